This is an optimization exercise on Yosys and OpenROAD, whose aim is small area, a short achievable clock period and few clock cycles per item, not a production implementation.
In this exercise RTL edits were held to simulation tests only and were not proved equivalent to the original.
Runs are listed by start time; runs that overlapped did not see each other's results, and the first one shown may already differ from the original design.
Not every run is shown, and edits may drop behaviour that the tests do not exercise.
Power and IR drop assume default switching activity.

File: flow/config.mk
export PLATFORM = sky130hd
export DESIGN_NAME = alu_seq_core
export DESIGN_NICKNAME = alu_seq_core
export VERILOG_FILES = /design/flow/design.v
export SDC_FILE = /design/flow/constraint.sdc
export NUM_CORES = 4
export LEC_CHECK = 0
export CAP_MARGIN = 20
export CORE_MARGIN = 2
export CORE_UTILIZATION = 40
export SLEW_MARGIN = 20
File: flow/constraint.sdc
create_clock -name core_clock -period 9.0 [get_ports {clk}]
set_input_delay 1.8000 -clock core_clock [delete_from_list [all_inputs] [get_ports {clk}]]
set_output_delay 1.8000 -clock core_clock [all_outputs]
set_load 0.01 [all_outputs]
File: flow/design.v
module alu_seq_core #(
  parameter int unsigned WIDTH    = 32,
  parameter int unsigned MULT_LAT = 3
) (
  input  logic                 clk,
  input  logic                 reset,
  input  logic                 start,
  input  logic [2:0]           op,
  input  logic [WIDTH-1:0]     A,
  input  logic [WIDTH-1:0]     B,
  output logic                 busy,
  output logic                 done,
  output logic [2*WIDTH-1:0]   result,
  output logic                 err
);
  localparam logic [2:0] OP_NOP = 3'b000;
  localparam logic [2:0] OP_ADD = 3'b001;
  localparam logic [2:0] OP_AND = 3'b010;
  localparam logic [2:0] OP_XOR = 3'b011;
  localparam logic [2:0] OP_MUL = 3'b100;
  localparam logic [2:0] OP_SUB = 3'b101;
  assign busy = 1'b0;
  logic is_mul, is_add, is_sub, is_and, is_xor, is_nop, is_ill, is_as;
  assign is_mul = (op == OP_MUL);
  assign is_add = (op == OP_ADD);
  assign is_sub = (op == OP_SUB);
  assign is_and = (op == OP_AND);
  assign is_xor = (op == OP_XOR);
  assign is_nop = (op == OP_NOP);
  assign is_ill = op[2] & op[1];
  assign is_as  = is_add | is_sub;
  logic [31:0] ax_d, y_d;
  logic [16:0] x1_d;
  logic [15:0] x2_d, neg_d;
  logic [33:0] bx;
  assign bx = {2'b00, B};
  always_comb begin
    ax_d = is_mul ? A :
           is_as  ? B :
           is_and ? (A & B) :
           is_xor ? (A ^ B) : 32'h0;
    y_d  = is_as ? A : 32'h0;
    for (int j = 0; j < 16; j++) begin
      logic b2, b1, b0;
      b2 = bx[2*j+1];
      b1 = bx[2*j];
      b0 = (j == 0) ? 1'b0 : bx[2*j-1];
      x1_d[j]  = is_mul & (b1 ^ b0);
      x2_d[j]  = is_mul & ((b2 & ~b1 & ~b0) | (~b2 & b1 & b0));
      neg_d[j] = is_mul & b2 & ~(b1 & b0);
    end
    x1_d[16] = is_mul & B[31];
    x1_d[0]  = x1_d[0] | is_as | is_and | is_xor;
    neg_d[0] = neg_d[0] | is_sub;
  end
  logic        v1, nop1, ill1;
  logic [31:0] ax1, y1;
  logic [16:0] x1_1;
  logic [15:0] x2_1, neg1;
  always_ff @(posedge clk or posedge reset) begin
    if (reset) v1 <= 1'b0;
    else       v1 <= start;
  end
  always_ff @(posedge clk) begin
    nop1 <= is_nop;
    ill1 <= is_ill;
    ax1  <= ax_d;
    y1   <= y_d;
    x1_1 <= x1_d;
    x2_1 <= x2_d;
    neg1 <= neg_d;
  end
  logic [63:0] tree_s, tree_c;
  logic        v2, nop2, ill2;
  logic [63:0] s2, c2;
  always_ff @(posedge clk or posedge reset) begin
    if (reset) v2 <= 1'b0;
    else       v2 <= v1;
  end
  always_ff @(posedge clk) begin
    nop2 <= nop1;
    ill2 <= ill1;
    s2   <= tree_s;
    c2   <= tree_c;
  end
  always_ff @(posedge clk or posedge reset) begin
    if (reset) begin
      done   <= 1'b0;
      err    <= 1'b0;
      result <= '0;
    end else begin
      done <= v2;
      err  <= ill2;
      if (v2 && !nop2) result <= s2 + c2;
    end
  end
  logic pp1;
  logic pp2;
  logic pp3;
  logic pp4;
  logic pp5;
  logic pp6;
  logic pp7;
  logic pp8;
  logic pp9;
  logic pp10;
  logic pp11;
  logic pp12;
  logic pp13;
  logic pp14;
  logic pp15;
  logic pp16;
  logic pp17;
  logic pp18;
  logic pp19;
  logic pp20;
  logic pp21;
  logic pp22;
  logic pp23;
  logic pp24;
  logic pp25;
  logic pp26;
  logic pp27;
  logic pp28;
  logic pp29;
  logic pp30;
  logic pp31;
  logic pp32;
  logic pp33;
  logic nn34;
  logic pp35;
  logic pp36;
  logic pp37;
  logic pp38;
  logic pp39;
  logic pp40;
  logic pp41;
  logic pp42;
  logic pp43;
  logic pp44;
  logic pp45;
  logic pp46;
  logic pp47;
  logic pp48;
  logic pp49;
  logic pp50;
  logic pp51;
  logic pp52;
  logic pp53;
  logic pp54;
  logic pp55;
  logic pp56;
  logic pp57;
  logic pp58;
  logic pp59;
  logic pp60;
  logic pp61;
  logic pp62;
  logic pp63;
  logic pp64;
  logic pp65;
  logic pp66;
  logic pp67;
  logic nn68;
  logic pp69;
  logic pp70;
  logic pp71;
  logic pp72;
  logic pp73;
  logic pp74;
  logic pp75;
  logic pp76;
  logic pp77;
  logic pp78;
  logic pp79;
  logic pp80;
  logic pp81;
  logic pp82;
  logic pp83;
  logic pp84;
  logic pp85;
  logic pp86;
  logic pp87;
  logic pp88;
  logic pp89;
  logic pp90;
  logic pp91;
  logic pp92;
  logic pp93;
  logic pp94;
  logic pp95;
  logic pp96;
  logic pp97;
  logic pp98;
  logic pp99;
  logic pp100;
  logic pp101;
  logic nn102;
  logic pp103;
  logic pp104;
  logic pp105;
  logic pp106;
  logic pp107;
  logic pp108;
  logic pp109;
  logic pp110;
  logic pp111;
  logic pp112;
  logic pp113;
  logic pp114;
  logic pp115;
  logic pp116;
  logic pp117;
  logic pp118;
  logic pp119;
  logic pp120;
  logic pp121;
  logic pp122;
  logic pp123;
  logic pp124;
  logic pp125;
  logic pp126;
  logic pp127;
  logic pp128;
  logic pp129;
  logic pp130;
  logic pp131;
  logic pp132;
  logic pp133;
  logic pp134;
  logic pp135;
  logic nn136;
  logic pp137;
  logic pp138;
  logic pp139;
  logic pp140;
  logic pp141;
  logic pp142;
  logic pp143;
  logic pp144;
  logic pp145;
  logic pp146;
  logic pp147;
  logic pp148;
  logic pp149;
  logic pp150;
  logic pp151;
  logic pp152;
  logic pp153;
  logic pp154;
  logic pp155;
  logic pp156;
  logic pp157;
  logic pp158;
  logic pp159;
  logic pp160;
  logic pp161;
  logic pp162;
  logic pp163;
  logic pp164;
  logic pp165;
  logic pp166;
  logic pp167;
  logic pp168;
  logic pp169;
  logic nn170;
  logic pp171;
  logic pp172;
  logic pp173;
  logic pp174;
  logic pp175;
  logic pp176;
  logic pp177;
  logic pp178;
  logic pp179;
  logic pp180;
  logic pp181;
  logic pp182;
  logic pp183;
  logic pp184;
  logic pp185;
  logic pp186;
  logic pp187;
  logic pp188;
  logic pp189;
  logic pp190;
  logic pp191;
  logic pp192;
  logic pp193;
  logic pp194;
  logic pp195;
  logic pp196;
  logic pp197;
  logic pp198;
  logic pp199;
  logic pp200;
  logic pp201;
  logic pp202;
  logic pp203;
  logic nn204;
  logic pp205;
  logic pp206;
  logic pp207;
  logic pp208;
  logic pp209;
  logic pp210;
  logic pp211;
  logic pp212;
  logic pp213;
  logic pp214;
  logic pp215;
  logic pp216;
  logic pp217;
  logic pp218;
  logic pp219;
  logic pp220;
  logic pp221;
  logic pp222;
  logic pp223;
  logic pp224;
  logic pp225;
  logic pp226;
  logic pp227;
  logic pp228;
  logic pp229;
  logic pp230;
  logic pp231;
  logic pp232;
  logic pp233;
  logic pp234;
  logic pp235;
  logic pp236;
  logic pp237;
  logic nn238;
  logic pp239;
  logic pp240;
  logic pp241;
  logic pp242;
  logic pp243;
  logic pp244;
  logic pp245;
  logic pp246;
  logic pp247;
  logic pp248;
  logic pp249;
  logic pp250;
  logic pp251;
  logic pp252;
  logic pp253;
  logic pp254;
  logic pp255;
  logic pp256;
  logic pp257;
  logic pp258;
  logic pp259;
  logic pp260;
  logic pp261;
  logic pp262;
  logic pp263;
  logic pp264;
  logic pp265;
  logic pp266;
  logic pp267;
  logic pp268;
  logic pp269;
  logic pp270;
  logic pp271;
  logic nn272;
  logic pp273;
  logic pp274;
  logic pp275;
  logic pp276;
  logic pp277;
  logic pp278;
  logic pp279;
  logic pp280;
  logic pp281;
  logic pp282;
  logic pp283;
  logic pp284;
  logic pp285;
  logic pp286;
  logic pp287;
  logic pp288;
  logic pp289;
  logic pp290;
  logic pp291;
  logic pp292;
  logic pp293;
  logic pp294;
  logic pp295;
  logic pp296;
  logic pp297;
  logic pp298;
  logic pp299;
  logic pp300;
  logic pp301;
  logic pp302;
  logic pp303;
  logic pp304;
  logic pp305;
  logic nn306;
  logic pp307;
  logic pp308;
  logic pp309;
  logic pp310;
  logic pp311;
  logic pp312;
  logic pp313;
  logic pp314;
  logic pp315;
  logic pp316;
  logic pp317;
  logic pp318;
  logic pp319;
  logic pp320;
  logic pp321;
  logic pp322;
  logic pp323;
  logic pp324;
  logic pp325;
  logic pp326;
  logic pp327;
  logic pp328;
  logic pp329;
  logic pp330;
  logic pp331;
  logic pp332;
  logic pp333;
  logic pp334;
  logic pp335;
  logic pp336;
  logic pp337;
  logic pp338;
  logic pp339;
  logic nn340;
  logic pp341;
  logic pp342;
  logic pp343;
  logic pp344;
  logic pp345;
  logic pp346;
  logic pp347;
  logic pp348;
  logic pp349;
  logic pp350;
  logic pp351;
  logic pp352;
  logic pp353;
  logic pp354;
  logic pp355;
  logic pp356;
  logic pp357;
  logic pp358;
  logic pp359;
  logic pp360;
  logic pp361;
  logic pp362;
  logic pp363;
  logic pp364;
  logic pp365;
  logic pp366;
  logic pp367;
  logic pp368;
  logic pp369;
  logic pp370;
  logic pp371;
  logic pp372;
  logic pp373;
  logic nn374;
  logic pp375;
  logic pp376;
  logic pp377;
  logic pp378;
  logic pp379;
  logic pp380;
  logic pp381;
  logic pp382;
  logic pp383;
  logic pp384;
  logic pp385;
  logic pp386;
  logic pp387;
  logic pp388;
  logic pp389;
  logic pp390;
  logic pp391;
  logic pp392;
  logic pp393;
  logic pp394;
  logic pp395;
  logic pp396;
  logic pp397;
  logic pp398;
  logic pp399;
  logic pp400;
  logic pp401;
  logic pp402;
  logic pp403;
  logic pp404;
  logic pp405;
  logic pp406;
  logic pp407;
  logic nn408;
  logic pp409;
  logic pp410;
  logic pp411;
  logic pp412;
  logic pp413;
  logic pp414;
  logic pp415;
  logic pp416;
  logic pp417;
  logic pp418;
  logic pp419;
  logic pp420;
  logic pp421;
  logic pp422;
  logic pp423;
  logic pp424;
  logic pp425;
  logic pp426;
  logic pp427;
  logic pp428;
  logic pp429;
  logic pp430;
  logic pp431;
  logic pp432;
  logic pp433;
  logic pp434;
  logic pp435;
  logic pp436;
  logic pp437;
  logic pp438;
  logic pp439;
  logic pp440;
  logic pp441;
  logic nn442;
  logic pp443;
  logic pp444;
  logic pp445;
  logic pp446;
  logic pp447;
  logic pp448;
  logic pp449;
  logic pp450;
  logic pp451;
  logic pp452;
  logic pp453;
  logic pp454;
  logic pp455;
  logic pp456;
  logic pp457;
  logic pp458;
  logic pp459;
  logic pp460;
  logic pp461;
  logic pp462;
  logic pp463;
  logic pp464;
  logic pp465;
  logic pp466;
  logic pp467;
  logic pp468;
  logic pp469;
  logic pp470;
  logic pp471;
  logic pp472;
  logic pp473;
  logic pp474;
  logic pp475;
  logic nn476;
  logic pp477;
  logic pp478;
  logic pp479;
  logic pp480;
  logic pp481;
  logic pp482;
  logic pp483;
  logic pp484;
  logic pp485;
  logic pp486;
  logic pp487;
  logic pp488;
  logic pp489;
  logic pp490;
  logic pp491;
  logic pp492;
  logic pp493;
  logic pp494;
  logic pp495;
  logic pp496;
  logic pp497;
  logic pp498;
  logic pp499;
  logic pp500;
  logic pp501;
  logic pp502;
  logic pp503;
  logic pp504;
  logic pp505;
  logic pp506;
  logic pp507;
  logic pp508;
  logic pp509;
  logic nn510;
  logic pp511;
  logic pp512;
  logic pp513;
  logic pp514;
  logic pp515;
  logic pp516;
  logic pp517;
  logic pp518;
  logic pp519;
  logic pp520;
  logic pp521;
  logic pp522;
  logic pp523;
  logic pp524;
  logic pp525;
  logic pp526;
  logic pp527;
  logic pp528;
  logic pp529;
  logic pp530;
  logic pp531;
  logic pp532;
  logic pp533;
  logic pp534;
  logic pp535;
  logic pp536;
  logic pp537;
  logic pp538;
  logic pp539;
  logic pp540;
  logic pp541;
  logic pp542;
  logic pp543;
  logic nn544;
  logic pp545;
  logic pp546;
  logic pp547;
  logic pp548;
  logic pp549;
  logic pp550;
  logic pp551;
  logic pp552;
  logic pp553;
  logic pp554;
  logic pp555;
  logic pp556;
  logic pp557;
  logic pp558;
  logic pp559;
  logic pp560;
  logic pp561;
  logic pp562;
  logic pp563;
  logic pp564;
  logic pp565;
  logic pp566;
  logic pp567;
  logic pp568;
  logic pp569;
  logic pp570;
  logic pp571;
  logic pp572;
  logic pp573;
  logic pp574;
  logic pp575;
  logic pp576;
  logic hs577;
  logic hc578;
  logic hs579;
  logic hc580;
  logic fs581;
  logic fc582;
  logic hs583;
  logic hc584;
  logic fs585;
  logic fc586;
  logic hs587;
  logic hc588;
  logic fs589;
  logic fc590;
  logic fs591;
  logic fc592;
  logic hs593;
  logic hc594;
  logic fs595;
  logic fc596;
  logic fs597;
  logic fc598;
  logic hs599;
  logic hc600;
  logic fs601;
  logic fc602;
  logic fs603;
  logic fc604;
  logic fs605;
  logic fc606;
  logic hs607;
  logic hc608;
  logic fs609;
  logic fc610;
  logic fs611;
  logic fc612;
  logic fs613;
  logic fc614;
  logic hs615;
  logic hc616;
  logic fs617;
  logic fc618;
  logic fs619;
  logic fc620;
  logic fs621;
  logic fc622;
  logic fs623;
  logic fc624;
  logic hs625;
  logic hc626;
  logic fs627;
  logic fc628;
  logic fs629;
  logic fc630;
  logic fs631;
  logic fc632;
  logic fs633;
  logic fc634;
  logic hs635;
  logic hc636;
  logic fs637;
  logic fc638;
  logic fs639;
  logic fc640;
  logic fs641;
  logic fc642;
  logic fs643;
  logic fc644;
  logic hs645;
  logic hc646;
  logic fs647;
  logic fc648;
  logic fs649;
  logic fc650;
  logic fs651;
  logic fc652;
  logic fs653;
  logic fc654;
  logic fs655;
  logic fc656;
  logic fs657;
  logic fc658;
  logic fs659;
  logic fc660;
  logic fs661;
  logic fc662;
  logic fs663;
  logic fc664;
  logic hs665;
  logic hc666;
  logic fs667;
  logic fc668;
  logic fs669;
  logic fc670;
  logic fs671;
  logic fc672;
  logic fs673;
  logic fc674;
  logic fs675;
  logic fc676;
  logic fs677;
  logic fc678;
  logic fs679;
  logic fc680;
  logic hs681;
  logic hc682;
  logic fs683;
  logic fc684;
  logic fs685;
  logic fc686;
  logic fs687;
  logic fc688;
  logic fs689;
  logic fc690;
  logic fs691;
  logic fc692;
  logic hs693;
  logic hc694;
  logic fs695;
  logic fc696;
  logic fs697;
  logic fc698;
  logic fs699;
  logic fc700;
  logic hs701;
  logic hc702;
  logic fs703;
  logic fc704;
  logic hs705;
  logic hc706;
  logic hs707;
  logic hc708;
  logic hs709;
  logic hc710;
  logic fs711;
  logic fc712;
  logic hs713;
  logic hc714;
  logic fs715;
  logic fc716;
  logic hs717;
  logic hc718;
  logic fs719;
  logic fc720;
  logic fs721;
  logic fc722;
  logic hs723;
  logic hc724;
  logic fs725;
  logic fc726;
  logic fs727;
  logic fc728;
  logic hs729;
  logic hc730;
  logic fs731;
  logic fc732;
  logic fs733;
  logic fc734;
  logic fs735;
  logic fc736;
  logic hs737;
  logic hc738;
  logic fs739;
  logic fc740;
  logic fs741;
  logic fc742;
  logic fs743;
  logic fc744;
  logic hs745;
  logic hc746;
  logic fs747;
  logic fc748;
  logic fs749;
  logic fc750;
  logic fs751;
  logic fc752;
  logic fs753;
  logic fc754;
  logic fs755;
  logic fc756;
  logic fs757;
  logic fc758;
  logic fs759;
  logic fc760;
  logic fs761;
  logic fc762;
  logic fs763;
  logic fc764;
  logic fs765;
  logic fc766;
  logic fs767;
  logic fc768;
  logic fs769;
  logic fc770;
  logic fs771;
  logic fc772;
  logic fs773;
  logic fc774;
  logic fs775;
  logic fc776;
  logic fs777;
  logic fc778;
  logic fs779;
  logic fc780;
  logic fs781;
  logic fc782;
  logic fs783;
  logic fc784;
  logic fs785;
  logic fc786;
  logic fs787;
  logic fc788;
  logic fs789;
  logic fc790;
  logic fs791;
  logic fc792;
  logic fs793;
  logic fc794;
  logic fs795;
  logic fc796;
  logic fs797;
  logic fc798;
  logic fs799;
  logic fc800;
  logic fs801;
  logic fc802;
  logic fs803;
  logic fc804;
  logic fs805;
  logic fc806;
  logic fs807;
  logic fc808;
  logic fs809;
  logic fc810;
  logic fs811;
  logic fc812;
  logic fs813;
  logic fc814;
  logic fs815;
  logic fc816;
  logic fs817;
  logic fc818;
  logic fs819;
  logic fc820;
  logic fs821;
  logic fc822;
  logic fs823;
  logic fc824;
  logic fs825;
  logic fc826;
  logic fs827;
  logic fc828;
  logic fs829;
  logic fc830;
  logic fs831;
  logic fc832;
  logic fs833;
  logic fc834;
  logic fs835;
  logic fc836;
  logic fs837;
  logic fc838;
  logic fs839;
  logic fc840;
  logic fs841;
  logic fc842;
  logic fs843;
  logic fc844;
  logic fs845;
  logic fc846;
  logic fs847;
  logic fc848;
  logic fs849;
  logic fc850;
  logic fs851;
  logic fc852;
  logic fs853;
  logic fc854;
  logic fs855;
  logic fc856;
  logic fs857;
  logic fc858;
  logic fs859;
  logic fc860;
  logic fs861;
  logic fc862;
  logic fs863;
  logic fc864;
  logic fs865;
  logic fc866;
  logic fs867;
  logic fc868;
  logic fs869;
  logic fc870;
  logic fs871;
  logic fc872;
  logic fs873;
  logic fc874;
  logic fs875;
  logic fc876;
  logic fs877;
  logic fc878;
  logic fs879;
  logic fc880;
  logic fs881;
  logic fc882;
  logic fs883;
  logic fc884;
  logic fs885;
  logic fc886;
  logic fs887;
  logic fc888;
  logic fs889;
  logic fc890;
  logic fs891;
  logic fc892;
  logic fs893;
  logic fc894;
  logic fs895;
  logic fc896;
  logic fs897;
  logic fc898;
  logic fs899;
  logic fc900;
  logic fs901;
  logic fc902;
  logic fs903;
  logic fc904;
  logic fs905;
  logic fc906;
  logic fs907;
  logic fc908;
  logic fs909;
  logic fc910;
  logic fs911;
  logic fc912;
  logic fs913;
  logic fc914;
  logic fs915;
  logic fc916;
  logic fs917;
  logic fc918;
  logic fs919;
  logic fc920;
  logic fs921;
  logic fc922;
  logic fs923;
  logic fc924;
  logic fs925;
  logic fc926;
  logic fs927;
  logic fc928;
  logic hs929;
  logic hc930;
  logic fs931;
  logic fc932;
  logic fs933;
  logic fc934;
  logic fs935;
  logic fc936;
  logic fs937;
  logic fc938;
  logic fs939;
  logic fc940;
  logic hs941;
  logic hc942;
  logic fs943;
  logic fc944;
  logic fs945;
  logic fc946;
  logic fs947;
  logic fc948;
  logic hs949;
  logic hc950;
  logic fs951;
  logic fc952;
  logic hs953;
  logic hc954;
  logic hs955;
  logic hc956;
  logic hs957;
  logic hc958;
  logic fs959;
  logic fc960;
  logic hs961;
  logic hc962;
  logic fs963;
  logic fc964;
  logic hs965;
  logic hc966;
  logic fs967;
  logic fc968;
  logic fs969;
  logic fc970;
  logic hs971;
  logic hc972;
  logic fs973;
  logic fc974;
  logic fs975;
  logic fc976;
  logic hs977;
  logic hc978;
  logic fs979;
  logic fc980;
  logic fs981;
  logic fc982;
  logic fs983;
  logic fc984;
  logic fs985;
  logic fc986;
  logic fs987;
  logic fc988;
  logic fs989;
  logic fc990;
  logic fs991;
  logic fc992;
  logic fs993;
  logic fc994;
  logic fs995;
  logic fc996;
  logic fs997;
  logic fc998;
  logic fs999;
  logic fc1000;
  logic fs1001;
  logic fc1002;
  logic fs1003;
  logic fc1004;
  logic fs1005;
  logic fc1006;
  logic fs1007;
  logic fc1008;
  logic fs1009;
  logic fc1010;
  logic fs1011;
  logic fc1012;
  logic fs1013;
  logic fc1014;
  logic fs1015;
  logic fc1016;
  logic fs1017;
  logic fc1018;
  logic fs1019;
  logic fc1020;
  logic fs1021;
  logic fc1022;
  logic fs1023;
  logic fc1024;
  logic fs1025;
  logic fc1026;
  logic fs1027;
  logic fc1028;
  logic fs1029;
  logic fc1030;
  logic fs1031;
  logic fc1032;
  logic fs1033;
  logic fc1034;
  logic fs1035;
  logic fc1036;
  logic fs1037;
  logic fc1038;
  logic fs1039;
  logic fc1040;
  logic fs1041;
  logic fc1042;
  logic fs1043;
  logic fc1044;
  logic fs1045;
  logic fc1046;
  logic fs1047;
  logic fc1048;
  logic fs1049;
  logic fc1050;
  logic fs1051;
  logic fc1052;
  logic fs1053;
  logic fc1054;
  logic fs1055;
  logic fc1056;
  logic fs1057;
  logic fc1058;
  logic fs1059;
  logic fc1060;
  logic fs1061;
  logic fc1062;
  logic fs1063;
  logic fc1064;
  logic fs1065;
  logic fc1066;
  logic fs1067;
  logic fc1068;
  logic fs1069;
  logic fc1070;
  logic fs1071;
  logic fc1072;
  logic fs1073;
  logic fc1074;
  logic fs1075;
  logic fc1076;
  logic fs1077;
  logic fc1078;
  logic fs1079;
  logic fc1080;
  logic fs1081;
  logic fc1082;
  logic fs1083;
  logic fc1084;
  logic fs1085;
  logic fc1086;
  logic fs1087;
  logic fc1088;
  logic fs1089;
  logic fc1090;
  logic fs1091;
  logic fc1092;
  logic fs1093;
  logic fc1094;
  logic fs1095;
  logic fc1096;
  logic fs1097;
  logic fc1098;
  logic fs1099;
  logic fc1100;
  logic fs1101;
  logic fc1102;
  logic fs1103;
  logic fc1104;
  logic fs1105;
  logic fc1106;
  logic fs1107;
  logic fc1108;
  logic fs1109;
  logic fc1110;
  logic fs1111;
  logic fc1112;
  logic fs1113;
  logic fc1114;
  logic fs1115;
  logic fc1116;
  logic fs1117;
  logic fc1118;
  logic fs1119;
  logic fc1120;
  logic fs1121;
  logic fc1122;
  logic fs1123;
  logic fc1124;
  logic fs1125;
  logic fc1126;
  logic fs1127;
  logic fc1128;
  logic fs1129;
  logic fc1130;
  logic fs1131;
  logic fc1132;
  logic fs1133;
  logic fc1134;
  logic fs1135;
  logic fc1136;
  logic fs1137;
  logic fc1138;
  logic fs1139;
  logic fc1140;
  logic fs1141;
  logic fc1142;
  logic fs1143;
  logic fc1144;
  logic fs1145;
  logic fc1146;
  logic fs1147;
  logic fc1148;
  logic fs1149;
  logic fc1150;
  logic fs1151;
  logic fc1152;
  logic fs1153;
  logic fc1154;
  logic fs1155;
  logic fc1156;
  logic fs1157;
  logic fc1158;
  logic fs1159;
  logic fc1160;
  logic fs1161;
  logic fc1162;
  logic fs1163;
  logic fc1164;
  logic fs1165;
  logic fc1166;
  logic fs1167;
  logic fc1168;
  logic fs1169;
  logic fc1170;
  logic fs1171;
  logic fc1172;
  logic fs1173;
  logic fc1174;
  logic fs1175;
  logic fc1176;
  logic fs1177;
  logic fc1178;
  logic fs1179;
  logic fc1180;
  logic fs1181;
  logic fc1182;
  logic fs1183;
  logic fc1184;
  logic fs1185;
  logic fc1186;
  logic fs1187;
  logic fc1188;
  logic fs1189;
  logic fc1190;
  logic fs1191;
  logic fc1192;
  logic fs1193;
  logic fc1194;
  logic fs1195;
  logic fc1196;
  logic fs1197;
  logic fc1198;
  logic fs1199;
  logic fc1200;
  logic fs1201;
  logic fc1202;
  logic fs1203;
  logic fc1204;
  logic fs1205;
  logic fc1206;
  logic fs1207;
  logic fc1208;
  logic fs1209;
  logic fc1210;
  logic hs1211;
  logic hc1212;
  logic fs1213;
  logic fc1214;
  logic fs1215;
  logic fc1216;
  logic fs1217;
  logic fc1218;
  logic hs1219;
  logic hc1220;
  logic fs1221;
  logic fc1222;
  logic hs1223;
  logic hc1224;
  logic hs1225;
  logic hc1226;
  logic hs1227;
  logic hc1228;
  logic fs1229;
  logic fc1230;
  logic hs1231;
  logic hc1232;
  logic fs1233;
  logic fc1234;
  logic hs1235;
  logic hc1236;
  logic fs1237;
  logic fc1238;
  logic fs1239;
  logic fc1240;
  logic fs1241;
  logic fc1242;
  logic fs1243;
  logic fc1244;
  logic fs1245;
  logic fc1246;
  logic fs1247;
  logic fc1248;
  logic fs1249;
  logic fc1250;
  logic fs1251;
  logic fc1252;
  logic fs1253;
  logic fc1254;
  logic fs1255;
  logic fc1256;
  logic fs1257;
  logic fc1258;
  logic fs1259;
  logic fc1260;
  logic fs1261;
  logic fc1262;
  logic fs1263;
  logic fc1264;
  logic fs1265;
  logic fc1266;
  logic fs1267;
  logic fc1268;
  logic fs1269;
  logic fc1270;
  logic fs1271;
  logic fc1272;
  logic fs1273;
  logic fc1274;
  logic fs1275;
  logic fc1276;
  logic fs1277;
  logic fc1278;
  logic fs1279;
  logic fc1280;
  logic fs1281;
  logic fc1282;
  logic fs1283;
  logic fc1284;
  logic fs1285;
  logic fc1286;
  logic fs1287;
  logic fc1288;
  logic fs1289;
  logic fc1290;
  logic fs1291;
  logic fc1292;
  logic fs1293;
  logic fc1294;
  logic fs1295;
  logic fc1296;
  logic fs1297;
  logic fc1298;
  logic fs1299;
  logic fc1300;
  logic fs1301;
  logic fc1302;
  logic fs1303;
  logic fc1304;
  logic fs1305;
  logic fc1306;
  logic fs1307;
  logic fc1308;
  logic fs1309;
  logic fc1310;
  logic fs1311;
  logic fc1312;
  logic fs1313;
  logic fc1314;
  logic fs1315;
  logic fc1316;
  logic fs1317;
  logic fc1318;
  logic fs1319;
  logic fc1320;
  logic fs1321;
  logic fc1322;
  logic fs1323;
  logic fc1324;
  logic fs1325;
  logic fc1326;
  logic fs1327;
  logic fc1328;
  logic fs1329;
  logic fc1330;
  logic fs1331;
  logic fc1332;
  logic fs1333;
  logic fc1334;
  logic fs1335;
  logic fc1336;
  logic fs1337;
  logic fc1338;
  logic fs1339;
  logic fc1340;
  logic fs1341;
  logic fc1342;
  logic fs1343;
  logic fc1344;
  logic fs1345;
  logic fc1346;
  logic fs1347;
  logic fc1348;
  logic fs1349;
  logic fc1350;
  logic fs1351;
  logic fc1352;
  logic fs1353;
  logic fc1354;
  logic fs1355;
  logic fc1356;
  logic fs1357;
  logic fc1358;
  logic fs1359;
  logic fc1360;
  logic fs1361;
  logic fc1362;
  logic fs1363;
  logic fc1364;
  logic fs1365;
  logic fc1366;
  logic fs1367;
  logic fc1368;
  logic fs1369;
  logic fc1370;
  logic fs1371;
  logic fc1372;
  logic fs1373;
  logic fc1374;
  logic fs1375;
  logic fc1376;
  logic fs1377;
  logic fc1378;
  logic fs1379;
  logic fc1380;
  logic fs1381;
  logic fc1382;
  logic fs1383;
  logic fc1384;
  logic fs1385;
  logic fc1386;
  logic fs1387;
  logic fc1388;
  logic fs1389;
  logic fc1390;
  logic fs1391;
  logic fc1392;
  logic fs1393;
  logic fc1394;
  logic fs1395;
  logic fc1396;
  logic fs1397;
  logic fc1398;
  logic fs1399;
  logic fc1400;
  logic fs1401;
  logic fc1402;
  logic fs1403;
  logic fc1404;
  logic fs1405;
  logic fc1406;
  logic fs1407;
  logic fc1408;
  logic fs1409;
  logic fc1410;
  logic fs1411;
  logic fc1412;
  logic fs1413;
  logic fc1414;
  logic fs1415;
  logic fc1416;
  logic fs1417;
  logic fc1418;
  logic fs1419;
  logic fc1420;
  logic fs1421;
  logic fc1422;
  logic fs1423;
  logic fc1424;
  logic fs1425;
  logic fc1426;
  logic fs1427;
  logic fc1428;
  logic fs1429;
  logic fc1430;
  logic fs1431;
  logic fc1432;
  logic fs1433;
  logic fc1434;
  logic fs1435;
  logic fc1436;
  logic fs1437;
  logic fc1438;
  logic hs1439;
  logic hc1440;
  logic fs1441;
  logic fc1442;
  logic hs1443;
  logic hc1444;
  logic hs1445;
  logic hc1446;
  logic hs1447;
  logic hc1448;
  logic fs1449;
  logic fc1450;
  logic fs1451;
  logic fc1452;
  logic fs1453;
  logic fc1454;
  logic fs1455;
  logic fc1456;
  logic fs1457;
  logic fc1458;
  logic fs1459;
  logic fc1460;
  logic fs1461;
  logic fc1462;
  logic fs1463;
  logic fc1464;
  logic fs1465;
  logic fc1466;
  logic fs1467;
  logic fc1468;
  logic fs1469;
  logic fc1470;
  logic fs1471;
  logic fc1472;
  logic fs1473;
  logic fc1474;
  logic fs1475;
  logic fc1476;
  logic fs1477;
  logic fc1478;
  logic fs1479;
  logic fc1480;
  logic fs1481;
  logic fc1482;
  logic fs1483;
  logic fc1484;
  logic fs1485;
  logic fc1486;
  logic fs1487;
  logic fc1488;
  logic fs1489;
  logic fc1490;
  logic fs1491;
  logic fc1492;
  logic fs1493;
  logic fc1494;
  logic fs1495;
  logic fc1496;
  logic fs1497;
  logic fc1498;
  logic fs1499;
  logic fc1500;
  logic fs1501;
  logic fc1502;
  logic fs1503;
  logic fc1504;
  logic fs1505;
  logic fc1506;
  logic fs1507;
  logic fc1508;
  logic fs1509;
  logic fc1510;
  logic fs1511;
  logic fc1512;
  logic fs1513;
  logic fc1514;
  logic fs1515;
  logic fc1516;
  logic fs1517;
  logic fc1518;
  logic fs1519;
  logic fc1520;
  logic fs1521;
  logic fc1522;
  logic fs1523;
  logic fc1524;
  logic fs1525;
  logic fc1526;
  logic fs1527;
  logic fc1528;
  logic fs1529;
  logic fc1530;
  logic fs1531;
  logic fc1532;
  logic fs1533;
  logic fc1534;
  logic fs1535;
  logic fc1536;
  logic fs1537;
  logic fc1538;
  logic fs1539;
  logic fc1540;
  logic fs1541;
  logic fc1542;
  logic fs1543;
  logic fc1544;
  logic fs1545;
  logic fc1546;
  logic fs1547;
  logic fc1548;
  logic fs1549;
  logic fc1550;
  logic fs1551;
  logic fc1552;
  logic fs1553;
  logic fc1554;
  logic fs1555;
  logic fc1556;
  logic fs1557;
  logic fc1558;
  logic fs1559;
  logic fc1560;
  logic fs1561;
  logic fc1562;
  logic fs1563;
  logic fc1564;
  logic hs1565;
  logic hc1566;
  logic hs1567;
  logic hc1568;
  logic hs1569;
  logic hc1570;
  logic fs1571;
  logic fc1572;
  logic fs1573;
  logic fc1574;
  logic fs1575;
  logic fc1576;
  logic fs1577;
  logic fc1578;
  logic fs1579;
  logic fc1580;
  logic fs1581;
  logic fc1582;
  logic fs1583;
  logic fc1584;
  logic fs1585;
  logic fc1586;
  logic fs1587;
  logic fc1588;
  logic fs1589;
  logic fc1590;
  logic fs1591;
  logic fc1592;
  logic fs1593;
  logic fc1594;
  logic fs1595;
  logic fc1596;
  logic fs1597;
  logic fc1598;
  logic fs1599;
  logic fc1600;
  logic fs1601;
  logic fc1602;
  logic fs1603;
  logic fc1604;
  logic fs1605;
  logic fc1606;
  logic fs1607;
  logic fc1608;
  logic fs1609;
  logic fc1610;
  logic fs1611;
  logic fc1612;
  logic fs1613;
  logic fc1614;
  logic fs1615;
  logic fc1616;
  logic fs1617;
  logic fc1618;
  logic fs1619;
  logic fc1620;
  logic fs1621;
  logic fc1622;
  logic fs1623;
  logic fc1624;
  logic fs1625;
  logic fc1626;
  logic fs1627;
  logic fc1628;
  logic fs1629;
  logic fc1630;
  logic fs1631;
  logic fc1632;
  logic fs1633;
  logic fc1634;
  logic fs1635;
  logic fc1636;
  logic fs1637;
  logic fc1638;
  logic fs1639;
  logic fc1640;
  logic fs1641;
  logic fc1642;
  logic fs1643;
  logic fc1644;
  logic fs1645;
  logic fc1646;
  logic fs1647;
  logic fc1648;
  logic fs1649;
  logic fc1650;
  logic fs1651;
  logic fc1652;
  logic fs1653;
  logic fc1654;
  logic fs1655;
  logic fc1656;
  logic fs1657;
  logic fc1658;
  logic fs1659;
  logic fc1660;
  logic fs1661;
  logic fc1662;
  logic fs1663;
  logic fc1664;
  logic fs1665;
  logic fc1666;
  logic fs1667;
  logic fc1668;
  logic fs1669;
  logic fc1670;
  logic fs1671;
  logic fc1672;
  logic fs1673;
  logic fc1674;
  logic fs1675;
  logic fc1676;
  logic fs1677;
  logic fc1678;
  logic fs1679;
  logic fc1680;
  logic fs1681;
  logic fc1682;
  logic fs1683;
  logic fc1684;
  logic fs1685;
  logic fc1686;
  logic fs1687;
  logic fc1688;
  logic fs1689;
  logic fc1690;
  logic fs1691;
  logic fc1692;
  logic fs1693;
  logic fc1694;
  assign pp1 = ((x1_1[0] & ax1[0])) ^ neg1[0];
  assign pp2 = ((x1_1[0] & ax1[1]) | (x2_1[0] & ax1[0])) ^ neg1[0];
  assign pp3 = ((x1_1[0] & ax1[2]) | (x2_1[0] & ax1[1])) ^ neg1[0];
  assign pp4 = ((x1_1[0] & ax1[3]) | (x2_1[0] & ax1[2])) ^ neg1[0];
  assign pp5 = ((x1_1[0] & ax1[4]) | (x2_1[0] & ax1[3])) ^ neg1[0];
  assign pp6 = ((x1_1[0] & ax1[5]) | (x2_1[0] & ax1[4])) ^ neg1[0];
  assign pp7 = ((x1_1[0] & ax1[6]) | (x2_1[0] & ax1[5])) ^ neg1[0];
  assign pp8 = ((x1_1[0] & ax1[7]) | (x2_1[0] & ax1[6])) ^ neg1[0];
  assign pp9 = ((x1_1[0] & ax1[8]) | (x2_1[0] & ax1[7])) ^ neg1[0];
  assign pp10 = ((x1_1[0] & ax1[9]) | (x2_1[0] & ax1[8])) ^ neg1[0];
  assign pp11 = ((x1_1[0] & ax1[10]) | (x2_1[0] & ax1[9])) ^ neg1[0];
  assign pp12 = ((x1_1[0] & ax1[11]) | (x2_1[0] & ax1[10])) ^ neg1[0];
  assign pp13 = ((x1_1[0] & ax1[12]) | (x2_1[0] & ax1[11])) ^ neg1[0];
  assign pp14 = ((x1_1[0] & ax1[13]) | (x2_1[0] & ax1[12])) ^ neg1[0];
  assign pp15 = ((x1_1[0] & ax1[14]) | (x2_1[0] & ax1[13])) ^ neg1[0];
  assign pp16 = ((x1_1[0] & ax1[15]) | (x2_1[0] & ax1[14])) ^ neg1[0];
  assign pp17 = ((x1_1[0] & ax1[16]) | (x2_1[0] & ax1[15])) ^ neg1[0];
  assign pp18 = ((x1_1[0] & ax1[17]) | (x2_1[0] & ax1[16])) ^ neg1[0];
  assign pp19 = ((x1_1[0] & ax1[18]) | (x2_1[0] & ax1[17])) ^ neg1[0];
  assign pp20 = ((x1_1[0] & ax1[19]) | (x2_1[0] & ax1[18])) ^ neg1[0];
  assign pp21 = ((x1_1[0] & ax1[20]) | (x2_1[0] & ax1[19])) ^ neg1[0];
  assign pp22 = ((x1_1[0] & ax1[21]) | (x2_1[0] & ax1[20])) ^ neg1[0];
  assign pp23 = ((x1_1[0] & ax1[22]) | (x2_1[0] & ax1[21])) ^ neg1[0];
  assign pp24 = ((x1_1[0] & ax1[23]) | (x2_1[0] & ax1[22])) ^ neg1[0];
  assign pp25 = ((x1_1[0] & ax1[24]) | (x2_1[0] & ax1[23])) ^ neg1[0];
  assign pp26 = ((x1_1[0] & ax1[25]) | (x2_1[0] & ax1[24])) ^ neg1[0];
  assign pp27 = ((x1_1[0] & ax1[26]) | (x2_1[0] & ax1[25])) ^ neg1[0];
  assign pp28 = ((x1_1[0] & ax1[27]) | (x2_1[0] & ax1[26])) ^ neg1[0];
  assign pp29 = ((x1_1[0] & ax1[28]) | (x2_1[0] & ax1[27])) ^ neg1[0];
  assign pp30 = ((x1_1[0] & ax1[29]) | (x2_1[0] & ax1[28])) ^ neg1[0];
  assign pp31 = ((x1_1[0] & ax1[30]) | (x2_1[0] & ax1[29])) ^ neg1[0];
  assign pp32 = ((x1_1[0] & ax1[31]) | (x2_1[0] & ax1[30])) ^ neg1[0];
  assign pp33 = ((x2_1[0] & ax1[31])) ^ neg1[0];
  assign nn34 = ~neg1[0];
  assign pp35 = ((x1_1[1] & ax1[0])) ^ neg1[1];
  assign pp36 = ((x1_1[1] & ax1[1]) | (x2_1[1] & ax1[0])) ^ neg1[1];
  assign pp37 = ((x1_1[1] & ax1[2]) | (x2_1[1] & ax1[1])) ^ neg1[1];
  assign pp38 = ((x1_1[1] & ax1[3]) | (x2_1[1] & ax1[2])) ^ neg1[1];
  assign pp39 = ((x1_1[1] & ax1[4]) | (x2_1[1] & ax1[3])) ^ neg1[1];
  assign pp40 = ((x1_1[1] & ax1[5]) | (x2_1[1] & ax1[4])) ^ neg1[1];
  assign pp41 = ((x1_1[1] & ax1[6]) | (x2_1[1] & ax1[5])) ^ neg1[1];
  assign pp42 = ((x1_1[1] & ax1[7]) | (x2_1[1] & ax1[6])) ^ neg1[1];
  assign pp43 = ((x1_1[1] & ax1[8]) | (x2_1[1] & ax1[7])) ^ neg1[1];
  assign pp44 = ((x1_1[1] & ax1[9]) | (x2_1[1] & ax1[8])) ^ neg1[1];
  assign pp45 = ((x1_1[1] & ax1[10]) | (x2_1[1] & ax1[9])) ^ neg1[1];
  assign pp46 = ((x1_1[1] & ax1[11]) | (x2_1[1] & ax1[10])) ^ neg1[1];
  assign pp47 = ((x1_1[1] & ax1[12]) | (x2_1[1] & ax1[11])) ^ neg1[1];
  assign pp48 = ((x1_1[1] & ax1[13]) | (x2_1[1] & ax1[12])) ^ neg1[1];
  assign pp49 = ((x1_1[1] & ax1[14]) | (x2_1[1] & ax1[13])) ^ neg1[1];
  assign pp50 = ((x1_1[1] & ax1[15]) | (x2_1[1] & ax1[14])) ^ neg1[1];
  assign pp51 = ((x1_1[1] & ax1[16]) | (x2_1[1] & ax1[15])) ^ neg1[1];
  assign pp52 = ((x1_1[1] & ax1[17]) | (x2_1[1] & ax1[16])) ^ neg1[1];
  assign pp53 = ((x1_1[1] & ax1[18]) | (x2_1[1] & ax1[17])) ^ neg1[1];
  assign pp54 = ((x1_1[1] & ax1[19]) | (x2_1[1] & ax1[18])) ^ neg1[1];
  assign pp55 = ((x1_1[1] & ax1[20]) | (x2_1[1] & ax1[19])) ^ neg1[1];
  assign pp56 = ((x1_1[1] & ax1[21]) | (x2_1[1] & ax1[20])) ^ neg1[1];
  assign pp57 = ((x1_1[1] & ax1[22]) | (x2_1[1] & ax1[21])) ^ neg1[1];
  assign pp58 = ((x1_1[1] & ax1[23]) | (x2_1[1] & ax1[22])) ^ neg1[1];
  assign pp59 = ((x1_1[1] & ax1[24]) | (x2_1[1] & ax1[23])) ^ neg1[1];
  assign pp60 = ((x1_1[1] & ax1[25]) | (x2_1[1] & ax1[24])) ^ neg1[1];
  assign pp61 = ((x1_1[1] & ax1[26]) | (x2_1[1] & ax1[25])) ^ neg1[1];
  assign pp62 = ((x1_1[1] & ax1[27]) | (x2_1[1] & ax1[26])) ^ neg1[1];
  assign pp63 = ((x1_1[1] & ax1[28]) | (x2_1[1] & ax1[27])) ^ neg1[1];
  assign pp64 = ((x1_1[1] & ax1[29]) | (x2_1[1] & ax1[28])) ^ neg1[1];
  assign pp65 = ((x1_1[1] & ax1[30]) | (x2_1[1] & ax1[29])) ^ neg1[1];
  assign pp66 = ((x1_1[1] & ax1[31]) | (x2_1[1] & ax1[30])) ^ neg1[1];
  assign pp67 = ((x2_1[1] & ax1[31])) ^ neg1[1];
  assign nn68 = ~neg1[1];
  assign pp69 = ((x1_1[2] & ax1[0])) ^ neg1[2];
  assign pp70 = ((x1_1[2] & ax1[1]) | (x2_1[2] & ax1[0])) ^ neg1[2];
  assign pp71 = ((x1_1[2] & ax1[2]) | (x2_1[2] & ax1[1])) ^ neg1[2];
  assign pp72 = ((x1_1[2] & ax1[3]) | (x2_1[2] & ax1[2])) ^ neg1[2];
  assign pp73 = ((x1_1[2] & ax1[4]) | (x2_1[2] & ax1[3])) ^ neg1[2];
  assign pp74 = ((x1_1[2] & ax1[5]) | (x2_1[2] & ax1[4])) ^ neg1[2];
  assign pp75 = ((x1_1[2] & ax1[6]) | (x2_1[2] & ax1[5])) ^ neg1[2];
  assign pp76 = ((x1_1[2] & ax1[7]) | (x2_1[2] & ax1[6])) ^ neg1[2];
  assign pp77 = ((x1_1[2] & ax1[8]) | (x2_1[2] & ax1[7])) ^ neg1[2];
  assign pp78 = ((x1_1[2] & ax1[9]) | (x2_1[2] & ax1[8])) ^ neg1[2];
  assign pp79 = ((x1_1[2] & ax1[10]) | (x2_1[2] & ax1[9])) ^ neg1[2];
  assign pp80 = ((x1_1[2] & ax1[11]) | (x2_1[2] & ax1[10])) ^ neg1[2];
  assign pp81 = ((x1_1[2] & ax1[12]) | (x2_1[2] & ax1[11])) ^ neg1[2];
  assign pp82 = ((x1_1[2] & ax1[13]) | (x2_1[2] & ax1[12])) ^ neg1[2];
  assign pp83 = ((x1_1[2] & ax1[14]) | (x2_1[2] & ax1[13])) ^ neg1[2];
  assign pp84 = ((x1_1[2] & ax1[15]) | (x2_1[2] & ax1[14])) ^ neg1[2];
  assign pp85 = ((x1_1[2] & ax1[16]) | (x2_1[2] & ax1[15])) ^ neg1[2];
  assign pp86 = ((x1_1[2] & ax1[17]) | (x2_1[2] & ax1[16])) ^ neg1[2];
  assign pp87 = ((x1_1[2] & ax1[18]) | (x2_1[2] & ax1[17])) ^ neg1[2];
  assign pp88 = ((x1_1[2] & ax1[19]) | (x2_1[2] & ax1[18])) ^ neg1[2];
  assign pp89 = ((x1_1[2] & ax1[20]) | (x2_1[2] & ax1[19])) ^ neg1[2];
  assign pp90 = ((x1_1[2] & ax1[21]) | (x2_1[2] & ax1[20])) ^ neg1[2];
  assign pp91 = ((x1_1[2] & ax1[22]) | (x2_1[2] & ax1[21])) ^ neg1[2];
  assign pp92 = ((x1_1[2] & ax1[23]) | (x2_1[2] & ax1[22])) ^ neg1[2];
  assign pp93 = ((x1_1[2] & ax1[24]) | (x2_1[2] & ax1[23])) ^ neg1[2];
  assign pp94 = ((x1_1[2] & ax1[25]) | (x2_1[2] & ax1[24])) ^ neg1[2];
  assign pp95 = ((x1_1[2] & ax1[26]) | (x2_1[2] & ax1[25])) ^ neg1[2];
  assign pp96 = ((x1_1[2] & ax1[27]) | (x2_1[2] & ax1[26])) ^ neg1[2];
  assign pp97 = ((x1_1[2] & ax1[28]) | (x2_1[2] & ax1[27])) ^ neg1[2];
  assign pp98 = ((x1_1[2] & ax1[29]) | (x2_1[2] & ax1[28])) ^ neg1[2];
  assign pp99 = ((x1_1[2] & ax1[30]) | (x2_1[2] & ax1[29])) ^ neg1[2];
  assign pp100 = ((x1_1[2] & ax1[31]) | (x2_1[2] & ax1[30])) ^ neg1[2];
  assign pp101 = ((x2_1[2] & ax1[31])) ^ neg1[2];
  assign nn102 = ~neg1[2];
  assign pp103 = ((x1_1[3] & ax1[0])) ^ neg1[3];
  assign pp104 = ((x1_1[3] & ax1[1]) | (x2_1[3] & ax1[0])) ^ neg1[3];
  assign pp105 = ((x1_1[3] & ax1[2]) | (x2_1[3] & ax1[1])) ^ neg1[3];
  assign pp106 = ((x1_1[3] & ax1[3]) | (x2_1[3] & ax1[2])) ^ neg1[3];
  assign pp107 = ((x1_1[3] & ax1[4]) | (x2_1[3] & ax1[3])) ^ neg1[3];
  assign pp108 = ((x1_1[3] & ax1[5]) | (x2_1[3] & ax1[4])) ^ neg1[3];
  assign pp109 = ((x1_1[3] & ax1[6]) | (x2_1[3] & ax1[5])) ^ neg1[3];
  assign pp110 = ((x1_1[3] & ax1[7]) | (x2_1[3] & ax1[6])) ^ neg1[3];
  assign pp111 = ((x1_1[3] & ax1[8]) | (x2_1[3] & ax1[7])) ^ neg1[3];
  assign pp112 = ((x1_1[3] & ax1[9]) | (x2_1[3] & ax1[8])) ^ neg1[3];
  assign pp113 = ((x1_1[3] & ax1[10]) | (x2_1[3] & ax1[9])) ^ neg1[3];
  assign pp114 = ((x1_1[3] & ax1[11]) | (x2_1[3] & ax1[10])) ^ neg1[3];
  assign pp115 = ((x1_1[3] & ax1[12]) | (x2_1[3] & ax1[11])) ^ neg1[3];
  assign pp116 = ((x1_1[3] & ax1[13]) | (x2_1[3] & ax1[12])) ^ neg1[3];
  assign pp117 = ((x1_1[3] & ax1[14]) | (x2_1[3] & ax1[13])) ^ neg1[3];
  assign pp118 = ((x1_1[3] & ax1[15]) | (x2_1[3] & ax1[14])) ^ neg1[3];
  assign pp119 = ((x1_1[3] & ax1[16]) | (x2_1[3] & ax1[15])) ^ neg1[3];
  assign pp120 = ((x1_1[3] & ax1[17]) | (x2_1[3] & ax1[16])) ^ neg1[3];
  assign pp121 = ((x1_1[3] & ax1[18]) | (x2_1[3] & ax1[17])) ^ neg1[3];
  assign pp122 = ((x1_1[3] & ax1[19]) | (x2_1[3] & ax1[18])) ^ neg1[3];
  assign pp123 = ((x1_1[3] & ax1[20]) | (x2_1[3] & ax1[19])) ^ neg1[3];
  assign pp124 = ((x1_1[3] & ax1[21]) | (x2_1[3] & ax1[20])) ^ neg1[3];
  assign pp125 = ((x1_1[3] & ax1[22]) | (x2_1[3] & ax1[21])) ^ neg1[3];
  assign pp126 = ((x1_1[3] & ax1[23]) | (x2_1[3] & ax1[22])) ^ neg1[3];
  assign pp127 = ((x1_1[3] & ax1[24]) | (x2_1[3] & ax1[23])) ^ neg1[3];
  assign pp128 = ((x1_1[3] & ax1[25]) | (x2_1[3] & ax1[24])) ^ neg1[3];
  assign pp129 = ((x1_1[3] & ax1[26]) | (x2_1[3] & ax1[25])) ^ neg1[3];
  assign pp130 = ((x1_1[3] & ax1[27]) | (x2_1[3] & ax1[26])) ^ neg1[3];
  assign pp131 = ((x1_1[3] & ax1[28]) | (x2_1[3] & ax1[27])) ^ neg1[3];
  assign pp132 = ((x1_1[3] & ax1[29]) | (x2_1[3] & ax1[28])) ^ neg1[3];
  assign pp133 = ((x1_1[3] & ax1[30]) | (x2_1[3] & ax1[29])) ^ neg1[3];
  assign pp134 = ((x1_1[3] & ax1[31]) | (x2_1[3] & ax1[30])) ^ neg1[3];
  assign pp135 = ((x2_1[3] & ax1[31])) ^ neg1[3];
  assign nn136 = ~neg1[3];
  assign pp137 = ((x1_1[4] & ax1[0])) ^ neg1[4];
  assign pp138 = ((x1_1[4] & ax1[1]) | (x2_1[4] & ax1[0])) ^ neg1[4];
  assign pp139 = ((x1_1[4] & ax1[2]) | (x2_1[4] & ax1[1])) ^ neg1[4];
  assign pp140 = ((x1_1[4] & ax1[3]) | (x2_1[4] & ax1[2])) ^ neg1[4];
  assign pp141 = ((x1_1[4] & ax1[4]) | (x2_1[4] & ax1[3])) ^ neg1[4];
  assign pp142 = ((x1_1[4] & ax1[5]) | (x2_1[4] & ax1[4])) ^ neg1[4];
  assign pp143 = ((x1_1[4] & ax1[6]) | (x2_1[4] & ax1[5])) ^ neg1[4];
  assign pp144 = ((x1_1[4] & ax1[7]) | (x2_1[4] & ax1[6])) ^ neg1[4];
  assign pp145 = ((x1_1[4] & ax1[8]) | (x2_1[4] & ax1[7])) ^ neg1[4];
  assign pp146 = ((x1_1[4] & ax1[9]) | (x2_1[4] & ax1[8])) ^ neg1[4];
  assign pp147 = ((x1_1[4] & ax1[10]) | (x2_1[4] & ax1[9])) ^ neg1[4];
  assign pp148 = ((x1_1[4] & ax1[11]) | (x2_1[4] & ax1[10])) ^ neg1[4];
  assign pp149 = ((x1_1[4] & ax1[12]) | (x2_1[4] & ax1[11])) ^ neg1[4];
  assign pp150 = ((x1_1[4] & ax1[13]) | (x2_1[4] & ax1[12])) ^ neg1[4];
  assign pp151 = ((x1_1[4] & ax1[14]) | (x2_1[4] & ax1[13])) ^ neg1[4];
  assign pp152 = ((x1_1[4] & ax1[15]) | (x2_1[4] & ax1[14])) ^ neg1[4];
  assign pp153 = ((x1_1[4] & ax1[16]) | (x2_1[4] & ax1[15])) ^ neg1[4];
  assign pp154 = ((x1_1[4] & ax1[17]) | (x2_1[4] & ax1[16])) ^ neg1[4];
  assign pp155 = ((x1_1[4] & ax1[18]) | (x2_1[4] & ax1[17])) ^ neg1[4];
  assign pp156 = ((x1_1[4] & ax1[19]) | (x2_1[4] & ax1[18])) ^ neg1[4];
  assign pp157 = ((x1_1[4] & ax1[20]) | (x2_1[4] & ax1[19])) ^ neg1[4];
  assign pp158 = ((x1_1[4] & ax1[21]) | (x2_1[4] & ax1[20])) ^ neg1[4];
  assign pp159 = ((x1_1[4] & ax1[22]) | (x2_1[4] & ax1[21])) ^ neg1[4];
  assign pp160 = ((x1_1[4] & ax1[23]) | (x2_1[4] & ax1[22])) ^ neg1[4];
  assign pp161 = ((x1_1[4] & ax1[24]) | (x2_1[4] & ax1[23])) ^ neg1[4];
  assign pp162 = ((x1_1[4] & ax1[25]) | (x2_1[4] & ax1[24])) ^ neg1[4];
  assign pp163 = ((x1_1[4] & ax1[26]) | (x2_1[4] & ax1[25])) ^ neg1[4];
  assign pp164 = ((x1_1[4] & ax1[27]) | (x2_1[4] & ax1[26])) ^ neg1[4];
  assign pp165 = ((x1_1[4] & ax1[28]) | (x2_1[4] & ax1[27])) ^ neg1[4];
  assign pp166 = ((x1_1[4] & ax1[29]) | (x2_1[4] & ax1[28])) ^ neg1[4];
  assign pp167 = ((x1_1[4] & ax1[30]) | (x2_1[4] & ax1[29])) ^ neg1[4];
  assign pp168 = ((x1_1[4] & ax1[31]) | (x2_1[4] & ax1[30])) ^ neg1[4];
  assign pp169 = ((x2_1[4] & ax1[31])) ^ neg1[4];
  assign nn170 = ~neg1[4];
  assign pp171 = ((x1_1[5] & ax1[0])) ^ neg1[5];
  assign pp172 = ((x1_1[5] & ax1[1]) | (x2_1[5] & ax1[0])) ^ neg1[5];
  assign pp173 = ((x1_1[5] & ax1[2]) | (x2_1[5] & ax1[1])) ^ neg1[5];
  assign pp174 = ((x1_1[5] & ax1[3]) | (x2_1[5] & ax1[2])) ^ neg1[5];
  assign pp175 = ((x1_1[5] & ax1[4]) | (x2_1[5] & ax1[3])) ^ neg1[5];
  assign pp176 = ((x1_1[5] & ax1[5]) | (x2_1[5] & ax1[4])) ^ neg1[5];
  assign pp177 = ((x1_1[5] & ax1[6]) | (x2_1[5] & ax1[5])) ^ neg1[5];
  assign pp178 = ((x1_1[5] & ax1[7]) | (x2_1[5] & ax1[6])) ^ neg1[5];
  assign pp179 = ((x1_1[5] & ax1[8]) | (x2_1[5] & ax1[7])) ^ neg1[5];
  assign pp180 = ((x1_1[5] & ax1[9]) | (x2_1[5] & ax1[8])) ^ neg1[5];
  assign pp181 = ((x1_1[5] & ax1[10]) | (x2_1[5] & ax1[9])) ^ neg1[5];
  assign pp182 = ((x1_1[5] & ax1[11]) | (x2_1[5] & ax1[10])) ^ neg1[5];
  assign pp183 = ((x1_1[5] & ax1[12]) | (x2_1[5] & ax1[11])) ^ neg1[5];
  assign pp184 = ((x1_1[5] & ax1[13]) | (x2_1[5] & ax1[12])) ^ neg1[5];
  assign pp185 = ((x1_1[5] & ax1[14]) | (x2_1[5] & ax1[13])) ^ neg1[5];
  assign pp186 = ((x1_1[5] & ax1[15]) | (x2_1[5] & ax1[14])) ^ neg1[5];
  assign pp187 = ((x1_1[5] & ax1[16]) | (x2_1[5] & ax1[15])) ^ neg1[5];
  assign pp188 = ((x1_1[5] & ax1[17]) | (x2_1[5] & ax1[16])) ^ neg1[5];
  assign pp189 = ((x1_1[5] & ax1[18]) | (x2_1[5] & ax1[17])) ^ neg1[5];
  assign pp190 = ((x1_1[5] & ax1[19]) | (x2_1[5] & ax1[18])) ^ neg1[5];
  assign pp191 = ((x1_1[5] & ax1[20]) | (x2_1[5] & ax1[19])) ^ neg1[5];
  assign pp192 = ((x1_1[5] & ax1[21]) | (x2_1[5] & ax1[20])) ^ neg1[5];
  assign pp193 = ((x1_1[5] & ax1[22]) | (x2_1[5] & ax1[21])) ^ neg1[5];
  assign pp194 = ((x1_1[5] & ax1[23]) | (x2_1[5] & ax1[22])) ^ neg1[5];
  assign pp195 = ((x1_1[5] & ax1[24]) | (x2_1[5] & ax1[23])) ^ neg1[5];
  assign pp196 = ((x1_1[5] & ax1[25]) | (x2_1[5] & ax1[24])) ^ neg1[5];
  assign pp197 = ((x1_1[5] & ax1[26]) | (x2_1[5] & ax1[25])) ^ neg1[5];
  assign pp198 = ((x1_1[5] & ax1[27]) | (x2_1[5] & ax1[26])) ^ neg1[5];
  assign pp199 = ((x1_1[5] & ax1[28]) | (x2_1[5] & ax1[27])) ^ neg1[5];
  assign pp200 = ((x1_1[5] & ax1[29]) | (x2_1[5] & ax1[28])) ^ neg1[5];
  assign pp201 = ((x1_1[5] & ax1[30]) | (x2_1[5] & ax1[29])) ^ neg1[5];
  assign pp202 = ((x1_1[5] & ax1[31]) | (x2_1[5] & ax1[30])) ^ neg1[5];
  assign pp203 = ((x2_1[5] & ax1[31])) ^ neg1[5];
  assign nn204 = ~neg1[5];
  assign pp205 = ((x1_1[6] & ax1[0])) ^ neg1[6];
  assign pp206 = ((x1_1[6] & ax1[1]) | (x2_1[6] & ax1[0])) ^ neg1[6];
  assign pp207 = ((x1_1[6] & ax1[2]) | (x2_1[6] & ax1[1])) ^ neg1[6];
  assign pp208 = ((x1_1[6] & ax1[3]) | (x2_1[6] & ax1[2])) ^ neg1[6];
  assign pp209 = ((x1_1[6] & ax1[4]) | (x2_1[6] & ax1[3])) ^ neg1[6];
  assign pp210 = ((x1_1[6] & ax1[5]) | (x2_1[6] & ax1[4])) ^ neg1[6];
  assign pp211 = ((x1_1[6] & ax1[6]) | (x2_1[6] & ax1[5])) ^ neg1[6];
  assign pp212 = ((x1_1[6] & ax1[7]) | (x2_1[6] & ax1[6])) ^ neg1[6];
  assign pp213 = ((x1_1[6] & ax1[8]) | (x2_1[6] & ax1[7])) ^ neg1[6];
  assign pp214 = ((x1_1[6] & ax1[9]) | (x2_1[6] & ax1[8])) ^ neg1[6];
  assign pp215 = ((x1_1[6] & ax1[10]) | (x2_1[6] & ax1[9])) ^ neg1[6];
  assign pp216 = ((x1_1[6] & ax1[11]) | (x2_1[6] & ax1[10])) ^ neg1[6];
  assign pp217 = ((x1_1[6] & ax1[12]) | (x2_1[6] & ax1[11])) ^ neg1[6];
  assign pp218 = ((x1_1[6] & ax1[13]) | (x2_1[6] & ax1[12])) ^ neg1[6];
  assign pp219 = ((x1_1[6] & ax1[14]) | (x2_1[6] & ax1[13])) ^ neg1[6];
  assign pp220 = ((x1_1[6] & ax1[15]) | (x2_1[6] & ax1[14])) ^ neg1[6];
  assign pp221 = ((x1_1[6] & ax1[16]) | (x2_1[6] & ax1[15])) ^ neg1[6];
  assign pp222 = ((x1_1[6] & ax1[17]) | (x2_1[6] & ax1[16])) ^ neg1[6];
  assign pp223 = ((x1_1[6] & ax1[18]) | (x2_1[6] & ax1[17])) ^ neg1[6];
  assign pp224 = ((x1_1[6] & ax1[19]) | (x2_1[6] & ax1[18])) ^ neg1[6];
  assign pp225 = ((x1_1[6] & ax1[20]) | (x2_1[6] & ax1[19])) ^ neg1[6];
  assign pp226 = ((x1_1[6] & ax1[21]) | (x2_1[6] & ax1[20])) ^ neg1[6];
  assign pp227 = ((x1_1[6] & ax1[22]) | (x2_1[6] & ax1[21])) ^ neg1[6];
  assign pp228 = ((x1_1[6] & ax1[23]) | (x2_1[6] & ax1[22])) ^ neg1[6];
  assign pp229 = ((x1_1[6] & ax1[24]) | (x2_1[6] & ax1[23])) ^ neg1[6];
  assign pp230 = ((x1_1[6] & ax1[25]) | (x2_1[6] & ax1[24])) ^ neg1[6];
  assign pp231 = ((x1_1[6] & ax1[26]) | (x2_1[6] & ax1[25])) ^ neg1[6];
  assign pp232 = ((x1_1[6] & ax1[27]) | (x2_1[6] & ax1[26])) ^ neg1[6];
  assign pp233 = ((x1_1[6] & ax1[28]) | (x2_1[6] & ax1[27])) ^ neg1[6];
  assign pp234 = ((x1_1[6] & ax1[29]) | (x2_1[6] & ax1[28])) ^ neg1[6];
  assign pp235 = ((x1_1[6] & ax1[30]) | (x2_1[6] & ax1[29])) ^ neg1[6];
  assign pp236 = ((x1_1[6] & ax1[31]) | (x2_1[6] & ax1[30])) ^ neg1[6];
  assign pp237 = ((x2_1[6] & ax1[31])) ^ neg1[6];
  assign nn238 = ~neg1[6];
  assign pp239 = ((x1_1[7] & ax1[0])) ^ neg1[7];
  assign pp240 = ((x1_1[7] & ax1[1]) | (x2_1[7] & ax1[0])) ^ neg1[7];
  assign pp241 = ((x1_1[7] & ax1[2]) | (x2_1[7] & ax1[1])) ^ neg1[7];
  assign pp242 = ((x1_1[7] & ax1[3]) | (x2_1[7] & ax1[2])) ^ neg1[7];
  assign pp243 = ((x1_1[7] & ax1[4]) | (x2_1[7] & ax1[3])) ^ neg1[7];
  assign pp244 = ((x1_1[7] & ax1[5]) | (x2_1[7] & ax1[4])) ^ neg1[7];
  assign pp245 = ((x1_1[7] & ax1[6]) | (x2_1[7] & ax1[5])) ^ neg1[7];
  assign pp246 = ((x1_1[7] & ax1[7]) | (x2_1[7] & ax1[6])) ^ neg1[7];
  assign pp247 = ((x1_1[7] & ax1[8]) | (x2_1[7] & ax1[7])) ^ neg1[7];
  assign pp248 = ((x1_1[7] & ax1[9]) | (x2_1[7] & ax1[8])) ^ neg1[7];
  assign pp249 = ((x1_1[7] & ax1[10]) | (x2_1[7] & ax1[9])) ^ neg1[7];
  assign pp250 = ((x1_1[7] & ax1[11]) | (x2_1[7] & ax1[10])) ^ neg1[7];
  assign pp251 = ((x1_1[7] & ax1[12]) | (x2_1[7] & ax1[11])) ^ neg1[7];
  assign pp252 = ((x1_1[7] & ax1[13]) | (x2_1[7] & ax1[12])) ^ neg1[7];
  assign pp253 = ((x1_1[7] & ax1[14]) | (x2_1[7] & ax1[13])) ^ neg1[7];
  assign pp254 = ((x1_1[7] & ax1[15]) | (x2_1[7] & ax1[14])) ^ neg1[7];
  assign pp255 = ((x1_1[7] & ax1[16]) | (x2_1[7] & ax1[15])) ^ neg1[7];
  assign pp256 = ((x1_1[7] & ax1[17]) | (x2_1[7] & ax1[16])) ^ neg1[7];
  assign pp257 = ((x1_1[7] & ax1[18]) | (x2_1[7] & ax1[17])) ^ neg1[7];
  assign pp258 = ((x1_1[7] & ax1[19]) | (x2_1[7] & ax1[18])) ^ neg1[7];
  assign pp259 = ((x1_1[7] & ax1[20]) | (x2_1[7] & ax1[19])) ^ neg1[7];
  assign pp260 = ((x1_1[7] & ax1[21]) | (x2_1[7] & ax1[20])) ^ neg1[7];
  assign pp261 = ((x1_1[7] & ax1[22]) | (x2_1[7] & ax1[21])) ^ neg1[7];
  assign pp262 = ((x1_1[7] & ax1[23]) | (x2_1[7] & ax1[22])) ^ neg1[7];
  assign pp263 = ((x1_1[7] & ax1[24]) | (x2_1[7] & ax1[23])) ^ neg1[7];
  assign pp264 = ((x1_1[7] & ax1[25]) | (x2_1[7] & ax1[24])) ^ neg1[7];
  assign pp265 = ((x1_1[7] & ax1[26]) | (x2_1[7] & ax1[25])) ^ neg1[7];
  assign pp266 = ((x1_1[7] & ax1[27]) | (x2_1[7] & ax1[26])) ^ neg1[7];
  assign pp267 = ((x1_1[7] & ax1[28]) | (x2_1[7] & ax1[27])) ^ neg1[7];
  assign pp268 = ((x1_1[7] & ax1[29]) | (x2_1[7] & ax1[28])) ^ neg1[7];
  assign pp269 = ((x1_1[7] & ax1[30]) | (x2_1[7] & ax1[29])) ^ neg1[7];
  assign pp270 = ((x1_1[7] & ax1[31]) | (x2_1[7] & ax1[30])) ^ neg1[7];
  assign pp271 = ((x2_1[7] & ax1[31])) ^ neg1[7];
  assign nn272 = ~neg1[7];
  assign pp273 = ((x1_1[8] & ax1[0])) ^ neg1[8];
  assign pp274 = ((x1_1[8] & ax1[1]) | (x2_1[8] & ax1[0])) ^ neg1[8];
  assign pp275 = ((x1_1[8] & ax1[2]) | (x2_1[8] & ax1[1])) ^ neg1[8];
  assign pp276 = ((x1_1[8] & ax1[3]) | (x2_1[8] & ax1[2])) ^ neg1[8];
  assign pp277 = ((x1_1[8] & ax1[4]) | (x2_1[8] & ax1[3])) ^ neg1[8];
  assign pp278 = ((x1_1[8] & ax1[5]) | (x2_1[8] & ax1[4])) ^ neg1[8];
  assign pp279 = ((x1_1[8] & ax1[6]) | (x2_1[8] & ax1[5])) ^ neg1[8];
  assign pp280 = ((x1_1[8] & ax1[7]) | (x2_1[8] & ax1[6])) ^ neg1[8];
  assign pp281 = ((x1_1[8] & ax1[8]) | (x2_1[8] & ax1[7])) ^ neg1[8];
  assign pp282 = ((x1_1[8] & ax1[9]) | (x2_1[8] & ax1[8])) ^ neg1[8];
  assign pp283 = ((x1_1[8] & ax1[10]) | (x2_1[8] & ax1[9])) ^ neg1[8];
  assign pp284 = ((x1_1[8] & ax1[11]) | (x2_1[8] & ax1[10])) ^ neg1[8];
  assign pp285 = ((x1_1[8] & ax1[12]) | (x2_1[8] & ax1[11])) ^ neg1[8];
  assign pp286 = ((x1_1[8] & ax1[13]) | (x2_1[8] & ax1[12])) ^ neg1[8];
  assign pp287 = ((x1_1[8] & ax1[14]) | (x2_1[8] & ax1[13])) ^ neg1[8];
  assign pp288 = ((x1_1[8] & ax1[15]) | (x2_1[8] & ax1[14])) ^ neg1[8];
  assign pp289 = ((x1_1[8] & ax1[16]) | (x2_1[8] & ax1[15])) ^ neg1[8];
  assign pp290 = ((x1_1[8] & ax1[17]) | (x2_1[8] & ax1[16])) ^ neg1[8];
  assign pp291 = ((x1_1[8] & ax1[18]) | (x2_1[8] & ax1[17])) ^ neg1[8];
  assign pp292 = ((x1_1[8] & ax1[19]) | (x2_1[8] & ax1[18])) ^ neg1[8];
  assign pp293 = ((x1_1[8] & ax1[20]) | (x2_1[8] & ax1[19])) ^ neg1[8];
  assign pp294 = ((x1_1[8] & ax1[21]) | (x2_1[8] & ax1[20])) ^ neg1[8];
  assign pp295 = ((x1_1[8] & ax1[22]) | (x2_1[8] & ax1[21])) ^ neg1[8];
  assign pp296 = ((x1_1[8] & ax1[23]) | (x2_1[8] & ax1[22])) ^ neg1[8];
  assign pp297 = ((x1_1[8] & ax1[24]) | (x2_1[8] & ax1[23])) ^ neg1[8];
  assign pp298 = ((x1_1[8] & ax1[25]) | (x2_1[8] & ax1[24])) ^ neg1[8];
  assign pp299 = ((x1_1[8] & ax1[26]) | (x2_1[8] & ax1[25])) ^ neg1[8];
  assign pp300 = ((x1_1[8] & ax1[27]) | (x2_1[8] & ax1[26])) ^ neg1[8];
  assign pp301 = ((x1_1[8] & ax1[28]) | (x2_1[8] & ax1[27])) ^ neg1[8];
  assign pp302 = ((x1_1[8] & ax1[29]) | (x2_1[8] & ax1[28])) ^ neg1[8];
  assign pp303 = ((x1_1[8] & ax1[30]) | (x2_1[8] & ax1[29])) ^ neg1[8];
  assign pp304 = ((x1_1[8] & ax1[31]) | (x2_1[8] & ax1[30])) ^ neg1[8];
  assign pp305 = ((x2_1[8] & ax1[31])) ^ neg1[8];
  assign nn306 = ~neg1[8];
  assign pp307 = ((x1_1[9] & ax1[0])) ^ neg1[9];
  assign pp308 = ((x1_1[9] & ax1[1]) | (x2_1[9] & ax1[0])) ^ neg1[9];
  assign pp309 = ((x1_1[9] & ax1[2]) | (x2_1[9] & ax1[1])) ^ neg1[9];
  assign pp310 = ((x1_1[9] & ax1[3]) | (x2_1[9] & ax1[2])) ^ neg1[9];
  assign pp311 = ((x1_1[9] & ax1[4]) | (x2_1[9] & ax1[3])) ^ neg1[9];
  assign pp312 = ((x1_1[9] & ax1[5]) | (x2_1[9] & ax1[4])) ^ neg1[9];
  assign pp313 = ((x1_1[9] & ax1[6]) | (x2_1[9] & ax1[5])) ^ neg1[9];
  assign pp314 = ((x1_1[9] & ax1[7]) | (x2_1[9] & ax1[6])) ^ neg1[9];
  assign pp315 = ((x1_1[9] & ax1[8]) | (x2_1[9] & ax1[7])) ^ neg1[9];
  assign pp316 = ((x1_1[9] & ax1[9]) | (x2_1[9] & ax1[8])) ^ neg1[9];
  assign pp317 = ((x1_1[9] & ax1[10]) | (x2_1[9] & ax1[9])) ^ neg1[9];
  assign pp318 = ((x1_1[9] & ax1[11]) | (x2_1[9] & ax1[10])) ^ neg1[9];
  assign pp319 = ((x1_1[9] & ax1[12]) | (x2_1[9] & ax1[11])) ^ neg1[9];
  assign pp320 = ((x1_1[9] & ax1[13]) | (x2_1[9] & ax1[12])) ^ neg1[9];
  assign pp321 = ((x1_1[9] & ax1[14]) | (x2_1[9] & ax1[13])) ^ neg1[9];
  assign pp322 = ((x1_1[9] & ax1[15]) | (x2_1[9] & ax1[14])) ^ neg1[9];
  assign pp323 = ((x1_1[9] & ax1[16]) | (x2_1[9] & ax1[15])) ^ neg1[9];
  assign pp324 = ((x1_1[9] & ax1[17]) | (x2_1[9] & ax1[16])) ^ neg1[9];
  assign pp325 = ((x1_1[9] & ax1[18]) | (x2_1[9] & ax1[17])) ^ neg1[9];
  assign pp326 = ((x1_1[9] & ax1[19]) | (x2_1[9] & ax1[18])) ^ neg1[9];
  assign pp327 = ((x1_1[9] & ax1[20]) | (x2_1[9] & ax1[19])) ^ neg1[9];
  assign pp328 = ((x1_1[9] & ax1[21]) | (x2_1[9] & ax1[20])) ^ neg1[9];
  assign pp329 = ((x1_1[9] & ax1[22]) | (x2_1[9] & ax1[21])) ^ neg1[9];
  assign pp330 = ((x1_1[9] & ax1[23]) | (x2_1[9] & ax1[22])) ^ neg1[9];
  assign pp331 = ((x1_1[9] & ax1[24]) | (x2_1[9] & ax1[23])) ^ neg1[9];
  assign pp332 = ((x1_1[9] & ax1[25]) | (x2_1[9] & ax1[24])) ^ neg1[9];
  assign pp333 = ((x1_1[9] & ax1[26]) | (x2_1[9] & ax1[25])) ^ neg1[9];
  assign pp334 = ((x1_1[9] & ax1[27]) | (x2_1[9] & ax1[26])) ^ neg1[9];
  assign pp335 = ((x1_1[9] & ax1[28]) | (x2_1[9] & ax1[27])) ^ neg1[9];
  assign pp336 = ((x1_1[9] & ax1[29]) | (x2_1[9] & ax1[28])) ^ neg1[9];
  assign pp337 = ((x1_1[9] & ax1[30]) | (x2_1[9] & ax1[29])) ^ neg1[9];
  assign pp338 = ((x1_1[9] & ax1[31]) | (x2_1[9] & ax1[30])) ^ neg1[9];
  assign pp339 = ((x2_1[9] & ax1[31])) ^ neg1[9];
  assign nn340 = ~neg1[9];
  assign pp341 = ((x1_1[10] & ax1[0])) ^ neg1[10];
  assign pp342 = ((x1_1[10] & ax1[1]) | (x2_1[10] & ax1[0])) ^ neg1[10];
  assign pp343 = ((x1_1[10] & ax1[2]) | (x2_1[10] & ax1[1])) ^ neg1[10];
  assign pp344 = ((x1_1[10] & ax1[3]) | (x2_1[10] & ax1[2])) ^ neg1[10];
  assign pp345 = ((x1_1[10] & ax1[4]) | (x2_1[10] & ax1[3])) ^ neg1[10];
  assign pp346 = ((x1_1[10] & ax1[5]) | (x2_1[10] & ax1[4])) ^ neg1[10];
  assign pp347 = ((x1_1[10] & ax1[6]) | (x2_1[10] & ax1[5])) ^ neg1[10];
  assign pp348 = ((x1_1[10] & ax1[7]) | (x2_1[10] & ax1[6])) ^ neg1[10];
  assign pp349 = ((x1_1[10] & ax1[8]) | (x2_1[10] & ax1[7])) ^ neg1[10];
  assign pp350 = ((x1_1[10] & ax1[9]) | (x2_1[10] & ax1[8])) ^ neg1[10];
  assign pp351 = ((x1_1[10] & ax1[10]) | (x2_1[10] & ax1[9])) ^ neg1[10];
  assign pp352 = ((x1_1[10] & ax1[11]) | (x2_1[10] & ax1[10])) ^ neg1[10];
  assign pp353 = ((x1_1[10] & ax1[12]) | (x2_1[10] & ax1[11])) ^ neg1[10];
  assign pp354 = ((x1_1[10] & ax1[13]) | (x2_1[10] & ax1[12])) ^ neg1[10];
  assign pp355 = ((x1_1[10] & ax1[14]) | (x2_1[10] & ax1[13])) ^ neg1[10];
  assign pp356 = ((x1_1[10] & ax1[15]) | (x2_1[10] & ax1[14])) ^ neg1[10];
  assign pp357 = ((x1_1[10] & ax1[16]) | (x2_1[10] & ax1[15])) ^ neg1[10];
  assign pp358 = ((x1_1[10] & ax1[17]) | (x2_1[10] & ax1[16])) ^ neg1[10];
  assign pp359 = ((x1_1[10] & ax1[18]) | (x2_1[10] & ax1[17])) ^ neg1[10];
  assign pp360 = ((x1_1[10] & ax1[19]) | (x2_1[10] & ax1[18])) ^ neg1[10];
  assign pp361 = ((x1_1[10] & ax1[20]) | (x2_1[10] & ax1[19])) ^ neg1[10];
  assign pp362 = ((x1_1[10] & ax1[21]) | (x2_1[10] & ax1[20])) ^ neg1[10];
  assign pp363 = ((x1_1[10] & ax1[22]) | (x2_1[10] & ax1[21])) ^ neg1[10];
  assign pp364 = ((x1_1[10] & ax1[23]) | (x2_1[10] & ax1[22])) ^ neg1[10];
  assign pp365 = ((x1_1[10] & ax1[24]) | (x2_1[10] & ax1[23])) ^ neg1[10];
  assign pp366 = ((x1_1[10] & ax1[25]) | (x2_1[10] & ax1[24])) ^ neg1[10];
  assign pp367 = ((x1_1[10] & ax1[26]) | (x2_1[10] & ax1[25])) ^ neg1[10];
  assign pp368 = ((x1_1[10] & ax1[27]) | (x2_1[10] & ax1[26])) ^ neg1[10];
  assign pp369 = ((x1_1[10] & ax1[28]) | (x2_1[10] & ax1[27])) ^ neg1[10];
  assign pp370 = ((x1_1[10] & ax1[29]) | (x2_1[10] & ax1[28])) ^ neg1[10];
  assign pp371 = ((x1_1[10] & ax1[30]) | (x2_1[10] & ax1[29])) ^ neg1[10];
  assign pp372 = ((x1_1[10] & ax1[31]) | (x2_1[10] & ax1[30])) ^ neg1[10];
  assign pp373 = ((x2_1[10] & ax1[31])) ^ neg1[10];
  assign nn374 = ~neg1[10];
  assign pp375 = ((x1_1[11] & ax1[0])) ^ neg1[11];
  assign pp376 = ((x1_1[11] & ax1[1]) | (x2_1[11] & ax1[0])) ^ neg1[11];
  assign pp377 = ((x1_1[11] & ax1[2]) | (x2_1[11] & ax1[1])) ^ neg1[11];
  assign pp378 = ((x1_1[11] & ax1[3]) | (x2_1[11] & ax1[2])) ^ neg1[11];
  assign pp379 = ((x1_1[11] & ax1[4]) | (x2_1[11] & ax1[3])) ^ neg1[11];
  assign pp380 = ((x1_1[11] & ax1[5]) | (x2_1[11] & ax1[4])) ^ neg1[11];
  assign pp381 = ((x1_1[11] & ax1[6]) | (x2_1[11] & ax1[5])) ^ neg1[11];
  assign pp382 = ((x1_1[11] & ax1[7]) | (x2_1[11] & ax1[6])) ^ neg1[11];
  assign pp383 = ((x1_1[11] & ax1[8]) | (x2_1[11] & ax1[7])) ^ neg1[11];
  assign pp384 = ((x1_1[11] & ax1[9]) | (x2_1[11] & ax1[8])) ^ neg1[11];
  assign pp385 = ((x1_1[11] & ax1[10]) | (x2_1[11] & ax1[9])) ^ neg1[11];
  assign pp386 = ((x1_1[11] & ax1[11]) | (x2_1[11] & ax1[10])) ^ neg1[11];
  assign pp387 = ((x1_1[11] & ax1[12]) | (x2_1[11] & ax1[11])) ^ neg1[11];
  assign pp388 = ((x1_1[11] & ax1[13]) | (x2_1[11] & ax1[12])) ^ neg1[11];
  assign pp389 = ((x1_1[11] & ax1[14]) | (x2_1[11] & ax1[13])) ^ neg1[11];
  assign pp390 = ((x1_1[11] & ax1[15]) | (x2_1[11] & ax1[14])) ^ neg1[11];
  assign pp391 = ((x1_1[11] & ax1[16]) | (x2_1[11] & ax1[15])) ^ neg1[11];
  assign pp392 = ((x1_1[11] & ax1[17]) | (x2_1[11] & ax1[16])) ^ neg1[11];
  assign pp393 = ((x1_1[11] & ax1[18]) | (x2_1[11] & ax1[17])) ^ neg1[11];
  assign pp394 = ((x1_1[11] & ax1[19]) | (x2_1[11] & ax1[18])) ^ neg1[11];
  assign pp395 = ((x1_1[11] & ax1[20]) | (x2_1[11] & ax1[19])) ^ neg1[11];
  assign pp396 = ((x1_1[11] & ax1[21]) | (x2_1[11] & ax1[20])) ^ neg1[11];
  assign pp397 = ((x1_1[11] & ax1[22]) | (x2_1[11] & ax1[21])) ^ neg1[11];
  assign pp398 = ((x1_1[11] & ax1[23]) | (x2_1[11] & ax1[22])) ^ neg1[11];
  assign pp399 = ((x1_1[11] & ax1[24]) | (x2_1[11] & ax1[23])) ^ neg1[11];
  assign pp400 = ((x1_1[11] & ax1[25]) | (x2_1[11] & ax1[24])) ^ neg1[11];
  assign pp401 = ((x1_1[11] & ax1[26]) | (x2_1[11] & ax1[25])) ^ neg1[11];
  assign pp402 = ((x1_1[11] & ax1[27]) | (x2_1[11] & ax1[26])) ^ neg1[11];
  assign pp403 = ((x1_1[11] & ax1[28]) | (x2_1[11] & ax1[27])) ^ neg1[11];
  assign pp404 = ((x1_1[11] & ax1[29]) | (x2_1[11] & ax1[28])) ^ neg1[11];
  assign pp405 = ((x1_1[11] & ax1[30]) | (x2_1[11] & ax1[29])) ^ neg1[11];
  assign pp406 = ((x1_1[11] & ax1[31]) | (x2_1[11] & ax1[30])) ^ neg1[11];
  assign pp407 = ((x2_1[11] & ax1[31])) ^ neg1[11];
  assign nn408 = ~neg1[11];
  assign pp409 = ((x1_1[12] & ax1[0])) ^ neg1[12];
  assign pp410 = ((x1_1[12] & ax1[1]) | (x2_1[12] & ax1[0])) ^ neg1[12];
  assign pp411 = ((x1_1[12] & ax1[2]) | (x2_1[12] & ax1[1])) ^ neg1[12];
  assign pp412 = ((x1_1[12] & ax1[3]) | (x2_1[12] & ax1[2])) ^ neg1[12];
  assign pp413 = ((x1_1[12] & ax1[4]) | (x2_1[12] & ax1[3])) ^ neg1[12];
  assign pp414 = ((x1_1[12] & ax1[5]) | (x2_1[12] & ax1[4])) ^ neg1[12];
  assign pp415 = ((x1_1[12] & ax1[6]) | (x2_1[12] & ax1[5])) ^ neg1[12];
  assign pp416 = ((x1_1[12] & ax1[7]) | (x2_1[12] & ax1[6])) ^ neg1[12];
  assign pp417 = ((x1_1[12] & ax1[8]) | (x2_1[12] & ax1[7])) ^ neg1[12];
  assign pp418 = ((x1_1[12] & ax1[9]) | (x2_1[12] & ax1[8])) ^ neg1[12];
  assign pp419 = ((x1_1[12] & ax1[10]) | (x2_1[12] & ax1[9])) ^ neg1[12];
  assign pp420 = ((x1_1[12] & ax1[11]) | (x2_1[12] & ax1[10])) ^ neg1[12];
  assign pp421 = ((x1_1[12] & ax1[12]) | (x2_1[12] & ax1[11])) ^ neg1[12];
  assign pp422 = ((x1_1[12] & ax1[13]) | (x2_1[12] & ax1[12])) ^ neg1[12];
  assign pp423 = ((x1_1[12] & ax1[14]) | (x2_1[12] & ax1[13])) ^ neg1[12];
  assign pp424 = ((x1_1[12] & ax1[15]) | (x2_1[12] & ax1[14])) ^ neg1[12];
  assign pp425 = ((x1_1[12] & ax1[16]) | (x2_1[12] & ax1[15])) ^ neg1[12];
  assign pp426 = ((x1_1[12] & ax1[17]) | (x2_1[12] & ax1[16])) ^ neg1[12];
  assign pp427 = ((x1_1[12] & ax1[18]) | (x2_1[12] & ax1[17])) ^ neg1[12];
  assign pp428 = ((x1_1[12] & ax1[19]) | (x2_1[12] & ax1[18])) ^ neg1[12];
  assign pp429 = ((x1_1[12] & ax1[20]) | (x2_1[12] & ax1[19])) ^ neg1[12];
  assign pp430 = ((x1_1[12] & ax1[21]) | (x2_1[12] & ax1[20])) ^ neg1[12];
  assign pp431 = ((x1_1[12] & ax1[22]) | (x2_1[12] & ax1[21])) ^ neg1[12];
  assign pp432 = ((x1_1[12] & ax1[23]) | (x2_1[12] & ax1[22])) ^ neg1[12];
  assign pp433 = ((x1_1[12] & ax1[24]) | (x2_1[12] & ax1[23])) ^ neg1[12];
  assign pp434 = ((x1_1[12] & ax1[25]) | (x2_1[12] & ax1[24])) ^ neg1[12];
  assign pp435 = ((x1_1[12] & ax1[26]) | (x2_1[12] & ax1[25])) ^ neg1[12];
  assign pp436 = ((x1_1[12] & ax1[27]) | (x2_1[12] & ax1[26])) ^ neg1[12];
  assign pp437 = ((x1_1[12] & ax1[28]) | (x2_1[12] & ax1[27])) ^ neg1[12];
  assign pp438 = ((x1_1[12] & ax1[29]) | (x2_1[12] & ax1[28])) ^ neg1[12];
  assign pp439 = ((x1_1[12] & ax1[30]) | (x2_1[12] & ax1[29])) ^ neg1[12];
  assign pp440 = ((x1_1[12] & ax1[31]) | (x2_1[12] & ax1[30])) ^ neg1[12];
  assign pp441 = ((x2_1[12] & ax1[31])) ^ neg1[12];
  assign nn442 = ~neg1[12];
  assign pp443 = ((x1_1[13] & ax1[0])) ^ neg1[13];
  assign pp444 = ((x1_1[13] & ax1[1]) | (x2_1[13] & ax1[0])) ^ neg1[13];
  assign pp445 = ((x1_1[13] & ax1[2]) | (x2_1[13] & ax1[1])) ^ neg1[13];
  assign pp446 = ((x1_1[13] & ax1[3]) | (x2_1[13] & ax1[2])) ^ neg1[13];
  assign pp447 = ((x1_1[13] & ax1[4]) | (x2_1[13] & ax1[3])) ^ neg1[13];
  assign pp448 = ((x1_1[13] & ax1[5]) | (x2_1[13] & ax1[4])) ^ neg1[13];
  assign pp449 = ((x1_1[13] & ax1[6]) | (x2_1[13] & ax1[5])) ^ neg1[13];
  assign pp450 = ((x1_1[13] & ax1[7]) | (x2_1[13] & ax1[6])) ^ neg1[13];
  assign pp451 = ((x1_1[13] & ax1[8]) | (x2_1[13] & ax1[7])) ^ neg1[13];
  assign pp452 = ((x1_1[13] & ax1[9]) | (x2_1[13] & ax1[8])) ^ neg1[13];
  assign pp453 = ((x1_1[13] & ax1[10]) | (x2_1[13] & ax1[9])) ^ neg1[13];
  assign pp454 = ((x1_1[13] & ax1[11]) | (x2_1[13] & ax1[10])) ^ neg1[13];
  assign pp455 = ((x1_1[13] & ax1[12]) | (x2_1[13] & ax1[11])) ^ neg1[13];
  assign pp456 = ((x1_1[13] & ax1[13]) | (x2_1[13] & ax1[12])) ^ neg1[13];
  assign pp457 = ((x1_1[13] & ax1[14]) | (x2_1[13] & ax1[13])) ^ neg1[13];
  assign pp458 = ((x1_1[13] & ax1[15]) | (x2_1[13] & ax1[14])) ^ neg1[13];
  assign pp459 = ((x1_1[13] & ax1[16]) | (x2_1[13] & ax1[15])) ^ neg1[13];
  assign pp460 = ((x1_1[13] & ax1[17]) | (x2_1[13] & ax1[16])) ^ neg1[13];
  assign pp461 = ((x1_1[13] & ax1[18]) | (x2_1[13] & ax1[17])) ^ neg1[13];
  assign pp462 = ((x1_1[13] & ax1[19]) | (x2_1[13] & ax1[18])) ^ neg1[13];
  assign pp463 = ((x1_1[13] & ax1[20]) | (x2_1[13] & ax1[19])) ^ neg1[13];
  assign pp464 = ((x1_1[13] & ax1[21]) | (x2_1[13] & ax1[20])) ^ neg1[13];
  assign pp465 = ((x1_1[13] & ax1[22]) | (x2_1[13] & ax1[21])) ^ neg1[13];
  assign pp466 = ((x1_1[13] & ax1[23]) | (x2_1[13] & ax1[22])) ^ neg1[13];
  assign pp467 = ((x1_1[13] & ax1[24]) | (x2_1[13] & ax1[23])) ^ neg1[13];
  assign pp468 = ((x1_1[13] & ax1[25]) | (x2_1[13] & ax1[24])) ^ neg1[13];
  assign pp469 = ((x1_1[13] & ax1[26]) | (x2_1[13] & ax1[25])) ^ neg1[13];
  assign pp470 = ((x1_1[13] & ax1[27]) | (x2_1[13] & ax1[26])) ^ neg1[13];
  assign pp471 = ((x1_1[13] & ax1[28]) | (x2_1[13] & ax1[27])) ^ neg1[13];
  assign pp472 = ((x1_1[13] & ax1[29]) | (x2_1[13] & ax1[28])) ^ neg1[13];
  assign pp473 = ((x1_1[13] & ax1[30]) | (x2_1[13] & ax1[29])) ^ neg1[13];
  assign pp474 = ((x1_1[13] & ax1[31]) | (x2_1[13] & ax1[30])) ^ neg1[13];
  assign pp475 = ((x2_1[13] & ax1[31])) ^ neg1[13];
  assign nn476 = ~neg1[13];
  assign pp477 = ((x1_1[14] & ax1[0])) ^ neg1[14];
  assign pp478 = ((x1_1[14] & ax1[1]) | (x2_1[14] & ax1[0])) ^ neg1[14];
  assign pp479 = ((x1_1[14] & ax1[2]) | (x2_1[14] & ax1[1])) ^ neg1[14];
  assign pp480 = ((x1_1[14] & ax1[3]) | (x2_1[14] & ax1[2])) ^ neg1[14];
  assign pp481 = ((x1_1[14] & ax1[4]) | (x2_1[14] & ax1[3])) ^ neg1[14];
  assign pp482 = ((x1_1[14] & ax1[5]) | (x2_1[14] & ax1[4])) ^ neg1[14];
  assign pp483 = ((x1_1[14] & ax1[6]) | (x2_1[14] & ax1[5])) ^ neg1[14];
  assign pp484 = ((x1_1[14] & ax1[7]) | (x2_1[14] & ax1[6])) ^ neg1[14];
  assign pp485 = ((x1_1[14] & ax1[8]) | (x2_1[14] & ax1[7])) ^ neg1[14];
  assign pp486 = ((x1_1[14] & ax1[9]) | (x2_1[14] & ax1[8])) ^ neg1[14];
  assign pp487 = ((x1_1[14] & ax1[10]) | (x2_1[14] & ax1[9])) ^ neg1[14];
  assign pp488 = ((x1_1[14] & ax1[11]) | (x2_1[14] & ax1[10])) ^ neg1[14];
  assign pp489 = ((x1_1[14] & ax1[12]) | (x2_1[14] & ax1[11])) ^ neg1[14];
  assign pp490 = ((x1_1[14] & ax1[13]) | (x2_1[14] & ax1[12])) ^ neg1[14];
  assign pp491 = ((x1_1[14] & ax1[14]) | (x2_1[14] & ax1[13])) ^ neg1[14];
  assign pp492 = ((x1_1[14] & ax1[15]) | (x2_1[14] & ax1[14])) ^ neg1[14];
  assign pp493 = ((x1_1[14] & ax1[16]) | (x2_1[14] & ax1[15])) ^ neg1[14];
  assign pp494 = ((x1_1[14] & ax1[17]) | (x2_1[14] & ax1[16])) ^ neg1[14];
  assign pp495 = ((x1_1[14] & ax1[18]) | (x2_1[14] & ax1[17])) ^ neg1[14];
  assign pp496 = ((x1_1[14] & ax1[19]) | (x2_1[14] & ax1[18])) ^ neg1[14];
  assign pp497 = ((x1_1[14] & ax1[20]) | (x2_1[14] & ax1[19])) ^ neg1[14];
  assign pp498 = ((x1_1[14] & ax1[21]) | (x2_1[14] & ax1[20])) ^ neg1[14];
  assign pp499 = ((x1_1[14] & ax1[22]) | (x2_1[14] & ax1[21])) ^ neg1[14];
  assign pp500 = ((x1_1[14] & ax1[23]) | (x2_1[14] & ax1[22])) ^ neg1[14];
  assign pp501 = ((x1_1[14] & ax1[24]) | (x2_1[14] & ax1[23])) ^ neg1[14];
  assign pp502 = ((x1_1[14] & ax1[25]) | (x2_1[14] & ax1[24])) ^ neg1[14];
  assign pp503 = ((x1_1[14] & ax1[26]) | (x2_1[14] & ax1[25])) ^ neg1[14];
  assign pp504 = ((x1_1[14] & ax1[27]) | (x2_1[14] & ax1[26])) ^ neg1[14];
  assign pp505 = ((x1_1[14] & ax1[28]) | (x2_1[14] & ax1[27])) ^ neg1[14];
  assign pp506 = ((x1_1[14] & ax1[29]) | (x2_1[14] & ax1[28])) ^ neg1[14];
  assign pp507 = ((x1_1[14] & ax1[30]) | (x2_1[14] & ax1[29])) ^ neg1[14];
  assign pp508 = ((x1_1[14] & ax1[31]) | (x2_1[14] & ax1[30])) ^ neg1[14];
  assign pp509 = ((x2_1[14] & ax1[31])) ^ neg1[14];
  assign nn510 = ~neg1[14];
  assign pp511 = ((x1_1[15] & ax1[0])) ^ neg1[15];
  assign pp512 = ((x1_1[15] & ax1[1]) | (x2_1[15] & ax1[0])) ^ neg1[15];
  assign pp513 = ((x1_1[15] & ax1[2]) | (x2_1[15] & ax1[1])) ^ neg1[15];
  assign pp514 = ((x1_1[15] & ax1[3]) | (x2_1[15] & ax1[2])) ^ neg1[15];
  assign pp515 = ((x1_1[15] & ax1[4]) | (x2_1[15] & ax1[3])) ^ neg1[15];
  assign pp516 = ((x1_1[15] & ax1[5]) | (x2_1[15] & ax1[4])) ^ neg1[15];
  assign pp517 = ((x1_1[15] & ax1[6]) | (x2_1[15] & ax1[5])) ^ neg1[15];
  assign pp518 = ((x1_1[15] & ax1[7]) | (x2_1[15] & ax1[6])) ^ neg1[15];
  assign pp519 = ((x1_1[15] & ax1[8]) | (x2_1[15] & ax1[7])) ^ neg1[15];
  assign pp520 = ((x1_1[15] & ax1[9]) | (x2_1[15] & ax1[8])) ^ neg1[15];
  assign pp521 = ((x1_1[15] & ax1[10]) | (x2_1[15] & ax1[9])) ^ neg1[15];
  assign pp522 = ((x1_1[15] & ax1[11]) | (x2_1[15] & ax1[10])) ^ neg1[15];
  assign pp523 = ((x1_1[15] & ax1[12]) | (x2_1[15] & ax1[11])) ^ neg1[15];
  assign pp524 = ((x1_1[15] & ax1[13]) | (x2_1[15] & ax1[12])) ^ neg1[15];
  assign pp525 = ((x1_1[15] & ax1[14]) | (x2_1[15] & ax1[13])) ^ neg1[15];
  assign pp526 = ((x1_1[15] & ax1[15]) | (x2_1[15] & ax1[14])) ^ neg1[15];
  assign pp527 = ((x1_1[15] & ax1[16]) | (x2_1[15] & ax1[15])) ^ neg1[15];
  assign pp528 = ((x1_1[15] & ax1[17]) | (x2_1[15] & ax1[16])) ^ neg1[15];
  assign pp529 = ((x1_1[15] & ax1[18]) | (x2_1[15] & ax1[17])) ^ neg1[15];
  assign pp530 = ((x1_1[15] & ax1[19]) | (x2_1[15] & ax1[18])) ^ neg1[15];
  assign pp531 = ((x1_1[15] & ax1[20]) | (x2_1[15] & ax1[19])) ^ neg1[15];
  assign pp532 = ((x1_1[15] & ax1[21]) | (x2_1[15] & ax1[20])) ^ neg1[15];
  assign pp533 = ((x1_1[15] & ax1[22]) | (x2_1[15] & ax1[21])) ^ neg1[15];
  assign pp534 = ((x1_1[15] & ax1[23]) | (x2_1[15] & ax1[22])) ^ neg1[15];
  assign pp535 = ((x1_1[15] & ax1[24]) | (x2_1[15] & ax1[23])) ^ neg1[15];
  assign pp536 = ((x1_1[15] & ax1[25]) | (x2_1[15] & ax1[24])) ^ neg1[15];
  assign pp537 = ((x1_1[15] & ax1[26]) | (x2_1[15] & ax1[25])) ^ neg1[15];
  assign pp538 = ((x1_1[15] & ax1[27]) | (x2_1[15] & ax1[26])) ^ neg1[15];
  assign pp539 = ((x1_1[15] & ax1[28]) | (x2_1[15] & ax1[27])) ^ neg1[15];
  assign pp540 = ((x1_1[15] & ax1[29]) | (x2_1[15] & ax1[28])) ^ neg1[15];
  assign pp541 = ((x1_1[15] & ax1[30]) | (x2_1[15] & ax1[29])) ^ neg1[15];
  assign pp542 = ((x1_1[15] & ax1[31]) | (x2_1[15] & ax1[30])) ^ neg1[15];
  assign pp543 = ((x2_1[15] & ax1[31])) ^ neg1[15];
  assign nn544 = ~neg1[15];
  assign pp545 = x1_1[16] & ax1[0];
  assign pp546 = x1_1[16] & ax1[1];
  assign pp547 = x1_1[16] & ax1[2];
  assign pp548 = x1_1[16] & ax1[3];
  assign pp549 = x1_1[16] & ax1[4];
  assign pp550 = x1_1[16] & ax1[5];
  assign pp551 = x1_1[16] & ax1[6];
  assign pp552 = x1_1[16] & ax1[7];
  assign pp553 = x1_1[16] & ax1[8];
  assign pp554 = x1_1[16] & ax1[9];
  assign pp555 = x1_1[16] & ax1[10];
  assign pp556 = x1_1[16] & ax1[11];
  assign pp557 = x1_1[16] & ax1[12];
  assign pp558 = x1_1[16] & ax1[13];
  assign pp559 = x1_1[16] & ax1[14];
  assign pp560 = x1_1[16] & ax1[15];
  assign pp561 = x1_1[16] & ax1[16];
  assign pp562 = x1_1[16] & ax1[17];
  assign pp563 = x1_1[16] & ax1[18];
  assign pp564 = x1_1[16] & ax1[19];
  assign pp565 = x1_1[16] & ax1[20];
  assign pp566 = x1_1[16] & ax1[21];
  assign pp567 = x1_1[16] & ax1[22];
  assign pp568 = x1_1[16] & ax1[23];
  assign pp569 = x1_1[16] & ax1[24];
  assign pp570 = x1_1[16] & ax1[25];
  assign pp571 = x1_1[16] & ax1[26];
  assign pp572 = x1_1[16] & ax1[27];
  assign pp573 = x1_1[16] & ax1[28];
  assign pp574 = x1_1[16] & ax1[29];
  assign pp575 = x1_1[16] & ax1[30];
  assign pp576 = x1_1[16] & ax1[31];
  assign hs577 = pp23 ^ pp55;
  assign hc578 = pp23 & pp55;
  assign hs579 = pp24 ^ pp56;
  assign hc580 = pp24 & pp56;
  assign fs581 = pp25 ^ pp57 ^ pp89;
  assign fc582 = (pp25 & pp57) | (pp25 & pp89) | (pp57 & pp89);
  assign hs583 = pp121 ^ pp153;
  assign hc584 = pp121 & pp153;
  assign fs585 = pp26 ^ pp58 ^ pp90;
  assign fc586 = (pp26 & pp58) | (pp26 & pp90) | (pp58 & pp90);
  assign hs587 = pp122 ^ pp154;
  assign hc588 = pp122 & pp154;
  assign fs589 = pp27 ^ pp59 ^ pp91;
  assign fc590 = (pp27 & pp59) | (pp27 & pp91) | (pp59 & pp91);
  assign fs591 = pp123 ^ pp155 ^ pp187;
  assign fc592 = (pp123 & pp155) | (pp123 & pp187) | (pp155 & pp187);
  assign hs593 = pp219 ^ pp251;
  assign hc594 = pp219 & pp251;
  assign fs595 = pp28 ^ pp60 ^ pp92;
  assign fc596 = (pp28 & pp60) | (pp28 & pp92) | (pp60 & pp92);
  assign fs597 = pp124 ^ pp156 ^ pp188;
  assign fc598 = (pp124 & pp156) | (pp124 & pp188) | (pp156 & pp188);
  assign hs599 = pp220 ^ pp252;
  assign hc600 = pp220 & pp252;
  assign fs601 = pp29 ^ pp61 ^ pp93;
  assign fc602 = (pp29 & pp61) | (pp29 & pp93) | (pp61 & pp93);
  assign fs603 = pp125 ^ pp157 ^ pp189;
  assign fc604 = (pp125 & pp157) | (pp125 & pp189) | (pp157 & pp189);
  assign fs605 = pp221 ^ pp253 ^ pp285;
  assign fc606 = (pp221 & pp253) | (pp221 & pp285) | (pp253 & pp285);
  assign hs607 = pp317 ^ pp349;
  assign hc608 = pp317 & pp349;
  assign fs609 = pp30 ^ pp62 ^ pp94;
  assign fc610 = (pp30 & pp62) | (pp30 & pp94) | (pp62 & pp94);
  assign fs611 = pp126 ^ pp158 ^ pp190;
  assign fc612 = (pp126 & pp158) | (pp126 & pp190) | (pp158 & pp190);
  assign fs613 = pp222 ^ pp254 ^ pp286;
  assign fc614 = (pp222 & pp254) | (pp222 & pp286) | (pp254 & pp286);
  assign hs615 = pp318 ^ pp350;
  assign hc616 = pp318 & pp350;
  assign fs617 = pp31 ^ pp63 ^ pp95;
  assign fc618 = (pp31 & pp63) | (pp31 & pp95) | (pp63 & pp95);
  assign fs619 = pp127 ^ pp159 ^ pp191;
  assign fc620 = (pp127 & pp159) | (pp127 & pp191) | (pp159 & pp191);
  assign fs621 = pp223 ^ pp255 ^ pp287;
  assign fc622 = (pp223 & pp255) | (pp223 & pp287) | (pp255 & pp287);
  assign fs623 = pp319 ^ pp351 ^ pp383;
  assign fc624 = (pp319 & pp351) | (pp319 & pp383) | (pp351 & pp383);
  assign hs625 = pp415 ^ pp447;
  assign hc626 = pp415 & pp447;
  assign fs627 = pp32 ^ pp64 ^ pp96;
  assign fc628 = (pp32 & pp64) | (pp32 & pp96) | (pp64 & pp96);
  assign fs629 = pp128 ^ pp160 ^ pp192;
  assign fc630 = (pp128 & pp160) | (pp128 & pp192) | (pp160 & pp192);
  assign fs631 = pp224 ^ pp256 ^ pp288;
  assign fc632 = (pp224 & pp256) | (pp224 & pp288) | (pp256 & pp288);
  assign fs633 = pp320 ^ pp352 ^ pp384;
  assign fc634 = (pp320 & pp352) | (pp320 & pp384) | (pp352 & pp384);
  assign hs635 = pp416 ^ pp448;
  assign hc636 = pp416 & pp448;
  assign fs637 = pp33 ^ pp65 ^ pp97;
  assign fc638 = (pp33 & pp65) | (pp33 & pp97) | (pp65 & pp97);
  assign fs639 = pp129 ^ pp161 ^ pp193;
  assign fc640 = (pp129 & pp161) | (pp129 & pp193) | (pp161 & pp193);
  assign fs641 = pp225 ^ pp257 ^ pp289;
  assign fc642 = (pp225 & pp257) | (pp225 & pp289) | (pp257 & pp289);
  assign fs643 = pp321 ^ pp353 ^ pp385;
  assign fc644 = (pp321 & pp353) | (pp321 & pp385) | (pp353 & pp385);
  assign hs645 = pp417 ^ pp449;
  assign hc646 = pp417 & pp449;
  assign fs647 = nn34 ^ pp66 ^ pp98;
  assign fc648 = (nn34 & pp66) | (nn34 & pp98) | (pp66 & pp98);
  assign fs649 = pp130 ^ pp162 ^ pp194;
  assign fc650 = (pp130 & pp162) | (pp130 & pp194) | (pp162 & pp194);
  assign fs651 = pp226 ^ pp258 ^ pp290;
  assign fc652 = (pp226 & pp258) | (pp226 & pp290) | (pp258 & pp290);
  assign fs653 = pp322 ^ pp354 ^ pp386;
  assign fc654 = (pp322 & pp354) | (pp322 & pp386) | (pp354 & pp386);
  assign fs655 = pp418 ^ pp450 ^ pp482;
  assign fc656 = (pp418 & pp450) | (pp418 & pp482) | (pp450 & pp482);
  assign fs657 = pp67 ^ pp99 ^ pp131;
  assign fc658 = (pp67 & pp99) | (pp67 & pp131) | (pp99 & pp131);
  assign fs659 = pp163 ^ pp195 ^ pp227;
  assign fc660 = (pp163 & pp195) | (pp163 & pp227) | (pp195 & pp227);
  assign fs661 = pp259 ^ pp291 ^ pp323;
  assign fc662 = (pp259 & pp291) | (pp259 & pp323) | (pp291 & pp323);
  assign fs663 = pp355 ^ pp387 ^ pp419;
  assign fc664 = (pp355 & pp387) | (pp355 & pp419) | (pp387 & pp419);
  assign hs665 = pp451 ^ pp483;
  assign hc666 = pp451 & pp483;
  assign fs667 = nn68 ^ pp100 ^ pp132;
  assign fc668 = (nn68 & pp100) | (nn68 & pp132) | (pp100 & pp132);
  assign fs669 = pp164 ^ pp196 ^ pp228;
  assign fc670 = (pp164 & pp196) | (pp164 & pp228) | (pp196 & pp228);
  assign fs671 = pp260 ^ pp292 ^ pp324;
  assign fc672 = (pp260 & pp292) | (pp260 & pp324) | (pp292 & pp324);
  assign fs673 = pp356 ^ pp388 ^ pp420;
  assign fc674 = (pp356 & pp388) | (pp356 & pp420) | (pp388 & pp420);
  assign fs675 = pp101 ^ pp133 ^ pp165;
  assign fc676 = (pp101 & pp133) | (pp101 & pp165) | (pp133 & pp165);
  assign fs677 = pp197 ^ pp229 ^ pp261;
  assign fc678 = (pp197 & pp229) | (pp197 & pp261) | (pp229 & pp261);
  assign fs679 = pp293 ^ pp325 ^ pp357;
  assign fc680 = (pp293 & pp325) | (pp293 & pp357) | (pp325 & pp357);
  assign hs681 = pp389 ^ pp421;
  assign hc682 = pp389 & pp421;
  assign fs683 = nn102 ^ pp134 ^ pp166;
  assign fc684 = (nn102 & pp134) | (nn102 & pp166) | (pp134 & pp166);
  assign fs685 = pp198 ^ pp230 ^ pp262;
  assign fc686 = (pp198 & pp230) | (pp198 & pp262) | (pp230 & pp262);
  assign fs687 = pp294 ^ pp326 ^ pp358;
  assign fc688 = (pp294 & pp326) | (pp294 & pp358) | (pp326 & pp358);
  assign fs689 = pp135 ^ pp167 ^ pp199;
  assign fc690 = (pp135 & pp167) | (pp135 & pp199) | (pp167 & pp199);
  assign fs691 = pp231 ^ pp263 ^ pp295;
  assign fc692 = (pp231 & pp263) | (pp231 & pp295) | (pp263 & pp295);
  assign hs693 = pp327 ^ pp359;
  assign hc694 = pp327 & pp359;
  assign fs695 = nn136 ^ pp168 ^ pp200;
  assign fc696 = (nn136 & pp168) | (nn136 & pp200) | (pp168 & pp200);
  assign fs697 = pp232 ^ pp264 ^ pp296;
  assign fc698 = (pp232 & pp264) | (pp232 & pp296) | (pp264 & pp296);
  assign fs699 = pp169 ^ pp201 ^ pp233;
  assign fc700 = (pp169 & pp201) | (pp169 & pp233) | (pp201 & pp233);
  assign hs701 = pp265 ^ pp297;
  assign hc702 = pp265 & pp297;
  assign fs703 = nn170 ^ pp202 ^ pp234;
  assign fc704 = (nn170 & pp202) | (nn170 & pp234) | (pp202 & pp234);
  assign hs705 = pp203 ^ pp235;
  assign hc706 = pp203 & pp235;
  assign hs707 = pp15 ^ pp47;
  assign hc708 = pp15 & pp47;
  assign hs709 = pp16 ^ pp48;
  assign hc710 = pp16 & pp48;
  assign fs711 = pp17 ^ pp49 ^ pp81;
  assign fc712 = (pp17 & pp49) | (pp17 & pp81) | (pp49 & pp81);
  assign hs713 = pp113 ^ pp145;
  assign hc714 = pp113 & pp145;
  assign fs715 = pp18 ^ pp50 ^ pp82;
  assign fc716 = (pp18 & pp50) | (pp18 & pp82) | (pp50 & pp82);
  assign hs717 = pp114 ^ pp146;
  assign hc718 = pp114 & pp146;
  assign fs719 = pp19 ^ pp51 ^ pp83;
  assign fc720 = (pp19 & pp51) | (pp19 & pp83) | (pp51 & pp83);
  assign fs721 = pp115 ^ pp147 ^ pp179;
  assign fc722 = (pp115 & pp147) | (pp115 & pp179) | (pp147 & pp179);
  assign hs723 = pp211 ^ pp243;
  assign hc724 = pp211 & pp243;
  assign fs725 = pp20 ^ pp52 ^ pp84;
  assign fc726 = (pp20 & pp52) | (pp20 & pp84) | (pp52 & pp84);
  assign fs727 = pp116 ^ pp148 ^ pp180;
  assign fc728 = (pp116 & pp148) | (pp116 & pp180) | (pp148 & pp180);
  assign hs729 = pp212 ^ pp244;
  assign hc730 = pp212 & pp244;
  assign fs731 = pp21 ^ pp53 ^ pp85;
  assign fc732 = (pp21 & pp53) | (pp21 & pp85) | (pp53 & pp85);
  assign fs733 = pp117 ^ pp149 ^ pp181;
  assign fc734 = (pp117 & pp149) | (pp117 & pp181) | (pp149 & pp181);
  assign fs735 = pp213 ^ pp245 ^ pp277;
  assign fc736 = (pp213 & pp245) | (pp213 & pp277) | (pp245 & pp277);
  assign hs737 = pp309 ^ pp341;
  assign hc738 = pp309 & pp341;
  assign fs739 = pp22 ^ pp54 ^ pp86;
  assign fc740 = (pp22 & pp54) | (pp22 & pp86) | (pp54 & pp86);
  assign fs741 = pp118 ^ pp150 ^ pp182;
  assign fc742 = (pp118 & pp150) | (pp118 & pp182) | (pp150 & pp182);
  assign fs743 = pp214 ^ pp246 ^ pp278;
  assign fc744 = (pp214 & pp246) | (pp214 & pp278) | (pp246 & pp278);
  assign hs745 = pp310 ^ pp342;
  assign hc746 = pp310 & pp342;
  assign fs747 = hs577 ^ pp87 ^ pp119;
  assign fc748 = (hs577 & pp87) | (hs577 & pp119) | (pp87 & pp119);
  assign fs749 = pp151 ^ pp183 ^ pp215;
  assign fc750 = (pp151 & pp183) | (pp151 & pp215) | (pp183 & pp215);
  assign fs751 = pp247 ^ pp279 ^ pp311;
  assign fc752 = (pp247 & pp279) | (pp247 & pp311) | (pp279 & pp311);
  assign fs753 = pp343 ^ pp375 ^ neg1[11];
  assign fc754 = (pp343 & pp375) | (pp343 & neg1[11]) | (pp375 & neg1[11]);
  assign fs755 = hc578 ^ hs579 ^ pp88;
  assign fc756 = (hc578 & hs579) | (hc578 & pp88) | (hs579 & pp88);
  assign fs757 = pp120 ^ pp152 ^ pp184;
  assign fc758 = (pp120 & pp152) | (pp120 & pp184) | (pp152 & pp184);
  assign fs759 = pp216 ^ pp248 ^ pp280;
  assign fc760 = (pp216 & pp248) | (pp216 & pp280) | (pp248 & pp280);
  assign fs761 = pp312 ^ pp344 ^ pp376;
  assign fc762 = (pp312 & pp344) | (pp312 & pp376) | (pp344 & pp376);
  assign fs763 = hc580 ^ fs581 ^ hs583;
  assign fc764 = (hc580 & fs581) | (hc580 & hs583) | (fs581 & hs583);
  assign fs765 = pp185 ^ pp217 ^ pp249;
  assign fc766 = (pp185 & pp217) | (pp185 & pp249) | (pp217 & pp249);
  assign fs767 = pp281 ^ pp313 ^ pp345;
  assign fc768 = (pp281 & pp313) | (pp281 & pp345) | (pp313 & pp345);
  assign fs769 = pp377 ^ pp409 ^ neg1[12];
  assign fc770 = (pp377 & pp409) | (pp377 & neg1[12]) | (pp409 & neg1[12]);
  assign fs771 = fc582 ^ hc584 ^ fs585;
  assign fc772 = (fc582 & hc584) | (fc582 & fs585) | (hc584 & fs585);
  assign fs773 = hs587 ^ pp186 ^ pp218;
  assign fc774 = (hs587 & pp186) | (hs587 & pp218) | (pp186 & pp218);
  assign fs775 = pp250 ^ pp282 ^ pp314;
  assign fc776 = (pp250 & pp282) | (pp250 & pp314) | (pp282 & pp314);
  assign fs777 = pp346 ^ pp378 ^ pp410;
  assign fc778 = (pp346 & pp378) | (pp346 & pp410) | (pp378 & pp410);
  assign fs779 = fc586 ^ hc588 ^ fs589;
  assign fc780 = (fc586 & hc588) | (fc586 & fs589) | (hc588 & fs589);
  assign fs781 = fs591 ^ hs593 ^ pp283;
  assign fc782 = (fs591 & hs593) | (fs591 & pp283) | (hs593 & pp283);
  assign fs783 = pp315 ^ pp347 ^ pp379;
  assign fc784 = (pp315 & pp347) | (pp315 & pp379) | (pp347 & pp379);
  assign fs785 = pp411 ^ pp443 ^ neg1[13];
  assign fc786 = (pp411 & pp443) | (pp411 & neg1[13]) | (pp443 & neg1[13]);
  assign fs787 = fc590 ^ fc592 ^ hc594;
  assign fc788 = (fc590 & fc592) | (fc590 & hc594) | (fc592 & hc594);
  assign fs789 = fs595 ^ fs597 ^ hs599;
  assign fc790 = (fs595 & fs597) | (fs595 & hs599) | (fs597 & hs599);
  assign fs791 = pp284 ^ pp316 ^ pp348;
  assign fc792 = (pp284 & pp316) | (pp284 & pp348) | (pp316 & pp348);
  assign fs793 = pp380 ^ pp412 ^ pp444;
  assign fc794 = (pp380 & pp412) | (pp380 & pp444) | (pp412 & pp444);
  assign fs795 = fc596 ^ fc598 ^ hc600;
  assign fc796 = (fc596 & fc598) | (fc596 & hc600) | (fc598 & hc600);
  assign fs797 = fs601 ^ fs603 ^ fs605;
  assign fc798 = (fs601 & fs603) | (fs601 & fs605) | (fs603 & fs605);
  assign fs799 = hs607 ^ pp381 ^ pp413;
  assign fc800 = (hs607 & pp381) | (hs607 & pp413) | (pp381 & pp413);
  assign fs801 = pp445 ^ pp477 ^ neg1[14];
  assign fc802 = (pp445 & pp477) | (pp445 & neg1[14]) | (pp477 & neg1[14]);
  assign fs803 = fc602 ^ fc604 ^ fc606;
  assign fc804 = (fc602 & fc604) | (fc602 & fc606) | (fc604 & fc606);
  assign fs805 = hc608 ^ fs609 ^ fs611;
  assign fc806 = (hc608 & fs609) | (hc608 & fs611) | (fs609 & fs611);
  assign fs807 = fs613 ^ hs615 ^ pp382;
  assign fc808 = (fs613 & hs615) | (fs613 & pp382) | (hs615 & pp382);
  assign fs809 = pp414 ^ pp446 ^ pp478;
  assign fc810 = (pp414 & pp446) | (pp414 & pp478) | (pp446 & pp478);
  assign fs811 = fc610 ^ fc612 ^ fc614;
  assign fc812 = (fc610 & fc612) | (fc610 & fc614) | (fc612 & fc614);
  assign fs813 = hc616 ^ fs617 ^ fs619;
  assign fc814 = (hc616 & fs617) | (hc616 & fs619) | (fs617 & fs619);
  assign fs815 = fs621 ^ fs623 ^ hs625;
  assign fc816 = (fs621 & fs623) | (fs621 & hs625) | (fs623 & hs625);
  assign fs817 = pp479 ^ pp511 ^ neg1[15];
  assign fc818 = (pp479 & pp511) | (pp479 & neg1[15]) | (pp511 & neg1[15]);
  assign fs819 = fc618 ^ fc620 ^ fc622;
  assign fc820 = (fc618 & fc620) | (fc618 & fc622) | (fc620 & fc622);
  assign fs821 = fc624 ^ hc626 ^ fs627;
  assign fc822 = (fc624 & hc626) | (fc624 & fs627) | (hc626 & fs627);
  assign fs823 = fs629 ^ fs631 ^ fs633;
  assign fc824 = (fs629 & fs631) | (fs629 & fs633) | (fs631 & fs633);
  assign fs825 = hs635 ^ pp480 ^ pp512;
  assign fc826 = (hs635 & pp480) | (hs635 & pp512) | (pp480 & pp512);
  assign fs827 = fc628 ^ fc630 ^ fc632;
  assign fc828 = (fc628 & fc630) | (fc628 & fc632) | (fc630 & fc632);
  assign fs829 = fc634 ^ hc636 ^ fs637;
  assign fc830 = (fc634 & hc636) | (fc634 & fs637) | (hc636 & fs637);
  assign fs831 = fs639 ^ fs641 ^ fs643;
  assign fc832 = (fs639 & fs641) | (fs639 & fs643) | (fs641 & fs643);
  assign fs833 = hs645 ^ pp481 ^ pp513;
  assign fc834 = (hs645 & pp481) | (hs645 & pp513) | (pp481 & pp513);
  assign fs835 = fc638 ^ fc640 ^ fc642;
  assign fc836 = (fc638 & fc640) | (fc638 & fc642) | (fc640 & fc642);
  assign fs837 = fc644 ^ hc646 ^ fs647;
  assign fc838 = (fc644 & hc646) | (fc644 & fs647) | (hc646 & fs647);
  assign fs839 = fs649 ^ fs651 ^ fs653;
  assign fc840 = (fs649 & fs651) | (fs649 & fs653) | (fs651 & fs653);
  assign fs841 = fs655 ^ pp514 ^ pp546;
  assign fc842 = (fs655 & pp514) | (fs655 & pp546) | (pp514 & pp546);
  assign fs843 = fc648 ^ fc650 ^ fc652;
  assign fc844 = (fc648 & fc650) | (fc648 & fc652) | (fc650 & fc652);
  assign fs845 = fc654 ^ fc656 ^ fs657;
  assign fc846 = (fc654 & fc656) | (fc654 & fs657) | (fc656 & fs657);
  assign fs847 = fs659 ^ fs661 ^ fs663;
  assign fc848 = (fs659 & fs661) | (fs659 & fs663) | (fs661 & fs663);
  assign fs849 = hs665 ^ pp515 ^ pp547;
  assign fc850 = (hs665 & pp515) | (hs665 & pp547) | (pp515 & pp547);
  assign fs851 = fc658 ^ fc660 ^ fc662;
  assign fc852 = (fc658 & fc660) | (fc658 & fc662) | (fc660 & fc662);
  assign fs853 = fc664 ^ hc666 ^ fs667;
  assign fc854 = (fc664 & hc666) | (fc664 & fs667) | (hc666 & fs667);
  assign fs855 = fs669 ^ fs671 ^ fs673;
  assign fc856 = (fs669 & fs671) | (fs669 & fs673) | (fs671 & fs673);
  assign fs857 = pp452 ^ pp484 ^ pp516;
  assign fc858 = (pp452 & pp484) | (pp452 & pp516) | (pp484 & pp516);
  assign fs859 = fc668 ^ fc670 ^ fc672;
  assign fc860 = (fc668 & fc670) | (fc668 & fc672) | (fc670 & fc672);
  assign fs861 = fc674 ^ fs675 ^ fs677;
  assign fc862 = (fc674 & fs675) | (fc674 & fs677) | (fs675 & fs677);
  assign fs863 = fs679 ^ hs681 ^ pp453;
  assign fc864 = (fs679 & hs681) | (fs679 & pp453) | (hs681 & pp453);
  assign fs865 = pp485 ^ pp517 ^ pp549;
  assign fc866 = (pp485 & pp517) | (pp485 & pp549) | (pp517 & pp549);
  assign fs867 = fc676 ^ fc678 ^ fc680;
  assign fc868 = (fc676 & fc678) | (fc676 & fc680) | (fc678 & fc680);
  assign fs869 = hc682 ^ fs683 ^ fs685;
  assign fc870 = (hc682 & fs683) | (hc682 & fs685) | (fs683 & fs685);
  assign fs871 = fs687 ^ pp390 ^ pp422;
  assign fc872 = (fs687 & pp390) | (fs687 & pp422) | (pp390 & pp422);
  assign fs873 = pp454 ^ pp486 ^ pp518;
  assign fc874 = (pp454 & pp486) | (pp454 & pp518) | (pp486 & pp518);
  assign fs875 = fc684 ^ fc686 ^ fc688;
  assign fc876 = (fc684 & fc686) | (fc684 & fc688) | (fc686 & fc688);
  assign fs877 = fs689 ^ fs691 ^ hs693;
  assign fc878 = (fs689 & fs691) | (fs689 & hs693) | (fs691 & hs693);
  assign fs879 = pp391 ^ pp423 ^ pp455;
  assign fc880 = (pp391 & pp423) | (pp391 & pp455) | (pp423 & pp455);
  assign fs881 = pp487 ^ pp519 ^ pp551;
  assign fc882 = (pp487 & pp519) | (pp487 & pp551) | (pp519 & pp551);
  assign fs883 = fc690 ^ fc692 ^ hc694;
  assign fc884 = (fc690 & fc692) | (fc690 & hc694) | (fc692 & hc694);
  assign fs885 = fs695 ^ fs697 ^ pp328;
  assign fc886 = (fs695 & fs697) | (fs695 & pp328) | (fs697 & pp328);
  assign fs887 = pp360 ^ pp392 ^ pp424;
  assign fc888 = (pp360 & pp392) | (pp360 & pp424) | (pp392 & pp424);
  assign fs889 = pp456 ^ pp488 ^ pp520;
  assign fc890 = (pp456 & pp488) | (pp456 & pp520) | (pp488 & pp520);
  assign fs891 = fc696 ^ fc698 ^ fs699;
  assign fc892 = (fc696 & fc698) | (fc696 & fs699) | (fc698 & fs699);
  assign fs893 = hs701 ^ pp329 ^ pp361;
  assign fc894 = (hs701 & pp329) | (hs701 & pp361) | (pp329 & pp361);
  assign fs895 = pp393 ^ pp425 ^ pp457;
  assign fc896 = (pp393 & pp425) | (pp393 & pp457) | (pp425 & pp457);
  assign fs897 = pp489 ^ pp521 ^ pp553;
  assign fc898 = (pp489 & pp521) | (pp489 & pp553) | (pp521 & pp553);
  assign fs899 = fc700 ^ hc702 ^ fs703;
  assign fc900 = (fc700 & hc702) | (fc700 & fs703) | (hc702 & fs703);
  assign fs901 = pp266 ^ pp298 ^ pp330;
  assign fc902 = (pp266 & pp298) | (pp266 & pp330) | (pp298 & pp330);
  assign fs903 = pp362 ^ pp394 ^ pp426;
  assign fc904 = (pp362 & pp394) | (pp362 & pp426) | (pp394 & pp426);
  assign fs905 = pp458 ^ pp490 ^ pp522;
  assign fc906 = (pp458 & pp490) | (pp458 & pp522) | (pp490 & pp522);
  assign fs907 = fc704 ^ hs705 ^ pp267;
  assign fc908 = (fc704 & hs705) | (fc704 & pp267) | (hs705 & pp267);
  assign fs909 = pp299 ^ pp331 ^ pp363;
  assign fc910 = (pp299 & pp331) | (pp299 & pp363) | (pp331 & pp363);
  assign fs911 = pp395 ^ pp427 ^ pp459;
  assign fc912 = (pp395 & pp427) | (pp395 & pp459) | (pp427 & pp459);
  assign fs913 = pp491 ^ pp523 ^ pp555;
  assign fc914 = (pp491 & pp523) | (pp491 & pp555) | (pp523 & pp555);
  assign fs915 = hc706 ^ nn204 ^ pp236;
  assign fc916 = (hc706 & nn204) | (hc706 & pp236) | (nn204 & pp236);
  assign fs917 = pp268 ^ pp300 ^ pp332;
  assign fc918 = (pp268 & pp300) | (pp268 & pp332) | (pp300 & pp332);
  assign fs919 = pp364 ^ pp396 ^ pp428;
  assign fc920 = (pp364 & pp396) | (pp364 & pp428) | (pp396 & pp428);
  assign fs921 = pp460 ^ pp492 ^ pp524;
  assign fc922 = (pp460 & pp492) | (pp460 & pp524) | (pp492 & pp524);
  assign fs923 = pp237 ^ pp269 ^ pp301;
  assign fc924 = (pp237 & pp269) | (pp237 & pp301) | (pp269 & pp301);
  assign fs925 = pp333 ^ pp365 ^ pp397;
  assign fc926 = (pp333 & pp365) | (pp333 & pp397) | (pp365 & pp397);
  assign fs927 = pp429 ^ pp461 ^ pp493;
  assign fc928 = (pp429 & pp461) | (pp429 & pp493) | (pp461 & pp493);
  assign hs929 = pp525 ^ pp557;
  assign hc930 = pp525 & pp557;
  assign fs931 = nn238 ^ pp270 ^ pp302;
  assign fc932 = (nn238 & pp270) | (nn238 & pp302) | (pp270 & pp302);
  assign fs933 = pp334 ^ pp366 ^ pp398;
  assign fc934 = (pp334 & pp366) | (pp334 & pp398) | (pp366 & pp398);
  assign fs935 = pp430 ^ pp462 ^ pp494;
  assign fc936 = (pp430 & pp462) | (pp430 & pp494) | (pp462 & pp494);
  assign fs937 = pp271 ^ pp303 ^ pp335;
  assign fc938 = (pp271 & pp303) | (pp271 & pp335) | (pp303 & pp335);
  assign fs939 = pp367 ^ pp399 ^ pp431;
  assign fc940 = (pp367 & pp399) | (pp367 & pp431) | (pp399 & pp431);
  assign hs941 = pp463 ^ pp495;
  assign hc942 = pp463 & pp495;
  assign fs943 = nn272 ^ pp304 ^ pp336;
  assign fc944 = (nn272 & pp304) | (nn272 & pp336) | (pp304 & pp336);
  assign fs945 = pp368 ^ pp400 ^ pp432;
  assign fc946 = (pp368 & pp400) | (pp368 & pp432) | (pp400 & pp432);
  assign fs947 = pp305 ^ pp337 ^ pp369;
  assign fc948 = (pp305 & pp337) | (pp305 & pp369) | (pp337 & pp369);
  assign hs949 = pp401 ^ pp433;
  assign hc950 = pp401 & pp433;
  assign fs951 = nn306 ^ pp338 ^ pp370;
  assign fc952 = (nn306 & pp338) | (nn306 & pp370) | (pp338 & pp370);
  assign hs953 = pp339 ^ pp371;
  assign hc954 = pp339 & pp371;
  assign hs955 = pp9 ^ pp41;
  assign hc956 = pp9 & pp41;
  assign hs957 = pp10 ^ pp42;
  assign hc958 = pp10 & pp42;
  assign fs959 = pp11 ^ pp43 ^ pp75;
  assign fc960 = (pp11 & pp43) | (pp11 & pp75) | (pp43 & pp75);
  assign hs961 = pp107 ^ pp139;
  assign hc962 = pp107 & pp139;
  assign fs963 = pp12 ^ pp44 ^ pp76;
  assign fc964 = (pp12 & pp44) | (pp12 & pp76) | (pp44 & pp76);
  assign hs965 = pp108 ^ pp140;
  assign hc966 = pp108 & pp140;
  assign fs967 = pp13 ^ pp45 ^ pp77;
  assign fc968 = (pp13 & pp45) | (pp13 & pp77) | (pp45 & pp77);
  assign fs969 = pp109 ^ pp141 ^ pp173;
  assign fc970 = (pp109 & pp141) | (pp109 & pp173) | (pp141 & pp173);
  assign hs971 = pp205 ^ neg1[6];
  assign hc972 = pp205 & neg1[6];
  assign fs973 = pp14 ^ pp46 ^ pp78;
  assign fc974 = (pp14 & pp46) | (pp14 & pp78) | (pp46 & pp78);
  assign fs975 = pp110 ^ pp142 ^ pp174;
  assign fc976 = (pp110 & pp142) | (pp110 & pp174) | (pp142 & pp174);
  assign hs977 = pp206 ^ y1[13];
  assign hc978 = pp206 & y1[13];
  assign fs979 = hs707 ^ pp79 ^ pp111;
  assign fc980 = (hs707 & pp79) | (hs707 & pp111) | (pp79 & pp111);
  assign fs981 = pp143 ^ pp175 ^ pp207;
  assign fc982 = (pp143 & pp175) | (pp143 & pp207) | (pp175 & pp207);
  assign fs983 = pp239 ^ neg1[7] ^ y1[14];
  assign fc984 = (pp239 & neg1[7]) | (pp239 & y1[14]) | (neg1[7] & y1[14]);
  assign fs985 = hc708 ^ hs709 ^ pp80;
  assign fc986 = (hc708 & hs709) | (hc708 & pp80) | (hs709 & pp80);
  assign fs987 = pp112 ^ pp144 ^ pp176;
  assign fc988 = (pp112 & pp144) | (pp112 & pp176) | (pp144 & pp176);
  assign fs989 = pp208 ^ pp240 ^ y1[15];
  assign fc990 = (pp208 & pp240) | (pp208 & y1[15]) | (pp240 & y1[15]);
  assign fs991 = hc710 ^ fs711 ^ hs713;
  assign fc992 = (hc710 & fs711) | (hc710 & hs713) | (fs711 & hs713);
  assign fs993 = pp177 ^ pp209 ^ pp241;
  assign fc994 = (pp177 & pp209) | (pp177 & pp241) | (pp209 & pp241);
  assign fs995 = pp273 ^ neg1[8] ^ y1[16];
  assign fc996 = (pp273 & neg1[8]) | (pp273 & y1[16]) | (neg1[8] & y1[16]);
  assign fs997 = fc712 ^ hc714 ^ fs715;
  assign fc998 = (fc712 & hc714) | (fc712 & fs715) | (hc714 & fs715);
  assign fs999 = hs717 ^ pp178 ^ pp210;
  assign fc1000 = (hs717 & pp178) | (hs717 & pp210) | (pp178 & pp210);
  assign fs1001 = pp242 ^ pp274 ^ y1[17];
  assign fc1002 = (pp242 & pp274) | (pp242 & y1[17]) | (pp274 & y1[17]);
  assign fs1003 = fc716 ^ hc718 ^ fs719;
  assign fc1004 = (fc716 & hc718) | (fc716 & fs719) | (hc718 & fs719);
  assign fs1005 = fs721 ^ hs723 ^ pp275;
  assign fc1006 = (fs721 & hs723) | (fs721 & pp275) | (hs723 & pp275);
  assign fs1007 = pp307 ^ neg1[9] ^ y1[18];
  assign fc1008 = (pp307 & neg1[9]) | (pp307 & y1[18]) | (neg1[9] & y1[18]);
  assign fs1009 = fc720 ^ fc722 ^ hc724;
  assign fc1010 = (fc720 & fc722) | (fc720 & hc724) | (fc722 & hc724);
  assign fs1011 = fs725 ^ fs727 ^ hs729;
  assign fc1012 = (fs725 & fs727) | (fs725 & hs729) | (fs727 & hs729);
  assign fs1013 = pp276 ^ pp308 ^ y1[19];
  assign fc1014 = (pp276 & pp308) | (pp276 & y1[19]) | (pp308 & y1[19]);
  assign fs1015 = fc726 ^ fc728 ^ hc730;
  assign fc1016 = (fc726 & fc728) | (fc726 & hc730) | (fc728 & hc730);
  assign fs1017 = fs731 ^ fs733 ^ fs735;
  assign fc1018 = (fs731 & fs733) | (fs731 & fs735) | (fs733 & fs735);
  assign fs1019 = hs737 ^ neg1[10] ^ y1[20];
  assign fc1020 = (hs737 & neg1[10]) | (hs737 & y1[20]) | (neg1[10] & y1[20]);
  assign fs1021 = fc732 ^ fc734 ^ fc736;
  assign fc1022 = (fc732 & fc734) | (fc732 & fc736) | (fc734 & fc736);
  assign fs1023 = hc738 ^ fs739 ^ fs741;
  assign fc1024 = (hc738 & fs739) | (hc738 & fs741) | (fs739 & fs741);
  assign fs1025 = fs743 ^ hs745 ^ y1[21];
  assign fc1026 = (fs743 & hs745) | (fs743 & y1[21]) | (hs745 & y1[21]);
  assign fs1027 = fc740 ^ fc742 ^ fc744;
  assign fc1028 = (fc740 & fc742) | (fc740 & fc744) | (fc742 & fc744);
  assign fs1029 = hc746 ^ fs747 ^ fs749;
  assign fc1030 = (hc746 & fs747) | (hc746 & fs749) | (fs747 & fs749);
  assign fs1031 = fs751 ^ fs753 ^ y1[22];
  assign fc1032 = (fs751 & fs753) | (fs751 & y1[22]) | (fs753 & y1[22]);
  assign fs1033 = fc748 ^ fc750 ^ fc752;
  assign fc1034 = (fc748 & fc750) | (fc748 & fc752) | (fc750 & fc752);
  assign fs1035 = fc754 ^ fs755 ^ fs757;
  assign fc1036 = (fc754 & fs755) | (fc754 & fs757) | (fs755 & fs757);
  assign fs1037 = fs759 ^ fs761 ^ y1[23];
  assign fc1038 = (fs759 & fs761) | (fs759 & y1[23]) | (fs761 & y1[23]);
  assign fs1039 = fc756 ^ fc758 ^ fc760;
  assign fc1040 = (fc756 & fc758) | (fc756 & fc760) | (fc758 & fc760);
  assign fs1041 = fc762 ^ fs763 ^ fs765;
  assign fc1042 = (fc762 & fs763) | (fc762 & fs765) | (fs763 & fs765);
  assign fs1043 = fs767 ^ fs769 ^ y1[24];
  assign fc1044 = (fs767 & fs769) | (fs767 & y1[24]) | (fs769 & y1[24]);
  assign fs1045 = fc764 ^ fc766 ^ fc768;
  assign fc1046 = (fc764 & fc766) | (fc764 & fc768) | (fc766 & fc768);
  assign fs1047 = fc770 ^ fs771 ^ fs773;
  assign fc1048 = (fc770 & fs771) | (fc770 & fs773) | (fs771 & fs773);
  assign fs1049 = fs775 ^ fs777 ^ y1[25];
  assign fc1050 = (fs775 & fs777) | (fs775 & y1[25]) | (fs777 & y1[25]);
  assign fs1051 = fc772 ^ fc774 ^ fc776;
  assign fc1052 = (fc772 & fc774) | (fc772 & fc776) | (fc774 & fc776);
  assign fs1053 = fc778 ^ fs779 ^ fs781;
  assign fc1054 = (fc778 & fs779) | (fc778 & fs781) | (fs779 & fs781);
  assign fs1055 = fs783 ^ fs785 ^ y1[26];
  assign fc1056 = (fs783 & fs785) | (fs783 & y1[26]) | (fs785 & y1[26]);
  assign fs1057 = fc780 ^ fc782 ^ fc784;
  assign fc1058 = (fc780 & fc782) | (fc780 & fc784) | (fc782 & fc784);
  assign fs1059 = fc786 ^ fs787 ^ fs789;
  assign fc1060 = (fc786 & fs787) | (fc786 & fs789) | (fs787 & fs789);
  assign fs1061 = fs791 ^ fs793 ^ y1[27];
  assign fc1062 = (fs791 & fs793) | (fs791 & y1[27]) | (fs793 & y1[27]);
  assign fs1063 = fc788 ^ fc790 ^ fc792;
  assign fc1064 = (fc788 & fc790) | (fc788 & fc792) | (fc790 & fc792);
  assign fs1065 = fc794 ^ fs795 ^ fs797;
  assign fc1066 = (fc794 & fs795) | (fc794 & fs797) | (fs795 & fs797);
  assign fs1067 = fs799 ^ fs801 ^ y1[28];
  assign fc1068 = (fs799 & fs801) | (fs799 & y1[28]) | (fs801 & y1[28]);
  assign fs1069 = fc796 ^ fc798 ^ fc800;
  assign fc1070 = (fc796 & fc798) | (fc796 & fc800) | (fc798 & fc800);
  assign fs1071 = fc802 ^ fs803 ^ fs805;
  assign fc1072 = (fc802 & fs803) | (fc802 & fs805) | (fs803 & fs805);
  assign fs1073 = fs807 ^ fs809 ^ y1[29];
  assign fc1074 = (fs807 & fs809) | (fs807 & y1[29]) | (fs809 & y1[29]);
  assign fs1075 = fc804 ^ fc806 ^ fc808;
  assign fc1076 = (fc804 & fc806) | (fc804 & fc808) | (fc806 & fc808);
  assign fs1077 = fc810 ^ fs811 ^ fs813;
  assign fc1078 = (fc810 & fs811) | (fc810 & fs813) | (fs811 & fs813);
  assign fs1079 = fs815 ^ fs817 ^ y1[30];
  assign fc1080 = (fs815 & fs817) | (fs815 & y1[30]) | (fs817 & y1[30]);
  assign fs1081 = fc812 ^ fc814 ^ fc816;
  assign fc1082 = (fc812 & fc814) | (fc812 & fc816) | (fc814 & fc816);
  assign fs1083 = fc818 ^ fs819 ^ fs821;
  assign fc1084 = (fc818 & fs819) | (fc818 & fs821) | (fs819 & fs821);
  assign fs1085 = fs823 ^ fs825 ^ y1[31];
  assign fc1086 = (fs823 & fs825) | (fs823 & y1[31]) | (fs825 & y1[31]);
  assign fs1087 = fc820 ^ fc822 ^ fc824;
  assign fc1088 = (fc820 & fc822) | (fc820 & fc824) | (fc822 & fc824);
  assign fs1089 = fc826 ^ fs827 ^ fs829;
  assign fc1090 = (fc826 & fs827) | (fc826 & fs829) | (fs827 & fs829);
  assign fs1091 = fs831 ^ fs833 ^ pp545;
  assign fc1092 = (fs831 & fs833) | (fs831 & pp545) | (fs833 & pp545);
  assign fs1093 = fc828 ^ fc830 ^ fc832;
  assign fc1094 = (fc828 & fc830) | (fc828 & fc832) | (fc830 & fc832);
  assign fs1095 = fc834 ^ fs835 ^ fs837;
  assign fc1096 = (fc834 & fs835) | (fc834 & fs837) | (fs835 & fs837);
  assign fs1097 = fs839 ^ fs841 ^ 1'b1;
  assign fc1098 = (fs839 & fs841) | (fs839 & 1'b1) | (fs841 & 1'b1);
  assign fs1099 = fc836 ^ fc838 ^ fc840;
  assign fc1100 = (fc836 & fc838) | (fc836 & fc840) | (fc838 & fc840);
  assign fs1101 = fc842 ^ fs843 ^ fs845;
  assign fc1102 = (fc842 & fs843) | (fc842 & fs845) | (fs843 & fs845);
  assign fs1103 = fs847 ^ fs849 ^ 1'b1;
  assign fc1104 = (fs847 & fs849) | (fs847 & 1'b1) | (fs849 & 1'b1);
  assign fs1105 = fc844 ^ fc846 ^ fc848;
  assign fc1106 = (fc844 & fc846) | (fc844 & fc848) | (fc846 & fc848);
  assign fs1107 = fc850 ^ fs851 ^ fs853;
  assign fc1108 = (fc850 & fs851) | (fc850 & fs853) | (fs851 & fs853);
  assign fs1109 = fs855 ^ fs857 ^ pp548;
  assign fc1110 = (fs855 & fs857) | (fs855 & pp548) | (fs857 & pp548);
  assign fs1111 = fc852 ^ fc854 ^ fc856;
  assign fc1112 = (fc852 & fc854) | (fc852 & fc856) | (fc854 & fc856);
  assign fs1113 = fc858 ^ fs859 ^ fs861;
  assign fc1114 = (fc858 & fs859) | (fc858 & fs861) | (fs859 & fs861);
  assign fs1115 = fs863 ^ fs865 ^ 1'b1;
  assign fc1116 = (fs863 & fs865) | (fs863 & 1'b1) | (fs865 & 1'b1);
  assign fs1117 = fc860 ^ fc862 ^ fc864;
  assign fc1118 = (fc860 & fc862) | (fc860 & fc864) | (fc862 & fc864);
  assign fs1119 = fc866 ^ fs867 ^ fs869;
  assign fc1120 = (fc866 & fs867) | (fc866 & fs869) | (fs867 & fs869);
  assign fs1121 = fs871 ^ fs873 ^ pp550;
  assign fc1122 = (fs871 & fs873) | (fs871 & pp550) | (fs873 & pp550);
  assign fs1123 = fc868 ^ fc870 ^ fc872;
  assign fc1124 = (fc868 & fc870) | (fc868 & fc872) | (fc870 & fc872);
  assign fs1125 = fc874 ^ fs875 ^ fs877;
  assign fc1126 = (fc874 & fs875) | (fc874 & fs877) | (fs875 & fs877);
  assign fs1127 = fs879 ^ fs881 ^ 1'b1;
  assign fc1128 = (fs879 & fs881) | (fs879 & 1'b1) | (fs881 & 1'b1);
  assign fs1129 = fc876 ^ fc878 ^ fc880;
  assign fc1130 = (fc876 & fc878) | (fc876 & fc880) | (fc878 & fc880);
  assign fs1131 = fc882 ^ fs883 ^ fs885;
  assign fc1132 = (fc882 & fs883) | (fc882 & fs885) | (fs883 & fs885);
  assign fs1133 = fs887 ^ fs889 ^ pp552;
  assign fc1134 = (fs887 & fs889) | (fs887 & pp552) | (fs889 & pp552);
  assign fs1135 = fc884 ^ fc886 ^ fc888;
  assign fc1136 = (fc884 & fc886) | (fc884 & fc888) | (fc886 & fc888);
  assign fs1137 = fc890 ^ fs891 ^ fs893;
  assign fc1138 = (fc890 & fs891) | (fc890 & fs893) | (fs891 & fs893);
  assign fs1139 = fs895 ^ fs897 ^ 1'b1;
  assign fc1140 = (fs895 & fs897) | (fs895 & 1'b1) | (fs897 & 1'b1);
  assign fs1141 = fc892 ^ fc894 ^ fc896;
  assign fc1142 = (fc892 & fc894) | (fc892 & fc896) | (fc894 & fc896);
  assign fs1143 = fc898 ^ fs899 ^ fs901;
  assign fc1144 = (fc898 & fs899) | (fc898 & fs901) | (fs899 & fs901);
  assign fs1145 = fs903 ^ fs905 ^ pp554;
  assign fc1146 = (fs903 & fs905) | (fs903 & pp554) | (fs905 & pp554);
  assign fs1147 = fc900 ^ fc902 ^ fc904;
  assign fc1148 = (fc900 & fc902) | (fc900 & fc904) | (fc902 & fc904);
  assign fs1149 = fc906 ^ fs907 ^ fs909;
  assign fc1150 = (fc906 & fs907) | (fc906 & fs909) | (fs907 & fs909);
  assign fs1151 = fs911 ^ fs913 ^ 1'b1;
  assign fc1152 = (fs911 & fs913) | (fs911 & 1'b1) | (fs913 & 1'b1);
  assign fs1153 = fc908 ^ fc910 ^ fc912;
  assign fc1154 = (fc908 & fc910) | (fc908 & fc912) | (fc910 & fc912);
  assign fs1155 = fc914 ^ fs915 ^ fs917;
  assign fc1156 = (fc914 & fs915) | (fc914 & fs917) | (fs915 & fs917);
  assign fs1157 = fs919 ^ fs921 ^ pp556;
  assign fc1158 = (fs919 & fs921) | (fs919 & pp556) | (fs921 & pp556);
  assign fs1159 = fc916 ^ fc918 ^ fc920;
  assign fc1160 = (fc916 & fc918) | (fc916 & fc920) | (fc918 & fc920);
  assign fs1161 = fc922 ^ fs923 ^ fs925;
  assign fc1162 = (fc922 & fs923) | (fc922 & fs925) | (fs923 & fs925);
  assign fs1163 = fs927 ^ hs929 ^ 1'b1;
  assign fc1164 = (fs927 & hs929) | (fs927 & 1'b1) | (hs929 & 1'b1);
  assign fs1165 = fc924 ^ fc926 ^ fc928;
  assign fc1166 = (fc924 & fc926) | (fc924 & fc928) | (fc926 & fc928);
  assign fs1167 = hc930 ^ fs931 ^ fs933;
  assign fc1168 = (hc930 & fs931) | (hc930 & fs933) | (fs931 & fs933);
  assign fs1169 = fs935 ^ pp526 ^ pp558;
  assign fc1170 = (fs935 & pp526) | (fs935 & pp558) | (pp526 & pp558);
  assign fs1171 = fc932 ^ fc934 ^ fc936;
  assign fc1172 = (fc932 & fc934) | (fc932 & fc936) | (fc934 & fc936);
  assign fs1173 = fs937 ^ fs939 ^ hs941;
  assign fc1174 = (fs937 & fs939) | (fs937 & hs941) | (fs939 & hs941);
  assign fs1175 = pp527 ^ pp559 ^ 1'b1;
  assign fc1176 = (pp527 & pp559) | (pp527 & 1'b1) | (pp559 & 1'b1);
  assign fs1177 = fc938 ^ fc940 ^ hc942;
  assign fc1178 = (fc938 & fc940) | (fc938 & hc942) | (fc940 & hc942);
  assign fs1179 = fs943 ^ fs945 ^ pp464;
  assign fc1180 = (fs943 & fs945) | (fs943 & pp464) | (fs945 & pp464);
  assign fs1181 = pp496 ^ pp528 ^ pp560;
  assign fc1182 = (pp496 & pp528) | (pp496 & pp560) | (pp528 & pp560);
  assign fs1183 = fc944 ^ fc946 ^ fs947;
  assign fc1184 = (fc944 & fc946) | (fc944 & fs947) | (fc946 & fs947);
  assign fs1185 = hs949 ^ pp465 ^ pp497;
  assign fc1186 = (hs949 & pp465) | (hs949 & pp497) | (pp465 & pp497);
  assign fs1187 = pp529 ^ pp561 ^ 1'b1;
  assign fc1188 = (pp529 & pp561) | (pp529 & 1'b1) | (pp561 & 1'b1);
  assign fs1189 = fc948 ^ hc950 ^ fs951;
  assign fc1190 = (fc948 & hc950) | (fc948 & fs951) | (hc950 & fs951);
  assign fs1191 = pp402 ^ pp434 ^ pp466;
  assign fc1192 = (pp402 & pp434) | (pp402 & pp466) | (pp434 & pp466);
  assign fs1193 = pp498 ^ pp530 ^ pp562;
  assign fc1194 = (pp498 & pp530) | (pp498 & pp562) | (pp530 & pp562);
  assign fs1195 = fc952 ^ hs953 ^ pp403;
  assign fc1196 = (fc952 & hs953) | (fc952 & pp403) | (hs953 & pp403);
  assign fs1197 = pp435 ^ pp467 ^ pp499;
  assign fc1198 = (pp435 & pp467) | (pp435 & pp499) | (pp467 & pp499);
  assign fs1199 = pp531 ^ pp563 ^ 1'b1;
  assign fc1200 = (pp531 & pp563) | (pp531 & 1'b1) | (pp563 & 1'b1);
  assign fs1201 = hc954 ^ nn340 ^ pp372;
  assign fc1202 = (hc954 & nn340) | (hc954 & pp372) | (nn340 & pp372);
  assign fs1203 = pp404 ^ pp436 ^ pp468;
  assign fc1204 = (pp404 & pp436) | (pp404 & pp468) | (pp436 & pp468);
  assign fs1205 = pp500 ^ pp532 ^ pp564;
  assign fc1206 = (pp500 & pp532) | (pp500 & pp564) | (pp532 & pp564);
  assign fs1207 = pp373 ^ pp405 ^ pp437;
  assign fc1208 = (pp373 & pp405) | (pp373 & pp437) | (pp405 & pp437);
  assign fs1209 = pp469 ^ pp501 ^ pp533;
  assign fc1210 = (pp469 & pp501) | (pp469 & pp533) | (pp501 & pp533);
  assign hs1211 = pp565 ^ 1'b1;
  assign hc1212 = pp565 & 1'b1;
  assign fs1213 = nn374 ^ pp406 ^ pp438;
  assign fc1214 = (nn374 & pp406) | (nn374 & pp438) | (pp406 & pp438);
  assign fs1215 = pp470 ^ pp502 ^ pp534;
  assign fc1216 = (pp470 & pp502) | (pp470 & pp534) | (pp502 & pp534);
  assign fs1217 = pp407 ^ pp439 ^ pp471;
  assign fc1218 = (pp407 & pp439) | (pp407 & pp471) | (pp439 & pp471);
  assign hs1219 = pp503 ^ pp535;
  assign hc1220 = pp503 & pp535;
  assign fs1221 = nn408 ^ pp440 ^ pp472;
  assign fc1222 = (nn408 & pp440) | (nn408 & pp472) | (pp440 & pp472);
  assign hs1223 = pp441 ^ pp473;
  assign hc1224 = pp441 & pp473;
  assign hs1225 = pp5 ^ pp37;
  assign hc1226 = pp5 & pp37;
  assign hs1227 = pp6 ^ pp38;
  assign hc1228 = pp6 & pp38;
  assign fs1229 = pp7 ^ pp39 ^ pp71;
  assign fc1230 = (pp7 & pp39) | (pp7 & pp71) | (pp39 & pp71);
  assign hs1231 = pp103 ^ neg1[3];
  assign hc1232 = pp103 & neg1[3];
  assign fs1233 = pp8 ^ pp40 ^ pp72;
  assign fc1234 = (pp8 & pp40) | (pp8 & pp72) | (pp40 & pp72);
  assign hs1235 = pp104 ^ y1[7];
  assign hc1236 = pp104 & y1[7];
  assign fs1237 = hs955 ^ pp73 ^ pp105;
  assign fc1238 = (hs955 & pp73) | (hs955 & pp105) | (pp73 & pp105);
  assign fs1239 = pp137 ^ neg1[4] ^ y1[8];
  assign fc1240 = (pp137 & neg1[4]) | (pp137 & y1[8]) | (neg1[4] & y1[8]);
  assign fs1241 = hc956 ^ hs957 ^ pp74;
  assign fc1242 = (hc956 & hs957) | (hc956 & pp74) | (hs957 & pp74);
  assign fs1243 = pp106 ^ pp138 ^ y1[9];
  assign fc1244 = (pp106 & pp138) | (pp106 & y1[9]) | (pp138 & y1[9]);
  assign fs1245 = hc958 ^ fs959 ^ hs961;
  assign fc1246 = (hc958 & fs959) | (hc958 & hs961) | (fs959 & hs961);
  assign fs1247 = pp171 ^ neg1[5] ^ y1[10];
  assign fc1248 = (pp171 & neg1[5]) | (pp171 & y1[10]) | (neg1[5] & y1[10]);
  assign fs1249 = fc960 ^ hc962 ^ fs963;
  assign fc1250 = (fc960 & hc962) | (fc960 & fs963) | (hc962 & fs963);
  assign fs1251 = hs965 ^ pp172 ^ y1[11];
  assign fc1252 = (hs965 & pp172) | (hs965 & y1[11]) | (pp172 & y1[11]);
  assign fs1253 = fc964 ^ hc966 ^ fs967;
  assign fc1254 = (fc964 & hc966) | (fc964 & fs967) | (hc966 & fs967);
  assign fs1255 = fs969 ^ hs971 ^ y1[12];
  assign fc1256 = (fs969 & hs971) | (fs969 & y1[12]) | (hs971 & y1[12]);
  assign fs1257 = fc968 ^ fc970 ^ hc972;
  assign fc1258 = (fc968 & fc970) | (fc968 & hc972) | (fc970 & hc972);
  assign fs1259 = fs973 ^ fs975 ^ hs977;
  assign fc1260 = (fs973 & fs975) | (fs973 & hs977) | (fs975 & hs977);
  assign fs1261 = fc974 ^ fc976 ^ hc978;
  assign fc1262 = (fc974 & fc976) | (fc974 & hc978) | (fc976 & hc978);
  assign fs1263 = fs979 ^ fs981 ^ fs983;
  assign fc1264 = (fs979 & fs981) | (fs979 & fs983) | (fs981 & fs983);
  assign fs1265 = fc980 ^ fc982 ^ fc984;
  assign fc1266 = (fc980 & fc982) | (fc980 & fc984) | (fc982 & fc984);
  assign fs1267 = fs985 ^ fs987 ^ fs989;
  assign fc1268 = (fs985 & fs987) | (fs985 & fs989) | (fs987 & fs989);
  assign fs1269 = fc986 ^ fc988 ^ fc990;
  assign fc1270 = (fc986 & fc988) | (fc986 & fc990) | (fc988 & fc990);
  assign fs1271 = fs991 ^ fs993 ^ fs995;
  assign fc1272 = (fs991 & fs993) | (fs991 & fs995) | (fs993 & fs995);
  assign fs1273 = fc992 ^ fc994 ^ fc996;
  assign fc1274 = (fc992 & fc994) | (fc992 & fc996) | (fc994 & fc996);
  assign fs1275 = fs997 ^ fs999 ^ fs1001;
  assign fc1276 = (fs997 & fs999) | (fs997 & fs1001) | (fs999 & fs1001);
  assign fs1277 = fc998 ^ fc1000 ^ fc1002;
  assign fc1278 = (fc998 & fc1000) | (fc998 & fc1002) | (fc1000 & fc1002);
  assign fs1279 = fs1003 ^ fs1005 ^ fs1007;
  assign fc1280 = (fs1003 & fs1005) | (fs1003 & fs1007) | (fs1005 & fs1007);
  assign fs1281 = fc1004 ^ fc1006 ^ fc1008;
  assign fc1282 = (fc1004 & fc1006) | (fc1004 & fc1008) | (fc1006 & fc1008);
  assign fs1283 = fs1009 ^ fs1011 ^ fs1013;
  assign fc1284 = (fs1009 & fs1011) | (fs1009 & fs1013) | (fs1011 & fs1013);
  assign fs1285 = fc1010 ^ fc1012 ^ fc1014;
  assign fc1286 = (fc1010 & fc1012) | (fc1010 & fc1014) | (fc1012 & fc1014);
  assign fs1287 = fs1015 ^ fs1017 ^ fs1019;
  assign fc1288 = (fs1015 & fs1017) | (fs1015 & fs1019) | (fs1017 & fs1019);
  assign fs1289 = fc1016 ^ fc1018 ^ fc1020;
  assign fc1290 = (fc1016 & fc1018) | (fc1016 & fc1020) | (fc1018 & fc1020);
  assign fs1291 = fs1021 ^ fs1023 ^ fs1025;
  assign fc1292 = (fs1021 & fs1023) | (fs1021 & fs1025) | (fs1023 & fs1025);
  assign fs1293 = fc1022 ^ fc1024 ^ fc1026;
  assign fc1294 = (fc1022 & fc1024) | (fc1022 & fc1026) | (fc1024 & fc1026);
  assign fs1295 = fs1027 ^ fs1029 ^ fs1031;
  assign fc1296 = (fs1027 & fs1029) | (fs1027 & fs1031) | (fs1029 & fs1031);
  assign fs1297 = fc1028 ^ fc1030 ^ fc1032;
  assign fc1298 = (fc1028 & fc1030) | (fc1028 & fc1032) | (fc1030 & fc1032);
  assign fs1299 = fs1033 ^ fs1035 ^ fs1037;
  assign fc1300 = (fs1033 & fs1035) | (fs1033 & fs1037) | (fs1035 & fs1037);
  assign fs1301 = fc1034 ^ fc1036 ^ fc1038;
  assign fc1302 = (fc1034 & fc1036) | (fc1034 & fc1038) | (fc1036 & fc1038);
  assign fs1303 = fs1039 ^ fs1041 ^ fs1043;
  assign fc1304 = (fs1039 & fs1041) | (fs1039 & fs1043) | (fs1041 & fs1043);
  assign fs1305 = fc1040 ^ fc1042 ^ fc1044;
  assign fc1306 = (fc1040 & fc1042) | (fc1040 & fc1044) | (fc1042 & fc1044);
  assign fs1307 = fs1045 ^ fs1047 ^ fs1049;
  assign fc1308 = (fs1045 & fs1047) | (fs1045 & fs1049) | (fs1047 & fs1049);
  assign fs1309 = fc1046 ^ fc1048 ^ fc1050;
  assign fc1310 = (fc1046 & fc1048) | (fc1046 & fc1050) | (fc1048 & fc1050);
  assign fs1311 = fs1051 ^ fs1053 ^ fs1055;
  assign fc1312 = (fs1051 & fs1053) | (fs1051 & fs1055) | (fs1053 & fs1055);
  assign fs1313 = fc1052 ^ fc1054 ^ fc1056;
  assign fc1314 = (fc1052 & fc1054) | (fc1052 & fc1056) | (fc1054 & fc1056);
  assign fs1315 = fs1057 ^ fs1059 ^ fs1061;
  assign fc1316 = (fs1057 & fs1059) | (fs1057 & fs1061) | (fs1059 & fs1061);
  assign fs1317 = fc1058 ^ fc1060 ^ fc1062;
  assign fc1318 = (fc1058 & fc1060) | (fc1058 & fc1062) | (fc1060 & fc1062);
  assign fs1319 = fs1063 ^ fs1065 ^ fs1067;
  assign fc1320 = (fs1063 & fs1065) | (fs1063 & fs1067) | (fs1065 & fs1067);
  assign fs1321 = fc1064 ^ fc1066 ^ fc1068;
  assign fc1322 = (fc1064 & fc1066) | (fc1064 & fc1068) | (fc1066 & fc1068);
  assign fs1323 = fs1069 ^ fs1071 ^ fs1073;
  assign fc1324 = (fs1069 & fs1071) | (fs1069 & fs1073) | (fs1071 & fs1073);
  assign fs1325 = fc1070 ^ fc1072 ^ fc1074;
  assign fc1326 = (fc1070 & fc1072) | (fc1070 & fc1074) | (fc1072 & fc1074);
  assign fs1327 = fs1075 ^ fs1077 ^ fs1079;
  assign fc1328 = (fs1075 & fs1077) | (fs1075 & fs1079) | (fs1077 & fs1079);
  assign fs1329 = fc1076 ^ fc1078 ^ fc1080;
  assign fc1330 = (fc1076 & fc1078) | (fc1076 & fc1080) | (fc1078 & fc1080);
  assign fs1331 = fs1081 ^ fs1083 ^ fs1085;
  assign fc1332 = (fs1081 & fs1083) | (fs1081 & fs1085) | (fs1083 & fs1085);
  assign fs1333 = fc1082 ^ fc1084 ^ fc1086;
  assign fc1334 = (fc1082 & fc1084) | (fc1082 & fc1086) | (fc1084 & fc1086);
  assign fs1335 = fs1087 ^ fs1089 ^ fs1091;
  assign fc1336 = (fs1087 & fs1089) | (fs1087 & fs1091) | (fs1089 & fs1091);
  assign fs1337 = fc1088 ^ fc1090 ^ fc1092;
  assign fc1338 = (fc1088 & fc1090) | (fc1088 & fc1092) | (fc1090 & fc1092);
  assign fs1339 = fs1093 ^ fs1095 ^ fs1097;
  assign fc1340 = (fs1093 & fs1095) | (fs1093 & fs1097) | (fs1095 & fs1097);
  assign fs1341 = fc1094 ^ fc1096 ^ fc1098;
  assign fc1342 = (fc1094 & fc1096) | (fc1094 & fc1098) | (fc1096 & fc1098);
  assign fs1343 = fs1099 ^ fs1101 ^ fs1103;
  assign fc1344 = (fs1099 & fs1101) | (fs1099 & fs1103) | (fs1101 & fs1103);
  assign fs1345 = fc1100 ^ fc1102 ^ fc1104;
  assign fc1346 = (fc1100 & fc1102) | (fc1100 & fc1104) | (fc1102 & fc1104);
  assign fs1347 = fs1105 ^ fs1107 ^ fs1109;
  assign fc1348 = (fs1105 & fs1107) | (fs1105 & fs1109) | (fs1107 & fs1109);
  assign fs1349 = fc1106 ^ fc1108 ^ fc1110;
  assign fc1350 = (fc1106 & fc1108) | (fc1106 & fc1110) | (fc1108 & fc1110);
  assign fs1351 = fs1111 ^ fs1113 ^ fs1115;
  assign fc1352 = (fs1111 & fs1113) | (fs1111 & fs1115) | (fs1113 & fs1115);
  assign fs1353 = fc1112 ^ fc1114 ^ fc1116;
  assign fc1354 = (fc1112 & fc1114) | (fc1112 & fc1116) | (fc1114 & fc1116);
  assign fs1355 = fs1117 ^ fs1119 ^ fs1121;
  assign fc1356 = (fs1117 & fs1119) | (fs1117 & fs1121) | (fs1119 & fs1121);
  assign fs1357 = fc1118 ^ fc1120 ^ fc1122;
  assign fc1358 = (fc1118 & fc1120) | (fc1118 & fc1122) | (fc1120 & fc1122);
  assign fs1359 = fs1123 ^ fs1125 ^ fs1127;
  assign fc1360 = (fs1123 & fs1125) | (fs1123 & fs1127) | (fs1125 & fs1127);
  assign fs1361 = fc1124 ^ fc1126 ^ fc1128;
  assign fc1362 = (fc1124 & fc1126) | (fc1124 & fc1128) | (fc1126 & fc1128);
  assign fs1363 = fs1129 ^ fs1131 ^ fs1133;
  assign fc1364 = (fs1129 & fs1131) | (fs1129 & fs1133) | (fs1131 & fs1133);
  assign fs1365 = fc1130 ^ fc1132 ^ fc1134;
  assign fc1366 = (fc1130 & fc1132) | (fc1130 & fc1134) | (fc1132 & fc1134);
  assign fs1367 = fs1135 ^ fs1137 ^ fs1139;
  assign fc1368 = (fs1135 & fs1137) | (fs1135 & fs1139) | (fs1137 & fs1139);
  assign fs1369 = fc1136 ^ fc1138 ^ fc1140;
  assign fc1370 = (fc1136 & fc1138) | (fc1136 & fc1140) | (fc1138 & fc1140);
  assign fs1371 = fs1141 ^ fs1143 ^ fs1145;
  assign fc1372 = (fs1141 & fs1143) | (fs1141 & fs1145) | (fs1143 & fs1145);
  assign fs1373 = fc1142 ^ fc1144 ^ fc1146;
  assign fc1374 = (fc1142 & fc1144) | (fc1142 & fc1146) | (fc1144 & fc1146);
  assign fs1375 = fs1147 ^ fs1149 ^ fs1151;
  assign fc1376 = (fs1147 & fs1149) | (fs1147 & fs1151) | (fs1149 & fs1151);
  assign fs1377 = fc1148 ^ fc1150 ^ fc1152;
  assign fc1378 = (fc1148 & fc1150) | (fc1148 & fc1152) | (fc1150 & fc1152);
  assign fs1379 = fs1153 ^ fs1155 ^ fs1157;
  assign fc1380 = (fs1153 & fs1155) | (fs1153 & fs1157) | (fs1155 & fs1157);
  assign fs1381 = fc1154 ^ fc1156 ^ fc1158;
  assign fc1382 = (fc1154 & fc1156) | (fc1154 & fc1158) | (fc1156 & fc1158);
  assign fs1383 = fs1159 ^ fs1161 ^ fs1163;
  assign fc1384 = (fs1159 & fs1161) | (fs1159 & fs1163) | (fs1161 & fs1163);
  assign fs1385 = fc1160 ^ fc1162 ^ fc1164;
  assign fc1386 = (fc1160 & fc1162) | (fc1160 & fc1164) | (fc1162 & fc1164);
  assign fs1387 = fs1165 ^ fs1167 ^ fs1169;
  assign fc1388 = (fs1165 & fs1167) | (fs1165 & fs1169) | (fs1167 & fs1169);
  assign fs1389 = fc1166 ^ fc1168 ^ fc1170;
  assign fc1390 = (fc1166 & fc1168) | (fc1166 & fc1170) | (fc1168 & fc1170);
  assign fs1391 = fs1171 ^ fs1173 ^ fs1175;
  assign fc1392 = (fs1171 & fs1173) | (fs1171 & fs1175) | (fs1173 & fs1175);
  assign fs1393 = fc1172 ^ fc1174 ^ fc1176;
  assign fc1394 = (fc1172 & fc1174) | (fc1172 & fc1176) | (fc1174 & fc1176);
  assign fs1395 = fs1177 ^ fs1179 ^ fs1181;
  assign fc1396 = (fs1177 & fs1179) | (fs1177 & fs1181) | (fs1179 & fs1181);
  assign fs1397 = fc1178 ^ fc1180 ^ fc1182;
  assign fc1398 = (fc1178 & fc1180) | (fc1178 & fc1182) | (fc1180 & fc1182);
  assign fs1399 = fs1183 ^ fs1185 ^ fs1187;
  assign fc1400 = (fs1183 & fs1185) | (fs1183 & fs1187) | (fs1185 & fs1187);
  assign fs1401 = fc1184 ^ fc1186 ^ fc1188;
  assign fc1402 = (fc1184 & fc1186) | (fc1184 & fc1188) | (fc1186 & fc1188);
  assign fs1403 = fs1189 ^ fs1191 ^ fs1193;
  assign fc1404 = (fs1189 & fs1191) | (fs1189 & fs1193) | (fs1191 & fs1193);
  assign fs1405 = fc1190 ^ fc1192 ^ fc1194;
  assign fc1406 = (fc1190 & fc1192) | (fc1190 & fc1194) | (fc1192 & fc1194);
  assign fs1407 = fs1195 ^ fs1197 ^ fs1199;
  assign fc1408 = (fs1195 & fs1197) | (fs1195 & fs1199) | (fs1197 & fs1199);
  assign fs1409 = fc1196 ^ fc1198 ^ fc1200;
  assign fc1410 = (fc1196 & fc1198) | (fc1196 & fc1200) | (fc1198 & fc1200);
  assign fs1411 = fs1201 ^ fs1203 ^ fs1205;
  assign fc1412 = (fs1201 & fs1203) | (fs1201 & fs1205) | (fs1203 & fs1205);
  assign fs1413 = fc1202 ^ fc1204 ^ fc1206;
  assign fc1414 = (fc1202 & fc1204) | (fc1202 & fc1206) | (fc1204 & fc1206);
  assign fs1415 = fs1207 ^ fs1209 ^ hs1211;
  assign fc1416 = (fs1207 & fs1209) | (fs1207 & hs1211) | (fs1209 & hs1211);
  assign fs1417 = fc1208 ^ fc1210 ^ hc1212;
  assign fc1418 = (fc1208 & fc1210) | (fc1208 & hc1212) | (fc1210 & hc1212);
  assign fs1419 = fs1213 ^ fs1215 ^ pp566;
  assign fc1420 = (fs1213 & fs1215) | (fs1213 & pp566) | (fs1215 & pp566);
  assign fs1421 = fc1214 ^ fc1216 ^ fs1217;
  assign fc1422 = (fc1214 & fc1216) | (fc1214 & fs1217) | (fc1216 & fs1217);
  assign fs1423 = hs1219 ^ pp567 ^ 1'b1;
  assign fc1424 = (hs1219 & pp567) | (hs1219 & 1'b1) | (pp567 & 1'b1);
  assign fs1425 = fc1218 ^ hc1220 ^ fs1221;
  assign fc1426 = (fc1218 & hc1220) | (fc1218 & fs1221) | (hc1220 & fs1221);
  assign fs1427 = pp504 ^ pp536 ^ pp568;
  assign fc1428 = (pp504 & pp536) | (pp504 & pp568) | (pp536 & pp568);
  assign fs1429 = fc1222 ^ hs1223 ^ pp505;
  assign fc1430 = (fc1222 & hs1223) | (fc1222 & pp505) | (hs1223 & pp505);
  assign fs1431 = pp537 ^ pp569 ^ 1'b1;
  assign fc1432 = (pp537 & pp569) | (pp537 & 1'b1) | (pp569 & 1'b1);
  assign fs1433 = hc1224 ^ nn442 ^ pp474;
  assign fc1434 = (hc1224 & nn442) | (hc1224 & pp474) | (nn442 & pp474);
  assign fs1435 = pp506 ^ pp538 ^ pp570;
  assign fc1436 = (pp506 & pp538) | (pp506 & pp570) | (pp538 & pp570);
  assign fs1437 = pp475 ^ pp507 ^ pp539;
  assign fc1438 = (pp475 & pp507) | (pp475 & pp539) | (pp507 & pp539);
  assign hs1439 = pp571 ^ 1'b1;
  assign hc1440 = pp571 & 1'b1;
  assign fs1441 = nn476 ^ pp508 ^ pp540;
  assign fc1442 = (nn476 & pp508) | (nn476 & pp540) | (pp508 & pp540);
  assign hs1443 = pp509 ^ pp541;
  assign hc1444 = pp509 & pp541;
  assign hs1445 = pp3 ^ pp35;
  assign hc1446 = pp3 & pp35;
  assign hs1447 = pp4 ^ pp36;
  assign hc1448 = pp4 & pp36;
  assign fs1449 = hs1225 ^ pp69 ^ neg1[2];
  assign fc1450 = (hs1225 & pp69) | (hs1225 & neg1[2]) | (pp69 & neg1[2]);
  assign fs1451 = hc1226 ^ hs1227 ^ pp70;
  assign fc1452 = (hc1226 & hs1227) | (hc1226 & pp70) | (hs1227 & pp70);
  assign fs1453 = hc1228 ^ fs1229 ^ hs1231;
  assign fc1454 = (hc1228 & fs1229) | (hc1228 & hs1231) | (fs1229 & hs1231);
  assign fs1455 = fc1230 ^ hc1232 ^ fs1233;
  assign fc1456 = (fc1230 & hc1232) | (fc1230 & fs1233) | (hc1232 & fs1233);
  assign fs1457 = fc1234 ^ hc1236 ^ fs1237;
  assign fc1458 = (fc1234 & hc1236) | (fc1234 & fs1237) | (hc1236 & fs1237);
  assign fs1459 = fc1238 ^ fc1240 ^ fs1241;
  assign fc1460 = (fc1238 & fc1240) | (fc1238 & fs1241) | (fc1240 & fs1241);
  assign fs1461 = fc1242 ^ fc1244 ^ fs1245;
  assign fc1462 = (fc1242 & fc1244) | (fc1242 & fs1245) | (fc1244 & fs1245);
  assign fs1463 = fc1246 ^ fc1248 ^ fs1249;
  assign fc1464 = (fc1246 & fc1248) | (fc1246 & fs1249) | (fc1248 & fs1249);
  assign fs1465 = fc1250 ^ fc1252 ^ fs1253;
  assign fc1466 = (fc1250 & fc1252) | (fc1250 & fs1253) | (fc1252 & fs1253);
  assign fs1467 = fc1254 ^ fc1256 ^ fs1257;
  assign fc1468 = (fc1254 & fc1256) | (fc1254 & fs1257) | (fc1256 & fs1257);
  assign fs1469 = fc1258 ^ fc1260 ^ fs1261;
  assign fc1470 = (fc1258 & fc1260) | (fc1258 & fs1261) | (fc1260 & fs1261);
  assign fs1471 = fc1262 ^ fc1264 ^ fs1265;
  assign fc1472 = (fc1262 & fc1264) | (fc1262 & fs1265) | (fc1264 & fs1265);
  assign fs1473 = fc1266 ^ fc1268 ^ fs1269;
  assign fc1474 = (fc1266 & fc1268) | (fc1266 & fs1269) | (fc1268 & fs1269);
  assign fs1475 = fc1270 ^ fc1272 ^ fs1273;
  assign fc1476 = (fc1270 & fc1272) | (fc1270 & fs1273) | (fc1272 & fs1273);
  assign fs1477 = fc1274 ^ fc1276 ^ fs1277;
  assign fc1478 = (fc1274 & fc1276) | (fc1274 & fs1277) | (fc1276 & fs1277);
  assign fs1479 = fc1278 ^ fc1280 ^ fs1281;
  assign fc1480 = (fc1278 & fc1280) | (fc1278 & fs1281) | (fc1280 & fs1281);
  assign fs1481 = fc1282 ^ fc1284 ^ fs1285;
  assign fc1482 = (fc1282 & fc1284) | (fc1282 & fs1285) | (fc1284 & fs1285);
  assign fs1483 = fc1286 ^ fc1288 ^ fs1289;
  assign fc1484 = (fc1286 & fc1288) | (fc1286 & fs1289) | (fc1288 & fs1289);
  assign fs1485 = fc1290 ^ fc1292 ^ fs1293;
  assign fc1486 = (fc1290 & fc1292) | (fc1290 & fs1293) | (fc1292 & fs1293);
  assign fs1487 = fc1294 ^ fc1296 ^ fs1297;
  assign fc1488 = (fc1294 & fc1296) | (fc1294 & fs1297) | (fc1296 & fs1297);
  assign fs1489 = fc1298 ^ fc1300 ^ fs1301;
  assign fc1490 = (fc1298 & fc1300) | (fc1298 & fs1301) | (fc1300 & fs1301);
  assign fs1491 = fc1302 ^ fc1304 ^ fs1305;
  assign fc1492 = (fc1302 & fc1304) | (fc1302 & fs1305) | (fc1304 & fs1305);
  assign fs1493 = fc1306 ^ fc1308 ^ fs1309;
  assign fc1494 = (fc1306 & fc1308) | (fc1306 & fs1309) | (fc1308 & fs1309);
  assign fs1495 = fc1310 ^ fc1312 ^ fs1313;
  assign fc1496 = (fc1310 & fc1312) | (fc1310 & fs1313) | (fc1312 & fs1313);
  assign fs1497 = fc1314 ^ fc1316 ^ fs1317;
  assign fc1498 = (fc1314 & fc1316) | (fc1314 & fs1317) | (fc1316 & fs1317);
  assign fs1499 = fc1318 ^ fc1320 ^ fs1321;
  assign fc1500 = (fc1318 & fc1320) | (fc1318 & fs1321) | (fc1320 & fs1321);
  assign fs1501 = fc1322 ^ fc1324 ^ fs1325;
  assign fc1502 = (fc1322 & fc1324) | (fc1322 & fs1325) | (fc1324 & fs1325);
  assign fs1503 = fc1326 ^ fc1328 ^ fs1329;
  assign fc1504 = (fc1326 & fc1328) | (fc1326 & fs1329) | (fc1328 & fs1329);
  assign fs1505 = fc1330 ^ fc1332 ^ fs1333;
  assign fc1506 = (fc1330 & fc1332) | (fc1330 & fs1333) | (fc1332 & fs1333);
  assign fs1507 = fc1334 ^ fc1336 ^ fs1337;
  assign fc1508 = (fc1334 & fc1336) | (fc1334 & fs1337) | (fc1336 & fs1337);
  assign fs1509 = fc1338 ^ fc1340 ^ fs1341;
  assign fc1510 = (fc1338 & fc1340) | (fc1338 & fs1341) | (fc1340 & fs1341);
  assign fs1511 = fc1342 ^ fc1344 ^ fs1345;
  assign fc1512 = (fc1342 & fc1344) | (fc1342 & fs1345) | (fc1344 & fs1345);
  assign fs1513 = fc1346 ^ fc1348 ^ fs1349;
  assign fc1514 = (fc1346 & fc1348) | (fc1346 & fs1349) | (fc1348 & fs1349);
  assign fs1515 = fc1350 ^ fc1352 ^ fs1353;
  assign fc1516 = (fc1350 & fc1352) | (fc1350 & fs1353) | (fc1352 & fs1353);
  assign fs1517 = fc1354 ^ fc1356 ^ fs1357;
  assign fc1518 = (fc1354 & fc1356) | (fc1354 & fs1357) | (fc1356 & fs1357);
  assign fs1519 = fc1358 ^ fc1360 ^ fs1361;
  assign fc1520 = (fc1358 & fc1360) | (fc1358 & fs1361) | (fc1360 & fs1361);
  assign fs1521 = fc1362 ^ fc1364 ^ fs1365;
  assign fc1522 = (fc1362 & fc1364) | (fc1362 & fs1365) | (fc1364 & fs1365);
  assign fs1523 = fc1366 ^ fc1368 ^ fs1369;
  assign fc1524 = (fc1366 & fc1368) | (fc1366 & fs1369) | (fc1368 & fs1369);
  assign fs1525 = fc1370 ^ fc1372 ^ fs1373;
  assign fc1526 = (fc1370 & fc1372) | (fc1370 & fs1373) | (fc1372 & fs1373);
  assign fs1527 = fc1374 ^ fc1376 ^ fs1377;
  assign fc1528 = (fc1374 & fc1376) | (fc1374 & fs1377) | (fc1376 & fs1377);
  assign fs1529 = fc1378 ^ fc1380 ^ fs1381;
  assign fc1530 = (fc1378 & fc1380) | (fc1378 & fs1381) | (fc1380 & fs1381);
  assign fs1531 = fc1382 ^ fc1384 ^ fs1385;
  assign fc1532 = (fc1382 & fc1384) | (fc1382 & fs1385) | (fc1384 & fs1385);
  assign fs1533 = fc1386 ^ fc1388 ^ fs1389;
  assign fc1534 = (fc1386 & fc1388) | (fc1386 & fs1389) | (fc1388 & fs1389);
  assign fs1535 = fc1390 ^ fc1392 ^ fs1393;
  assign fc1536 = (fc1390 & fc1392) | (fc1390 & fs1393) | (fc1392 & fs1393);
  assign fs1537 = fc1394 ^ fc1396 ^ fs1397;
  assign fc1538 = (fc1394 & fc1396) | (fc1394 & fs1397) | (fc1396 & fs1397);
  assign fs1539 = fc1398 ^ fc1400 ^ fs1401;
  assign fc1540 = (fc1398 & fc1400) | (fc1398 & fs1401) | (fc1400 & fs1401);
  assign fs1541 = fc1402 ^ fc1404 ^ fs1405;
  assign fc1542 = (fc1402 & fc1404) | (fc1402 & fs1405) | (fc1404 & fs1405);
  assign fs1543 = fc1406 ^ fc1408 ^ fs1409;
  assign fc1544 = (fc1406 & fc1408) | (fc1406 & fs1409) | (fc1408 & fs1409);
  assign fs1545 = fc1410 ^ fc1412 ^ fs1413;
  assign fc1546 = (fc1410 & fc1412) | (fc1410 & fs1413) | (fc1412 & fs1413);
  assign fs1547 = fc1414 ^ fc1416 ^ fs1417;
  assign fc1548 = (fc1414 & fc1416) | (fc1414 & fs1417) | (fc1416 & fs1417);
  assign fs1549 = fc1418 ^ fc1420 ^ fs1421;
  assign fc1550 = (fc1418 & fc1420) | (fc1418 & fs1421) | (fc1420 & fs1421);
  assign fs1551 = fc1422 ^ fc1424 ^ fs1425;
  assign fc1552 = (fc1422 & fc1424) | (fc1422 & fs1425) | (fc1424 & fs1425);
  assign fs1553 = fc1426 ^ fc1428 ^ fs1429;
  assign fc1554 = (fc1426 & fc1428) | (fc1426 & fs1429) | (fc1428 & fs1429);
  assign fs1555 = fc1430 ^ fc1432 ^ fs1433;
  assign fc1556 = (fc1430 & fc1432) | (fc1430 & fs1433) | (fc1432 & fs1433);
  assign fs1557 = fc1434 ^ fc1436 ^ fs1437;
  assign fc1558 = (fc1434 & fc1436) | (fc1434 & fs1437) | (fc1436 & fs1437);
  assign fs1559 = fc1438 ^ hc1440 ^ fs1441;
  assign fc1560 = (fc1438 & hc1440) | (fc1438 & fs1441) | (hc1440 & fs1441);
  assign fs1561 = fc1442 ^ hs1443 ^ pp573;
  assign fc1562 = (fc1442 & hs1443) | (fc1442 & pp573) | (hs1443 & pp573);
  assign fs1563 = hc1444 ^ nn510 ^ pp542;
  assign fc1564 = (hc1444 & nn510) | (hc1444 & pp542) | (nn510 & pp542);
  assign hs1565 = pp543 ^ pp575;
  assign hc1566 = pp543 & pp575;
  assign hs1567 = pp1 ^ neg1[0];
  assign hc1568 = pp1 & neg1[0];
  assign hs1569 = pp2 ^ y1[1];
  assign hc1570 = pp2 & y1[1];
  assign fs1571 = hs1445 ^ neg1[1] ^ y1[2];
  assign fc1572 = (hs1445 & neg1[1]) | (hs1445 & y1[2]) | (neg1[1] & y1[2]);
  assign fs1573 = hc1446 ^ hs1447 ^ y1[3];
  assign fc1574 = (hc1446 & hs1447) | (hc1446 & y1[3]) | (hs1447 & y1[3]);
  assign fs1575 = hc1448 ^ fs1449 ^ y1[4];
  assign fc1576 = (hc1448 & fs1449) | (hc1448 & y1[4]) | (fs1449 & y1[4]);
  assign fs1577 = fc1450 ^ fs1451 ^ y1[5];
  assign fc1578 = (fc1450 & fs1451) | (fc1450 & y1[5]) | (fs1451 & y1[5]);
  assign fs1579 = fc1452 ^ fs1453 ^ y1[6];
  assign fc1580 = (fc1452 & fs1453) | (fc1452 & y1[6]) | (fs1453 & y1[6]);
  assign fs1581 = fc1454 ^ fs1455 ^ hs1235;
  assign fc1582 = (fc1454 & fs1455) | (fc1454 & hs1235) | (fs1455 & hs1235);
  assign fs1583 = fc1456 ^ fs1457 ^ fs1239;
  assign fc1584 = (fc1456 & fs1457) | (fc1456 & fs1239) | (fs1457 & fs1239);
  assign fs1585 = fc1458 ^ fs1459 ^ fs1243;
  assign fc1586 = (fc1458 & fs1459) | (fc1458 & fs1243) | (fs1459 & fs1243);
  assign fs1587 = fc1460 ^ fs1461 ^ fs1247;
  assign fc1588 = (fc1460 & fs1461) | (fc1460 & fs1247) | (fs1461 & fs1247);
  assign fs1589 = fc1462 ^ fs1463 ^ fs1251;
  assign fc1590 = (fc1462 & fs1463) | (fc1462 & fs1251) | (fs1463 & fs1251);
  assign fs1591 = fc1464 ^ fs1465 ^ fs1255;
  assign fc1592 = (fc1464 & fs1465) | (fc1464 & fs1255) | (fs1465 & fs1255);
  assign fs1593 = fc1466 ^ fs1467 ^ fs1259;
  assign fc1594 = (fc1466 & fs1467) | (fc1466 & fs1259) | (fs1467 & fs1259);
  assign fs1595 = fc1468 ^ fs1469 ^ fs1263;
  assign fc1596 = (fc1468 & fs1469) | (fc1468 & fs1263) | (fs1469 & fs1263);
  assign fs1597 = fc1470 ^ fs1471 ^ fs1267;
  assign fc1598 = (fc1470 & fs1471) | (fc1470 & fs1267) | (fs1471 & fs1267);
  assign fs1599 = fc1472 ^ fs1473 ^ fs1271;
  assign fc1600 = (fc1472 & fs1473) | (fc1472 & fs1271) | (fs1473 & fs1271);
  assign fs1601 = fc1474 ^ fs1475 ^ fs1275;
  assign fc1602 = (fc1474 & fs1475) | (fc1474 & fs1275) | (fs1475 & fs1275);
  assign fs1603 = fc1476 ^ fs1477 ^ fs1279;
  assign fc1604 = (fc1476 & fs1477) | (fc1476 & fs1279) | (fs1477 & fs1279);
  assign fs1605 = fc1478 ^ fs1479 ^ fs1283;
  assign fc1606 = (fc1478 & fs1479) | (fc1478 & fs1283) | (fs1479 & fs1283);
  assign fs1607 = fc1480 ^ fs1481 ^ fs1287;
  assign fc1608 = (fc1480 & fs1481) | (fc1480 & fs1287) | (fs1481 & fs1287);
  assign fs1609 = fc1482 ^ fs1483 ^ fs1291;
  assign fc1610 = (fc1482 & fs1483) | (fc1482 & fs1291) | (fs1483 & fs1291);
  assign fs1611 = fc1484 ^ fs1485 ^ fs1295;
  assign fc1612 = (fc1484 & fs1485) | (fc1484 & fs1295) | (fs1485 & fs1295);
  assign fs1613 = fc1486 ^ fs1487 ^ fs1299;
  assign fc1614 = (fc1486 & fs1487) | (fc1486 & fs1299) | (fs1487 & fs1299);
  assign fs1615 = fc1488 ^ fs1489 ^ fs1303;
  assign fc1616 = (fc1488 & fs1489) | (fc1488 & fs1303) | (fs1489 & fs1303);
  assign fs1617 = fc1490 ^ fs1491 ^ fs1307;
  assign fc1618 = (fc1490 & fs1491) | (fc1490 & fs1307) | (fs1491 & fs1307);
  assign fs1619 = fc1492 ^ fs1493 ^ fs1311;
  assign fc1620 = (fc1492 & fs1493) | (fc1492 & fs1311) | (fs1493 & fs1311);
  assign fs1621 = fc1494 ^ fs1495 ^ fs1315;
  assign fc1622 = (fc1494 & fs1495) | (fc1494 & fs1315) | (fs1495 & fs1315);
  assign fs1623 = fc1496 ^ fs1497 ^ fs1319;
  assign fc1624 = (fc1496 & fs1497) | (fc1496 & fs1319) | (fs1497 & fs1319);
  assign fs1625 = fc1498 ^ fs1499 ^ fs1323;
  assign fc1626 = (fc1498 & fs1499) | (fc1498 & fs1323) | (fs1499 & fs1323);
  assign fs1627 = fc1500 ^ fs1501 ^ fs1327;
  assign fc1628 = (fc1500 & fs1501) | (fc1500 & fs1327) | (fs1501 & fs1327);
  assign fs1629 = fc1502 ^ fs1503 ^ fs1331;
  assign fc1630 = (fc1502 & fs1503) | (fc1502 & fs1331) | (fs1503 & fs1331);
  assign fs1631 = fc1504 ^ fs1505 ^ fs1335;
  assign fc1632 = (fc1504 & fs1505) | (fc1504 & fs1335) | (fs1505 & fs1335);
  assign fs1633 = fc1506 ^ fs1507 ^ fs1339;
  assign fc1634 = (fc1506 & fs1507) | (fc1506 & fs1339) | (fs1507 & fs1339);
  assign fs1635 = fc1508 ^ fs1509 ^ fs1343;
  assign fc1636 = (fc1508 & fs1509) | (fc1508 & fs1343) | (fs1509 & fs1343);
  assign fs1637 = fc1510 ^ fs1511 ^ fs1347;
  assign fc1638 = (fc1510 & fs1511) | (fc1510 & fs1347) | (fs1511 & fs1347);
  assign fs1639 = fc1512 ^ fs1513 ^ fs1351;
  assign fc1640 = (fc1512 & fs1513) | (fc1512 & fs1351) | (fs1513 & fs1351);
  assign fs1641 = fc1514 ^ fs1515 ^ fs1355;
  assign fc1642 = (fc1514 & fs1515) | (fc1514 & fs1355) | (fs1515 & fs1355);
  assign fs1643 = fc1516 ^ fs1517 ^ fs1359;
  assign fc1644 = (fc1516 & fs1517) | (fc1516 & fs1359) | (fs1517 & fs1359);
  assign fs1645 = fc1518 ^ fs1519 ^ fs1363;
  assign fc1646 = (fc1518 & fs1519) | (fc1518 & fs1363) | (fs1519 & fs1363);
  assign fs1647 = fc1520 ^ fs1521 ^ fs1367;
  assign fc1648 = (fc1520 & fs1521) | (fc1520 & fs1367) | (fs1521 & fs1367);
  assign fs1649 = fc1522 ^ fs1523 ^ fs1371;
  assign fc1650 = (fc1522 & fs1523) | (fc1522 & fs1371) | (fs1523 & fs1371);
  assign fs1651 = fc1524 ^ fs1525 ^ fs1375;
  assign fc1652 = (fc1524 & fs1525) | (fc1524 & fs1375) | (fs1525 & fs1375);
  assign fs1653 = fc1526 ^ fs1527 ^ fs1379;
  assign fc1654 = (fc1526 & fs1527) | (fc1526 & fs1379) | (fs1527 & fs1379);
  assign fs1655 = fc1528 ^ fs1529 ^ fs1383;
  assign fc1656 = (fc1528 & fs1529) | (fc1528 & fs1383) | (fs1529 & fs1383);
  assign fs1657 = fc1530 ^ fs1531 ^ fs1387;
  assign fc1658 = (fc1530 & fs1531) | (fc1530 & fs1387) | (fs1531 & fs1387);
  assign fs1659 = fc1532 ^ fs1533 ^ fs1391;
  assign fc1660 = (fc1532 & fs1533) | (fc1532 & fs1391) | (fs1533 & fs1391);
  assign fs1661 = fc1534 ^ fs1535 ^ fs1395;
  assign fc1662 = (fc1534 & fs1535) | (fc1534 & fs1395) | (fs1535 & fs1395);
  assign fs1663 = fc1536 ^ fs1537 ^ fs1399;
  assign fc1664 = (fc1536 & fs1537) | (fc1536 & fs1399) | (fs1537 & fs1399);
  assign fs1665 = fc1538 ^ fs1539 ^ fs1403;
  assign fc1666 = (fc1538 & fs1539) | (fc1538 & fs1403) | (fs1539 & fs1403);
  assign fs1667 = fc1540 ^ fs1541 ^ fs1407;
  assign fc1668 = (fc1540 & fs1541) | (fc1540 & fs1407) | (fs1541 & fs1407);
  assign fs1669 = fc1542 ^ fs1543 ^ fs1411;
  assign fc1670 = (fc1542 & fs1543) | (fc1542 & fs1411) | (fs1543 & fs1411);
  assign fs1671 = fc1544 ^ fs1545 ^ fs1415;
  assign fc1672 = (fc1544 & fs1545) | (fc1544 & fs1415) | (fs1545 & fs1415);
  assign fs1673 = fc1546 ^ fs1547 ^ fs1419;
  assign fc1674 = (fc1546 & fs1547) | (fc1546 & fs1419) | (fs1547 & fs1419);
  assign fs1675 = fc1548 ^ fs1549 ^ fs1423;
  assign fc1676 = (fc1548 & fs1549) | (fc1548 & fs1423) | (fs1549 & fs1423);
  assign fs1677 = fc1550 ^ fs1551 ^ fs1427;
  assign fc1678 = (fc1550 & fs1551) | (fc1550 & fs1427) | (fs1551 & fs1427);
  assign fs1679 = fc1552 ^ fs1553 ^ fs1431;
  assign fc1680 = (fc1552 & fs1553) | (fc1552 & fs1431) | (fs1553 & fs1431);
  assign fs1681 = fc1554 ^ fs1555 ^ fs1435;
  assign fc1682 = (fc1554 & fs1555) | (fc1554 & fs1435) | (fs1555 & fs1435);
  assign fs1683 = fc1556 ^ fs1557 ^ hs1439;
  assign fc1684 = (fc1556 & fs1557) | (fc1556 & hs1439) | (fs1557 & hs1439);
  assign fs1685 = fc1558 ^ fs1559 ^ pp572;
  assign fc1686 = (fc1558 & fs1559) | (fc1558 & pp572) | (fs1559 & pp572);
  assign fs1687 = fc1560 ^ fs1561 ^ 1'b1;
  assign fc1688 = (fc1560 & fs1561) | (fc1560 & 1'b1) | (fs1561 & 1'b1);
  assign fs1689 = fc1562 ^ fs1563 ^ pp574;
  assign fc1690 = (fc1562 & fs1563) | (fc1562 & pp574) | (fs1563 & pp574);
  assign fs1691 = fc1564 ^ hs1565 ^ 1'b1;
  assign fc1692 = (fc1564 & hs1565) | (fc1564 & 1'b1) | (hs1565 & 1'b1);
  assign fs1693 = hc1566 ^ nn544 ^ pp576;
  assign fc1694 = (hc1566 & nn544) | (hc1566 & pp576) | (nn544 & pp576);
  assign tree_s = {fc1692, fc1690, fc1688, fc1686, fc1684, fc1682, fc1680, fc1678, fc1676, fc1674, fc1672, fc1670, fc1668, fc1666, fc1664, fc1662, fc1660, fc1658, fc1656, fc1654, fc1652, fc1650, fc1648, fc1646, fc1644, fc1642, fc1640, fc1638, fc1636, fc1634, fc1632, fc1630, fc1628, fc1626, fc1624, fc1622, fc1620, fc1618, fc1616, fc1614, fc1612, fc1610, fc1608, fc1606, fc1604, fc1602, fc1600, fc1598, fc1596, fc1594, fc1592, fc1590, fc1588, fc1586, fc1584, fc1582, fc1580, fc1578, fc1576, fc1574, fc1572, hc1570, hc1568, hs1567};
  assign tree_c = {fs1693, fs1691, fs1689, fs1687, fs1685, fs1683, fs1681, fs1679, fs1677, fs1675, fs1673, fs1671, fs1669, fs1667, fs1665, fs1663, fs1661, fs1659, fs1657, fs1655, fs1653, fs1651, fs1649, fs1647, fs1645, fs1643, fs1641, fs1639, fs1637, fs1635, fs1633, fs1631, fs1629, fs1627, fs1625, fs1623, fs1621, fs1619, fs1617, fs1615, fs1613, fs1611, fs1609, fs1607, fs1605, fs1603, fs1601, fs1599, fs1597, fs1595, fs1593, fs1591, fs1589, fs1587, fs1585, fs1583, fs1581, fs1579, fs1577, fs1575, fs1573, fs1571, hs1569, y1[0]};
endmodule
File: flow/run.sh
#!/bin/bash
# synth_recipe.tcl (not shown) runs the flow's synth.tcl, then flattens the netlist and writes it again
# the make line also repeats each setting of config.mk as NAME=value (left out here)
make -C /OpenROAD-flow-scripts/flow DESIGN_CONFIG=/design/flow/config.mk WORK_HOME=/design/flow/orfs CLKGATE_MAP_FILE= SYNTH_SCRIPT=/design/flow/synth_recipe.tcl finish
==> impl_metrics.csv, run 1 <==
group,metric,value,unit
route,first_pass_iters,22,
timing,final_min_period_over_clock_period,58.61,%
clocking,cts_tree,"built",
yosys,dominantRegCellSynth,"dfxtp_1",
route,antenna_left,0,
finish,layout_commonest_cell,"inv_1",
yosys,post_synthesis_xor_xnor_area_fraction,14.36,%
floorplan,die_w,302.9,µm
critical_path,cp_slowest_cell,"dfxtp_1",
timing,maxSlewViolCount,0,
critical_path,timing.setup.critical_path_class,"reg2reg",
critical_path,critical_path.max_fanout,15,
yosys,synthAdderAreaFrac,32.87,%
finish,fin_cells,4902,
clocking,clk_transition_reported_paths,0.06,ns
critical_path,worst_setup_path_start_kind,"flop",
floorplan,io_pins,137,
timing,tns,0,ns
route,drc_violations_left,0,
critical_path,worst-endpoint-arrival,5.73,ns
timing,tightest_slew,1.086,ns
timing,clock-skew-final,0.02879,ns
placed_design,place_congestion,0.9055,
timing,timing_hold_violations_final,0,
critical_path,worstPathCellList,"inv_1 > buf_4 > xnor2_1 > fa_1 > inv_1 > fa_1 > inv_1 > fa_1 > fa_1 > fa_1 > inv_1 > fa_1",
yosys,syn-cell-area,35740,µm²
yosys,postSynthAreaPerCell,9.414,µm²
finish,finalNetCount,4427,
global_route,grt_first_pass_wirelength,180.5,mm
placed_design,numPlacedInstances,4833,
clocking,cts_hold_buf,0,
timing,setup_viol_count_final,0,
yosys,synth_warnings,1,
yosys,synth.area.mux_share,1.306,%
clocking,numCtsBuffers,38,
floorplan,fp.dieArea,91750,µm²
power_and_ir_drop,vdd_ir_drop_max,0.1206,mV
critical_path,cp_data_required_time,9.45,ns
clocking,cts-resized-gates,0,
hold_path,min_to,"c2[0]$_DFF_P_",
global_route,globalRouteTotalUtil,25.90,%
yosys,synth_cell_type_count,87,
yosys,synth-simple-area-share,6.015,%
yosys,synth_async_sr_flop_share,21.73,%
job,drv_cap,0,
timing,finalWorstPathRequiredPeriod,5.275,ns
yosys,synth_compound_area_share,17.31,%
critical_path,ff2ff_path_depth,12,
timing,max_slew_headroom,27.59,%
clocking,cts_root_buf,"clkbuf_16",
floorplan,core_area,88510,µm²
floorplan,dieHeight,302.9,µm
finish,layout.cells.most_common_list,"inv_1, a22oi_1, xnor2_1",
route,dr_total_vias,27900,
yosys,ys_seq_area_share,18.49,%
yosys,post_synth_inst_count,3796,
finish,share_of_post_route_cells_with_drive_strength_above_1,6.426,%
global_route,grt_overflow_total,0,
critical_path,regToRegEndpoint,"c2[36]$_DFF_P_",
clocking,cts.repair_timing.setup_buffer_count,0,
yosys,synth_comb_area_leader,"adder cells",
hold_path,timing.hold.worst.class,"reg2reg",
power_and_ir_drop,static_leak,15.52,nW
yosys,ys_ff_latch,313,
critical_path,critPathMaxStageDelay,0.88,ns
finish,syn_to_final_growth,9.467,%
critical_path,r2r_setup_slack,3.72,ns
critical_path,timing.rr.start,"neg1[9]$_DFF_P_",
route,route.detailed.vias_per_inst,5.692,
route,detail_route.wirelength,118.1,mm
route,drtIter0Drc,2883,
floorplan,initial_core_util,40.38,%
critical_path,end_kind,"flop",
power_and_ir_drop,power_density,194.9,nW/µm²
clocking,numClockSinks,313,
clocking,htreeDepth,2,
global_route,vias_in_the_first_global_route,28560,
floorplan,core.rowCount,109,
global_route,antenna_found_initial,2,
hold_path,hold_depth,0,
run_status,status,"finished clean",
critical_path,critical-path-top-cell-by-count,"fa_1",
clocking,clk-insertion-delay-late,0.59,ns
route,route.detailed.wl_per_inst,24.09,µm
global_route,largest_net_degree_at_the_start_of_global_routing,87,
hold_path,timing.hold.worst.start,"y1[0]$_SDFF_PN0_",
timing,rsz_0062_raised_after_global_routing,"no",
yosys,synth-edff-count,0,
power_and_ir_drop,total_power,7.624,mW
timing,timing.fmax,189.6,MHz
yosys,syn_nets,4514,
placed_design,dp_hpwl,78.71,mm
clocking,cts_buffer_depth,3,
placed_design,portBuffers,135,
-- through the flow --
stage	instance area, µm²	setup WS, ns	hold slack (ns)	utilization [%]
floorplan	35740	4.357	0.3096	-
global placement	37850	3.879	0.3115	42.76
detailed placement	37850	3.701	0.3121	42.76
CTS	39090	3.683	0.3254	44.16
global route	39120	3.590	0.3352	44.20
finish	39120	3.725	0.3253	44.20
-- layout make-up --
| class | count | area, µm² |
|---|---|---|
| clock inverter | 15 | 137.6 |
| antenna | 2 | 5.005 |
| multi-input combinational | 2590 | 25700 |
| fill | 8473 | 49390 |
| tap | 1165 | 1458 |
| clock buffer | 51 | 1100 |
| sequential | 313 | 6658 |
| timing repair buffer | 221 | 2012 |
| inverter | 545 | 2047 |
-- state kept, by name, indices dropped and copies added (netlist names), 16 cells and up --
register,flops
c2,64
result,64
s2,64
ax1,32
y1,32
x1_1,17
neg1,16
x2_1,16
-- worst max-delay path by stage --
stage                           startpoint             end  slack [ns]
after floorplan           neg1[10]$_DFF_P_  c2[32]$_DFF_P_        4.36
after global placement     neg1[9]$_DFF_P_  c2[36]$_DFF_P_        3.88
after detailed placement   neg1[9]$_DFF_P_  c2[36]$_DFF_P_        3.70
after CTS                  neg1[9]$_DFF_P_  c2[36]$_DFF_P_        3.68
after global routing       neg1[9]$_DFF_P_  c2[36]$_DFF_P_        3.59
final                      neg1[9]$_DFF_P_  c2[36]$_DFF_P_        3.72
-- where the power goes --
part / leakage, nW / internal (mW) / switching [mW]
combinational: 12.0 / 1.62 / 2.46
clock: 0.613 / 0.888 / 0.656
sequential: 2.87 / 1.78 / 0.211
total: 15.5 / 4.29 / 3.33
-- cells in the mapped netlist (6+ instances only) --
library cell  instances  share of area [%]
buf_1                37               0.39
clkbuf_1            294                3.1
xnor2_1             487                 12
o22ai_1              34               0.60
nand2_1             175                1.8
a21o_1               32               0.67
inv_1               537                5.6
mux2i_1              41                1.1
nand2b_1              9               0.16
nand4_1              21               0.37
buf_2                 6              0.084
dfrtp_1              68                4.8
and3_1               11               0.19
ha_1                166                5.8
o21ai_1              17               0.24
xor2_1               99                2.4
a22oi_1             528                 11
dfxtp_1             245                 14
nand3_1              15               0.21
and2_1               73                1.3
nor2_1               78               0.82
o21ai_0              80                1.1
a31oi_1               6               0.11
nor3_1               10               0.14
a21oi_1              98                1.4
inv_2                 6              0.063
nor3b_1              16               0.34
fa_1                482                 27
o21bai_1             11               0.23
nor2b_1              10               0.18
-- kinds of logic (layout without fill, tap and decap cells) --
group | after synthesis | count (layout)
buf+inv | 893 | 832
fa+ha+maj | 650 | 650
flops | 313 | 313
compound gates | 870 | 870
xor+xnor | 586 | 586
other cells | 1 | 3
simple gates | 437 | 437
mux | 46 | 46
-- per-layer routing --
layer  global-route usage, %  wire length (µm)
met1                   35.29             49800
met2                   39.87             51610
met3                   5.779             11650
met4                   10.52              4894
met5                       0               138
-- critical path, delay by kind of cell (launching register included) --
kind       cells  cell delay (ns)
fa+ha+maj      6             2.93
buf+inv        5             1.15
flops          1             0.88
xor+xnor       1             0.16
Testbench counts, summed over its fixed seeds: cycles 24,024, items 24,000.
==> run 2: too many edits to list; what changed since run 1 <==
flow/design.v: 3487 -> 2976 lines; modules unchanged: 0
  alu_seq_core: edited, 3487 -> 2976 lines, shown in part
==> module alu_seq_core, changes in run 2, first 37 of 1625 lines <==
@@ -2369,128 +2369,79 @@
   assign hs579 = pp24 ^ pp56;
   assign hc580 = pp24 & pp56;
-  assign fs581 = pp25 ^ pp57 ^ pp89;
-  assign fc582 = (pp25 & pp57) | (pp25 & pp89) | (pp57 & pp89);
+  assign {fc582, fs581} = 2'b0 + pp25 + pp57 + pp89;
   assign hs583 = pp121 ^ pp153;
   assign hc584 = pp121 & pp153;
-  assign fs585 = pp26 ^ pp58 ^ pp90;
-  assign fc586 = (pp26 & pp58) | (pp26 & pp90) | (pp58 & pp90);
+  assign {fc586, fs585} = 2'b0 + pp26 + pp58 + pp90;
   assign hs587 = pp122 ^ pp154;
   assign hc588 = pp122 & pp154;
-  assign fs589 = pp27 ^ pp59 ^ pp91;
-  assign fc590 = (pp27 & pp59) | (pp27 & pp91) | (pp59 & pp91);
-  assign fs591 = pp123 ^ pp155 ^ pp187;
-  assign fc592 = (pp123 & pp155) | (pp123 & pp187) | (pp155 & pp187);
+  assign {fc590, fs589} = 2'b0 + pp27 + pp59 + pp91;
+  assign {fc592, fs591} = 2'b0 + pp123 + pp155 + pp187;
   assign hs593 = pp219 ^ pp251;
   assign hc594 = pp219 & pp251;
-  assign fs595 = pp28 ^ pp60 ^ pp92;
-  assign fc596 = (pp28 & pp60) | (pp28 & pp92) | (pp60 & pp92);
-  assign fs597 = pp124 ^ pp156 ^ pp188;
-  assign fc598 = (pp124 & pp156) | (pp124 & pp188) | (pp156 & pp188);
+  assign {fc596, fs595} = 2'b0 + pp28 + pp60 + pp92;
+  assign {fc598, fs597} = 2'b0 + pp124 + pp156 + pp188;
   assign hs599 = pp220 ^ pp252;
   assign hc600 = pp220 & pp252;
-  assign fs601 = pp29 ^ pp61 ^ pp93;
-  assign fc602 = (pp29 & pp61) | (pp29 & pp93) | (pp61 & pp93);
-  assign fs603 = pp125 ^ pp157 ^ pp189;
-  assign fc604 = (pp125 & pp157) | (pp125 & pp189) | (pp157 & pp189);
-  assign fs605 = pp221 ^ pp253 ^ pp285;
-  assign fc606 = (pp221 & pp253) | (pp221 & pp285) | (pp253 & pp285);
+  assign {fc602, fs601} = 2'b0 + pp29 + pp61 + pp93;
+  assign {fc604, fs603} = 2'b0 + pp125 + pp157 + pp189;
--- a/flow/config.mk
+++ b/flow/config.mk
@@ -9,3 +9,4 @@
 export CORE_MARGIN = 2
 export CORE_UTILIZATION = 40
+export SETUP_SLACK_MARGIN = 5
 export SLEW_MARGIN = 20
==> run 2 against run 1 <==
Against the previous run: worst setup slack gained 1.2 ns; largest power group unchanged; worst hold slack gained 0.010 ns; still clean on timing, DRC and antenna; critical path depth shrank 2; non-clock buffer count grew 152.
==> impl_metrics.csv, run 2 <==
group,metric,value,unit
critical_path,timing.setup.critical_path_class,"reg2reg",
timing,rsz_0062_raised_after_global_routing,"yes",
critical_path,worstPathCellList,"bufbuf_16 > a22oi_2 > xor2_1 > fa_1 > fa_2 > fa_2 > fa_2 > fa_2 > fa_1 > inv_1",
global_route,globalRoute.busiestLayer,"met2",
finish,registers_with_the_most_flip_flops,"c2 x64, result x64, s2 x64",
clocking,clk-insertion-delay-late,0.61,ns
timing,clock-skew-final,0.03302,ns
timing,tns,0,ns
yosys,dominantRegCellSynth,"dfxtp_1",
global_route,grt.met2_usage,40.98,%
yosys,synth_async_sr_flop_share,21.73,%
critical_path,cp_slowest_cell,"fa_1",
finish,seq_area,6808,µm²
timing,maxSlewViolCount,0,
power_and_ir_drop,vdd_ir_drop_max,0.1482,mV
yosys,synth.most_common_cell,"a22oi_1",
clocking,cts_hold_buf,0,
hold_path,hold_depth,0,
yosys,synth_top_cells_by_area,"fa_1, dfxtp_1, a22oi_1",
critical_path,ff2ff_path_depth,10,
finish,fillerInstances,7739,
yosys,ys_seq_area_share,19.13,%
hold_path,timing.hold.worst.start,"ill2$_DFF_P_",
finish,share_of_post_route_cells_with_drive_strength_above_1,17.54,%
clocking,numCtsBuffers,40,
yosys,synth-edff-count,0,
finish,layout_commonest_cell,"a22oi_1",
critical_path,regToRegEndpoint,"c2[31]$_DFF_P_",
timing,setup_viol_count_final,0,
clocking,cts_buffer_depth,3,
clocking,cts_tree,"built",
finish,ant_diodes,0,
critical_path,worst-endpoint-arrival,4.59,ns
yosys,yosysTopAreaCellShare,28.17,%
floorplan,core_area,85410,µm²
finish,layout.cells.most_common_list,"a22oi_1, fa_1, inv_1",
global_route,antenna_found_initial,3,
finish,final_cell_area,42190,µm²
clocking,clk_transition_reported_paths,0.06,ns
global_route,grt_overflow_total,0,
yosys,syn-cell-area,34540,µm²
floorplan,core.rowCount,107,
power_and_ir_drop,power_density,191.4,nW/µm²
power_and_ir_drop,total_power,8.077,mW
floorplan,fp.dieArea,88710,µm²
placed_design,dp_hpwl,76.90,mm
global_route,grt_first_pass_wirelength,194.5,mm
route,antenna_left,0,
clocking,numClockSinks,313,
hold_path,timing.hold.worst.class,"reg2reg",
timing,timing.hold.ws,0.3353,ns
finish,utilization,49.39,%
critical_path,critPathMaxStageDelay,0.56,ns
yosys,syn_nets,4275,
hold_path,min_to,"err$_DFF_PP0_",
critical_path,worst_setup_path_start_kind,"flop",
critical_path,end_kind,"flop",
power_and_ir_drop,static_leak,15.24,nW
route,route.detailed.wl_per_inst,28.03,µm
timing,layout_setup_ws,4.889,ns
critical_path,timing.rr.start,"ax1[22]$_DFF_P_",
global_route,largest_net_degree_at_the_start_of_global_routing,80,
placed_design,portBuffers,135,
timing,final_min_period_over_clock_period,45.68,%
floorplan,die_w,297.9,µm
critical_path,critical-path-top-cell-by-count,"fa_2",
timing,max_slew_headroom,34.94,%
global_route,grtUsageMet3,12.48,%
yosys,netlist_top_cells_count,"a22oi_1, fa_1, inv_1",
route,first_pass_iters,12,
job,drv_cap,0,
route,route.detailed.vias_per_inst,5.967,
global_route,vias_in_the_first_global_route,28940,
yosys,postSynthAreaPerCell,9.724,µm²
route,drtIter0Drc,3845,
placed_design,numPlacedInstances,4553,
floorplan,initial_core_util,40.44,%
timing,finalWorstPathRequiredPeriod,4.111,ns
timing,tightest_slew,0.9758,ns
global_route,globalRouteTotalUtil,29.21,%
yosys,synth_cell_type_count,72,
finish,finalNetCount,4339,
yosys,synth_warnings,1,
yosys,ys_ff_latch,313,
critical_path,critical_path.max_fanout,8,
run_status,status,"finished clean",
clocking,cts_root_buf,"clkbuf_16",
finish,multi_input_comb_area,26310,µm²
floorplan,io_pins,137,
finish,syn_to_final_growth,22.14,%
timing,timing.fmax,243.3,MHz
clocking,htreeDepth,2,
placed_design,place_ws,4.198,ns
route,dr_total_vias,28570,
yosys,post_synth_inst_count,3552,
floorplan,dieHeight,297.9,µm
yosys,synthDominantAreaCellType,"fa_1",
route,drc_violations_left,0,
global_route,grt_use_met1,38.19,%
route,detail_route.wirelength,134.2,mm
critical_path,r2r_setup_slack,4.89,ns
finish,fin_cells,4788,
critical_path,cp_data_required_time,9.48,ns
timing,timing_hold_violations_final,0,
placed_design,place_congestion,0.8987,
placed_design,post_dp_cell_area,36610,µm²
[run 2: critical path: cells and delay by family, from the launching register on]
kind / cells / cell delay (ns)
xor gates and xnor gates: 1 / 0.16
buffers and inverters: 2 / 0.38
adders and majority gates: 6 / 2.89
DFF: 1 / 0.47
AOI/OAI and AO/OA: 1 / 0.09
[run 2: logic make-up (layout without fill, tap and decap cells)]
group,Yosys count,count (layout),synth area share (%)
AO/OA/AOI/OAI,843,843,17.11
buffers and inverters,689,781,7.517
adder cells (fa/ha/maj),653,653,34.22
XOR/XNOR,585,585,14.83
AND/OR/NAND/NOR,424,424,5.901
flip-flops,313,313,19.13
multiplexers,44,44,1.282
other,1,1,0.01086
[run 2: worst max-delay path by stage]
stage	start	end	slack [ns]	cells after the start
floorplan	ax1[14]$_DFF_P_	c2[36]$_DFF_P_	4.98	11
global placement	neg1[1]$_DFF_P_	c2[35]$_DFF_P_	4.21	11
detailed placement	neg1[1]$_DFF_P_	c2[36]$_DFF_P_	4.20	11
CTS	ax1[22]$_DFF_P_	c2[33]$_DFF_P_	4.98	10
global route	ax1[27]$_DFF_P_	c2[40]$_DFF_P_	4.83	10
finish	ax1[22]$_DFF_P_	c2[31]$_DFF_P_	4.89	10
[run 2: area by class of cell]
cell class                 instances  share of cell area, %
clock buffer                      54                  2.915
clock inverter                    16                 0.4567
multi-input combinational       2550                  62.37
inverter                         338                  3.043
tap                             1144                  3.393
sequential                       313                  16.14
timing repair buffer             373                  11.69
[run 2: metal layers]
| layer | share of wire, % | vias to the layer above |
|---|---|---|
| li1 | - | 11940 |
| met1 | 39 | 13880 |
| met2 | 40 | 2111 |
| met3 | 14 | 635 |
| met4 | 6.5 | 11 |
| met5 | 0.19 | - |
[run 2: timing repair]
action	in CTS	in global routing
gates resized for setup	325	158
setup endpoints to repair	72	46
cloned	25	10
setup buffers	94	36
pin swaps	74	79
[run 2: report_power, final]
| part | switching (mW) | internal [mW] |
|---|---|---|
| Clock | 0.693 | 1.03 |
| Sequential | 0.265 | 1.78 |
| Combinational | 2.48 | 1.83 |
| Total | 3.44 | 4.64 |
Testbench counts for the RTL of run 2, summed over its fixed seeds: cycles 24,024, items 24,000.
==> run 3, diff against run 2 <==
--- a/flow/design.v
+++ b/flow/design.v
@@ -71,7 +71,9 @@
     neg1 <= neg_d;
   end
-  logic [63:0] tree_s, tree_c;
   logic        v2, nop2, ill2;
-  logic [63:0] s2, c2;
+  logic [63:0] cs0_d, cs0_q;
+  logic [63:0] cs1_d, cs1_q;
+  logic [63:0] cs2_d, cs2_q;
+  logic [63:0] fin_s, fin_c;
   always_ff @(posedge clk or posedge reset) begin
     if (reset) v2 <= 1'b0;
@@ -81,6 +83,7 @@
     nop2 <= nop1;
     ill2 <= ill1;
-    s2   <= tree_s;
-    c2   <= tree_c;
+    cs0_q <= cs0_d;
+    cs1_q <= cs1_d;
+    cs2_q <= cs2_d;
   end
   always_ff @(posedge clk or posedge reset) begin
@@ -92,5 +95,5 @@
       done <= v2;
       err  <= ill2;
-      if (v2 && !nop2) result <= s2 + c2;
+      if (v2 && !nop2) result <= fin_s + fin_c;
     end
   end
@@ -2906,71 +2909,72 @@
   assign hs1565 = pp543 ^ pp575;
   assign hc1566 = pp543 & pp575;
-  assign hs1567 = pp1 ^ neg1[0];
-  assign hc1568 = pp1 & neg1[0];
-  assign hs1569 = pp2 ^ y1[1];
-  assign hc1570 = pp2 & y1[1];
-  assign {fc1572, fs1571} = 2'b0 + hs1445 + neg1[1] + y1[2];
-  assign {fc1574, fs1573} = 2'b0 + hc1446 + hs1447 + y1[3];
-  assign {fc1576, fs1575} = 2'b0 + hc1448 + fs1449 + y1[4];
-  assign {fc1578, fs1577} = 2'b0 + fc1450 + fs1451 + y1[5];
-  assign {fc1580, fs1579} = 2'b0 + fc1452 + fs1453 + y1[6];
-  assign {fc1582, fs1581} = 2'b0 + fc1454 + fs1455 + hs1235;
-  assign {fc1584, fs1583} = 2'b0 + fc1456 + fs1457 + fs1239;
-  assign {fc1586, fs1585} = 2'b0 + fc1458 + fs1459 + fs1243;
-  assign {fc1588, fs1587} = 2'b0 + fc1460 + fs1461 + fs1247;
-  assign {fc1590, fs1589} = 2'b0 + fc1462 + fs1463 + fs1251;
-  assign {fc1592, fs1591} = 2'b0 + fc1464 + fs1465 + fs1255;
-  assign {fc1594, fs1593} = 2'b0 + fc1466 + fs1467 + fs1259;
-  assign {fc1596, fs1595} = 2'b0 + fc1468 + fs1469 + fs1263;
-  assign {fc1598, fs1597} = 2'b0 + fc1470 + fs1471 + fs1267;
-  assign {fc1600, fs1599} = 2'b0 + fc1472 + fs1473 + fs1271;
-  assign {fc1602, fs1601} = 2'b0 + fc1474 + fs1475 + fs1275;
-  assign {fc1604, fs1603} = 2'b0 + fc1476 + fs1477 + fs1279;
-  assign {fc1606, fs1605} = 2'b0 + fc1478 + fs1479 + fs1283;
-  assign {fc1608, fs1607} = 2'b0 + fc1480 + fs1481 + fs1287;
-  assign {fc1610, fs1609} = 2'b0 + fc1482 + fs1483 + fs1291;
-  assign {fc1612, fs1611} = 2'b0 + fc1484 + fs1485 + fs1295;
-  assign {fc1614, fs1613} = 2'b0 + fc1486 + fs1487 + fs1299;
-  assign {fc1616, fs1615} = 2'b0 + fc1488 + fs1489 + fs1303;
-  assign {fc1618, fs1617} = 2'b0 + fc1490 + fs1491 + fs1307;
-  assign {fc1620, fs1619} = 2'b0 + fc1492 + fs1493 + fs1311;
-  assign {fc1622, fs1621} = 2'b0 + fc1494 + fs1495 + fs1315;
-  assign {fc1624, fs1623} = 2'b0 + fc1496 + fs1497 + fs1319;
-  assign {fc1626, fs1625} = 2'b0 + fc1498 + fs1499 + fs1323;
-  assign {fc1628, fs1627} = 2'b0 + fc1500 + fs1501 + fs1327;
-  assign {fc1630, fs1629} = 2'b0 + fc1502 + fs1503 + fs1331;
-  assign {fc1632, fs1631} = 2'b0 + fc1504 + fs1505 + fs1335;
-  assign {fc1634, fs1633} = 2'b0 + fc1506 + fs1507 + fs1339;
-  assign {fc1636, fs1635} = 2'b0 + fc1508 + fs1509 + fs1343;
-  assign {fc1638, fs1637} = 2'b0 + fc1510 + fs1511 + fs1347;
-  assign {fc1640, fs1639} = 2'b0 + fc1512 + fs1513 + fs1351;
-  assign {fc1642, fs1641} = 2'b0 + fc1514 + fs1515 + fs1355;
-  assign {fc1644, fs1643} = 2'b0 + fc1516 + fs1517 + fs1359;
-  assign {fc1646, fs1645} = 2'b0 + fc1518 + fs1519 + fs1363;
-  assign {fc1648, fs1647} = 2'b0 + fc1520 + fs1521 + fs1367;
-  assign {fc1650, fs1649} = 2'b0 + fc1522 + fs1523 + fs1371;
-  assign {fc1652, fs1651} = 2'b0 + fc1524 + fs1525 + fs1375;
-  assign {fc1654, fs1653} = 2'b0 + fc1526 + fs1527 + fs1379;
-  assign {fc1656, fs1655} = 2'b0 + fc1528 + fs1529 + fs1383;
-  assign {fc1658, fs1657} = 2'b0 + fc1530 + fs1531 + fs1387;
-  assign {fc1660, fs1659} = 2'b0 + fc1532 + fs1533 + fs1391;
-  assign {fc1662, fs1661} = 2'b0 + fc1534 + fs1535 + fs1395;
-  assign {fc1664, fs1663} = 2'b0 + fc1536 + fs1537 + fs1399;
-  assign {fc1666, fs1665} = 2'b0 + fc1538 + fs1539 + fs1403;
-  assign {fc1668, fs1667} = 2'b0 + fc1540 + fs1541 + fs1407;
-  assign {fc1670, fs1669} = 2'b0 + fc1542 + fs1543 + fs1411;
-  assign {fc1672, fs1671} = 2'b0 + fc1544 + fs1545 + fs1415;
-  assign {fc1674, fs1673} = 2'b0 + fc1546 + fs1547 + fs1419;
-  assign {fc1676, fs1675} = 2'b0 + fc1548 + fs1549 + fs1423;
-  assign {fc1678, fs1677} = 2'b0 + fc1550 + fs1551 + fs1427;
-  assign {fc1680, fs1679} = 2'b0 + fc1552 + fs1553 + fs1431;
-  assign {fc1682, fs1681} = 2'b0 + fc1554 + fs1555 + fs1435;
-  assign {fc1684, fs1683} = 2'b0 + fc1556 + fs1557 + hs1439;
-  assign {fc1686, fs1685} = 2'b0 + fc1558 + fs1559 + pp572;
-  assign {fc1688, fs1687} = 2'b0 + fc1560 + fs1561 + 1'b1;
-  assign {fc1690, fs1689} = 2'b0 + fc1562 + fs1563 + pp574;
-  assign {fc1692, fs1691} = 2'b0 + fc1564 + hs1565 + 1'b1;
-  assign {fc1694, fs1693} = 2'b0 + hc1566 + nn544 + pp576;
-  assign tree_s = {fc1692, fc1690, fc1688, fc1686, fc1684, fc1682, fc1680, fc1678, fc1676, fc1674, fc1672, fc1670, fc1668, fc1666, fc1664, fc1662, fc1660, fc1658, fc1656, fc1654, fc1652, fc1650, fc1648, fc1646, fc1644, fc1642, fc1640, fc1638, fc1636, fc1634, fc1632, fc1630, fc1628, fc1626, fc1624, fc1622, fc1620, fc1618, fc1616, fc1614, fc1612, fc1610, fc1608, fc1606, fc1604, fc1602, fc1600, fc1598, fc1596, fc1594, fc1592, fc1590, fc1588, fc1586, fc1584, fc1582, fc1580, fc1578, fc1576, fc1574, fc1572, hc1570, hc1568, hs1567};
-  assign tree_c = {fs1693, fs1691, fs1689, fs1687, fs1685, fs1683, fs1681, fs1679, fs1677, fs1675, fs1673, fs1671, fs1669, fs1667, fs1665, fs1663, fs1661, fs1659, fs1657, fs1655, fs1653, fs1651, fs1649, fs1647, fs1645, fs1643, fs1641, fs1639, fs1637, fs1635, fs1633, fs1631, fs1629, fs1627, fs1625, fs1623, fs1621, fs1619, fs1617, fs1615, fs1613, fs1611, fs1609, fs1607, fs1605, fs1603, fs1601, fs1599, fs1597, fs1595, fs1593, fs1591, fs1589, fs1587, fs1585, fs1583, fs1581, fs1579, fs1577, fs1575, fs1573, fs1571, hs1569, y1[0]};
+  assign cs0_d = {hc1566, fc1564, fc1562, fc1560, fc1558, fc1556, fc1554, fc1552, fc1550, fc1548, fc1546, fc1544, fc1542, fc1540, fc1538, fc1536, fc1534, fc1532, fc1530, fc1528, fc1526, fc1524, fc1522, fc1520, fc1518, fc1516, fc1514, fc1512, fc1510, fc1508, fc1506, fc1504, fc1502, fc1500, fc1498, fc1496, fc1494, fc1492, fc1490, fc1488, fc1486, fc1484, fc1482, fc1480, fc1478, fc1476, fc1474, fc1472, fc1470, fc1468, fc1466, fc1464, fc1462, fc1460, fc1458, fc1456, fc1454, fc1452, fc1450, hc1448, hc1446, hs1445, pp2, pp1};
+  assign cs1_d = {nn544, hs1565, fs1563, fs1561, fs1559, fs1557, fs1555, fs1553, fs1551, fs1549, fs1547, fs1545, fs1543, fs1541, fs1539, fs1537, fs1535, fs1533, fs1531, fs1529, fs1527, fs1525, fs1523, fs1521, fs1519, fs1517, fs1515, fs1513, fs1511, fs1509, fs1507, fs1505, fs1503, fs1501, fs1499, fs1497, fs1495, fs1493, fs1491, fs1489, fs1487, fs1485, fs1483, fs1481, fs1479, fs1477, fs1475, fs1473, fs1471, fs1469, fs1467, fs1465, fs1463, fs1461, fs1459, fs1457, fs1455, fs1453, fs1451, fs1449, hs1447, neg1[1], y1[1], neg1[0]};
+  assign cs2_d = {pp576, 1'b1, pp574, 1'b1, pp572, hs1439, fs1435, fs1431, fs1427, fs1423, fs1419, fs1415, fs1411, fs1407, fs1403, fs1399, fs1395, fs1391, fs1387, fs1383, fs1379, fs1375, fs1371, fs1367, fs1363, fs1359, fs1355, fs1351, fs1347, fs1343, fs1339, fs1335, fs1331, fs1327, fs1323, fs1319, fs1315, fs1311, fs1307, fs1303, fs1299, fs1295, fs1291, fs1287, fs1283, fs1279, fs1275, fs1271, fs1267, fs1263, fs1259, fs1255, fs1251, fs1247, fs1243, fs1239, hs1235, y1[6], y1[5], y1[4], y1[3], y1[2], 1'b0, y1[0]};
+  assign {hc1568, hs1567} = 2'b0 + cs0_q[0] + cs1_q[0];
+  assign {hc1570, hs1569} = 2'b0 + cs0_q[1] + cs1_q[1];
+  assign {fc1572, fs1571} = 2'b0 + cs0_q[2] + cs1_q[2] + cs2_q[2];
+  assign {fc1574, fs1573} = 2'b0 + cs0_q[3] + cs1_q[3] + cs2_q[3];
+  assign {fc1576, fs1575} = 2'b0 + cs0_q[4] + cs1_q[4] + cs2_q[4];
+  assign {fc1578, fs1577} = 2'b0 + cs0_q[5] + cs1_q[5] + cs2_q[5];
+  assign {fc1580, fs1579} = 2'b0 + cs0_q[6] + cs1_q[6] + cs2_q[6];
+  assign {fc1582, fs1581} = 2'b0 + cs0_q[7] + cs1_q[7] + cs2_q[7];
+  assign {fc1584, fs1583} = 2'b0 + cs0_q[8] + cs1_q[8] + cs2_q[8];
+  assign {fc1586, fs1585} = 2'b0 + cs0_q[9] + cs1_q[9] + cs2_q[9];
+  assign {fc1588, fs1587} = 2'b0 + cs0_q[10] + cs1_q[10] + cs2_q[10];
+  assign {fc1590, fs1589} = 2'b0 + cs0_q[11] + cs1_q[11] + cs2_q[11];
+  assign {fc1592, fs1591} = 2'b0 + cs0_q[12] + cs1_q[12] + cs2_q[12];
+  assign {fc1594, fs1593} = 2'b0 + cs0_q[13] + cs1_q[13] + cs2_q[13];
+  assign {fc1596, fs1595} = 2'b0 + cs0_q[14] + cs1_q[14] + cs2_q[14];
+  assign {fc1598, fs1597} = 2'b0 + cs0_q[15] + cs1_q[15] + cs2_q[15];
+  assign {fc1600, fs1599} = 2'b0 + cs0_q[16] + cs1_q[16] + cs2_q[16];
+  assign {fc1602, fs1601} = 2'b0 + cs0_q[17] + cs1_q[17] + cs2_q[17];
+  assign {fc1604, fs1603} = 2'b0 + cs0_q[18] + cs1_q[18] + cs2_q[18];
+  assign {fc1606, fs1605} = 2'b0 + cs0_q[19] + cs1_q[19] + cs2_q[19];
+  assign {fc1608, fs1607} = 2'b0 + cs0_q[20] + cs1_q[20] + cs2_q[20];
+  assign {fc1610, fs1609} = 2'b0 + cs0_q[21] + cs1_q[21] + cs2_q[21];
+  assign {fc1612, fs1611} = 2'b0 + cs0_q[22] + cs1_q[22] + cs2_q[22];
+  assign {fc1614, fs1613} = 2'b0 + cs0_q[23] + cs1_q[23] + cs2_q[23];
+  assign {fc1616, fs1615} = 2'b0 + cs0_q[24] + cs1_q[24] + cs2_q[24];
+  assign {fc1618, fs1617} = 2'b0 + cs0_q[25] + cs1_q[25] + cs2_q[25];
+  assign {fc1620, fs1619} = 2'b0 + cs0_q[26] + cs1_q[26] + cs2_q[26];
+  assign {fc1622, fs1621} = 2'b0 + cs0_q[27] + cs1_q[27] + cs2_q[27];
+  assign {fc1624, fs1623} = 2'b0 + cs0_q[28] + cs1_q[28] + cs2_q[28];
+  assign {fc1626, fs1625} = 2'b0 + cs0_q[29] + cs1_q[29] + cs2_q[29];
+  assign {fc1628, fs1627} = 2'b0 + cs0_q[30] + cs1_q[30] + cs2_q[30];
+  assign {fc1630, fs1629} = 2'b0 + cs0_q[31] + cs1_q[31] + cs2_q[31];
+  assign {fc1632, fs1631} = 2'b0 + cs0_q[32] + cs1_q[32] + cs2_q[32];
+  assign {fc1634, fs1633} = 2'b0 + cs0_q[33] + cs1_q[33] + cs2_q[33];
+  assign {fc1636, fs1635} = 2'b0 + cs0_q[34] + cs1_q[34] + cs2_q[34];
+  assign {fc1638, fs1637} = 2'b0 + cs0_q[35] + cs1_q[35] + cs2_q[35];
+  assign {fc1640, fs1639} = 2'b0 + cs0_q[36] + cs1_q[36] + cs2_q[36];
+  assign {fc1642, fs1641} = 2'b0 + cs0_q[37] + cs1_q[37] + cs2_q[37];
+  assign {fc1644, fs1643} = 2'b0 + cs0_q[38] + cs1_q[38] + cs2_q[38];
+  assign {fc1646, fs1645} = 2'b0 + cs0_q[39] + cs1_q[39] + cs2_q[39];
+  assign {fc1648, fs1647} = 2'b0 + cs0_q[40] + cs1_q[40] + cs2_q[40];
+  assign {fc1650, fs1649} = 2'b0 + cs0_q[41] + cs1_q[41] + cs2_q[41];
+  assign {fc1652, fs1651} = 2'b0 + cs0_q[42] + cs1_q[42] + cs2_q[42];
+  assign {fc1654, fs1653} = 2'b0 + cs0_q[43] + cs1_q[43] + cs2_q[43];
+  assign {fc1656, fs1655} = 2'b0 + cs0_q[44] + cs1_q[44] + cs2_q[44];
+  assign {fc1658, fs1657} = 2'b0 + cs0_q[45] + cs1_q[45] + cs2_q[45];
+  assign {fc1660, fs1659} = 2'b0 + cs0_q[46] + cs1_q[46] + cs2_q[46];
+  assign {fc1662, fs1661} = 2'b0 + cs0_q[47] + cs1_q[47] + cs2_q[47];
+  assign {fc1664, fs1663} = 2'b0 + cs0_q[48] + cs1_q[48] + cs2_q[48];
+  assign {fc1666, fs1665} = 2'b0 + cs0_q[49] + cs1_q[49] + cs2_q[49];
+  assign {fc1668, fs1667} = 2'b0 + cs0_q[50] + cs1_q[50] + cs2_q[50];
+  assign {fc1670, fs1669} = 2'b0 + cs0_q[51] + cs1_q[51] + cs2_q[51];
+  assign {fc1672, fs1671} = 2'b0 + cs0_q[52] + cs1_q[52] + cs2_q[52];
+  assign {fc1674, fs1673} = 2'b0 + cs0_q[53] + cs1_q[53] + cs2_q[53];
+  assign {fc1676, fs1675} = 2'b0 + cs0_q[54] + cs1_q[54] + cs2_q[54];
+  assign {fc1678, fs1677} = 2'b0 + cs0_q[55] + cs1_q[55] + cs2_q[55];
+  assign {fc1680, fs1679} = 2'b0 + cs0_q[56] + cs1_q[56] + cs2_q[56];
+  assign {fc1682, fs1681} = 2'b0 + cs0_q[57] + cs1_q[57] + cs2_q[57];
+  assign {fc1684, fs1683} = 2'b0 + cs0_q[58] + cs1_q[58] + cs2_q[58];
+  assign {fc1686, fs1685} = 2'b0 + cs0_q[59] + cs1_q[59] + cs2_q[59];
+  assign {fc1688, fs1687} = 2'b0 + cs0_q[60] + cs1_q[60] + cs2_q[60];
+  assign {fc1690, fs1689} = 2'b0 + cs0_q[61] + cs1_q[61] + cs2_q[61];
+  assign {fc1692, fs1691} = 2'b0 + cs0_q[62] + cs1_q[62] + cs2_q[62];
+  assign {fc1694, fs1693} = 2'b0 + cs0_q[63] + cs1_q[63] + cs2_q[63];
+  assign fin_s = {fc1692, fc1690, fc1688, fc1686, fc1684, fc1682, fc1680, fc1678, fc1676, fc1674, fc1672, fc1670, fc1668, fc1666, fc1664, fc1662, fc1660, fc1658, fc1656, fc1654, fc1652, fc1650, fc1648, fc1646, fc1644, fc1642, fc1640, fc1638, fc1636, fc1634, fc1632, fc1630, fc1628, fc1626, fc1624, fc1622, fc1620, fc1618, fc1616, fc1614, fc1612, fc1610, fc1608, fc1606, fc1604, fc1602, fc1600, fc1598, fc1596, fc1594, fc1592, fc1590, fc1588, fc1586, fc1584, fc1582, fc1580, fc1578, fc1576, fc1574, fc1572, hc1570, hc1568, hs1567};
+  assign fin_c = {fs1693, fs1691, fs1689, fs1687, fs1685, fs1683, fs1681, fs1679, fs1677, fs1675, fs1673, fs1671, fs1669, fs1667, fs1665, fs1663, fs1661, fs1659, fs1657, fs1655, fs1653, fs1651, fs1649, fs1647, fs1645, fs1643, fs1641, fs1639, fs1637, fs1635, fs1633, fs1631, fs1629, fs1627, fs1625, fs1623, fs1621, fs1619, fs1617, fs1615, fs1613, fs1611, fs1609, fs1607, fs1605, fs1603, fs1601, fs1599, fs1597, fs1595, fs1593, fs1591, fs1589, fs1587, fs1585, fs1583, fs1581, fs1579, fs1577, fs1575, fs1573, fs1571, hs1569, cs2_q[0]};
 endmodule
==> run 3 against run 2 <==
Against the previous run: critical path depth fell by 1; sequential share of layout area up 3.8 points; critical endpoint is now cs1_q[33]$_DFF_P_; non-clock buffer count shrank 167; worst hold slack worse by 0.0073 ns; area after synthesis up 3.9%; still clean; combinational power up 12%; critical path type unchanged.
==> impl_metrics.csv, run 3 <==
group,metric,value,unit
hold_path,timing.hold.worst.class,"reg2reg",
yosys,netlist_top_cells_count,"a22oi_1, fa_1, inv_1",
critical_path,critPathMaxStageDelay,0.64,ns
timing,tns,0,ns
route,drtIter0Drc,3066,
timing,rsz_0062_raised_after_global_routing,"yes",
finish,registers_with_the_most_flip_flops,"cs0_q x64, cs1_q x64, result x64",
global_route,vias_in_the_first_global_route,29190,
placed_design,numPlacedInstances,4675,
clocking,htreeDepth,2,
yosys,synth-edff-count,0,
finish,utilization,44.89,%
global_route,antenna_found_initial,4,
critical_path,critical_path.max_fanout,32,
clocking,clk_transition_reported_paths,0.06,ns
timing,max_slew_headroom,25.90,%
route,route.detailed.vias_per_inst,5.893,
placed_design,post_dp_cell_area,37940,µm²
finish,layout_commonest_cell,"a22oi_1",
critical_path,end_kind,"flop",
job,drv_cap,0,
clocking,numClockSinks,374,
yosys,synth_cell_type_count,68,
finish,fin_cells,4761,
yosys,ys_seq_area_share,21.82,%
critical_path,worst_setup_path_start_kind,"flop",
global_route,grt.met2_usage,39.02,%
global_route,grt_overflow_total,0,
yosys,dominantRegCellSynth,"dfxtp_1",
placed_design,dp_hpwl,78.32,mm
power_and_ir_drop,vdd_ir_drop_max,0.1454,mV
finish,final_cell_area,39790,µm²
route,first_pass_iters,9,
route,route.detailed.wl_per_inst,26.07,µm
floorplan,initial_core_util,40.47,%
global_route,grt_first_pass_wirelength,186.2,mm
finish,syn_to_final_growth,10.91,%
critical_path,cp_slowest_cell,"fa_1",
critical_path,critical-path-top-cell-by-count,"fa_1",
timing,final_min_period_over_clock_period,44.35,%
critical_path,cp_data_required_time,9.48,ns
global_route,globalRouteTotalUtil,27.06,%
yosys,post_synth_inst_count,3655,
placed_design,portBuffers,135,
route,dr_total_vias,28060,
run_status,status,"finished clean",
critical_path,worstPathCellList,"buf_4 > a22oi_1 > xor2_1 > fa_1 > fa_1 > fa_1 > inv_1 > fa_1 > fa_1",
yosys,synth.most_common_cell,"a22oi_1",
clocking,cts_root_buf,"clkbuf_16",
yosys,synth_warnings,1,
timing,timing.fmax,250.5,MHz
yosys,postSynthAreaPerCell,9.815,µm²
critical_path,worst-endpoint-arrival,4.47,ns
clocking,clk-insertion-delay-late,0.65,ns
route,drc_violations_left,0,
power_and_ir_drop,static_leak,15.86,nW
floorplan,dieHeight,303.5,µm
power_and_ir_drop,power_density,228.8,nW/µm²
global_route,grtUsageMet3,9.667,%
timing,timing_hold_violations_final,0,
yosys,ys_ff_latch,374,
clocking,cts_buffer_depth,3,
timing,setup_viol_count_final,0,
yosys,syn-cell-area,35870,µm²
timing,timing.hold.ws,0.3280,ns
floorplan,core_area,88650,µm²
yosys,yosysTopAreaCellShare,27.12,%
yosys,synthDominantAreaCellType,"fa_1",
route,antenna_left,0,
critical_path,cp.buffers_inverters,2,
timing,finalWorstPathRequiredPeriod,3.992,ns
yosys,syn_nets,4379,
placed_design,place_congestion,0.8970,
global_route,grt_use_met1,37.20,%
critical_path,timing.setup.critical_path_class,"reg2reg",
route,detail_route.wirelength,124.1,mm
floorplan,io_pins,137,
global_route,largest_net_degree_at_the_start_of_global_routing,70,
floorplan,fp.dieArea,92100,µm²
finish,share_of_post_route_cells_with_drive_strength_above_1,6.704,%
floorplan,core.rowCount,109,
yosys,synth_top_cells_by_area,"fa_1, dfxtp_1, a22oi_1",
clocking,numCtsBuffers,46,
global_route,globalRoute.busiestLayer,"met2",
yosys,synth_async_sr_flop_share,18.18,%
floorplan,die_w,303.5,µm
timing,maxSlewViolCount,0,
clocking,cts_tree,"built",
finish,finalNetCount,4283,
timing,tightest_slew,1.103,ns
timing,clock-skew-final,0.06825,ns
finish,layout.cells.most_common_list,"a22oi_1, fa_1, inv_1",
critical_path,critical_path.top_delay_family,"adder cells",
run 3: cell families (layout without fill, tap and decap cells):
| family | Yosys count | after routing | share of synthesized area, % |
|---|---|---|---|
| mux | 44 | 44 | 1.252 |
| buf+inv | 704 | 644 | 7.429 |
| other cells | 1 | 2 | 0.01045 |
| simple gates | 444 | 444 | 5.818 |
| flops | 374 | 374 | 21.82 |
| fa+ha+maj | 654 | 654 | 32.98 |
| compound gates | 851 | 851 | 16.46 |
| xor+xnor | 583 | 583 | 14.23 |
run 3: cell type report:
class,instances,area [µm²]
Antenna cell,1,2.502
Inverter,354,1329
Tap cell,1165,1458
Clock inverter,25,302.8
Sequential cell,374,7938
Multi-Input combinational cell,2577,25470
Clock buffer,59,1301
Timing Repair Buffer,206,1988
Fill cell,8439,48860
run 3: repair_timing:
item,CTS,global route
hold buffers,0,0
setup endpoints to repair,47,46
pin swaps,1,3
resized for setup,20,42
setup buffers,0,1
run 3: path summary, 6_finish.rpt:
kind | start | endpoint | slack (ns) | cells after the start
max | x2_1[3]$_DFF_P_ | cs1_q[33]$_DFF_P_ | 5.01 | 9
min | y1[1]$_SDFF_PN0_ | cs1_q[1]$_DFF_P_ | 0.33 | 0
max reg2reg | x2_1[3]$_DFF_P_ | cs1_q[33]$_DFF_P_ | 5.01 | 9
min reg2reg | y1[1]$_SDFF_PN0_ | cs1_q[1]$_DFF_P_ | 0.33 | 0
max in group asynchronous | reset | result[55]$_DFFE_PP0P_ | 6.60 | 3
min in group asynchronous | reset | done$_DFF_PP0_ | 1.78 | 3
run 3: through the flow:
stage	worst slack, ns	total power, mW
2_1_floorplan	5.043	5.369
3_3_place_gp	4.357	7.019
3_5_place_dp	4.354	7.083
4_1_cts	5.003	9.060
5_1_grt	4.982	9.742
6_report	5.008	9.103
run 3: layer usage:
layer,wire length [µm],vias up,share of wire (%)
li1,-,11970,-
met1,51500,13860,41
met2,51260,1843,41
met3,16420,381,13
met4,4893,4,3.9
met5,64,-,0.052
run 3: power breakdown:
| group | internal [mW] | switching (mW) | total (mW) |
|---|---|---|---|
| registers | 2.06 | 0.302 | 2.36 |
| clock network | 1.12 | 0.809 | 1.93 |
| logic | 1.91 | 2.89 | 4.81 |
run 3: worst reg2reg max path: stages (launching register included):
cell and delay (ns):
dfxtp_1 0.31, buf_4 0.46, a22oi_1 0.25, xor2_1 0.21, fa_1 0.53, fa_1 0.47, fa_1 0.64, inv_1 0.10
fa_1 0.44, fa_1 0.42
Testbench counts for the RTL of run 3, summed over its fixed seeds: cycles 24,024, items 24,000.
==> run 4, diff against run 3 <==
--- a/flow/design.v
+++ b/flow/design.v
@@ -87,15 +87,19 @@
     cs2_q <= cs2_d;
   end
+  logic hp, ld;
+  assign ld = v2 & (~nop2 | ~hp);
   always_ff @(posedge clk or posedge reset) begin
     if (reset) begin
-      done   <= 1'b0;
-      err    <= 1'b0;
-      result <= '0;
+      done <= 1'b0;
+      hp   <= 1'b0;
     end else begin
       done <= v2;
-      err  <= ill2;
-      if (v2 && !nop2) result <= fin_s + fin_c;
+      hp   <= hp | v2;
     end
   end
+  always_ff @(posedge clk) begin
+    err <= ill2;
+    if (ld) result <= fin_s + fin_c;
+  end
   logic pp1;
   logic pp2;
==> flow/flow/run.sh (new file) <==
#!/bin/bash
# The standard layout, with the timing repair aiming below the clock
# period (the SDC, clock period and all constraints are unchanged).
set -o pipefail
bash standard.sh SETUP_SLACK_MARGIN=$(cat flow/margin.txt) finish > make.log 2>&1
==> flow/flow/margin.txt (new file) <==
5.7
==> flow/standard.sh (new file) <==
#!/bin/bash
# synth_recipe.tcl (not shown) runs the flow's synth.tcl, then flattens the netlist and writes it again
# the make line also repeats each setting of config.mk as NAME=value (left out here)
make -C /OpenROAD-flow-scripts/flow DESIGN_CONFIG=/design/flow/config.mk WORK_HOME=/design/flow/orfs CLKGATE_MAP_FILE= SYNTH_SCRIPT=/design/flow/synth_recipe.tcl "${@:-finish}"
--- a/flow/config.mk
+++ b/flow/config.mk
@@ -9,4 +9,3 @@
 export CORE_MARGIN = 2
 export CORE_UTILIZATION = 40
-export SETUP_SLACK_MARGIN = 5
 export SLEW_MARGIN = 20
removed: flow/run.sh
==> run 4 against run 3 <==
Against the previous run: still clean on timing, DRC and antenna; worst hold slack lost 0.0030 ns; combinational power increased by 26%; global-route usage rose by 3.5 points; power is 15% higher; die area grew 0.63%; via count up 9.3%; worst setup slack better by 0.16 ns; area after synthesis up 0.64%; cell count up 5.1%; final area is 18% higher; largest power group unchanged.
==> impl_metrics.csv, run 4 <==
group,metric,value,unit
timing,finalWorstPathRequiredPeriod,3.827,ns
timing,timing_hold_violations_final,0,
yosys,synth-simple-area-share,5.635,%
yosys,dominantRegCellSynth,"dfxtp_1",
timing,max_slew_headroom,38.59,%
clocking,numCtsBuffers,45,
yosys,postSynthAreaPerCell,10.08,µm²
route,antenna_left,0,
critical_path,timing.setup.critical_path_class,"reg2reg",
placed_design,portBuffers,135,
finish,layout_commonest_cell,"a22oi_1",
critical_path,worst_setup_path_start_kind,"flop",
clocking,htreeDepth,2,
timing,tns,0,ns
yosys,synth_compound_area_share,16.08,%
critical_path,worst-endpoint-arrival,4.38,ns
finish,finalNetCount,4513,
yosys,synthDominantAreaCellType,"fa_1",
yosys,yosysTopAreaCellShare,26.95,%
power_and_ir_drop,power_density,223.9,nW/µm²
power_and_ir_drop,logic_pwr_share,58.0,%
floorplan,core.rowCount,110,
timing,rsz_0062_raised_after_global_routing,"yes",
floorplan,fp.dieArea,92680,µm²
yosys,synth_cell_type_count,75,
timing,final_min_period_over_clock_period,42.53,%
power_and_ir_drop,swShare,44.22,%
finish,layout.cells.most_common_list,"a22oi_1, fa_1, inv_1",
global_route,globalRouteTotalUtil,30.55,%
clocking,cts_hold_buf,0,
floorplan,io_pins,137,
yosys,netlist_top_cells_count,"a22oi_1, fa_1, inv_1",
route,detail_route.wirelength,147.7,mm
critical_path,end_kind,"flop",
clocking,clk_transition_reported_paths,0.06,ns
route,first_pass_iters,8,
route,route.detailed.wl_per_inst,29.52,µm
yosys,synth-edff-count,64,
yosys,synth_comb_area_leader,"adder cells",
timing,layout_setup_ws,5.173,ns
yosys,synth_warnings,1,
yosys,post_synth_inst_count,3582,
clocking,numClockSinks,375,
global_route,antenna_found_initial,4,
power_and_ir_drop,total_power,10.47,mW
power_and_ir_drop,vdd_ir_drop_max,0.1714,mV
route,dr_total_vias,30670,
placed_design,numPlacedInstances,4630,
yosys,post_synthesis_xor_xnor_area_fraction,14.09,%
clocking,cts_tree,"built",
route,route.detailed.vias_per_inst,6.132,
power_and_ir_drop,power.share.clock,18.2,%
floorplan,die_w,304.4,µm
clocking,clk-insertion-delay-late,0.65,ns
run_status,status,"finished clean",
yosys,synthAdderAreaFrac,32.77,%
yosys,synth.most_common_cell,"a22oi_1",
floorplan,dieHeight,304.4,µm
hold_path,timing.hold.worst.class,"reg2reg",
critical_path,cp_data_required_time,9.55,ns
global_route,vias_in_the_first_global_route,31090,
global_route,grt_first_pass_wirelength,209.4,mm
yosys,syn-cell-area,36100,µm²
yosys,syn_nets,4306,
clocking,cts_buffer_depth,3,
timing,tightest_slew,0.9211,ns
power_and_ir_drop,power_report.internal_total,5.841,mW
timing,setup_viol_count_final,0,
yosys,ys_seq_area_share,22.62,%
finish,multi_input_comb_area,27500,µm²
finish,fillerInstances,7761,
timing,timing.fmax,261.3,MHz
power_and_ir_drop,power.net_switching,4.631,mW
finish,syn_to_final_growth,29.55,%
global_route,largest_net_degree_at_the_start_of_global_routing,68,
floorplan,core_area,89740,µm²
yosys,ys_ff_latch,375,
power_and_ir_drop,power_frac_seq,23.9,%
timing,clock-skew-final,0.05638,ns
global_route,grt_overflow_total,0,
timing,maxSlewViolCount,0,
yosys,synth_top_cells_by_area,"fa_1, dfxtp_1, a22oi_1",
clocking,cts_root_buf,"clkbuf_16",
route,drtIter0Drc,4360,
yosys,synth_async_sr_flop_share,1.067,%
route,drc_violations_left,0,
yosys,synth.area.mux_share,1.397,%
placed_design,place_ws,4.643,ns
placed_design,dp_hpwl,79.86,mm
finish,seq_area,8389,µm²
floorplan,initial_core_util,40.23,%
critical_path,critical_path.max_fanout,6,
finish,fin_cells,5002,
placed_design,place_congestion,0.9073,
job,drv_cap,0,
finish,share_of_post_route_cells_with_drive_strength_above_1,26.99,%
power_and_ir_drop,static_leak,18.02,nW
finish,registers_with_the_most_flip_flops,"cs0_q x64, cs1_q x64, result x64",
[run 4: cell types whose count changed after synthesis, sizes merged, moves of 19 or more]
cell / before / now
and2: 47 / 70
clkbuf: 312 / 293
dfrtp: 68 / 4
edfxtp: 0 / 64
nand2: 203 / 127
o21ai: 100 / 46
[run 4: critical path: stages, from the launching register on]
cell,delay [ns]
dfxtp_4,0.37
buf_12,0.15
buf_16,0.14
buf_4,0.14
buf_12,0.12
a22oi_2,0.22
xnor2_1,0.22
ha_1,0.29
inv_1,0.08
fa_2,0.45
fa_2,0.54
inv_2,0.04
fa_2,0.33
fa_2,0.63
[run 4: worst paths after layout]
check                                         end  slack, ns  cells past startpoint             start
worst max register to register  cs1_q[28]$_DFF_P_       5.17                     13   x1_1[6]$_DFF_P_
worst min-delay path             cs1_q[1]$_DFF_P_       0.33                      0  y1[1]$_SDFF_PN0_
max in group asynchronous            v2$_DFF_PP0_       7.52                      2             reset
min in group asynchronous          done$_DFF_PP0_       1.33                      2             reset
worst max-delay path            cs1_q[28]$_DFF_P_       5.17                     13   x1_1[6]$_DFF_P_
worst min register to register   cs1_q[1]$_DFF_P_       0.33                      0  y1[1]$_SDFF_PN0_
[run 4: cell type report]
| cell class | instances | share of cell area, % |
|---|---|---|
| Multi-Input combinational cell | 2514 | 58.80 |
| Clock buffer | 56 | 2.627 |
| Clock inverter | 26 | 0.6260 |
| Antenna cell | 2 | 0.01070 |
| Timing Repair Buffer | 497 | 13.98 |
| Tap cell | 1176 | 3.146 |
| Inverter | 356 | 2.873 |
| Sequential cell | 375 | 17.94 |
[run 4: cells by family after synthesis]
logic type               count (synthesis)
AO/OA/AOI/OAI                          819
buffers and inverters                  693
adder cells (fa/ha/maj)                654
XOR/XNOR                               581
AND/OR/NAND/NOR                        410
flip-flops                             375
multiplexers                            49
other                                    1
[run 4: timing repair]
| action | in CTS | in global routing |
|---|---|---|
| setup buffers | 151 | 88 |
| hold endpoints to repair | 0 | 0 |
| pin swaps | 128 | 202 |
| gates cloned | 44 | 5 |
| gates resized for setup | 548 | 274 |
| endpoints found under the setup margin | 225 | 104 |
[run 4: power by group through the flow]
stage / clock network [mW] / registers (mW) / logic, mW
5_1_grt: 2.00 / 2.54 / 6.53
3_3_place_gp: 0 / 2.53 / 4.91
4_1_cts: 1.94 / 2.50 / 5.39
2_1_floorplan: 0 / 2.51 / 3.30
6_report: 1.90 / 2.50 / 6.07
3_5_place_dp: 0 / 2.53 / 4.94
[run 4: per-stage QoR]
stage	utilization (%)	hold WS [ns]	area, µm²
final	52.12	0.3250	46770
after global routing	52.12	0.3390	46770
after CTS	49.92	0.3283	44800
after detailed placement	43.25	0.3147	38810
after global placement	43.25	0.3122	38810
after floorplan	-	0.3096	37660
[run 4: per-layer routing]
layer / global-route usage (%) / wire (µm)
met1: 38.17 / 54940
met2: 43.99 / 60160
met3: 14.31 / 22570
met4: 15.47 / 9889
met5: 0 / 106
Testbench counts for the RTL of run 4, summed over its fixed seeds: cycles 24,024, items 24,000.
==> run 5, diff against run 4 <==
--- a/flow/design.v
+++ b/flow/design.v
@@ -75,4 +75,5 @@
   logic [63:0] cs1_d, cs1_q;
   logic [63:0] cs2_d, cs2_q;
+  logic [63:0] cs3_d, cs3_q;
   logic [63:0] fin_s, fin_c;
   always_ff @(posedge clk or posedge reset) begin
@@ -86,4 +87,5 @@
     cs1_q <= cs1_d;
     cs2_q <= cs2_d;
+    cs3_q <= cs3_d;
   end
   logic hp, ld;
@@ -2849,135 +2851,133 @@
   assign hs1443 = pp509 ^ pp541;
   assign hc1444 = pp509 & pp541;
-  assign hs1445 = pp3 ^ pp35;
-  assign hc1446 = pp3 & pp35;
-  assign hs1447 = pp4 ^ pp36;
-  assign hc1448 = pp4 & pp36;
-  assign {fc1450, fs1449} = 2'b0 + hs1225 + pp69 + neg1[2];
-  assign {fc1452, fs1451} = 2'b0 + hc1226 + hs1227 + pp70;
-  assign {fc1454, fs1453} = 2'b0 + hc1228 + fs1229 + hs1231;
-  assign {fc1456, fs1455} = 2'b0 + fc1230 + hc1232 + fs1233;
-  assign {fc1458, fs1457} = 2'b0 + fc1234 + hc1236 + fs1237;
-  assign {fc1460, fs1459} = 2'b0 + fc1238 + fc1240 + fs1241;
-  assign {fc1462, fs1461} = 2'b0 + fc1242 + fc1244 + fs1245;
-  assign {fc1464, fs1463} = 2'b0 + fc1246 + fc1248 + fs1249;
-  assign {fc1466, fs1465} = 2'b0 + fc1250 + fc1252 + fs1253;
-  assign {fc1468, fs1467} = 2'b0 + fc1254 + fc1256 + fs1257;
-  assign {fc1470, fs1469} = 2'b0 + fc1258 + fc1260 + fs1261;
-  assign {fc1472, fs1471} = 2'b0 + fc1262 + fc1264 + fs1265;
-  assign {fc1474, fs1473} = 2'b0 + fc1266 + fc1268 + fs1269;
-  assign {fc1476, fs1475} = 2'b0 + fc1270 + fc1272 + fs1273;
-  assign {fc1478, fs1477} = 2'b0 + fc1274 + fc1276 + fs1277;
-  assign {fc1480, fs1479} = 2'b0 + fc1278 + fc1280 + fs1281;
-  assign {fc1482, fs1481} = 2'b0 + fc1282 + fc1284 + fs1285;
-  assign {fc1484, fs1483} = 2'b0 + fc1286 + fc1288 + fs1289;
-  assign {fc1486, fs1485} = 2'b0 + fc1290 + fc1292 + fs1293;
-  assign {fc1488, fs1487} = 2'b0 + fc1294 + fc1296 + fs1297;
-  assign {fc1490, fs1489} = 2'b0 + fc1298 + fc1300 + fs1301;
-  assign {fc1492, fs1491} = 2'b0 + fc1302 + fc1304 + fs1305;
-  assign {fc1494, fs1493} = 2'b0 + fc1306 + fc1308 + fs1309;
-  assign {fc1496, fs1495} = 2'b0 + fc1310 + fc1312 + fs1313;
-  assign {fc1498, fs1497} = 2'b0 + fc1314 + fc1316 + fs1317;
-  assign {fc1500, fs1499} = 2'b0 + fc1318 + fc1320 + fs1321;
-  assign {fc1502, fs1501} = 2'b0 + fc1322 + fc1324 + fs1325;
-  assign {fc1504, fs1503} = 2'b0 + fc1326 + fc1328 + fs1329;
-  assign {fc1506, fs1505} = 2'b0 + fc1330 + fc1332 + fs1333;
-  assign {fc1508, fs1507} = 2'b0 + fc1334 + fc1336 + fs1337;
-  assign {fc1510, fs1509} = 2'b0 + fc1338 + fc1340 + fs1341;
-  assign {fc1512, fs1511} = 2'b0 + fc1342 + fc1344 + fs1345;
-  assign {fc1514, fs1513} = 2'b0 + fc1346 + fc1348 + fs1349;
-  assign {fc1516, fs1515} = 2'b0 + fc1350 + fc1352 + fs1353;
-  assign {fc1518, fs1517} = 2'b0 + fc1354 + fc1356 + fs1357;
-  assign {fc1520, fs1519} = 2'b0 + fc1358 + fc1360 + fs1361;
-  assign {fc1522, fs1521} = 2'b0 + fc1362 + fc1364 + fs1365;
-  assign {fc1524, fs1523} = 2'b0 + fc1366 + fc1368 + fs1369;
-  assign {fc1526, fs1525} = 2'b0 + fc1370 + fc1372 + fs1373;
-  assign {fc1528, fs1527} = 2'b0 + fc1374 + fc1376 + fs1377;
-  assign {fc1530, fs1529} = 2'b0 + fc1378 + fc1380 + fs1381;
-  assign {fc1532, fs1531} = 2'b0 + fc1382 + fc1384 + fs1385;
-  assign {fc1534, fs1533} = 2'b0 + fc1386 + fc1388 + fs1389;
-  assign {fc1536, fs1535} = 2'b0 + fc1390 + fc1392 + fs1393;
-  assign {fc1538, fs1537} = 2'b0 + fc1394 + fc1396 + fs1397;
-  assign {fc1540, fs1539} = 2'b0 + fc1398 + fc1400 + fs1401;
-  assign {fc1542, fs1541} = 2'b0 + fc1402 + fc1404 + fs1405;
-  assign {fc1544, fs1543} = 2'b0 + fc1406 + fc1408 + fs1409;
-  assign {fc1546, fs1545} = 2'b0 + fc1410 + fc1412 + fs1413;
-  assign {fc1548, fs1547} = 2'b0 + fc1414 + fc1416 + fs1417;
-  assign {fc1550, fs1549} = 2'b0 + fc1418 + fc1420 + fs1421;
-  assign {fc1552, fs1551} = 2'b0 + fc1422 + fc1424 + fs1425;
-  assign {fc1554, fs1553} = 2'b0 + fc1426 + fc1428 + fs1429;
-  assign {fc1556, fs1555} = 2'b0 + fc1430 + fc1432 + fs1433;
-  assign {fc1558, fs1557} = 2'b0 + fc1434 + fc1436 + fs1437;
-  assign {fc1560, fs1559} = 2'b0 + fc1438 + hc1440 + fs1441;
-  assign {fc1562, fs1561} = 2'b0 + fc1442 + hs1443 + pp573;
-  assign {fc1564, fs1563} = 2'b0 + hc1444 + nn510 + pp542;
-  assign hs1565 = pp543 ^ pp575;
-  assign hc1566 = pp543 & pp575;
-  assign cs0_d = {hc1566, fc1564, fc1562, fc1560, fc1558, fc1556, fc1554, fc1552, fc1550, fc1548, fc1546, fc1544, fc1542, fc1540, fc1538, fc1536, fc1534, fc1532, fc1530, fc1528, fc1526, fc1524, fc1522, fc1520, fc1518, fc1516, fc1514, fc1512, fc1510, fc1508, fc1506, fc1504, fc1502, fc1500, fc1498, fc1496, fc1494, fc1492, fc1490, fc1488, fc1486, fc1484, fc1482, fc1480, fc1478, fc1476, fc1474, fc1472, fc1470, fc1468, fc1466, fc1464, fc1462, fc1460, fc1458, fc1456, fc1454, fc1452, fc1450, hc1448, hc1446, hs1445, pp2, pp1};
-  assign cs1_d = {nn544, hs1565, fs1563, fs1561, fs1559, fs1557, fs1555, fs1553, fs1551, fs1549, fs1547, fs1545, fs1543, fs1541, fs1539, fs1537, fs1535, fs1533, fs1531, fs1529, fs1527, fs1525, fs1523, fs1521, fs1519, fs1517, fs1515, fs1513, fs1511, fs1509, fs1507, fs1505, fs1503, fs1501, fs1499, fs1497, fs1495, fs1493, fs1491, fs1489, fs1487, fs1485, fs1483, fs1481, fs1479, fs1477, fs1475, fs1473, fs1471, fs1469, fs1467, fs1465, fs1463, fs1461, fs1459, fs1457, fs1455, fs1453, fs1451, fs1449, hs1447, neg1[1], y1[1], neg1[0]};
-  assign cs2_d = {pp576, 1'b1, pp574, 1'b1, pp572, hs1439, fs1435, fs1431, fs1427, fs1423, fs1419, fs1415, fs1411, fs1407, fs1403, fs1399, fs1395, fs1391, fs1387, fs1383, fs1379, fs1375, fs1371, fs1367, fs1363, fs1359, fs1355, fs1351, fs1347, fs1343, fs1339, fs1335, fs1331, fs1327, fs1323, fs1319, fs1315, fs1311, fs1307, fs1303, fs1299, fs1295, fs1291, fs1287, fs1283, fs1279, fs1275, fs1271, fs1267, fs1263, fs1259, fs1255, fs1251, fs1247, fs1243, fs1239, hs1235, y1[6], y1[5], y1[4], y1[3], y1[2], 1'b0, y1[0]};
+  assign cs0_d = {nn544, pp543, hc1444, fc1442, fc1438, fc1434, fc1430, fc1426, fc1422, fc1418, fc1414, fc1410, fc1406, fc1402, fc1398, fc1394, fc1390, fc1386, fc1382, fc1378, fc1374, fc1370, fc1366, fc1362, fc1358, fc1354, fc1350, fc1346, fc1342, fc1338, fc1334, fc1330, fc1326, fc1322, fc1318, fc1314, fc1310, fc1306, fc1302, fc1298, fc1294, fc1290, fc1286, fc1282, fc1278, fc1274, fc1270, fc1266, fc1262, fc1258, fc1254, fc1250, fc1246, fc1242, fc1238, fc1234, fc1230, hc1228, hc1226, hs1225, pp4, pp3, pp2, pp1};
+  assign cs1_d = {pp576, pp575, nn510, hs1443, hc1440, fc1436, fc1432, fc1428, fc1424, fc1420, fc1416, fc1412, fc1408, fc1404, fc1400, fc1396, fc1392, fc1388, fc1384, fc1380, fc1376, fc1372, fc1368, fc1364, fc1360, fc1356, fc1352, fc1348, fc1344, fc1340, fc1336, fc1332, fc1328, fc1324, fc1320, fc1316, fc1312, fc1308, fc1304, fc1300, fc1296, fc1292, fc1288, fc1284, fc1280, fc1276, fc1272, fc1268, fc1264, fc1260, fc1256, fc1252, fc1248, fc1244, fc1240, hc1236, hc1232, fs1229, hs1227, pp69, pp36, pp35, y1[1], neg1[0]};
+  assign cs2_d = {1'b0, 1'b1, pp542, pp573, fs1441, fs1437, fs1433, fs1429, fs1425, fs1421, fs1417, fs1413, fs1409, fs1405, fs1401, fs1397, fs1393, fs1389, fs1385, fs1381, fs1377, fs1373, fs1369, fs1365, fs1361, fs1357, fs1353, fs1349, fs1345, fs1341, fs1337, fs1333, fs1329, fs1325, fs1321, fs1317, fs1313, fs1309, fs1305, fs1301, fs1297, fs1293, fs1289, fs1285, fs1281, fs1277, fs1273, fs1269, fs1265, fs1261, fs1257, fs1253, fs1249, fs1245, fs1241, fs1237, fs1233, hs1231, pp70, neg1[2], y1[3], neg1[1], 1'b0, y1[0]};
+  assign cs3_d = {1'b0, 1'b0, pp574, 1'b1, pp572, hs1439, fs1435, fs1431, fs1427, fs1423, fs1419, fs1415, fs1411, fs1407, fs1403, fs1399, fs1395, fs1391, fs1387, fs1383, fs1379, fs1375, fs1371, fs1367, fs1363, fs1359, fs1355, fs1351, fs1347, fs1343, fs1339, fs1335, fs1331, fs1327, fs1323, fs1319, fs1315, fs1311, fs1307, fs1303, fs1299, fs1295, fs1291, fs1287, fs1283, fs1279, fs1275, fs1271, fs1267, fs1263, fs1259, fs1255, fs1251, fs1247, fs1243, fs1239, hs1235, y1[6], y1[5], y1[4], 1'b0, y1[2], 1'b0, 1'b0};
+  assign {hc1446, hs1445} = 2'b0 + cs0_q[2] + cs1_q[2];
+  assign {hc1448, hs1447} = 2'b0 + cs0_q[3] + cs1_q[3];
+  assign {fc1450, fs1449} = 2'b0 + cs0_q[4] + cs1_q[4] + cs2_q[4];
+  assign {fc1452, fs1451} = 2'b0 + cs0_q[5] + cs1_q[5] + cs2_q[5];
+  assign {fc1454, fs1453} = 2'b0 + cs0_q[6] + cs1_q[6] + cs2_q[6];
+  assign {fc1456, fs1455} = 2'b0 + cs0_q[7] + cs1_q[7] + cs2_q[7];
+  assign {fc1458, fs1457} = 2'b0 + cs0_q[8] + cs1_q[8] + cs2_q[8];
+  assign {fc1460, fs1459} = 2'b0 + cs0_q[9] + cs1_q[9] + cs2_q[9];
+  assign {fc1462, fs1461} = 2'b0 + cs0_q[10] + cs1_q[10] + cs2_q[10];
+  assign {fc1464, fs1463} = 2'b0 + cs0_q[11] + cs1_q[11] + cs2_q[11];
+  assign {fc1466, fs1465} = 2'b0 + cs0_q[12] + cs1_q[12] + cs2_q[12];
+  assign {fc1468, fs1467} = 2'b0 + cs0_q[13] + cs1_q[13] + cs2_q[13];
+  assign {fc1470, fs1469} = 2'b0 + cs0_q[14] + cs1_q[14] + cs2_q[14];
+  assign {fc1472, fs1471} = 2'b0 + cs0_q[15] + cs1_q[15] + cs2_q[15];
+  assign {fc1474, fs1473} = 2'b0 + cs0_q[16] + cs1_q[16] + cs2_q[16];
+  assign {fc1476, fs1475} = 2'b0 + cs0_q[17] + cs1_q[17] + cs2_q[17];
+  assign {fc1478, fs1477} = 2'b0 + cs0_q[18] + cs1_q[18] + cs2_q[18];
+  assign {fc1480, fs1479} = 2'b0 + cs0_q[19] + cs1_q[19] + cs2_q[19];
+  assign {fc1482, fs1481} = 2'b0 + cs0_q[20] + cs1_q[20] + cs2_q[20];
+  assign {fc1484, fs1483} = 2'b0 + cs0_q[21] + cs1_q[21] + cs2_q[21];
+  assign {fc1486, fs1485} = 2'b0 + cs0_q[22] + cs1_q[22] + cs2_q[22];
+  assign {fc1488, fs1487} = 2'b0 + cs0_q[23] + cs1_q[23] + cs2_q[23];
+  assign {fc1490, fs1489} = 2'b0 + cs0_q[24] + cs1_q[24] + cs2_q[24];
+  assign {fc1492, fs1491} = 2'b0 + cs0_q[25] + cs1_q[25] + cs2_q[25];
+  assign {fc1494, fs1493} = 2'b0 + cs0_q[26] + cs1_q[26] + cs2_q[26];
+  assign {fc1496, fs1495} = 2'b0 + cs0_q[27] + cs1_q[27] + cs2_q[27];
+  assign {fc1498, fs1497} = 2'b0 + cs0_q[28] + cs1_q[28] + cs2_q[28];
+  assign {fc1500, fs1499} = 2'b0 + cs0_q[29] + cs1_q[29] + cs2_q[29];
+  assign {fc1502, fs1501} = 2'b0 + cs0_q[30] + cs1_q[30] + cs2_q[30];
+  assign {fc1504, fs1503} = 2'b0 + cs0_q[31] + cs1_q[31] + cs2_q[31];
+  assign {fc1506, fs1505} = 2'b0 + cs0_q[32] + cs1_q[32] + cs2_q[32];
+  assign {fc1508, fs1507} = 2'b0 + cs0_q[33] + cs1_q[33] + cs2_q[33];
+  assign {fc1510, fs1509} = 2'b0 + cs0_q[34] + cs1_q[34] + cs2_q[34];
+  assign {fc1512, fs1511} = 2'b0 + cs0_q[35] + cs1_q[35] + cs2_q[35];
+  assign {fc1514, fs1513} = 2'b0 + cs0_q[36] + cs1_q[36] + cs2_q[36];
+  assign {fc1516, fs1515} = 2'b0 + cs0_q[37] + cs1_q[37] + cs2_q[37];
+  assign {fc1518, fs1517} = 2'b0 + cs0_q[38] + cs1_q[38] + cs2_q[38];
+  assign {fc1520, fs1519} = 2'b0 + cs0_q[39] + cs1_q[39] + cs2_q[39];
+  assign {fc1522, fs1521} = 2'b0 + cs0_q[40] + cs1_q[40] + cs2_q[40];
+  assign {fc1524, fs1523} = 2'b0 + cs0_q[41] + cs1_q[41] + cs2_q[41];
+  assign {fc1526, fs1525} = 2'b0 + cs0_q[42] + cs1_q[42] + cs2_q[42];
+  assign {fc1528, fs1527} = 2'b0 + cs0_q[43] + cs1_q[43] + cs2_q[43];
+  assign {fc1530, fs1529} = 2'b0 + cs0_q[44] + cs1_q[44] + cs2_q[44];
+  assign {fc1532, fs1531} = 2'b0 + cs0_q[45] + cs1_q[45] + cs2_q[45];
+  assign {fc1534, fs1533} = 2'b0 + cs0_q[46] + cs1_q[46] + cs2_q[46];
+  assign {fc1536, fs1535} = 2'b0 + cs0_q[47] + cs1_q[47] + cs2_q[47];
+  assign {fc1538, fs1537} = 2'b0 + cs0_q[48] + cs1_q[48] + cs2_q[48];
+  assign {fc1540, fs1539} = 2'b0 + cs0_q[49] + cs1_q[49] + cs2_q[49];
+  assign {fc1542, fs1541} = 2'b0 + cs0_q[50] + cs1_q[50] + cs2_q[50];
+  assign {fc1544, fs1543} = 2'b0 + cs0_q[51] + cs1_q[51] + cs2_q[51];
+  assign {fc1546, fs1545} = 2'b0 + cs0_q[52] + cs1_q[52] + cs2_q[52];
+  assign {fc1548, fs1547} = 2'b0 + cs0_q[53] + cs1_q[53] + cs2_q[53];
+  assign {fc1550, fs1549} = 2'b0 + cs0_q[54] + cs1_q[54] + cs2_q[54];
+  assign {fc1552, fs1551} = 2'b0 + cs0_q[55] + cs1_q[55] + cs2_q[55];
+  assign {fc1554, fs1553} = 2'b0 + cs0_q[56] + cs1_q[56] + cs2_q[56];
+  assign {fc1556, fs1555} = 2'b0 + cs0_q[57] + cs1_q[57] + cs2_q[57];
+  assign {fc1558, fs1557} = 2'b0 + cs0_q[58] + cs1_q[58] + cs2_q[58];
+  assign {fc1560, fs1559} = 2'b0 + cs0_q[59] + cs1_q[59] + cs2_q[59];
+  assign {fc1562, fs1561} = 2'b0 + cs0_q[60] + cs1_q[60] + cs2_q[60];
+  assign {fc1564, fs1563} = 2'b0 + cs0_q[61] + cs1_q[61] + cs2_q[61];
+  assign {hc1566, hs1565} = 2'b0 + cs0_q[62] + cs1_q[62];
   assign {hc1568, hs1567} = 2'b0 + cs0_q[0] + cs1_q[0];
   assign {hc1570, hs1569} = 2'b0 + cs0_q[1] + cs1_q[1];
-  assign {fc1572, fs1571} = 2'b0 + cs0_q[2] + cs1_q[2] + cs2_q[2];
-  assign {fc1574, fs1573} = 2'b0 + cs0_q[3] + cs1_q[3] + cs2_q[3];
-  assign {fc1576, fs1575} = 2'b0 + cs0_q[4] + cs1_q[4] + cs2_q[4];
-  assign {fc1578, fs1577} = 2'b0 + cs0_q[5] + cs1_q[5] + cs2_q[5];
-  assign {fc1580, fs1579} = 2'b0 + cs0_q[6] + cs1_q[6] + cs2_q[6];
-  assign {fc1582, fs1581} = 2'b0 + cs0_q[7] + cs1_q[7] + cs2_q[7];
-  assign {fc1584, fs1583} = 2'b0 + cs0_q[8] + cs1_q[8] + cs2_q[8];
-  assign {fc1586, fs1585} = 2'b0 + cs0_q[9] + cs1_q[9] + cs2_q[9];
-  assign {fc1588, fs1587} = 2'b0 + cs0_q[10] + cs1_q[10] + cs2_q[10];
-  assign {fc1590, fs1589} = 2'b0 + cs0_q[11] + cs1_q[11] + cs2_q[11];
-  assign {fc1592, fs1591} = 2'b0 + cs0_q[12] + cs1_q[12] + cs2_q[12];
-  assign {fc1594, fs1593} = 2'b0 + cs0_q[13] + cs1_q[13] + cs2_q[13];
-  assign {fc1596, fs1595} = 2'b0 + cs0_q[14] + cs1_q[14] + cs2_q[14];
-  assign {fc1598, fs1597} = 2'b0 + cs0_q[15] + cs1_q[15] + cs2_q[15];
-  assign {fc1600, fs1599} = 2'b0 + cs0_q[16] + cs1_q[16] + cs2_q[16];
-  assign {fc1602, fs1601} = 2'b0 + cs0_q[17] + cs1_q[17] + cs2_q[17];
-  assign {fc1604, fs1603} = 2'b0 + cs0_q[18] + cs1_q[18] + cs2_q[18];
-  assign {fc1606, fs1605} = 2'b0 + cs0_q[19] + cs1_q[19] + cs2_q[19];
-  assign {fc1608, fs1607} = 2'b0 + cs0_q[20] + cs1_q[20] + cs2_q[20];
-  assign {fc1610, fs1609} = 2'b0 + cs0_q[21] + cs1_q[21] + cs2_q[21];
-  assign {fc1612, fs1611} = 2'b0 + cs0_q[22] + cs1_q[22] + cs2_q[22];
-  assign {fc1614, fs1613} = 2'b0 + cs0_q[23] + cs1_q[23] + cs2_q[23];
-  assign {fc1616, fs1615} = 2'b0 + cs0_q[24] + cs1_q[24] + cs2_q[24];
-  assign {fc1618, fs1617} = 2'b0 + cs0_q[25] + cs1_q[25] + cs2_q[25];
-  assign {fc1620, fs1619} = 2'b0 + cs0_q[26] + cs1_q[26] + cs2_q[26];
-  assign {fc1622, fs1621} = 2'b0 + cs0_q[27] + cs1_q[27] + cs2_q[27];
-  assign {fc1624, fs1623} = 2'b0 + cs0_q[28] + cs1_q[28] + cs2_q[28];
-  assign {fc1626, fs1625} = 2'b0 + cs0_q[29] + cs1_q[29] + cs2_q[29];
-  assign {fc1628, fs1627} = 2'b0 + cs0_q[30] + cs1_q[30] + cs2_q[30];
-  assign {fc1630, fs1629} = 2'b0 + cs0_q[31] + cs1_q[31] + cs2_q[31];
-  assign {fc1632, fs1631} = 2'b0 + cs0_q[32] + cs1_q[32] + cs2_q[32];
-  assign {fc1634, fs1633} = 2'b0 + cs0_q[33] + cs1_q[33] + cs2_q[33];
-  assign {fc1636, fs1635} = 2'b0 + cs0_q[34] + cs1_q[34] + cs2_q[34];
-  assign {fc1638, fs1637} = 2'b0 + cs0_q[35] + cs1_q[35] + cs2_q[35];
-  assign {fc1640, fs1639} = 2'b0 + cs0_q[36] + cs1_q[36] + cs2_q[36];
-  assign {fc1642, fs1641} = 2'b0 + cs0_q[37] + cs1_q[37] + cs2_q[37];
-  assign {fc1644, fs1643} = 2'b0 + cs0_q[38] + cs1_q[38] + cs2_q[38];
-  assign {fc1646, fs1645} = 2'b0 + cs0_q[39] + cs1_q[39] + cs2_q[39];
-  assign {fc1648, fs1647} = 2'b0 + cs0_q[40] + cs1_q[40] + cs2_q[40];
-  assign {fc1650, fs1649} = 2'b0 + cs0_q[41] + cs1_q[41] + cs2_q[41];
-  assign {fc1652, fs1651} = 2'b0 + cs0_q[42] + cs1_q[42] + cs2_q[42];
-  assign {fc1654, fs1653} = 2'b0 + cs0_q[43] + cs1_q[43] + cs2_q[43];
-  assign {fc1656, fs1655} = 2'b0 + cs0_q[44] + cs1_q[44] + cs2_q[44];
-  assign {fc1658, fs1657} = 2'b0 + cs0_q[45] + cs1_q[45] + cs2_q[45];
-  assign {fc1660, fs1659} = 2'b0 + cs0_q[46] + cs1_q[46] + cs2_q[46];
-  assign {fc1662, fs1661} = 2'b0 + cs0_q[47] + cs1_q[47] + cs2_q[47];
-  assign {fc1664, fs1663} = 2'b0 + cs0_q[48] + cs1_q[48] + cs2_q[48];
-  assign {fc1666, fs1665} = 2'b0 + cs0_q[49] + cs1_q[49] + cs2_q[49];
-  assign {fc1668, fs1667} = 2'b0 + cs0_q[50] + cs1_q[50] + cs2_q[50];
-  assign {fc1670, fs1669} = 2'b0 + cs0_q[51] + cs1_q[51] + cs2_q[51];
-  assign {fc1672, fs1671} = 2'b0 + cs0_q[52] + cs1_q[52] + cs2_q[52];
-  assign {fc1674, fs1673} = 2'b0 + cs0_q[53] + cs1_q[53] + cs2_q[53];
-  assign {fc1676, fs1675} = 2'b0 + cs0_q[54] + cs1_q[54] + cs2_q[54];
-  assign {fc1678, fs1677} = 2'b0 + cs0_q[55] + cs1_q[55] + cs2_q[55];
-  assign {fc1680, fs1679} = 2'b0 + cs0_q[56] + cs1_q[56] + cs2_q[56];
-  assign {fc1682, fs1681} = 2'b0 + cs0_q[57] + cs1_q[57] + cs2_q[57];
-  assign {fc1684, fs1683} = 2'b0 + cs0_q[58] + cs1_q[58] + cs2_q[58];
-  assign {fc1686, fs1685} = 2'b0 + cs0_q[59] + cs1_q[59] + cs2_q[59];
-  assign {fc1688, fs1687} = 2'b0 + cs0_q[60] + cs1_q[60] + cs2_q[60];
-  assign {fc1690, fs1689} = 2'b0 + cs0_q[61] + cs1_q[61] + cs2_q[61];
-  assign {fc1692, fs1691} = 2'b0 + cs0_q[62] + cs1_q[62] + cs2_q[62];
-  assign {fc1694, fs1693} = 2'b0 + cs0_q[63] + cs1_q[63] + cs2_q[63];
+  assign {fc1572, fs1571} = 2'b0 + hs1445 + cs2_q[2] + cs3_q[2];
+  assign {fc1574, fs1573} = 2'b0 + hc1446 + hs1447 + cs2_q[3];
+  assign {fc1576, fs1575} = 2'b0 + hc1448 + fs1449 + cs3_q[4];
+  assign {fc1578, fs1577} = 2'b0 + fc1450 + fs1451 + cs3_q[5];
+  assign {fc1580, fs1579} = 2'b0 + fc1452 + fs1453 + cs3_q[6];
+  assign {fc1582, fs1581} = 2'b0 + fc1454 + fs1455 + cs3_q[7];
+  assign {fc1584, fs1583} = 2'b0 + fc1456 + fs1457 + cs3_q[8];
+  assign {fc1586, fs1585} = 2'b0 + fc1458 + fs1459 + cs3_q[9];
+  assign {fc1588, fs1587} = 2'b0 + fc1460 + fs1461 + cs3_q[10];
+  assign {fc1590, fs1589} = 2'b0 + fc1462 + fs1463 + cs3_q[11];
+  assign {fc1592, fs1591} = 2'b0 + fc1464 + fs1465 + cs3_q[12];
+  assign {fc1594, fs1593} = 2'b0 + fc1466 + fs1467 + cs3_q[13];
+  assign {fc1596, fs1595} = 2'b0 + fc1468 + fs1469 + cs3_q[14];
+  assign {fc1598, fs1597} = 2'b0 + fc1470 + fs1471 + cs3_q[15];
+  assign {fc1600, fs1599} = 2'b0 + fc1472 + fs1473 + cs3_q[16];
+  assign {fc1602, fs1601} = 2'b0 + fc1474 + fs1475 + cs3_q[17];
+  assign {fc1604, fs1603} = 2'b0 + fc1476 + fs1477 + cs3_q[18];
+  assign {fc1606, fs1605} = 2'b0 + fc1478 + fs1479 + cs3_q[19];
+  assign {fc1608, fs1607} = 2'b0 + fc1480 + fs1481 + cs3_q[20];
+  assign {fc1610, fs1609} = 2'b0 + fc1482 + fs1483 + cs3_q[21];
+  assign {fc1612, fs1611} = 2'b0 + fc1484 + fs1485 + cs3_q[22];
+  assign {fc1614, fs1613} = 2'b0 + fc1486 + fs1487 + cs3_q[23];
+  assign {fc1616, fs1615} = 2'b0 + fc1488 + fs1489 + cs3_q[24];
+  assign {fc1618, fs1617} = 2'b0 + fc1490 + fs1491 + cs3_q[25];
+  assign {fc1620, fs1619} = 2'b0 + fc1492 + fs1493 + cs3_q[26];
+  assign {fc1622, fs1621} = 2'b0 + fc1494 + fs1495 + cs3_q[27];
+  assign {fc1624, fs1623} = 2'b0 + fc1496 + fs1497 + cs3_q[28];
+  assign {fc1626, fs1625} = 2'b0 + fc1498 + fs1499 + cs3_q[29];
+  assign {fc1628, fs1627} = 2'b0 + fc1500 + fs1501 + cs3_q[30];
+  assign {fc1630, fs1629} = 2'b0 + fc1502 + fs1503 + cs3_q[31];
+  assign {fc1632, fs1631} = 2'b0 + fc1504 + fs1505 + cs3_q[32];
+  assign {fc1634, fs1633} = 2'b0 + fc1506 + fs1507 + cs3_q[33];
+  assign {fc1636, fs1635} = 2'b0 + fc1508 + fs1509 + cs3_q[34];
+  assign {fc1638, fs1637} = 2'b0 + fc1510 + fs1511 + cs3_q[35];
+  assign {fc1640, fs1639} = 2'b0 + fc1512 + fs1513 + cs3_q[36];
+  assign {fc1642, fs1641} = 2'b0 + fc1514 + fs1515 + cs3_q[37];
+  assign {fc1644, fs1643} = 2'b0 + fc1516 + fs1517 + cs3_q[38];
+  assign {fc1646, fs1645} = 2'b0 + fc1518 + fs1519 + cs3_q[39];
+  assign {fc1648, fs1647} = 2'b0 + fc1520 + fs1521 + cs3_q[40];
+  assign {fc1650, fs1649} = 2'b0 + fc1522 + fs1523 + cs3_q[41];
+  assign {fc1652, fs1651} = 2'b0 + fc1524 + fs1525 + cs3_q[42];
+  assign {fc1654, fs1653} = 2'b0 + fc1526 + fs1527 + cs3_q[43];
+  assign {fc1656, fs1655} = 2'b0 + fc1528 + fs1529 + cs3_q[44];
+  assign {fc1658, fs1657} = 2'b0 + fc1530 + fs1531 + cs3_q[45];
+  assign {fc1660, fs1659} = 2'b0 + fc1532 + fs1533 + cs3_q[46];
+  assign {fc1662, fs1661} = 2'b0 + fc1534 + fs1535 + cs3_q[47];
+  assign {fc1664, fs1663} = 2'b0 + fc1536 + fs1537 + cs3_q[48];
+  assign {fc1666, fs1665} = 2'b0 + fc1538 + fs1539 + cs3_q[49];
+  assign {fc1668, fs1667} = 2'b0 + fc1540 + fs1541 + cs3_q[50];
+  assign {fc1670, fs1669} = 2'b0 + fc1542 + fs1543 + cs3_q[51];
+  assign {fc1672, fs1671} = 2'b0 + fc1544 + fs1545 + cs3_q[52];
+  assign {fc1674, fs1673} = 2'b0 + fc1546 + fs1547 + cs3_q[53];
+  assign {fc1676, fs1675} = 2'b0 + fc1548 + fs1549 + cs3_q[54];
+  assign {fc1678, fs1677} = 2'b0 + fc1550 + fs1551 + cs3_q[55];
+  assign {fc1680, fs1679} = 2'b0 + fc1552 + fs1553 + cs3_q[56];
+  assign {fc1682, fs1681} = 2'b0 + fc1554 + fs1555 + cs3_q[57];
+  assign {fc1684, fs1683} = 2'b0 + fc1556 + fs1557 + cs3_q[58];
+  assign {fc1686, fs1685} = 2'b0 + fc1558 + fs1559 + cs3_q[59];
+  assign {fc1688, fs1687} = 2'b0 + fc1560 + fs1561 + cs3_q[60];
+  assign {fc1690, fs1689} = 2'b0 + fc1562 + fs1563 + cs3_q[61];
+  assign {fc1692, fs1691} = 2'b0 + fc1564 + hs1565 + cs2_q[62];
+  assign {fc1694, fs1693} = 2'b0 + hc1566 + cs0_q[63] + cs1_q[63];
   assign fin_s = {fc1692, fc1690, fc1688, fc1686, fc1684, fc1682, fc1680, fc1678, fc1676, fc1674, fc1672, fc1670, fc1668, fc1666, fc1664, fc1662, fc1660, fc1658, fc1656, fc1654, fc1652, fc1650, fc1648, fc1646, fc1644, fc1642, fc1640, fc1638, fc1636, fc1634, fc1632, fc1630, fc1628, fc1626, fc1624, fc1622, fc1620, fc1618, fc1616, fc1614, fc1612, fc1610, fc1608, fc1606, fc1604, fc1602, fc1600, fc1598, fc1596, fc1594, fc1592, fc1590, fc1588, fc1586, fc1584, fc1582, fc1580, fc1578, fc1576, fc1574, fc1572, hc1570, hc1568, hs1567};
   assign fin_c = {fs1693, fs1691, fs1689, fs1687, fs1685, fs1683, fs1681, fs1679, fs1677, fs1675, fs1673, fs1671, fs1669, fs1667, fs1665, fs1663, fs1661, fs1659, fs1657, fs1655, fs1653, fs1651, fs1649, fs1647, fs1645, fs1643, fs1641, fs1639, fs1637, fs1635, fs1633, fs1631, fs1629, fs1627, fs1625, fs1623, fs1621, fs1619, fs1617, fs1615, fs1613, fs1611, fs1609, fs1607, fs1605, fs1603, fs1601, fs1599, fs1597, fs1595, fs1593, fs1591, fs1589, fs1587, fs1585, fs1583, fs1581, fs1579, fs1577, fs1575, fs1573, fs1571, hs1569, cs2_q[0]};
==> run 5 against run 4 <==
Against the previous run: combinational power rose by 4.4%; first-iteration DRC count fell by 13%; critical path depth is 5 higher; still clean; critical path type unchanged; largest cell class unchanged; clock-buffer cell count is 10 higher.
==> impl_metrics.csv, run 5 <==
group,metric,value,unit
global_route,globalRouteTotalUtil,28.42,%
yosys,post_synth_inst_count,3687,
timing,clock-skew-final,0.04719,ns
critical_path,critical_path.max_fanout,4,
clocking,clk_transition_reported_paths,0.06,ns
floorplan,core.rowCount,111,
timing,layout_setup_ws,4.771,ns
placed_design,place_congestion,0.8964,
floorplan,fp.dieArea,95540,µm²
yosys,postSynthAreaPerCell,10.10,µm²
critical_path,cp_slowest_cell,"fa_1",
yosys,synth-edff-count,64,
clocking,cts_root_buf,"clkbuf_16",
clocking,htreeDepth,2,
yosys,ys_ff_latch,433,
route,route.detailed.vias_per_inst,5.843,
power_and_ir_drop,static_leak,18.91,nW
timing,rsz_0062_raised_after_global_routing,"yes",
finish,syn_to_final_growth,23.33,%
timing,timing.fmax,236.4,MHz
yosys,synthDominantAreaCellType,"fa_1",
finish,finalNetCount,4540,
route,dr_total_vias,29760,
placed_design,place_ws,4.229,ns
yosys,synth_compound_area_share,15.23,%
critical_path,timing.rr.start,"cs0_q[4]$_DFF_P_",
critical_path,worst_setup_endpoint,"result[55]$_DFFE_PP_",
yosys,syn_nets,4412,
clocking,numClockSinks,433,
yosys,ys_seq_area_share,25.06,%
global_route,grt_overflow_total,0,
route,first_pass_iters,8,
yosys,synthAdderAreaFrac,31.83,%
critical_path,ff2ff_path_depth,18,
run_status,status,"finished clean",
global_route,grt_first_pass_wirelength,200.5,mm
route,antenna_left,0,
floorplan,die_w,309.1,µm
clocking,cts_hold_buf,0,
timing,timing_hold_violations_final,0,
placed_design,portBuffers,135,
timing,finalWorstPathRequiredPeriod,4.229,ns
timing,tightest_slew,0.8343,ns
global_route,largest_net_degree_at_the_start_of_global_routing,70,
placed_design,post_dp_cell_area,39640,µm²
floorplan,core_area,91940,µm²
critical_path,worst-endpoint-arrival,4.60,ns
clocking,cts_tree,"built",
route,drc_violations_left,0,
critical_path,worst_setup_path_start_kind,"flop",
yosys,synth_async_sr_flop_share,0.9238,%
yosys,synth_warnings,1,
yosys,syn-cell-area,37230,µm²
timing,tns,0,ns
critical_path,critPathMaxStageDelay,0.54,ns
critical_path,cp_data_required_time,9.37,ns
floorplan,initial_core_util,40.50,%
critical_path,end_kind,"flop",
critical_path,regToRegEndpoint,"result[55]$_DFFE_PP_",
route,drtIter0Drc,3793,
job,drv_cap,0,
critical_path,worstPathCellList,"fa_1 > inv_1 > fa_1 > inv_2 > ha_4 > o211ai_1 > o21a_1 > a221o_1 > buf_4 > buf_6 > a21bo_4 > o31ai_4 > buf_12 > a21oi_4 > o21ai_4 > buf_4 > a21oi_2 > xnor2_1",
hold_path,timing.hold.worst.class,"reg2reg",
power_and_ir_drop,power_density,243.9,nW/µm²
yosys,synth_comb_area_leader,"adder cells",
finish,fillerInstances,8313,
timing,setup_viol_count_final,0,
clocking,cts_buffer_depth,3,
clocking,numCtsBuffers,48,
yosys,dominantRegCellSynth,"dfxtp_1",
power_and_ir_drop,vdd_ir_drop_max,0.1767,mV
critical_path,timing.setup.critical_path_class,"reg2reg",
route,detail_route.wirelength,140.1,mm
finish,layout_commonest_cell,"fa_1",
timing,max_slew_headroom,44.17,%
route,route.detailed.wl_per_inst,27.51,µm
timing,final_min_period_over_clock_period,46.99,%
placed_design,dp_hpwl,78.27,mm
finish,registers_with_the_most_flip_flops,"cs0_q x64, cs1_q x64, result x64",
timing,maxSlewViolCount,0,
floorplan,dieHeight,309.1,µm
clocking,clk-insertion-delay-late,0.64,ns
floorplan,io_pins,137,
yosys,synth.most_common_cell,"a22oi_1",
finish,final_cell_area,45920,µm²
global_route,vias_in_the_first_global_route,30700,
global_route,antenna_found_initial,2,
yosys,synth_top_cells_by_area,"fa_1, dfxtp_1, a22oi_1",
yosys,yosysTopAreaCellShare,26.19,%
yosys,netlist_top_cells_count,"a22oi_1, fa_1, inv_1",
finish,share_of_post_route_cells_with_drive_strength_above_1,16.77,%
yosys,synth_cell_type_count,66,
yosys,post_synthesis_xor_xnor_area_fraction,13.88,%
finish,ant_diodes,0,
yosys,synth.area.mux_share,1.146,%
critical_path,startpoint,"cs0_q[4]$_DFF_P_",
finish,layout.cells.most_common_list,"fa_1, a22oi_1, inv_1",
yosys,synth-simple-area-share,4.671,%
critical_path,r2r_setup_slack,4.77,ns
## run 5: kinds of logic after synthesis
family	count (synthesis)
XOR/XNOR	590
multiplexers	42
flip-flops	433
buffers and inverters	810
AND/OR/NAND/NOR	358
other	1
adder cells (fa/ha/maj)	655
AO/OA/AOI/OAI	798
## run 5: power breakdown
part / internal [mW] / switching, mW / leakage, nW
clock network: 1.25 / 0.857 / 0.819
registers: 2.53 / 0.219 / 3.71
logic: 2.65 / 3.69 / 14.4
## run 5: cell type report
class                      count  area (µm²)  area share (%)
sequential                   433        9532           20.76
inverter                     481        1813           3.948
clock inverter                20       276.5          0.6022
clock buffer                  66        1413           3.076
timing repair buffer         407        5276           11.49
multi-input combinational   2444       26050           56.74
tap                         1243        1555           3.387
## run 5: worst min path at each step
stage,startpoint,endpoint,slack (ns),cells past startpoint
6_report,nop1$_DFF_P_,nop2$_DFF_P_,0.33,0
2_1_floorplan,y1[1]$_SDFF_PN0_,cs1_q[1]$_DFF_P_,0.31,0
3_5_place_dp,y1[1]$_SDFF_PN0_,cs1_q[1]$_DFF_P_,0.31,0
5_1_grt,y1[1]$_SDFF_PN0_,cs1_q[1]$_DFF_P_,0.33,0
4_1_cts,y1[1]$_SDFF_PN0_,cs1_q[1]$_DFF_P_,0.33,0
3_3_place_gp,y1[5]$_SDFF_PN0_,cs3_q[5]$_DFF_P_,0.31,0
## run 5: per-stage QoR
step / utilization [%] / instances / total power, mW / hold WS [ns]
global placement: 43.12 / 4815 / 7.847 / 0.3112
floorplan: - / 3687 / 6.125 / 0.3096
global route: 49.94 / 5094 / 11.86 / 0.3312
finish: 49.94 / 5094 / 11.20 / 0.3250
detailed placement: 43.12 / 4815 / 7.898 / 0.3121
CTS: 48.14 / 5029 / 10.55 / 0.3261
## run 5: critical path: cells and delay by family, from the launching register on
| kind | cells | cell delay [ns] |
|---|---|---|
| AOI/OAI and AO/OA | 8 | 1.51 |
| DFF | 1 | 0.32 |
| xor gates and xnor gates | 1 | 0.12 |
| adders and majority gates | 3 | 1.29 |
| buffers and inverters | 6 | 0.69 |
## run 5: per-layer routing
layer  track usage (%)  share of wire (%)  routed length [µm]  up-vias
li1                  -                  -                   -    12400
met1             35.56                 37               52480    14590
met2             43.40                 42               58820     2142
met3             10.11                 13               18660      620
met4             13.96                7.0                9865       10
met5            0.9100               0.23                 325        -
## run 5: repair_timing
item	4_1_cts	5_1_grt
setup endpoints to repair	184	87
setup buffers	105	50
pin swaps	51	145
resized for setup	364	213
gates cloned	23	15
Testbench counts for the RTL of run 5, summed over its fixed seeds: cycles 24,024, items 24,000.
==> run 6, diff against run 5 <==
==> flow/design.v: back to that of run 4 <==
==> flow/flow/run.sh (replaced) <==
#!/bin/bash
# The standard layout (standard.sh), with two layout choices changed:
#  - the timing repair aims at the slack margin in flow/margin.txt
#  - ports are buffered with buf_1 cells instead of the default choice
# The SDC, clock period and all constraints are unchanged.
set -o pipefail
bash standard.sh SETUP_SLACK_MARGIN=$(cat flow/margin.txt) \
  "BUFFER_PORTS_ARGS=-buffer_cell sky130_fd_sc_hd__buf_1" finish > make.log 2>&1
==> flow/flow/margin.txt (replaced) <==
5.0
==> run 6 against run 5 <==
Against the previous run: flip-flop and latch count decreased by 58; global-route usage is 2.5 points lower; area after synthesis decreased by 3.0%; register-to-register slack better by 0.28 ns; sequential power down 8.7%; sequential share of layout area rose by 0.37 points; die area down 3.0%; worst hold slack about the same; non-clock buffer count is 199 lower.
==> impl_metrics.csv, run 6 <==
group,metric,value,unit
floorplan,initial_core_util,40.23,%
timing,tightest_slew,1.006,ns
timing,final_min_period_over_clock_period,43.84,%
yosys,synth_compound_area_share,16.08,%
yosys,ys_ff_latch,375,
critical_path,critical_path.max_fanout,33,
yosys,post_synth_inst_count,3582,
finish,registers_with_the_most_flip_flops,"cs0_q x64, cs1_q x64, result x64",
global_route,largest_net_degree_at_the_start_of_global_routing,70,
route,drtIter0Drc,3054,
yosys,dominantRegCellSynth,"dfxtp_1",
yosys,synth_warnings,1,
yosys,postSynthAreaPerCell,10.08,µm²
timing,setup_viol_count_final,0,
power_and_ir_drop,power_density,236.3,nW/µm²
placed_design,place_congestion,0.9416,
clocking,clk_transition_reported_paths,0.07,ns
power_and_ir_drop,static_leak,15.28,nW
route,drc_violations_left,0,
finish,share_of_post_route_cells_with_drive_strength_above_1,6.821,%
global_route,vias_in_the_first_global_route,28670,
yosys,synth-simple-area-share,5.635,%
timing,timing_hold_violations_final,0,
global_route,antenna_found_initial,7,
critical_path,critPathMaxStageDelay,0.67,ns
critical_path,critical-path-top-cell-by-count,"fa_1",
critical_path,cp.buffers_inverters,2,
placed_design,numPlacedInstances,4627,
yosys,synth_comb_area_leader,"adder cells",
clocking,clk-insertion-delay-late,0.63,ns
yosys,netlist_top_cells_count,"a22oi_1, fa_1, inv_1",
timing,rsz_0062_raised_after_global_routing,"no",
route,route.detailed.vias_per_inst,5.797,
run_status,status,"finished clean",
yosys,ys_seq_area_share,22.62,%
critical_path,cp_slowest_cell,"fa_1",
timing,maxSlewViolCount,0,
power_and_ir_drop,vdd_ir_drop_max,0.1333,mV
yosys,synth_cell_type_count,75,
yosys,synthDominantAreaCellType,"fa_1",
finish,finalNetCount,4222,
finish,layout.cells.most_common_list,"a22oi_1, fa_1, inv_1",
yosys,synth.most_common_cell,"a22oi_1",
critical_path,worst-endpoint-arrival,4.45,ns
route,detail_route.wirelength,119.8,mm
critical_path,worstPathCellList,"buf_4 > a22oi_1 > xor2_1 > fa_1 > fa_1 > fa_1 > inv_1 > fa_1 > fa_1",
timing,clock-skew-final,0.02451,ns
finish,layout_commonest_cell,"a22oi_1",
clocking,cts_buffer_depth,3,
route,dr_total_vias,27330,
clocking,numCtsBuffers,43,
critical_path,timing.setup.critical_path_class,"reg2reg",
finish,fillerInstances,8625,
clocking,cts_hold_buf,0,
global_route,globalRouteTotalUtil,25.93,%
timing,tns,0,ns
route,first_pass_iters,8,
yosys,syn_nets,4306,
finish,syn_to_final_growth,8.348,%
floorplan,die_w,304.4,µm
clocking,cts_root_buf,"clkbuf_16",
critical_path,worst_setup_path_start_kind,"flop",
global_route,grt_first_pass_wirelength,182.6,mm
critical_path,end_kind,"flop",
floorplan,io_pins,137,
clocking,numClockSinks,375,
yosys,synth-edff-count,64,
yosys,post_synthesis_xor_xnor_area_fraction,14.09,%
yosys,synth_top_cells_by_area,"fa_1, dfxtp_1, a22oi_1",
finish,fin_cells,4715,
critical_path,r2r_setup_slack,5.05,ns
route,antenna_left,0,
yosys,synth.area.mux_share,1.397,%
global_route,grt_overflow_total,0,
placed_design,dp_hpwl,79.71,mm
timing,timing.fmax,253.5,MHz
timing,max_slew_headroom,32.96,%
critical_path,cp_data_required_time,9.50,ns
yosys,synth_async_sr_flop_share,1.067,%
clocking,cts_tree,"built",
placed_design,portBuffers,135,
critical_path,critical_path.top_delay_family,"adder cells",
hold_path,timing.hold.worst.class,"reg2reg",
job,drv_cap,0,
floorplan,core.rowCount,110,
power_and_ir_drop,total_power,9.242,mW
floorplan,core_area,89740,µm²
route,route.detailed.wl_per_inst,25.41,µm
floorplan,fp.dieArea,92680,µm²
floorplan,dieHeight,304.4,µm
timing,finalWorstPathRequiredPeriod,3.946,ns
clocking,htreeDepth,2,
yosys,yosysTopAreaCellShare,26.95,%
yosys,syn-cell-area,36100,µm²
yosys,synthAdderAreaFrac,32.77,%
## run 6: cell types whose count changed after synthesis, sizes merged, moves of 8 or more
cell | before | now
xnor2 | 271 | 281
inv | 481 | 356
buf | 32 | 42
xor2 | 319 | 300
o21a | 2 | 11
nor2 | 86 | 95
dfxtp | 365 | 307
nand2 | 116 | 127
nand4 | 12 | 20
## run 6: repair_timing
| item | 4_1_cts | 5_1_grt |
|---|---|---|
| gates resized for setup | 16 | 31 |
| setup endpoints to repair | 29 | 47 |
| cloned | 0 | 0 |
| setup buffers | 0 | 2 |
| pin swaps | 0 | 3 |
## run 6: final cells by class
cell class	count	area (µm²)	share of cell area (%)
inverter	356	1336	3.416
clock inverter	21	352.8	0.9020
timing repair buffer	208	1099	2.808
clock buffer	59	1261	3.224
tap	1176	1471	3.761
sequential	375	8267	21.13
antenna	6	15.01	0.03838
multi-input combinational	2514	25320	64.72
## run 6: power breakdown
| group | internal [mW] | switching (mW) | total (mW) |
|---|---|---|---|
| Sequential | 2.27 | 0.250 | 2.51 |
| Combinational | 1.73 | 3.01 | 4.74 |
| Clock | 1.18 | 0.805 | 1.98 |
## run 6: final timing paths
path | startpoint | end | cells past startpoint
max in group asynchronous | reset | hp$_DFF_PP0_ | 2
hold reg to reg | y1[0]$_SDFF_PN0_ | cs2_q[0]$_DFF_P_ | 0
hold / removal | y1[0]$_SDFF_PN0_ | cs2_q[0]$_DFF_P_ | 0
min in group asynchronous | reset | done$_DFF_PP0_ | 2
setup reg to reg | ax1[15]$_DFF_P_ | cs1_q[29]$_DFF_P_ | 9
setup / recovery | ax1[15]$_DFF_P_ | cs1_q[29]$_DFF_P_ | 9
## run 6: cell families (layout without fill, tap and decap cells)
kind of cell,after synthesis,count (layout)
compound gates,819,819
buf+inv,693,644
fa+ha+maj,654,654
xor+xnor,581,581
simple gates,410,410
flops,375,375
mux,49,49
other cells,1,7
## run 6: per-layer routing
| layer | global-route usage [%] | vias to the layer above | share of wire, % |
|---|---|---|---|
| met4 | 9.199 | 2 | 3.3 |
| li1 | - | 11850 | - |
| met3 | 7.083 | 240 | 11 |
| met5 | 0 | - | 0.011 |
| met1 | 34.88 | 13680 | 41 |
| met2 | 40.05 | 1562 | 44 |
## run 6: stage by stage
stage	utilization, %	hold WS [ns]	worst slack, ns	area, µm²
2_1_floorplan	-	0.3096	5.043	36100
6_report	43.59	0.3249	5.054	39120
4_1_cts	43.47	0.3262	5.006	39010
3_3_place_gp	41.63	0.3103	4.774	37360
3_5_place_dp	41.63	0.3136	4.688	37360
5_1_grt	43.59	0.3321	4.992	39120
## run 6: worst register-to-register path, delay by kind of cell, from the launching register on
| kind | cells | cell delay [ns] |
|---|---|---|
| AO/OA/AOI/OAI | 1 | 0.18 |
| XOR/XNOR | 1 | 0.20 |
| adder cells (fa/ha/maj) | 5 | 2.62 |
| buffers and inverters | 2 | 0.50 |
| flip-flops | 1 | 0.31 |
Testbench counts for the RTL of run 6, summed over its fixed seeds: cycles 24,024, items 24,000.
==> run 7, diff against run 6 <==
--- a/flow/config.mk
+++ b/flow/config.mk
@@ -9,3 +9,4 @@
 export CORE_MARGIN = 2
 export CORE_UTILIZATION = 40
+export CTS_BUF_LIST = sky130_fd_sc_hd__clkbuf_4 sky130_fd_sc_hd__clkbuf_8
 export SLEW_MARGIN = 20
==> run 7 against run 6 <==
Against the previous run: worst hold slack better by 0.0023 ns; first-iteration DRC count is 3.9% lower; core utilization barely moved; area after synthesis stayed put; via count rose by 0.95%; global-route usage up 0.24 points; still clean on timing, DRC and antenna; final area hardly changed; highest routed layer unchanged; non-clock buffer count grew 1; sequential share of layout area is essentially flat; critical path depth unchanged; wire length increased by 0.76%; critical path type unchanged.
==> impl_metrics.csv, run 7 <==
group,metric,value,unit
global_route,grt_first_pass_wirelength,183.7,mm
floorplan,fp.dieArea,92680,µm²
yosys,ys_ff_latch,375,
clocking,cts_root_buf,"clkbuf_8",
power_and_ir_drop,static_leak,15.34,nW
finish,final_cell_area,39130,µm²
clocking,clk_transition_reported_paths,0.06,ns
critical_path,timing.setup.critical_path_class,"reg2reg",
yosys,synth.area.mux_share,1.397,%
yosys,synthDominantAreaCellType,"fa_1",
global_route,grt_overflow_total,0,
route,drtIter0Drc,2935,
clocking,cts_tree,"built",
yosys,netlist_top_cells_count,"a22oi_1, fa_1, inv_1",
global_route,vias_in_the_first_global_route,28960,
yosys,postSynthAreaPerCell,10.08,µm²
clocking,numClockSinks,375,
yosys,synth_compound_area_share,16.08,%
yosys,synth_async_sr_flop_share,1.067,%
route,route.detailed.wl_per_inst,25.33,µm
route,detail_route.wirelength,120.7,mm
finish,seq_area,8267,µm²
route,antenna_left,0,
floorplan,core.rowCount,110,
floorplan,core_area,89740,µm²
finish,layout_commonest_cell,"a22oi_1",
yosys,yosysTopAreaCellShare,26.95,%
clocking,numCtsBuffers,70,
clocking,cts_buffer_depth,3,
placed_design,portBuffers,135,
critical_path,ff2ff_path_depth,9,
yosys,syn_nets,4306,
floorplan,die_w,304.4,µm
power_and_ir_drop,power_density,234.0,nW/µm²
timing,maxSlewViolCount,0,
finish,multi_input_comb_area,25320,µm²
floorplan,initial_core_util,40.23,%
route,drc_violations_left,0,
timing,timing_hold_violations_final,0,
yosys,ys_seq_area_share,22.62,%
yosys,synthAdderAreaFrac,32.77,%
timing,rsz_0062_raised_after_global_routing,"no",
clocking,htreeDepth,3,
hold_path,hold_depth,0,
yosys,synth-simple-area-share,5.635,%
timing,tns,0,ns
timing,clock-skew-final,0.06240,ns
power_and_ir_drop,vdd_ir_drop_max,0.1211,mV
placed_design,dp_hpwl,79.71,mm
yosys,synth_comb_area_leader,"adder cells",
global_route,globalRouteTotalUtil,26.16,%
placed_design,post_dp_cell_area,37360,µm²
timing,timing.fmax,253.4,MHz
critical_path,worst-endpoint-arrival,4.55,ns
job,drv_cap,0,
timing,timing.hold.ws,0.3272,ns
timing,finalWorstPathRequiredPeriod,3.946,ns
critical_path,critical_path.max_fanout,33,
critical_path,end_kind,"flop",
timing,max_slew_headroom,30.23,%
finish,share_of_post_route_cells_with_drive_strength_above_1,8.294,%
yosys,synth-edff-count,64,
finish,layout.cells.most_common_list,"a22oi_1, fa_1, inv_1",
yosys,post_synthesis_xor_xnor_area_fraction,14.09,%
finish,finalNetCount,4250,
global_route,antenna_found_initial,9,
placed_design,place_congestion,0.9416,
timing,tightest_slew,1.047,ns
timing,setup_viol_count_final,0,
floorplan,io_pins,137,
hold_path,timing.hold.worst.class,"reg2reg",
floorplan,dieHeight,304.4,µm
yosys,synth_warnings,1,
yosys,dominantRegCellSynth,"dfxtp_1",
finish,fillerInstances,8649,
yosys,synth.most_common_cell,"a22oi_1",
yosys,synth_top_cells_by_area,"fa_1, dfxtp_1, a22oi_1",
yosys,syn-cell-area,36100,µm²
critical_path,cp_data_required_time,9.60,ns
yosys,synth_cell_type_count,75,
global_route,largest_net_degree_at_the_start_of_global_routing,70,
finish,syn_to_final_growth,8.376,%
clocking,clk-insertion-delay-late,0.74,ns
route,first_pass_iters,6,
timing,final_min_period_over_clock_period,43.84,%
finish,registers_with_the_most_flip_flops,"cs0_q x64, cs1_q x64, result x64",
yosys,post_synth_inst_count,3582,
run_status,status,"finished clean",
critical_path,worst_setup_path_start_kind,"flop",
route,dr_total_vias,27590,
route,route.detailed.vias_per_inst,5.791,
-- run 7: cells by family after synthesis --
| group | Yosys count |
|---|---|
| xor+xnor | 581 |
| flops | 375 |
| buf+inv | 693 |
| mux | 49 |
| other cells | 1 |
| fa+ha+maj | 654 |
| compound gates | 819 |
| simple gates | 410 |
-- run 7: critical path: stages, from the launching register on --
cell and delay [ns]:
dfxtp_2 0.31, buf_4 0.44, a22oi_1 0.15, xor2_1 0.20, fa_1 0.61, fa_1 0.45
fa_1 0.51, inv_1 0.05, fa_1 0.39, fa_1 0.67
-- run 7: report_power, final --
| part | switching (mW) | total [mW] | internal (mW) |
|---|---|---|---|
| registers | 0.248 | 2.51 | 2.27 |
| logic | 3.02 | 4.76 | 1.73 |
| clock network | 0.829 | 1.88 | 1.05 |
-- run 7: metrics by stage --
stage / worst slack [ns] / power, mW / cells / utilization [%]
final: 5.054 / 9.154 / 4765 / 43.60
after global routing: 4.985 / 9.816 / 4764 / 43.60
after CTS: 4.985 / 9.134 / 4754 / 43.44
after detailed placement: 4.688 / 7.201 / 4627 / 41.63
after global placement: 4.774 / 7.181 / 4627 / 41.63
after floorplan: 5.043 / 5.703 / 3582 / -
-- run 7: what timing repair did --
item | CTS | global route
pin swaps | 0 | 3
setup buffers | 0 | 3
hold buffers | 0 | 0
endpoints found under the setup margin | 33 | 45
resized for setup | 18 | 37
-- run 7: final timing paths --
check                                 start                end  slack, ns
min reg2reg                y1[3]$_SDFF_PN0_   cs2_q[3]$_DFF_P_       0.33
max                         ax1[15]$_DFF_P_  cs1_q[29]$_DFF_P_       5.05
max reg2reg                 ax1[15]$_DFF_P_  cs1_q[29]$_DFF_P_       5.05
max in group asynchronous             reset       hp$_DFF_PP0_       7.94
min                        y1[3]$_SDFF_PN0_   cs2_q[3]$_DFF_P_       0.33
min in group asynchronous             reset     done$_DFF_PP0_       0.91
-- run 7: final cells by class --
| type | count | share of cell area (%) |
|---|---|---|
| multi-input cells | 2514 | 64.71 |
| flip-flops and latches | 375 | 21.13 |
| well taps | 1176 | 3.760 |
| inverters | 356 | 3.415 |
| clock buffers | 97 | 3.156 |
| repair buffers | 209 | 2.891 |
| clock inverters | 30 | 0.8889 |
| diodes | 8 | 0.05116 |
-- run 7: per-layer routing --
layer	wire (µm)	global-route usage [%]	share of wire [%]	vias up
met5	27	0	0.022	-
met1	49530	35.15	41	13830
met2	53480	40.07	44	1559
li1	-	-	-	11920
met3	13610	7.041	11	275
met4	4054	10.33	3.4	4
==> run 8, diff against run 7 <==
==> flow/flow/run.sh (replaced) <==
#!/bin/bash
# The standard layout (standard.sh) with these layout choices changed:
#  - after the standard synthesis, flow/polarity.py removes inverters around
#    full-adder cells (a full adder with all inputs and outputs complemented is
#    the same function) and swaps xor2/xnor2 where that saves an inverter;
#    registers are not touched
#  - the timing repair aims at the slack margin in flow/margin.txt
#  - ports are buffered with buf_1 cells
#  - clock tree synthesis inserts no dummy loads
# The SDC, clock period and all constraints are unchanged.
set -o pipefail
R=$PWD/orfs/results/sky130hd/alu_seq_core/base
ARGS=(SETUP_SLACK_MARGIN=$(cat flow/margin.txt) "BUFFER_PORTS_ARGS=-buffer_cell sky130_fd_sc_hd__buf_1"
      "CTS_ARGS=-sink_clustering_enable -repair_clock_nets -dont_use_dummy_load")
bash standard.sh "${ARGS[@]}" $R/1_2_yosys.v > make_synth.log 2>&1 || exit 1
cp $R/1_2_yosys.v yosys_standard.v
python3 flow/polarity.py yosys_standard.v $R/1_2_yosys.v > polarity.log 2>&1 || exit 1
bash standard.sh "${ARGS[@]}" finish > make.log 2>&1
==> flow/flow/polarity.py (new file) <==
#!/usr/bin/env python3
"""Remove inverters around full-adder cells in a Yosys-written sky130 netlist.

A full adder is self-dual: FA(~a,~b,~c) = ~FA(a,b,c) for both outputs. So a
fa cell can be 'flipped' (every input complemented, both outputs read as
complemented) without changing the logic. This picks flips greedily to
minimise the number of inv_1 cells needed, then rewrites the netlist with one
inverter per signal that is still needed in complemented form.

usage: polarity.py IN.v OUT.v
"""
import re, sys, collections

src = open(sys.argv[1]).read()
OUTPINS = {"X", "Y", "Q", "Q_N", "SUM", "COUT", "HI", "LO"}
INV = "sky130_fd_sc_hd__inv_1"
FA = re.compile(r"sky130_fd_sc_hd__fa_\d+$")

m = re.search(r"^module\s+(\S+)\s*\((.*?)\);(.*?)^endmodule", src, re.S | re.M)
body = m.group(3)
cell_re = re.compile(r"^\s*(sky130_fd_sc_hd__\w+)\s+(\S+)\s*\((.*?)\);\s*$", re.S | re.M)
pin_re = re.compile(r"\.(\w+)\(\s*(.*?)\s*\)(?=\s*[,)]|\s*$)", re.S)

def norm(n):
    n = n.strip()
    return n

cells = []
spans = []
for cm in cell_re.finditer(body):
    typ, name, pbody = cm.group(1), cm.group(2), cm.group(3)
    pins = {}
    for pm in re.finditer(r"\.(\w+)\(([^()]*)\)", pbody):
        pins[pm.group(1)] = norm(pm.group(2))
    cells.append([typ, name, pins])
    spans.append((cm.start(), cm.end()))

ports = set()
for pm in re.finditer(r"^\s*(output|input)\s+(?:\[[^\]]*\]\s*)?(\S+?)\s*;", body, re.M):
    ports.add(pm.group(2))
assign_nets = set()
for am in re.finditer(r"^\s*assign\s+(.*?)\s*=\s*(.*?)\s*;", body, re.M):
    for side in (am.group(1), am.group(2)):
        for tok in re.findall(r"\\\S+|[A-Za-z_][\w$]*(?:\[\d+\])?", side):
            assign_nets.add(tok)

def esc(n):
    return n + " " if n.startswith("\\") else n

def port_base(n):
    return re.sub(r"\[\d+\]$", "", n.lstrip("\\"))

def is_fixed_net(n):
    return n in assign_nets or port_base(n) in ports or n.lstrip("\\") in ports

driver = {}
for i, (typ, name, pins) in enumerate(cells):
    for p, n in pins.items():
        if p in OUTPINS:
            driver[n] = (i, p)

# removable inverters: inv_1 whose output is an ordinary internal net
removable = set()
for i, (typ, name, pins) in enumerate(cells):
    if typ == INV and not is_fixed_net(pins["Y"]) and not is_fixed_net(pins["A"]):
        removable.add(i)

def lit(n, depth=0):
    d = driver.get(n)
    if d is not None and d[0] in removable and depth < 50:
        r, q = lit(cells[d[0]][2]["A"], depth + 1)
        return r, q ^ 1
    return n, 0

fas = [i for i, c in enumerate(cells) if FA.match(c[0])]
XSWAP = {"sky130_fd_sc_hd__xor2_1": "sky130_fd_sc_hd__xnor2_1",
         "sky130_fd_sc_hd__xnor2_1": "sky130_fd_sc_hd__xor2_1"}
xs = [i for i, c in enumerate(cells) if c[0] in XSWAP and not is_fixed_net(c[2].get("X", c[2].get("Y", "")))]
fa_out = {}   # root net -> flippable cell index (fa or xor2/xnor2)
for i in fas:
    for p in ("SUM", "COUT"):
        fa_out[cells[i][2][p]] = i
for i in xs:
    p = "X" if "X" in cells[i][2] else "Y"
    fa_out[cells[i][2][p]] = i

# consumers: (cell index, pin) for every input pin of a kept cell
consumers = []   # (ci, pin, root, q)
for i, (typ, name, pins) in enumerate(cells):
    if i in removable:
        continue
    for p, n in pins.items():
        if p in OUTPINS:
            continue
        r, q = lit(n)
        consumers.append((i, p, r, q))
# nets read by assigns / ports through removable inverters stay as they are
flip = collections.defaultdict(int)
by_root = collections.defaultdict(list)
by_cell = collections.defaultdict(list)
for k, (ci, p, r, q) in enumerate(consumers):
    by_root[r].append(k)
    by_cell[ci].append(k)

def demand(k):
    ci, p, r, q = consumers[k]
    if ci in fa_set and flip[ci]:
        q ^= 1
    f = fa_out.get(r)
    if f is not None and flip[f]:
        q ^= 1
    return q

fa_set = set(fas)
def root_cost(r):
    return 1 if any(demand(k) for k in by_root[r]) else 0

def cost_roots(i):
    c = cells[i][2]
    if i in fa_set:
        roots = set(consumers[k][2] for k in by_cell[i])
        roots.add(c["SUM"]); roots.add(c["COUT"])
    else:
        roots = {c["X"] if "X" in c else c["Y"]}
    return roots

total0 = sum(root_cost(r) for r in by_root)
changed = True
it = 0
while changed and it < 50:
    changed = False
    it += 1
    for i in fas + xs:
        rs = cost_roots(i)
        before = sum(root_cost(r) for r in rs)
        flip[i] ^= 1
        after = sum(root_cost(r) for r in rs)
        if after < before:
            changed = True
        else:
            flip[i] ^= 1
total1 = sum(root_cost(r) for r in by_root)
sys.stderr.write("xor/xnor swapped %d of %d\n" % (sum(flip[i] for i in xs), len(xs)))
sys.stderr.write("inverters needed: %d -> %d (removable inverters were %d), flipped %d of %d fa\n"
                 % (total0, total1, len(removable), sum(flip[i] for i in fas), len(fas)))

# rewrite
invnet = {}
newcells = []
for r in by_root:
    if any(demand(k) for k in by_root[r]):
        nm = "polinv_%d" % len(invnet)
        invnet[r] = nm + "_y"
        newcells.append("  %s %s (\n    .A(%s),\n    .Y(%s)\n  );\n" % (INV, nm, esc(r), invnet[r]))
for k, (ci, p, r, q) in enumerate(consumers):
    cells[ci][2][p] = invnet[r] if demand(k) else r

out = []
pos = 0
for i, (s, e) in enumerate(spans):
    out.append(body[pos:s])
    if i not in removable:
        typ, name, pins = cells[i]
        if flip[i] and typ in XSWAP:
            typ = XSWAP[typ]
            pins = {("Y" if p == "X" else "X" if p == "Y" else p): n for p, n in pins.items()}
        conn = ",\n".join("    .%s(%s)" % (p, esc(n)) for p, n in pins.items())
        out.append("\n  %s %s (\n%s\n  );" % (typ, name, conn))
    pos = e
out.append(body[pos:])
newbody = "".join(out)
decl = "".join("  wire %s;\n" % n for n in invnet.values())
res = src[:m.start(3)] + "\n" + decl + newbody + "".join(newcells) + src[m.end(3):]
open(sys.argv[2], "w").write(res)
--- a/flow/config.mk
+++ b/flow/config.mk
@@ -9,4 +9,3 @@
 export CORE_MARGIN = 2
 export CORE_UTILIZATION = 40
-export CTS_BUF_LIST = sky130_fd_sc_hd__clkbuf_4 sky130_fd_sc_hd__clkbuf_8
 export SLEW_MARGIN = 20
==> run 8 against run 7 <==
Against the previous run: worst hold slack got worse by 0.00095 ns; via count decreased by 0.59%; sequential power is essentially flat; final area is 1.8% lower; clock-buffer cell count shrank 54; sequential share of layout area is 0.37 points higher; synthesized cell count shrank 2.7%; global-route usage up 0.70 points; highest routed layer unchanged; core utilization decreased by 0.19 points; critical endpoint is now result[58]$_DFFE_PP_.
==> impl_metrics.csv, run 8 <==
group,metric,value,unit
route,first_pass_iters,22,
yosys,post_synth_inst_count,3486,
power_and_ir_drop,total_power,8.862,mW
timing,tns,0,ns
timing,tightest_slew,1.073,ns
placed_design,place_ws,4.634,ns
clocking,clk-insertion-delay-late,0.61,ns
finish,share_of_post_route_cells_with_drive_strength_above_1,6.667,%
finish,finalNetCount,4131,
route,detail_route.wirelength,122.4,mm
yosys,syn_nets,4210,
floorplan,dieHeight,302.9,µm
clocking,numClockSinks,375,
clocking,cts_buffer_depth,3,
floorplan,io_pins,137,
clocking,cts_root_buf,"clkbuf_16",
global_route,vias_in_the_first_global_route,28510,
critical_path,timing.setup.critical_path_class,"reg2reg",
placed_design,post_dp_cell_area,37010,µm²
floorplan,fp.dieArea,91770,µm²
route,route.detailed.wl_per_inst,26.76,µm
timing,finalWorstPathRequiredPeriod,4.020,ns
critical_path,worst-endpoint-arrival,4.32,ns
timing,rsz_0062_raised_after_global_routing,"no",
hold_path,timing.hold.worst.class,"reg2reg",
route,antenna_left,0,
floorplan,core.rowCount,109,
clocking,htreeDepth,2,
job,drv_cap,0,
global_route,grt_first_pass_wirelength,184.3,mm
timing,timing.fmax,248.7,MHz
critical_path,worst_setup_path_start_kind,"flop",
timing,final_min_period_over_clock_period,44.67,%
global_route,globalRouteTotalUtil,26.86,%
run_status,status,"finished clean",
hold_path,hold_depth,0,
timing,timing_hold_violations_final,0,
floorplan,core_area,88510,µm²
placed_design,place_congestion,0.9542,
placed_design,numPlacedInstances,4523,
timing,clock-skew-final,0.07426,ns
yosys,postSynthAreaPerCell,10.25,µm²
route,dr_total_vias,27430,
yosys,syn-cell-area,35740,µm²
finish,fin_cells,4575,
route,route.detailed.vias_per_inst,5.995,
yosys,synth_warnings,1,
clocking,cts_tree,"built",
critical_path,critical_path.max_fanout,6,
power_and_ir_drop,vdd_ir_drop_max,0.1625,mV
critical_path,ff2ff_path_depth,10,
finish,registers_with_the_most_flip_flops,"cs0_q x64, cs1_q x64, result x64",
route,drtIter0Drc,3425,
finish,syn_to_final_growth,7.498,%
timing,maxSlewViolCount,0,
timing,max_slew_headroom,28.47,%
power_and_ir_drop,power_density,230.6,nW/µm²
critical_path,cp_data_required_time,9.29,ns
finish,layout_commonest_cell,"a22oi_1",
global_route,antenna_found_initial,7,
placed_design,portBuffers,135,
clocking,clk_transition_reported_paths,0.06,ns
clocking,cts_hold_buf,0,
global_route,grt_overflow_total,0,
placed_design,dp_hpwl,80.13,mm
clocking,numCtsBuffers,43,
route,drc_violations_left,0,
critical_path,end_kind,"flop",
floorplan,die_w,302.9,µm
timing,layout_setup_ws,4.980,ns
finish,final_cell_area,38420,µm²
floorplan,initial_core_util,40.38,%
critical_path,r2r_setup_slack,4.98,ns
power_and_ir_drop,static_leak,14.38,nW
finish,layout.cells.most_common_list,"a22oi_1, fa_1, xor2_1",
timing,setup_viol_count_final,0,
global_route,largest_net_degree_at_the_start_of_global_routing,52,
[run 8: final timing paths]
kind / from / endpoint
setup / recovery: cs1_q[28]$_DFF_P_ / result[58]$_DFFE_PP_
hold / removal: y1[6]$_SDFF_PN0_ / cs2_q[6]$_DFF_P_
setup reg to reg: cs1_q[28]$_DFF_P_ / result[58]$_DFFE_PP_
hold reg to reg: y1[6]$_SDFF_PN0_ / cs2_q[6]$_DFF_P_
max in group asynchronous: reset / v2$_DFF_PP0_
min in group asynchronous: reset / v1$_DFF_PP0_
[run 8: report_power, final]
group	internal (mW)	leakage, nW	switching, mW
clock	0.833	0.530	0.665
combinational	1.77	10.6	3.09
sequential	2.27	3.22	0.234
[run 8: final cells by class]
| type | instances | area [µm²] |
|---|---|---|
| diodes | 5 | 12.51 |
| clock buffers | 43 | 1076 |
| fillers | 8401 | 50090 |
| inverters | 260 | 975.9 |
| multi-input cells | 2514 | 25370 |
| flip-flops and latches | 375 | 8260 |
| well taps | 1165 | 1458 |
| repair buffers | 213 | 1272 |
[run 8: routing by layer]
layer / global-route usage (%) / up-vias / wire [µm]
li1: - / 11620 / -
met5: 0 / - / 37
met1: 36.66 / 13620 / 49950
met2: 40.48 / 1841 / 52020
met4: 9.066 / 6 / 4914
met3: 8.221 / 345 / 15520
[run 8: critical path: stages (launching register included)]
cell	delay [ns]
dfxtp_1	0.37
fa_1	0.44
ha_1	0.40
a21oi_1	0.40
o21ai_1	0.34
a221o_1	0.40
a221oi_1	0.45
o21bai_1	0.21
a21oi_1	0.40
nand2_1	0.16
xnor2_1	0.15
[run 8: repair_timing]
action | CTS | global route
setup buffers | 0 | 4
gates resized for setup | 20 | 63
setup endpoints to repair | 51 | 42
pin swaps | 1 | 4
[run 8: through the flow]
| stage | hold WS, ns | util, % |
|---|---|---|
| floorplan | 0.3096 | - |
| global placement | 0.3118 | 41.81 |
| detailed placement | 0.3121 | 41.81 |
| CTS | 0.3259 | 43.08 |
| global route | 0.3310 | 43.41 |
| finish | 0.3262 | 43.41 |
==> run 9, diff against run 8 <==
--- a/flow/design.v
+++ b/flow/design.v
@@ -1668,8 +1668,8 @@
   logic hs1565;
   logic hc1566;
-  logic hs1567;
-  logic hc1568;
-  logic hs1569;
-  logic hc1570;
+  logic fs1567;
+  logic fc1568;
+  logic fs1569;
+  logic fc1570;
   logic fs1571;
   logic fc1572;
@@ -1702,6 +1702,6 @@
   logic fs1599;
   logic fc1600;
-  logic fs1601;
-  logic fc1602;
+  logic hs1601;
+  logic hc1602;
   logic fs1603;
   logic fc1604;
@@ -2913,72 +2913,72 @@
   assign hs1565 = pp543 ^ pp575;
   assign hc1566 = pp543 & pp575;
-  assign cs0_d = {hc1566, fc1564, fc1562, fc1560, fc1558, fc1556, fc1554, fc1552, fc1550, fc1548, fc1546, fc1544, fc1542, fc1540, fc1538, fc1536, fc1534, fc1532, fc1530, fc1528, fc1526, fc1524, fc1522, fc1520, fc1518, fc1516, fc1514, fc1512, fc1510, fc1508, fc1506, fc1504, fc1502, fc1500, fc1498, fc1496, fc1494, fc1492, fc1490, fc1488, fc1486, fc1484, fc1482, fc1480, fc1478, fc1476, fc1474, fc1472, fc1470, fc1468, fc1466, fc1464, fc1462, fc1460, fc1458, fc1456, fc1454, fc1452, fc1450, hc1448, hc1446, hs1445, pp2, pp1};
-  assign cs1_d = {nn544, hs1565, fs1563, fs1561, fs1559, fs1557, fs1555, fs1553, fs1551, fs1549, fs1547, fs1545, fs1543, fs1541, fs1539, fs1537, fs1535, fs1533, fs1531, fs1529, fs1527, fs1525, fs1523, fs1521, fs1519, fs1517, fs1515, fs1513, fs1511, fs1509, fs1507, fs1505, fs1503, fs1501, fs1499, fs1497, fs1495, fs1493, fs1491, fs1489, fs1487, fs1485, fs1483, fs1481, fs1479, fs1477, fs1475, fs1473, fs1471, fs1469, fs1467, fs1465, fs1463, fs1461, fs1459, fs1457, fs1455, fs1453, fs1451, fs1449, hs1447, neg1[1], y1[1], neg1[0]};
-  assign cs2_d = {pp576, 1'b1, pp574, 1'b1, pp572, hs1439, fs1435, fs1431, fs1427, fs1423, fs1419, fs1415, fs1411, fs1407, fs1403, fs1399, fs1395, fs1391, fs1387, fs1383, fs1379, fs1375, fs1371, fs1367, fs1363, fs1359, fs1355, fs1351, fs1347, fs1343, fs1339, fs1335, fs1331, fs1327, fs1323, fs1319, fs1315, fs1311, fs1307, fs1303, fs1299, fs1295, fs1291, fs1287, fs1283, fs1279, fs1275, fs1271, fs1267, fs1263, fs1259, fs1255, fs1251, fs1247, fs1243, fs1239, hs1235, y1[6], y1[5], y1[4], y1[3], y1[2], 1'b0, y1[0]};
-  assign {hc1568, hs1567} = 2'b0 + cs0_q[0] + cs1_q[0];
-  assign {hc1570, hs1569} = 2'b0 + cs0_q[1] + cs1_q[1];
-  assign {fc1572, fs1571} = 2'b0 + cs0_q[2] + cs1_q[2] + cs2_q[2];
-  assign {fc1574, fs1573} = 2'b0 + cs0_q[3] + cs1_q[3] + cs2_q[3];
-  assign {fc1576, fs1575} = 2'b0 + cs0_q[4] + cs1_q[4] + cs2_q[4];
-  assign {fc1578, fs1577} = 2'b0 + cs0_q[5] + cs1_q[5] + cs2_q[5];
-  assign {fc1580, fs1579} = 2'b0 + cs0_q[6] + cs1_q[6] + cs2_q[6];
-  assign {fc1582, fs1581} = 2'b0 + cs0_q[7] + cs1_q[7] + cs2_q[7];
-  assign {fc1584, fs1583} = 2'b0 + cs0_q[8] + cs1_q[8] + cs2_q[8];
-  assign {fc1586, fs1585} = 2'b0 + cs0_q[9] + cs1_q[9] + cs2_q[9];
-  assign {fc1588, fs1587} = 2'b0 + cs0_q[10] + cs1_q[10] + cs2_q[10];
-  assign {fc1590, fs1589} = 2'b0 + cs0_q[11] + cs1_q[11] + cs2_q[11];
-  assign {fc1592, fs1591} = 2'b0 + cs0_q[12] + cs1_q[12] + cs2_q[12];
-  assign {fc1594, fs1593} = 2'b0 + cs0_q[13] + cs1_q[13] + cs2_q[13];
-  assign {fc1596, fs1595} = 2'b0 + cs0_q[14] + cs1_q[14] + cs2_q[14];
-  assign {fc1598, fs1597} = 2'b0 + cs0_q[15] + cs1_q[15] + cs2_q[15];
-  assign {fc1600, fs1599} = 2'b0 + cs0_q[16] + cs1_q[16] + cs2_q[16];
-  assign {fc1602, fs1601} = 2'b0 + cs0_q[17] + cs1_q[17] + cs2_q[17];
-  assign {fc1604, fs1603} = 2'b0 + cs0_q[18] + cs1_q[18] + cs2_q[18];
-  assign {fc1606, fs1605} = 2'b0 + cs0_q[19] + cs1_q[19] + cs2_q[19];
-  assign {fc1608, fs1607} = 2'b0 + cs0_q[20] + cs1_q[20] + cs2_q[20];
-  assign {fc1610, fs1609} = 2'b0 + cs0_q[21] + cs1_q[21] + cs2_q[21];
-  assign {fc1612, fs1611} = 2'b0 + cs0_q[22] + cs1_q[22] + cs2_q[22];
-  assign {fc1614, fs1613} = 2'b0 + cs0_q[23] + cs1_q[23] + cs2_q[23];
-  assign {fc1616, fs1615} = 2'b0 + cs0_q[24] + cs1_q[24] + cs2_q[24];
-  assign {fc1618, fs1617} = 2'b0 + cs0_q[25] + cs1_q[25] + cs2_q[25];
-  assign {fc1620, fs1619} = 2'b0 + cs0_q[26] + cs1_q[26] + cs2_q[26];
-  assign {fc1622, fs1621} = 2'b0 + cs0_q[27] + cs1_q[27] + cs2_q[27];
-  assign {fc1624, fs1623} = 2'b0 + cs0_q[28] + cs1_q[28] + cs2_q[28];
-  assign {fc1626, fs1625} = 2'b0 + cs0_q[29] + cs1_q[29] + cs2_q[29];
-  assign {fc1628, fs1627} = 2'b0 + cs0_q[30] + cs1_q[30] + cs2_q[30];
-  assign {fc1630, fs1629} = 2'b0 + cs0_q[31] + cs1_q[31] + cs2_q[31];
-  assign {fc1632, fs1631} = 2'b0 + cs0_q[32] + cs1_q[32] + cs2_q[32];
-  assign {fc1634, fs1633} = 2'b0 + cs0_q[33] + cs1_q[33] + cs2_q[33];
-  assign {fc1636, fs1635} = 2'b0 + cs0_q[34] + cs1_q[34] + cs2_q[34];
-  assign {fc1638, fs1637} = 2'b0 + cs0_q[35] + cs1_q[35] + cs2_q[35];
-  assign {fc1640, fs1639} = 2'b0 + cs0_q[36] + cs1_q[36] + cs2_q[36];
-  assign {fc1642, fs1641} = 2'b0 + cs0_q[37] + cs1_q[37] + cs2_q[37];
-  assign {fc1644, fs1643} = 2'b0 + cs0_q[38] + cs1_q[38] + cs2_q[38];
-  assign {fc1646, fs1645} = 2'b0 + cs0_q[39] + cs1_q[39] + cs2_q[39];
-  assign {fc1648, fs1647} = 2'b0 + cs0_q[40] + cs1_q[40] + cs2_q[40];
-  assign {fc1650, fs1649} = 2'b0 + cs0_q[41] + cs1_q[41] + cs2_q[41];
-  assign {fc1652, fs1651} = 2'b0 + cs0_q[42] + cs1_q[42] + cs2_q[42];
-  assign {fc1654, fs1653} = 2'b0 + cs0_q[43] + cs1_q[43] + cs2_q[43];
-  assign {fc1656, fs1655} = 2'b0 + cs0_q[44] + cs1_q[44] + cs2_q[44];
-  assign {fc1658, fs1657} = 2'b0 + cs0_q[45] + cs1_q[45] + cs2_q[45];
-  assign {fc1660, fs1659} = 2'b0 + cs0_q[46] + cs1_q[46] + cs2_q[46];
-  assign {fc1662, fs1661} = 2'b0 + cs0_q[47] + cs1_q[47] + cs2_q[47];
-  assign {fc1664, fs1663} = 2'b0 + cs0_q[48] + cs1_q[48] + cs2_q[48];
-  assign {fc1666, fs1665} = 2'b0 + cs0_q[49] + cs1_q[49] + cs2_q[49];
-  assign {fc1668, fs1667} = 2'b0 + cs0_q[50] + cs1_q[50] + cs2_q[50];
-  assign {fc1670, fs1669} = 2'b0 + cs0_q[51] + cs1_q[51] + cs2_q[51];
-  assign {fc1672, fs1671} = 2'b0 + cs0_q[52] + cs1_q[52] + cs2_q[52];
-  assign {fc1674, fs1673} = 2'b0 + cs0_q[53] + cs1_q[53] + cs2_q[53];
-  assign {fc1676, fs1675} = 2'b0 + cs0_q[54] + cs1_q[54] + cs2_q[54];
-  assign {fc1678, fs1677} = 2'b0 + cs0_q[55] + cs1_q[55] + cs2_q[55];
-  assign {fc1680, fs1679} = 2'b0 + cs0_q[56] + cs1_q[56] + cs2_q[56];
-  assign {fc1682, fs1681} = 2'b0 + cs0_q[57] + cs1_q[57] + cs2_q[57];
-  assign {fc1684, fs1683} = 2'b0 + cs0_q[58] + cs1_q[58] + cs2_q[58];
-  assign {fc1686, fs1685} = 2'b0 + cs0_q[59] + cs1_q[59] + cs2_q[59];
-  assign {fc1688, fs1687} = 2'b0 + cs0_q[60] + cs1_q[60] + cs2_q[60];
-  assign {fc1690, fs1689} = 2'b0 + cs0_q[61] + cs1_q[61] + cs2_q[61];
-  assign {fc1692, fs1691} = 2'b0 + cs0_q[62] + cs1_q[62] + cs2_q[62];
-  assign {fc1694, fs1693} = 2'b0 + cs0_q[63] + cs1_q[63] + cs2_q[63];
-  assign fin_s = {fc1692, fc1690, fc1688, fc1686, fc1684, fc1682, fc1680, fc1678, fc1676, fc1674, fc1672, fc1670, fc1668, fc1666, fc1664, fc1662, fc1660, fc1658, fc1656, fc1654, fc1652, fc1650, fc1648, fc1646, fc1644, fc1642, fc1640, fc1638, fc1636, fc1634, fc1632, fc1630, fc1628, fc1626, fc1624, fc1622, fc1620, fc1618, fc1616, fc1614, fc1612, fc1610, fc1608, fc1606, fc1604, fc1602, fc1600, fc1598, fc1596, fc1594, fc1592, fc1590, fc1588, fc1586, fc1584, fc1582, fc1580, fc1578, fc1576, fc1574, fc1572, hc1570, hc1568, hs1567};
-  assign fin_c = {fs1693, fs1691, fs1689, fs1687, fs1685, fs1683, fs1681, fs1679, fs1677, fs1675, fs1673, fs1671, fs1669, fs1667, fs1665, fs1663, fs1661, fs1659, fs1657, fs1655, fs1653, fs1651, fs1649, fs1647, fs1645, fs1643, fs1641, fs1639, fs1637, fs1635, fs1633, fs1631, fs1629, fs1627, fs1625, fs1623, fs1621, fs1619, fs1617, fs1615, fs1613, fs1611, fs1609, fs1607, fs1605, fs1603, fs1601, fs1599, fs1597, fs1595, fs1593, fs1591, fs1589, fs1587, fs1585, fs1583, fs1581, fs1579, fs1577, fs1575, fs1573, fs1571, hs1569, cs2_q[0]};
+  assign {fc1568, fs1567} = 2'b0 + pp1 + neg1[0] + y1[0];
+  assign {fc1570, fs1569} = 2'b0 + fs1399 + fc1536 + fs1537;
+  assign {fc1572, fs1571} = 2'b0 + fs1403 + fc1538 + fs1539;
+  assign {fc1574, fs1573} = 2'b0 + fs1407 + fc1540 + fs1541;
+  assign {fc1576, fs1575} = 2'b0 + fs1411 + fc1542 + fs1543;
+  assign {fc1578, fs1577} = 2'b0 + fs1415 + fc1544 + fs1545;
+  assign {fc1580, fs1579} = 2'b0 + fs1419 + fc1546 + fs1547;
+  assign {fc1582, fs1581} = 2'b0 + fs1423 + fs1549 + fc1548;
+  assign {fc1584, fs1583} = 2'b0 + fs1427 + fc1550 + fs1551;
+  assign {fc1586, fs1585} = 2'b0 + fs1431 + fc1552 + fs1553;
+  assign {fc1588, fs1587} = 2'b0 + fs1435 + fc1554 + fs1555;
+  assign {fc1590, fs1589} = 2'b0 + hs1439 + fc1556 + fs1557;
+  assign {fc1592, fs1591} = 2'b0 + pp572 + fs1559 + fc1558;
+  assign {fc1594, fs1593} = 2'b0 + 1'b1 + fc1560 + fs1561;
+  assign {fc1596, fs1595} = 2'b0 + pp574 + fc1562 + fs1563;
+  assign {fc1598, fs1597} = 2'b0 + 1'b1 + hs1565 + fc1564;
+  assign {fc1600, fs1599} = 2'b0 + nn544 + pp576 + hc1566;
+  assign cs0_d = {fc1598, fc1596, fc1594, fc1592, fc1590, fc1588, fc1586, fc1584, fc1582, fc1580, fc1578, fc1576, fc1574, fc1572, fc1570, fs1569, fs1395, fs1391, fs1387, fs1383, fs1379, fs1375, fs1371, fs1367, fs1363, fs1359, fs1355, fs1351, fs1347, fs1343, fs1339, fs1335, fs1331, fs1327, fs1323, fs1319, fs1315, fs1311, fs1307, fs1303, fc1486, fc1484, fs1291, fs1287, fs1283, fs1279, fs1275, fs1271, fc1470, fc1468, fs1259, fs1255, fs1251, fs1247, fs1243, fs1239, hs1235, y1[6], y1[5], y1[4], y1[3], neg1[1], pp2, fs1567};
+  assign cs1_d = {fs1599, fs1597, fs1595, fs1593, fs1591, fs1589, fs1587, fs1585, fs1583, fs1581, fs1579, fs1577, fs1575, fs1573, fs1571, 1'b0, fs1535, fc1532, fc1530, fc1528, fc1526, fc1524, fc1522, fc1520, fc1518, fc1516, fc1514, fc1512, fc1510, fc1508, fc1506, fc1504, fc1502, fc1500, fc1498, fc1496, fc1494, fc1492, fc1490, fc1488, fs1299, fs1485, fc1482, fc1480, fc1478, fc1476, fc1474, fc1472, fs1267, fs1469, fc1466, fc1464, fc1462, fc1460, fc1458, fc1456, fc1454, fc1452, fc1450, hc1448, hc1446, y1[2], y1[1], 1'b0};
+  assign cs2_d = {1'b0, 1'b0, 1'b0, 1'b0, 1'b0, 1'b0, 1'b0, 1'b0, 1'b0, 1'b0, 1'b0, 1'b0, 1'b0, 1'b0, 1'b0, 1'b0, fc1534, fs1533, fs1531, fs1529, fs1527, fs1525, fs1523, fs1521, fs1519, fs1517, fs1515, fs1513, fs1511, fs1509, fs1507, fs1505, fs1503, fs1501, fs1499, fs1497, fs1495, fs1493, fs1491, fs1489, fs1487, fs1295, fs1483, fs1481, fs1479, fs1477, fs1475, fs1473, fs1471, fs1263, fs1467, fs1465, fs1463, fs1461, fs1459, fs1457, fs1455, fs1453, fs1451, fs1449, hs1447, hs1445, fc1568, 1'b0};
+  assign {hc1602, hs1601} = 2'b0 + cs0_q[1] + cs1_q[1];
+  assign {fc1604, fs1603} = 2'b0 + cs0_q[2] + cs1_q[2] + cs2_q[2];
+  assign {fc1606, fs1605} = 2'b0 + cs0_q[3] + cs1_q[3] + cs2_q[3];
+  assign {fc1608, fs1607} = 2'b0 + cs0_q[4] + cs1_q[4] + cs2_q[4];
+  assign {fc1610, fs1609} = 2'b0 + cs0_q[5] + cs1_q[5] + cs2_q[5];
+  assign {fc1612, fs1611} = 2'b0 + cs0_q[6] + cs1_q[6] + cs2_q[6];
+  assign {fc1614, fs1613} = 2'b0 + cs0_q[7] + cs1_q[7] + cs2_q[7];
+  assign {fc1616, fs1615} = 2'b0 + cs0_q[8] + cs1_q[8] + cs2_q[8];
+  assign {fc1618, fs1617} = 2'b0 + cs0_q[9] + cs1_q[9] + cs2_q[9];
+  assign {fc1620, fs1619} = 2'b0 + cs0_q[10] + cs1_q[10] + cs2_q[10];
+  assign {fc1622, fs1621} = 2'b0 + cs0_q[11] + cs1_q[11] + cs2_q[11];
+  assign {fc1624, fs1623} = 2'b0 + cs0_q[12] + cs1_q[12] + cs2_q[12];
+  assign {fc1626, fs1625} = 2'b0 + cs0_q[13] + cs1_q[13] + cs2_q[13];
+  assign {fc1628, fs1627} = 2'b0 + cs0_q[14] + cs1_q[14] + cs2_q[14];
+  assign {fc1630, fs1629} = 2'b0 + cs0_q[15] + cs1_q[15] + cs2_q[15];
+  assign {fc1632, fs1631} = 2'b0 + cs0_q[16] + cs1_q[16] + cs2_q[16];
+  assign {fc1634, fs1633} = 2'b0 + cs0_q[17] + cs1_q[17] + cs2_q[17];
+  assign {fc1636, fs1635} = 2'b0 + cs0_q[18] + cs1_q[18] + cs2_q[18];
+  assign {fc1638, fs1637} = 2'b0 + cs0_q[19] + cs1_q[19] + cs2_q[19];
+  assign {fc1640, fs1639} = 2'b0 + cs0_q[20] + cs1_q[20] + cs2_q[20];
+  assign {fc1642, fs1641} = 2'b0 + cs0_q[21] + cs1_q[21] + cs2_q[21];
+  assign {fc1644, fs1643} = 2'b0 + cs0_q[22] + cs1_q[22] + cs2_q[22];
+  assign {fc1646, fs1645} = 2'b0 + cs0_q[23] + cs1_q[23] + cs2_q[23];
+  assign {fc1648, fs1647} = 2'b0 + cs0_q[24] + cs1_q[24] + cs2_q[24];
+  assign {fc1650, fs1649} = 2'b0 + cs0_q[25] + cs1_q[25] + cs2_q[25];
+  assign {fc1652, fs1651} = 2'b0 + cs0_q[26] + cs1_q[26] + cs2_q[26];
+  assign {fc1654, fs1653} = 2'b0 + cs0_q[27] + cs1_q[27] + cs2_q[27];
+  assign {fc1656, fs1655} = 2'b0 + cs0_q[28] + cs1_q[28] + cs2_q[28];
+  assign {fc1658, fs1657} = 2'b0 + cs0_q[29] + cs1_q[29] + cs2_q[29];
+  assign {fc1660, fs1659} = 2'b0 + cs0_q[30] + cs1_q[30] + cs2_q[30];
+  assign {fc1662, fs1661} = 2'b0 + cs0_q[31] + cs1_q[31] + cs2_q[31];
+  assign {fc1664, fs1663} = 2'b0 + cs0_q[32] + cs1_q[32] + cs2_q[32];
+  assign {fc1666, fs1665} = 2'b0 + cs0_q[33] + cs1_q[33] + cs2_q[33];
+  assign {fc1668, fs1667} = 2'b0 + cs0_q[34] + cs1_q[34] + cs2_q[34];
+  assign {fc1670, fs1669} = 2'b0 + cs0_q[35] + cs1_q[35] + cs2_q[35];
+  assign {fc1672, fs1671} = 2'b0 + cs0_q[36] + cs1_q[36] + cs2_q[36];
+  assign {fc1674, fs1673} = 2'b0 + cs0_q[37] + cs1_q[37] + cs2_q[37];
+  assign {fc1676, fs1675} = 2'b0 + cs0_q[38] + cs1_q[38] + cs2_q[38];
+  assign {fc1678, fs1677} = 2'b0 + cs0_q[39] + cs1_q[39] + cs2_q[39];
+  assign {fc1680, fs1679} = 2'b0 + cs0_q[40] + cs1_q[40] + cs2_q[40];
+  assign {fc1682, fs1681} = 2'b0 + cs0_q[41] + cs1_q[41] + cs2_q[41];
+  assign {fc1684, fs1683} = 2'b0 + cs0_q[42] + cs1_q[42] + cs2_q[42];
+  assign {fc1686, fs1685} = 2'b0 + cs0_q[43] + cs1_q[43] + cs2_q[43];
+  assign {fc1688, fs1687} = 2'b0 + cs0_q[44] + cs1_q[44] + cs2_q[44];
+  assign {fc1690, fs1689} = 2'b0 + cs0_q[45] + cs1_q[45] + cs2_q[45];
+  assign {fc1692, fs1691} = 2'b0 + cs0_q[46] + cs1_q[46] + cs2_q[46];
+  assign {fc1694, fs1693} = 2'b0 + cs0_q[47] + cs1_q[47] + cs2_q[47];
+  assign fin_s = {cs0_q[63], cs0_q[62], cs0_q[61], cs0_q[60], cs0_q[59], cs0_q[58], cs0_q[57], cs0_q[56], cs0_q[55], cs0_q[54], cs0_q[53], cs0_q[52], cs0_q[51], cs0_q[50], cs0_q[49], fc1694, fc1692, fc1690, fc1688, fc1686, fc1684, fc1682, fc1680, fc1678, fc1676, fc1674, fc1672, fc1670, fc1668, fc1666, fc1664, fc1662, fc1660, fc1658, fc1656, fc1654, fc1652, fc1650, fc1648, fc1646, fc1644, fc1642, fc1640, fc1638, fc1636, fc1634, fc1632, fc1630, fc1628, fc1626, fc1624, fc1622, fc1620, fc1618, fc1616, fc1614, fc1612, fc1610, fc1608, fc1606, fc1604, hc1602, hs1601, cs0_q[0]};
+  assign fin_c = {cs1_q[63], cs1_q[62], cs1_q[61], cs1_q[60], cs1_q[59], cs1_q[58], cs1_q[57], cs1_q[56], cs1_q[55], cs1_q[54], cs1_q[53], cs1_q[52], cs1_q[51], cs1_q[50], cs1_q[49], cs0_q[48], fs1693, fs1691, fs1689, fs1687, fs1685, fs1683, fs1681, fs1679, fs1677, fs1675, fs1673, fs1671, fs1669, fs1667, fs1665, fs1663, fs1661, fs1659, fs1657, fs1655, fs1653, fs1651, fs1649, fs1647, fs1645, fs1643, fs1641, fs1639, fs1637, fs1635, fs1633, fs1631, fs1629, fs1627, fs1625, fs1623, fs1621, fs1619, fs1617, fs1615, fs1613, fs1611, fs1609, fs1607, fs1605, fs1603, cs2_q[1], 1'b0};
 endmodule
==> run 9 against run 8 <==
Against the previous run: still clean on timing, DRC and antenna; register-to-register slack improved by 0.03 ns; final area fell by 1.9%; sequential power is 3% lower; clock-buffer cell count stayed put; clock power shrank 3%; synthesized cell count down 2.2%; worst setup slack better by 0.035 ns; flip-flop and latch count down 16; cell count down 1.9%; critical endpoint is now cs2_q[29]$_DFF_P_; largest power group unchanged; highest routed layer unchanged.
==> impl_metrics.csv, run 9 <==
group,metric,value,unit
route,drtIter0Drc,2900,
route,dr_total_vias,26630,
yosys,syn_nets,4131,
global_route,grt.met2_usage,39.18,%
critical_path,worst-endpoint-arrival,4.45,ns
clocking,clk-insertion-delay-late,0.61,ns
clocking,cts_root_buf,"clkbuf_16",
placed_design,dp_hpwl,74.31,mm
floorplan,die_w,300.1,µm
finish,layout.cells.most_common_list,"a22oi_1, fa_1, xor2_1",
route,first_pass_iters,6,
placed_design,portBuffers,135,
power_and_ir_drop,total_power,8.443,mW
finish,finalNetCount,4052,
clocking,cts_buffer_depth,3,
global_route,globalRouteTotalUtil,25.34,%
route,route.detailed.vias_per_inst,5.936,
timing,final_min_period_over_clock_period,44.29,%
yosys,syn-cell-area,35060,µm²
finish,syn_to_final_growth,7.515,%
hold_path,timing.hold.worst.class,"reg2reg",
route,antenna_left,0,
global_route,globalRoute.busiestLayer,"met2",
yosys,post_synth_inst_count,3410,
critical_path,end_kind,"flop",
global_route,grt_use_met1,32.94,%
power_and_ir_drop,vdd_ir_drop_max,0.1760,mV
global_route,antenna_found_initial,4,
global_route,grt_first_pass_wirelength,172.7,mm
yosys,synth_warnings,1,
route,route.detailed.wl_per_inst,25.56,µm
yosys,postSynthAreaPerCell,10.28,µm²
timing,timing_hold_violations_final,0,
floorplan,fp.dieArea,90040,µm²
clocking,cts_tree,"built",
global_route,vias_in_the_first_global_route,27610,
placed_design,place_congestion,0.8943,
power_and_ir_drop,static_leak,13.88,nW
finish,layout_commonest_cell,"a22oi_1",
timing,finalWorstPathRequiredPeriod,3.986,ns
global_route,grtUsageMet3,7.327,%
critical_path,worst_setup_path_start_kind,"flop",
critical_path,timing.setup.critical_path_class,"reg2reg",
floorplan,core.rowCount,108,
clocking,htreeDepth,2,
timing,tightest_slew,1.016,ns
run_status,status,"finished clean",
finish,registers_with_the_most_flip_flops,"cs0_q x64, result x64, cs1_q x62",
timing,clock-skew-final,0.05687,ns
timing,timing.fmax,250.9,MHz
timing,tns,0,ns
power_and_ir_drop,power_density,224.0,nW/µm²
floorplan,core_area,86750,µm²
route,drc_violations_left,0,
clocking,numClockSinks,359,
global_route,grt_overflow_total,0,
floorplan,initial_core_util,40.42,%
route,detail_route.wirelength,114.6,mm
clocking,numCtsBuffers,43,
floorplan,io_pins,137,
timing,maxSlewViolCount,0,
timing,rsz_0062_raised_after_global_routing,"no",
timing,setup_viol_count_final,0,
timing,max_slew_headroom,32.23,%
global_route,largest_net_degree_at_the_start_of_global_routing,68,
job,drv_cap,0,
finish,share_of_post_route_cells_with_drive_strength_above_1,6.398,%
clocking,clk_transition_reported_paths,0.05,ns
critical_path,cp_data_required_time,9.46,ns
critical_path,critical_path.max_fanout,33,
floorplan,dieHeight,300.1,µm
==> run 9: routing by layer <==
metal | part of all wire (%) | routed length, µm | vias up
met4 | 5.1 | 5816 | 4
li1 | - | - | 11350
met3 | 11 | 12880 | 393
met5 | 0.022 | 25 | -
met2 | 44 | 50560 | 1602
met1 | 40 | 45370 | 13280
==> run 9: metrics by stage <==
stage | setup slack [ns] | util (%) | cell area (µm²) | hold slack (ns) | cells
final | 5.014 | 43.45 | 37700 | 0.3222 | 4486
after floorplan | 5.087 | - | 35060 | 0.3096 | 3410
after CTS | 5.004 | 43.24 | 37510 | 0.3243 | 4483
after detailed placement | 4.755 | 41.94 | 36380 | 0.3151 | 4438
after global placement | 4.801 | 41.92 | 36370 | 0.3110 | 4437
after global routing | 4.991 | 43.45 | 37690 | 0.3353 | 4485
==> run 9: final timing paths <==
check,to,start,slack [ns],depth (start not counted)
min in group asynchronous,v1$_DFF_PP0_,reset,1.05,2
min,nop2$_DFF_P_,nop1$_DFF_P_,0.32,0
max,cs2_q[29]$_DFF_P_,ax1[18]$_DFF_P_,5.01,9
max reg2reg,cs2_q[29]$_DFF_P_,ax1[18]$_DFF_P_,5.01,9
min reg2reg,nop2$_DFF_P_,nop1$_DFF_P_,0.32,0
max in group asynchronous,done$_DFF_PP0_,reset,7.80,2
==> run 9: critical path: stages (launching register included) <==
cell	delay, ns
dfxtp_1	0.30
buf_4	0.44
a22oi_1	0.22
xnor2_1	0.24
fa_1	0.46
fa_1	0.53
fa_1	0.44
inv_1	0.08
fa_1	0.43
fa_1	0.69
==> run 9: timing repair <==
item	CTS	global route
gates resized for setup	12	40
hold buffers	0	0
endpoints found under the setup margin	50	41
setup buffers	2	1
pin swaps	1	1
==> run 9: power breakdown <==
part / total [mW] / leakage (nW) / internal (mW) / switching [mW]
Combinational: 4.55 / 10.3 / 1.68 / 2.88
Clock: 1.46 / 0.530 / 0.832 / 0.631
Sequential: 2.43 / 3.09 / 2.21 / 0.218
Total: 8.44 / 13.9 / 4.72 / 3.73
==> run 9: area by class of cell <==
class | instances | area, µm²
Antenna cell | 2 | 5.005
Clock buffer | 43 | 1076
Fill cell | 8359 | 49060
Inverter | 247 | 929.6
Multi-Input combinational cell | 2462 | 25050
Sequential cell | 359 | 7919
Tap cell | 1155 | 1445
Timing Repair Buffer | 218 | 1272
Testbench counts for the RTL of run 9, summed over its fixed seeds: cycles 24,024, items 24,000.
--- run 10: outline of the changes from run 9 ---
flow/design.v: 2984 -> 2079 lines; modules unchanged: 0
  alu_seq_core: edited, 2984 -> 2079 lines, shown in part
==> module alu_seq_core, changes in run 10, first 50 of 3457 lines <==
@@ -31,8 +31,10 @@
   assign is_as  = is_add | is_sub;
   logic [31:0] ax_d, y_d;
-  logic [16:0] x1_d;
-  logic [15:0] x2_d, neg_d;
-  logic [33:0] bx;
-  assign bx = {2'b00, B};
+  logic [33:0] t_d;
+  logic [10:0] x1_d;
+  logic [10:0] x2_d, x3_d, x4_d, neg_d;
+  logic [34:0] bx;
+  assign bx = {3'b000, B};
+  assign t_d = {2'b00, A} + {1'b0, A, 1'b0};
   always_comb begin
     ax_d = is_mul ? A :
@@ -41,14 +43,18 @@
            is_xor ? (A ^ B) : 32'h0;
     y_d  = is_as ? A : 32'h0;
-    for (int j = 0; j < 16; j++) begin
-      logic b2, b1, b0;
-      b2 = bx[2*j+1];
-      b1 = bx[2*j];
-      b0 = (j == 0) ? 1'b0 : bx[2*j-1];
-      x1_d[j]  = is_mul & (b1 ^ b0);
-      x2_d[j]  = is_mul & ((b2 & ~b1 & ~b0) | (~b2 & b1 & b0));
-      neg_d[j] = is_mul & b2 & ~(b1 & b0);
+    for (int j = 0; j < 11; j++) begin
+      logic b3, b2, b1, b0;
+      logic [3:0] pat;
+      b3 = bx[3*j+2];
+      b2 = bx[3*j+1];
+      b1 = bx[3*j];
+      b0 = (j == 0) ? 1'b0 : bx[3*j-1];
+      pat = {b3, b2, b1, b0};
+      x1_d[j]  = is_mul & (pat == 4'b0001 || pat == 4'b0010 || pat == 4'b1101 || pat == 4'b1110);
+      x2_d[j]  = is_mul & (pat == 4'b0011 || pat == 4'b0100 || pat == 4'b1011 || pat == 4'b1100);
+      x3_d[j]  = is_mul & (pat == 4'b0101 || pat == 4'b0110 || pat == 4'b1001 || pat == 4'b1010);
+      x4_d[j]  = is_mul & (pat == 4'b0111 || pat == 4'b1000);
+      neg_d[j] = is_mul & b3 & ~(b2 & b1 & b0);
     end
-    x1_d[16] = is_mul & B[31];
     x1_d[0]  = x1_d[0] | is_as | is_and | is_xor;
     neg_d[0] = neg_d[0] | is_sub;
@@ -56,6 +62,6 @@
   logic        v1, nop1, ill1;
   logic [31:0] ax1, y1;
-  logic [16:0] x1_1;
-  logic [15:0] x2_1, neg1;
+  logic [33:0] t1;
+  logic [10:0] x1_1, x2_1, x3_1, x4_1, neg1;
==> run 10 against run 9 <==
Against the previous run: cell count down 1.6%; still clean on timing, DRC and antenna; fmax increased by 0.40%; combinational power down 19%; clock skew up 0.025 ns; global-route usage grew 2.8 points; largest cell class unchanged; power is 9.8% lower; wire length up 11%; clock power shrank 4%; synthesized cell count grew 1.5%.
==> impl_metrics.csv, run 10 <==
group,metric,value,unit
placed_design,place_ws,4.453,ns
timing,timing.hold.ws,0.3237,ns
timing,timing_hold_violations_final,0,
power_and_ir_drop,static_leak,13.41,nW
hold_path,timing.hold.worst.start,"y1[0]$_SDFF_PN0_",
yosys,post_synth_inst_count,3461,
power_and_ir_drop,vdd_ir_drop_max,0.1395,mV
timing,clock-skew-final,0.08170,ns
placed_design,place_congestion,0.9481,
route,drtIter0Drc,3952,
placed_design,dp_hpwl,80.05,mm
global_route,grt_first_pass_wirelength,184.6,mm
critical_path,critPathMaxStageDelay,0.58,ns
critical_path,r2r_setup_slack,5.03,ns
critical_path,worstPathCellList,"buf_12 > a22o_1 > a221oi_1 > xor2_1 > fa_1 > fa_1 > fa_1 > fa_1 > fa_1 > inv_1",
route,first_pass_iters,9,
timing,final_min_period_over_clock_period,44.11,%
critical_path,cp_slowest_cell,"fa_1",
timing,layout_setup_ws,5.030,ns
power_and_ir_drop,power_density,207.9,nW/µm²
floorplan,fp.dieArea,86290,µm²
critical_path,regToRegEndpoint,"cs1_q[33]$_DFF_P_",
floorplan,initial_core_util,40.26,%
floorplan,core_area,83420,µm²
critical_path,cp_data_required_time,9.45,ns
global_route,globalRouteTotalUtil,28.18,%
global_route,antenna_found_initial,2,
floorplan,io_pins,137,
floorplan,die_w,293.8,µm
finish,fillerInstances,8000,
route,dr_total_vias,29110,
route,detail_route.wirelength,127.6,mm
critical_path,worst-endpoint-arrival,4.42,ns
run_status,status,"finished clean",
finish,registers_with_the_most_flip_flops,"cs0_q x64, cs1_q x64, result x64",
hold_path,timing.hold.worst.class,"reg2reg",
critical_path,end_kind,"flop",
timing,rsz_0062_raised_after_global_routing,"yes",
finish,finalNetCount,3908,
hold_path,hold_depth,0,
global_route,largest_net_degree_at_the_start_of_global_routing,54,
clocking,clk-insertion-delay-late,0.61,ns
critical_path,worst_setup_path_start_kind,"flop",
finish,layout_commonest_cell,"a22o_1",
yosys,syn_nets,4031,
yosys,synth_warnings,1,
route,route.detailed.wl_per_inst,28.90,µm
timing,timing.fmax,251.9,MHz
critical_path,critical_path.max_fanout,17,
clocking,cts_buffer_depth,3,
timing,tightest_slew,1.064,ns
clocking,numCtsBuffers,41,
critical_path,critical_path.top_delay_family,"adder cells",
timing,setup_viol_count_final,0,
placed_design,portBuffers,135,
timing,finalWorstPathRequiredPeriod,3.970,ns
floorplan,core.rowCount,106,
yosys,syn-cell-area,33580,µm²
clocking,cts_tree,"built",
clocking,htreeDepth,2,
critical_path,timing.rr.start,"x3_1[2]$_DFF_P_",
finish,share_of_post_route_cells_with_drive_strength_above_1,8.753,%
clocking,clk_transition_reported_paths,0.05,ns
job,drv_cap,0,
timing,maxSlewViolCount,0,
timing,max_slew_headroom,28.96,%
finish,syn_to_final_growth,9.124,%
clocking,numClockSinks,353,
route,antenna_left,0,
finish,ant_diodes,0,
route,drc_violations_left,0,
power_and_ir_drop,total_power,7.618,mW
critical_path,critical-path-top-cell-by-count,"fa_1",
yosys,postSynthAreaPerCell,9.703,µm²
clocking,cts_root_buf,"clkbuf_16",
global_route,grt_overflow_total,0,
critical_path,timing.setup.critical_path_class,"reg2reg",
critical_path,ff2ff_path_depth,10,
hold_path,min_to,"cs1_q[0]$_DFF_P_",
global_route,vias_in_the_first_global_route,28400,
floorplan,dieHeight,293.8,µm
critical_path,cp.buffers_inverters,2,
timing,tns,0,ns
finish,layout.cells.most_common_list,"a22o_1, a221oi_1, fa_1",
route,route.detailed.vias_per_inst,6.593,
[run 10: repair_timing]
action,CTS,global route
setup endpoints to repair,37,38
gates cloned,0,3
pin swaps,1,25
gates resized for setup,54,109
setup buffers,0,22
hold buffers,0,0
[run 10: per-layer routing]
metal / global-route usage, % / wire length [µm]
met2: 39.60 / 50650
met5: 0.7941 / 155
met3: 11.55 / 19240
met1: 37.51 / 50210
met4: 12.71 / 7388
[run 10: final cells by class]
cell class	instances	area (µm²)	share of cell area, %
clock buffer	41	1026	2.800
tap	1080	1351	3.687
multi-input combinational	2473	23740	64.79
inverter	237	892.1	2.434
timing repair buffer	232	1717	4.684
sequential	353	7919	21.61
[run 10: stage by stage]
step           instance area [µm²]  util [%]  cells
2_1_floorplan                33610         -   3461
6_report                     36650     43.93   4416
3_3_place_gp                 34580     41.46   4350
3_5_place_dp                 34580     41.46   4350
5_1_grt                      36650     43.93   4416
4_1_cts                      35740     42.84   4391
[run 10: report_power, final]
group / switching, mW / internal [mW]
combinational: 2.27 / 1.43
sequential: 0.393 / 2.13
clock: 0.603 / 0.794
[run 10: worst max path at each step]
stage | startpoint | end | slack, ns | cells after the start
after global routing | A[9] | t1[30]$_DFF_P_ | 4.95 | 10
after global placement | A[1] | t1[29]$_DFF_P_ | 4.51 | 13
after detailed placement | A[2] | t1[29]$_DFF_P_ | 4.45 | 11
after CTS | neg1[1]$_DFF_P_ | cs1_q[27]$_DFF_P_ | 4.99 | 9
after floorplan | A[0] | t1[29]$_DFF_P_ | 4.96 | 12
final | x3_1[2]$_DFF_P_ | cs1_q[33]$_DFF_P_ | 5.03 | 10
Testbench counts for the RTL of run 10, summed over its fixed seeds: cycles 24,024, items 24,000.
==> run 11, diff against run 10 <==
--- a/flow/flow/run.sh
+++ b/flow/flow/run.sh
@@ -7,10 +7,11 @@
 #  - the timing repair aims at the slack margin in flow/margin.txt
 #  - ports are buffered with buf_1 cells
-#  - clock tree synthesis inserts no dummy loads
+#  - clock tree synthesis inserts no dummy loads and clusters up to 32 sinks
+#    per leaf buffer
 # The SDC, clock period and all constraints are unchanged.
 set -o pipefail
 R=$PWD/orfs/results/sky130hd/alu_seq_core/base
 ARGS=(SETUP_SLACK_MARGIN=$(cat flow/margin.txt) "BUFFER_PORTS_ARGS=-buffer_cell sky130_fd_sc_hd__buf_1"
-      "CTS_ARGS=-sink_clustering_enable -repair_clock_nets -dont_use_dummy_load")
+      "CTS_ARGS=-sink_clustering_enable -repair_clock_nets -dont_use_dummy_load -sink_clustering_size 32 -sink_clustering_max_diameter 150")
 bash standard.sh "${ARGS[@]}" $R/1_2_yosys.v > make_synth.log 2>&1 || exit 1
 cp $R/1_2_yosys.v yosys_standard.v
==> run 11 against run 10 <==
Against the previous run: still clean on timing, DRC and antenna; largest power group unchanged; worst setup slack got worse by 0.0047 ns; clock power shrank 42%; wire length fell by 1.6%; critical endpoint is now cs1_q[26]$_DFF_P_; final area down 2.6%.
==> impl_metrics.csv, run 11 <==
group,metric,value,unit
timing,timing_hold_violations_final,0,
finish,layout_commonest_cell,"a22o_1",
timing,max_slew_headroom,25.90,%
critical_path,worst_setup_path_start_kind,"flop",
power_and_ir_drop,power_report.internal_total,3.841,mW
route,detail_route.wirelength,125.6,mm
hold_path,timing.hold.worst.class,"reg2reg",
floorplan,die_w,293.8,µm
global_route,largest_net_degree_at_the_start_of_global_routing,54,
timing,clock-skew-final,0.05276,ns
route,drc_violations_left,0,
hold_path,hold_depth,0,
route,antenna_left,0,
placed_design,numPlacedInstances,4350,
power_and_ir_drop,vdd_ir_drop_max,0.1449,mV
timing,final_min_period_over_clock_period,44.17,%
power_and_ir_drop,logic_pwr_share,52.4,%
global_route,grt_use_met1,37.33,%
floorplan,core.rowCount,106,
job,drv_cap,0,
clocking,htreeDepth,1,
clocking,numCtsBuffers,15,
global_route,grt.met2_usage,39.74,%
yosys,postSynthAreaPerCell,9.703,µm²
timing,timing.hold.ws,0.3465,ns
critical_path,ff2ff_path_depth,10,
run_status,status,"finished clean",
floorplan,dieHeight,293.8,µm
finish,registers_with_the_most_flip_flops,"cs0_q x64, cs1_q x64, result x64",
floorplan,initial_core_util,40.26,%
global_route,globalRouteTotalUtil,27.97,%
finish,fin_cells,4381,
finish,multi_input_comb_area,23720,µm²
finish,seq_area,7905,µm²
floorplan,core_area,83420,µm²
clocking,cts_hold_buf,0,
timing,timing.fmax,251.6,MHz
global_route,vias_in_the_first_global_route,28170,
yosys,synth_warnings,1,
clocking,cts_buffer_depth,3,
power_and_ir_drop,swShare,45.12,%
global_route,antenna_found_initial,3,
timing,setup_viol_count_final,0,
critical_path,critical_path.max_fanout,34,
finish,finalNetCount,3873,
timing,layout_setup_ws,5.025,ns
clocking,clk_transition_reported_paths,0.12,ns
power_and_ir_drop,static_leak,12.97,nW
timing,tns,0,ns
hold_path,min_to,"ill2$_DFF_P_",
route,route.detailed.vias_per_inst,6.585,
power_and_ir_drop,total_power,7.000,mW
finish,share_of_post_route_cells_with_drive_strength_above_1,7.543,%
critical_path,r2r_setup_slack,5.03,ns
clocking,cts_tree,"built",
timing,tightest_slew,1.110,ns
yosys,syn-cell-area,33580,µm²
placed_design,portBuffers,135,
timing,finalWorstPathRequiredPeriod,3.975,ns
critical_path,timing.rr.start,"x3_1[0]$_DFF_P_",
hold_path,timing.hold.worst.start,"ill1$_DFF_P_",
route,route.detailed.wl_per_inst,28.68,µm
route,drtIter0Drc,3979,
finish,ant_diodes,0,
placed_design,dp_hpwl,80.05,mm
power_and_ir_drop,power.share.clock,11.5,%
global_route,grtUsageMet3,11.25,%
finish,syn_to_final_growth,6.289,%
clocking,cts_root_buf,"clkbuf_16",
route,first_pass_iters,9,
critical_path,timing.setup.critical_path_class,"reg2reg",
route,dr_total_vias,28850,
finish,layout.cells.most_common_list,"a22o_1, a221oi_1, fa_1",
clocking,clk-insertion-delay-late,0.57,ns
floorplan,io_pins,137,
yosys,post_synth_inst_count,3461,
critical_path,worst-endpoint-arrival,4.43,ns
global_route,grt_first_pass_wirelength,184.0,mm
critical_path,cp_data_required_time,9.45,ns
power_and_ir_drop,power_density,196.1,nW/µm²
placed_design,place_ws,4.453,ns
timing,maxSlewViolCount,0,
placed_design,place_congestion,0.9481,
global_route,grt_overflow_total,0,
critical_path,regToRegEndpoint,"cs1_q[26]$_DFF_P_",
power_and_ir_drop,power.net_switching,3.158,mW
floorplan,fp.dieArea,86290,µm²
critical_path,end_kind,"flop",
clocking,numClockSinks,353,
global_route,globalRoute.busiestLayer,"met2",
power_and_ir_drop,power_frac_seq,36.0,%
finish,fillerInstances,8108,
yosys,syn_nets,4031,
timing,rsz_0062_raised_after_global_routing,"no",
run 11: critical path, cell delays in order, from the launching register on:
cell and delay (ns):
dfxtp_2 0.34, buf_12 0.16, a22o_1 0.26, a221oi_2 0.19, xor2_1 0.30, fa_1 0.50, fa_2 0.37, fa_2 0.58
fa_2 0.45, fa_1 0.61, inv_1 0.06
run 11: worst max path at each step:
stage                                from                 to  slack, ns  depth (start not counted)
after global routing                 A[2]     t1[29]$_DFF_P_       4.95                         11
after detailed placement             A[2]     t1[29]$_DFF_P_       4.45                         11
after global placement               A[1]     t1[29]$_DFF_P_       4.51                         13
after floorplan                      A[0]     t1[29]$_DFF_P_       4.96                         12
after CTS                 x3_1[2]$_DFF_P_  cs1_q[27]$_DFF_P_       4.98                         10
final                     x3_1[0]$_DFF_P_  cs1_q[26]$_DFF_P_       5.03                         10
run 11: final cells by class:
cell class	instances	area share, %
sequential	353	22.15
inverter	237	2.499
tap	1080	3.786
clock buffer	15	1.052
multi-input combinational	2473	66.44
timing repair buffer	223	4.073
run 11: layer usage:
layer	part of all wire, %	vias to the layer above	wire (µm)
li1	-	12260	-
met1	40	13900	50010
met2	40	2122	50170
met3	15	554	18460
met4	5.5	6	6911
met5	0.064	-	81
run 11: timing repair:
| item | 4_1_cts | 5_1_grt |
|---|---|---|
| pin swaps | 1 | 17 |
| endpoints found under the setup margin | 38 | 41 |
| setup buffers | 0 | 16 |
| gates resized for setup | 47 | 87 |
run 11: power groups by stage:
stage                     clock, mW  sequential [mW]  combinational (mW)
final                         0.807             2.52                3.67
after global routing          0.884             2.54                4.06
after CTS                     0.843             2.50                3.57
after detailed placement          0             2.54                3.56
after global placement            0             2.53                3.52
after floorplan                   0             2.34                2.51
run 11: stage by stage:
step	util, %	cell area [µm²]
floorplan	-	33610
global placement	41.46	34580
detailed placement	41.46	34580
CTS	42.03	35070
global route	42.79	35700
finish	42.79	35700
==> run 12, diff against run 11 <==
--- a/flow/flow/run.sh
+++ b/flow/flow/run.sh
@@ -4,5 +4,6 @@
 #    full-adder cells (a full adder with all inputs and outputs complemented is
 #    the same function) and swaps xor2/xnor2 where that saves an inverter;
-#    registers are not touched
+#    registers are not touched; it avoids leaving an inverter in front of a
+#    register input where it can
 #  - the timing repair aims at the slack margin in flow/margin.txt
 #  - ports are buffered with buf_1 cells
--- a/flow/flow/polarity.py
+++ b/flow/flow/polarity.py
@@ -113,6 +113,13 @@
 
 fa_set = set(fas)
+FLOP = re.compile(r"sky130_fd_sc_hd__(dfxtp|dfrtp|edfxtp|dfstp|dfbbp|dfxbp)_\d+$")
 def root_cost(r):
-    return 1 if any(demand(k) for k in by_root[r]) else 0
+    c = 0
+    for k in by_root[r]:
+        if demand(k):
+            c = 1
+            if FLOP.match(cells[consumers[k][0]][0]) and consumers[k][1] == "D":
+                return 3
+    return c
 
 def cost_roots(i):
@@ -141,4 +148,6 @@
             flip[i] ^= 1
 total1 = sum(root_cost(r) for r in by_root)
+nd = sum(1 for r in by_root if root_cost(r) == 3)
+sys.stderr.write("inverters feeding flop D: %d\n" % nd)
 sys.stderr.write("xor/xnor swapped %d of %d\n" % (sum(flip[i] for i in xs), len(xs)))
 sys.stderr.write("inverters needed: %d -> %d (removable inverters were %d), flipped %d of %d fa\n"
==> run 12 against run 11 <==
Against the previous run: area after synthesis increased by 0.12%; final area decreased by 0.23%; register-to-register slack about the same; synthesized cell count increased by 0.32%; fmax about the same.
==> impl_metrics.csv, run 12 <==
group,metric,value,unit
clocking,clk_transition_reported_paths,0.12,ns
power_and_ir_drop,vdd_ir_drop_max,0.1185,mV
finish,finalNetCount,3882,
finish,layout_commonest_cell,"a22o_1",
route,route.detailed.wl_per_inst,28.73,µm
timing,layout_setup_ws,5.027,ns
finish,syn_to_final_growth,5.917,%
timing,timing_hold_violations_final,0,
clocking,clk-insertion-delay-late,0.59,ns
timing,finalWorstPathRequiredPeriod,3.973,ns
global_route,globalRouteTotalUtil,28.33,%
route,dr_total_vias,28850,
global_route,grt_first_pass_wirelength,186.2,mm
critical_path,cp_slowest_cell,"dfxtp_4",
clocking,cts_hold_buf,0,
global_route,grt_overflow_total,0,
critical_path,worst-endpoint-arrival,4.44,ns
global_route,antenna_found_initial,5,
power_and_ir_drop,total_power,6.943,mW
floorplan,dieHeight,293.9,µm
clocking,cts_tree,"built",
floorplan,core.rowCount,106,
finish,registers_with_the_most_flip_flops,"cs0_q x64, cs1_q x64, result x64",
critical_path,critPathMaxStageDelay,0.76,ns
finish,layout.cells.most_common_list,"a22o_1, a221oi_1, fa_1",
placed_design,place_congestion,0.9237,
timing,setup_viol_count_final,0,
clocking,numClockSinks,353,
timing,rsz_0062_raised_after_global_routing,"yes",
global_route,vias_in_the_first_global_route,28450,
finish,final_cell_area,35610,µm²
finish,fillerInstances,8050,
timing,final_min_period_over_clock_period,44.14,%
yosys,syn-cell-area,33620,µm²
job,drv_cap,0,
floorplan,fp.dieArea,86400,µm²
timing,tightest_slew,0.9831,ns
floorplan,core_area,83420,µm²
finish,utilization,42.69,%
route,route.detailed.vias_per_inst,6.567,
critical_path,critical_path.top_delay_family,"adder cells",
hold_path,timing.hold.worst.class,"reg2reg",
clocking,numCtsBuffers,15,
global_route,largest_net_degree_at_the_start_of_global_routing,70,
placed_design,portBuffers,135,
floorplan,io_pins,137,
critical_path,critical_path.max_fanout,33,
timing,timing.fmax,251.7,MHz
power_and_ir_drop,power_density,195.0,nW/µm²
route,first_pass_iters,9,
route,drtIter0Drc,3982,
finish,share_of_post_route_cells_with_drive_strength_above_1,7.281,%
critical_path,critical-path-top-cell-by-count,"fa_1",
placed_design,dp_hpwl,80.02,mm
timing,clock-skew-final,0.06409,ns
timing,tns,0,ns
floorplan,initial_core_util,40.31,%
critical_path,timing.setup.critical_path_class,"reg2reg",
critical_path,worstPathCellList,"a22o_1 > a221oi_1 > xor2_1 > fa_1 > fa_1 > fa_2 > fa_2 > inv_1 > fa_1",
route,drc_violations_left,0,
timing,max_slew_headroom,34.46,%
route,detail_route.wirelength,126.2,mm
floorplan,die_w,293.9,µm
critical_path,cp.buffers_inverters,1,
yosys,post_synth_inst_count,3472,
clocking,cts_root_buf,"clkbuf_16",
clocking,htreeDepth,1,
clocking,cts_buffer_depth,3,
critical_path,worst_setup_path_start_kind,"flop",
placed_design,place_ws,4.394,ns
run_status,status,"finished clean",
critical_path,end_kind,"flop",
timing,maxSlewViolCount,0,
yosys,synth_warnings,1,
route,antenna_left,0,
yosys,postSynthAreaPerCell,9.685,µm²
yosys,syn_nets,4042,
power_and_ir_drop,static_leak,13.43,nW
critical_path,cp_data_required_time,9.47,ns
placed_design,post_dp_cell_area,34690,µm²
-- run 12: path summary, 6_finish.rpt --
path / startpoint / end / slack, ns / depth (start not counted)
min in group asynchronous: reset / hp$_DFF_PP0_ / 1.08 / 2
max in group asynchronous: reset / done$_DFF_PP0_ / 7.76 / 2
max: x4_1[5]$_DFF_P_ / cs1_q[30]$_DFF_P_ / 5.03 / 9
max reg2reg: x4_1[5]$_DFF_P_ / cs1_q[30]$_DFF_P_ / 5.03 / 9
min reg2reg: ill1$_DFF_P_ / ill2$_DFF_P_ / 0.34 / 0
min: ill1$_DFF_P_ / ill2$_DFF_P_ / 0.34 / 0
-- run 12: report_power, final --
group | internal [mW] | switching (mW) | total (mW) | leakage (nW)
combinational | 1.36 | 2.26 | 3.62 | 10.2
sequential | 2.13 | 0.385 | 2.51 | 3.05
clock | 0.303 | 0.513 | 0.816 | 0.185
total | 3.79 | 3.16 | 6.94 | 13.4
-- run 12: worst reg2reg max path, stage by stage (launching register included) --
cell and delay (ns):
dfxtp_4 0.76, a22o_1 0.29, a221oi_1 0.05, xor2_1 0.20
fa_1 0.61, fa_1 0.46, fa_2 0.37, fa_2 0.61
inv_1 0.07, fa_1 0.43
-- run 12: stage by stage --
stage          hold slack (ns)  std cells
2_1_floorplan           0.3096       3472
6_report                0.3395       4393
3_3_place_gp            0.3112       4366
5_1_grt                 0.3460       4391
3_5_place_dp            0.3121       4366
4_1_cts                 0.3402       4381
-- run 12: repair_timing --
action                     4_1_cts  5_1_grt
hold endpoints to repair         0        0
cloned                           0        0
setup endpoints to repair       43       48
setup buffers                    0        9
resized for setup               50       67
pin swaps                        2        8
-- run 12: routing by layer --
metal | vias to the layer above | GRT usage (%) | wire, µm
met5 | - | 0 | 30
li1 | 12290 | - | -
met2 | 2165 | 39.25 | 49470
met3 | 521 | 11.14 | 18620
met4 | 4 | 13.19 | 6998
met1 | 13870 | 38.36 | 51100
-- run 12: layout make-up --
type,count,area (µm²),area share [%]
Antenna cell,3,7.507,0.02108
Tap cell,1080,1351,3.794
Timing Repair Buffer,221,1336,3.752
Sequential cell,353,7888,22.15
Multi-Input combinational cell,2473,23720,66.60
Clock buffer,15,375.4,1.054
Inverter,248,935.9,2.628
==> run 13, diff against run 12 <==
--- a/flow/config.mk
+++ b/flow/config.mk
@@ -6,6 +6,6 @@
 export NUM_CORES = 4
 export LEC_CHECK = 0
-export CAP_MARGIN = 20
+export CAP_MARGIN = 10
 export CORE_MARGIN = 2
 export CORE_UTILIZATION = 40
-export SLEW_MARGIN = 20
+export SLEW_MARGIN = 10
==> run 13 against run 12 <==
Against the previous run: area after synthesis unchanged; cell count unchanged; sequential share of layout area unchanged; critical path depth unchanged; flip-flop and latch count unchanged; critical endpoint unchanged.
==> impl_metrics.csv, run 13 <==
group,metric,value,unit
critical_path,cp.buffers_inverters,1,
critical_path,critical-path-top-cell-by-count,"fa_1",
floorplan,core.rowCount,106,
power_and_ir_drop,vdd_ir_drop_max,0.1185,mV
timing,rsz_0062_raised_after_global_routing,"yes",
route,drtIter0Drc,3982,
critical_path,critPathMaxStageDelay,0.76,ns
global_route,largest_net_degree_at_the_start_of_global_routing,70,
route,dr_total_vias,28850,
yosys,post_synth_inst_count,3472,
timing,timing_hold_violations_final,0,
critical_path,timing.setup.critical_path_class,"reg2reg",
clocking,htreeDepth,1,
floorplan,initial_core_util,40.31,%
floorplan,fp.dieArea,86400,µm²
finish,layout_commonest_cell,"a22o_1",
job,drv_cap,0,
clocking,numCtsBuffers,15,
finish,final_cell_area,35610,µm²
clocking,cts_tree,"built",
placed_design,portBuffers,135,
timing,maxSlewViolCount,0,
placed_design,post_dp_cell_area,34690,µm²
critical_path,worstPathCellList,"a22o_1 > a221oi_1 > xor2_1 > fa_1 > fa_1 > fa_2 > fa_2 > inv_1 > fa_1",
timing,final_min_period_over_clock_period,44.14,%
clocking,clk-insertion-delay-late,0.59,ns
yosys,postSynthAreaPerCell,9.685,µm²
critical_path,end_kind,"flop",
floorplan,die_w,293.9,µm
critical_path,worst_setup_path_start_kind,"flop",
yosys,syn-cell-area,33620,µm²
floorplan,dieHeight,293.9,µm
global_route,grt_overflow_total,0,
critical_path,worst-endpoint-arrival,4.44,ns
global_route,antenna_found_initial,5,
route,first_pass_iters,9,
critical_path,cp_slowest_cell,"dfxtp_4",
route,detail_route.wirelength,126.2,mm
finish,syn_to_final_growth,5.917,%
yosys,synth_warnings,1,
clocking,clk_transition_reported_paths,0.12,ns
power_and_ir_drop,power_density,195.0,nW/µm²
placed_design,dp_hpwl,80.02,mm
route,route.detailed.wl_per_inst,28.73,µm
finish,layout.cells.most_common_list,"a22o_1, a221oi_1, fa_1",
finish,share_of_post_route_cells_with_drive_strength_above_1,7.281,%
global_route,globalRouteTotalUtil,28.33,%
timing,tightest_slew,0.9831,ns
hold_path,timing.hold.worst.class,"reg2reg",
run_status,status,"finished clean",
floorplan,io_pins,137,
timing,max_slew_headroom,34.46,%
timing,setup_viol_count_final,0,
critical_path,r2r_setup_slack,5.03,ns
timing,tns,0,ns
critical_path,critical_path.top_delay_family,"adder cells",
power_and_ir_drop,static_leak,13.43,nW
global_route,grt_first_pass_wirelength,186.2,mm
floorplan,core_area,83420,µm²
timing,timing.hold.ws,0.3395,ns
route,route.detailed.vias_per_inst,6.567,
timing,finalWorstPathRequiredPeriod,3.973,ns
timing,clock-skew-final,0.06409,ns
critical_path,critical_path.max_fanout,33,
clocking,cts_root_buf,"clkbuf_16",
finish,fin_cells,4393,
global_route,vias_in_the_first_global_route,28450,
placed_design,numPlacedInstances,4366,
clocking,cts_buffer_depth,3,
timing,timing.fmax,251.7,MHz
clocking,cts_hold_buf,0,
clocking,numClockSinks,353,
yosys,syn_nets,4042,
finish,registers_with_the_most_flip_flops,"cs0_q x64, cs1_q x64, result x64",
critical_path,cp_data_required_time,9.47,ns
placed_design,place_congestion,0.9237,
route,antenna_left,0,
route,drc_violations_left,0,
finish,finalNetCount,3882,
-- run 13: timing repair --
action / in CTS / in global routing
gates resized for setup: 50 / 67
setup buffers: 0 / 9
endpoints found under the setup margin: 43 / 48
pin swaps: 2 / 8
gates cloned: 0 / 0
-- run 13: layer usage --
layer  GRT usage (%)  vias to the layer above  part of all wire (%)
li1                -                    12290                     -
met1           38.36                    13870                    40
met2           39.25                     2165                    39
met3           11.14                      521                    15
met4           13.19                        4                   5.5
met5               0                        -                 0.024
-- run 13: final cells by class --
type | instances | area [µm²]
multi-input cells | 2473 | 23720
fillers | 8050 | 47810
repair buffers | 221 | 1336
clock buffers | 15 | 375.4
diodes | 3 | 7.507
inverters | 248 | 935.9
flip-flops and latches | 353 | 7888
well taps | 1080 | 1351
-- run 13: stage by stage --
step	util [%]	power, mW	setup WS [ns]
after floorplan	-	4.778	4.875
after detailed placement	41.58	6.029	4.394
after global routing	42.69	7.414	4.959
after CTS	42.17	6.848	5.000
after global placement	41.58	5.989	4.401
final	42.69	6.943	5.027
-- run 13: path summary, 6_finish.rpt --
path,cells past startpoint,start,to
setup / recovery,9,x4_1[5]$_DFF_P_,cs1_q[30]$_DFF_P_
hold / removal,0,ill1$_DFF_P_,ill2$_DFF_P_
setup reg to reg,9,x4_1[5]$_DFF_P_,cs1_q[30]$_DFF_P_
hold reg to reg,0,ill1$_DFF_P_,ill2$_DFF_P_
max in group asynchronous,2,reset,done$_DFF_PP0_
min in group asynchronous,2,reset,hp$_DFF_PP0_
-- run 13: power by group --
group | internal, mW | switching (mW)
logic | 1.36 | 2.26
clock network | 0.303 | 0.513
registers | 2.13 | 0.385
==> run 14, diff against run 13 <==
==> flow/flow/run.sh (replaced) <==
#!/bin/bash
# The standard layout (standard.sh) with these layout choices changed:
#  - after the standard synthesis, flow/polarity.py removes inverters around
#    full-adder cells (a full adder with all inputs and outputs complemented is
#    the same function) and swaps xor2/xnor2 where that saves an inverter;
#    registers are not touched
#  - the timing repair aims at the slack margin in flow/margin.txt
#  - ports are buffered with buf_1 cells
#  - clock tree synthesis inserts no dummy loads and clusters up to 24 sinks
#    per leaf buffer
# The SDC, clock period and all constraints are unchanged.
set -o pipefail
R=$PWD/orfs/results/sky130hd/alu_seq_core/base
ARGS=(SETUP_SLACK_MARGIN=$(cat flow/margin.txt) "BUFFER_PORTS_ARGS=-buffer_cell sky130_fd_sc_hd__buf_1"
      "CTS_ARGS=-sink_clustering_enable -repair_clock_nets -dont_use_dummy_load -sink_clustering_size 24 -sink_clustering_max_diameter 120")
bash standard.sh "${ARGS[@]}" $R/1_2_yosys.v > make_synth.log 2>&1 || exit 1
cp $R/1_2_yosys.v yosys_standard.v
python3 flow/polarity.py yosys_standard.v $R/1_2_yosys.v > polarity.log 2>&1 || exit 1
bash standard.sh "${ARGS[@]}" finish > make.log 2>&1
--- a/flow/flow/polarity.py
+++ b/flow/flow/polarity.py
@@ -113,13 +113,6 @@
 
 fa_set = set(fas)
-FLOP = re.compile(r"sky130_fd_sc_hd__(dfxtp|dfrtp|edfxtp|dfstp|dfbbp|dfxbp)_\d+$")
 def root_cost(r):
-    c = 0
-    for k in by_root[r]:
-        if demand(k):
-            c = 1
-            if FLOP.match(cells[consumers[k][0]][0]) and consumers[k][1] == "D":
-                return 3
-    return c
+    return 1 if any(demand(k) for k in by_root[r]) else 0
 
 def cost_roots(i):
@@ -148,6 +141,4 @@
             flip[i] ^= 1
 total1 = sum(root_cost(r) for r in by_root)
-nd = sum(1 for r in by_root if root_cost(r) == 3)
-sys.stderr.write("inverters feeding flop D: %d\n" % nd)
 sys.stderr.write("xor/xnor swapped %d of %d\n" % (sum(flip[i] for i in xs), len(xs)))
 sys.stderr.write("inverters needed: %d -> %d (removable inverters were %d), flipped %d of %d fa\n"
--- a/flow/config.mk
+++ b/flow/config.mk
@@ -6,6 +6,6 @@
 export NUM_CORES = 4
 export LEC_CHECK = 0
-export CAP_MARGIN = 10
+export CAP_MARGIN = 20
 export CORE_MARGIN = 2
 export CORE_UTILIZATION = 40
-export SLEW_MARGIN = 10
+export SLEW_MARGIN = 20
==> run 14 against run 13 <==
Against the previous run: via count rose by 0.12%; cell count decreased by 0.11%; fmax down 0.44%; sequential power about the same; die area fell by 0.12%; non-clock buffer count is 4 higher; clock skew decreased by 0.025 ns; global-route usage shrank 0.27 points; critical path type unchanged; largest cell class unchanged; largest power group unchanged.
==> impl_metrics.csv, run 14 <==
group,metric,value,unit
global_route,grt.met2_usage,39.60,%
clocking,cts_buffer_depth,3,
timing,timing_hold_violations_final,0,
route,drtIter0Drc,3925,
clocking,cts_hold_buf,0,
timing,tns,0,ns
timing,timing.fmax,250.6,MHz
global_route,grtUsageMet3,11.49,%
timing,max_slew_headroom,30.65,%
route,detail_route.wirelength,125.9,mm
route,drc_violations_left,0,
finish,registers_with_the_most_flip_flops,"cs0_q x64, cs1_q x64, result x64",
global_route,grt_overflow_total,0,
route,dr_total_vias,28890,
clocking,numCtsBuffers,19,
critical_path,worst-endpoint-arrival,4.47,ns
timing,rsz_0062_raised_after_global_routing,"no",
finish,finalNetCount,3879,
placed_design,place_congestion,0.9481,
finish,syn_to_final_growth,6.602,%
timing,maxSlewViolCount,0,
floorplan,io_pins,137,
global_route,largest_net_degree_at_the_start_of_global_routing,54,
timing,final_min_period_over_clock_period,44.34,%
clocking,clk-insertion-delay-late,0.58,ns
yosys,synth_warnings,1,
clocking,clk_transition_reported_paths,0.09,ns
floorplan,dieHeight,293.8,µm
timing,finalWorstPathRequiredPeriod,3.990,ns
critical_path,timing.setup.critical_path_class,"reg2reg",
finish,layout_commonest_cell,"a22o_1",
global_route,antenna_found_initial,2,
floorplan,fp.dieArea,86290,µm²
floorplan,die_w,293.8,µm
global_route,grt_use_met1,37.46,%
route,first_pass_iters,7,
yosys,postSynthAreaPerCell,9.703,µm²
finish,share_of_post_route_cells_with_drive_strength_above_1,7.620,%
route,route.detailed.vias_per_inst,6.583,
timing,clock-skew-final,0.03935,ns
power_and_ir_drop,static_leak,13.02,nW
finish,layout.cells.most_common_list,"a22o_1, a221oi_1, fa_1",
critical_path,critical_path.max_fanout,34,
timing,tightest_slew,1.039,ns
route,route.detailed.wl_per_inst,28.69,µm
clocking,numClockSinks,353,
yosys,syn-cell-area,33580,µm²
critical_path,cp_data_required_time,9.48,ns
floorplan,core_area,83420,µm²
clocking,cts_root_buf,"clkbuf_16",
placed_design,dp_hpwl,80.05,mm
placed_design,portBuffers,135,
placed_design,numPlacedInstances,4350,
floorplan,initial_core_util,40.26,%
critical_path,end_kind,"flop",
power_and_ir_drop,vdd_ir_drop_max,0.1307,mV
global_route,grt_first_pass_wirelength,184.2,mm
global_route,globalRouteTotalUtil,28.06,%
clocking,cts_tree,"built",
timing,setup_viol_count_final,0,
clocking,htreeDepth,1,
global_route,vias_in_the_first_global_route,28190,
hold_path,timing.hold.worst.class,"reg2reg",
critical_path,worst_setup_path_start_kind,"flop",
finish,fin_cells,4388,
run_status,status,"finished clean",
power_and_ir_drop,power_density,198.4,nW/µm²
floorplan,core.rowCount,106,
route,antenna_left,0,
yosys,post_synth_inst_count,3461,
global_route,globalRoute.busiestLayer,"met2",
yosys,syn_nets,4031,
job,drv_cap,0,
run 14: path summary, 6_finish.rpt:
| kind | cells past startpoint | endpoint | startpoint | slack (ns) |
|---|---|---|---|---|
| setup reg to reg | 10 | cs1_q[26]$_DFF_P_ | x3_1[0]$_DFF_P_ | 5.01 |
| min in group asynchronous | 2 | v2$_DFF_PP0_ | reset | 1.06 |
| setup / recovery | 10 | cs1_q[26]$_DFF_P_ | x3_1[0]$_DFF_P_ | 5.01 |
| hold / removal | 0 | cs1_q[0]$_DFF_P_ | y1[0]$_SDFF_PN0_ | 0.34 |
| hold reg to reg | 0 | cs1_q[0]$_DFF_P_ | y1[0]$_SDFF_PN0_ | 0.34 |
| max in group asynchronous | 2 | hp$_DFF_PP0_ | reset | 7.79 |
run 14: repair_timing:
action,in CTS,in global routing
setup buffers,1,17
endpoints found under the setup margin,38,40
resized for setup,52,79
pin swaps,0,13
run 14: per-stage QoR:
| step | util, % | power, mW | setup slack, ns | hold WS (ns) | cell area, µm² |
|---|---|---|---|---|---|
| after floorplan | - | 4.855 | 4.962 | 0.3096 | 33610 |
| after global placement | 41.46 | 6.056 | 4.515 | 0.3129 | 34580 |
| after detailed placement | 41.46 | 6.094 | 4.453 | 0.3121 | 34580 |
| after CTS | 42.18 | 7.004 | 5.000 | 0.3324 | 35190 |
| after global routing | 42.91 | 7.588 | 4.973 | 0.3412 | 35800 |
| final | 42.91 | 7.102 | 5.010 | 0.3366 | 35800 |
run 14: final cells by class:
cell class                      count  area [µm²]
Fill cell                        8087       47620
Multi-Input combinational cell   2473       23690
Inverter                          237       892.1
Antenna cell                        1       2.502
Sequential cell                   353        7903
Tap cell                         1080        1351
Timing Repair Buffer              225        1484
Clock buffer                       19       475.5
run 14: critical path, cell delays in order, from the launching register on:
cell	delay, ns
dfxtp_1	0.33
buf_8	0.18
a22o_1	0.27
a221oi_2	0.24
xor2_2	0.29
fa_1	0.50
fa_2	0.39
fa_2	0.59
fa_2	0.45
fa_1	0.55
inv_1	0.06
run 14: layer usage:
layer	vias up	part of all wire (%)
met2	2225	40
met4	8	5.6
li1	12280	-
met3	514	15
met1	13870	40
met5	-	0.22
run 14: power by group:
part	switching [mW]	internal, mW	leakage (nW)	total (mW)
Combinational	2.26	1.41	9.73	3.68
Sequential	0.392	2.13	3.06	2.52
Clock	0.529	0.377	0.234	0.906

static timing again, ports no longer ideal:
The flow's constraints put no driver on any port. The routed layouts listed below were extracted and timed again, unchanged, in two steps.
Step 1, drivers: a clkbuf_16 drives clk and a buf_2 each remaining input, both assumed.
Step 2, shift: input delay + t, output delay - t, t = (earliest + latest rising clock arrival at the registers) / 2. This alone moves slack from input paths to output paths.
a / b / c = no drivers / after step 1 / after step 2; a / b = the first two.
| run | t, ns | setup slack, ns | hold slack, ns | slew at the worst register clock pin (ns) | worst slew at a driven data input, ns |
|---|---|---|---|---|---|
| run 1 | 0.637 | 3.725 / 3.725 / 3.725 | 0.325 / 0.325 / 0.325 | 0.07 / 0.07 | 0.08 |
| run 2 | 0.657 | 4.889 / 4.889 / 4.647 | 0.335 / 0.335 / 0.335 | 0.07 / 0.07 | 0.09 |
| run 3 | 0.683 | 5.008 / 5.008 / 4.661 | 0.328 / 0.328 / 0.328 | 0.07 / 0.07 | 0.06 |
| run 4 | 0.688 | 5.173 / 5.173 / 5.173 | 0.325 / 0.325 / 0.325 | 0.07 / 0.07 | 0.09 |
| run 5 | 0.691 | 4.771 / 4.771 / 4.771 | 0.325 / 0.325 / 0.325 | 0.07 / 0.07 | 0.08 |
| run 6 | 0.689 | 5.054 / 5.054 / 5.054 | 0.325 / 0.325 / 0.325 | 0.07 / 0.07 | 0.11 |
| run 7 | 0.774 | 5.054 / 5.054 / 5.054 | 0.327 / 0.327 / 0.327 | 0.07 / 0.07 | 0.11 |
| run 8 | 0.634 | 4.980 / 4.980 / 4.980 | 0.326 / 0.326 / 0.326 | 0.07 / 0.07 | 0.09 |
| run 9 | 0.641 | 5.014 / 5.014 / 5.014 | 0.322 / 0.322 / 0.322 | 0.06 / 0.06 | 0.08 |
| run 10 | 0.627 | 5.030 / 5.030 / 4.502 | 0.324 / 0.324 / 0.324 | 0.06 / 0.06 | 0.08 |
| run 11 | 0.616 | 5.025 / 5.025 / 4.463 | 0.347 / 0.347 / 0.347 | 0.12 / 0.12 | 0.08 |
| run 12 | 0.619 | 5.027 / 5.027 / 4.563 | 0.339 / 0.339 / 0.339 | 0.12 / 0.12 | 0.08 |
| run 13 | 0.619 | 5.027 / 5.027 / 4.563 | 0.339 / 0.339 / 0.339 | 0.12 / 0.12 | 0.08 |
| run 14 | 0.631 | 5.010 / 5.010 / 4.494 | 0.337 / 0.337 / 0.337 | 0.10 / 0.10 | 0.07 |
After both steps every run listed still meets setup and hold. For run 11, which loses most, drivers alone change the setup slack by 0.000 ns; drivers and shift together by -0.562 ns.
